This is an optimization exercise on Yosys and OpenROAD, whose aim is small area, a short achievable clock period and few clock cycles per item, not a production implementation.
RTL that was checked went through simulation tests only; none was proved equivalent to the original.
The runs stand in the order in which they began. Some may have run side by side, so a run need not build on the results above it, and the first need not be the original design.
Not every run is shown, and edits may drop behaviour that the tests do not exercise.
For runs 5 to 8, 14, 20, 23, 24, 28, 29, 32, 35 and 39, only the layout was checked, not whether the RTL still works.

--- design/flow/run.sh ---
#!/bin/bash
# synth_recipe.tcl (not shown) runs the flow's synth.tcl, then flattens the netlist and writes it again
# the make line also repeats each setting of config.mk as NAME=value (left out here)
make -C /OpenROAD-flow-scripts/flow DESIGN_CONFIG=/design/flow/config.mk WORK_HOME=/design/flow/orfs CLKGATE_MAP_FILE= SYNTH_SCRIPT=/design/flow/synth_recipe.tcl finish
--- design/flow/config.mk ---
export PLATFORM = sky130hd
export DESIGN_NAME = fft_top
export DESIGN_NICKNAME = fft_top
export VERILOG_FILES = /design/flow/design.v
export SDC_FILE = /design/flow/constraint.sdc
export NUM_CORES = 4
export LEC_CHECK = 0
export CAP_MARGIN = 20
export CORE_MARGIN = 2
export CORE_UTILIZATION = 40
export SLEW_MARGIN = 20
--- design/flow/constraint.sdc ---
create_clock -name core_clock -period 6.0 [get_ports {clk}]
set_input_delay 1.2000 -clock core_clock [delete_from_list [all_inputs] [get_ports {clk}]]
set_output_delay 1.2000 -clock core_clock [all_outputs]
set_load 0.01 [all_outputs]
--- design/flow/design.v ---
`timescale 1ns/1ps
module fft_pipe_reg #(
  parameter int W = 1
) (
  input  logic         clk,
  input  logic         reset_i,
  input  logic         valid_i,
  output logic         ready_o,
  input  logic [W-1:0] data_i,
  output logic         valid_o,
  input  logic         ready_i,
  output logic [W-1:0] data_o
);
  logic         valid_q;
  logic [W-1:0] data_q;
  assign ready_o = !valid_q || ready_i;
  assign valid_o = valid_q;
  assign data_o  = data_q;
  always_ff @(posedge clk) begin
    if (reset_i) begin
      valid_q <= 1'b0;
    end else if (ready_o) begin
      valid_q <= valid_i;
    end
  end
  always_ff @(posedge clk) begin
    if (valid_i && ready_o) begin
      data_q <= data_i;
    end
  end
endmodule
`timescale 1ns/1ps
module fft_butterfly_stage #(
  parameter int STAGE = 0
) (
  input  logic [8*2*(4 + 4)-1:0] frame_i,
  output logic [8*2*(4 + 4)-1:0] frame_o
);
  localparam int SW      = (4 + 4);
  localparam int CW      = 2 * (4 + 4);
  localparam int SPAN    = 1 << STAGE;
  localparam int TW_STEP = (8 / 2) / SPAN;
  localparam int PROD_W  = 2 * (4 + 4);
  for (genvar g = 0; g < 8; g += 2 * SPAN) begin : g_group
    for (genvar j = 0; j < SPAN; j++) begin : g_fly
      localparam int LO   = g + j;
      localparam int HI   = LO + SPAN;
      localparam int TW_K = j * TW_STEP;
      localparam logic signed [SW-1:0] W_RE =
        (TW_K == 0) ? 8'sd16 : (TW_K == 1) ? 8'sd11 : (TW_K == 2) ? 8'sd0 : -8'sd11;
      localparam logic signed [SW-1:0] W_IM =
        (TW_K == 0) ? 8'sd0 : (TW_K == 1) ? -8'sd11 : (TW_K == 2) ? -8'sd16 : -8'sd11;
      logic signed [SW-1:0]     lo_re, lo_im, hi_re, hi_im;
      logic signed [PROD_W-1:0] prod_re, prod_im;
      logic signed [SW-1:0]     p_re, p_im;
      assign lo_re = frame_i[LO*CW+SW +: SW];
      assign lo_im = frame_i[LO*CW    +: SW];
      assign hi_re = frame_i[HI*CW+SW +: SW];
      assign hi_im = frame_i[HI*CW    +: SW];
      assign prod_re = hi_re * W_RE - hi_im * W_IM;
      assign prod_im = hi_im * W_RE + hi_re * W_IM;
      assign p_re    = prod_re[PROD_W-4-1:4];
      assign p_im    = prod_im[PROD_W-4-1:4];
      assign frame_o[LO*CW+SW +: SW] = lo_re + p_re;
      assign frame_o[LO*CW    +: SW] = lo_im + p_im;
      assign frame_o[HI*CW+SW +: SW] = lo_re - p_re;
      assign frame_o[HI*CW    +: SW] = lo_im - p_im;
    end
  end
endmodule
`timescale 1ns/1ps
module fft_sample_loader (
  input  logic                                   clk,
  input  logic                                   reset_i,
  input  logic                                   in_valid_i,
  output logic                                   in_ready_o,
  input  logic [2*(4 + 4)-1:0]             in_sample_i,
  output logic                                   frame_valid_o,
  input  logic                                   frame_ready_i,
  output logic [8*2*(4 + 4)-1:0] frame_o
);
  localparam int CW = 2 * (4 + 4);
  logic [3-1:0]                 wr_count;
  logic [3-1:0]                 wr_slot;
  logic [8*2*(4 + 4)-1:0] frame_q;
  logic                                   full_q;
  logic                                   sample_fire;
  logic                                   frame_fire;
  assign sample_fire   = in_valid_i && in_ready_o;
  assign frame_fire    = frame_valid_o && frame_ready_i;
  assign in_ready_o    = !full_q;
  assign frame_valid_o = full_q;
  assign frame_o       = frame_q;
  always_ff @(posedge clk) begin
    if (reset_i) begin
      wr_count <= '0;
      full_q   <= 1'b0;
    end else begin
      if (sample_fire) begin
        wr_count <= wr_count + 1'b1;
        if (wr_count == 3'(8 - 1)) begin
          full_q <= 1'b1;
        end
      end
      if (frame_fire) begin
        full_q <= 1'b0;
      end
    end
  end
  for (genvar i = 0; i < 3; i++) begin : g_rev
    assign wr_slot[i] = wr_count[3-1-i];
  end
  always_ff @(posedge clk) begin
    if (sample_fire) begin
      frame_q[wr_slot*CW +: CW] <= in_sample_i;
    end
  end
endmodule
`timescale 1ns/1ps
module fft_bin_serializer (
  input  logic                                   clk,
  input  logic                                   reset_i,
  input  logic                                   frame_valid_i,
  output logic                                   frame_ready_o,
  input  logic [8*2*(4 + 4)-1:0] frame_i,
  output logic                                   out_valid_o,
  input  logic                                   out_ready_i,
  output logic [2*(4 + 4)-1:0]             out_bin_o,
  output logic                                   out_last_o
);
  localparam int CW = 2 * (4 + 4);
  logic [8*2*(4 + 4)-1:0] spec_q;
  logic [3-1:0]                 bin_q;
  logic                                   busy_q;
  assign frame_ready_o = !busy_q;
  assign out_valid_o   = busy_q;
  assign out_bin_o     = spec_q[bin_q*CW +: CW];
  assign out_last_o    = (bin_q == 3'(8 - 1));
  always_ff @(posedge clk) begin
    if (reset_i) begin
      busy_q <= 1'b0;
      bin_q  <= '0;
    end else if (frame_valid_i && frame_ready_o) begin
      busy_q <= 1'b1;
      bin_q  <= '0;
    end else if (out_valid_o && out_ready_i) begin
      bin_q <= bin_q + 1'b1;
      if (out_last_o) begin
        busy_q <= 1'b0;
      end
    end
  end
  always_ff @(posedge clk) begin
    if (frame_valid_i && frame_ready_o) begin
      spec_q <= frame_i;
    end
  end
endmodule
`timescale 1ns/1ps
module fft_top (
  input  logic                       clk,
  input  logic                       reset_i,
  input  logic                       in_valid_i,
  output logic                       in_ready_o,
  input  logic [2*(4 + 4)-1:0] in_sample_i,
  output logic                       out_valid_o,
  input  logic                       out_ready_i,
  output logic [2*(4 + 4)-1:0] out_bin_o,
  output logic                       out_last_o
);
  localparam int FW = 8 * 2 * (4 + 4);
  logic [3+1:0] pipe_valid;
  logic [3+1:0] pipe_ready;
  logic [FW-1:0] reg_d [3+1];
  logic [FW-1:0] reg_q [3+1];
  fft_sample_loader u_loader (
    .clk           (clk),
    .reset_i       (reset_i),
    .in_valid_i    (in_valid_i),
    .in_ready_o    (in_ready_o),
    .in_sample_i   (in_sample_i),
    .frame_valid_o (pipe_valid[0]),
    .frame_ready_i (pipe_ready[0]),
    .frame_o       (reg_d[0])
  );
  for (genvar k = 0; k <= 3; k++) begin : g_reg
    fft_pipe_reg #(
      .W (FW)
    ) u_reg (
      .clk     (clk),
      .reset_i (reset_i),
      .valid_i (pipe_valid[k]),
      .ready_o (pipe_ready[k]),
      .data_i  (reg_d[k]),
      .valid_o (pipe_valid[k+1]),
      .ready_i (pipe_ready[k+1]),
      .data_o  (reg_q[k])
    );
  end
  for (genvar k = 0; k < 3; k++) begin : g_stage
    fft_butterfly_stage #(
      .STAGE (k)
    ) u_stage (
      .frame_i (reg_q[k]),
      .frame_o (reg_d[k+1])
    );
  end
  fft_bin_serializer u_serializer (
    .clk           (clk),
    .reset_i       (reset_i),
    .frame_valid_i (pipe_valid[3+1]),
    .frame_ready_o (pipe_ready[3+1]),
    .frame_i       (reg_q[3]),
    .out_valid_o   (out_valid_o),
    .out_ready_i   (out_ready_i),
    .out_bin_o     (out_bin_o),
    .out_last_o    (out_last_o)
  );
endmodule
==> summary.txt, run 1 <==
initial DRC count - 1589
synthesis-to-layout area growth - 11.4%
Slew HR - 0.283
starting density of the core - 0.403
top cells by area, synth - edfxtp_1 50%, ha_1 14%, fa_1 5.3%, xnor2_1 4.9%, inv_1 4.6%
post-synth cell types - 62
share of layout cells above drive strength 1 - 0.0599
unrepaired setup endpoints after global routing - no
final WL - 92100 microns
ys async rst share - 0
Post-synth EDFFs - 736
Worst Path Arrival - 5.92 ns
Root Buffer - clkbuf_16
Final Hold Fails - 0
Gate Count Post-Synth - 3462
# DRC - 0
Hold Path Class - flop to flop
gr ovfl total - 0
H-tree Lvls - 3
row count - 121
mapped cell area - 43800 sq um
total track usage - 0.166
I/O Buffers - 38
via count - 24.3k
clock latency on the worst-skew pair - 0.65 ns
chip height - 335 microns
initial antenna violation count - 0
FF/Latch Area - 22300 sq um
Tmin final - 5.56 ns
Synth Flop Type - edfxtp_1
Routed Antenna Nets - 0
Yosys reg bits - 748
first-pass GRT wire length - 142000 microns
Mean Syn Cell Area - 12.7 sq um
IO Pins - 39
crit path kind - flop to flop
part of the cycle the worst path needs - 0.927
maxcap violations - 0
DR pass1 iterations - 5
top-area cell type share of the netlist area - 0.504
TritonCTS clock tree - done
crit end category - flop
Nets - 4179
Multi-input gate area - 19300 sq um
achievable frequency - 0.180 GHz
Slew @ Worst Pin - 1.07 ns
wire per inst - 18.3 microns
Syn. warnings - 6
Post-CTS Resized - 0
die area - 112000 sq um
chip width - 335 microns
vias in the first global route - 24.3k
setup_tns - 0 ns
Seq/Total Area, Yosys - 0.510
CTS Hold Buffers Added - 0
worst endpoint required time - 6.36 ns
commonest non-fill, non-tap cell in the layout - edfxtp_1
most frequent cells in the layout - 736 x edfxtp_1, 534 x inv_1, 501 x ha_1
pin count of the biggest net entering global routing - 130
clock-pin transition on the worst setup and hold timing paths - 0.06 ns
Worst setup SP type - flop
core area - 109000 sq um
DP Wirelength - 72000 microns
n_diodes - 0
vias per cell - 4.84
net count after synthesis - 4100
crit path max fanout - 6
clk_skew - 0.0390 ns
clk buf depth - 3
CTS sink count - 748
Fill cells - 9886
status - timing/DRC/antenna clean
setup violators final - 0
GP Congestion - 0.853
largest area contributor in the netlist - edfxtp_1
TritonCTS buffer count - 80
max-slew violations - 0
Post-CTS Setup Bufs - 0
==> routing by layer <==
metal	up-vias	routed length, microns	track usage
li1	12100	-	-
met1	11700	43800	0.231
met2	353	42500	0.269
met3	132	2740	0.0213
met4	0	3000	0.0554
met5	-	0	0
==> Yosys cell counts (6+ instances only) <==
library cell  number
mux4_2            30
a32o_1            28
nor2b_1           39
o21bai_1         113
xor2_1           168
fa_1             117
a22o_1            86
a21o_1            44
inv_1            534
or3_1              8
mux2_2            18
nor3_1            18
dfxtp_1           12
clkbuf_1          52
a21oi_1          232
xnor2_1          247
nand2b_1          43
o21ai_0           64
and3_1            18
edfxtp_1         736
nand2_1           38
ha_1             501
nand3_1            9
o21a_1             6
mux2i_1            6
nor2_1           226
buf_1             12
==> area by class of cell <==
type                       count  area share
sequential                   748       0.458
multi-input combinational   2115       0.395
clock buffer                  90      0.0422
inverter                     535      0.0411
tap                         1414      0.0362
clock inverter                58      0.0152
timing repair buffer          61      0.0124
==> logic make-up after synthesis <==
family                   synth area share
multiplexers                       0.0217
buffers and inverters              0.0513
AO/OA/AOI/OAI                      0.0913
XOR/XNOR                           0.0842
AND/OR/NAND/NOR                    0.0451
adder cells (fa/ha/maj)             0.197
flip-flops                          0.510
==> stage by stage <==
step	worst slack (ns)	util	cells	hold slack [ns]	cell area, sq um
6_report	0.440	0.449	5021	0.415	48800
5_1_grt	0.135	0.449	5021	0.421	48800
4_1_cts	0.469	0.449	5021	0.415	48800
3_5_place_dp	0.490	0.423	4873	0.405	46000
3_3_place_gp	0.568	0.423	4873	0.401	46000
2_1_floorplan	0.539	-	3462	0.400	43800
==> critical path: stages (launching register included) <==
cell and delay [ns]:
edfxtp_1 0.50, inv_1 0.09, ha_1 0.35, fa_1 0.48
fa_1 0.54, inv_1 0.05, fa_1 0.53, inv_1 0.05
fa_1 0.47, ha_1 0.33, a21oi_1 0.29, xnor2_1 0.22
ha_1 0.34, inv_1 0.11, nor2_1 0.05, nor2_1 0.16
o21bai_1 0.09, a21oi_1 0.24, o21bai_1 0.10, a21oi_1 0.19
xnor2_1 0.09
==> worst paths after layout <==
kind	from	to	slack, ns	cells after the start
max	g_reg[2].u_reg.data_q[89]	g_reg[3].u_reg.data_q[23]	0.44	20
min	g_reg[3].u_reg.data_q[57]	u_serializer.spec_q[57]	0.41	0
max reg2reg	g_reg[2].u_reg.data_q[89]	g_reg[3].u_reg.data_q[23]	0.44	20
min reg2reg	g_reg[3].u_reg.data_q[57]	u_serializer.spec_q[57]	0.41	0
==> flip-flops by register name, indices dropped and copies added, names as in the netlist <==
register and count:
g.u_reg.data_q 488, u_loader.full_q 1, u_loader.frame_q 128, u_serializer.bin_q 3, u_loader.wr_count 3, u_serializer.spec_q 120
g.u_reg.valid_q 4, u_serializer.busy_q 1
Testbench counts, summed over its fixed seeds: cycles 4,704, frames 512.
Power of run 1 is not shown: the default activity estimate is doubtful for this run.
==> run 2, diff against run 1 <==
==> design/flow/design.v (replaced) <==
`timescale 1ns/1ps
module fft_top (
  input  logic                       clk,
  input  logic                       reset_i,
  input  logic                       in_valid_i,
  output logic                       in_ready_o,
  input  logic [2*(4 + 4)-1:0] in_sample_i,
  output logic                       out_valid_o,
  input  logic                       out_ready_i,
  output logic [2*(4 + 4)-1:0] out_bin_o,
  output logic                       out_last_o
);
  logic [3:0][15:0] d_q, s_q, hi_q;
  logic [7:0][15:0] bk_q;
  logic [8:0]       u_q;
  logic [9:0]       v_q;
  logic [15:0]      out_q;
  logic             out_v_q, out_last_q;
  logic [2:0] fc_q;       
  logic       ffull_q;    
  logic       pa_cur_q;   
  logic [2:0] pa_q;       
  logic [1:0] shc_q;      
  logic       bk_rdy_q;   
  logic [2:0] ob_q;       
  logic fire;
  logic front_ok;
  always_comb begin
    case (fc_q)
      3'd0:                front_ok = (pa_q >= 3'd1);
      3'd1, 3'd2, 3'd3:    front_ok = (pa_q >= 3'd2);
      3'd4:                front_ok = (pa_q >= 3'd3);
      default:             front_ok = (pa_q >= 3'd4);
    endcase
  end
  assign in_ready_o = !ffull_q && (pa_cur_q || front_ok);
  assign fire       = in_valid_i && in_ready_o;
  logic [15:0] x_sum, x_dif;
  assign x_sum = {d_q[0][15:8] + in_sample_i[15:8], d_q[0][7:0] + in_sample_i[7:0]};
  assign x_dif = {d_q[0][15:8] - in_sample_i[15:8], d_q[0][7:0] - in_sample_i[7:0]};
  always_ff @(posedge clk) begin
    if (fire) begin
      d_q[0] <= d_q[1];
      d_q[1] <= d_q[2];
      d_q[2] <= d_q[3];
      d_q[3] <= fc_q[2] ? x_dif : in_sample_i;
    end
    if (fire && fc_q[2]) begin
      s_q[0] <= s_q[1];
      s_q[1] <= s_q[2];
      s_q[2] <= s_q[3];
      s_q[3] <= x_sum;
    end
  end
  logic start, step1;
  assign start = (pa_q == 3'd5) && !bk_rdy_q &&
                 ((fc_q == 3'd7 && !pa_cur_q) || ffull_q);
  assign step1 = (pa_q == 3'd1) && !pa_cur_q;
  logic        dsel13, w2;
  logic [15:0] opa, opb;
  logic [7:0]  bx, by;
  assign w2     = start || (pa_q == 3'd1);
  assign dsel13 = start ? (shc_q == 2'd0) : (shc_q == 2'd1);
  always_comb begin
    if (w2) begin
      opa = dsel13 ? d_q[1] : d_q[0];
      opb = dsel13 ? d_q[3] : d_q[2];
    end else if (pa_q == 3'd2) begin
      opa = s_q[0];
      opb = s_q[2];
    end else begin
      opa = s_q[1];
      opb = s_q[3];
    end
    bx = w2 ? opb[7:0] : opb[15:8];
    by = w2 ? opb[15:8] : opb[7:0];
  end
  logic [15:0] s1_lo, s1_hi;
  assign s1_lo = {opa[15:8] + bx, w2 ? opa[7:0] - by : opa[7:0] + by};
  assign s1_hi = {opa[15:8] - bx, w2 ? opa[7:0] + by : opa[7:0] - by};
  logic signed [7:0] tw_r, tw_i;
  logic signed [8:0] tw_u;
  logic signed [9:0] tw_v;
  assign tw_r = (pa_q == 3'd2) ? bk_q[5][15:8] : bk_q[7][15:8];
  assign tw_i = (pa_q == 3'd2) ? bk_q[5][7:0]  : bk_q[7][7:0];
  always_comb begin
    if (pa_q == 3'd2) begin
      tw_u = tw_r + tw_i;                  
      tw_v = tw_i - tw_r;                  
    end else begin
      tw_u = tw_i - tw_r;                  
      tw_v = -(10'(tw_r) + 10'(tw_i));     
    end
  end
  logic signed [12:0] m_u, m_v;
  assign m_u = 13'(signed'(u_q)) * 13'sd11;
  assign m_v = 13'(signed'(v_q)) * 13'sd11;
  logic [15:0] tw_out;
  assign tw_out = {m_u[11:4], m_v[11:4]};
  always_ff @(posedge clk) begin
    u_q <= tw_u;
    v_q <= tw_v;
  end
  always_ff @(posedge clk) begin
    if (start) begin
      bk_q[1] <= s1_lo;                            
      bk_q[3] <= s1_hi;                            
    end
    if (step1) begin
      bk_q[5] <= s1_lo;                            
      bk_q[7] <= s1_hi;                            
    end
    if (pa_q == 3'd2) begin
      bk_q[0] <= s1_lo;                            
      bk_q[2] <= s1_hi;                            
    end
    if (pa_q == 3'd3) begin
      bk_q[4] <= s1_lo;                            
      bk_q[6] <= {s1_hi[7:0], s1_hi[15:8]};        
      bk_q[5] <= tw_out;                           
    end
    if (pa_q == 3'd4) begin
      bk_q[7] <= tw_out;                           
    end
  end
  logic        out_acc, ev;
  logic [1:0]  j;
  logic [15:0] pa2, pb2;
  logic [7:0]  qx, qy;
  logic        j2;
  logic [15:0] x_lo, x_hi;
  assign out_acc = !out_v_q || out_ready_i;
  assign ev      = out_acc && (ob_q[2] || bk_rdy_q);
  assign j       = ob_q[1:0];
  assign j2      = (j == 2'd2);
  assign pa2     = bk_q[{1'b0, j}];
  assign pb2     = bk_q[{1'b1, j}];
  assign qx      = pb2[15:8];
  assign qy      = pb2[7:0];
  assign x_lo    = {pa2[15:8] + qx, j2 ? pa2[7:0] - qy : pa2[7:0] + qy};
  assign x_hi    = {pa2[15:8] - qx, j2 ? pa2[7:0] + qy : pa2[7:0] - qy};
  always_ff @(posedge clk) begin
    if (ev) begin
      out_q      <= ob_q[2] ? hi_q[0] : x_lo;
      out_last_q <= (ob_q == 3'd7);
      hi_q[0]    <= hi_q[1];
      hi_q[1]    <= hi_q[2];
      hi_q[2]    <= hi_q[3];
      hi_q[3]    <= x_hi;
    end
  end
  always_ff @(posedge clk) begin
    if (reset_i) begin
      fc_q     <= 3'd0;
      ffull_q  <= 1'b0;
      pa_cur_q <= 1'b0;
      pa_q     <= 3'd5;
      shc_q    <= 2'd0;
      bk_rdy_q <= 1'b0;
      ob_q     <= 3'd0;
      out_v_q  <= 1'b0;
    end else begin
      if (fire) begin
        fc_q <= fc_q + 3'd1;
        if (fc_q == 3'd6)
          shc_q <= 2'd0;
        else if (shc_q != 2'd2)
          shc_q <= shc_q + 2'd1;
      end
      if (start && ffull_q)
        ffull_q <= 1'b0;
      if (fire && fc_q == 3'd7) begin
        if (!pa_cur_q && !start)
          ffull_q <= 1'b1;
        pa_cur_q <= 1'b0;
      end else if (start && !ffull_q) begin
        pa_cur_q <= 1'b1;
      end
      if (start)
        pa_q <= 3'd1;
      else if (step1)
        pa_q <= 3'd2;
      else if (pa_q == 3'd2 || pa_q == 3'd3 || pa_q == 3'd4)
        pa_q <= pa_q + 3'd1;
      if (pa_q == 3'd3)
        bk_rdy_q <= 1'b1;
      else if (ev && ob_q == 3'd3)
        bk_rdy_q <= 1'b0;
      if (ev) begin
        ob_q    <= ob_q + 3'd1;
        out_v_q <= 1'b1;
      end else if (out_acc) begin
        out_v_q <= 1'b0;
      end
    end
  end
  assign out_valid_o = out_v_q;
  assign out_bin_o   = out_q;
  assign out_last_o  = out_last_q;
endmodule
==> summary.txt, run 2 <==
initial antenna violation count - 0 (unchanged)
max reg flops - 122 (-75%)
maxcap violations - 0 (unchanged)
DR pass1 iterations - 5 (unchanged)
Top reg by flops - bk_q
starting density of the core - 0.403 (about the same)
Post-CTS Setup Bufs - 0 (unchanged)
RR Endpoint - bk_q[117]
Routed Antenna Nets - 0 (unchanged)
top-area cell type share of the netlist area - 0.483 (-0.0215)
FF/Latch Area - 10600 sq um (-53%)
R2R cell count - 16 (-20%)
CTS sink count - 364 (-51%)
row count - 83 (-31%)
synthesis-to-layout area growth - 11.4% (about the same)
Yosys reg bits - 364 (-51%)
DP Wirelength - 31500 microns (-56%)
Gate Count Post-Synth - 1734 (-50%)
setup_tns - 0 ns (unchanged)
crit path max fanout - 23 (+17)
Tmin final - 4.77 ns (-0.788 ns)
H-tree Lvls - 2 (-1)
total track usage - 0.163 (-0.00261)
net count after synthesis - 1950 (-52%)
Synth top cells by count - 331 x edfxtp_1, 179 x inv_1, 169 x ha_1
Fill cells - 4719 (-52%)
Root Buffer - clkbuf_16
gr ovfl total - 0 (unchanged)
part of the cycle the worst path needs - 0.795 (-0.131)
Slew HR - 0.342 (+0.0588)
first-pass GRT wire length - 68800 microns (-52%)
final WL - 43000 microns (-53%)
Worst Path Arrival - 5.06 ns (-0.86 ns)
status - timing/DRC/antenna clean
Slew @ Worst Pin - 0.987 ns (-0.0860 ns)
CP startpoint - pa_q[1]
Post-CTS Resized - 0 (unchanged)
post-layout util - 0.449 (about the same)
clock-pin transition on the worst setup and hold timing paths - 0.06 ns (about the same)
R2R setup slack - 1.23 ns (+0.79 ns)
crit path kind - flop to flop
critical path's largest stage delay - 0.74 ns (+0.20 ns)
worst r2r src - pa_q[1]
IO Pins - 39 (unchanged)
share of layout cells above drive strength 1 - 0.0870 (+0.0271)
n_diodes - 0 (unchanged)
# DRC - 0 (unchanged)
worst setup path endpoint - bk_q[117]
wire per inst - 17.3 microns (-5.6%)
commonest non-fill, non-tap cell in the layout - edfxtp_1
mapped cell area - 20600 sq um (-53%)
vias per cell - 5.11 (+5.5%)
post-synth cell types - 82 (+32%)
initial DRC count - 908 (-43%)
clk_skew - 0.0181 ns (-0.0209 ns)
Hold Path Class - flop to flop
TritonCTS buffer count - 40 (-50%)
TritonCTS clock tree - done
crit end category - flop
unrepaired setup endpoints after global routing - no
clk buf depth - 3 (unchanged)
Syn. warnings - 1 (-5)
Post-synth EDFFs - 331 (-55%)
chip height - 231 microns (-31%)
worst hold slack - 0.411 ns (-0.00415 ns)
I/O Buffers - 38 (unchanged)
CTS Hold Buffers Added - 0 (unchanged)
Final Hold Fails - 0 (unchanged)
Mean Syn Cell Area - 11.9 sq um (-6.2%)
slowest stage cell, crit path - a21boi_4
Multi-input gate area - 9060 sq um (-53%)
PnR worst setup slack - 1.23 ns (+0.788 ns)
count leader, synth - edfxtp_1
GP Congestion - 0.863 (+1.1%)
ys async rst share - 0 (unchanged)
core area - 51100 sq um (-53%)
Nets - 1992 (-52%)
die area - 53300 sq um (-53%)
CP Cell Sequence - inv_1, ha_1, and3b_4, o211ai_2, a21boi_4, buf_4, nor2b_1, a211oi_1, a31oi_1, ha_1, or2_2, o221ai_1, a211oi_1, a22oi_1, xor2_1, mux2_2
setup violators final - 0 (unchanged)
top cells by area, synth - edfxtp_1 48%, ha_1 10%, inv_1 3.3%, dfxtp_1 3.2%, xnor2_1 3.2%
Worst setup SP type - flop
Seq/Total Area, Yosys - 0.515 (+0.00510)
Synth Flop Type - edfxtp_1
most frequent cells in the layout - 331 x edfxtp_1, 179 x inv_1, 168 x ha_1
clock latency on the worst-skew pair - 0.53 ns (-0.12 ns)
max-slew violations - 0 (unchanged)
chip width - 231 microns (-31%)
worst endpoint required time - 6.28 ns (-0.08 ns)
vias in the first global route - 12.7k (-48%)
via count - 12.7k (-48%)
pin count of the biggest net entering global routing - 82 (-37%)
achievable frequency - 0.210 GHz (+17%)
pre-CTS setup slack - 1.27 ns (+0.779 ns)
largest area contributor in the netlist - edfxtp_1
==> run 2: cell types whose count changed after synthesis, moves of 121 or more <==
| cell | delta |
|---|---|
| nor2_1 | -121 |
| ha_1 | -332 |
| nand2_1 | +126 |
| xor2_1 | -125 |
| inv_1 | -355 |
| xnor2_1 | -172 |
| a21oi_1 | -145 |
| edfxtp_1 | -405 |
==> run 2: cell families after synthesis <==
family                     Yosys count  synth area share
muxes                               97            0.0656
DFF                                364             0.515
buffers and inverters              237            0.0463
xor gates and xnor gates           118            0.0502
AOI/OAI and AO/OA                  319             0.104
adders and majority gates          196             0.129
and+or+nand+nor                    403            0.0897
==> run 2: through the flow <==
stage / std cells / instance area (sq um)
after floorplan: 1734 / 20600
after global placement: 2414 / 21700
after detailed placement: 2414 / 21700
after CTS: 2484 / 22900
after global routing: 2484 / 22900
final: 2484 / 22900
==> run 2: worst min path at each step <==
stage | cells after the start | startpoint | end | slack [ns]
global placement | 0 | hi_q[61] | hi_q[45] | 0.40
floorplan | 0 | hi_q[16] | hi_q[0] | 0.40
finish | 0 | hi_q[16] | hi_q[0] | 0.41
detailed placement | 0 | hi_q[60] | hi_q[44] | 0.40
global route | 0 | hi_q[16] | hi_q[0] | 0.42
CTS | 0 | hi_q[16] | hi_q[0] | 0.42
==> run 2: cell type report <==
type | instances | share of cell area
sequential | 364 | 0.462
timing repair buffer | 56 | 0.0230
inverter | 181 | 0.0297
clock inverter | 22 | 0.00693
tap | 680 | 0.0371
multi-input combinational | 1133 | 0.395
clock buffer | 48 | 0.0459
==> run 2: routing by layer <==
metal,part of all wire,GRT usage
met5,0,0
met4,0.025,0.0486
met3,0.037,0.0191
met2,0.49,0.282
met1,0.45,0.216
==> run 2: worst max-delay path, delay by kind of cell (launching register included) <==
family	cells	cell delay [ns]
buffers and inverters	2	0.44
adder cells (fa/ha/maj)	2	0.58
XOR/XNOR	1	0.16
flip-flops	1	0.57
multiplexers	1	0.29
AO/OA/AOI/OAI	7	1.87
AND/OR/NAND/NOR	3	0.61
Testbench counts for the RTL of run 2, summed over its fixed seeds: cycles 4,192, frames 512.
Power of run 2 is not shown: the default activity estimate is doubtful for this run.
==> run 3, diff against run 2 <==
--- a/design/flow/config.mk
+++ b/design/flow/config.mk
@@ -6,6 +6,8 @@
 export NUM_CORES = 4
 export LEC_CHECK = 0
+export ABC_CLOCK_PERIOD_IN_PS = 2800
 export CAP_MARGIN = 20
 export CORE_MARGIN = 2
 export CORE_UTILIZATION = 40
+export SETUP_SLACK_MARGIN = 3.2
 export SLEW_MARGIN = 20
==> summary.txt, run 3 <==
mapped cell area - 20600 sq um (unchanged)
Hold Path Class - flop to flop
R2R setup slack - 2.15 ns (+0.93 ns)
synthesis-to-layout area growth - 29.2%
ys async rst share - 0 (unchanged)
worst endpoint required time - 6.30 ns (+0.02 ns)
count leader, synth - edfxtp_1
part of the cycle the worst path needs - 0.641 (-0.154)
DP Wirelength - 31400 microns (-0.18%)
Mean Syn Cell Area - 11.9 sq um (unchanged)
CTS sink count - 364 (unchanged)
crit path max fanout - 5 (-78%)
post-synth cell types - 82 (unchanged)
IO Pins - 39 (unchanged)
row count - 83 (unchanged)
Worst setup SP type - flop
Post-synth EDFFs - 331 (unchanged)
max reg flops - 122 (unchanged)
maxcap violations - 0 (unchanged)
core area - 51100 sq um (unchanged)
status - timing/DRC/antenna clean
largest area contributor in the netlist - edfxtp_1
DR pass1 iterations - 5 (unchanged)
Non-Filler Instances - 2644 (+6.4%)
Gate Count Post-Synth - 1734 (unchanged)
top-area cell type share of the netlist area - 0.483 (unchanged)
Nets - 2155 (+8.2%)
initial antenna violation count - 0 (unchanged)
clk_skew - 0.0102 ns (-0.00790 ns)
Syn. warnings - 1 (unchanged)
RR Endpoint - bk_q[87]
wire per inst - 19.2 microns (+11%)
vias in the first global route - 13.7k (+7.4%)
dpl cells - 2412 (-0.083%)
I/O Buffers - 38 (unchanged)
Yosys reg bits - 364 (unchanged)
final WL - 50700 microns (+18%)
Slew HR - 0.356 (+0.0138)
starting density of the core - 0.403 (unchanged)
clk buf depth - 3 (unchanged)
via count - 13.7k (+8.2%)
die area - 53300 sq um (unchanged)
Root Buffer - clkbuf_16
vias per cell - 5.20 (+1.6%)
clock latency on the worst-skew pair - 0.54 ns (about the same)
chip height - 231 microns (unchanged)
setup violators final - 0 (unchanged)
gr ovfl total - 0 (unchanged)
top cells by area, synth - edfxtp_1 48%, ha_1 10%, inv_1 3.3%, dfxtp_1 3.2%, xnor2_1 3.2%
Seq/Total Area, Yosys - 0.515 (unchanged)
GP Congestion - 0.858 (-0.60%)
R2R cell count - 16 (unchanged)
Worst Path Arrival - 4.15 ns (-0.91 ns)
commonest non-fill, non-tap cell in the layout - edfxtp_1
WHS Endpoint - hi_q[16]
TritonCTS buffer count - 41 (+2.5%)
Slew @ Worst Pin - 0.964 ns (-0.0230 ns)
Hold Path Stages - 0 (unchanged)
crit end category - flop
crit path kind - flop to flop
clock-pin transition on the worst setup and hold timing paths - 0.06 ns (about the same)
chip width - 231 microns (unchanged)
share of layout cells above drive strength 1 - 0.299 (+0.212)
setup_tns - 0 ns (unchanged)
Synth Flop Type - edfxtp_1
initial DRC count - 1009 (+11%)
first-pass GRT wire length - 76000 microns (+11%)
HP Start - hi_q[32]
# DRC - 0 (unchanged)
H-tree Lvls - 2 (unchanged)
Routed Antenna Nets - 0 (unchanged)
Tmin final - 3.85 ns (-0.926 ns)
pin count of the biggest net entering global routing - 75 (-8.5%)
achievable frequency - 0.260 GHz (+24%)
n_diodes - 0 (unchanged)
worst r2r src - fc_q[1]
CP startpoint - fc_q[1]
total track usage - 0.184 (+0.0209)
TritonCTS clock tree - done
most frequent cells in the layout - 331 x edfxtp_1, 153 x inv_1, 141 x nand2_1
Synth top cells by count - 331 x edfxtp_1, 179 x inv_1, 169 x ha_1
Top reg by flops - bk_q
unrepaired setup endpoints after global routing - yes
Final Hold Fails - 0 (unchanged)
max-slew violations - 0 (unchanged)
net count after synthesis - 1950 (unchanged)
[run 3: cell counts after synthesis]
No cell type changed its count.
[run 3: worst max-delay path by stage]
stage / end / cells after the start
final: bk_q[87] / 16
after global routing: bk_q[95] / 17
after CTS: bk_q[117] / 16
after detailed placement: bk_q[117] / 16
after global placement: bk_q[94] / 16
after floorplan: bk_q[87] / 16
[run 3: cell type report]
cell class	instances	area, sq um
clock buffers	46	1040
flip-flops and latches	364	10600
clock inverters	22	246
multi-input cells	1135	10900
repair buffers	216	2250
well taps	680	851
fillers	4274	24500
inverters	181	709
[run 3: repair_timing]
item	in CTS	in global routing
setup buffers	94	57
hold buffers	0	0
setup endpoints to repair	363	240
pin swaps	82	83
gates cloned	12	1
resized for setup	230	175
[run 3: per-stage QoR]
stage | setup WS (ns) | utilization | cell area (sq um) | hold slack (ns)
final | 2.15 | 0.521 | 26600 | 0.416
after global routing | 2.02 | 0.521 | 26600 | 0.425
after CTS | 2.23 | 0.496 | 25400 | 0.417
after detailed placement | 1.88 | 0.430 | 21900 | 0.405
after global placement | 1.95 | 0.430 | 21900 | 0.401
after floorplan | 2.48 | - | 20900 | 0.400
[run 3: kinds of logic after synthesis]
logic type               after synthesis  synth area share
AO/OA/AOI/OAI                        319             0.104
XOR/XNOR                             118            0.0502
adder cells (fa/ha/maj)              196             0.129
buffers and inverters                237            0.0463
flip-flops                           364             0.515
multiplexers                          97            0.0656
AND/OR/NAND/NOR                      403            0.0897
[run 3: critical path: stages, from the launching register on]
cell	delay (ns)
dfxtp_4	0.35
ha_4	0.17
ha_4	0.15
nor2b_4	0.14
o211ai_2	0.17
a21boi_4	0.34
buf_12	0.17
mux2i_1	0.22
nor2_1	0.07
or2_1	0.26
ha_4	0.23
a21o_1	0.17
a211o_1	0.37
a211oi_2	0.28
o22ai_2	0.12
a211o_1	0.26
and3_1	0.14
[run 3: layer usage]
| metal | vias to the layer above | global-route usage | wire [microns] |
|---|---|---|---|
| li1 | 6578 | - | - |
| met1 | 6796 | 0.234 | 21800 |
| met2 | 265 | 0.316 | 25100 |
| met3 | 99 | 0.0251 | 1700 |
| met4 | 0 | 0.0780 | 2070 |
| met5 | - | 0 | 0 |
Power of run 3 is not shown: the default activity estimate is doubtful for this run.
==> run 4, diff against run 3 <==
--- a/design/flow/config.mk
+++ b/design/flow/config.mk
@@ -6,5 +6,4 @@
 export NUM_CORES = 4
 export LEC_CHECK = 0
-export ABC_CLOCK_PERIOD_IN_PS = 2800
 export CAP_MARGIN = 20
 export CORE_MARGIN = 2
==> summary.txt, run 4 <==
Gate Count Post-Synth - 1734 (unchanged)
met3 Track Usage GR - 0.0251 (unchanged)
crit end category - flop
Yosys reg bits - 364 (unchanged)
Seq/Total Area, Yosys - 0.515 (unchanged)
chip height - 231 microns (unchanged)
Final Hold Fails - 0 (unchanged)
post-layout util - 0.521 (unchanged)
CTS sink count - 364 (unchanged)
clock latency on the worst-skew pair - 0.54 ns (about the same)
H-tree Lvls - 2 (unchanged)
Synth Flop Type - edfxtp_1
Slew @ Worst Pin - 0.964 ns (unchanged)
setup_tns - 0 ns (unchanged)
die area - 53300 sq um (unchanged)
row count - 83 (unchanged)
max-slew violations - 0 (unchanged)
wire per inst - 19.2 microns (unchanged)
top cells by area, synth - edfxtp_1 48%, ha_1 10%, inv_1 3.3%, dfxtp_1 3.2%, xnor2_1 3.2%
synthesis-to-layout area growth - 29.2% (unchanged)
clk buf depth - 3 (unchanged)
Slew HR - 0.356 (unchanged)
count leader, synth - edfxtp_1
ys async rst share - 0 (unchanged)
Nets - 2155 (unchanged)
crit path max fanout - 5 (unchanged)
HP Start - hi_q[32]
clk_skew - 0.0102 ns (unchanged)
share of layout cells above drive strength 1 - 0.299 (unchanged)
gr ovfl total - 0 (unchanged)
M2 GR Usage - 0.316 (unchanged)
DP Wirelength - 31400 microns (unchanged)
final WL - 50700 microns (unchanged)
TritonCTS clock tree - done
critical path's largest stage delay - 0.37 ns (about the same)
Worst Path Arrival - 4.15 ns (about the same)
max reg flops - 122 (unchanged)
gr busiest metal - met2
design area - 26600 sq um (unchanged)
initial antenna violation count - 0 (unchanged)
worst path bufs/invs - 1 (unchanged)
Hold Path Class - flop to flop
unrepaired setup endpoints after global routing - yes
n_diodes - 0 (unchanged)
PnR worst setup slack - 2.15 ns (unchanged)
most frequent cells in the layout - 331 x edfxtp_1, 153 x inv_1, 141 x nand2_1
CP startpoint - fc_q[1]
GP Congestion - 0.858 (unchanged)
crit path kind - flop to flop
achievable frequency - 0.260 GHz (unchanged)
worst r2r src - fc_q[1]
routing usage on met1 - 0.234 (unchanged)
first-pass GRT wire length - 76000 microns (unchanged)
Root Buffer - clkbuf_16
mapped cell area - 20600 sq um (unchanged)
part of the cycle the worst path needs - 0.641 (unchanged)
setup violators final - 0 (unchanged)
# DRC - 0 (unchanged)
CTS Hold Buffers Added - 0 (unchanged)
worst endpoint required time - 6.30 ns (about the same)
Post-DP Area - 21900 sq um (unchanged)
total track usage - 0.184 (unchanged)
initial DRC count - 1009 (unchanged)
status - timing/DRC/antenna clean
Syn. warnings - 1 (unchanged)
CP Cell Sequence - ha_4, ha_4, nor2b_4, o211ai_2, a21boi_4, buf_12, mux2i_1, nor2_1, or2_1, ha_4, a21o_1, a211o_1, a211oi_2, o22ai_2, a211o_1, and3_1
vias per cell - 5.20 (unchanged)
starting density of the core - 0.403 (unchanged)
Routed Antenna Nets - 0 (unchanged)
commonest non-fill, non-tap cell in the layout - edfxtp_1
Post-synth EDFFs - 331 (unchanged)
maxcap violations - 0 (unchanged)
chip width - 231 microns (unchanged)
DR pass1 iterations - 5 (unchanged)
Tmin final - 3.85 ns (unchanged)
post-synth cell types - 82 (unchanged)
Top reg by flops - bk_q
top-area cell type share of the netlist area - 0.483 (unchanged)
TritonCTS buffer count - 41 (unchanged)
clock-pin transition on the worst setup and hold timing paths - 0.06 ns (about the same)
slowest stage cell, crit path - a211o_1
core area - 51100 sq um (unchanged)
via count - 13.7k (unchanged)
Worst setup SP type - flop
pin count of the biggest net entering global routing - 75 (unchanged)
Mean Syn Cell Area - 11.9 sq um (unchanged)
vias in the first global route - 13.7k (unchanged)
CP dominant cell by count - ha_4
largest delay contributor family on the critical path - compound AO/OA/AOI/OAI gates
Synth top cells by count - 331 x edfxtp_1, 179 x inv_1, 169 x ha_1
IO Pins - 39 (unchanged)
pre-CTS setup slack - 1.88 ns (unchanged)
net count after synthesis - 1950 (unchanged)
I/O Buffers - 38 (unchanged)
largest area contributor in the netlist - edfxtp_1
[run 4: cell counts in the layout (fill, tap and decap cells not counted)]
No cell type changed its count.
[run 4: kinds of logic after synthesis]
group                    synth area share
multiplexers                       0.0656
flip-flops                          0.515
adder cells (fa/ha/maj)             0.129
AND/OR/NAND/NOR                    0.0897
AO/OA/AOI/OAI                       0.104
XOR/XNOR                           0.0502
buffers and inverters              0.0463
[run 4: path summary, 6_finish.rpt]
kind	to	slack, ns	cells past startpoint
setup reg to reg	bk_q[87]	2.15	16
hold / removal	hi_q[16]	0.42	0
hold reg to reg	hi_q[16]	0.42	0
setup / recovery	bk_q[87]	2.15	16
[run 4: stage by stage]
step,cells,hold slack [ns]
after floorplan,1734,0.400
after detailed placement,2412,0.405
after global routing,2644,0.425
final,2644,0.416
after CTS,2586,0.417
after global placement,2412,0.401
[run 4: area by class of cell]
class / count / area [sq um]
Clock buffer: 46 / 1040
Clock inverter: 22 / 246
Fill cell: 4274 / 24500
Inverter: 181 / 709
Multi-Input combinational cell: 1135 / 10900
Sequential cell: 364 / 10600
Tap cell: 680 / 851
Timing Repair Buffer: 216 / 2250
[run 4: layer usage]
layer	part of all wire	vias up
li1	-	6578
met1	0.43	6796
met2	0.50	265
met3	0.033	99
met4	0.041	0
met5	0	-
[run 4: timing repair]
item	4_1_cts	5_1_grt
gates cloned	12	1
endpoints found under the setup margin	363	240
pin swaps	82	83
resized for setup	230	175
setup buffers	94	57
Power of run 4 is not shown: the default activity estimate is doubtful for this run.
==> run 5, diff against run 4 <==
==> design/flow/design.v (replaced) <==
`timescale 1ns/1ps
module fft_top (
  input  logic                       clk,
  input  logic                       reset_i,
  input  logic                       in_valid_i,
  output logic                       in_ready_o,
  input  logic [2*(4 + 4)-1:0] in_sample_i,
  output logic                       out_valid_o,
  input  logic                       out_ready_i,
  output logic [2*(4 + 4)-1:0] out_bin_o,
  output logic                       out_last_o
);
  logic [3:0][15:0] d_q, s_q, hi_q;
  logic [15:0]      bk1_q, bk3_q, bk5_q, bk7_q;
  logic [8:0]       z_q;
  logic             c7_q;
  logic [15:0]      out_q;
  logic             out_v_q, out_last_q;
  logic [2:0] fc_q;       
  logic       pa_cur_q;   
  logic [2:0] pa_q;       
  logic       bk_rdy_q;   
  logic [2:0] jc_q;       
  logic [2:0] ob_q;       
  logic       ir_q;       
  logic fire, start, step1, out_acc, ev, jstep;
  assign fire    = in_valid_i && ir_q;
  assign start   = (pa_q == 3'd7) && !bk_rdy_q && (fc_q == 3'd7) && !pa_cur_q;
  assign step1   = (pa_q == 3'd1) && !pa_cur_q;
  assign out_acc = !out_v_q || out_ready_i;
  assign ev      = out_acc && (ob_q[2] || bk_rdy_q);
  assign jstep   = ev && !ob_q[2];
  logic [2:0] fc_n, pa_n, jc_n;
  logic       pa_cur_n, bk_rdy_n, ir_n;
  always_comb begin
    fc_n = fire ? fc_q + 3'd1 : fc_q;
    if (fire && fc_q == 3'd7)
      pa_cur_n = 1'b0;
    else if (start)
      pa_cur_n = 1'b1;
    else
      pa_cur_n = pa_cur_q;
    if (start)
      pa_n = 3'd1;
    else if (step1)
      pa_n = 3'd2;
    else if (pa_q >= 3'd2 && pa_q <= 3'd6)
      pa_n = pa_q + 3'd1;
    else
      pa_n = pa_q;
    if (pa_q == 3'd3)
      bk_rdy_n = 1'b1;
    else if (jstep && ob_q == 3'd3)
      bk_rdy_n = 1'b0;
    else
      bk_rdy_n = bk_rdy_q;
    if (pa_q == 3'd3)
      jc_n = 3'd0;
    else if (jstep)
      jc_n = jc_q + 3'd1;
    else
      jc_n = jc_q;
    case (fc_n)
      3'd0:             ir_n = (pa_n >= 3'd1);
      3'd1, 3'd2, 3'd3: ir_n = (pa_n >= 3'd2);
      3'd4, 3'd5:       ir_n = (pa_n >= 3'd4) && (jc_n >= 3'd1);
      3'd6:             ir_n = (pa_n >= 3'd4) && (jc_n >= 3'd3);
      default:          ir_n = pa_cur_n || (pa_n == 3'd7 && !bk_rdy_n);
    endcase
  end
  always_ff @(posedge clk) begin
    if (reset_i) begin
      fc_q     <= 3'd0;
      pa_cur_q <= 1'b0;
      pa_q     <= 3'd7;
      bk_rdy_q <= 1'b0;
      jc_q     <= 3'd4;
      ob_q     <= 3'd0;
      out_v_q  <= 1'b0;
      ir_q     <= 1'b1;
    end else begin
      fc_q     <= fc_n;
      pa_cur_q <= pa_cur_n;
      pa_q     <= pa_n;
      bk_rdy_q <= bk_rdy_n;
      jc_q     <= jc_n;
      ir_q     <= ir_n;
      if (ev) begin
        ob_q    <= ob_q + 3'd1;
        out_v_q <= 1'b1;
      end else if (out_acc) begin
        out_v_q <= 1'b0;
      end
    end
  end
  assign in_ready_o = ir_q;
  logic [15:0] x_sum, x_dif;
  assign x_sum = {d_q[0][15:8] + in_sample_i[15:8], d_q[0][7:0] + in_sample_i[7:0]};
  assign x_dif = {d_q[0][15:8] - in_sample_i[15:8], d_q[0][7:0] - in_sample_i[7:0]};
  always_ff @(posedge clk) begin
    if (fire) begin
      d_q[0] <= d_q[1];
      d_q[1] <= d_q[2];
      d_q[2] <= d_q[3];
      d_q[3] <= fc_q[2] ? x_dif : in_sample_i;
    end
  end
  logic        w2;
  logic [15:0] opa, opb;
  logic [7:0]  bx, by;
  logic [15:0] s1_lo, s1_hi;
  assign w2  = start || (pa_q == 3'd1);
  assign opa = w2 ? d_q[1] : (pa_q == 3'd2) ? s_q[0] : s_q[1];
  assign opb = w2 ? d_q[3] : (pa_q == 3'd2) ? s_q[2] : s_q[3];
  assign bx  = w2 ? opb[7:0]  : opb[15:8];
  assign by  = w2 ? opb[15:8] : opb[7:0];
  assign s1_lo = {opa[15:8] + bx, w2 ? opa[7:0] - by : opa[7:0] + by};
  assign s1_hi = {opa[15:8] - bx, w2 ? opa[7:0] + by : opa[7:0] - by};
  logic              tw7, tw_nr;
  logic signed [7:0] tw_r, tw_i;
  logic signed [8:0] tw_z;
  logic signed [12:0] tw_m;
  logic [7:0]        tw_f;
  assign tw7   = (pa_q == 3'd4) || (pa_q == 3'd5);
  assign tw_nr = (pa_q == 3'd3) || (pa_q == 3'd4);
  assign tw_r  = tw7 ? bk7_q[15:8] : bk5_q[15:8];
  assign tw_i  = tw7 ? bk7_q[7:0]  : bk5_q[7:0];
  assign tw_z  = tw_nr ? {tw_i[7], tw_i} - {tw_r[7], tw_r} : {tw_i[7], tw_i} + {tw_r[7], tw_r};
  assign tw_m  = {{4{z_q[8]}}, z_q} * 13'd11;
  assign tw_f  = tw_m[11:4];
  always_ff @(posedge clk) begin
    z_q <= tw_z;
    if (pa_q == 3'd6)
      c7_q <= (z_q[3:0] == 4'd0);
  end
  always_ff @(posedge clk) begin
    if (start) begin
      bk1_q <= s1_lo;                               
      bk3_q <= s1_hi;                               
    end
    if (step1) begin
      bk5_q <= s1_lo;                               
      bk7_q <= s1_hi;                               
    end
    if (pa_q == 3'd3) bk5_q[15:8] <= tw_f;          
    if (pa_q == 3'd4) bk5_q[7:0]  <= tw_f;          
    if (pa_q == 3'd5) bk7_q[15:8] <= tw_f;          
    if (pa_q == 3'd6) bk7_q[7:0]  <= tw_f;          
  end
  always_ff @(posedge clk) begin
    if (fire && fc_q[2])
      s_q[fc_q[1:0]] <= x_sum;
    if (pa_q == 3'd2) begin
      s_q[0] <= s1_lo;                              
      s_q[2] <= s1_hi;                              
    end
    if (pa_q == 3'd3) begin
      s_q[1] <= s1_lo;                              
      s_q[3] <= {s1_hi[7:0], s1_hi[15:8]};          
    end
  end
  logic [1:0]  j;
  logic [15:0] pa2, pb2;
  logic        inv, cin_lo, cin_hi;
  logic [7:0]  qy;
  logic [15:0] x_lo, x_hi;
  assign j   = ob_q[1:0];
  always_comb begin
    case (j)
      2'd0:    begin pa2 = s_q[0]; pb2 = s_q[1]; end
      2'd1:    begin pa2 = bk1_q;  pb2 = bk5_q;  end
      2'd2:    begin pa2 = s_q[2]; pb2 = s_q[3]; end
      default: begin pa2 = bk3_q;  pb2 = bk7_q;  end
    endcase
  end
  assign inv    = j[1];
  assign cin_lo = (j == 2'd2) || (j == 2'd3 && c7_q);
  assign cin_hi = !j[1] || (j == 2'd3 && !c7_q);
  assign qy     = pb2[7:0];
  assign x_lo = {pa2[15:8] + pb2[15:8], pa2[7:0] + (inv ? ~qy : qy) + 8'(cin_lo)};
  assign x_hi = {pa2[15:8] - pb2[15:8], pa2[7:0] + (inv ? qy : ~qy) + 8'(cin_hi)};
  always_ff @(posedge clk) begin
    if (ev) begin
      out_q      <= ob_q[2] ? hi_q[0] : x_lo;
      out_last_q <= (ob_q == 3'd7);
      hi_q[0]    <= hi_q[1];
      hi_q[1]    <= hi_q[2];
      hi_q[2]    <= hi_q[3];
      hi_q[3]    <= x_hi;
    end
  end
  assign out_valid_o = out_v_q;
  assign out_bin_o   = out_q;
  assign out_last_o  = out_last_q;
endmodule
==> summary.txt, run 5 <==
status - timing/DRC/antenna clean
TritonCTS buffer count - 35 (-15%)
row count - 78 (-6.0%)
GP Congestion - 0.920 (+7.3%)
Routed Antenna Nets - 0 (unchanged)
via count - 14.4k (+5.0%)
CTS sink count - 297 (-18%)
# DRC - 0 (unchanged)
starting density of the core - 0.403 (about the same)
worst endpoint required time - 6.26 ns (-0.04 ns)
vias per cell - 5.70 (+9.7%)
top-area cell type share of the netlist area - 0.449 (-0.0342)
clk buf depth - 3 (unchanged)
setup_tns - 0 ns (unchanged)
Final Hold Fails - 0 (unchanged)
CTS Hold Buffers Added - 0 (unchanged)
post-synth cell types - 82 (unchanged)
crit path max fanout - 5 (unchanged)
met1 wire length - 22900 microns (+5.1%)
commonest non-fill, non-tap cell in the layout - edfxtp_1
n_diodes - 0 (unchanged)
wire per inst - 22.9 microns (+19%)
pin count of the biggest net entering global routing - 84 (+12%)
setup violators final - 0 (unchanged)
unrepaired setup endpoints after global routing - yes
H-tree Lvls - 2 (unchanged)
chip height - 217 microns (-5.9%)
Tmin final - 3.70 ns (-0.147 ns)
Root Buffer - clkbuf_16
final WL - 57900 microns (+14%)
biggest regs - d_q: 64 flops, hi_q: 64 flops, s_q: 64 flops
top sig layer - met4
Gate Count Post-Synth - 1742 (+0.46%)
chip width - 217 microns (-5.9%)
Hold Path Class - flop to flop
first-pass GRT wire length - 85000 microns (+12%)
die area - 47200 sq um (-11%)
vias in the first global route - 13.8k (+1.1%)
total track usage - 0.239 (+0.0548)
crit end category - flop
maxcap violations - 0 (unchanged)
mapped cell area - 18200 sq um (-12%)
DP Wirelength - 37700 microns (+20%)
clock latency on the worst-skew pair - 0.56 ns (+0.02 ns)
WL met2 - 26000 microns (+3.4%)
I/O Buffers - 38 (unchanged)
TritonCTS clock tree - done
Worst Path Arrival - 3.96 ns (-0.19 ns)
achievable frequency - 0.270 GHz (+4.0%)
initial antenna violation count - 1 (+1)
clk_skew - 0.0221 ns (+0.0119 ns)
Synth top cells by count - 272 x edfxtp_1, 176 x nand2_1, 170 x nor2_1
Mean Syn Cell Area - 10.5 sq um (-12%)
max-slew violations - 0 (unchanged)
Seq/Total Area, Yosys - 0.476 (-0.0388)
crit path kind - flop to flop
part of the cycle the worst path needs - 0.617 (-0.0245)
count leader, synth - edfxtp_1
top cells by area, synth - edfxtp_1 45%, ha_1 8.7%, nand2_1 3.6%, nor2_1 3.5%, xnor2_1 3.3%
net count after synthesis - 1908 (-2.2%)
ys async rst share - 0 (unchanged)
met3 wire length - 5860 microns (+250%)
Worst setup SP type - flop
synthesis-to-layout area growth - 29.8%
share of layout cells above drive strength 1 - 0.289 (-0.00939)
clock-pin transition on the worst setup and hold timing paths - 0.06 ns (about the same)
gr ovfl total - 0 (unchanged)
Slew @ Worst Pin - 1.09 ns (+0.127 ns)
Synth Flop Type - edfxtp_1
Nets - 2076 (-3.7%)
most frequent cells in the layout - 272 x edfxtp_1, 168 x nand2_1, 149 x nor2_1
Post-synth EDFFs - 272 (-18%)
Yosys reg bits - 297 (-18%)
Slew HR - 0.269 (-0.0870)
IO Pins - 39 (unchanged)
core area - 45200 sq um (-12%)
Syn. warnings - 1 (unchanged)
initial DRC count - 1789 (+77%)
largest area contributor in the netlist - edfxtp_1
DR pass1 iterations - 8 (+3)
## run 5: changes by cell type in the layout (fill, tap and decap cells not counted), moves of 27 or more
| cell | delta |
|---|---|
| inv_1 | -41 |
| edfxtp_1 | -59 |
| nor2_1 | +54 |
| a221oi_1 | +35 |
| nand2_1 | +27 |
| mux4_2 | -28 |
| a21oi_2 | +27 |
| ha_1 | -39 |
## run 5: cells by family after synthesis
family,share of synthesized area
simple gates,0.116
compound gates,0.160
flops,0.476
buf+inv,0.0515
fa+ha+maj,0.109
xor+xnor,0.0547
mux,0.0331
## run 5: what timing repair did
item | in CTS | in global routing
setup buffers | 108 | 45
pin swaps | 119 | 101
gates resized for setup | 230 | 147
cloned | 8 | 2
setup endpoints to repair | 174 | 152
## run 5: per-layer routing
layer	up-vias	track usage
met5	-	0
met4	0	0.117
met3	151	0.0541
met2	715	0.374
met1	6945	0.313
li1	6617	-
## run 5: critical path, cell delays in order, from the launching register on
cell and delay [ns]:
dfxtp_4 0.34, and2_4 0.16, ha_4 0.16, nor4bb_4 0.16, buf_6 0.15, buf_6 0.13, or2_4 0.26, buf_4 0.15
buf_4 0.13, a21o_1 0.21, ha_4 0.26, nor2b_4 0.13, o31a_1 0.27, or3_4 0.42, o2bb2ai_4 0.16, xnor2_4 0.21
mux2i_1 0.10
## run 5: worst paths after layout
check,from,cells after the start,slack (ns),to
setup / recovery,pa_q[0],16,2.30,bk7_q[6]
hold / removal,hi_q[53],0,0.42,hi_q[37]
setup reg to reg,pa_q[0],16,2.30,bk7_q[6]
hold reg to reg,hi_q[53],0,0.42,hi_q[37]
## run 5: metrics by stage
stage          worst slack (ns)   util  cell area (sq um)  hold slack [ns]  instances
5_1_grt                    2.22  0.523              23600            0.421       2531
4_1_cts                    2.43  0.501              22700            0.417       2484
3_3_place_gp               1.47  0.433              19600            0.401       2310
6_report                   2.30  0.523              23600            0.417       2531
3_5_place_dp               1.34  0.433              19600            0.405       2310
2_1_floorplan              2.12      -              18800            0.400       1742
## run 5: final cells by class
class                   count  area (sq um)
repair buffers            212          2030
flip-flops and latches    297          8690
fillers                  3864         21600
inverters                 141           571
clock inverters            16           178
repair inverters            2          12.5
well taps                 600           751
multi-input cells        1221         10500
clock buffers              42           923
Power of run 5 is not shown: the default activity estimate is doubtful for this run.
==> run 6, diff against run 5 <==
--- a/design/flow/config.mk
+++ b/design/flow/config.mk
@@ -9,4 +9,3 @@
 export CORE_MARGIN = 2
 export CORE_UTILIZATION = 40
-export SETUP_SLACK_MARGIN = 3.2
 export SLEW_MARGIN = 20
==> summary.txt, run 6 <==
achievable frequency - 0.217 GHz (-20%)
CP Cell Sequence - ha_1, ha_1, nor4bb_4, nor2_2, buf_4, nor2_1, a31oi_1, ha_1, inv_1, fa_1, nor2b_1, o21ai_0, a21o_1, mux2i_1, nor2_1, nor2_1
most frequent cells in the layout - 272 x edfxtp_1, 174 x nand2_1, 168 x nor2_1
die area - 47200 sq um (unchanged)
TritonCTS buffer count - 31 (-11%)
top-area cell type share of the netlist area - 0.449 (unchanged)
worst endpoint required time - 6.45 ns (+0.19 ns)
Post-synth EDFFs - 272 (unchanged)
Routed Antenna Nets - 0 (unchanged)
row count - 78 (unchanged)
CTS Hold Buffers Added - 0 (unchanged)
vias in the first global route - 12.6k (-8.7%)
Hold Path Class - flop to flop
WHS Endpoint - hi_q[0]
Nets - 1912 (-7.9%)
clock latency on the worst-skew pair - 0.61 ns (+0.05 ns)
status - timing/DRC/antenna clean
Syn. warnings - 1 (unchanged)
clk_skew - 0.0166 ns (-0.00545 ns)
Seq/Total Area, Yosys - 0.476 (unchanged)
post-layout util - 0.446 (-0.0771)
synthesis-to-layout area growth - 10.7%
vias per cell - 5.67 (-0.49%)
Slew @ Worst Pin - 1.12 ns (+0.0255 ns)
slowest stage cell, crit path - nor2_2
wire per inst - 21.0 microns (-8.0%)
Tmin final - 4.61 ns (+0.913 ns)
commonest non-fill, non-tap cell in the layout - edfxtp_1
setup violators final - 0 (unchanged)
Gate Count Post-Synth - 1742 (unchanged)
HP Start - hi_q[16]
R2R cell count - 16 (unchanged)
Non-Filler Instances - 2371 (-6.3%)
via count - 13.5k (-6.8%)
worst path bufs/invs - 2 (-2)
dpl cells - 2313 (+0.13%)
starting density of the core - 0.403 (unchanged)
mapped cell area - 18200 sq um (unchanged)
post-synth cell types - 82 (unchanged)
Synth top cells by count - 272 x edfxtp_1, 176 x nand2_1, 170 x nor2_1
ys async rst share - 0 (unchanged)
Synth Flop Type - edfxtp_1
DR pass1 iterations - 6 (-2)
CTS sink count - 297 (unchanged)
clock-pin transition on the worst setup and hold timing paths - 0.06 ns (about the same)
total track usage - 0.211 (-0.0277)
initial antenna violation count - 2 (+1)
part of the cycle the worst path needs - 0.769 (+0.152)
n_diodes - 0 (unchanged)
IO Pins - 39 (unchanged)
share of layout cells above drive strength 1 - 0.0779 (-0.212)
Worst setup SP type - flop
crit path kind - flop to flop
I/O Buffers - 38 (unchanged)
Post-CTS Resized - 0 (-100%)
Hold Path Stages - 0 (unchanged)
Final Hold Fails - 0 (unchanged)
DP Wirelength - 36400 microns (-3.2%)
chip width - 217 microns (unchanged)
setup_tns - 0 ns (unchanged)
R2R setup slack - 1.39 ns (-0.91 ns)
initial DRC count - 1720 (-3.9%)
# DRC - 0 (unchanged)
first-pass GRT wire length - 76700 microns (-9.8%)
clk buf depth - 3 (unchanged)
unrepaired setup endpoints after global routing - no
TritonCTS clock tree - done
RR Endpoint - s_q[36]
Fill cells - 4246 (+9.9%)
Worst Path Arrival - 5.06 ns (+1.10 ns)
critical path's largest stage delay - 0.68 ns (+0.26 ns)
H-tree Lvls - 1 (-1)
max-slew violations - 0 (unchanged)
GP Congestion - 0.904 (-1.7%)
biggest regs - d_q: 64 flops, hi_q: 64 flops, s_q: 64 flops
worst r2r src - fc_q[0]
net count after synthesis - 1908 (unchanged)
crit path max fanout - 13 (+8)
final WL - 49900 microns (-14%)
chip height - 217 microns (unchanged)
largest area contributor in the netlist - edfxtp_1
Mean Syn Cell Area - 10.5 sq um (unchanged)
largest delay contributor family on the critical path - simple AND/OR/NAND/NOR gates
core area - 45200 sq um (unchanged)
maxcap violations - 0 (unchanged)
Post-CTS Setup Bufs - 0 (-100%)
Slew HR - 0.252 (-0.0171)
Yosys reg bits - 297 (unchanged)
gr ovfl total - 0 (unchanged)
pin count of the biggest net entering global routing - 84 (unchanged)
count leader, synth - edfxtp_1
Root Buffer - clkbuf_16
crit end category - flop
top cells by area, synth - edfxtp_1 45%, ha_1 8.7%, nand2_1 3.6%, nor2_1 3.5%, xnor2_1 3.3%
-- run 6: cell count changes in the layout (fill, tap and decap cells not counted), moves of 38 or more --
cell     previous run  this run
a21oi_1            59       110
a21oi_2            44         2
buf_4             119        23
buf_6              38         0
ha_1               73       124
ha_4               40         0
o21ai_0            40        78
-- run 6: worst reg2reg max path, cell delays in order (launching register included) --
cell and delay (ns):
dfxtp_1 0.43, ha_1 0.26, ha_1 0.21, nor4bb_4 0.17
nor2_2 0.68, buf_4 0.28, nor2_1 0.05, a31oi_1 0.28
ha_1 0.29, inv_1 0.07, fa_1 0.42, nor2b_1 0.16
o21ai_0 0.09, a21o_1 0.21, mux2i_1 0.63, nor2_1 0.08
nor2_1 0.15
-- run 6: cell type report --
type,instances,area [sq um],area share
Inverter,141,529,0.0263
Timing Repair Buffer,61,553,0.0275
Tap cell,600,751,0.0373
Clock buffer,36,795,0.0394
Multi-Input combinational cell,1214,8660,0.430
Sequential cell,297,8670,0.430
Clock inverter,22,195,0.00969
-- run 6: cells by family (layout without fill, tap and decap cells) --
group / Yosys count / count (layout) / synth area share
xor+xnor: 112 / 112 / 0.0547
fa+ha+maj: 146 / 146 / 0.109
buf+inv: 231 / 260 / 0.0515
flops: 297 / 297 / 0.476
simple gates: 477 / 477 / 0.116
compound gates: 422 / 422 / 0.160
mux: 57 / 57 / 0.0331
-- run 6: worst max-delay path by stage --
stage | startpoint | to | slack, ns | cells after the start
floorplan | out_ready_i | ob_q[1] | 0.68 | 4
global placement | fc_q[0] | bk7_q[4] | 1.49 | 16
detailed placement | fc_q[0] | s_q[36] | 1.46 | 16
CTS | fc_q[0] | s_q[36] | 1.41 | 16
global route | fc_q[0] | bk7_q[4] | 0.99 | 16
finish | fc_q[0] | s_q[36] | 1.39 | 16
-- run 6: per-stage QoR --
step / worst slack [ns] / hold WS (ns) / instance area (sq um)
6_report: 1.39 / 0.416 / 20100
5_1_grt: 0.988 / 0.421 / 20100
4_1_cts: 1.41 / 0.414 / 20100
3_5_place_dp: 1.46 / 0.405 / 19200
3_3_place_gp: 1.49 / 0.401 / 19200
2_1_floorplan: 0.677 / 0.400 / 18200
-- run 6: routing by layer --
metal	GRT usage	up-vias	routed length (microns)
met1	0.297	6384	21300
met3	0.0435	121	4540
li1	-	6285	-
met4	0.0838	4	2310
met2	0.319	656	21700
met5	0	-	27
Power of run 6 is not shown: the default activity estimate is doubtful for this run.
==> run 7, diff against run 6 <==
--- a/design/flow/design.v
+++ b/design/flow/design.v
@@ -24,8 +24,9 @@
   logic [2:0] ob_q;       
   logic       ir_q;       
+  logic       st0_q, st1_q, w2_q, p2_q, p3_q, p4_q, p5_q, p6_q;
   logic fire, start, step1, out_acc, ev, jstep;
   assign fire    = in_valid_i && ir_q;
-  assign start   = (pa_q == 3'd7) && !bk_rdy_q && (fc_q == 3'd7) && !pa_cur_q;
-  assign step1   = (pa_q == 3'd1) && !pa_cur_q;
+  assign start   = st0_q;
+  assign step1   = st1_q;
   assign out_acc = !out_v_q || out_ready_i;
   assign ev      = out_acc && (ob_q[2] || bk_rdy_q);
@@ -49,5 +50,5 @@
     else
       pa_n = pa_q;
-    if (pa_q == 3'd3)
+    if (p3_q)
       bk_rdy_n = 1'b1;
     else if (jstep && ob_q == 3'd3)
@@ -55,5 +56,5 @@
     else
       bk_rdy_n = bk_rdy_q;
-    if (pa_q == 3'd3)
+    if (p3_q)
       jc_n = 3'd0;
     else if (jstep)
@@ -79,5 +80,22 @@
       out_v_q  <= 1'b0;
       ir_q     <= 1'b1;
+      st0_q    <= 1'b0;
+      st1_q    <= 1'b0;
+      w2_q     <= 1'b0;
+      p2_q     <= 1'b0;
+      p3_q     <= 1'b0;
+      p4_q     <= 1'b0;
+      p5_q     <= 1'b0;
+      p6_q     <= 1'b0;
     end else begin
+      st0_q    <= (pa_n == 3'd7) && !bk_rdy_n && (fc_n == 3'd7) && !pa_cur_n;
+      st1_q    <= (pa_n == 3'd1) && !pa_cur_n;
+      w2_q     <= ((pa_n == 3'd7) && !bk_rdy_n && (fc_n == 3'd7) && !pa_cur_n) ||
+                  (pa_n == 3'd1);
+      p2_q     <= (pa_n == 3'd2);
+      p3_q     <= (pa_n == 3'd3);
+      p4_q     <= (pa_n == 3'd4);
+      p5_q     <= (pa_n == 3'd5);
+      p6_q     <= (pa_n == 3'd6);
       fc_q     <= fc_n;
       pa_cur_q <= pa_cur_n;
@@ -110,7 +128,7 @@
   logic [7:0]  bx, by;
   logic [15:0] s1_lo, s1_hi;
-  assign w2  = start || (pa_q == 3'd1);
-  assign opa = w2 ? d_q[1] : (pa_q == 3'd2) ? s_q[0] : s_q[1];
-  assign opb = w2 ? d_q[3] : (pa_q == 3'd2) ? s_q[2] : s_q[3];
+  assign w2  = w2_q;
+  assign opa = w2 ? d_q[1] : p2_q ? s_q[0] : s_q[1];
+  assign opb = w2 ? d_q[3] : p2_q ? s_q[2] : s_q[3];
   assign bx  = w2 ? opb[7:0]  : opb[15:8];
   assign by  = w2 ? opb[15:8] : opb[7:0];
@@ -122,6 +140,6 @@
   logic signed [12:0] tw_m;
   logic [7:0]        tw_f;
-  assign tw7   = (pa_q == 3'd4) || (pa_q == 3'd5);
-  assign tw_nr = (pa_q == 3'd3) || (pa_q == 3'd4);
+  assign tw7   = p4_q || p5_q;
+  assign tw_nr = p3_q || p4_q;
   assign tw_r  = tw7 ? bk7_q[15:8] : bk5_q[15:8];
   assign tw_i  = tw7 ? bk7_q[7:0]  : bk5_q[7:0];
@@ -131,5 +149,5 @@
   always_ff @(posedge clk) begin
     z_q <= tw_z;
-    if (pa_q == 3'd6)
+    if (p6_q)
       c7_q <= (z_q[3:0] == 4'd0);
   end
@@ -143,17 +161,17 @@
       bk7_q <= s1_hi;                               
     end
-    if (pa_q == 3'd3) bk5_q[15:8] <= tw_f;          
-    if (pa_q == 3'd4) bk5_q[7:0]  <= tw_f;          
-    if (pa_q == 3'd5) bk7_q[15:8] <= tw_f;          
-    if (pa_q == 3'd6) bk7_q[7:0]  <= tw_f;          
+    if (p3_q) bk5_q[15:8] <= tw_f;          
+    if (p4_q) bk5_q[7:0]  <= tw_f;          
+    if (p5_q) bk7_q[15:8] <= tw_f;          
+    if (p6_q) bk7_q[7:0]  <= tw_f;          
   end
   always_ff @(posedge clk) begin
     if (fire && fc_q[2])
       s_q[fc_q[1:0]] <= x_sum;
-    if (pa_q == 3'd2) begin
+    if (p2_q) begin
       s_q[0] <= s1_lo;                              
       s_q[2] <= s1_hi;                              
     end
-    if (pa_q == 3'd3) begin
+    if (p3_q) begin
       s_q[1] <= s1_lo;                              
       s_q[3] <= {s1_hi[7:0], s1_hi[15:8]};          
--- a/design/flow/config.mk
+++ b/design/flow/config.mk
@@ -9,3 +9,4 @@
 export CORE_MARGIN = 2
 export CORE_UTILIZATION = 40
+export SETUP_SLACK_MARGIN = 3.2
 export SLEW_MARGIN = 20
==> summary.txt, run 7 <==
DP Wirelength - 36800 microns (+1.0%)
commonest non-fill, non-tap cell in the layout - edfxtp_1
Mean Syn Cell Area - 10.7 sq um (+2.0%)
crit path max fanout - 7 (-6)
clock-pin transition on the worst setup and hold timing paths - 0.06 ns (about the same)
chip height - 219 microns (+0.80%)
CTS sink count - 305 (+2.7%)
most frequent cells in the layout - 272 x edfxtp_1, 140 x inv_1, 127 x nand2_1
wire per inst - 23.3 microns (+11%)
Tmin final - 3.43 ns (-1.18 ns)
worst hold slack - 0.412 ns (-0.00351 ns)
crit path kind - flop to flop
unrepaired setup endpoints after global routing - yes
Syn. warnings - 1 (unchanged)
# DRC - 0 (unchanged)
synthesis-to-layout area growth - 30.5%
count leader, synth - edfxtp_1
DR pass1 iterations - 6 (unchanged)
clk_skew - 0.0103 ns (-0.00631 ns)
final WL - 58500 microns (+17%)
post-synth cell types - 68 (-17%)
Worst Path Arrival - 3.81 ns (-1.25 ns)
largest area contributor in the netlist - edfxtp_1
setup violators final - 0 (unchanged)
Gate Count Post-Synth - 1736 (-0.34%)
Root Buffer - clkbuf_16
TritonCTS buffer count - 35 (+13%)
IO Pins - 39 (unchanged)
Nets - 2046 (+7.0%)
ys async rst share - 0 (unchanged)
initial antenna violation count - 0 (-2)
Seq/Total Area, Yosys - 0.477 (+0.00102)
part of the cycle the worst path needs - 0.572 (-0.197)
top-area cell type share of the netlist area - 0.441 (-0.00719)
Synth top cells by count - 272 x edfxtp_1, 164 x inv_1, 131 x nand2_1
H-tree Lvls - 2 (+1)
chip width - 219 microns (+0.80%)
net count after synthesis - 1898 (-0.52%)
Routed Antenna Nets - 0 (unchanged)
pre-CTS setup slack - 2.17 ns (+0.706 ns)
achievable frequency - 0.292 GHz (+34%)
via count - 14.6k (+8.5%)
I/O Buffers - 38 (unchanged)
vias per cell - 5.82 (+2.6%)
total track usage - 0.233 (+0.0214)
Hold Path Stages - 0 (unchanged)
Hold Path Class - flop to flop
Post-synth EDFFs - 272 (unchanged)
clk buf depth - 3 (unchanged)
row count - 78 (unchanged)
vias in the first global route - 14.1k (+11%)
n_diodes - 0 (unchanged)
clock latency on the worst-skew pair - 0.55 ns (-0.06 ns)
GP Congestion - 0.914 (+1.1%)
top cells by area, synth - edfxtp_1 44%, ha_1 8.3%, mux2i_1 4.9%, dfxtp_1 3.6%, inv_1 3.3%
Slew @ Worst Pin - 1.07 ns (-0.0473 ns)
Stages on worst setup path - 11 (-5)
Yosys reg bits - 305 (+2.7%)
slowest stage cell, crit path - a222oi_1
critical path's largest stage delay - 0.66 ns (-0.02 ns)
maxcap violations - 0 (unchanged)
setup_tns - 0 ns (unchanged)
initial DRC count - 1625 (-5.5%)
R2R cell count - 11 (-5)
pin count of the biggest net entering global routing - 82 (-2.4%)
die area - 48000 sq um (+1.6%)
biggest regs - d_q: 64 flops, hi_q: 64 flops, s_q: 64 flops
HP Start - d_q[32]
mapped cell area - 18500 sq um (+1.6%)
max-slew violations - 0 (unchanged)
largest delay contributor family on the critical path - compound AO/OA/AOI/OAI gates
starting density of the core - 0.407 (+0.00393)
worst endpoint required time - 6.38 ns (-0.07 ns)
CP Cell Sequence - buf_6, ha_4, buf_4, a222oi_1, mux2i_1, ha_4, inv_2, o211ai_1, nor4_2, or4_1, o211ai_1
Slew HR - 0.286 (+0.0348)
post-layout util - 0.531 (+0.0852)
Worst setup SP type - flop
Synth Flop Type - edfxtp_1
worst path bufs/invs - 3 (+1)
crit end category - flop
PnR worst setup slack - 2.57 ns (+1.18 ns)
TritonCTS clock tree - done
Final Hold Fails - 0 (unchanged)
core area - 45500 sq um (+0.65%)
status - timing/DRC/antenna clean
first-pass GRT wire length - 84000 microns (+9.6%)
share of layout cells above drive strength 1 - 0.297 (+0.219)
gr ovfl total - 0 (unchanged)
CP startpoint - ob_q[0]
worst r2r src - ob_q[0]
==> run 7: stage by stage <==
step                      area [sq um]  std cells
after floorplan                  18900       1736
after CTS                        22500       2447
after detailed placement         19700       2294
after global routing             24200       2509
final                            24200       2509
after global placement           19700       2294
==> run 7: final cells by class <==
type,count,area [sq um]
Fill cell,3900,21300
Multi-Input combinational cell,1170,10600
Timing Repair Buffer,206,2130
Sequential cell,305,8860
Inverter,166,643
Clock inverter,12,159
Tap cell,600,751
Clock buffer,50,1010
==> run 7: kinds of logic after synthesis <==
group,count (synthesis),share of synthesized area
xor+xnor,102,0.0483
buf+inv,262,0.0541
flops,305,0.477
mux,108,0.0598
compound gates,415,0.154
fa+ha+maj,142,0.104
simple gates,402,0.103
==> run 7: worst reg2reg max path: stages, from the launching register on <==
cell,delay [ns]
dfxtp_4,0.36
buf_6,0.12
ha_4,0.18
buf_4,0.19
a222oi_1,0.66
mux2i_1,0.40
ha_4,0.40
inv_2,0.04
o211ai_1,0.24
nor4_2,0.10
or4_1,0.40
o211ai_1,0.18
==> run 7: worst paths after layout <==
path	slack (ns)	to
worst max-delay path	2.57	out_q[7]
worst min-delay path	0.41	d_q[16]
worst max register to register	2.57	out_q[7]
worst min register to register	0.41	d_q[16]
==> run 7: layer usage <==
metal | part of all wire | routed length [microns] | GRT usage | up-vias
met1 | 0.39 | 22900 | 0.295 | 7093
li1 | - | - | - | 6634
met2 | 0.46 | 27000 | 0.374 | 696
met4 | 0.059 | 3440 | 0.119 | 0
met5 | 0 | 0 | 0 | -
met3 | 0.087 | 5080 | 0.0524 | 175
==> run 7: timing repair <==
item | in CTS | in global routing
hold buffers | 0 | 0
gates cloned | 3 | 3
resized for setup | 197 | 251
setup buffers | 88 | 59
pin swaps | 67 | 132
endpoints found under the setup margin | 176 | 138
Power of run 7 is not shown: the default activity estimate is doubtful for this run.
==> run 8, diff against run 7 <==
--- a/design/flow/config.mk
+++ b/design/flow/config.mk
@@ -9,4 +9,3 @@
 export CORE_MARGIN = 2
 export CORE_UTILIZATION = 40
-export SETUP_SLACK_MARGIN = 3.2
 export SLEW_MARGIN = 20
==> summary.txt, run 8 <==
Stages on worst setup path - 8 (-3)
n_diodes - 0 (unchanged)
crit path kind - flop to flop
Mean Syn Cell Area - 10.7 sq um (unchanged)
max-slew violations - 0 (unchanged)
Root Buffer - clkbuf_16
Slew @ Worst Pin - 1.05 ns (-0.0162 ns)
crit path max fanout - 46 (+39)
TritonCTS clock tree - done
final WL - 48000 microns (-18%)
CTS sink count - 305 (unchanged)
Gate Count Post-Synth - 1736 (unchanged)
commonest non-fill, non-tap cell in the layout - edfxtp_1
pin count of the biggest net entering global routing - 73 (-11%)
post-layout util - 0.454 (-0.0773)
Worst setup SP type - flop
largest area contributor in the netlist - edfxtp_1
Final Hold Fails - 0 (unchanged)
clock-pin transition on the worst setup and hold timing paths - 0.06 ns (about the same)
ys async rst share - 0 (unchanged)
Post-DP Area - 19400 sq um (-1.4%)
chip width - 219 microns (unchanged)
critical path's largest stage delay - 0.94 ns (+0.28 ns)
initial antenna violation count - 0 (unchanged)
slowest stage cell, crit path - o311ai_0
Slew HR - 0.289 (+0.00264)
status - timing/DRC/antenna clean
DP Wirelength - 35300 microns (-4.1%)
Tmin final - 4.02 ns (+0.594 ns)
crit end category - flop
R2R cell count - 8 (-3)
gr ovfl total - 0 (unchanged)
clock latency on the worst-skew pair - 0.56 ns (about the same)
Synth top cells by count - 272 x edfxtp_1, 164 x inv_1, 131 x nand2_1
biggest regs - d_q: 64 flops, hi_q: 64 flops, s_q: 64 flops
dpl cells - 2295 (+0.044%)
CP Cell Sequence - buf_4, mux2i_1, o21ai_0, ha_1, o311ai_0, nor2_1, xnor2_1, a21oi_1
vias per cell - 5.60 (-3.8%)
design area - 20600 sq um (-15%)
H-tree Lvls - 2 (unchanged)
largest delay contributor family on the critical path - compound AO/OA/AOI/OAI gates
achievable frequency - 0.248 GHz (-15%)
CTS Hold Buffers Added - 0 (unchanged)
row count - 78 (unchanged)
synthesis-to-layout area growth - 11.6%
TritonCTS buffer count - 36 (+2.9%)
DR pass1 iterations - 5 (-1)
IO Pins - 39 (unchanged)
share of layout cells above drive strength 1 - 0.0698 (-0.227)
core area - 45500 sq um (unchanged)
vias in the first global route - 12.8k (-9.0%)
clk_skew - 0.0327 ns (+0.0224 ns)
top-area cell type share of the netlist area - 0.441 (unchanged)
first-pass GRT wire length - 73900 microns (-12%)
maxcap violations - 0 (unchanged)
worst endpoint required time - 6.28 ns (-0.10 ns)
net count after synthesis - 1898 (unchanged)
GP Congestion - 0.890 (-2.6%)
most frequent cells in the layout - 272 x edfxtp_1, 164 x inv_1, 129 x nand2_1
worst path bufs/invs - 1 (-2)
unrepaired setup endpoints after global routing - no
Yosys reg bits - 305 (unchanged)
Nets - 1895 (-7.4%)
post-synth cell types - 68 (unchanged)
mapped cell area - 18500 sq um (unchanged)
Non-Filler Instances - 2361 (-5.9%)
total track usage - 0.202 (-0.0313)
part of the cycle the worst path needs - 0.671 (+0.0990)
count leader, synth - edfxtp_1
chip height - 219 microns (unchanged)
Seq/Total Area, Yosys - 0.477 (unchanged)
clk buf depth - 3 (unchanged)
initial DRC count - 1306 (-20%)
Post-CTS Resized - 0 (-100%)
Synth Flop Type - edfxtp_1
Hold Path Stages - 0 (unchanged)
starting density of the core - 0.407 (unchanged)
top cells by area, synth - edfxtp_1 44%, ha_1 8.3%, mux2i_1 4.9%, dfxtp_1 3.6%, inv_1 3.3%
Post-CTS Setup Bufs - 0 (-100%)
die area - 48000 sq um (unchanged)
setup_tns - 0 ns (unchanged)
wire per inst - 20.3 microns (-13%)
setup violators final - 0 (unchanged)
# DRC - 0 (unchanged)
Hold Path Class - flop to flop
Post-synth EDFFs - 272 (unchanged)
I/O Buffers - 38 (unchanged)
Syn. warnings - 1 (unchanged)
Worst Path Arrival - 4.30 ns (+0.49 ns)
via count - 13.2k (-9.5%)
Routed Antenna Nets - 0 (unchanged)
[run 8: changes by cell type in the layout (fill, tap and decap cells not counted), moves of 21 or more]
| cell | previous run | this run |
|---|---|---|
| buf_4 | 112 | 17 |
| ha_1 | 72 | 120 |
| o21ai_0 | 49 | 94 |
| ha_4 | 35 | 0 |
| a21oi_1 | 68 | 97 |
| buf_6 | 28 | 0 |
| mux2i_1 | 63 | 91 |
| a21oi_2 | 29 | 4 |
| inv_1 | 140 | 164 |
| xnor2_1 | 47 | 70 |
| inv_2 | 23 | 1 |
| o21ai_2 | 21 | 0 |
[run 8: cells by family (layout without fill, tap and decap cells)]
group / count (synthesis) / after routing / share of synthesized area
compound gates: 415 / 415 / 0.154
simple gates: 402 / 402 / 0.103
flops: 305 / 305 / 0.477
buf+inv: 262 / 287 / 0.0541
fa+ha+maj: 142 / 142 / 0.104
mux: 108 / 108 / 0.0598
xor+xnor: 102 / 102 / 0.0483
[run 8: cell type report]
| type | count | area (sq um) |
|---|---|---|
| Tap cell | 600 | 751 |
| Inverter | 166 | 623 |
| Clock inverter | 21 | 239 |
| Multi-Input combinational cell | 1169 | 8700 |
| Sequential cell | 305 | 8830 |
| Clock buffer | 45 | 987 |
| Fill cell | 4336 | 24800 |
| Timing Repair Buffer | 55 | 508 |
[run 8: worst register-to-register path: cells and delay by family (launching register included)]
kind	cells	cell delay [ns]
AOI/OAI and AO/OA	3	1.25
muxes	1	0.25
xor gates and xnor gates	1	0.52
adders and majority gates	1	0.47
and+or+nand+nor	1	0.11
DFF	1	0.70
buffers and inverters	1	0.45
[run 8: per-layer routing]
layer	track usage	routed length, microns	up-vias
met5	0	0	-
met4	0.0779	1660	0
met3	0.0302	3040	86
met2	0.315	21700	429
met1	0.282	21600	6372
li1	-	-	6327
[run 8: final timing paths]
check | startpoint | to | slack (ns)
worst max-delay path | p2_q | s_q[13] | 1.98
worst min-delay path | d_q[36] | d_q[20] | 0.41
worst max register to register | p2_q | s_q[13] | 1.98
worst min register to register | d_q[36] | d_q[20] | 0.41
[run 8: metrics by stage]
step,hold slack (ns),worst slack [ns]
after floorplan,0.400,0.657
after global placement,0.401,1.93
after detailed placement,0.405,1.82
after CTS,0.417,1.80
after global routing,0.422,1.75
final,0.415,1.98
Power of run 8 is not shown: the default activity estimate is doubtful for this run.
==> run 9, diff against run 8 <==
--- a/design/flow/design.v
+++ b/design/flow/design.v
@@ -24,7 +24,12 @@
   logic [2:0] ob_q;       
   logic       ir_q;       
+  logic       rdy_q;      
+  logic       vin_q;      
+  logic [15:0] in_q;
   logic       st0_q, st1_q, w2_q, p2_q, p3_q, p4_q, p5_q, p6_q;
   logic fire, start, step1, out_acc, ev, jstep;
-  assign fire    = in_valid_i && ir_q;
+  logic op;
+  assign fire    = in_valid_i && rdy_q;
+  assign op      = vin_q && ir_q;
   assign start   = st0_q;
   assign step1   = st1_q;
@@ -35,6 +40,6 @@
   logic       pa_cur_n, bk_rdy_n, ir_n;
   always_comb begin
-    fc_n = fire ? fc_q + 3'd1 : fc_q;
-    if (fire && fc_q == 3'd7)
+    fc_n = op ? fc_q + 3'd1 : fc_q;
+    if (op && fc_q == 3'd7)
       pa_cur_n = 1'b0;
     else if (start)
@@ -80,4 +85,6 @@
       out_v_q  <= 1'b0;
       ir_q     <= 1'b1;
+      rdy_q    <= 1'b1;
+      vin_q    <= 1'b0;
       st0_q    <= 1'b0;
       st1_q    <= 1'b0;
@@ -104,4 +111,6 @@
       jc_q     <= jc_n;
       ir_q     <= ir_n;
+      vin_q    <= rdy_q ? in_valid_i : vin_q;
+      rdy_q    <= !(rdy_q ? in_valid_i : vin_q) || ir_n;
       if (ev) begin
         ob_q    <= ob_q + 3'd1;
@@ -112,27 +121,32 @@
     end
   end
-  assign in_ready_o = ir_q;
+  assign in_ready_o = rdy_q;
+  always_ff @(posedge clk) begin
+    if (rdy_q)
+      in_q <= in_sample_i;
+  end
   logic [15:0] x_sum, x_dif;
-  assign x_sum = {d_q[0][15:8] + in_sample_i[15:8], d_q[0][7:0] + in_sample_i[7:0]};
-  assign x_dif = {d_q[0][15:8] - in_sample_i[15:8], d_q[0][7:0] - in_sample_i[7:0]};
-  always_ff @(posedge clk) begin
-    if (fire) begin
+  assign x_sum = {d_q[0][15:8] + in_q[15:8], d_q[0][7:0] + in_q[7:0]};
+  assign x_dif = {d_q[0][15:8] - in_q[15:8], d_q[0][7:0] - in_q[7:0]};
+  always_ff @(posedge clk) begin
+    if (op) begin
       d_q[0] <= d_q[1];
       d_q[1] <= d_q[2];
       d_q[2] <= d_q[3];
-      d_q[3] <= fc_q[2] ? x_dif : in_sample_i;
+      d_q[3] <= fc_q[2] ? x_dif : in_q;
     end
   end
   logic        w2;
-  logic [15:0] opa, opb;
+  logic [15:0] opa;
   logic [7:0]  bx, by;
-  logic [15:0] s1_lo, s1_hi;
+  logic [7:0]  s1_lr, s1_hr, s1_p, s1_m;
   assign w2  = w2_q;
   assign opa = w2 ? d_q[1] : p2_q ? s_q[0] : s_q[1];
-  assign opb = w2 ? d_q[3] : p2_q ? s_q[2] : s_q[3];
-  assign bx  = w2 ? opb[7:0]  : opb[15:8];
-  assign by  = w2 ? opb[15:8] : opb[7:0];
-  assign s1_lo = {opa[15:8] + bx, w2 ? opa[7:0] - by : opa[7:0] + by};
-  assign s1_hi = {opa[15:8] - bx, w2 ? opa[7:0] + by : opa[7:0] - by};
+  assign bx  = w2 ? d_q[3][7:0]  : p2_q ? s_q[2][15:8] : s_q[3][15:8];
+  assign by  = w2 ? d_q[3][15:8] : p2_q ? s_q[2][7:0]  : s_q[3][7:0];
+  assign s1_lr = opa[15:8] + bx;
+  assign s1_hr = opa[15:8] - bx;
+  assign s1_p  = opa[7:0] + by;
+  assign s1_m  = opa[7:0] - by;
   logic              tw7, tw_nr;
   logic signed [7:0] tw_r, tw_i;
@@ -154,10 +168,10 @@
   always_ff @(posedge clk) begin
     if (start) begin
-      bk1_q <= s1_lo;                               
-      bk3_q <= s1_hi;                               
+      bk1_q <= {s1_lr, s1_m};                       
+      bk3_q <= {s1_hr, s1_p};                       
     end
     if (step1) begin
-      bk5_q <= s1_lo;                               
-      bk7_q <= s1_hi;                               
+      bk5_q <= {s1_lr, s1_m};                       
+      bk7_q <= {s1_hr, s1_p};                       
     end
     if (p3_q) bk5_q[15:8] <= tw_f;          
@@ -167,19 +181,19 @@
   end
   always_ff @(posedge clk) begin
-    if (fire && fc_q[2])
+    if (op && fc_q[2])
       s_q[fc_q[1:0]] <= x_sum;
     if (p2_q) begin
-      s_q[0] <= s1_lo;                              
-      s_q[2] <= s1_hi;                              
+      s_q[0] <= {s1_lr, s1_p};                      
+      s_q[2] <= {s1_hr, s1_m};                      
     end
     if (p3_q) begin
-      s_q[1] <= s1_lo;                              
-      s_q[3] <= {s1_hi[7:0], s1_hi[15:8]};          
+      s_q[1] <= {s1_lr, s1_p};                      
+      s_q[3] <= {s1_m, s1_hr};                      
     end
   end
   logic [1:0]  j;
   logic [15:0] pa2, pb2;
-  logic        inv, cin_lo, cin_hi;
-  logic [7:0]  qy;
+  logic        c_p, c_m;
+  logic [8:0]  t_p, t_m;
   logic [15:0] x_lo, x_hi;
   assign j   = ob_q[1:0];
@@ -192,10 +206,10 @@
     endcase
   end
-  assign inv    = j[1];
-  assign cin_lo = (j == 2'd2) || (j == 2'd3 && c7_q);
-  assign cin_hi = !j[1] || (j == 2'd3 && !c7_q);
-  assign qy     = pb2[7:0];
-  assign x_lo = {pa2[15:8] + pb2[15:8], pa2[7:0] + (inv ? ~qy : qy) + 8'(cin_lo)};
-  assign x_hi = {pa2[15:8] - pb2[15:8], pa2[7:0] + (inv ? qy : ~qy) + 8'(cin_hi)};
+  assign c_p  = (j == 2'd3) && !c7_q;
+  assign c_m  = (j != 2'd3) || c7_q;
+  assign t_p  = {pa2[7:0], 1'b1} + {pb2[7:0], c_p};
+  assign t_m  = {pa2[7:0], 1'b1} + {~pb2[7:0], c_m};
+  assign x_lo = {pa2[15:8] + pb2[15:8], j[1] ? t_m[8:1] : t_p[8:1]};
+  assign x_hi = {pa2[15:8] - pb2[15:8], j[1] ? t_p[8:1] : t_m[8:1]};
   always_ff @(posedge clk) begin
     if (ev) begin
==> summary.txt, run 9 <==
count leader, synth - edfxtp_1
starting density of the core - 0.407 (about the same)
ys async rst share - 0 (unchanged)
setup_tns - 0 ns (unchanged)
WHS Endpoint - hi_q[37]
PnR worst setup slack - 1.82 ns (-0.151 ns)
clk buf depth - 3 (unchanged)
chip width - 222 microns (+1.3%)
largest area contributor in the netlist - edfxtp_1
# DRC - 0 (unchanged)
vias in the first global route - 13.1k (+2.3%)
via count - 13.6k (+2.6%)
share of layout cells above drive strength 1 - 0.0718 (+0.00198)
synthesis-to-layout area growth - 11.5% (about the same)
status - timing/DRC/antenna clean
worst hold slack - 0.413 ns (-0.00120 ns)
Routed Antenna Nets - 0 (unchanged)
M2 GR Usage - 0.313 (-0.00286)
Synth top cells by count - 288 x edfxtp_1, 164 x inv_1, 127 x nand2_1
mapped cell area - 19000 sq um (+2.6%)
Nets - 1929 (+1.8%)
crit path max fanout - 17 (-63%)
post-synthesis xor/xnor area fraction - 0.0459 (-0.00234)
unrepaired setup endpoints after global routing - no
worst endpoint required time - 6.29 ns (about the same)
Worst setup SP type - flop
commonest non-fill, non-tap cell in the layout - edfxtp_1
core area - 46700 sq um (+2.6%)
DR pass1 iterations - 16 (+11)
Post-synth EDFFs - 288 (+5.9%)
H-tree Lvls - 2 (unchanged)
Compound-Gate Fraction of Synth Area - 0.144 (-0.00955)
clk_skew - 0.0135 ns (-0.0192 ns)
Slew HR - 0.311 (+0.0224)
Slew @ Worst Pin - 1.03 ns (-0.0227 ns)
Root Buffer - clkbuf_16
net count after synthesis - 1918 (+1.1%)
CTS Hold Buffers Added - 0 (unchanged)
pin count of the biggest net entering global routing - 70 (-4.1%)
final WL - 48400 microns (+0.86%)
Hold Path Class - flop to flop
TritonCTS clock tree - done
vias per cell - 5.64 (+0.82%)
post-synth cell types - 73 (+7.4%)
setup violators final - 0 (unchanged)
TritonCTS buffer count - 38 (+5.6%)
crit end category - flop
die area - 49200 sq um (+2.5%)
crit path kind - flop to flop
clock-pin transition on the worst setup and hold timing paths - 0.06 ns (about the same)
n_diodes - 0 (unchanged)
Gate Count Post-Synth - 1757 (+1.2%)
top-area cell type share of the netlist area - 0.456 (+0.0142)
first-pass GRT wire length - 75900 microns (+2.7%)
row count - 79 (+1.3%)
Yosys reg bits - 323 (+5.9%)
R2R setup slack - 1.82 ns (-0.15 ns)
R2R cell count - 13 (+5)
gr busiest metal - met2
dpl cells - 2335 (+1.7%)
initial antenna violation count - 0 (unchanged)
Fill cells - 4363 (+0.62%)
DP Wirelength - 35500 microns (+0.50%)
Seq/Total Area, Yosys - 0.493 (+0.0154)
top cells by area, synth - edfxtp_1 46%, ha_1 8.1%, mux2i_1 4.4%, dfxtp_1 3.7%, inv_1 3.2%
IO Pins - 39 (unchanged)
pre-CTS setup slack - 1.84 ns (+0.0268 ns)
initial DRC count - 1193 (-8.7%)
achievable frequency - 0.240 GHz (-3.6%)
wire per inst - 20.2 microns (-0.90%)
adder and majority cell fraction of the synthesized area - 0.100 (-0.00407)
clock latency on the worst-skew pair - 0.56 ns (about the same)
max-slew violations - 0 (unchanged)
total track usage - 0.196 (-0.00507)
I/O Buffers - 38 (unchanged)
worst r2r src - ob_q[1]
HP Start - hi_q[53]
gr ovfl total - 0 (unchanged)
Syn. warnings - 1 (unchanged)
Non-Filler Instances - 2403 (+1.8%)
routing usage on met1 - 0.276 (-0.00520)
Worst Path Arrival - 4.46 ns (+0.16 ns)
simple-gate area share of the yosys netlist - 0.103 (+0.000319)
mux cell area share after synthesis - 0.0617 (+0.00192)
most frequent cells in the layout - 288 x edfxtp_1, 164 x inv_1, 125 x nand2_1
Post-CTS Resized - 0 (unchanged)
biggest regs - d_q: 64 flops, hi_q: 64 flops, s_q: 64 flops
Synth Flop Type - edfxtp_1
part of the cycle the worst path needs - 0.696 (+0.0251)
met3 Track Usage GR - 0.0330 (+0.00278)
Hold Path Stages - 0 (unchanged)
CTS sink count - 323 (+5.9%)
Final Hold Fails - 0 (unchanged)
FF/Latch Area - 9360 sq um (+5.9%)
Post-CTS Setup Bufs - 0 (unchanged)
Multi-input gate area - 8650 sq um (-0.52%)
Mean Syn Cell Area - 10.8 sq um (+1.4%)
GP Congestion - 0.873 (-1.9%)
RR Endpoint - out_q[15]
combinational family with the most area after synthesis - compound AO/OA/AOI/OAI gates
Tmin final - 4.18 ns (+0.151 ns)
chip height - 222 microns (+1.3%)
maxcap violations - 0 (unchanged)
==> run 9: changes by cell type after synthesis, moves of 8 or more <==
cell / change
o21ai_1: +21
edfxtp_1: +16
o21ai_0: -14
mux2_2: +12
nand3_1: +12
a211oi_1: +10
clkbuf_1: -10
or3_1: +10
a221oi_1: -9
nor2_1: -8
nor3_1: +8
==> run 9: logic make-up (layout without fill, tap and decap cells) <==
group	Yosys count	count (layout)
compound gates	414	414
xor+xnor	98	98
fa+ha+maj	141	141
buf+inv	258	297
flops	323	323
mux	113	113
simple gates	410	410
==> run 9: metrics by stage <==
stage          instance area, sq um  utilization
2_1_floorplan                 19000            -
3_3_place_gp                  19900        0.427
3_5_place_dp                  19900        0.427
4_1_cts                       21200        0.453
5_1_grt                       21200        0.453
6_report                      21200        0.453
==> run 9: cell type report <==
type,count,area share
clock buffer,55,0.0519
inverter,170,0.0302
timing repair buffer,59,0.0254
sequential,323,0.442
clock inverter,13,0.00544
multi-input combinational,1176,0.409
tap,607,0.0359
==> run 9: how the worst max path moves through the flow <==
| stage | to | cells after the start | slack, ns | from |
|---|---|---|---|---|
| detailed placement | out_q[15] | 13 | 1.84 | ob_q[1] |
| CTS | out_q[15] | 13 | 1.82 | ob_q[1] |
| finish | out_q[15] | 13 | 1.82 | ob_q[1] |
| global route | out_q[15] | 13 | 1.41 | ob_q[1] |
| global placement | out_q[15] | 13 | 1.93 | ob_q[1] |
| floorplan | ob_q[1] | 4 | 0.66 | out_ready_i |
==> run 9: metal layers <==
metal | up-vias | wire length, microns
met5 | - | 0
met4 | 0 | 1160
met3 | 73 | 3510
met2 | 498 | 21800
met1 | 6575 | 22000
li1 | 6413 | -
==> run 9: critical path: stages (launching register included) <==
cell and delay [ns]:
dfxtp_1 0.30, buf_4 0.18, inv_1 0.32, ha_1 0.71, buf_4 0.35, a222oi_1 0.13
mux2i_1 0.46, ha_1 0.35, a21o_1 0.17, a211oi_1 0.26, nor2_1 0.11, o41ai_1 0.31
xnor2_1 0.16, o21ai_1 0.08
Testbench counts for the RTL of run 9, summed over its fixed seeds: cycles 4,200, frames 512.
Power of run 9 is not shown: the default activity estimate is doubtful for this run.
==> run 10, diff against run 9 <==
--- a/design/flow/config.mk
+++ b/design/flow/config.mk
@@ -9,3 +9,4 @@
 export CORE_MARGIN = 2
 export CORE_UTILIZATION = 40
+export SETUP_SLACK_MARGIN = 3.3
 export SLEW_MARGIN = 20
==> summary.txt, run 10 <==
status - timing/DRC/antenna clean
gr ovfl total - 0 (unchanged)
total track usage - 0.215 (+0.0186)
mapped cell area - 19000 sq um (unchanged)
largest delay contributor family on the critical path - compound AO/OA/AOI/OAI gates
most frequent cells in the layout - 288 x edfxtp_1, 143 x inv_1, 121 x nand2_1
slowest stage cell, crit path - a222oi_1
critical path's largest stage delay - 0.42 ns (-0.29 ns)
Worst Path Arrival - 3.46 ns (-1.00 ns)
clock-pin transition on the worst setup and hold timing paths - 0.06 ns (about the same)
Mean Syn Cell Area - 10.8 sq um (unchanged)
largest area contributor in the netlist - edfxtp_1
dpl cells - 2327 (-0.34%)
Yosys reg bits - 323 (unchanged)
TritonCTS clock tree - done
final WL - 55100 microns (+14%)
IO Pins - 39 (unchanged)
# DRC - 0 (unchanged)
Synth top cells by count - 288 x edfxtp_1, 164 x inv_1, 127 x nand2_1
die area - 49200 sq um (unchanged)
post-synth cell types - 73 (unchanged)
H-tree Lvls - 2 (unchanged)
clock latency on the worst-skew pair - 0.54 ns (-0.02 ns)
core area - 46700 sq um (unchanged)
Seq/Total Area, Yosys - 0.493 (unchanged)
Syn. warnings - 1 (unchanged)
Hold Path Class - flop to flop
initial DRC count - 1439 (+21%)
crit end category - flop
part of the cycle the worst path needs - 0.531 (-0.164)
count leader, synth - edfxtp_1
Nets - 2075 (+7.6%)
CP Cell Sequence - buf_4, ha_4, a222oi_1, mux2i_1, ha_4, nor2_2, a221oi_4, o31ai_2, a221o_1, mux2_4, o311ai_2
Slew HR - 0.283 (-0.0284)
TritonCTS buffer count - 38 (unchanged)
achievable frequency - 0.314 GHz (+31%)
chip width - 222 microns (unchanged)
worst r2r src - ob_q[1]
ys async rst share - 0 (unchanged)
crit path kind - flop to flop
worst endpoint required time - 6.27 ns (-0.02 ns)
clk buf depth - 3 (unchanged)
first-pass GRT wire length - 82500 microns (+8.7%)
CTS sink count - 323 (unchanged)
Non-Filler Instances - 2548 (+6.0%)
Tmin final - 3.19 ns (-0.986 ns)
initial antenna violation count - 0 (unchanged)
clk_skew - 0.0113 ns (-0.00219 ns)
top cells by area, synth - edfxtp_1 46%, ha_1 8.1%, mux2i_1 4.4%, dfxtp_1 3.7%, inv_1 3.2%
Synth Flop Type - edfxtp_1
top-area cell type share of the netlist area - 0.456 (unchanged)
setup violators final - 0 (unchanged)
unrepaired setup endpoints after global routing - yes
commonest non-fill, non-tap cell in the layout - edfxtp_1
setup_tns - 0 ns (unchanged)
Gate Count Post-Synth - 1757 (unchanged)
share of layout cells above drive strength 1 - 0.263 (+0.191)
maxcap violations - 0 (unchanged)
CP dominant cell by count - ha_4
starting density of the core - 0.407 (unchanged)
n_diodes - 0 (unchanged)
wire per inst - 21.6 microns (+7.3%)
vias per cell - 5.68 (+0.72%)
HP Start - d_q[45]
Root Buffer - clkbuf_16
row count - 79 (unchanged)
via count - 14.5k (+6.8%)
I/O Buffers - 38 (unchanged)
biggest regs - d_q: 64 flops, hi_q: 64 flops, s_q: 64 flops
vias in the first global route - 13.9k (+6.3%)
max-slew violations - 0 (unchanged)
crit path max fanout - 7 (-10)
Final Hold Fails - 0 (unchanged)
CP startpoint - ob_q[1]
DR pass1 iterations - 17 (+1)
Post-synth EDFFs - 288 (unchanged)
Routed Antenna Nets - 0 (unchanged)
synthesis-to-layout area growth - 27.6%
DP Wirelength - 35200 microns (-0.77%)
net count after synthesis - 1918 (unchanged)
Worst setup SP type - flop
GP Congestion - 0.893 (+2.3%)
worst path bufs/invs - 1 (-2)
pin count of the biggest net entering global routing - 71 (+1.4%)
Slew @ Worst Pin - 1.08 ns (+0.0450 ns)
chip height - 222 microns (unchanged)
CTS Hold Buffers Added - 0 (unchanged)
-- run 10: cell count changes in the layout (fill, tap and decap cells not counted), moves of 20 or more --
cell	before	now
xnor2_1	66	46
o21ai_2	0	20
ha_1	122	85
buf_6	0	35
inv_1	164	143
o21ai_0	80	50
mux2i_1	84	64
a21oi_1	104	79
buf_4	21	110
ha_4	0	26
-- run 10: cell families after synthesis --
logic type               after synthesis  share of synthesized area
buffers and inverters                258                     0.0524
AO/OA/AOI/OAI                        414                      0.144
flip-flops                           323                      0.493
XOR/XNOR                              98                     0.0459
multiplexers                         113                     0.0617
adder cells (fa/ha/maj)              141                      0.100
AND/OR/NAND/NOR                      410                      0.103
-- run 10: final cells by class --
class                           instances  area (sq um)
Clock buffer                           48          1010
Clock inverter                         19          90.1
Fill cell                            3973         22400
Inverter                              170           658
Multi-Input combinational cell       1177         10300
Sequential cell                       323          9390
Tap cell                              607           759
Timing Repair Buffer                  204          2010
-- run 10: worst reg2reg max path, stage by stage (launching register included) --
cell and delay (ns):
dfxtp_4 0.37, buf_4 0.15, ha_4 0.22, a222oi_1 0.43
mux2i_1 0.25, ha_4 0.38, nor2_2 0.06, a221oi_4 0.29
o31ai_2 0.11, a221o_1 0.37, mux2_4 0.22, o311ai_2 0.08
-- run 10: path summary, 6_finish.rpt --
path              end  slack, ns  cells after the start
max          out_q[6]       2.81                     11
min reg2reg   d_q[29]       0.41                      0
min           d_q[29]       0.41                      0
max reg2reg  out_q[6]       2.81                     11
-- run 10: timing repair --
action                                  in CTS  in global routing
gates cloned                                 2                  3
setup buffers                              103                 46
endpoints found under the setup margin     241                104
pin swaps                                   91                108
resized for setup                          176                186
-- run 10: layer usage --
metal | track usage | up-vias | share of wire
met1 | 0.291 | 7009 | 0.42
met3 | 0.0394 | 131 | 0.075
met4 | 0.0721 | 0 | 0.044
met5 | 0 | - | 0
met2 | 0.349 | 625 | 0.46
li1 | - | 6716 | -
-- run 10: through the flow --
| stage | setup slack (ns) | instance area [sq um] | util | hold slack [ns] |
|---|---|---|---|---|
| after floorplan | 2.76 | 19300 | - | 0.400 |
| after global placement | 2.27 | 20100 | 0.430 | 0.402 |
| after detailed placement | 2.22 | 20100 | 0.430 | 0.405 |
| after CTS | 2.83 | 22900 | 0.491 | 0.417 |
| after global routing | 2.74 | 24200 | 0.519 | 0.422 |
| final | 2.81 | 24200 | 0.519 | 0.413 |
Power of run 10 is not shown: the default activity estimate is doubtful for this run.
==> run 11, diff against run 10 <==
--- a/design/flow/config.mk
+++ b/design/flow/config.mk
@@ -9,4 +9,4 @@
 export CORE_MARGIN = 2
 export CORE_UTILIZATION = 40
-export SETUP_SLACK_MARGIN = 3.3
+export SETUP_SLACK_MARGIN = 3.7
 export SLEW_MARGIN = 20
==> summary.txt, run 11 <==
Synth top cells by count - 288 x edfxtp_1, 164 x inv_1, 127 x nand2_1
starting density of the core - 0.407 (unchanged)
PnR worst setup slack - 2.91 ns (+0.0997 ns)
ys async rst share - 0 (unchanged)
Syn. warnings - 1 (unchanged)
gr ovfl total - 0 (unchanged)
mux cell area share after synthesis - 0.0617 (unchanged)
post-layout util - 0.541 (+0.0215)
TritonCTS clock tree - done
top cells by area, synth - edfxtp_1 46%, ha_1 8.1%, mux2i_1 4.4%, dfxtp_1 3.7%, inv_1 3.2%
share of layout cells above drive strength 1 - 0.333 (+0.0706)
initial antenna violation count - 0 (unchanged)
CTS Hold Buffers Added - 0 (unchanged)
largest area contributor in the netlist - edfxtp_1
net count after synthesis - 1918 (unchanged)
chip height - 222 microns (unchanged)
Compound-Gate Fraction of Synth Area - 0.144 (unchanged)
DR pass1 iterations - 18 (+1)
# DRC - 0 (unchanged)
Final Hold Fails - 0 (unchanged)
commonest non-fill, non-tap cell in the layout - edfxtp_1
IO Pins - 39 (unchanged)
combinational family with the most area after synthesis - compound AO/OA/AOI/OAI gates
R2R setup slack - 2.91 ns (+0.10 ns)
part of the cycle the worst path needs - 0.515 (-0.0166)
Mean Syn Cell Area - 10.8 sq um (unchanged)
biggest regs - d_q: 64 flops, hi_q: 64 flops, s_q: 64 flops
worst endpoint required time - 6.38 ns (+0.11 ns)
pre-CTS setup slack - 2.38 ns (+0.160 ns)
via count - 14.7k (+1.6%)
Synth Flop Type - edfxtp_1
n_diodes - 0 (unchanged)
Slew HR - 0.320 (+0.0368)
total track usage - 0.226 (+0.0105)
die area - 49200 sq um (unchanged)
status - timing/DRC/antenna clean
TritonCTS buffer count - 37 (-2.6%)
Tmin final - 3.09 ns (-0.0997 ns)
core area - 46700 sq um (unchanged)
Seq/Total Area, Yosys - 0.493 (unchanged)
adder and majority cell fraction of the synthesized area - 0.100 (unchanged)
Root Buffer - clkbuf_16
maxcap violations - 0 (unchanged)
H-tree Lvls - 2 (unchanged)
crit end category - flop
achievable frequency - 0.324 GHz (+3.2%)
post-synth cell types - 73 (unchanged)
clk buf depth - 3 (unchanged)
wire per inst - 22.2 microns (+2.7%)
max-slew violations - 0 (unchanged)
most frequent cells in the layout - 288 x edfxtp_1, 123 x inv_1, 121 x nand2_1
mapped cell area - 19000 sq um (unchanged)
Post-synth EDFFs - 288 (unchanged)
unrepaired setup endpoints after global routing - yes
vias in the first global route - 14.4k (+3.7%)
row count - 79 (unchanged)
clock-pin transition on the worst setup and hold timing paths - 0.06 ns (about the same)
top-area cell type share of the netlist area - 0.456 (unchanged)
count leader, synth - edfxtp_1
initial DRC count - 1481 (+2.9%)
simple-gate area share of the yosys netlist - 0.103 (unchanged)
Hold Path Class - flop to flop
setup violators final - 0 (unchanged)
Nets - 2107 (+1.5%)
I/O Buffers - 38 (unchanged)
CTS sink count - 323 (unchanged)
Gate Count Post-Synth - 1757 (unchanged)
final WL - 57300 microns (+4.0%)
GP Congestion - 0.886 (-0.73%)
chip width - 222 microns (unchanged)
crit path kind - flop to flop
Routed Antenna Nets - 0 (unchanged)
synthesis-to-layout area growth - 32.9%
crit path max fanout - 6 (-1)
Yosys reg bits - 323 (unchanged)
clk_skew - 0.0199 ns (+0.00856 ns)
clock latency on the worst-skew pair - 0.56 ns (+0.02 ns)
first-pass GRT wire length - 85900 microns (+4.0%)
Slew @ Worst Pin - 1.00 ns (-0.0711 ns)
vias per cell - 5.70 (+0.32%)
DP Wirelength - 36200 microns (+2.9%)
setup_tns - 0 ns (unchanged)
post-synthesis xor/xnor area fraction - 0.0459 (unchanged)
Worst setup SP type - flop
pin count of the biggest net entering global routing - 71 (unchanged)
Worst Path Arrival - 3.47 ns (about the same)
==> run 11: cell count changes in the layout (fill, tap and decap cells not counted), moves of 11 or more <==
cell / change
buf_6: +37
clkdlybuf4s50_1: -20
inv_1: -20
buf_2: +17
o21ai_0: -17
o21ai_1: +15
inv_2: +12
a21oi_1: -11
==> run 11: worst max-delay path: stages, from the launching register on <==
cell      delay [ns]
dfxtp_4         0.39
inv_4           0.05
ha_4            0.20
buf_4           0.15
a222oi_1        0.40
mux2i_1         0.25
ha_4            0.38
inv_4           0.05
a21oi_4         0.19
o31ai_4         0.10
a221o_1         0.38
mux2_4          0.31
o311ai_1        0.07
==> run 11: kinds of logic (layout without fill, tap and decap cells) <==
logic type,after synthesis,after routing
AOI/OAI and AO/OA,414,414
and+or+nand+nor,410,412
DFF,323,323
buffers and inverters,258,473
adders and majority gates,141,141
muxes,113,113
xor gates and xnor gates,98,98
==> run 11: layer usage <==
layer  track usage  part of all wire
met5             0                 0
met4         0.116             0.050
met3        0.0349             0.071
met2         0.352              0.45
met1         0.305              0.42
==> run 11: stage by stage <==
step / hold WS [ns] / cell area [sq um] / std cells
after floorplan: 0.400 / 19600 / 1757
after CTS: 0.408 / 23900 / 2534
after global routing: 0.416 / 25200 / 2581
final: 0.408 / 25200 / 2581
after global placement: 0.400 / 20300 / 2330
after detailed placement: 0.405 / 20300 / 2330
==> run 11: layout make-up <==
type	count	area, sq um
clock buffer	50	1030
clock inverter	17	141
fill	3933	21400
inverter	170	694
multi-input combinational	1178	10900
sequential	323	9390
tap	607	759
timing repair buffer	236	2290
==> run 11: path summary, 6_finish.rpt <==
check / from / to / cells past startpoint
worst max-delay path: ob_q[0] / out_q[6] / 12
worst max register to register: ob_q[0] / out_q[6] / 12
worst min register to register: hi_q[63] / hi_q[47] / 0
worst min-delay path: hi_q[63] / hi_q[47] / 0
==> run 11: what timing repair did <==
action | 4_1_cts | 5_1_grt
pin swaps | 129 | 113
setup endpoints to repair | 306 | 187
gates resized for setup | 375 | 194
gates cloned | 2 | 1
setup buffers | 135 | 46
Power of run 11 is not shown: the default activity estimate is doubtful for this run.
==> run 12, diff against run 11 <==
--- a/design/flow/config.mk
+++ b/design/flow/config.mk
@@ -6,7 +6,8 @@
 export NUM_CORES = 4
 export LEC_CHECK = 0
+export ABC_AREA = 1
 export CAP_MARGIN = 20
 export CORE_MARGIN = 2
 export CORE_UTILIZATION = 40
-export SETUP_SLACK_MARGIN = 3.7
+export SETUP_SLACK_MARGIN = 3.3
 export SLEW_MARGIN = 20
==> summary.txt, run 12 <==
Syn. warnings - 1 (unchanged)
top-area cell type share of the netlist area - 0.450 (-0.00590)
crit path kind - flop to flop
count leader, synth - nand2_1
unrepaired setup endpoints after global routing - yes
worst hold slack - 0.413 ns (+0.00555 ns)
Final Hold Fails - 0 (unchanged)
slowest stage cell, crit path - dfxtp_4
net count after synthesis - 2341 (+22%)
chip width - 223 microns (+0.64%)
total track usage - 0.239 (+0.0133)
largest area contributor in the netlist - edfxtp_1
clk buf depth - 3 (unchanged)
chip height - 223 microns (+0.64%)
TritonCTS clock tree - done
# DRC - 0 (unchanged)
post-synth cell types - 46 (-37%)
ys async rst share - 0 (unchanged)
Non-Filler Instances - 3008 (+17%)
pin count of the biggest net entering global routing - 67 (-5.6%)
Slew HR - 0.425 (+0.105)
final WL - 63000 microns (+9.8%)
Seq/Total Area, Yosys - 0.486 (-0.00638)
synthesis-to-layout area growth - 33.6%
gr ovfl total - 0 (unchanged)
IO Pins - 39 (unchanged)
Fill cells - 4125 (+4.9%)
setup_tns - 0 ns (unchanged)
largest delay contributor family on the critical path - buffers and inverters
die area - 49800 sq um (+1.3%)
wire per inst - 20.9 microns (-5.7%)
n_diodes - 0 (unchanged)
initial DRC count - 1783 (+20%)
Worst setup SP type - flop
dpl cells - 2765 (+19%)
worst path bufs/invs - 6 (+3)
crit end category - flop
first-pass GRT wire length - 91400 microns (+6.5%)
Root Buffer - clkbuf_16
Synth top cells by count - 490 x nand2_1, 288 x edfxtp_1, 279 x inv_1
row count - 80 (+1.3%)
I/O Buffers - 38 (unchanged)
initial antenna violation count - 0 (unchanged)
Mean Syn Cell Area - 8.82 sq um (-18%)
CP Cell Sequence - buf_12, ha_4, clkinvlp_4, buf_6, buf_16, o22ai_4, inv_2, buf_6, ha_4, nand2_4, o21ai_4, nand4_1, nand3_2, nand2_1, o21a_1
Synth Flop Type - edfxtp_1
Gate Count Post-Synth - 2180 (+24%)
max-slew violations - 0 (unchanged)
CTS Hold Buffers Added - 0 (unchanged)
top cells by area, synth - edfxtp_1 45%, nand2_1 9.6%, ha_1 8.0%, inv_1 5.4%, a21oi_1 5.0%
setup violators final - 0 (unchanged)
status - timing/DRC/antenna clean
GP Congestion - 0.936 (+5.6%)
Post-synth EDFFs - 288 (unchanged)
clk_skew - 0.0232 ns (+0.00326 ns)
starting density of the core - 0.404 (-0.00239)
core area - 47500 sq um (+1.9%)
H-tree Lvls - 2 (unchanged)
Worst Path Arrival - 3.22 ns (-0.25 ns)
crit path max fanout - 5 (-1)
achievable frequency - 0.344 GHz (+6.1%)
Routed Antenna Nets - 0 (unchanged)
Slew @ Worst Pin - 0.863 ns (-0.141 ns)
CTS sink count - 323 (unchanged)
biggest regs - d_q: 64 flops, hi_q: 64 flops, s_q: 64 flops
Hold Path Class - flop to flop
vias per cell - 5.58 (-2.1%)
DR pass1 iterations - 6 (-12)
vias in the first global route - 15.6k (+8.2%)
Tmin final - 2.91 ns (-0.179 ns)
most frequent cells in the layout - 391 x nand2_1, 288 x edfxtp_1, 222 x inv_1
critical path's largest stage delay - 0.38 ns (-0.02 ns)
share of layout cells above drive strength 1 - 0.294 (-0.0391)
maxcap violations - 0 (unchanged)
clock latency on the worst-skew pair - 0.57 ns (about the same)
worst endpoint required time - 6.31 ns (-0.07 ns)
clock-pin transition on the worst setup and hold timing paths - 0.06 ns (about the same)
mapped cell area - 19200 sq um (+1.3%)
part of the cycle the worst path needs - 0.485 (-0.0298)
TritonCTS buffer count - 38 (+2.7%)
via count - 16.8k (+14%)
commonest non-fill, non-tap cell in the layout - nand2_1
DP Wirelength - 40600 microns (+12%)
Nets - 2527 (+20%)
Yosys reg bits - 323 (unchanged)
run 12: changes by cell type after synthesis, sizes merged, moves of 28 or more:
cell / delta
nor3: -33
nor2: +44
a221oi: -30
mux2i: -84
nand2: +366
nand3: +85
xnor2: -53
a21oi: +89
mux2: -28
o21ai: +44
inv: +118
run 12: worst register-to-register path: cells and delay by family (launching register included):
kind / cells / cell delay (ns)
AO/OA/AOI/OAI: 3 / 0.58
AND/OR/NAND/NOR: 4 / 0.43
buffers and inverters: 6 / 0.78
adder cells (fa/ha/maj): 2 / 0.46
flip-flops: 1 / 0.38
run 12: worst paths after layout:
check,startpoint,end,slack [ns],depth (start not counted)
worst min register to register,hi_q[43],hi_q[27],0.41,0
worst min-delay path,hi_q[43],hi_q[27],0.41,0
worst max register to register,ob_q[1],hi_q[54],3.09,15
worst max-delay path,ob_q[1],hi_q[54],3.09,15
run 12: logic make-up after synthesis:
family / synth area share
muxes: 0.000586
and+or+nand+nor: 0.177
buffers and inverters: 0.0767
DFF: 0.486
adders and majority gates: 0.0988
AOI/OAI and AO/OA: 0.131
xor gates and xnor gates: 0.0301
run 12: layer usage:
layer  vias up  wire length [microns]  global-route usage
li1       7752                      -                   -
met1      8044                  25300               0.323
met2       822                  29500               0.383
met3       165                   5610              0.0417
met4         0                   2510              0.0955
met5         -                      0                   0
run 12: area by class of cell:
type                            instances  area, sq um  area share
Timing Repair Buffer                  232         2430      0.0946
Sequential cell                       323         9380       0.365
Tap cell                              615          769      0.0300
Inverter                              288         1200      0.0468
Timing Repair inverter                  3         25.0    0.000974
Multi-Input combinational cell       1480        10600       0.414
Clock inverter                         18          164     0.00638
Clock buffer                           49         1090      0.0423
run 12: what timing repair did:
item                       CTS  global route
setup buffers               71            88
setup endpoints to repair  247           174
gates cloned                13             4
resized for setup          312           357
pin swaps                   77           152
run 12: per-stage QoR:
stage | worst slack [ns] | util | area, sq um
3_3_place_gp | 2.36 | 0.427 | 20300
4_1_cts | 3.15 | 0.497 | 23600
3_5_place_dp | 2.33 | 0.427 | 20300
6_report | 3.09 | 0.540 | 25700
2_1_floorplan | 3.00 | - | 19500
5_1_grt | 2.97 | 0.540 | 25700
Power of run 12 is not shown: the default activity estimate is doubtful for this run.
==> run 13, diff against run 12 <==
--- a/design/flow/config.mk
+++ b/design/flow/config.mk
@@ -10,4 +10,4 @@
 export CORE_MARGIN = 2
 export CORE_UTILIZATION = 40
-export SETUP_SLACK_MARGIN = 3.3
+export SETUP_SLACK_MARGIN = 3.5
 export SLEW_MARGIN = 20
==> summary.txt, run 13 <==
initial antenna violation count - 0 (unchanged)
core area - 47500 sq um (unchanged)
PnR worst setup slack - 3.19 ns (+0.0964 ns)
Tmin final - 2.81 ns (-0.0964 ns)
die area - 49800 sq um (unchanged)
I/O Buffers - 38 (unchanged)
TritonCTS buffer count - 38 (unchanged)
H-tree Lvls - 2 (unchanged)
achievable frequency - 0.355 GHz (+3.4%)
initial DRC count - 1817 (+1.9%)
Hold Path Class - flop to flop
dpl cells - 2760 (-0.18%)
largest area contributor in the netlist - edfxtp_1
unrepaired setup endpoints after global routing - yes
Worst setup SP type - flop
TritonCTS clock tree - done
clock-pin transition on the worst setup and hold timing paths - 0.06 ns (about the same)
count leader, synth - nand2_1
crit path kind - flop to flop
top cells by area, synth - edfxtp_1 45%, nand2_1 9.6%, ha_1 8.0%, inv_1 5.4%, a21oi_1 5.0%
Seq/Total Area, Yosys - 0.486 (unchanged)
Fill cells - 3879 (-6.0%)
post-synth cell types - 46 (unchanged)
Mean Syn Cell Area - 8.82 sq um (unchanged)
gr ovfl total - 0 (unchanged)
RR Endpoint - bk5_q[13]
row count - 80 (unchanged)
Syn. warnings - 1 (unchanged)
n_diodes - 0 (unchanged)
R2R cell count - 13 (-2)
Synth top cells by count - 490 x nand2_1, 288 x edfxtp_1, 279 x inv_1
setup_tns - 0 ns (unchanged)
Slew HR - 0.419 (-0.00596)
max-slew violations - 0 (unchanged)
synthesis-to-layout area growth - 40.0%
R2R setup slack - 3.19 ns (+0.10 ns)
most frequent cells in the layout - 376 x nand2_1, 288 x edfxtp_1, 204 x inv_1
pre-CTS setup slack - 2.33 ns (-0.000520 ns)
status - timing/DRC/antenna clean
worst r2r src - p2_q
chip height - 223 microns (unchanged)
GP Congestion - 0.952 (+1.7%)
CTS Hold Buffers Added - 0 (unchanged)
crit path max fanout - 7 (+2)
IO Pins - 39 (unchanged)
share of layout cells above drive strength 1 - 0.343 (+0.0488)
wire per inst - 21.3 microns (+1.9%)
mapped cell area - 19200 sq um (unchanged)
Non-Filler Instances - 3067 (+2.0%)
clock latency on the worst-skew pair - 0.57 ns (about the same)
final WL - 65400 microns (+3.9%)
Routed Antenna Nets - 0 (unchanged)
net count after synthesis - 2341 (unchanged)
Slew @ Worst Pin - 0.872 ns (+0.00895 ns)
WHS Endpoint - d_q[31]
top-area cell type share of the netlist area - 0.450 (unchanged)
ys async rst share - 0 (unchanged)
Hold Path Stages - 0 (unchanged)
Gate Count Post-Synth - 2180 (unchanged)
# DRC - 0 (unchanged)
vias in the first global route - 16.4k (+5.3%)
DP Wirelength - 41700 microns (+2.8%)
via count - 17.4k (+3.6%)
starting density of the core - 0.404 (unchanged)
total track usage - 0.247 (+0.00845)
Yosys reg bits - 323 (unchanged)
crit end category - flop
part of the cycle the worst path needs - 0.469 (-0.0161)
first-pass GRT wire length - 94400 microns (+3.3%)
Root Buffer - clkbuf_16
maxcap violations - 0 (unchanged)
commonest non-fill, non-tap cell in the layout - nand2_1
Nets - 2584 (+2.3%)
HP Start - d_q[47]
clk_skew - 0.0255 ns (+0.00233 ns)
post-layout util - 0.566 (+0.0261)
pin count of the biggest net entering global routing - 67 (unchanged)
clk buf depth - 3 (unchanged)
CTS sink count - 323 (unchanged)
setup violators final - 0 (unchanged)
worst endpoint required time - 6.40 ns (+0.09 ns)
Worst Path Arrival - 3.22 ns (about the same)
DR pass1 iterations - 7 (+1)
biggest regs - d_q: 64 flops, hi_q: 64 flops, s_q: 64 flops
chip width - 223 microns (unchanged)
Synth Flop Type - edfxtp_1
Post-synth EDFFs - 288 (unchanged)
Final Hold Fails - 0 (unchanged)
vias per cell - 5.67 (+1.6%)
[run 13: cell counts after synthesis]
Identical to the previous run, type by type.
[run 13: logic make-up (layout without fill, tap and decap cells)]
logic type                 count (synthesis)  count (layout)  share of synthesized area
muxes                                      1               1                   0.000586
AOI/OAI and AO/OA                        455             455                      0.131
buffers and inverters                    378             648                     0.0767
xor gates and xnor gates                  66              66                     0.0301
adders and majority gates                141             141                     0.0988
and+or+nand+nor                          816             818                      0.177
DFF                                      323             323                      0.486
[run 13: layout make-up]
cell class | instances | area [sq um] | share of cell area
multi-input cells | 1481 | 11300 | 0.418
flip-flops and latches | 323 | 9390 | 0.349
repair buffers | 285 | 2870 | 0.106
inverters | 288 | 1280 | 0.0476
clock buffers | 55 | 1150 | 0.0427
well taps | 615 | 769 | 0.0286
clock inverters | 14 | 149 | 0.00553
repair inverters | 6 | 53.8 | 0.00200
[run 13: per-layer routing]
layer  GRT usage  part of all wire
met4       0.100             0.049
met2       0.408              0.47
met1       0.321              0.39
met5           0                 0
met3      0.0475             0.089
[run 13: what timing repair did]
action / 4_1_cts / 5_1_grt
pin swaps: 149 / 173
endpoints found under the setup margin: 327 / 122
gates resized for setup: 436 / 325
setup buffers: 130 / 89
gates cloned: 15 / 4
[run 13: metrics by stage]
step                      instance area [sq um]  hold WS [ns]
final                                     26900         0.415
after global routing                      26900         0.420
after CTS                                 24900         0.418
after detailed placement                  20600         0.405
after global placement                    20600         0.401
after floorplan                           19900         0.400
[run 13: how the worst max path moves through the flow]
stage                           start   endpoint  slack [ns]  depth (start not counted)
after detailed placement         p2_q  bk5_q[13]        2.33                         15
after global placement           p2_q    s_q[13]        2.40                         15
after CTS                     ob_q[1]  out_q[14]        3.31                         17
final                            p2_q  bk5_q[13]        3.19                         13
after floorplan           out_ready_i    hi_q[0]        3.00                          4
after global routing          ob_q[0]   hi_q[62]        3.09                         16
[run 13: worst max-delay path, stage by stage (launching register included)]
cell	delay (ns)
dfxtp_4	0.37
clkinvlp_4	0.18
clkbuf_16	0.22
o211ai_1	0.28
o21ai_1	0.15
inv_1	0.11
ha_4	0.23
buf_6	0.13
nor2_4	0.13
nand3_1	0.09
o21ai_2	0.19
xor2_2	0.29
inv_2	0.09
o21ai_0	0.18
Power of run 13 is not shown: the default activity estimate is doubtful for this run.
==> run 14, diff against run 13 <==
--- a/design/flow/design.v
+++ b/design/flow/design.v
@@ -137,16 +137,42 @@
     end
   end
-  logic        w2;
-  logic [15:0] opa;
+  logic [1:0]  j;
+  logic        s1m;
+  logic [15:0] opa, opb2;
   logic [7:0]  bx, by;
+  logic        c_p, c_m;
+  logic [8:0]  t_p, t_m;
   logic [7:0]  s1_lr, s1_hr, s1_p, s1_m;
-  assign w2  = w2_q;
-  assign opa = w2 ? d_q[1] : p2_q ? s_q[0] : s_q[1];
-  assign bx  = w2 ? d_q[3][7:0]  : p2_q ? s_q[2][15:8] : s_q[3][15:8];
-  assign by  = w2 ? d_q[3][15:8] : p2_q ? s_q[2][7:0]  : s_q[3][7:0];
+  assign j   = ob_q[1:0];
+  assign s1m = w2_q || p2_q || p3_q;
+  always_comb begin
+    case (j)
+      2'd0:    opb2 = s_q[1];
+      2'd1:    opb2 = bk5_q;
+      2'd2:    opb2 = s_q[3];
+      default: opb2 = bk7_q;
+    endcase
+    if (w2_q)      opa = d_q[1];
+    else if (p2_q) opa = s_q[0];
+    else if (p3_q) opa = s_q[1];
+    else case (j)
+      2'd0:    opa = s_q[0];
+      2'd1:    opa = bk1_q;
+      2'd2:    opa = s_q[2];
+      default: opa = bk3_q;
+    endcase
+    if (w2_q)      begin bx = d_q[3][7:0];  by = d_q[3][15:8]; end
+    else if (p2_q) begin bx = s_q[2][15:8]; by = s_q[2][7:0];  end
+    else if (p3_q) begin bx = s_q[3][15:8]; by = s_q[3][7:0];  end
+    else           begin bx = opb2[15:8];   by = opb2[7:0];    end
+  end
+  assign c_p   = !s1m && (j == 2'd3) && !c7_q;
+  assign c_m   = s1m || (j != 2'd3) || c7_q;
+  assign t_p   = {opa[7:0], 1'b1} + {by, c_p};
+  assign t_m   = {opa[7:0], 1'b1} + {~by, c_m};
   assign s1_lr = opa[15:8] + bx;
   assign s1_hr = opa[15:8] - bx;
-  assign s1_p  = opa[7:0] + by;
-  assign s1_m  = opa[7:0] - by;
+  assign s1_p  = t_p[8:1];
+  assign s1_m  = t_m[8:1];
   logic              tw7, tw_nr;
   logic signed [7:0] tw_r, tw_i;
@@ -192,24 +218,7 @@
     end
   end
-  logic [1:0]  j;
-  logic [15:0] pa2, pb2;
-  logic        c_p, c_m;
-  logic [8:0]  t_p, t_m;
   logic [15:0] x_lo, x_hi;
-  assign j   = ob_q[1:0];
-  always_comb begin
-    case (j)
-      2'd0:    begin pa2 = s_q[0]; pb2 = s_q[1]; end
-      2'd1:    begin pa2 = bk1_q;  pb2 = bk5_q;  end
-      2'd2:    begin pa2 = s_q[2]; pb2 = s_q[3]; end
-      default: begin pa2 = bk3_q;  pb2 = bk7_q;  end
-    endcase
-  end
-  assign c_p  = (j == 2'd3) && !c7_q;
-  assign c_m  = (j != 2'd3) || c7_q;
-  assign t_p  = {pa2[7:0], 1'b1} + {pb2[7:0], c_p};
-  assign t_m  = {pa2[7:0], 1'b1} + {~pb2[7:0], c_m};
-  assign x_lo = {pa2[15:8] + pb2[15:8], j[1] ? t_m[8:1] : t_p[8:1]};
-  assign x_hi = {pa2[15:8] - pb2[15:8], j[1] ? t_p[8:1] : t_m[8:1]};
+  assign x_lo = {s1_lr, j[1] ? s1_m : s1_p};
+  assign x_hi = {s1_hr, j[1] ? s1_p : s1_m};
   always_ff @(posedge clk) begin
     if (ev) begin
--- a/design/flow/config.mk
+++ b/design/flow/config.mk
@@ -10,4 +10,4 @@
 export CORE_MARGIN = 2
 export CORE_UTILIZATION = 40
-export SETUP_SLACK_MARGIN = 3.5
+export SETUP_SLACK_MARGIN = 3.3
 export SLEW_MARGIN = 20
==> summary.txt, run 14 <==
CP startpoint - ob_q[1]
biggest regs - d_q: 64 flops, hi_q: 64 flops, s_q: 64 flops
Post-synth EDFFs - 288 (unchanged)
CP Cell Sequence - inv_8, ha_4, buf_6, buf_12, buf_16, a221oi_2, o21ai_1, nand2_1, nand2_2, ha_4, buf_6, buf_6, buf_6, xor2_1, buf_4, clkinvlp_4, a21oi_2
Hold Path Class - flop to flop
crit path max fanout - 7 (unchanged)
commonest non-fill, non-tap cell in the layout - nand2_1
Yosys reg bits - 323 (unchanged)
initial DRC count - 1867 (+2.8%)
Hold Path Stages - 0 (unchanged)
status - timing/DRC/antenna clean
final WL - 64400 microns (-1.5%)
wire per inst - 23.1 microns (+8.2%)
maxcap violations - 0 (unchanged)
total track usage - 0.267 (+0.0198)
CP dominant cell by count - buf_6
top cells by area, synth - edfxtp_1 48%, nand2_1 9.5%, ha_1 6.5%, a21oi_1 4.4%, inv_1 4.3%
count leader, synth - nand2_1
via count - 15.9k (-8.6%)
# DRC - 0 (unchanged)
row count - 78 (-2.5%)
post-layout util - 0.537 (-0.0296)
Worst setup SP type - flop
R2R setup slack - 2.75 ns (-0.43 ns)
CTS sink count - 323 (unchanged)
synthesis-to-layout area growth - 33.3%
Tmin final - 3.25 ns (+0.435 ns)
initial antenna violation count - 0 (unchanged)
Routed Antenna Nets - 0 (unchanged)
Syn. warnings - 1 (unchanged)
pin count of the biggest net entering global routing - 78 (+16%)
post-synth cell types - 55 (+20%)
Final Hold Fails - 0 (unchanged)
unrepaired setup endpoints after global routing - yes
chip height - 217 microns (-2.8%)
Synth top cells by count - 459 x nand2_1, 288 x edfxtp_1, 209 x inv_1
starting density of the core - 0.403 (-0.00191)
top-area cell type share of the netlist area - 0.477 (+0.0268)
Seq/Total Area, Yosys - 0.515 (+0.0289)
Worst Path Arrival - 3.66 ns (+0.44 ns)
TritonCTS buffer count - 38 (unchanged)
crit path kind - flop to flop
crit end category - flop
clock latency on the worst-skew pair - 0.58 ns (about the same)
Synth Flop Type - edfxtp_1
worst r2r src - ob_q[1]
n_diodes - 0 (unchanged)
TritonCTS clock tree - done
core area - 45100 sq um (-5.2%)
worst setup path endpoint - s_q[33]
Nets - 2292 (-11%)
Slew @ Worst Pin - 0.943 ns (+0.0711 ns)
slowest stage cell, crit path - dfxtp_4
chip width - 217 microns (-2.8%)
clock-pin transition on the worst setup and hold timing paths - 0.07 ns (about the same)
vias in the first global route - 15.3k (-6.8%)
Gate Count Post-Synth - 1988 (-8.8%)
gr ovfl total - 0 (unchanged)
IO Pins - 39 (unchanged)
first-pass GRT wire length - 93900 microns (-0.55%)
clk buf depth - 3 (unchanged)
mapped cell area - 18100 sq um (-5.6%)
clk_skew - 0.0350 ns (+0.00946 ns)
Root Buffer - clkbuf_16
I/O Buffers - 38 (unchanged)
share of layout cells above drive strength 1 - 0.280 (-0.0629)
max-slew violations - 0 (unchanged)
ys async rst share - 0 (unchanged)
DP Wirelength - 41500 microns (-0.54%)
most frequent cells in the layout - 371 x nand2_1, 288 x edfxtp_1, 175 x inv_1
Fill cells - 3865 (-0.36%)
vias per cell - 5.69 (+0.36%)
GP Congestion - 0.907 (-4.7%)
Mean Syn Cell Area - 9.13 sq um (+3.5%)
CTS Hold Buffers Added - 0 (unchanged)
DR pass1 iterations - 8 (+1)
R2R cell count - 17 (+4)
H-tree Lvls - 2 (unchanged)
setup violators final - 0 (unchanged)
achievable frequency - 0.308 GHz (-13%)
RR Endpoint - s_q[33]
worst endpoint required time - 6.41 ns (about the same)
critical path's largest stage delay - 0.42 ns (+0.05 ns)
die area - 47100 sq um (-5.5%)
Slew HR - 0.367 (-0.0519)
net count after synthesis - 2117 (-9.6%)
part of the cycle the worst path needs - 0.541 (+0.0724)
largest area contributor in the netlist - edfxtp_1
setup_tns - 0 ns (unchanged)
run 14: cells by family (layout without fill, tap and decap cells):
group | count (synthesis) | count (layout) | share of synthesized area
adders and majority gates | 109 | 109 | 0.0809
xor gates and xnor gates | 48 | 48 | 0.0240
DFF | 323 | 323 | 0.515
buffers and inverters | 314 | 515 | 0.0688
AOI/OAI and AO/OA | 418 | 418 | 0.130
muxes | 7 | 7 | 0.00386
and+or+nand+nor | 769 | 772 | 0.177
run 14: worst max-delay path, delay by kind of cell, from the launching register on:
kind,cells,cell delay [ns]
and+or+nand+nor,2,0.20
DFF,1,0.42
buffers and inverters,9,1.13
adders and majority gates,2,0.59
AOI/OAI and AO/OA,3,0.55
xor gates and xnor gates,1,0.17
run 14: per-layer routing:
layer | wire length [microns] | up-vias | track usage
met5 | 0 | - | 0
met4 | 3720 | 0 | 0.145
met3 | 6330 | 206 | 0.0580
met2 | 29400 | 821 | 0.422
met1 | 25000 | 7680 | 0.343
li1 | - | 7173 | -
run 14: repair_timing:
item	CTS	global route
pin swaps	95	107
setup buffers	105	52
endpoints found under the setup margin	247	152
gates resized for setup	320	185
cloned	6	0
run 14: through the flow:
stage               area (sq um)  cells  setup slack [ns]  hold slack (ns)
floorplan                  18600   1988              2.46            0.400
global placement           19400   2560              1.70            0.401
finish                     24200   2792              2.75            0.408
global route               24200   2792              2.63            0.422
detailed placement         19400   2560              1.68            0.405
CTS                        23000   2740              2.88            0.408
run 14: worst min-delay path by stage:
| stage | slack, ns | end | start |
|---|---|---|---|
| floorplan | 0.40 | d_q[16] | d_q[32] |
| global placement | 0.40 | d_q[19] | d_q[35] |
| detailed placement | 0.40 | d_q[26] | d_q[42] |
| CTS | 0.41 | hi_q[18] | hi_q[34] |
| global route | 0.42 | hi_q[25] | hi_q[41] |
| finish | 0.41 | hi_q[18] | hi_q[34] |
run 14: cell type report:
| class | count | area, sq um | area share |
|---|---|---|---|
| tap | 600 | 751 | 0.0310 |
| multi-input combinational | 1354 | 9590 | 0.396 |
| timing repair inverter | 1 | 11.3 | 0.000465 |
| clock buffer | 50 | 1040 | 0.0429 |
| clock inverter | 19 | 221 | 0.00915 |
| timing repair buffer | 224 | 2270 | 0.0938 |
| inverter | 221 | 941 | 0.0389 |
| sequential | 323 | 9380 | 0.387 |
Power of run 14 is not shown: the default activity estimate is doubtful for this run.
==> run 15, diff against run 14 <==
--- a/design/flow/design.v
+++ b/design/flow/design.v
@@ -28,4 +28,7 @@
   logic [15:0] in_q;
   logic       st0_q, st1_q, w2_q, p2_q, p3_q, p4_q, p5_q, p6_q;
+  logic       sa_d_q, sa_s0_q, sa_s1_q, sa_s2_q, sa_b1_q, sa_b3_q;
+  logic       sb_d_q, sb_s1_q, sb_s2_q, sb_s3_q, sb_b5_q, sb_b7_q;
+  logic       jx_q, j3_q;
   logic fire, start, step1, out_acc, ev, jstep;
   logic op;
@@ -74,4 +77,37 @@
       default:          ir_n = pa_cur_n || (pa_n == 3'd7 && !bk_rdy_n);
     endcase
+  end
+  logic       w2_e, p2_e, p3_e, s1m_e;
+  logic [2:0] ob_e;
+  always_comb begin
+    if (reset_i) begin
+      w2_e = 1'b0;
+      p2_e = 1'b0;
+      p3_e = 1'b0;
+      ob_e = 3'd0;
+    end else begin
+      w2_e = ((pa_n == 3'd7) && !bk_rdy_n && (fc_n == 3'd7) && !pa_cur_n) ||
+             (pa_n == 3'd1);
+      p2_e = (pa_n == 3'd2);
+      p3_e = (pa_n == 3'd3);
+      ob_e = ev ? ob_q + 3'd1 : ob_q;
+    end
+    s1m_e = w2_e || p2_e || p3_e;
+  end
+  always_ff @(posedge clk) begin
+    sa_d_q  <= w2_e;
+    sa_s0_q <= p2_e || (!s1m_e && ob_e[1:0] == 2'd0);
+    sa_s1_q <= p3_e;
+    sa_s2_q <= !s1m_e && ob_e[1:0] == 2'd2;
+    sa_b1_q <= !s1m_e && ob_e[1:0] == 2'd1;
+    sa_b3_q <= !s1m_e && ob_e[1:0] == 2'd3;
+    sb_d_q  <= w2_e;
+    sb_s2_q <= p2_e;
+    sb_s3_q <= p3_e || (!s1m_e && ob_e[1:0] == 2'd2);
+    sb_s1_q <= !s1m_e && ob_e[1:0] == 2'd0;
+    sb_b5_q <= !s1m_e && ob_e[1:0] == 2'd1;
+    sb_b7_q <= !s1m_e && ob_e[1:0] == 2'd3;
+    jx_q    <= ob_e[1];
+    j3_q    <= !s1m_e && ob_e[1:0] == 2'd3;
   end
   always_ff @(posedge clk) begin
@@ -146,27 +182,15 @@
   assign j   = ob_q[1:0];
   assign s1m = w2_q || p2_q || p3_q;
-  always_comb begin
-    case (j)
-      2'd0:    opb2 = s_q[1];
-      2'd1:    opb2 = bk5_q;
-      2'd2:    opb2 = s_q[3];
-      default: opb2 = bk7_q;
-    endcase
-    if (w2_q)      opa = d_q[1];
-    else if (p2_q) opa = s_q[0];
-    else if (p3_q) opa = s_q[1];
-    else case (j)
-      2'd0:    opa = s_q[0];
-      2'd1:    opa = bk1_q;
-      2'd2:    opa = s_q[2];
-      default: opa = bk3_q;
-    endcase
-    if (w2_q)      begin bx = d_q[3][7:0];  by = d_q[3][15:8]; end
-    else if (p2_q) begin bx = s_q[2][15:8]; by = s_q[2][7:0];  end
-    else if (p3_q) begin bx = s_q[3][15:8]; by = s_q[3][7:0];  end
-    else           begin bx = opb2[15:8];   by = opb2[7:0];    end
-  end
-  assign c_p   = !s1m && (j == 2'd3) && !c7_q;
-  assign c_m   = s1m || (j != 2'd3) || c7_q;
+  assign opa = ({16{sa_d_q}}  & d_q[1]) | ({16{sa_s0_q}} & s_q[0]) |
+               ({16{sa_s1_q}} & s_q[1]) | ({16{sa_s2_q}} & s_q[2]) |
+               ({16{sa_b1_q}} & bk1_q)  | ({16{sa_b3_q}} & bk3_q);
+  assign opb2 = ({16{sb_d_q}}  & {d_q[3][7:0], d_q[3][15:8]}) |
+                ({16{sb_s1_q}} & s_q[1]) | ({16{sb_s2_q}} & s_q[2]) |
+                ({16{sb_s3_q}} & s_q[3]) | ({16{sb_b5_q}} & bk5_q) |
+                ({16{sb_b7_q}} & bk7_q);
+  assign bx = opb2[15:8];
+  assign by = opb2[7:0];
+  assign c_p   = j3_q && !c7_q;
+  assign c_m   = !j3_q || c7_q;
   assign t_p   = {opa[7:0], 1'b1} + {by, c_p};
   assign t_m   = {opa[7:0], 1'b1} + {~by, c_m};
@@ -219,6 +243,6 @@
   end
   logic [15:0] x_lo, x_hi;
-  assign x_lo = {s1_lr, j[1] ? s1_m : s1_p};
-  assign x_hi = {s1_hr, j[1] ? s1_p : s1_m};
+  assign x_lo = {s1_lr, jx_q ? s1_m : s1_p};
+  assign x_hi = {s1_hr, jx_q ? s1_p : s1_m};
   always_ff @(posedge clk) begin
     if (ev) begin
==> summary.txt, run 15 <==
status - timing/DRC/antenna clean
RR Endpoint - s_q[53]
R2R cell count - 18 (+1)
IO Pins - 39 (unchanged)
H-tree Lvls - 2 (unchanged)
R2R setup slack - 3.16 ns (+0.41 ns)
I/O Buffers - 38 (unchanged)
# DRC - 0 (unchanged)
clock latency on the worst-skew pair - 0.56 ns (-0.02 ns)
Seq/Total Area, Yosys - 0.530 (+0.0147)
total track usage - 0.238 (-0.0295)
Post-synth EDFFs - 288 (unchanged)
unrepaired setup endpoints after global routing - yes
wire per inst - 21.4 microns (-7.4%)
dpl cells - 2504 (-2.2%)
final WL - 57900 microns (-10%)
Root Buffer - clkbuf_16
Slew @ Worst Pin - 1.05 ns (+0.103 ns)
achievable frequency - 0.352 GHz (+14%)
starting density of the core - 0.405 (+0.00252)
Tmin final - 2.84 ns (-0.411 ns)
Worst Path Arrival - 3.25 ns (-0.41 ns)
vias per cell - 5.58 (-1.8%)
clk_skew - 0.0184 ns (-0.0165 ns)
Gate Count Post-Synth - 1929 (-3.0%)
Fill cells - 3903 (+0.98%)
Synth Flop Type - edfxtp_1
share of layout cells above drive strength 1 - 0.250 (-0.0301)
Final Hold Fails - 0 (unchanged)
Mean Syn Cell Area - 9.26 sq um (+1.5%)
core area - 44100 sq um (-2.1%)
slowest stage cell, crit path - dfxtp_4
first-pass GRT wire length - 84000 microns (-11%)
initial DRC count - 1594 (-15%)
mapped cell area - 17900 sq um (-1.5%)
worst hold slack - 0.414 ns (+0.00641 ns)
row count - 77 (-1.3%)
post-synth cell types - 55 (unchanged)
Hold Path Class - flop to flop
Yosys reg bits - 329 (+1.9%)
CTS Hold Buffers Added - 0 (unchanged)
Slew HR - 0.302 (-0.0650)
top cells by area, synth - edfxtp_1 48%, nand2_1 10%, ha_1 6.4%, inv_1 4.9%, dfxtp_1 4.6%
clk buf depth - 3 (unchanged)
Worst setup SP type - flop
Syn. warnings - 1 (unchanged)
TritonCTS clock tree - done
most frequent cells in the layout - 419 x nand2_1, 288 x edfxtp_1, 199 x inv_1
TritonCTS buffer count - 38 (unchanged)
worst endpoint required time - 6.41 ns (about the same)
largest area contributor in the netlist - edfxtp_1
maxcap violations - 0 (unchanged)
ys async rst share - 0 (unchanged)
pin count of the biggest net entering global routing - 67 (-14%)
max-slew violations - 0 (unchanged)
Hold Path Stages - 0 (unchanged)
part of the cycle the worst path needs - 0.473 (-0.0684)
count leader, synth - nand2_1
crit path kind - flop to flop
DP Wirelength - 37000 microns (-11%)
setup violators final - 0 (unchanged)
biggest regs - d_q: 64 flops, hi_q: 64 flops, s_q: 64 flops
WHS Endpoint - hi_q[15]
Routed Antenna Nets - 0 (unchanged)
via count - 15.1k (-4.8%)
net count after synthesis - 2055 (-2.9%)
crit path max fanout - 7 (unchanged)
HP Start - hi_q[31]
worst path bufs/invs - 5 (-4)
vias in the first global route - 14.4k (-6.0%)
Synth top cells by count - 485 x nand2_1, 288 x edfxtp_1, 235 x inv_1
Non-Filler Instances - 2708 (-3.0%)
synthesis-to-layout area growth - 29.9%
top-area cell type share of the netlist area - 0.484 (+0.00737)
critical path's largest stage delay - 0.38 ns (-0.04 ns)
worst r2r src - sa_d_q
die area - 46400 sq um (-1.5%)
design area - 23200 sq um (-4.1%)
gr ovfl total - 0 (unchanged)
setup_tns - 0 ns (unchanged)
DR pass1 iterations - 6 (-2)
chip height - 215 microns (-0.75%)
Post-DP Area - 18900 sq um (-2.6%)
crit end category - flop
GP Congestion - 0.942 (+3.8%)
largest delay contributor family on the critical path - simple AND/OR/NAND/NOR gates
clock-pin transition on the worst setup and hold timing paths - 0.06 ns (about the same)
initial antenna violation count - 0 (unchanged)
Nets - 2213 (-3.4%)
commonest non-fill, non-tap cell in the layout - nand2_1
n_diodes - 0 (unchanged)
CP dominant cell by count - nand2_1
CTS sink count - 329 (+1.9%)
chip width - 215 microns (-0.75%)
CP Cell Sequence - buf_12, buf_12, buf_8, nand2_8, o21ai_4, nor3_2, inv_1, ha_4, inv_4, a21oi_4, nand2_2, nand2_1, nand2_1, nand2_1, nand2_2, xor2_4, nor2_1, a21oi_1
[run 15: worst max-delay path by stage]
stage          endpoint  depth (start not counted)   startpoint  slack (ns)
5_1_grt         s_q[45]                         18       sa_d_q        3.03
3_3_place_gp   out_q[8]                          6  out_ready_i        2.03
6_report        s_q[53]                         18       sa_d_q        3.16
3_5_place_dp   out_q[4]                         13      sa_s1_q        2.27
4_1_cts          s_q[7]                         14       sa_d_q        3.19
2_1_floorplan    s_q[0]                          3      fc_q[2]        2.57
[run 15: cells by family after synthesis]
| logic type | count (synthesis) | share of synthesized area |
|---|---|---|
| muxes | 7 | 0.00434 |
| DFF | 329 | 0.530 |
| AOI/OAI and AO/OA | 341 | 0.107 |
| adders and majority gates | 106 | 0.0801 |
| buffers and inverters | 315 | 0.0701 |
| and+or+nand+nor | 783 | 0.184 |
| xor gates and xnor gates | 48 | 0.0244 |
[run 15: through the flow]
stage / utilization / worst slack [ns]
2_1_floorplan: - / 2.57
5_1_grt: 0.526 / 3.03
3_3_place_gp: 0.427 / 2.03
4_1_cts: 0.493 / 3.19
3_5_place_dp: 0.428 / 2.27
6_report: 0.526 / 3.16
[run 15: timing repair]
action,4_1_cts,5_1_grt
gates cloned,6,5
pin swaps,54,99
setup endpoints to repair,192,124
setup buffers,73,51
gates resized for setup,240,239
[run 15: layout make-up]
type                       instances  area [sq um]  area share
clock buffer                      47          1040      0.0447
clock inverter                    22           198     0.00852
inverter                         240           981      0.0423
multi-input combinational       1288          8850       0.381
sequential                       329          9520       0.410
tap                              592           741      0.0319
timing repair buffer             185          1850      0.0798
timing repair inverter             5          31.3     0.00135
[run 15: per-layer routing]
layer,vias to the layer above,global-route usage,share of wire
met1,7283,0.313,0.39
met2,801,0.380,0.46
li1,6860,-,-
met4,0,0.0975,0.044
met3,180,0.0520,0.11
met5,-,0,0
Testbench counts for the RTL of run 15, summed over its fixed seeds: cycles 4,200, frames 512.
Power of run 15 is not shown: the default activity estimate is doubtful for this run.
==> run 16, diff against run 15 <==
--- a/design/flow/config.mk
+++ b/design/flow/config.mk
@@ -10,4 +10,4 @@
 export CORE_MARGIN = 2
 export CORE_UTILIZATION = 40
-export SETUP_SLACK_MARGIN = 3.3
+export SETUP_SLACK_MARGIN = 3.0
 export SLEW_MARGIN = 20
==> summary.txt, run 16 <==
status - timing/DRC/antenna clean
synthesis-to-layout area growth - 15.9%
chip height - 215 microns (unchanged)
IO Pins - 39 (unchanged)
clk buf depth - 3 (unchanged)
count leader, synth - nand2_1
Syn. warnings - 1 (unchanged)
clk_skew - 0.0319 ns (+0.0135 ns)
Post-synth EDFFs - 288 (unchanged)
CP startpoint - sb_s1_q
initial antenna violation count - 0 (unchanged)
CTS Hold Buffers Added - 0 (unchanged)
chip width - 215 microns (unchanged)
TritonCTS buffer count - 37 (-2.6%)
unrepaired setup endpoints after global routing - yes
Routed Antenna Nets - 0 (unchanged)
largest area contributor in the netlist - edfxtp_1
part of the cycle the worst path needs - 0.513 (+0.0400)
gr ovfl total - 0 (unchanged)
clock-pin transition on the worst setup and hold timing paths - 0.06 ns (about the same)
worst endpoint required time - 6.41 ns (about the same)
n_diodes - 0 (unchanged)
top-area cell type share of the netlist area - 0.484 (unchanged)
RR Endpoint - s_q[43]
wire per inst - 21.0 microns (-1.7%)
clock latency on the worst-skew pair - 0.56 ns (about the same)
Fill cells - 4241 (+8.7%)
# DRC - 0 (unchanged)
most frequent cells in the layout - 466 x nand2_1, 288 x edfxtp_1, 223 x inv_1
first-pass GRT wire length - 81900 microns (-2.4%)
vias in the first global route - 13.8k (-4.1%)
CTS sink count - 329 (unchanged)
vias per cell - 5.53 (-0.95%)
pin count of the biggest net entering global routing - 67 (unchanged)
top cells by area, synth - edfxtp_1 48%, nand2_1 10%, ha_1 6.4%, inv_1 4.9%, dfxtp_1 4.6%
initial DRC count - 1574 (-1.3%)
core area - 44100 sq um (unchanged)
Tmin final - 3.08 ns (+0.240 ns)
Yosys reg bits - 329 (unchanged)
post-synth cell types - 55 (unchanged)
Synth Flop Type - edfxtp_1
setup violators final - 0 (unchanged)
via count - 14.4k (-5.1%)
ys async rst share - 0 (unchanged)
row count - 77 (unchanged)
DP Wirelength - 37400 microns (+1.2%)
Gate Count Post-Synth - 1929 (unchanged)
Slew @ Worst Pin - 1.04 ns (-0.00291 ns)
DR pass1 iterations - 5 (-1)
Worst Path Arrival - 3.49 ns (+0.24 ns)
R2R setup slack - 2.92 ns (-0.24 ns)
die area - 46400 sq um (unchanged)
max-slew violations - 0 (unchanged)
TritonCTS clock tree - done
crit path max fanout - 6 (-1)
worst setup path endpoint - s_q[43]
worst r2r src - sb_s1_q
Mean Syn Cell Area - 9.26 sq um (unchanged)
achievable frequency - 0.325 GHz (-7.8%)
mapped cell area - 17900 sq um (unchanged)
net count after synthesis - 2055 (unchanged)
Synth top cells by count - 485 x nand2_1, 288 x edfxtp_1, 235 x inv_1
share of layout cells above drive strength 1 - 0.112 (-0.138)
Root Buffer - clkbuf_16
total track usage - 0.231 (-0.00700)
H-tree Lvls - 2 (unchanged)
final WL - 54500 microns (-5.9%)
R2R cell count - 12 (-6)
Seq/Total Area, Yosys - 0.530 (unchanged)
Slew HR - 0.304 (+0.00215)
biggest regs - d_q: 64 flops, hi_q: 64 flops, s_q: 64 flops
Final Hold Fails - 0 (unchanged)
I/O Buffers - 38 (unchanged)
maxcap violations - 0 (unchanged)
crit end category - flop
setup_tns - 0 ns (unchanged)
Worst setup SP type - flop
starting density of the core - 0.405 (unchanged)
commonest non-fill, non-tap cell in the layout - nand2_1
GP Congestion - 0.900 (-4.4%)
Nets - 2102 (-5.0%)
Hold Path Class - flop to flop
crit path kind - flop to flop
==> run 16: cell counts after synthesis <==
No cell type changed its count.
==> run 16: layout make-up <==
class                      count  area, sq um  area share
clock buffer                  52         1020      0.0494
clock inverter                13         68.8     0.00332
inverter                     240          932      0.0450
multi-input combinational   1286         7610       0.368
sequential                   329         9490       0.458
tap                          592          741      0.0358
timing repair buffer          80          831      0.0401
timing repair inverter         2         12.5    0.000604
==> run 16: cells by family after synthesis <==
| group | Yosys count | synth area share |
|---|---|---|
| simple gates | 783 | 0.184 |
| compound gates | 341 | 0.107 |
| flops | 329 | 0.530 |
| buf+inv | 315 | 0.0701 |
| fa+ha+maj | 106 | 0.0801 |
| xor+xnor | 48 | 0.0244 |
| mux | 7 | 0.00434 |
==> run 16: timing repair <==
action	CTS	global route
gates cloned	4	1
resized for setup	58	71
endpoints found under the setup margin	170	126
pin swaps	8	15
setup buffers	9	15
==> run 16: routing by layer <==
layer | up-vias | global-route usage | share of wire
li1 | 6634 | - | -
met5 | - | 0 | 0
met4 | 0 | 0.0913 | 0.042
met1 | 6935 | 0.313 | 0.42
met3 | 127 | 0.0324 | 0.084
met2 | 654 | 0.374 | 0.46
==> run 16: critical path, cell delays in order (launching register included) <==
cell and delay, ns:
dfxtp_4 0.40, clkinvlp_4 0.16, buf_12 0.17, o21ai_0 0.41, nor3_2 0.14, inv_1 0.15
ha_1 0.26, nor2_1 0.09, nand2_1 0.05, nand2_1 0.12, xor2_1 0.75, nor2_1 0.08
a21oi_1 0.15
==> run 16: worst min-delay path by stage <==
stage / end / from / depth (start not counted) / slack, ns
after floorplan: d_q[16] / d_q[32] / 0 / 0.40
after global placement: hi_q[33] / hi_q[49] / 0 / 0.40
after detailed placement: d_q[23] / d_q[39] / 0 / 0.40
after CTS: hi_q[33] / hi_q[49] / 0 / 0.41
after global routing: hi_q[36] / hi_q[52] / 0 / 0.42
final: hi_q[36] / hi_q[52] / 0 / 0.41
==> run 16: metrics by stage <==
| step | utilization | setup WS, ns | instance area (sq um) | hold slack (ns) | std cells |
|---|---|---|---|---|---|
| floorplan | - | 2.57 | 17900 | 0.400 | 1929 |
| global placement | 0.426 | 2.23 | 18800 | 0.401 | 2500 |
| detailed placement | 0.426 | 2.15 | 18800 | 0.405 | 2500 |
| CTS | 0.459 | 2.86 | 20300 | 0.405 | 2578 |
| global route | 0.469 | 2.87 | 20700 | 0.417 | 2594 |
| finish | 0.469 | 2.92 | 20700 | 0.411 | 2594 |
Power of run 16 is not shown: the default activity estimate is doubtful for this run.
==> run 17, diff against run 16 <==
--- a/design/flow/config.mk
+++ b/design/flow/config.mk
@@ -10,4 +10,4 @@
 export CORE_MARGIN = 2
 export CORE_UTILIZATION = 40
-export SETUP_SLACK_MARGIN = 3.0
+export SETUP_SLACK_MARGIN = 2.7
 export SLEW_MARGIN = 20
==> summary.txt, run 17 <==
status - timing/DRC/antenna clean
Slew @ Worst Pin - 1.10 ns (+0.0604 ns)
total track usage - 0.223 (-0.00715)
gr ovfl total - 0 (unchanged)
wire per inst - 20.6 microns (-1.9%)
crit path max fanout - 16 (+10)
TritonCTS clock tree - done
clock latency on the worst-skew pair - 0.57 ns (about the same)
Root Buffer - clkbuf_16
PnR worst setup slack - 2.84 ns (-0.0856 ns)
initial antenna violation count - 2 (+2)
max-slew violations - 0 (unchanged)
chip height - 215 microns (unchanged)
crit end category - flop
DP Wirelength - 37300 microns (-0.37%)
H-tree Lvls - 2 (unchanged)
post-synth cell types - 55 (unchanged)
part of the cycle the worst path needs - 0.527 (+0.0143)
clk buf depth - 3 (unchanged)
Seq/Total Area, Yosys - 0.530 (unchanged)
setup violators final - 0 (unchanged)
clock-pin transition on the worst setup and hold timing paths - 0.06 ns (about the same)
via count - 14.1k (-1.5%)
commonest non-fill, non-tap cell in the layout - nand2_1
worst endpoint required time - 6.24 ns (-0.17 ns)
vias per cell - 5.48 (-0.98%)
Post-synth EDFFs - 288 (unchanged)
count leader, synth - nand2_1
first-pass GRT wire length - 79100 microns (-3.5%)
vias in the first global route - 13.5k (-2.1%)
largest area contributor in the netlist - edfxtp_1
Routed Antenna Nets - 0 (unchanged)
mapped cell area - 17900 sq um (unchanged)
synthesis-to-layout area growth - 13.8%
share of layout cells above drive strength 1 - 0.0775 (-0.0349)
n_diodes - 0 (unchanged)
net count after synthesis - 2055 (unchanged)
initial DRC count - 1570 (-0.25%)
I/O Buffers - 38 (unchanged)
die area - 46400 sq um (unchanged)
unrepaired setup endpoints after global routing - no
Synth Flop Type - edfxtp_1
Nets - 2083 (-0.90%)
biggest regs - d_q: 64 flops, hi_q: 64 flops, s_q: 64 flops
most frequent cells in the layout - 479 x nand2_1, 288 x edfxtp_1, 229 x inv_1
Slew HR - 0.259 (-0.0448)
Mean Syn Cell Area - 9.26 sq um (unchanged)
Synth top cells by count - 485 x nand2_1, 288 x edfxtp_1, 235 x inv_1
top cells by area, synth - edfxtp_1 48%, nand2_1 10%, ha_1 6.4%, inv_1 4.9%, dfxtp_1 4.6%
critical path's largest stage delay - 0.59 ns (-0.16 ns)
slowest stage cell, crit path - dfxtp_1
GP Congestion - 0.903 (+0.26%)
largest delay contributor family on the critical path - simple AND/OR/NAND/NOR gates
DR pass1 iterations - 8 (+3)
core area - 44100 sq um (unchanged)
CTS Hold Buffers Added - 0 (unchanged)
Tmin final - 3.16 ns (+0.0856 ns)
achievable frequency - 0.316 GHz (-2.7%)
CP dominant cell by count - nand2_1
Gate Count Post-Synth - 1929 (unchanged)
final WL - 53200 microns (-2.4%)
starting density of the core - 0.405 (unchanged)
Worst Path Arrival - 3.41 ns (-0.08 ns)
setup_tns - 0 ns (unchanged)
Hold Path Class - flop to flop
pre-CTS setup slack - 2.27 ns (+0.126 ns)
Syn. warnings - 1 (unchanged)
worst path bufs/invs - 2 (-1)
row count - 77 (unchanged)
maxcap violations - 0 (unchanged)
pin count of the biggest net entering global routing - 67 (unchanged)
Worst setup SP type - flop
crit path kind - flop to flop
top-area cell type share of the netlist area - 0.484 (unchanged)
Yosys reg bits - 329 (unchanged)
ys async rst share - 0 (unchanged)
Final Hold Fails - 0 (unchanged)
IO Pins - 39 (unchanged)
CP Cell Sequence - nand2_1, nand3_1, nor3_1, inv_1, ha_1, a21oi_1, nand2_1, nand2_1, nand2_1, nand2_1, nand2_1, nand2_1, nand2_1, inv_1, o21ai_0
CTS sink count - 329 (unchanged)
chip width - 215 microns (unchanged)
TritonCTS buffer count - 39 (+5.4%)
clk_skew - 0.0236 ns (-0.00828 ns)
# DRC - 0 (unchanged)
post-layout util - 0.461 (-0.00820)
-- run 17: area by class of cell --
type | count | area, sq um
well taps | 592 | 741
fillers | 4269 | 23800
repair buffers | 59 | 579
clock inverters | 22 | 240
inverters | 240 | 916
multi-input cells | 1286 | 7320
clock buffers | 50 | 1060
flip-flops and latches | 329 | 9480
repair inverters | 2 | 10.0
-- run 17: path summary, 6_finish.rpt --
kind	start	endpoint	slack (ns)	cells past startpoint
hold reg to reg	hi_q[53]	hi_q[37]	0.41	0
hold / removal	hi_q[53]	hi_q[37]	0.41	0
setup reg to reg	sb_s3_q	out_q[13]	2.84	15
setup / recovery	sb_s3_q	out_q[13]	2.84	15
-- run 17: metrics by stage --
step | hold WS (ns) | std cells | area, sq um
2_1_floorplan | 0.400 | 1929 | 17900
3_3_place_gp | 0.400 | 2499 | 18800
3_5_place_dp | 0.405 | 2499 | 18800
4_1_cts | 0.415 | 2571 | 20100
5_1_grt | 0.416 | 2580 | 20300
6_report | 0.413 | 2580 | 20300
-- run 17: logic make-up (layout without fill, tap and decap cells) --
kind of cell,Yosys count,after routing,share of synthesized area
multiplexers,7,7,0.00434
adder cells (fa/ha/maj),106,106,0.0801
AO/OA/AOI/OAI,341,341,0.107
flip-flops,329,329,0.530
AND/OR/NAND/NOR,783,784,0.184
buffers and inverters,315,373,0.0701
XOR/XNOR,48,48,0.0244
-- run 17: metal layers --
metal	vias to the layer above	share of wire	track usage
li1	6610	-	-
met1	6734	0.42	0.302
met2	654	0.45	0.359
met3	135	0.088	0.0395
met4	0	0.036	0.0874
met5	-	0	0
-- run 17: repair_timing --
action                                  CTS  global route
endpoints found under the setup margin  100           125
resized for setup                        16            37
cloned                                    0             4
setup buffers                             0             5
pin swaps                                 0             3
Power of run 17 is not shown: the default activity estimate is doubtful for this run.
==> run 18, diff against run 17 <==
--- a/design/flow/config.mk
+++ b/design/flow/config.mk
@@ -9,5 +9,5 @@
 export CAP_MARGIN = 20
 export CORE_MARGIN = 2
-export CORE_UTILIZATION = 40
-export SETUP_SLACK_MARGIN = 2.7
+export CORE_UTILIZATION = 60
+export SETUP_SLACK_MARGIN = 3.0
 export SLEW_MARGIN = 20
==> summary.txt, run 18 <==
Tmin final - 3.00 ns (-0.160 ns)
via count - 14.5k (+2.3%)
first-pass GRT wire length - 79100 microns (about the same)
worst endpoint required time - 6.38 ns (+0.14 ns)
DR pass1 iterations - 8 (unchanged)
post-synth cell types - 55 (unchanged)
Final Hold Fails - 0 (unchanged)
TritonCTS clock tree - done
starting density of the core - 0.606 (+0.201)
Worst setup SP type - flop
die area - 31200 sq um (-33%)
PnR worst setup slack - 3.00 ns (+0.160 ns)
unrepaired setup endpoints after global routing - yes
post-synthesis xor/xnor area fraction - 0.0244 (unchanged)
largest delay contributor family on the critical path - simple AND/OR/NAND/NOR gates
R2R setup slack - 3.00 ns (+0.16 ns)
total track usage - 0.340 (+0.116)
RR Endpoint - out_q[12]
biggest regs - d_q: 64 flops, hi_q: 64 flops, s_q: 64 flops
CTS sink count - 329 (unchanged)
Stages on worst setup path - 11 (-4)
Seq/Total Area, Yosys - 0.530 (unchanged)
critical path's largest stage delay - 0.57 ns (-0.02 ns)
Fill cells - 2319 (-46%)
wire per inst - 22.1 microns (+7.2%)
Slew @ Worst Pin - 0.996 ns (-0.108 ns)
pin count of the biggest net entering global routing - 67 (unchanged)
chip height - 177 microns (-18%)
simple-gate area share of the yosys netlist - 0.184 (unchanged)
clk_skew - 0.0180 ns (-0.00563 ns)
core area - 29500 sq um (-33%)
Syn. warnings - 1 (unchanged)
gr ovfl total - 0 (unchanged)
ys async rst share - 0 (unchanged)
Slew HR - 0.331 (+0.0723)
achievable frequency - 0.333 GHz (+5.3%)
clock-pin transition on the worst setup and hold timing paths - 0.06 ns (about the same)
top-area cell type share of the netlist area - 0.484 (unchanged)
combinational family with the most area after synthesis - simple AND/OR/NAND/NOR gates
chip width - 177 microns (-18%)
initial DRC count - 2027 (+29%)
share of layout cells above drive strength 1 - 0.111 (+0.0334)
initial antenna violation count - 1 (-1)
Post-synth EDFFs - 288 (unchanged)
net count after synthesis - 2055 (unchanged)
FF/Latch Area - 9490 sq um (about the same)
DP Wirelength - 37000 microns (-0.79%)
row count - 63 (-18%)
most frequent cells in the layout - 464 x nand2_1, 288 x edfxtp_1, 224 x inv_1
maxcap violations - 0 (unchanged)
I/O Buffers - 38 (unchanged)
crit path kind - flop to flop
Worst Path Arrival - 3.39 ns (-0.02 ns)
Routed Antenna Nets - 0 (unchanged)
Root Buffer - clkbuf_16
mapped cell area - 17900 sq um (unchanged)
status - timing/DRC/antenna clean
clock latency on the worst-skew pair - 0.53 ns (-0.04 ns)
worst setup path endpoint - out_q[12]
Mean Syn Cell Area - 9.26 sq um (unchanged)
# DRC - 0 (unchanged)
CP dominant cell by count - nand2_1
setup_tns - 0 ns (unchanged)
R2R cell count - 11 (-4)
Gate Count Post-Synth - 1929 (unchanged)
adder and majority cell fraction of the synthesized area - 0.0801 (unchanged)
Multi-input gate area - 7650 sq um (+4.5%)
pre-CTS setup slack - 2.26 ns (-0.00740 ns)
part of the cycle the worst path needs - 0.501 (-0.0267)
clk buf depth - 3 (unchanged)
Synth top cells by count - 485 x nand2_1, 288 x edfxtp_1, 235 x inv_1
count leader, synth - nand2_1
Synth Flop Type - edfxtp_1
post-layout util - 0.694 (+0.233)
synthesis-to-layout area growth - 14.4%
top cells by area, synth - edfxtp_1 48%, nand2_1 10%, ha_1 6.4%, inv_1 4.9%, dfxtp_1 4.6%
setup violators final - 0 (unchanged)
worst path bufs/invs - 2 (unchanged)
commonest non-fill, non-tap cell in the layout - nand2_1
Hold Path Class - flop to flop
crit path max fanout - 32 (+16)
H-tree Lvls - 2 (unchanged)
final WL - 52900 microns (-0.51%)
vias per cell - 6.04 (+10%)
TritonCTS buffer count - 36 (-7.7%)
crit end category - flop
Compound-Gate Fraction of Synth Area - 0.107 (unchanged)
mux cell area share after synthesis - 0.00434 (unchanged)
vias in the first global route - 13.6k (+0.24%)
max-slew violations - 0 (unchanged)
worst r2r src - sa_d_q
worst hold slack - 0.416 ns (+0.00308 ns)
Yosys reg bits - 329 (unchanged)
CP startpoint - sa_d_q
CP Cell Sequence - buf_8, nand2_1, o21ai_0, nor3_2, inv_1, fa_1, nand3_1, nand3_2, xor2_1, nand2_1, nand2_1
GP Congestion - 0.948 (+5.0%)
Nets - 2104 (+1.0%)
largest area contributor in the netlist - edfxtp_1
slowest stage cell, crit path - xor2_1
IO Pins - 39 (unchanged)
## run 18: cell counts after synthesis
Identical to the previous run, type by type.
## run 18: timing repair
item,4_1_cts,5_1_grt
setup endpoints to repair,174,98
gates resized for setup,60,81
cloned,1,2
pin swaps,0,20
setup buffers,8,18
hold buffers,0,0
## run 18: layout make-up
cell class | count | area share
Clock buffer | 52 | 0.0489
Inverter | 240 | 0.0452
Tap cell | 390 | 0.0239
Timing Repair inverter | 1 | 0.000367
Multi-Input combinational cell | 1286 | 0.374
Sequential cell | 329 | 0.464
Timing Repair Buffer | 84 | 0.0397
Antenna cell | 1 | 0.000122
Clock inverter | 11 | 0.00373
## run 18: worst min path at each step
stage / startpoint / end / cells after the start
floorplan: d_q[32] / d_q[16] / 0
global placement: d_q[33] / d_q[17] / 0
detailed placement: d_q[36] / d_q[20] / 0
CTS: hi_q[16] / hi_q[0] / 0
global route: hi_q[20] / hi_q[4] / 0
finish: hi_q[40] / hi_q[24] / 0
## run 18: cells by family after synthesis
group                      Yosys count
muxes                                7
xor gates and xnor gates            48
AOI/OAI and AO/OA                  341
DFF                                329
adders and majority gates          106
and+or+nand+nor                    783
buffers and inverters              315
## run 18: metrics by stage
step	cell area, sq um	cells
after floorplan	17900	1929
after global placement	18600	2301
after detailed placement	18600	2301
after CTS	19900	2373
after global routing	20500	2393
final	20500	2394
## run 18: routing by layer
| metal | vias to the layer above | track usage | routed length, microns |
|---|---|---|---|
| met5 | - | 0 | 13 |
| met4 | 2 | 0.151 | 2660 |
| met3 | 170 | 0.0562 | 5510 |
| met2 | 813 | 0.516 | 23200 |
| met1 | 6841 | 0.483 | 21500 |
| li1 | 6631 | - | - |
Power of run 18 is not shown: the default activity estimate is doubtful for this run.
==> run 19, diff against run 18 <==
--- a/design/flow/config.mk
+++ b/design/flow/config.mk
@@ -9,5 +9,6 @@
 export CAP_MARGIN = 20
 export CORE_MARGIN = 2
-export CORE_UTILIZATION = 60
+export CORE_UTILIZATION = 40
+export CTS_BUF_LIST = sky130_fd_sc_hd__clkbuf_4 sky130_fd_sc_hd__clkbuf_8
 export SETUP_SLACK_MARGIN = 3.0
 export SLEW_MARGIN = 20
==> summary.txt, run 19 <==
I/O Buffers - 38 (unchanged)
HP Start - hi_q[38]
Nets - 2128 (+1.1%)
met1 wire length - 22700 microns (+5.6%)
worst hold slack - 0.414 ns (-0.00257 ns)
status - timing/DRC/antenna clean
top-area cell type share of the netlist area - 0.484 (unchanged)
unrepaired setup endpoints after global routing - yes
crit path kind - flop to flop
CTS sink count - 329 (unchanged)
crit path max fanout - 8 (-75%)
top sig layer - met4
Hold Path Class - flop to flop
max-slew violations - 0 (unchanged)
met3 wire length - 4460 microns (-19%)
Hold Path Stages - 0 (unchanged)
ys async rst share - 0 (unchanged)
synthesis-to-layout area growth - 17.6%
vias per cell - 5.43 (-10%)
clk buf depth - 3 (unchanged)
chip width - 215 microns (+22%)
Tmin final - 2.95 ns (-0.0527 ns)
commonest non-fill, non-tap cell in the layout - nand2_1
TritonCTS clock tree - done
Gate Count Post-Synth - 1929 (unchanged)
DP Wirelength - 37400 microns (+1.2%)
Slew HR - 0.290 (-0.0413)
Mean Syn Cell Area - 9.26 sq um (unchanged)
Final Hold Fails - 0 (unchanged)
Worst setup SP type - flop
Yosys reg bits - 329 (unchanged)
# DRC - 0 (unchanged)
Synth Flop Type - edfxtp_1
chip height - 215 microns (+22%)
TritonCTS buffer count - 57 (+58%)
Post-DP Area - 18800 sq um (+1.3%)
first-pass GRT wire length - 81800 microns (+3.5%)
WL met2 - 25300 microns (+8.7%)
Synth top cells by count - 485 x nand2_1, 288 x edfxtp_1, 235 x inv_1
most frequent cells in the layout - 466 x nand2_1, 288 x edfxtp_1, 224 x inv_1
total track usage - 0.231 (-0.109)
clock-pin transition on the worst setup and hold timing paths - 0.06 ns (about the same)
share of layout cells above drive strength 1 - 0.139 (+0.0277)
worst r2r src - sb_s1_q
n_diodes - 0 (-1)
via count - 14.3k (-0.84%)
clock latency on the worst-skew pair - 0.67 ns (+0.14 ns)
H-tree Lvls - 2 (unchanged)
WHS Endpoint - hi_q[22]
Routed Antenna Nets - 0 (unchanged)
worst endpoint required time - 6.42 ns (+0.04 ns)
Post-synth EDFFs - 288 (unchanged)
post-synth cell types - 55 (unchanged)
Worst Path Arrival - 3.37 ns (-0.02 ns)
clk_skew - 0.0340 ns (+0.0160 ns)
biggest regs - d_q: 64 flops, hi_q: 64 flops, s_q: 64 flops
row count - 77 (+22%)
net count after synthesis - 2055 (unchanged)
pin count of the biggest net entering global routing - 67 (unchanged)
DR pass1 iterations - 7 (-1)
vias in the first global route - 14.0k (+3.0%)
GP Congestion - 0.900 (-5.0%)
RR Endpoint - bk3_q[14]
mapped cell area - 17900 sq um (unchanged)
final WL - 54200 microns (+2.5%)
Root Buffer - clkbuf_8
CTS Hold Buffers Added - 0 (unchanged)
IO Pins - 39 (unchanged)
setup violators final - 0 (unchanged)
Syn. warnings - 1 (unchanged)
count leader, synth - nand2_1
initial antenna violation count - 0 (-1)
top cells by area, synth - edfxtp_1 48%, nand2_1 10%, ha_1 6.4%, inv_1 4.9%, dfxtp_1 4.6%
gr ovfl total - 0 (unchanged)
design area - 21000 sq um (+2.7%)
starting density of the core - 0.405 (-0.201)
maxcap violations - 0 (unchanged)
setup_tns - 0 ns (unchanged)
wire per inst - 20.5 microns (-7.1%)
achievable frequency - 0.339 GHz (+1.8%)
R2R cell count - 16 (+5)
Slew @ Worst Pin - 1.06 ns (+0.0680 ns)
Seq/Total Area, Yosys - 0.530 (unchanged)
largest area contributor in the netlist - edfxtp_1
crit end category - flop
R2R setup slack - 3.05 ns (+0.05 ns)
core area - 44100 sq um (+50%)
initial DRC count - 1506 (-26%)
die area - 46400 sq um (+49%)
part of the cycle the worst path needs - 0.492 (-0.00879)
-- run 19: final cells by class --
cell class	instances	area, sq um
fillers	4209	23100
flip-flops and latches	329	9490
multi-input cells	1286	7660
clock buffers	84	1040
inverters	240	930
repair buffers	87	857
well taps	592	741
clock inverters	23	275
repair inverters	1	5.00
-- run 19: worst max-delay path by stage --
stage | end | cells after the start | start | slack [ns]
after CTS | s_q[30] | 16 | s_q[24] | 2.98
after detailed placement | out_q[3] | 6 | out_ready_i | 2.15
after floorplan | s_q[0] | 3 | fc_q[2] | 2.57
after global routing | out_q[7] | 15 | sb_s1_q | 2.92
final | bk3_q[14] | 16 | sb_s1_q | 3.05
after global placement | out_q[5] | 6 | out_ready_i | 2.23
-- run 19: worst max-delay path, stage by stage (launching register included) --
cell and delay (ns):
dfxtp_4 0.40, clkinvlp_4 0.21, buf_6 0.18, o21ai_4 0.15, a221oi_4 0.07, nand3_2 0.11
buf_4 0.11, ha_1 0.13, inv_1 0.06, fa_2 0.37, nand3_1 0.12, nand2_2 0.09
nand2_2 0.08, a21oi_1 0.06, o21ai_1 0.16, nand2_2 0.20, buf_4 0.20
-- run 19: cell families (layout without fill, tap and decap cells) --
group                      count (synthesis)  in the layout  share of synthesized area
buffers and inverters                    315            435                     0.0701
muxes                                      7              7                    0.00434
AOI/OAI and AO/OA                        341            341                      0.107
DFF                                      329            329                      0.530
xor gates and xnor gates                  48             48                     0.0244
and+or+nand+nor                          783            784                      0.184
adders and majority gates                106            106                     0.0801
-- run 19: repair_timing --
action	4_1_cts	5_1_grt
setup buffers	7	23
gates cloned	2	2
setup endpoints to repair	164	98
resized for setup	52	93
pin swaps	5	28
-- run 19: metal layers --
layer  GRT usage  up-vias
met5           0        -
met1       0.312     6912
li1            -     6691
met2       0.374      619
met3      0.0366      114
met4      0.0897        0
-- run 19: through the flow --
step	worst slack, ns	util	std cells
5_1_grt	2.92	0.476	2642
4_1_cts	2.98	0.463	2616
6_report	3.05	0.476	2642
3_5_place_dp	2.15	0.426	2500
2_1_floorplan	2.57	-	1929
3_3_place_gp	2.23	0.426	2500
Power of run 19 is not shown: the default activity estimate is doubtful for this run.
==> run 20, diff against run 19 <==
--- a/design/flow/design.v
+++ b/design/flow/design.v
@@ -16,5 +16,5 @@
   logic             c7_q;
   logic [15:0]      out_q;
-  logic             out_v_q, out_last_q;
+  logic             out_v_q;
   logic [2:0] fc_q;       
   logic       pa_cur_q;   
@@ -24,19 +24,17 @@
   logic [2:0] ob_q;       
   logic       ir_q;       
-  logic       rdy_q;      
-  logic       vin_q;      
-  logic [15:0] in_q;
   logic       st0_q, st1_q, w2_q, p2_q, p3_q, p4_q, p5_q, p6_q;
   logic       sa_d_q, sa_s0_q, sa_s1_q, sa_s2_q, sa_b1_q, sa_b3_q;
   logic       sb_d_q, sb_s1_q, sb_s2_q, sb_s3_q, sb_b5_q, sb_b7_q;
   logic       jx_q, j3_q;
+  logic       evc_q;      
   logic fire, start, step1, out_acc, ev, jstep;
   logic op;
-  assign fire    = in_valid_i && rdy_q;
-  assign op      = vin_q && ir_q;
+  assign fire    = in_valid_i && ir_q;
+  assign op      = fire;
   assign start   = st0_q;
   assign step1   = st1_q;
   assign out_acc = !out_v_q || out_ready_i;
-  assign ev      = out_acc && (ob_q[2] || bk_rdy_q);
+  assign ev      = out_acc && evc_q;
   assign jstep   = ev && !ob_q[2];
   logic [2:0] fc_n, pa_n, jc_n;
@@ -120,7 +118,6 @@
       ob_q     <= 3'd0;
       out_v_q  <= 1'b0;
+      evc_q    <= 1'b0;
       ir_q     <= 1'b1;
-      rdy_q    <= 1'b1;
-      vin_q    <= 1'b0;
       st0_q    <= 1'b0;
       st1_q    <= 1'b0;
@@ -147,6 +144,5 @@
       jc_q     <= jc_n;
       ir_q     <= ir_n;
-      vin_q    <= rdy_q ? in_valid_i : vin_q;
-      rdy_q    <= !(rdy_q ? in_valid_i : vin_q) || ir_n;
+      evc_q    <= (ev ? (ob_q[2] ^ (ob_q[1:0] == 2'd3)) : ob_q[2]) || bk_rdy_n;
       if (ev) begin
         ob_q    <= ob_q + 3'd1;
@@ -157,9 +153,7 @@
     end
   end
-  assign in_ready_o = rdy_q;
-  always_ff @(posedge clk) begin
-    if (rdy_q)
-      in_q <= in_sample_i;
-  end
+  assign in_ready_o = ir_q;
+  logic [15:0] in_q;
+  assign in_q = in_sample_i;
   logic [15:0] x_sum, x_dif;
   assign x_sum = {d_q[0][15:8] + in_q[15:8], d_q[0][7:0] + in_q[7:0]};
@@ -248,5 +242,4 @@
     if (ev) begin
       out_q      <= ob_q[2] ? hi_q[0] : x_lo;
-      out_last_q <= (ob_q == 3'd7);
       hi_q[0]    <= hi_q[1];
       hi_q[1]    <= hi_q[2];
@@ -257,4 +250,4 @@
   assign out_valid_o = out_v_q;
   assign out_bin_o   = out_q;
-  assign out_last_o  = out_last_q;
+  assign out_last_o  = (ob_q == 3'd0);
 endmodule
--- a/design/flow/config.mk
+++ b/design/flow/config.mk
@@ -10,5 +10,4 @@
 export CORE_MARGIN = 2
 export CORE_UTILIZATION = 40
-export CTS_BUF_LIST = sky130_fd_sc_hd__clkbuf_4 sky130_fd_sc_hd__clkbuf_8
 export SETUP_SLACK_MARGIN = 3.0
 export SLEW_MARGIN = 20
==> summary.txt, run 20 <==
chip width - 213 microns (-1.2%)
chip height - 213 microns (-1.2%)
Synth top cells by count - 482 x nand2_1, 271 x edfxtp_1, 241 x inv_1
H-tree Lvls - 2 (unchanged)
Final Hold Fails - 0 (unchanged)
first-pass GRT wire length - 83700 microns (+2.3%)
clk_skew - 0.0272 ns (-0.00686 ns)
Worst Path Arrival - 3.21 ns (-0.16 ns)
CTS sink count - 311 (-5.5%)
clk buf depth - 3 (unchanged)
Hold Path Stages - 0 (unchanged)
top-area cell type share of the netlist area - 0.467 (-0.0171)
clock-pin transition on the worst setup and hold timing paths - 0.06 ns (about the same)
worst endpoint required time - 6.25 ns (-0.17 ns)
Nets - 2133 (+0.23%)
Seq/Total Area, Yosys - 0.513 (-0.0171)
initial DRC count - 1778 (+18%)
Routed Antenna Nets - 0 (unchanged)
final WL - 56100 microns (+3.4%)
n_diodes - 0 (unchanged)
Compound-Gate Fraction of Synth Area - 0.105 (-0.00155)
unrepaired setup endpoints after global routing - yes
IO Pins - 39 (unchanged)
Hold Path Class - flop to flop
combinational family with the most area after synthesis - simple AND/OR/NAND/NOR gates
total track usage - 0.249 (+0.0185)
row count - 76 (-1.3%)
Root Buffer - clkbuf_16
post-synthesis xor/xnor area fraction - 0.0246 (+0.000253)
status - timing/DRC/antenna clean
initial antenna violation count - 1 (+1)
Gate Count Post-Synth - 1941 (+0.62%)
Slew HR - 0.281 (-0.00954)
top sig layer - met5
mapped cell area - 17400 sq um (-2.5%)
commonest non-fill, non-tap cell in the layout - nand2_1
crit path kind - flop to flop
crit path max fanout - 36 (+28)
vias per cell - 5.49 (+1.1%)
mux cell area share after synthesis - 0.00445 (+0.000109)
WL met2 - 25100 microns (-0.53%)
Fill cells - 4013 (-4.7%)
setup_tns - 0 ns (unchanged)
largest area contributor in the netlist - edfxtp_1
max-slew violations - 0 (unchanged)
starting density of the core - 0.405 (about the same)
GP Congestion - 0.958 (+6.4%)
vias in the first global route - 13.8k (-1.0%)
core area - 43100 sq um (-2.4%)
count leader, synth - nand2_1
biggest regs - d_q: 64 flops, hi_q: 64 flops, s_q: 64 flops
adder and majority cell fraction of the synthesized area - 0.0821 (+0.00201)
clock latency on the worst-skew pair - 0.56 ns (-0.11 ns)
Worst setup SP type - flop
TritonCTS clock tree - done
worst hold slack - 0.409 ns (-0.00481 ns)
Yosys reg bits - 311 (-5.5%)
post-synth cell types - 50 (-9.1%)
crit end category - flop
Slew @ Worst Pin - 1.07 ns (+0.00883 ns)
DP Wirelength - 38800 microns (+3.7%)
Post-DP Area - 18400 sq um (-2.2%)
Tmin final - 2.96 ns (+0.00961 ns)
Syn. warnings - 1 (unchanged)
top cells by area, synth - edfxtp_1 47%, nand2_1 10%, ha_1 6.6%, inv_1 5.2%, dfxtp_1 4.6%
DR pass1 iterations - 6 (-1)
CTS Hold Buffers Added - 0 (unchanged)
R2R cell count - 9 (-7)
design area - 20900 sq um (-0.68%)
most frequent cells in the layout - 469 x nand2_1, 271 x edfxtp_1, 226 x inv_1
I/O Buffers - 38 (unchanged)
Mean Syn Cell Area - 8.98 sq um (-3.1%)
share of layout cells above drive strength 1 - 0.142 (+0.00348)
achievable frequency - 0.338 GHz (-0.32%)
Post-synth EDFFs - 271 (-5.9%)
part of the cycle the worst path needs - 0.493 (+0.00160)
die area - 45300 sq um (-2.4%)
pin count of the biggest net entering global routing - 65 (-3.0%)
Synth Flop Type - edfxtp_1
met1 wire length - 23800 microns (+4.9%)
gr ovfl total - 0 (unchanged)
setup violators final - 0 (unchanged)
synthesis-to-layout area growth - 19.7%
met3 wire length - 4650 microns (+4.1%)
wire per inst - 21.4 microns (+4.3%)
ys async rst share - 0 (unchanged)
# DRC - 0 (unchanged)
via count - 14.4k (+0.26%)
simple-gate area share of the yosys netlist - 0.198 (+0.0142)
maxcap violations - 0 (unchanged)
net count after synthesis - 2067 (+0.58%)
TritonCTS buffer count - 38 (-33%)
run 20: cell count changes in the layout (fill, tap and decap cells not counted), sizes merged, moves of 6 or more:
cell and delta:
inv +12, o21ai -10, clkbuf -35, buf +9, nand3 +20, edfxtp -17, nand2 -6, a21oi -7
o211ai +7, nor2 +19
run 20: worst paths after layout:
| kind | from | to | slack [ns] |
|---|---|---|---|
| worst max-delay path | fc_q[0] | s_q[4] | 3.04 |
| worst min-delay path | hi_q[31] | hi_q[15] | 0.41 |
| worst max register to register | fc_q[0] | s_q[4] | 3.04 |
| worst min register to register | hi_q[31] | hi_q[15] | 0.41 |
run 20: cells by family (layout without fill, tap and decap cells):
kind of cell             Yosys count  after routing
adder cells (fa/ha/maj)          106            106
flip-flops                       311            311
AO/OA/AOI/OAI                    325            325
AND/OR/NAND/NOR                  821            822
buffers and inverters            322            415
XOR/XNOR                          49             49
multiplexers                       7              7
run 20: per-stage QoR:
stage                      util  std cells  worst slack (ns)
after floorplan               -       1941              2.42
after global placement    0.427       2509              1.62
after detailed placement  0.427       2509              1.72
after CTS                 0.470       2602              2.99
after global routing      0.484       2620              2.92
final                     0.484       2620              3.04
run 20: area by class of cell:
cell class              count  area (sq um)  area share
multi-input cells        1309          8000       0.383
flip-flops and latches    311          8960       0.430
repair inverters            3          22.5     0.00108
inverters                 250           980      0.0469
repair buffers             94           911      0.0437
clock buffers              50          1060      0.0508
clock inverters            18           201     0.00965
well taps                 585           732      0.0351
run 20: worst max-delay path, stage by stage (launching register included):
cell,delay [ns]
dfxtp_1,0.30
buf_4,0.40
inv_1,0.27
ha_4,0.33
inv_2,0.62
nor3_4,0.12
inv_2,0.25
o22ai_1,0.14
nand2_1,0.07
o21ai_0,0.12
run 20: per-layer routing:
| metal | vias to the layer above | track usage |
|---|---|---|
| met5 | - | 0 |
| met4 | 2 | 0.0962 |
| met3 | 149 | 0.0491 |
| met2 | 641 | 0.393 |
| met1 | 6894 | 0.339 |
| li1 | 6687 | - |
run 20: repair_timing:
item                                    4_1_cts  5_1_grt
gates cloned                                  4        0
resized for setup                            84      118
setup buffers                                21       18
pin swaps                                    12       26
endpoints found under the setup margin      182      170
Power of run 20 is not shown: the default activity estimate is doubtful for this run.
==> run 21, diff against run 20 <==
--- a/design/flow/design.v
+++ b/design/flow/design.v
@@ -24,4 +24,7 @@
   logic [2:0] ob_q;       
   logic       ir_q;       
+  logic       rdy_q;      
+  logic       vin_q;      
+  logic [15:0] in_q;
   logic       st0_q, st1_q, w2_q, p2_q, p3_q, p4_q, p5_q, p6_q;
   logic       sa_d_q, sa_s0_q, sa_s1_q, sa_s2_q, sa_b1_q, sa_b3_q;
@@ -31,6 +34,6 @@
   logic fire, start, step1, out_acc, ev, jstep;
   logic op;
-  assign fire    = in_valid_i && ir_q;
-  assign op      = fire;
+  assign fire    = in_valid_i && rdy_q;
+  assign op      = vin_q && ir_q;
   assign start   = st0_q;
   assign step1   = st1_q;
@@ -120,4 +123,6 @@
       evc_q    <= 1'b0;
       ir_q     <= 1'b1;
+      rdy_q    <= 1'b1;
+      vin_q    <= 1'b0;
       st0_q    <= 1'b0;
       st1_q    <= 1'b0;
@@ -145,4 +150,6 @@
       ir_q     <= ir_n;
       evc_q    <= (ev ? (ob_q[2] ^ (ob_q[1:0] == 2'd3)) : ob_q[2]) || bk_rdy_n;
+      vin_q    <= rdy_q ? in_valid_i : vin_q;
+      rdy_q    <= !(rdy_q ? in_valid_i : vin_q) || ir_n;
       if (ev) begin
         ob_q    <= ob_q + 3'd1;
@@ -153,7 +160,9 @@
     end
   end
-  assign in_ready_o = ir_q;
-  logic [15:0] in_q;
-  assign in_q = in_sample_i;
+  assign in_ready_o = rdy_q;
+  always_ff @(posedge clk) begin
+    if (!vin_q || ir_q)
+      in_q <= in_sample_i;
+  end
   logic [15:0] x_sum, x_dif;
   assign x_sum = {d_q[0][15:8] + in_q[15:8], d_q[0][7:0] + in_q[7:0]};
==> summary.txt, run 21 <==
status - timing/DRC/antenna clean
IO Pins - 39 (unchanged)
crit path kind - flop to flop
initial DRC count - 1468 (-17%)
setup_tns - 0 ns (unchanged)
# DRC - 0 (unchanged)
count leader, synth - nand2_1
achievable frequency - 0.343 GHz (+1.7%)
clk buf depth - 3 (unchanged)
clk_skew - 0.0236 ns (-0.00358 ns)
Root Buffer - clkbuf_16
PnR worst setup slack - 3.09 ns (+0.0484 ns)
H-tree Lvls - 2 (unchanged)
pin count of the biggest net entering global routing - 52 (-20%)
largest area contributor in the netlist - edfxtp_1
Fill cells - 4179 (+4.1%)
DR pass1 iterations - 5 (-1)
worst path bufs/invs - 2 (-2)
CTS sink count - 329 (+5.8%)
Seq/Total Area, Yosys - 0.532 (+0.0197)
Slew @ Worst Pin - 0.906 ns (-0.167 ns)
biggest regs - d_q: 64 flops, hi_q: 64 flops, s_q: 64 flops
initial antenna violation count - 0 (-1)
critical path's largest stage delay - 0.62 ns (about the same)
Slew HR - 0.392 (+0.111)
mapped cell area - 17800 sq um (+1.9%)
Nets - 2100 (-1.5%)
Non-Filler Instances - 2596 (-0.92%)
slowest stage cell, crit path - xnor2_1
max-slew violations - 0 (unchanged)
vias in the first global route - 13.6k (-1.5%)
crit end category - flop
part of the cycle the worst path needs - 0.485 (-0.00807)
chip height - 215 microns (+0.93%)
crit path max fanout - 4 (-89%)
net count after synthesis - 2058 (-0.44%)
row count - 77 (+1.3%)
gr ovfl total - 0 (unchanged)
TritonCTS buffer count - 38 (unchanged)
unrepaired setup endpoints after global routing - yes
CP startpoint - z_q[4]
worst endpoint required time - 6.27 ns (+0.02 ns)
largest delay contributor family on the critical path - adder cells
wire per inst - 20.4 microns (-4.8%)
chip width - 215 microns (+0.93%)
GP Congestion - 0.915 (-4.5%)
worst r2r src - z_q[4]
Worst setup SP type - flop
Syn. warnings - 1 (unchanged)
CP Cell Sequence - ha_1, inv_1, fa_1, inv_1, ha_1, a21oi_1, o21ai_1, xnor2_1, o21ai_1
most frequent cells in the layout - 459 x nand2_1, 287 x edfxtp_1, 199 x inv_1
RR Endpoint - bk7_q[2]
clock-pin transition on the worst setup and hold timing paths - 0.06 ns (about the same)
Final Hold Fails - 0 (unchanged)
Mean Syn Cell Area - 9.20 sq um (+2.4%)
Synth Flop Type - edfxtp_1
maxcap violations - 0 (unchanged)
Tmin final - 2.91 ns (-0.0484 ns)
clock latency on the worst-skew pair - 0.57 ns (about the same)
top-area cell type share of the netlist area - 0.485 (+0.0183)
Routed Antenna Nets - 0 (unchanged)
starting density of the core - 0.404 (-0.00122)
via count - 14.1k (-2.2%)
Hold Path Class - flop to flop
Worst Path Arrival - 3.19 ns (-0.02 ns)
ys async rst share - 0 (unchanged)
final WL - 52900 microns (-5.6%)
n_diodes - 0 (unchanged)
I/O Buffers - 38 (unchanged)
top cells by area, synth - edfxtp_1 49%, nand2_1 10%, ha_1 6.5%, dfxtp_1 4.7%, inv_1 4.3%
Gate Count Post-Synth - 1932 (-0.46%)
pre-CTS setup slack - 2.28 ns (+0.564 ns)
Synth top cells by count - 473 x nand2_1, 287 x edfxtp_1, 204 x inv_1
vias per cell - 5.42 (-1.3%)
setup violators final - 0 (unchanged)
Stages on worst setup path - 9 (unchanged)
core area - 44000 sq um (+2.2%)
commonest non-fill, non-tap cell in the layout - nand2_1
R2R setup slack - 3.09 ns (+0.05 ns)
synthesis-to-layout area growth - 16.2%
Hold Path Stages - 0 (unchanged)
die area - 46100 sq um (+1.9%)
HP Start - d_q[45]
total track usage - 0.226 (-0.0233)
DP Wirelength - 37800 microns (-2.7%)
R2R cell count - 9 (unchanged)
Post-synth EDFFs - 287 (+5.9%)
first-pass GRT wire length - 79700 microns (-4.7%)
WHS Endpoint - d_q[29]
Yosys reg bits - 329 (+5.8%)
TritonCTS clock tree - done
share of layout cells above drive strength 1 - 0.116 (-0.0257)
dpl cells - 2506 (-0.12%)
CTS Hold Buffers Added - 0 (unchanged)
post-synth cell types - 47 (-6.0%)
run 21: logic make-up (layout without fill, tap and decap cells):
kind of cell / after synthesis / in the layout / share of synthesized area
simple gates: 777 / 778 / 0.182
compound gates: 345 / 345 / 0.108
flops: 329 / 329 / 0.532
buf+inv: 322 / 393 / 0.0699
fa+ha+maj: 106 / 106 / 0.0806
xor+xnor: 46 / 46 / 0.0227
mux: 7 / 7 / 0.00437
run 21: worst max-delay path by stage:
stage / to / slack, ns
2_1_floorplan: s_q[0] / 2.44
3_3_place_gp: hi_q[54] / 2.37
3_5_place_dp: hi_q[54] / 2.28
4_1_cts: out_last_o / 2.98
5_1_grt: s_q[52] / 2.95
6_report: bk7_q[2] / 3.09
run 21: worst register-to-register path: cells and delay by family, from the launching register on:
| kind | cells | cell delay (ns) |
|---|---|---|
| AO/OA/AOI/OAI | 3 | 0.42 |
| buffers and inverters | 2 | 0.09 |
| adder cells (fa/ha/maj) | 3 | 1.15 |
| XOR/XNOR | 1 | 0.62 |
| flip-flops | 1 | 0.36 |
run 21: final cells by class:
class	count	area, sq um	share of cell area
clock buffer	47	1000	0.0487
clock inverter	23	295	0.0143
inverter	248	972	0.0471
multi-input combinational	1282	7440	0.361
sequential	329	9480	0.459
tap	592	741	0.0359
timing repair buffer	74	698	0.0338
timing repair inverter	1	8.76	0.000424
run 21: repair_timing:
item                       4_1_cts  5_1_grt
pin swaps                        4       12
resized for setup               50       70
setup buffers                    6       12
setup endpoints to repair      139      146
gates cloned                     1        1
run 21: per-stage QoR:
stage          utilization  cell area (sq um)  hold WS [ns]
2_1_floorplan            -              17800         0.400
3_3_place_gp         0.426              18700         0.400
3_5_place_dp         0.426              18700         0.405
4_1_cts              0.461              20300         0.416
5_1_grt              0.469              20600         0.426
6_report             0.469              20600         0.414
run 21: metal layers:
metal | routed length [microns] | part of all wire | track usage | vias to the layer above
met1 | 22600 | 0.43 | 0.313 | 6655
met5 | 0 | 0 | 0 | -
li1 | - | - | - | 6651
met2 | 23500 | 0.44 | 0.348 | 632
met4 | 2160 | 0.041 | 0.0958 | 0
met3 | 4690 | 0.089 | 0.0413 | 124
Testbench counts for the RTL of run 21, summed over its fixed seeds: cycles 4,200, frames 512.
Power of run 21 is not shown: the default activity estimate is doubtful for this run.
==> run 22, diff against run 21 <==
--- a/design/flow/config.mk
+++ b/design/flow/config.mk
@@ -10,4 +10,6 @@
 export CORE_MARGIN = 2
 export CORE_UTILIZATION = 40
+export CTS_CLUSTER_DIAMETER = 100
+export CTS_CLUSTER_SIZE = 30
 export SETUP_SLACK_MARGIN = 3.0
 export SLEW_MARGIN = 20
==> summary.txt, run 22 <==
status - timing/DRC/antenna clean
wire per inst - 20.4 microns (+0.17%)
DR pass1 iterations - 5 (unchanged)
Worst Path Arrival - 1.72 ns (-1.47 ns)
synthesis-to-layout area growth - 11.6%
Root Buffer - clkbuf_16
net count after synthesis - 2058 (unchanged)
initial DRC count - 1382 (-5.9%)
initial antenna violation count - 0 (unchanged)
M2 GR Usage - 0.349 (+0.000755)
row count - 77 (unchanged)
biggest regs - d_q: 64 flops, hi_q: 64 flops, s_q: 64 flops
Fill cells - 4255 (+1.8%)
Gate Count Post-Synth - 1932 (unchanged)
Slew HR - 0.396 (+0.00411)
vias in the first global route - 13.4k (-1.9%)
setup_tns - 0 ns (unchanged)
achievable frequency - 0.342 GHz (-0.30%)
clock latency on the worst-skew pair - 0.53 ns (-0.04 ns)
Slew @ Worst Pin - 0.900 ns (-0.00612 ns)
GP Congestion - 0.915 (unchanged)
vias per cell - 5.45 (+0.57%)
setup violators final - 0 (unchanged)
core area - 44000 sq um (unchanged)
Seq/Total Area, Yosys - 0.532 (unchanged)
Synth Flop Type - edfxtp_1
max-slew violations - 0 (unchanged)
H-tree Lvls - 1 (-1)
post-synth cell types - 47 (unchanged)
Syn. warnings - 1 (unchanged)
Worst setup SP type - flop
DP Wirelength - 37800 microns (unchanged)
# DRC - 0 (unchanged)
crit path max fanout - 18 (+14)
I/O Buffers - 38 (unchanged)
gr busiest metal - met2
TritonCTS buffer count - 15 (-61%)
pin count of the biggest net entering global routing - 52 (unchanged)
crit path kind - flop to output port
clk buf depth - 3 (unchanged)
Post-synth EDFFs - 287 (unchanged)
mapped cell area - 17800 sq um (unchanged)
maxcap violations - 0 (unchanged)
unrepaired setup endpoints after global routing - yes
part of the cycle the worst path needs - 0.487 (+0.00144)
top cells by area, synth - edfxtp_1 49%, nand2_1 10%, ha_1 6.5%, dfxtp_1 4.7%, inv_1 4.3%
gr ovfl total - 0 (unchanged)
routing usage on met1 - 0.313 (-0.000373)
top-area cell type share of the netlist area - 0.485 (unchanged)
starting density of the core - 0.404 (unchanged)
ys async rst share - 0 (unchanged)
worst endpoint required time - 4.80 ns (-1.47 ns)
largest area contributor in the netlist - edfxtp_1
Yosys reg bits - 329 (unchanged)
Nets - 2076 (-1.1%)
chip height - 215 microns (unchanged)
clk_skew - 0.0354 ns (+0.0118 ns)
via count - 13.9k (-1.2%)
Final Hold Fails - 0 (unchanged)
commonest non-fill, non-tap cell in the layout - nand2_1
Tmin final - 2.92 ns (+0.00863 ns)
chip width - 215 microns (unchanged)
share of layout cells above drive strength 1 - 0.0980 (-0.0183)
first-pass GRT wire length - 78900 microns (-1.1%)
Routed Antenna Nets - 0 (unchanged)
CTS sink count - 329 (unchanged)
count leader, synth - nand2_1
met3 Track Usage GR - 0.0316 (-0.00977)
final WL - 52100 microns (-1.6%)
clock-pin transition on the worst setup and hold timing paths - 0.12 ns (+0.06 ns)
n_diodes - 0 (unchanged)
crit end category - output port
die area - 46100 sq um (unchanged)
TritonCTS clock tree - done
IO Pins - 39 (unchanged)
most frequent cells in the layout - 460 x nand2_1, 287 x edfxtp_1, 199 x inv_1
Mean Syn Cell Area - 9.20 sq um (unchanged)
Hold Path Class - flop to flop
Synth top cells by count - 473 x nand2_1, 287 x edfxtp_1, 204 x inv_1
total track usage - 0.221 (-0.00478)
[run 22: changes by cell type in the layout (fill, tap and decap cells not counted), moves of 2 or more]
cell and change:
buf_4 -2, bufinv_16 -6, clkbuf_1 -2, clkbuf_16 -21, clkbuf_8 -2, clkinv_1 -4, clkinv_2 -4, clkinv_4 -3
clkinvlp_4 -2, inv_6 -2, inv_8 +2, o21ai_0 +2
[run 22: cell type report]
class,instances,area (sq um),area share
timing repair inverter,1,8.76,0.000442
tap,592,741,0.0374
clock buffer,22,444,0.0224
clock inverter,4,36.3,0.00183
multi-input combinational,1282,7450,0.376
inverter,248,970,0.0489
sequential,329,9480,0.478
timing repair buffer,73,698,0.0352
[run 22: logic make-up (layout without fill, tap and decap cells)]
| kind of cell | Yosys count | after routing | share of synthesized area |
|---|---|---|---|
| DFF | 329 | 329 | 0.532 |
| xor gates and xnor gates | 46 | 46 | 0.0227 |
| and+or+nand+nor | 777 | 778 | 0.182 |
| adders and majority gates | 106 | 106 | 0.0806 |
| buffers and inverters | 322 | 348 | 0.0699 |
| AOI/OAI and AO/OA | 345 | 345 | 0.108 |
| muxes | 7 | 7 | 0.00437 |
[run 22: stage by stage]
step / instance area, sq um / setup WS (ns) / cells / utilization / hold WS (ns)
global placement: 18700 / 2.37 / 2506 / 0.426 / 0.400
global route: 19800 / 2.94 / 2551 / 0.450 / 0.438
CTS: 19500 / 2.98 / 2538 / 0.442 / 0.428
finish: 19800 / 3.08 / 2551 / 0.450 / 0.418
detailed placement: 18700 / 2.28 / 2506 / 0.426 / 0.405
floorplan: 17800 / 2.44 / 1932 / - / 0.400
[run 22: critical path, stage by stage, from the launching register on]
cell and delay (ns):
dfxtp_1 0.51, buf_4 0.31, nor2_1 0.09, dlygate4sd2_1 0.29
[run 22: timing repair]
action,in CTS,in global routing
endpoints found under the hold margin,0,0
pin swaps,4,12
resized for setup,50,65
hold buffers,0,0
cloned,1,1
setup buffers,5,12
endpoints found under the setup margin,141,148
[run 22: per-layer routing]
| layer | routed length, microns | part of all wire |
|---|---|---|
| met5 | 0 | 0 |
| met3 | 4140 | 0.079 |
| met1 | 22700 | 0.44 |
| met2 | 23400 | 0.45 |
| met4 | 1810 | 0.035 |
[run 22: worst paths after layout]
check        startpoint    endpoint  slack (ns)  depth (start not counted)
max reg2reg      z_q[3]    bk7_q[7]        3.14                         12
min             d_q[41]     d_q[25]        0.42                          0
min reg2reg     d_q[41]     d_q[25]        0.42                          0
max             ob_q[2]  out_last_o        3.08                          3
Power of run 22 is not shown: the default activity estimate is doubtful for this run.
==> run 23, diff against run 22 <==
--- a/design/flow/design.v
+++ b/design/flow/design.v
@@ -21,5 +21,4 @@
   logic [2:0] pa_q;       
   logic       bk_rdy_q;   
-  logic [2:0] jc_q;       
   logic [2:0] ob_q;       
   logic       ir_q;       
@@ -41,5 +40,6 @@
   assign ev      = out_acc && evc_q;
   assign jstep   = ev && !ob_q[2];
-  logic [2:0] fc_n, pa_n, jc_n;
+  logic [2:0] fc_n, pa_n, ob_n;
+  logic       j1_done, j3_done;
   logic       pa_cur_n, bk_rdy_n, ir_n;
   always_comb begin
@@ -65,15 +65,12 @@
     else
       bk_rdy_n = bk_rdy_q;
-    if (p3_q)
-      jc_n = 3'd0;
-    else if (jstep)
-      jc_n = jc_q + 3'd1;
-    else
-      jc_n = jc_q;
+    ob_n    = ev ? ob_q + 3'd1 : ob_q;
+    j1_done = !bk_rdy_n || (!ob_n[2] && ob_n[1:0] != 2'd0);
+    j3_done = !bk_rdy_n || (!ob_n[2] && ob_n[1:0] == 2'd3);
     case (fc_n)
       3'd0:             ir_n = (pa_n >= 3'd1);
       3'd1, 3'd2, 3'd3: ir_n = (pa_n >= 3'd2);
-      3'd4, 3'd5:       ir_n = (pa_n >= 3'd4) && (jc_n >= 3'd1);
-      3'd6:             ir_n = (pa_n >= 3'd4) && (jc_n >= 3'd3);
+      3'd4, 3'd5:       ir_n = (pa_n >= 3'd4) && j1_done;
+      3'd6:             ir_n = (pa_n >= 3'd4) && j3_done;
       default:          ir_n = pa_cur_n || (pa_n == 3'd7 && !bk_rdy_n);
     endcase
@@ -118,5 +115,4 @@
       pa_q     <= 3'd7;
       bk_rdy_q <= 1'b0;
-      jc_q     <= 3'd4;
       ob_q     <= 3'd0;
       out_v_q  <= 1'b0;
@@ -147,5 +143,4 @@
       pa_q     <= pa_n;
       bk_rdy_q <= bk_rdy_n;
-      jc_q     <= jc_n;
       ir_q     <= ir_n;
       evc_q    <= (ev ? (ob_q[2] ^ (ob_q[1:0] == 2'd3)) : ob_q[2]) || bk_rdy_n;
--- a/design/flow/config.mk
+++ b/design/flow/config.mk
@@ -11,5 +11,5 @@
 export CORE_UTILIZATION = 40
 export CTS_CLUSTER_DIAMETER = 100
-export CTS_CLUSTER_SIZE = 30
+export CTS_CLUSTER_SIZE = 24
 export SETUP_SLACK_MARGIN = 3.0
 export SLEW_MARGIN = 20
==> summary.txt, run 23 <==
final WL - 54500 microns (+4.8%)
clock-pin transition on the worst setup and hold timing paths - 0.11 ns (about the same)
IO Pins - 39 (unchanged)
Slew @ Worst Pin - 0.949 ns (+0.0490 ns)
initial DRC count - 1502 (+8.7%)
worst r2r src - sa_s1_q
vias in the first global route - 13.6k (+1.8%)
achievable frequency - 0.336 GHz (-2.0%)
RR Endpoint - s_q[39]
Tmin final - 2.98 ns (+0.0584 ns)
Mean Syn Cell Area - 9.26 sq um (+0.71%)
clk_skew - 0.0316 ns (-0.00376 ns)
total track usage - 0.232 (+0.0105)
R2R setup slack - 3.02 ns (-0.12 ns)
part of the cycle the worst path needs - 0.497 (+0.00973)
clk buf depth - 3 (unchanged)
clock latency on the worst-skew pair - 0.56 ns (+0.03 ns)
Post-DP Area - 18700 sq um (about the same)
status - timing/DRC/antenna clean
row count - 77 (unchanged)
combinational family with the most area after synthesis - simple AND/OR/NAND/NOR gates
top cells by area, synth - edfxtp_1 49%, nand2_1 10%, ha_1 6.4%, inv_1 4.9%, dfxtp_1 4.4%
Root Buffer - clkbuf_16
largest area contributor in the netlist - edfxtp_1
core area - 44000 sq um (unchanged)
ys async rst share - 0 (unchanged)
Final Hold Fails - 0 (unchanged)
Seq/Total Area, Yosys - 0.530 (-0.00275)
post-synth cell types - 50 (+6.4%)
setup_tns - 0 ns (unchanged)
M2 GR Usage - 0.365 (+0.0154)
via count - 14.2k (+2.1%)
unrepaired setup endpoints after global routing - yes
crit end category - flop
# DRC - 0 (unchanged)
Routed Antenna Nets - 0 (unchanged)
R2R cell count - 15 (+3)
DR pass1 iterations - 7 (+2)
Synth Flop Type - edfxtp_1
CP dominant cell by count - nand2_1
Slew HR - 0.368 (-0.0284)
DP Wirelength - 39000 microns (+3.3%)
gr ovfl total - 0 (unchanged)
gr busiest metal - met2
first-pass GRT wire length - 82100 microns (+4.2%)
top-area cell type share of the netlist area - 0.486 (+0.000581)
CP startpoint - sa_s1_q
Gate Count Post-Synth - 1916 (-0.83%)
die area - 46100 sq um (-0.12%)
Compound-Gate Fraction of Synth Area - 0.108 (about the same)
worst setup path endpoint - s_q[39]
commonest non-fill, non-tap cell in the layout - nand2_1
synthesis-to-layout area growth - 13.8%
chip width - 215 microns (about the same)
Nets - 2088 (+0.58%)
Syn. warnings - 1 (unchanged)
max-slew violations - 0 (unchanged)
pin count of the biggest net entering global routing - 65 (+25%)
biggest regs - d_q: 64 flops, hi_q: 64 flops, s_q: 64 flops
GP Congestion - 0.960 (+4.9%)
slowest stage cell, crit path - ha_2
most frequent cells in the layout - 474 x nand2_1, 287 x edfxtp_1, 218 x inv_1
H-tree Lvls - 1 (unchanged)
largest delay contributor family on the critical path - compound AO/OA/AOI/OAI gates
Worst setup SP type - flop
vias per cell - 5.53 (+1.5%)
CTS sink count - 326 (-0.91%)
I/O Buffers - 38 (unchanged)
maxcap violations - 0 (unchanged)
routing usage on met1 - 0.324 (+0.0113)
Synth top cells by count - 487 x nand2_1, 287 x edfxtp_1, 233 x inv_1
simple-gate area share of the yosys netlist - 0.182 (-0.000628)
met3 Track Usage GR - 0.0437 (+0.0121)
Yosys reg bits - 326 (-0.91%)
crit path kind - flop to flop
adder and majority cell fraction of the synthesized area - 0.0800 (-0.000609)
Post-synth EDFFs - 287 (unchanged)
TritonCTS clock tree - done
crit path max fanout - 6 (-12)
CTS Hold Buffers Added - 0 (unchanged)
Hold Path Class - flop to flop
TritonCTS buffer count - 18 (+3)
critical path's largest stage delay - 0.42 ns (-0.09 ns)
Stages on worst setup path - 15 (+12)
initial antenna violation count - 0 (unchanged)
worst path bufs/invs - 4 (+2)
count leader, synth - nand2_1
starting density of the core - 0.403 (-0.000483)
share of layout cells above drive strength 1 - 0.111 (+0.0129)
mapped cell area - 17700 sq um (-0.12%)
worst endpoint required time - 6.30 ns (+1.50 ns)
chip height - 215 microns (about the same)
Worst Path Arrival - 3.28 ns (+1.56 ns)
n_diodes - 0 (unchanged)
CP Cell Sequence - clkinvlp_4, buf_4, o21ai_0, a221oi_1, o211ai_1, ha_2, inv_2, a21oi_1, nand2_1, nand2_1, nand2_1, nand3_1, nand2_2, o21ai_0, inv_1
net count after synthesis - 2041 (-0.83%)
setup violators final - 0 (unchanged)
mux cell area share after synthesis - 0.00437 (+0.00000523)
post-synthesis xor/xnor area fraction - 0.0271 (+0.00440)
wire per inst - 21.2 microns (+4.1%)
design area - 20200 sq um (+1.9%)
==> run 23: per-stage QoR <==
stage	hold slack [ns]	instances	utilization	setup WS, ns
after floorplan	0.400	1916	-	2.55
after global placement	0.401	2495	0.425	2.09
after detailed placement	0.405	2495	0.425	2.19
after CTS	0.422	2536	0.445	2.97
after global routing	0.430	2567	0.459	2.87
final	0.424	2567	0.459	3.02
==> run 23: final cells by class <==
class / count / area [sq um]
multi-input cells: 1277 / 7600
inverters: 242 / 948
clock inverters: 5 / 47.5
clock buffers: 27 / 505
repair buffers: 96 / 910
flip-flops and latches: 326 / 9430
repair inverters: 2 / 12.5
well taps: 592 / 741
fillers: 4269 / 23800
==> run 23: worst min path at each step <==
stage               startpoint  endpoint  depth (start not counted)
floorplan              d_q[32]   d_q[16]                          0
detailed placement    hi_q[35]  hi_q[19]                          0
finish                 d_q[47]   d_q[31]                          0
global route          hi_q[35]  hi_q[19]                          0
global placement      hi_q[58]  hi_q[42]                          0
CTS                   hi_q[35]  hi_q[19]                          0
==> run 23: worst register-to-register path, cell delays in order (launching register included) <==
cell and delay [ns]:
dfxtp_4 0.38, clkinvlp_4 0.15, buf_4 0.15, o21ai_0 0.09, a221oi_1 0.23, o211ai_1 0.21
ha_2 0.42, inv_2 0.08, a21oi_1 0.20, nand2_1 0.12, nand2_1 0.13, nand2_1 0.07
nand3_1 0.10, nand2_2 0.15, o21ai_0 0.21, inv_1 0.05
==> run 23: metal layers <==
layer | part of all wire | up-vias
li1 | - | 6581
met1 | 0.42 | 6813
met2 | 0.45 | 684
met3 | 0.093 | 117
met4 | 0.036 | 0
met5 | 0 | -
==> run 23: logic make-up (layout without fill, tap and decap cells) <==
group	count (synthesis)	count (layout)
xor gates and xnor gates	54	54
DFF	326	326
muxes	7	7
and+or+nand+nor	771	772
AOI/OAI and AO/OA	339	339
adders and majority gates	105	105
buffers and inverters	314	372
==> run 23: what timing repair did <==
action,in CTS,in global routing
endpoints found under the hold margin,0,0
gates resized for setup,63,92
setup buffers,7,29
endpoints found under the setup margin,136,161
cloned,2,2
pin swaps,8,28
Power of run 23 is not shown: the default activity estimate is doubtful for this run.
==> run 24, diff against run 23 <==
--- a/design/flow/config.mk
+++ b/design/flow/config.mk
@@ -11,5 +11,5 @@
 export CORE_UTILIZATION = 40
 export CTS_CLUSTER_DIAMETER = 100
-export CTS_CLUSTER_SIZE = 24
+export CTS_CLUSTER_SIZE = 20
 export SETUP_SLACK_MARGIN = 3.0
 export SLEW_MARGIN = 20
==> summary.txt, run 24 <==
net count after synthesis - 2041 (unchanged)
top cells by area, synth - edfxtp_1 49%, nand2_1 10%, ha_1 6.4%, inv_1 4.9%, dfxtp_1 4.4%
Hold Path Class - flop to flop
CTS Hold Buffers Added - 0 (unchanged)
starting density of the core - 0.403 (unchanged)
share of layout cells above drive strength 1 - 0.107 (-0.00400)
vias in the first global route - 13.7k (+0.69%)
TritonCTS clock tree - done
biggest regs - d_q: 64 flops, hi_q: 64 flops, s_q: 64 flops
DR pass1 iterations - 8 (+1)
via count - 14.2k (+0.099%)
Gate Count Post-Synth - 1916 (unchanged)
Yosys reg bits - 326 (unchanged)
chip height - 215 microns (unchanged)
maxcap violations - 0 (unchanged)
Syn. warnings - 1 (unchanged)
IO Pins - 39 (unchanged)
adder and majority cell fraction of the synthesized area - 0.0800 (unchanged)
gr ovfl total - 0 (unchanged)
worst endpoint required time - 6.31 ns (about the same)
crit end category - flop
initial antenna violation count - 1 (+1)
Seq/Total Area, Yosys - 0.530 (unchanged)
status - timing/DRC/antenna clean
simple-gate area share of the yosys netlist - 0.182 (unchanged)
row count - 77 (unchanged)
most frequent cells in the layout - 476 x nand2_1, 287 x edfxtp_1, 218 x inv_1
clk buf depth - 3 (unchanged)
crit path max fanout - 26 (+20)
Fill cells - 4264 (-0.12%)
pin count of the biggest net entering global routing - 65 (unchanged)
combinational family with the most area after synthesis - simple AND/OR/NAND/NOR gates
first-pass GRT wire length - 82300 microns (+0.23%)
post-synth cell types - 50 (unchanged)
Slew @ Worst Pin - 0.959 ns (+0.0106 ns)
clk_skew - 0.0250 ns (-0.00659 ns)
GP Congestion - 0.960 (unchanged)
DP Wirelength - 39000 microns (unchanged)
total track usage - 0.232 (+0.000400)
CTS sink count - 326 (unchanged)
Worst setup SP type - flop
Slew HR - 0.360 (-0.00709)
# DRC - 0 (unchanged)
top-area cell type share of the netlist area - 0.486 (unchanged)
final WL - 54300 microns (-0.41%)
mapped cell area - 17700 sq um (unchanged)
Routed Antenna Nets - 0 (unchanged)
achievable frequency - 0.335 GHz (about the same)
part of the cycle the worst path needs - 0.497 (about the same)
die area - 46100 sq um (unchanged)
initial DRC count - 1415 (-5.8%)
largest area contributor in the netlist - edfxtp_1
setup_tns - 0 ns (unchanged)
FF/Latch Area - 9420 sq um (about the same)
Multi-input gate area - 7590 sq um (-0.21%)
ys async rst share - 0 (unchanged)
H-tree Lvls - 1 (unchanged)
vias per cell - 5.54 (+0.14%)
unrepaired setup endpoints after global routing - yes
mux cell area share after synthesis - 0.00437 (unchanged)
post-synthesis xor/xnor area fraction - 0.0271 (unchanged)
Root Buffer - clkbuf_16
Post-synth EDFFs - 287 (unchanged)
Compound-Gate Fraction of Synth Area - 0.108 (unchanged)
Nets - 2085 (-0.14%)
core area - 44000 sq um (unchanged)
synthesis-to-layout area growth - 13.6%
I/O Buffers - 38 (unchanged)
commonest non-fill, non-tap cell in the layout - nand2_1
Tmin final - 2.98 ns (+0.00284 ns)
TritonCTS buffer count - 20 (+2)
Synth top cells by count - 487 x nand2_1, 287 x edfxtp_1, 233 x inv_1
clock-pin transition on the worst setup and hold timing paths - 0.09 ns (-0.02 ns)
max-slew violations - 0 (unchanged)
Final Hold Fails - 0 (unchanged)
wire per inst - 21.2 microns (-0.37%)
count leader, synth - nand2_1
clock latency on the worst-skew pair - 0.56 ns (about the same)
n_diodes - 0 (unchanged)
Worst Path Arrival - 3.29 ns (about the same)
crit path kind - flop to flop
chip width - 215 microns (unchanged)
Mean Syn Cell Area - 9.26 sq um (unchanged)
setup violators final - 0 (unchanged)
Synth Flop Type - edfxtp_1
-- run 24: kinds of logic after synthesis --
kind of cell	Yosys count
simple gates	771
compound gates	339
flops	326
mux	7
fa+ha+maj	105
xor+xnor	54
buf+inv	314
-- run 24: metrics by stage --
step | instances | cell area [sq um] | util | hold slack (ns) | setup WS (ns)
after floorplan | 1916 | 17800 | - | 0.400 | 2.55
after global placement | 2495 | 18700 | 0.425 | 0.401 | 2.09
after detailed placement | 2495 | 18700 | 0.425 | 0.405 | 2.19
after CTS | 2540 | 19600 | 0.446 | 0.424 | 2.98
after global routing | 2566 | 20200 | 0.458 | 0.425 | 2.80
final | 2566 | 20200 | 0.458 | 0.418 | 3.02
-- run 24: layout make-up --
| type | count | share of cell area |
|---|---|---|
| Clock buffer | 34 | 0.0285 |
| Clock inverter | 2 | 0.000745 |
| Inverter | 242 | 0.0468 |
| Multi-Input combinational cell | 1277 | 0.376 |
| Sequential cell | 326 | 0.467 |
| Tap cell | 592 | 0.0367 |
| Timing Repair Buffer | 91 | 0.0431 |
| Timing Repair inverter | 2 | 0.000496 |
-- run 24: worst paths after layout --
kind | startpoint | end | slack, ns | depth (start not counted)
max reg2reg | sa_d_q | s_q[55] | 3.02 | 15
min | d_q[32] | d_q[16] | 0.42 | 0
max | sa_d_q | s_q[55] | 3.02 | 15
min reg2reg | d_q[32] | d_q[16] | 0.42 | 0
-- run 24: what timing repair did --
| item | in CTS | in global routing |
|---|---|---|
| gates resized for setup | 64 | 84 |
| setup endpoints to repair | 136 | 165 |
| setup buffers | 7 | 24 |
| pin swaps | 9 | 26 |
| gates cloned | 2 | 2 |
-- run 24: worst max-delay path, cell delays in order (launching register included) --
cell and delay [ns]:
dfxtp_4 0.37, buf_12 0.16, nand2_1 0.19, o21ai_0 0.21, nor3_2 0.23, inv_1 0.07
ha_1 0.35, inv_2 0.14, nand2_1 0.08, or2_2 0.30, nand3_1 0.11, inv_1 0.05
nand2_1 0.07, nand2_2 0.15, nor2_1 0.17, a21oi_1 0.06
-- run 24: per-layer routing --
layer,vias up,global-route usage,share of wire
met1,6813,0.324,0.42
met5,-,0,0.00024
met2,713,0.365,0.45
li1,6570,-,-
met3,111,0.0451,0.095
met4,2,0.0727,0.035
Power of run 24 is not shown: the default activity estimate is doubtful for this run.
==> run 25, diff against run 24 <==
--- a/design/flow/design.v
+++ b/design/flow/design.v
@@ -21,4 +21,5 @@
   logic [2:0] pa_q;       
   logic       bk_rdy_q;   
+  logic [2:0] jc_q;       
   logic [2:0] ob_q;       
   logic       ir_q;       
@@ -40,6 +41,5 @@
   assign ev      = out_acc && evc_q;
   assign jstep   = ev && !ob_q[2];
-  logic [2:0] fc_n, pa_n, ob_n;
-  logic       j1_done, j3_done;
+  logic [2:0] fc_n, pa_n, jc_n;
   logic       pa_cur_n, bk_rdy_n, ir_n;
   always_comb begin
@@ -65,12 +65,15 @@
     else
       bk_rdy_n = bk_rdy_q;
-    ob_n    = ev ? ob_q + 3'd1 : ob_q;
-    j1_done = !bk_rdy_n || (!ob_n[2] && ob_n[1:0] != 2'd0);
-    j3_done = !bk_rdy_n || (!ob_n[2] && ob_n[1:0] == 2'd3);
+    if (p3_q)
+      jc_n = 3'd0;
+    else if (jstep)
+      jc_n = jc_q + 3'd1;
+    else
+      jc_n = jc_q;
     case (fc_n)
       3'd0:             ir_n = (pa_n >= 3'd1);
       3'd1, 3'd2, 3'd3: ir_n = (pa_n >= 3'd2);
-      3'd4, 3'd5:       ir_n = (pa_n >= 3'd4) && j1_done;
-      3'd6:             ir_n = (pa_n >= 3'd4) && j3_done;
+      3'd4, 3'd5:       ir_n = (pa_n >= 3'd4) && (jc_n >= 3'd1);
+      3'd6:             ir_n = (pa_n >= 3'd4) && (jc_n >= 3'd3);
       default:          ir_n = pa_cur_n || (pa_n == 3'd7 && !bk_rdy_n);
     endcase
@@ -115,4 +118,5 @@
       pa_q     <= 3'd7;
       bk_rdy_q <= 1'b0;
+      jc_q     <= 3'd4;
       ob_q     <= 3'd0;
       out_v_q  <= 1'b0;
@@ -143,4 +147,5 @@
       pa_q     <= pa_n;
       bk_rdy_q <= bk_rdy_n;
+      jc_q     <= jc_n;
       ir_q     <= ir_n;
       evc_q    <= (ev ? (ob_q[2] ^ (ob_q[1:0] == 2'd3)) : ob_q[2]) || bk_rdy_n;
--- a/design/flow/config.mk
+++ b/design/flow/config.mk
@@ -11,5 +11,5 @@
 export CORE_UTILIZATION = 40
 export CTS_CLUSTER_DIAMETER = 100
-export CTS_CLUSTER_SIZE = 20
+export CTS_CLUSTER_SIZE = 24
 export SETUP_SLACK_MARGIN = 3.0
 export SLEW_MARGIN = 20
==> summary.txt, run 25 <==
net count after synthesis - 2058 (+0.83%)
Root Buffer - clkbuf_16
top sig layer - met4
vias in the first global route - 13.3k (-2.9%)
GP Congestion - 0.915 (-4.7%)
Slew @ Worst Pin - 0.987 ns (+0.0283 ns)
Seq/Total Area, Yosys - 0.532 (+0.00275)
H-tree Lvls - 1 (unchanged)
wire per inst - 20.5 microns (-3.1%)
DP Wirelength - 37800 microns (-3.2%)
maxcap violations - 0 (unchanged)
synthesis-to-layout area growth - 11.2%
Final Hold Fails - 0 (unchanged)
Hold Path Stages - 0 (unchanged)
Mean Syn Cell Area - 9.20 sq um (-0.71%)
vias per cell - 5.45 (-1.6%)
initial antenna violation count - 0 (-1)
Gate Count Post-Synth - 1932 (+0.84%)
crit end category - flop
Routed Antenna Nets - 0 (unchanged)
met1 wire length - 22900 microns (+0.39%)
post-synth cell types - 47 (-6.0%)
# DRC - 0 (unchanged)
ys async rst share - 0 (unchanged)
crit path max fanout - 51 (+96%)
part of the cycle the worst path needs - 0.487 (-0.00964)
via count - 13.9k (-2.1%)
Fill cells - 4255 (-0.21%)
first-pass GRT wire length - 79000 microns (-4.1%)
Hold Path Class - flop to flop
CTS Hold Buffers Added - 0 (unchanged)
max-slew violations - 0 (unchanged)
initial DRC count - 1455 (+2.8%)
setup violators final - 0 (unchanged)
TritonCTS buffer count - 17 (-15%)
clk buf depth - 3 (unchanged)
mapped cell area - 17800 sq um (+0.12%)
HP Start - d_q[41]
commonest non-fill, non-tap cell in the layout - nand2_1
Nets - 2076 (-0.43%)
setup_tns - 0 ns (unchanged)
pin count of the biggest net entering global routing - 52 (-20%)
clock-pin transition on the worst setup and hold timing paths - 0.11 ns (+0.02 ns)
most frequent cells in the layout - 459 x nand2_1, 287 x edfxtp_1, 198 x inv_1
clk_skew - 0.0267 ns (+0.00172 ns)
n_diodes - 0 (unchanged)
starting density of the core - 0.404 (+0.000483)
core area - 44000 sq um (unchanged)
row count - 77 (unchanged)
Syn. warnings - 1 (unchanged)
final WL - 52400 microns (-3.6%)
top cells by area, synth - edfxtp_1 49%, nand2_1 10%, ha_1 6.5%, dfxtp_1 4.7%, inv_1 4.3%
Synth Flop Type - edfxtp_1
die area - 46100 sq um (+0.12%)
status - timing/DRC/antenna clean
Synth top cells by count - 473 x nand2_1, 287 x edfxtp_1, 204 x inv_1
met3 wire length - 4130 microns (-20%)
top-area cell type share of the netlist area - 0.485 (-0.000581)
chip width - 215 microns (about the same)
WHS Endpoint - d_q[25]
Tmin final - 2.92 ns (-0.0579 ns)
RR Endpoint - s_q[50]
gr ovfl total - 0 (unchanged)
R2R setup slack - 3.08 ns (+0.06 ns)
Post-synth EDFFs - 287 (unchanged)
Slew HR - 0.337 (-0.0235)
chip height - 215 microns (about the same)
WL met2 - 23600 microns (-3.5%)
R2R cell count - 10 (-5)
worst endpoint required time - 6.39 ns (+0.08 ns)
biggest regs - d_q: 64 flops, hi_q: 64 flops, s_q: 64 flops
crit path kind - flop to flop
share of layout cells above drive strength 1 - 0.0939 (-0.0130)
IO Pins - 39 (unchanged)
Yosys reg bits - 329 (+0.92%)
CTS sink count - 329 (+0.92%)
unrepaired setup endpoints after global routing - yes
DR pass1 iterations - 5 (-3)
achievable frequency - 0.342 GHz (+2.0%)
Worst setup SP type - flop
TritonCTS clock tree - done
I/O Buffers - 38 (unchanged)
clock latency on the worst-skew pair - 0.53 ns (-0.03 ns)
largest area contributor in the netlist - edfxtp_1
Worst Path Arrival - 3.32 ns (+0.03 ns)
count leader, synth - nand2_1
total track usage - 0.222 (-0.0105)
worst r2r src - sa_s1_q
-- run 25: changes by cell type after synthesis, moves of 9 or more --
| cell | delta |
|---|---|
| inv_2 | +34 |
| nor2_1 | +14 |
| inv_1 | -29 |
| nand3_1 | +14 |
| xor2_1 | -9 |
| clkbuf_1 | +12 |
| o21ai_1 | +66 |
| o21ai_0 | -60 |
| nand2_1 | -14 |
-- run 25: timing repair --
| action | 4_1_cts | 5_1_grt |
|---|---|---|
| setup buffers | 5 | 10 |
| pin swaps | 2 | 15 |
| endpoints found under the setup margin | 142 | 161 |
| resized for setup | 45 | 63 |
| cloned | 1 | 1 |
-- run 25: worst max-delay path by stage --
stage,slack [ns],to,depth (start not counted),startpoint
finish,3.08,s_q[50],10,sa_s1_q
global route,2.95,out_q[14],17,sa_d_q
CTS,2.85,hi_q[54],15,sa_s1_q
detailed placement,2.28,hi_q[54],15,sa_s1_q
global placement,2.37,hi_q[54],15,sa_s1_q
floorplan,2.44,s_q[0],4,fc_q[2]
-- run 25: cells by family (layout without fill, tap and decap cells) --
kind of cell    Yosys count  after routing  share of synthesized area
compound gates          345            345                      0.108
mux                       7              7                    0.00437
flops                   329            329                      0.532
xor+xnor                 46             46                     0.0227
simple gates            777            778                      0.182
buf+inv                 322            349                     0.0699
fa+ha+maj               106            106                     0.0806
-- run 25: per-layer routing --
metal | vias to the layer above | global-route usage
met2 | 579 | 0.347
met3 | 105 | 0.0304
met5 | - | 0
met4 | 0 | 0.0780
met1 | 6653 | 0.315
li1 | 6568 | -
-- run 25: per-stage QoR --
stage,hold slack (ns),utilization,setup slack [ns],instance area [sq um],instances
floorplan,0.400,-,2.44,17800,1932
global placement,0.400,0.426,2.37,18700,2506
detailed placement,0.405,0.426,2.28,18700,2506
CTS,0.419,0.441,2.85,19400,2541
global route,0.432,0.449,2.95,19800,2552
finish,0.420,0.449,3.08,19800,2552
-- run 25: worst max-delay path, stage by stage, from the launching register on --
cell	delay [ns]
dfxtp_4	0.41
buf_6	0.24
a21oi_1	0.21
nand3_2	0.14
inv_1	0.09
ha_1	0.14
inv_1	0.06
fa_1	0.40
xnor2_1	0.81
nor2_1	0.11
a21oi_1	0.15
-- run 25: area by class of cell --
class | instances | area (sq um) | area share
Clock inverter | 1 | 8.76 | 0.000443
Sequential cell | 329 | 9480 | 0.480
Inverter | 248 | 970 | 0.0491
Timing Repair Buffer | 71 | 673 | 0.0341
Timing Repair inverter | 1 | 8.76 | 0.000443
Clock buffer | 28 | 467 | 0.0236
Multi-Input combinational cell | 1282 | 7420 | 0.375
Tap cell | 592 | 741 | 0.0375
Testbench counts for the RTL of run 25, summed over its fixed seeds: cycles 4,200, frames 512.
Power of run 25 is not shown: the default activity estimate is doubtful for this run.
==> run 26, diff against run 25 <==
==> design/flow/flow/run.sh (new file) <==
#!/bin/bash
# The standard layout, except that the port buffers are buf_4 cells
# instead of the default (a slow delay-buffer cell).
set -euo pipefail
export BUFFER_PORTS_ARGS="-buffer_cell sky130_fd_sc_hd__buf_4"
bash standard.sh > standard.log 2>&1
==> design/flow/standard.sh (new file) <==
#!/bin/bash
# synth_recipe.tcl (not shown) runs the flow's synth.tcl, then flattens the netlist and writes it again
# the make line also repeats each setting of config.mk as NAME=value (left out here)
make -C /OpenROAD-flow-scripts/flow DESIGN_CONFIG=/design/flow/config.mk WORK_HOME=/design/flow/orfs CLKGATE_MAP_FILE= SYNTH_SCRIPT=/design/flow/synth_recipe.tcl "${@:-finish}"
removed: design/flow/run.sh
==> summary.txt, run 26 <==
initial antenna violation count - 1 (+1)
DP Wirelength - 37800 microns (+0.21%)
slowest stage cell, crit path - xor2_1
Non-Filler Instances - 2558 (+0.24%)
Multi-input gate area - 7430 sq um (+0.22%)
die area - 46100 sq um (unchanged)
Slew HR - 0.426 (+0.0894)
PnR worst setup slack - 3.03 ns (-0.0484 ns)
starting density of the core - 0.404 (unchanged)
wire per inst - 20.9 microns (+1.9%)
via count - 14.1k (+1.2%)
Post-synth EDFFs - 287 (unchanged)
achievable frequency - 0.336 GHz (-1.6%)
top cells by area, synth - edfxtp_1 49%, nand2_1 10%, ha_1 6.5%, dfxtp_1 4.7%, inv_1 4.3%
FF/Latch Area - 9480 sq um (about the same)
Synth top cells by count - 473 x nand2_1, 287 x edfxtp_1, 204 x inv_1
IO Pins - 39 (unchanged)
core area - 44000 sq um (unchanged)
Slew @ Worst Pin - 0.860 ns (-0.127 ns)
count leader, synth - nand2_1
unrepaired setup endpoints after global routing - yes
I/O Buffers - 38 (unchanged)
biggest regs - d_q: 64 flops, hi_q: 64 flops, s_q: 64 flops
post-layout util - 0.450 (+0.00148)
Nets - 2079 (+0.14%)
chip width - 215 microns (unchanged)
Tmin final - 2.97 ns (+0.0484 ns)
setup_tns - 0 ns (unchanged)
pin count of the biggest net entering global routing - 67 (+29%)
max-slew violations - 0 (unchanged)
status - timing/DRC/antenna clean
Gate Count Post-Synth - 1932 (unchanged)
critical path's largest stage delay - 0.58 ns (-0.23 ns)
vias per cell - 5.50 (+1.0%)
total track usage - 0.225 (+0.00307)
# DRC - 0 (unchanged)
row count - 77 (unchanged)
largest area contributor in the netlist - edfxtp_1
DR pass1 iterations - 5 (unchanged)
vias in the first global route - 13.3k (+0.32%)
pre-CTS setup slack - 2.24 ns (-0.0403 ns)
first-pass GRT wire length - 79700 microns (+0.95%)
GP Congestion - 0.896 (-2.1%)
crit path kind - flop to flop
Stages on worst setup path - 13 (+3)
initial DRC count - 1581 (+8.7%)
maxcap violations - 0 (unchanged)
gr ovfl total - 0 (unchanged)
Synth Flop Type - edfxtp_1
Seq/Total Area, Yosys - 0.532 (unchanged)
Root Buffer - clkbuf_16
crit path max fanout - 12 (-76%)
clock latency on the worst-skew pair - 0.54 ns (about the same)
post-synth cell types - 47 (unchanged)
Hold Path Class - flop to flop
TritonCTS clock tree - done
final WL - 53500 microns (+2.1%)
mapped cell area - 17800 sq um (unchanged)
top-area cell type share of the netlist area - 0.485 (unchanged)
clock-pin transition on the worst setup and hold timing paths - 0.11 ns (about the same)
ys async rst share - 0 (unchanged)
synthesis-to-layout area growth - 11.6%
part of the cycle the worst path needs - 0.495 (+0.00806)
CTS Hold Buffers Added - 0 (unchanged)
crit end category - flop
share of layout cells above drive strength 1 - 0.121 (+0.0272)
R2R cell count - 13 (+3)
Worst Path Arrival - 3.38 ns (+0.06 ns)
Routed Antenna Nets - 0 (unchanged)
net count after synthesis - 2058 (unchanged)
Mean Syn Cell Area - 9.20 sq um (unchanged)
Syn. warnings - 1 (unchanged)
TritonCTS buffer count - 18 (+1)
CTS sink count - 329 (unchanged)
Fill cells - 4279 (+0.56%)
Final Hold Fails - 0 (unchanged)
Hold Path Stages - 0 (unchanged)
dpl cells - 2505 (-0.040%)
clk_skew - 0.0252 ns (-0.00158 ns)
commonest non-fill, non-tap cell in the layout - nand2_1
largest delay contributor family on the critical path - XOR/XNOR gates
Yosys reg bits - 329 (unchanged)
setup violators final - 0 (unchanged)
chip height - 215 microns (unchanged)
most frequent cells in the layout - 459 x nand2_1, 287 x edfxtp_1, 198 x inv_1
worst endpoint required time - 6.40 ns (about the same)
CP Cell Sequence - clkinvlp_4, o21ai_0, a21oi_1, nand3_1, inv_1, ha_1, inv_1, fa_1, nand3_1, nand2_1, xor2_1, nor2_1, a21oi_1
worst path bufs/invs - 3 (unchanged)
clk buf depth - 3 (unchanged)
H-tree Lvls - 1 (unchanged)
Worst setup SP type - flop
==> run 26: layer usage <==
layer | global-route usage | up-vias | routed length (microns)
li1 | - | 6602 | -
met1 | 0.313 | 6707 | 22500
met2 | 0.351 | 655 | 23700
met3 | 0.0463 | 113 | 5260
met4 | 0.0734 | 0 | 2040
met5 | 0 | - | 0
==> run 26: stage by stage <==
step           hold slack, ns  instance area (sq um)
2_1_floorplan           0.400                  17800
3_3_place_gp            0.400                  18600
3_5_place_dp            0.405                  18600
4_1_cts                 0.425                  19400
5_1_grt                 0.424                  19800
6_report                0.419                  19800
==> run 26: final cells by class <==
cell class              instances  share of cell area
repair inverters                2            0.000694
well taps                     592              0.0374
multi-input cells            1282               0.375
repair buffers                 72              0.0315
inverters                     248              0.0489
diodes                          1            0.000126
clock buffers                  29              0.0269
flip-flops and latches        329               0.478
clock inverters                 3             0.00170
==> run 26: path summary, 6_finish.rpt <==
path | from | slack [ns] | endpoint
min reg2reg | d_q[36] | 0.42 | d_q[20]
min | d_q[36] | 0.42 | d_q[20]
max | sa_s0_q | 3.03 | s_q[44]
max reg2reg | sa_s0_q | 3.03 | s_q[44]
==> run 26: timing repair <==
item / in CTS / in global routing
setup buffers: 2 / 15
pin swaps: 7 / 8
resized for setup: 53 / 57
endpoints found under the setup margin: 143 / 97
gates cloned: 1 / 2
==> run 26: cells by family (layout without fill, tap and decap cells) <==
logic type / Yosys count / in the layout / synth area share
XOR/XNOR: 46 / 46 / 0.0227
AO/OA/AOI/OAI: 345 / 345 / 0.108
buffers and inverters: 322 / 354 / 0.0699
multiplexers: 7 / 7 / 0.00437
flip-flops: 329 / 329 / 0.532
AND/OR/NAND/NOR: 777 / 778 / 0.182
adder cells (fa/ha/maj): 106 / 106 / 0.0806
other: 0 / 1 / 0
Power of run 26 is not shown: the default activity estimate is doubtful for this run.
==> run 27, diff against run 26 <==
--- a/design/flow/config.mk
+++ b/design/flow/config.mk
@@ -12,4 +12,4 @@
 export CTS_CLUSTER_DIAMETER = 100
 export CTS_CLUSTER_SIZE = 24
-export SETUP_SLACK_MARGIN = 3.0
+export SETUP_SLACK_MARGIN = 3.3
 export SLEW_MARGIN = 20
==> summary.txt, run 27 <==
worst endpoint required time - 6.28 ns (-0.12 ns)
most frequent cells in the layout - 405 x nand2_1, 287 x edfxtp_1, 186 x inv_1
Yosys reg bits - 329 (unchanged)
Slew HR - 0.466 (+0.0395)
starting density of the core - 0.404 (unchanged)
R2R setup slack - 3.22 ns (+0.19 ns)
H-tree Lvls - 1 (unchanged)
part of the cycle the worst path needs - 0.464 (-0.0319)
Synth top cells by count - 473 x nand2_1, 287 x edfxtp_1, 204 x inv_1
achievable frequency - 0.360 GHz (+6.9%)
row count - 77 (unchanged)
TritonCTS clock tree - done
Slew @ Worst Pin - 0.800 ns (-0.0601 ns)
Hold Path Class - flop to flop
gr ovfl total - 0 (unchanged)
largest area contributor in the netlist - edfxtp_1
top cells by area, synth - edfxtp_1 49%, nand2_1 10%, ha_1 6.5%, dfxtp_1 4.7%, inv_1 4.3%
Multi-input gate area - 8550 sq um (+15%)
HP Start - d_q[42]
top-area cell type share of the netlist area - 0.485 (unchanged)
initial DRC count - 1629 (+3.0%)
vias in the first global route - 13.9k (+4.0%)
commonest non-fill, non-tap cell in the layout - nand2_1
crit path max fanout - 8 (-4)
Worst setup SP type - flop
clock latency on the worst-skew pair - 0.55 ns (about the same)
mapped cell area - 17800 sq um (unchanged)
net count after synthesis - 2058 (unchanged)
wire per inst - 21.6 microns (+3.4%)
Mean Syn Cell Area - 9.20 sq um (unchanged)
core area - 44000 sq um (unchanged)
IO Pins - 39 (unchanged)
TritonCTS buffer count - 18 (unchanged)
setup violators final - 0 (unchanged)
Worst Path Arrival - 3.07 ns (-0.31 ns)
Seq/Total Area, Yosys - 0.532 (unchanged)
status - timing/DRC/antenna clean
Tmin final - 2.78 ns (-0.191 ns)
FF/Latch Area - 9520 sq um (+0.41%)
DP Wirelength - 39100 microns (+3.3%)
first-pass GRT wire length - 83600 microns (+4.9%)
share of layout cells above drive strength 1 - 0.246 (+0.124)
Root Buffer - clkbuf_16
final WL - 57200 microns (+6.9%)
Syn. warnings - 1 (unchanged)
setup_tns - 0 ns (unchanged)
biggest regs - d_q: 64 flops, hi_q: 64 flops, s_q: 64 flops
DR pass1 iterations - 5 (unchanged)
via count - 14.7k (+4.7%)
pin count of the biggest net entering global routing - 63 (-6.0%)
I/O Buffers - 38 (unchanged)
clk buf depth - 3 (unchanged)
crit end category - flop
clk_skew - 0.0228 ns (-0.00236 ns)
Nets - 2166 (+4.2%)
crit path kind - flop to flop
chip height - 215 microns (unchanged)
unrepaired setup endpoints after global routing - yes
Gate Count Post-Synth - 1932 (unchanged)
synthesis-to-layout area growth - 22.7%
Post-synth EDFFs - 287 (unchanged)
post-synth cell types - 47 (unchanged)
CTS sink count - 329 (unchanged)
n_diodes - 0 (-1)
max-slew violations - 0 (unchanged)
Synth Flop Type - edfxtp_1
GP Congestion - 0.950 (+6.0%)
Routed Antenna Nets - 0 (unchanged)
clock-pin transition on the worst setup and hold timing paths - 0.10 ns (about the same)
Fill cells - 4052 (-5.3%)
Final Hold Fails - 0 (unchanged)
# DRC - 0 (unchanged)
CP startpoint - sa_d_q
ys async rst share - 0 (unchanged)
total track usage - 0.237 (+0.0121)
die area - 46100 sq um (unchanged)
count leader, synth - nand2_1
worst r2r src - sa_d_q
chip width - 215 microns (unchanged)
initial antenna violation count - 1 (unchanged)
vias per cell - 5.57 (+1.3%)
maxcap violations - 0 (unchanged)
run 27: cell counts after synthesis:
No cell type changed its count.
run 27: final timing paths:
check	endpoint	cells past startpoint
max	bk5_q[14]	17
min	d_q[26]	0
max reg2reg	bk5_q[14]	17
min reg2reg	d_q[26]	0
run 27: cell families after synthesis:
kind of cell / count (synthesis) / share of synthesized area
AO/OA/AOI/OAI: 345 / 0.108
XOR/XNOR: 46 / 0.0227
adder cells (fa/ha/maj): 106 / 0.0806
buffers and inverters: 322 / 0.0699
flip-flops: 329 / 0.532
multiplexers: 7 / 0.00437
AND/OR/NAND/NOR: 777 / 0.182
run 27: per-stage QoR:
step / utilization / setup slack, ns / cell area [sq um] / cells / hold WS (ns)
after floorplan: - / 2.44 / 17800 / 1932 / 0.400
after global placement: 0.424 / 2.31 / 18700 / 2506 / 0.401
after detailed placement: 0.424 / 2.26 / 18700 / 2506 / 0.405
after CTS: 0.460 / 3.16 / 20300 / 2574 / 0.415
after global routing: 0.495 / 3.15 / 21800 / 2644 / 0.425
final: 0.495 / 3.22 / 21800 / 2644 / 0.405
run 27: worst max-delay path: stages, from the launching register on:
cell and delay [ns]:
dfxtp_4 0.40, buf_12 0.16, nand2_8 0.08, o21ai_4 0.06, a221oi_4 0.26, nand3_2 0.17
ha_4 0.20, fa_2 0.40, nand3_2 0.07, nand3_2 0.08, nand2_2 0.08, nand2_2 0.06
a21oi_2 0.16, inv_1 0.06, nand2_2 0.07, nand2_4 0.08, inv_2 0.07, o21ai_1 0.06
run 27: metal layers:
metal	global-route usage	part of all wire
met1	0.344	0.42
met2	0.370	0.45
met3	0.0292	0.093
met4	0.0715	0.039
met5	0	0
run 27: final cells by class:
cell class | count | share of cell area
clock buffers | 29 | 0.0245
clock inverters | 3 | 0.00155
inverters | 248 | 0.0455
multi-input cells | 1283 | 0.392
flip-flops and latches | 329 | 0.437
well taps | 592 | 0.0340
repair buffers | 158 | 0.0651
repair inverters | 2 | 0.000746
run 27: repair_timing:
| action | in CTS | in global routing |
|---|---|---|
| gates resized for setup | 178 | 233 |
| setup endpoints to repair | 164 | 127 |
| gates cloned | 5 | 3 |
| setup buffers | 31 | 67 |
| pin swaps | 29 | 76 |
| hold buffers | 0 | 0 |
Power of run 27 is not shown: the default activity estimate is doubtful for this run.
==> run 28, diff against run 27 <==
--- a/design/flow/design.v
+++ b/design/flow/design.v
@@ -16,10 +16,9 @@
   logic             c7_q;
   logic [15:0]      out_q;
-  logic             out_v_q;
+  logic             out_v_q, out_last_q;
   logic [2:0] fc_q;       
   logic       pa_cur_q;   
   logic [2:0] pa_q;       
   logic       bk_rdy_q;   
-  logic [2:0] jc_q;       
   logic [2:0] ob_q;       
   logic       ir_q;       
@@ -41,5 +40,6 @@
   assign ev      = out_acc && evc_q;
   assign jstep   = ev && !ob_q[2];
-  logic [2:0] fc_n, pa_n, jc_n;
+  logic [2:0] fc_n, pa_n, ob_n;
+  logic       j1_done, j3_done;
   logic       pa_cur_n, bk_rdy_n, ir_n;
   always_comb begin
@@ -65,19 +65,16 @@
     else
       bk_rdy_n = bk_rdy_q;
-    if (p3_q)
-      jc_n = 3'd0;
-    else if (jstep)
-      jc_n = jc_q + 3'd1;
-    else
-      jc_n = jc_q;
+    ob_n    = ev ? ob_q + 3'd1 : ob_q;
+    j1_done = !bk_rdy_n || (!ob_n[2] && ob_n[1:0] != 2'd0);
+    j3_done = !bk_rdy_n || (!ob_n[2] && ob_n[1:0] == 2'd3);
     case (fc_n)
       3'd0:             ir_n = (pa_n >= 3'd1);
       3'd1, 3'd2, 3'd3: ir_n = (pa_n >= 3'd2);
-      3'd4, 3'd5:       ir_n = (pa_n >= 3'd4) && (jc_n >= 3'd1);
-      3'd6:             ir_n = (pa_n >= 3'd4) && (jc_n >= 3'd3);
+      3'd4, 3'd5:       ir_n = (pa_n >= 3'd4) && j1_done;
+      3'd6:             ir_n = (pa_n >= 3'd4) && j3_done;
       default:          ir_n = pa_cur_n || (pa_n == 3'd7 && !bk_rdy_n);
     endcase
   end
-  logic       w2_e, p2_e, p3_e, s1m_e;
+  logic       w2_e, p2_e, p3_e, jm_e;
   logic [2:0] ob_e;
   always_comb begin
@@ -87,4 +84,5 @@
       p3_e = 1'b0;
       ob_e = 3'd0;
+      jm_e = 1'b0;
     end else begin
       w2_e = ((pa_n == 3'd7) && !bk_rdy_n && (fc_n == 3'd7) && !pa_cur_n) ||
@@ -93,22 +91,22 @@
       p3_e = (pa_n == 3'd3);
       ob_e = ev ? ob_q + 3'd1 : ob_q;
-    end
-    s1m_e = w2_e || p2_e || p3_e;
+      jm_e = bk_rdy_n && !ob_e[2];
+    end
   end
   always_ff @(posedge clk) begin
     sa_d_q  <= w2_e;
-    sa_s0_q <= p2_e || (!s1m_e && ob_e[1:0] == 2'd0);
+    sa_s0_q <= p2_e || (jm_e && ob_e[1:0] == 2'd0);
     sa_s1_q <= p3_e;
-    sa_s2_q <= !s1m_e && ob_e[1:0] == 2'd2;
-    sa_b1_q <= !s1m_e && ob_e[1:0] == 2'd1;
-    sa_b3_q <= !s1m_e && ob_e[1:0] == 2'd3;
+    sa_s2_q <= jm_e && ob_e[1:0] == 2'd2;
+    sa_b1_q <= jm_e && ob_e[1:0] == 2'd1;
+    sa_b3_q <= jm_e && ob_e[1:0] == 2'd3;
     sb_d_q  <= w2_e;
     sb_s2_q <= p2_e;
-    sb_s3_q <= p3_e || (!s1m_e && ob_e[1:0] == 2'd2);
-    sb_s1_q <= !s1m_e && ob_e[1:0] == 2'd0;
-    sb_b5_q <= !s1m_e && ob_e[1:0] == 2'd1;
-    sb_b7_q <= !s1m_e && ob_e[1:0] == 2'd3;
+    sb_s3_q <= p3_e || (jm_e && ob_e[1:0] == 2'd2);
+    sb_s1_q <= jm_e && ob_e[1:0] == 2'd0;
+    sb_b5_q <= jm_e && ob_e[1:0] == 2'd1;
+    sb_b7_q <= jm_e && ob_e[1:0] == 2'd3;
     jx_q    <= ob_e[1];
-    j3_q    <= !s1m_e && ob_e[1:0] == 2'd3;
+    j3_q    <= jm_e && ob_e[1:0] == 2'd3;
   end
   always_ff @(posedge clk) begin
@@ -118,5 +116,4 @@
       pa_q     <= 3'd7;
       bk_rdy_q <= 1'b0;
-      jc_q     <= 3'd4;
       ob_q     <= 3'd0;
       out_v_q  <= 1'b0;
@@ -147,5 +144,4 @@
       pa_q     <= pa_n;
       bk_rdy_q <= bk_rdy_n;
-      jc_q     <= jc_n;
       ir_q     <= ir_n;
       evc_q    <= (ev ? (ob_q[2] ^ (ob_q[1:0] == 2'd3)) : ob_q[2]) || bk_rdy_n;
@@ -251,4 +247,5 @@
     if (ev) begin
       out_q      <= ob_q[2] ? hi_q[0] : x_lo;
+      out_last_q <= (ob_q == 3'd7);
       hi_q[0]    <= hi_q[1];
       hi_q[1]    <= hi_q[2];
@@ -259,4 +256,4 @@
   assign out_valid_o = out_v_q;
   assign out_bin_o   = out_q;
-  assign out_last_o  = (ob_q == 3'd0);
+  assign out_last_o  = out_last_q;
 endmodule
--- a/design/flow/config.mk
+++ b/design/flow/config.mk
@@ -12,4 +12,4 @@
 export CTS_CLUSTER_DIAMETER = 100
 export CTS_CLUSTER_SIZE = 24
-export SETUP_SLACK_MARGIN = 3.3
+export SETUP_SLACK_MARGIN = 3.0
 export SLEW_MARGIN = 20
==> summary.txt, run 28 <==
n_diodes - 0 (unchanged)
CTS sink count - 327 (-0.61%)
gr ovfl total - 0 (unchanged)
via count - 14.8k (+0.39%)
Hold Path Class - flop to flop
max-slew violations - 0 (unchanged)
Seq/Total Area, Yosys - 0.521 (-0.0114)
maxcap violations - 0 (unchanged)
R2R cell count - 13 (-4)
DP Wirelength - 41100 microns (+5.1%)
clock-pin transition on the worst setup and hold timing paths - 0.10 ns (about the same)
crit path max fanout - 16 (+8)
H-tree Lvls - 1 (unchanged)
crit path kind - flop to flop
first-pass GRT wire length - 85800 microns (+2.6%)
critical path's largest stage delay - 0.39 ns (about the same)
worst endpoint required time - 6.27 ns (about the same)
chip height - 217 microns (+0.91%)
crit end category - flop
ys async rst share - 0 (unchanged)
setup violators final - 0 (unchanged)
Worst setup SP type - flop
biggest regs - d_q: 64 flops, hi_q: 64 flops, s_q: 64 flops
chip width - 217 microns (+0.91%)
initial antenna violation count - 0 (-1)
TritonCTS buffer count - 18 (unchanged)
Hold Path Stages - 0 (unchanged)
row count - 77 (unchanged)
synthesis-to-layout area growth - 12.9%
GP Congestion - 0.960 (+1.1%)
slowest stage cell, crit path - fa_2
IO Pins - 39 (unchanged)
net count after synthesis - 2121 (+3.1%)
largest area contributor in the netlist - edfxtp_1
achievable frequency - 0.339 GHz (-5.7%)
unrepaired setup endpoints after global routing - yes
initial DRC count - 1794 (+10%)
Worst Path Arrival - 3.22 ns (+0.15 ns)
Slew HR - 0.327 (-0.138)
top cells by area, synth - edfxtp_1 48%, nand2_1 11%, ha_1 6.3%, inv_1 4.8%, dfxtp_1 4.3%
Yosys reg bits - 327 (-0.61%)
Nets - 2159 (-0.32%)
mapped cell area - 18100 sq um (+1.9%)
worst hold slack - 0.415 ns (+0.0105 ns)
final WL - 58500 microns (+2.4%)
count leader, synth - nand2_1
Syn. warnings - 1 (unchanged)
Final Hold Fails - 0 (unchanged)
part of the cycle the worst path needs - 0.491 (+0.0279)
Post-synth EDFFs - 288 (+0.35%)
I/O Buffers - 38 (unchanged)
# DRC - 0 (unchanged)
status - timing/DRC/antenna clean
clk buf depth - 3 (unchanged)
Routed Antenna Nets - 0 (unchanged)
vias in the first global route - 14.1k (+1.6%)
wire per inst - 22.2 microns (+2.6%)
pin count of the biggest net entering global routing - 76 (+21%)
clock latency on the worst-skew pair - 0.54 ns (about the same)
commonest non-fill, non-tap cell in the layout - nand2_1
Gate Count Post-Synth - 1996 (+3.3%)
WHS Endpoint - d_q[21]
HP Start - d_q[37]
R2R setup slack - 3.05 ns (-0.17 ns)
starting density of the core - 0.407 (+0.00394)
share of layout cells above drive strength 1 - 0.128 (-0.118)
Synth top cells by count - 537 x nand2_1, 288 x edfxtp_1, 233 x inv_1
total track usage - 0.242 (+0.00503)
CP Cell Sequence - buf_12, nand2_1, o21ai_0, a221oi_2, nand3_2, ha_1, fa_2, inv_1, a21oi_1, o21ai_2, xor2_2, buf_4, a22oi_1
FF/Latch Area - 9460 sq um (-0.63%)
Multi-input gate area - 7830 sq um (-8.4%)
post-layout util - 0.460 (-0.0351)
Tmin final - 2.95 ns (+0.167 ns)
Root Buffer - clkbuf_16
setup_tns - 0 ns (unchanged)
Fill cells - 4225 (+4.3%)
RR Endpoint - s_q[44]
clk_skew - 0.0249 ns (+0.00208 ns)
top-area cell type share of the netlist area - 0.478 (-0.00720)
die area - 47000 sq um (+1.8%)
TritonCTS clock tree - done
most frequent cells in the layout - 533 x nand2_1, 288 x edfxtp_1, 225 x inv_1
Synth Flop Type - edfxtp_1
worst r2r src - sa_d_q
post-synth cell types - 56 (+19%)
core area - 44400 sq um (+0.88%)
DR pass1 iterations - 6 (+1)
Mean Syn Cell Area - 9.07 sq um (-1.4%)
Slew @ Worst Pin - 1.01 ns (+0.207 ns)
CTS Hold Buffers Added - 0 (unchanged)
vias per cell - 5.61 (+0.62%)
==> run 28: changes by cell type in the layout (fill, tap and decap cells not counted), sizes merged, moves of 5 or more <==
cell	before	now
a21oi	135	128
a31oi	13	6
buf	155	88
inv	242	247
mux2	6	0
nand2	474	554
nand3	132	141
o21ai	136	119
==> run 28: layout make-up <==
cell class	instances	share of cell area
clock inverters	4	0.00202
well taps	592	0.0363
multi-input cells	1346	0.383
repair buffers	92	0.0430
inverters	249	0.0476
flip-flops and latches	327	0.463
clock buffers	28	0.0249
==> run 28: layer usage <==
metal / GRT usage / wire [microns] / vias up
met4: 0.0984 / 2540 / 0
met5: 0 / 0 / -
li1: - / - / 6741
met1: 0.336 / 24100 / 7169
met3: 0.0375 / 5470 / 143
met2: 0.378 / 26400 / 740
==> run 28: worst max-delay path by stage <==
stage / start / end / slack, ns / depth (start not counted)
4_1_cts: sa_d_q / s_q[54] / 3.00 / 13
3_3_place_gp: sb_s1_q / s_q[52] / 2.10 / 11
2_1_floorplan: fc_q[2] / s_q[0] / 2.68 / 3
6_report: sa_d_q / s_q[44] / 3.05 / 13
5_1_grt: p5_q / z_q[8] / 2.96 / 18
3_5_place_dp: sb_s1_q / s_q[52] / 2.10 / 11
==> run 28: what timing repair did <==
item / CTS / global route
setup endpoints to repair: 139 / 111
gates resized for setup: 52 / 82
gates cloned: 1 / 3
setup buffers: 10 / 26
pin swaps: 4 / 13
==> run 28: per-stage QoR <==
step                area (sq um)  cells  setup WS, ns
floorplan                  18100   1996          2.68
global placement           18900   2566          2.10
detailed placement         18900   2566          2.10
CTS                        19800   2609          3.00
global route               20400   2638          2.96
finish                     20400   2638          3.05
==> run 28: cell families (layout without fill, tap and decap cells) <==
| logic type | Yosys count | count (layout) | synth area share |
|---|---|---|---|
| and+or+nand+nor | 884 | 884 | 0.208 |
| adders and majority gates | 105 | 105 | 0.0784 |
| buffers and inverters | 323 | 373 | 0.0720 |
| DFF | 327 | 327 | 0.521 |
| xor gates and xnor gates | 44 | 44 | 0.0230 |
| AOI/OAI and AO/OA | 312 | 312 | 0.0971 |
| muxes | 1 | 1 | 0.000553 |
==> run 28: critical path: cells and delay by family (launching register included) <==
kind	cells	cell delay [ns]
AOI/OAI and AO/OA	5	0.75
adders and majority gates	2	0.68
buffers and inverters	3	0.45
DFF	1	0.38
and+or+nand+nor	2	0.25
xor gates and xnor gates	1	0.17
Power of run 28 is not shown: the default activity estimate is doubtful for this run.
==> run 29, diff against run 28 <==
--- a/design/flow/config.mk
+++ b/design/flow/config.mk
@@ -12,4 +12,4 @@
 export CTS_CLUSTER_DIAMETER = 100
 export CTS_CLUSTER_SIZE = 24
-export SETUP_SLACK_MARGIN = 3.0
+export SETUP_SLACK_MARGIN = 3.2
 export SLEW_MARGIN = 20
==> summary.txt, run 29 <==
status - timing/DRC/antenna clean
pin count of the biggest net entering global routing - 70 (-7.9%)
vias in the first global route - 13.9k (-1.4%)
# DRC - 0 (unchanged)
maxcap violations - 0 (unchanged)
most frequent cells in the layout - 513 x nand2_1, 288 x edfxtp_1, 214 x inv_1
worst endpoint required time - 6.38 ns (+0.11 ns)
top-area cell type share of the netlist area - 0.478 (unchanged)
starting density of the core - 0.407 (unchanged)
biggest regs - d_q: 64 flops, hi_q: 64 flops, s_q: 64 flops
Nets - 2189 (+1.4%)
ys async rst share - 0 (unchanged)
Seq/Total Area, Yosys - 0.521 (unchanged)
crit path max fanout - 11 (-5)
Synth top cells by count - 537 x nand2_1, 288 x edfxtp_1, 233 x inv_1
initial antenna violation count - 0 (unchanged)
clk buf depth - 3 (unchanged)
achievable frequency - 0.355 GHz (+4.5%)
gr ovfl total - 0 (unchanged)
count leader, synth - nand2_1
CP dominant cell by count - nand3_2
n_diodes - 0 (unchanged)
largest area contributor in the netlist - edfxtp_1
DP Wirelength - 40100 microns (-2.3%)
Mean Syn Cell Area - 9.07 sq um (unchanged)
CTS sink count - 327 (unchanged)
clock-pin transition on the worst setup and hold timing paths - 0.10 ns (about the same)
slowest stage cell, crit path - dfxtp_4
commonest non-fill, non-tap cell in the layout - nand2_1
Synth Flop Type - edfxtp_1
vias per cell - 5.52 (-1.5%)
synthesis-to-layout area growth - 17.0%
Post-synth EDFFs - 288 (unchanged)
unrepaired setup endpoints after global routing - yes
critical path's largest stage delay - 0.39 ns (about the same)
core area - 44400 sq um (unchanged)
Worst Path Arrival - 3.20 ns (-0.02 ns)
top cells by area, synth - edfxtp_1 48%, nand2_1 11%, ha_1 6.3%, inv_1 4.8%, dfxtp_1 4.3%
final WL - 57200 microns (-2.3%)
Slew HR - 0.368 (+0.0409)
Hold Path Class - flop to flop
CP Cell Sequence - buf_12, nand2_1, o21ai_1, a221oi_2, nand3_2, ha_4, fa_2, inv_2, nand4_1, nand3_2, xor2_4, buf_6, nor2_1, a21oi_1
clk_skew - 0.0166 ns (-0.00823 ns)
mapped cell area - 18100 sq um (unchanged)
Worst setup SP type - flop
max-slew violations - 0 (unchanged)
Fill cells - 4172 (-1.3%)
share of layout cells above drive strength 1 - 0.183 (+0.0552)
part of the cycle the worst path needs - 0.470 (-0.0214)
setup violators final - 0 (unchanged)
chip height - 217 microns (unchanged)
R2R setup slack - 3.18 ns (+0.13 ns)
crit path kind - flop to flop
Syn. warnings - 1 (unchanged)
total track usage - 0.237 (-0.00429)
via count - 14.7k (-0.48%)
Final Hold Fails - 0 (unchanged)
clock latency on the worst-skew pair - 0.53 ns (about the same)
post-synth cell types - 56 (unchanged)
chip width - 217 microns (unchanged)
H-tree Lvls - 1 (unchanged)
wire per inst - 21.5 microns (-3.3%)
initial DRC count - 1521 (-15%)
crit end category - flop
TritonCTS buffer count - 17 (-1)
net count after synthesis - 2121 (unchanged)
TritonCTS clock tree - done
Tmin final - 2.82 ns (-0.128 ns)
Routed Antenna Nets - 0 (unchanged)
IO Pins - 39 (unchanged)
Yosys reg bits - 327 (unchanged)
first-pass GRT wire length - 84200 microns (-1.9%)
GP Congestion - 0.958 (-0.26%)
setup_tns - 0 ns (unchanged)
Slew @ Worst Pin - 0.947 ns (-0.0610 ns)
row count - 77 (unchanged)
die area - 47000 sq um (unchanged)
DR pass1 iterations - 6 (unchanged)
Root Buffer - clkbuf_16
I/O Buffers - 38 (unchanged)
Gate Count Post-Synth - 1996 (unchanged)
==> run 29: cell counts after synthesis <==
Identical to the previous run, type by type.
==> run 29: what timing repair did <==
| item | CTS | global route |
|---|---|---|
| setup buffers | 38 | 30 |
| gates resized for setup | 134 | 134 |
| hold buffers | 0 | 0 |
| pin swaps | 23 | 45 |
| setup endpoints to repair | 158 | 114 |
| cloned | 1 | 1 |
==> run 29: cell type report <==
class	count	area, sq um	area share
sequential	327	9460	0.447
multi-input combinational	1346	8370	0.395
timing repair buffer	123	1120	0.0527
inverter	249	985	0.0465
tap	592	741	0.0350
clock buffer	27	484	0.0229
clock inverter	2	22.5	0.00106
==> run 29: worst paths after layout <==
kind	cells past startpoint	start	end
min reg2reg	0	hi_q[43]	hi_q[27]
max	14	sa_d_q	s_q[54]
max reg2reg	14	sa_d_q	s_q[54]
min	0	hi_q[43]	hi_q[27]
==> run 29: cell families after synthesis <==
family	Yosys count	synth area share
compound gates	312	0.0971
xor+xnor	44	0.0230
fa+ha+maj	105	0.0784
buf+inv	323	0.0720
flops	327	0.521
mux	1	0.000553
simple gates	884	0.208
==> run 29: routing by layer <==
layer,share of wire,up-vias,track usage
met5,0,-,0
met1,0.41,7090,0.326
met4,0.048,0,0.102
met2,0.45,698,0.374
met3,0.088,125,0.0362
li1,-,6809,-
==> run 29: per-stage QoR <==
stage | hold slack, ns | cell area [sq um] | std cells | setup WS [ns] | util
floorplan | 0.400 | 18100 | 1996 | 2.68 | -
global placement | 0.401 | 18900 | 2567 | 2.21 | 0.426
detailed placement | 0.405 | 18900 | 2567 | 2.14 | 0.426
CTS | 0.427 | 20400 | 2635 | 3.14 | 0.458
global route | 0.432 | 21200 | 2666 | 3.08 | 0.477
finish | 0.427 | 21200 | 2666 | 3.18 | 0.477
==> run 29: worst max-delay path, delay by kind of cell (launching register included) <==
family	cells	cell delay [ns]
AOI/OAI and AO/OA	3	0.46
buffers and inverters	3	0.38
xor gates and xnor gates	1	0.27
DFF	1	0.39
and+or+nand+nor	5	0.58
adders and majority gates	2	0.61
Power of run 29 is not shown: the default activity estimate is doubtful for this run.
==> run 30, diff against run 29 <==
==> design/flow/design.v: back to that of run 21 <==
==> design/flow/run.sh (new file) <==
#!/bin/bash
# synth_recipe.tcl (not shown) runs the flow's synth.tcl, then flattens the netlist and writes it again
# the make line also repeats each setting of config.mk as NAME=value (left out here)
make -C /OpenROAD-flow-scripts/flow DESIGN_CONFIG=/design/flow/config.mk WORK_HOME=/design/flow/orfs CLKGATE_MAP_FILE= SYNTH_SCRIPT=/design/flow/synth_recipe.tcl finish
--- a/design/flow/config.mk
+++ b/design/flow/config.mk
@@ -12,4 +12,5 @@
 export CTS_CLUSTER_DIAMETER = 100
 export CTS_CLUSTER_SIZE = 24
-export SETUP_SLACK_MARGIN = 3.2
+export PLACE_DENSITY = 0.85
+export SETUP_SLACK_MARGIN = 3.0
 export SLEW_MARGIN = 20
removed: design/flow/flow/run.sh
removed: design/flow/standard.sh
==> summary.txt, run 30 <==
HP Start - hi_q[28]
row count - 77 (unchanged)
H-tree Lvls - 1 (unchanged)
Worst Path Arrival - 3.35 ns (+0.15 ns)
pin count of the biggest net entering global routing - 67 (-4.3%)
Syn. warnings - 1 (unchanged)
GP Congestion - 0.995 (+3.9%)
WHS Endpoint - hi_q[12]
Hold Path Class - flop to flop
via count - 14.6k (-0.79%)
Gate Count Post-Synth - 1932 (-3.2%)
initial DRC count - 2338 (+54%)
I/O Buffers - 38 (unchanged)
ys async rst share - 0 (unchanged)
wire per inst - 20.8 microns (-3.2%)
R2R cell count - 7 (-7)
Hold Path Stages - 0 (unchanged)
Tmin final - 2.99 ns (+0.171 ns)
TritonCTS clock tree - done
share of layout cells above drive strength 1 - 0.0948 (-0.0885)
gr ovfl total - 0 (unchanged)
met1 wire length - 19700 microns (-16%)
Post-DP Area - 18800 sq um (-0.81%)
Yosys reg bits - 329 (+0.61%)
core area - 44000 sq um (-0.87%)
maxcap violations - 0 (unchanged)
part of the cycle the worst path needs - 0.499 (+0.0285)
crit end category - flop
vias in the first global route - 14.0k (+0.85%)
first-pass GRT wire length - 80100 microns (-4.9%)
crit path kind - flop to flop
clk_skew - 0.0349 ns (+0.0182 ns)
final WL - 53100 microns (-7.2%)
net count after synthesis - 2058 (-3.0%)
DP Wirelength - 37200 microns (-7.4%)
vias per cell - 5.71 (+3.5%)
Synth top cells by count - 473 x nand2_1, 287 x edfxtp_1, 204 x inv_1
biggest regs - d_q: 64 flops, hi_q: 64 flops, s_q: 64 flops
CTS Hold Buffers Added - 0 (unchanged)
count leader, synth - nand2_1
Synth Flop Type - edfxtp_1
R2R setup slack - 3.01 ns (-0.17 ns)
most frequent cells in the layout - 462 x nand2_1, 287 x edfxtp_1, 197 x inv_1
initial antenna violation count - 5 (+5)
clock latency on the worst-skew pair - 0.53 ns (about the same)
Slew @ Worst Pin - 0.998 ns (+0.0515 ns)
Routed Antenna Nets - 0 (unchanged)
met3 wire length - 6390 microns (+27%)
Fill cells - 4044 (-3.1%)
die area - 46100 sq um (-1.8%)
mapped cell area - 17800 sq um (-1.8%)
total track usage - 0.222 (-0.0157)
Post-synth EDFFs - 287 (-0.35%)
setup_tns - 0 ns (unchanged)
post-synth cell types - 47 (-16%)
chip height - 215 microns (-0.90%)
CTS sink count - 329 (+0.61%)
setup violators final - 0 (unchanged)
Slew HR - 0.330 (-0.0385)
FF/Latch Area - 9470 sq um (+0.15%)
achievable frequency - 0.334 GHz (-5.7%)
top cells by area, synth - edfxtp_1 49%, nand2_1 10%, ha_1 6.5%, dfxtp_1 4.7%, inv_1 4.3%
clock-pin transition on the worst setup and hold timing paths - 0.11 ns (about the same)
# DRC - 0 (unchanged)
Seq/Total Area, Yosys - 0.532 (+0.0114)
Multi-input gate area - 7380 sq um (-12%)
DR pass1 iterations - 9 (+3)
design area - 19800 sq um (-6.5%)
worst endpoint required time - 6.36 ns (-0.02 ns)
max-slew violations - 0 (unchanged)
clk buf depth - 3 (unchanged)
top sig layer - met5
Root Buffer - clkbuf_16
largest area contributor in the netlist - edfxtp_1
commonest non-fill, non-tap cell in the layout - nand2_1
Final Hold Fails - 0 (unchanged)
WL met2 - 23300 microns (-9.9%)
unrepaired setup endpoints after global routing - yes
status - timing/DRC/antenna clean
IO Pins - 39 (unchanged)
crit path max fanout - 40 (+29)
Worst setup SP type - flop
starting density of the core - 0.404 (-0.00394)
Nets - 2079 (-5.0%)
top-area cell type share of the netlist area - 0.485 (+0.00720)
chip width - 215 microns (-0.90%)
RR Endpoint - out_q[1]
worst r2r src - sa_s1_q
Mean Syn Cell Area - 9.20 sq um (+1.4%)
synthesis-to-layout area growth - 11.4%
TritonCTS buffer count - 17 (unchanged)
run 30: cell types whose count changed after synthesis, sizes merged, moves of 4 or more:
cell	delta
a21oi	+7
nor2	-6
buf	-17
nand2	-80
inv	-4
a21o	-4
mux2	+6
clkbuf	+17
nand3	-9
a31oi	+7
o21ai	+17
run 30: through the flow:
step,instances,hold WS (ns),util,setup WS (ns)
final,2556,0.415,0.450,3.01
after global placement,2508,0.400,0.426,2.48
after global routing,2555,0.430,0.450,2.95
after floorplan,1932,0.400,-,2.44
after CTS,2540,0.425,0.440,2.98
after detailed placement,2508,0.405,0.426,2.43
run 30: per-layer routing:
metal,global-route usage,up-vias
met3,0.0511,237
met1,0.284,6831
met5,0,-
met4,0.127,6
li1,-,6576
met2,0.346,956
run 30: area by class of cell:
class	count	share of cell area
inverters	248	0.0491
clock inverters	2	0.00177
well taps	592	0.0374
repair buffers	74	0.0364
flip-flops and latches	329	0.478
diodes	1	0.000126
repair inverters	1	0.000379
clock buffers	27	0.0234
multi-input cells	1282	0.373
run 30: cells by family after synthesis:
group / share of synthesized area
compound gates: 0.108
xor+xnor: 0.0227
flops: 0.532
mux: 0.00437
buf+inv: 0.0699
fa+ha+maj: 0.0806
simple gates: 0.182
run 30: how the worst max path moves through the flow:
stage / start / end
6_report: sa_s1_q / out_q[1]
3_3_place_gp: out_ready_i / hi_q[6]
4_1_cts: ob_q[1] / out_last_o
5_1_grt: sb_s2_q / s_q[55]
3_5_place_dp: out_ready_i / hi_q[6]
2_1_floorplan: fc_q[2] / s_q[0]
run 30: worst max-delay path, cell delays in order (launching register included):
cell	delay, ns
dfxtp_2	0.41
clkinv_8	0.20
o2111ai_1	0.47
nor2_4	0.09
fa_1	0.49
xnor2_1	0.82
nand2_1	0.15
a31oi_1	0.20
run 30: repair_timing:
item	CTS	global route
pin swaps	2	11
setup buffers	2	14
gates cloned	1	1
setup endpoints to repair	194	96
resized for setup	31	76
Testbench counts for the RTL of run 30, summed over its fixed seeds: cycles 4,200, frames 512.
Power of run 30 is not shown: the default activity estimate is doubtful for this run.
==> run 31, diff against run 30 <==
--- a/design/flow/config.mk
+++ b/design/flow/config.mk
@@ -9,8 +9,8 @@
 export CAP_MARGIN = 20
 export CORE_MARGIN = 2
-export CORE_UTILIZATION = 40
+export CORE_UTILIZATION = 55
 export CTS_CLUSTER_DIAMETER = 100
 export CTS_CLUSTER_SIZE = 24
-export PLACE_DENSITY = 0.85
+export PLACE_DENSITY = 0.75
 export SETUP_SLACK_MARGIN = 3.0
 export SLEW_MARGIN = 20
==> summary.txt, run 31 <==
HP Start - d_q[46]
Synth Flop Type - edfxtp_1
Hold Path Stages - 0 (unchanged)
initial antenna violation count - 1 (-4)
status - timing/DRC/antenna clean
crit end category - flop
die area - 33800 sq um (-27%)
crit path kind - flop to flop
commonest non-fill, non-tap cell in the layout - nand2_1
Syn. warnings - 1 (unchanged)
first-pass GRT wire length - 76700 microns (-4.3%)
IO Pins - 39 (unchanged)
initial DRC count - 2300 (-1.6%)
row count - 65 (-16%)
Nets - 2082 (+0.14%)
CTS Hold Buffers Added - 0 (unchanged)
WHS Endpoint - d_q[30]
chip width - 184 microns (-14%)
vias per cell - 6.11 (+6.9%)
DR pass1 iterations - 6 (-3)
total track usage - 0.301 (+0.0796)
Mean Syn Cell Area - 9.20 sq um (unchanged)
crit path max fanout - 12 (-70%)
most frequent cells in the layout - 465 x nand2_1, 287 x edfxtp_1, 199 x inv_1
Worst Path Arrival - 3.36 ns (about the same)
clock latency on the worst-skew pair - 0.53 ns (about the same)
Yosys reg bits - 329 (unchanged)
RR Endpoint - s_q[44]
ys async rst share - 0 (unchanged)
gr ovfl total - 0 (unchanged)
Non-Filler Instances - 2369 (-7.3%)
Synth top cells by count - 473 x nand2_1, 287 x edfxtp_1, 204 x inv_1
H-tree Lvls - 1 (unchanged)
clk buf depth - 3 (unchanged)
wire per inst - 21.9 microns (+5.2%)
Routed Antenna Nets - 0 (unchanged)
unrepaired setup endpoints after global routing - yes
Final Hold Fails - 0 (unchanged)
Slew @ Worst Pin - 1.05 ns (+0.0511 ns)
top-area cell type share of the netlist area - 0.485 (unchanged)
setup violators final - 0 (unchanged)
largest area contributor in the netlist - edfxtp_1
maxcap violations - 0 (unchanged)
clk_skew - 0.0285 ns (-0.00636 ns)
via count - 14.5k (-0.97%)
I/O Buffers - 38 (unchanged)
Hold Path Class - flop to flop
worst endpoint required time - 6.36 ns (about the same)
mapped cell area - 17800 sq um (unchanged)
share of layout cells above drive strength 1 - 0.0900 (-0.00472)
clock-pin transition on the worst setup and hold timing paths - 0.10 ns (about the same)
top cells by area, synth - edfxtp_1 49%, nand2_1 10%, ha_1 6.5%, dfxtp_1 4.7%, inv_1 4.3%
Seq/Total Area, Yosys - 0.532 (unchanged)
Fill cells - 2682 (-34%)
chip height - 184 microns (-14%)
R2R cell count - 14 (+7)
achievable frequency - 0.333 GHz (-0.42%)
vias in the first global route - 13.5k (-3.9%)
Multi-input gate area - 7350 sq um (-0.41%)
# DRC - 0 (unchanged)
net count after synthesis - 2058 (unchanged)
part of the cycle the worst path needs - 0.501 (+0.00210)
biggest regs - d_q: 64 flops, hi_q: 64 flops, s_q: 64 flops
GP Congestion - 0.983 (-1.2%)
FF/Latch Area - 9480 sq um (about the same)
worst r2r src - sa_s0_q
Worst setup SP type - flop
final WL - 51800 microns (-2.5%)
Tmin final - 3.00 ns (+0.0126 ns)
dpl cells - 2316 (-7.7%)
starting density of the core - 0.560 (+0.157)
Root Buffer - clkbuf_16
DP Wirelength - 36600 microns (-1.6%)
CTS sink count - 329 (unchanged)
TritonCTS buffer count - 17 (unchanged)
core area - 31700 sq um (-28%)
TritonCTS clock tree - done
Post-synth EDFFs - 287 (unchanged)
Gate Count Post-Synth - 1932 (unchanged)
max-slew violations - 0 (unchanged)
count leader, synth - nand2_1
Slew HR - 0.301 (-0.0293)
post-synth cell types - 47 (unchanged)
synthesis-to-layout area growth - 9.99%
R2R setup slack - 3.00 ns (about the same)
setup_tns - 0 ns (unchanged)
pin count of the biggest net entering global routing - 81 (+21%)
-- run 31: logic make-up after synthesis --
| group | Yosys count | synth area share |
|---|---|---|
| flip-flops | 329 | 0.532 |
| adder cells (fa/ha/maj) | 106 | 0.0806 |
| XOR/XNOR | 46 | 0.0227 |
| AO/OA/AOI/OAI | 345 | 0.108 |
| multiplexers | 7 | 0.00437 |
| buffers and inverters | 322 | 0.0699 |
| AND/OR/NAND/NOR | 777 | 0.182 |
-- run 31: layout make-up --
type / count / area share
antenna: 1 / 0.000128
inverter: 248 / 0.0496
clock buffer: 28 / 0.0239
sequential: 329 / 0.485
tap: 402 / 0.0257
multi-input combinational: 1283 / 0.376
timing repair buffer: 76 / 0.0382
timing repair inverter: 1 / 0.000448
clock inverter: 1 / 0.000448
-- run 31: per-layer routing --
layer | part of all wire | vias to the layer above | GRT usage | routed length (microns)
li1 | - | 6583 | - | -
met1 | 0.38 | 6753 | 0.418 | 19900
met2 | 0.42 | 952 | 0.448 | 22000
met3 | 0.14 | 177 | 0.0788 | 7100
met4 | 0.054 | 0 | 0.133 | 2800
met5 | 0 | - | 0 | 0
-- run 31: worst max-delay path by stage --
stage | startpoint | end | slack (ns) | depth (start not counted)
after floorplan | fc_q[2] | s_q[0] | 2.44 | 4
after global placement | j3_q | out_q[4] | 2.53 | 12
after detailed placement | sb_s2_q | s_q[30] | 2.50 | 17
after CTS | sa_s0_q | s_q[46] | 2.99 | 17
after global routing | sb_s1_q | s_q[46] | 2.97 | 14
final | sa_s0_q | s_q[44] | 3.00 | 14
-- run 31: metrics by stage --
stage	utilization	worst slack, ns	hold WS [ns]	area (sq um)
3_5_place_dp	0.583	2.50	0.405	18500
4_1_cts	0.604	2.99	0.422	19200
5_1_grt	0.616	2.97	0.431	19500
3_3_place_gp	0.583	2.53	0.401	18500
2_1_floorplan	-	2.44	0.400	17800
6_report	0.616	3.00	0.423	19500
-- run 31: what timing repair did --
| item | 4_1_cts | 5_1_grt |
|---|---|---|
| cloned | 1 | 3 |
| gates resized for setup | 42 | 52 |
| setup buffers | 2 | 17 |
| pin swaps | 2 | 13 |
| endpoints found under the setup margin | 150 | 114 |
-- run 31: worst max-delay path, stage by stage, from the launching register on --
cell and delay (ns):
dfxtp_1 0.32, buf_4 0.27, inv_4 0.09, o21ai_1 0.35, a21oi_2 0.06, nand3_2 0.12, inv_1 0.06, ha_1 0.19
inv_1 0.09, fa_2 0.24, nand3_1 0.09, nand2_1 0.11, xor2_1 0.60, nor2_1 0.08, a21oi_1 0.17
Power of run 31 is not shown: the default activity estimate is doubtful for this run.
==> run 32, diff against run 31 <==
--- a/design/flow/design.v
+++ b/design/flow/design.v
@@ -24,7 +24,4 @@
   logic [2:0] ob_q;       
   logic       ir_q;       
-  logic       rdy_q;      
-  logic       vin_q;      
-  logic [15:0] in_q;
   logic       st0_q, st1_q, w2_q, p2_q, p3_q, p4_q, p5_q, p6_q;
   logic       sa_d_q, sa_s0_q, sa_s1_q, sa_s2_q, sa_b1_q, sa_b3_q;
@@ -34,6 +31,6 @@
   logic fire, start, step1, out_acc, ev, jstep;
   logic op;
-  assign fire    = in_valid_i && rdy_q;
-  assign op      = vin_q && ir_q;
+  assign fire    = in_valid_i && ir_q;
+  assign op      = fire;
   assign start   = st0_q;
   assign step1   = st1_q;
@@ -123,6 +120,4 @@
       evc_q    <= 1'b0;
       ir_q     <= 1'b1;
-      rdy_q    <= 1'b1;
-      vin_q    <= 1'b0;
       st0_q    <= 1'b0;
       st1_q    <= 1'b0;
@@ -150,6 +145,4 @@
       ir_q     <= ir_n;
       evc_q    <= (ev ? (ob_q[2] ^ (ob_q[1:0] == 2'd3)) : ob_q[2]) || bk_rdy_n;
-      vin_q    <= rdy_q ? in_valid_i : vin_q;
-      rdy_q    <= !(rdy_q ? in_valid_i : vin_q) || ir_n;
       if (ev) begin
         ob_q    <= ob_q + 3'd1;
@@ -160,9 +153,7 @@
     end
   end
-  assign in_ready_o = rdy_q;
-  always_ff @(posedge clk) begin
-    if (!vin_q || ir_q)
-      in_q <= in_sample_i;
-  end
+  assign in_ready_o = ir_q;
+  logic [15:0] in_q;
+  assign in_q = in_sample_i;
   logic [15:0] x_sum, x_dif;
   assign x_sum = {d_q[0][15:8] + in_q[15:8], d_q[0][7:0] + in_q[7:0]};
==> design/flow/flow/run.sh (new file) <==
#!/bin/bash
# The standard layout, except that the port buffers are buf_4 cells
# instead of the default (a slow delay-buffer cell).
set -euo pipefail
export BUFFER_PORTS_ARGS="-buffer_cell sky130_fd_sc_hd__buf_4"
bash standard.sh > standard.log 2>&1
==> design/flow/standard.sh (new file) <==
#!/bin/bash
# synth_recipe.tcl (not shown) runs the flow's synth.tcl, then flattens the netlist and writes it again
# the make line also repeats each setting of config.mk as NAME=value (left out here)
make -C /OpenROAD-flow-scripts/flow DESIGN_CONFIG=/design/flow/config.mk WORK_HOME=/design/flow/orfs CLKGATE_MAP_FILE= SYNTH_SCRIPT=/design/flow/synth_recipe.tcl "${@:-finish}"
--- a/design/flow/config.mk
+++ b/design/flow/config.mk
@@ -9,8 +9,7 @@
 export CAP_MARGIN = 20
 export CORE_MARGIN = 2
-export CORE_UTILIZATION = 55
+export CORE_UTILIZATION = 40
 export CTS_CLUSTER_DIAMETER = 100
 export CTS_CLUSTER_SIZE = 24
-export PLACE_DENSITY = 0.75
 export SETUP_SLACK_MARGIN = 3.0
 export SLEW_MARGIN = 20
removed: design/flow/run.sh
==> summary.txt, run 32 <==
gr ovfl total - 0 (unchanged)
DP Wirelength - 39500 microns (+7.9%)
crit path kind - flop to flop
max-slew violations - 0 (unchanged)
n_diodes - 0 (-1)
dpl cells - 2507 (+8.2%)
CP Cell Sequence - clkinvlp_4, o21ai_0, nor3_2, inv_1, ha_1, inv_1, nor3_1, a21oi_1, xor2_2, buf_4, nor2_1, a21oi_1
design area - 19800 sq um (+1.3%)
row count - 76 (+17%)
R2R cell count - 12 (-2)
wire per inst - 21.9 microns (about the same)
starting density of the core - 0.405 (-0.155)
initial antenna violation count - 0 (-1)
initial DRC count - 1758 (-24%)
first-pass GRT wire length - 83200 microns (+8.5%)
IO Pins - 39 (unchanged)
Non-Filler Instances - 2580 (+8.9%)
chip width - 213 microns (+16%)
Post-DP Area - 18300 sq um (-1.1%)
commonest non-fill, non-tap cell in the layout - nand2_1
clock-pin transition on the worst setup and hold timing paths - 0.11 ns (about the same)
Yosys reg bits - 311 (-5.5%)
met1 wire length - 23900 microns (+20%)
total track usage - 0.246 (-0.0552)
most frequent cells in the layout - 473 x nand2_1, 271 x edfxtp_1, 230 x inv_1
largest area contributor in the netlist - edfxtp_1
clk buf depth - 3 (unchanged)
Hold Path Stages - 0 (unchanged)
largest delay contributor family on the critical path - simple AND/OR/NAND/NOR gates
via count - 14.4k (-0.60%)
clk_skew - 0.0283 ns (-0.000249 ns)
share of layout cells above drive strength 1 - 0.128 (+0.0378)
top sig layer - met4
CTS Hold Buffers Added - 0 (unchanged)
CTS sink count - 311 (-5.5%)
crit path max fanout - 7 (-5)
unrepaired setup endpoints after global routing - yes
part of the cycle the worst path needs - 0.489 (-0.0120)
net count after synthesis - 2067 (+0.44%)
post-synth cell types - 50 (+6.4%)
Nets - 2110 (+1.3%)
Routed Antenna Nets - 0 (unchanged)
slowest stage cell, crit path - ha_1
Hold Path Class - flop to flop
Gate Count Post-Synth - 1941 (+0.47%)
TritonCTS clock tree - done
Root Buffer - clkbuf_16
biggest regs - d_q: 64 flops, hi_q: 64 flops, s_q: 64 flops
post-layout util - 0.459 (-0.157)
met3 wire length - 4850 microns (-32%)
clock latency on the worst-skew pair - 0.54 ns (about the same)
DR pass1 iterations - 8 (+2)
GP Congestion - 0.959 (-2.4%)
WL met2 - 24800 microns (+13%)
worst endpoint required time - 6.30 ns (-0.06 ns)
maxcap violations - 0 (unchanged)
Worst setup SP type - flop
vias per cell - 5.57 (-8.7%)
core area - 43100 sq um (+36%)
count leader, synth - nand2_1
Mean Syn Cell Area - 8.98 sq um (-2.3%)
Synth Flop Type - edfxtp_1
achievable frequency - 0.341 GHz (+2.5%)
top cells by area, synth - edfxtp_1 47%, nand2_1 10%, ha_1 6.6%, inv_1 5.2%, dfxtp_1 4.6%
Syn. warnings - 1 (unchanged)
vias in the first global route - 13.7k (+1.7%)
status - timing/DRC/antenna clean
Synth top cells by count - 482 x nand2_1, 271 x edfxtp_1, 241 x inv_1
final WL - 56400 microns (+8.9%)
Slew @ Worst Pin - 1.06 ns (+0.0133 ns)
# DRC - 0 (unchanged)
Post-synth EDFFs - 271 (-5.6%)
Stages on worst setup path - 12 (-2)
pin count of the biggest net entering global routing - 65 (-20%)
critical path's largest stage delay - 0.43 ns (-0.17 ns)
Slew HR - 0.287 (-0.0132)
top-area cell type share of the netlist area - 0.467 (-0.0183)
TritonCTS buffer count - 17 (unchanged)
mapped cell area - 17400 sq um (-1.9%)
crit end category - flop
Worst Path Arrival - 3.23 ns (-0.13 ns)
Final Hold Fails - 0 (unchanged)
Tmin final - 2.93 ns (-0.0719 ns)
I/O Buffers - 38 (unchanged)
synthesis-to-layout area growth - 13.5%
setup_tns - 0 ns (unchanged)
chip height - 213 microns (+16%)
H-tree Lvls - 1 (unchanged)
setup violators final - 0 (unchanged)
ys async rst share - 0 (unchanged)
Seq/Total Area, Yosys - 0.513 (-0.0197)
worst path bufs/invs - 4 (unchanged)
die area - 45300 sq um (+34%)
[run 32: cell type report]
type / count / area, sq um
fillers: 4141 / 23300
flip-flops and latches: 311 / 8970
multi-input cells: 1309 / 7760
inverters: 250 / 986
repair buffers: 92 / 800
well taps: 585 / 732
clock buffers: 26 / 480
clock inverters: 4 / 35.0
repair inverters: 3 / 18.8
[run 32: final timing paths]
check,start,to,slack [ns]
hold / removal,hi_q[32],hi_q[16],0.41
hold reg to reg,hi_q[32],hi_q[16],0.41
setup reg to reg,sb_s1_q,s_q[14],3.07
setup / recovery,sb_s1_q,s_q[14],3.07
[run 32: repair_timing]
item | in CTS | in global routing
gates resized for setup | 66 | 79
gates cloned | 4 | 1
endpoints found under the hold margin | 0 | 0
endpoints found under the setup margin | 180 | 144
setup buffers | 14 | 24
pin swaps | 8 | 21
[run 32: cells by family after synthesis]
kind of cell | count (synthesis) | synth area share
AOI/OAI and AO/OA | 325 | 0.105
and+or+nand+nor | 821 | 0.198
adders and majority gates | 106 | 0.0821
buffers and inverters | 322 | 0.0723
muxes | 7 | 0.00445
xor gates and xnor gates | 49 | 0.0246
DFF | 311 | 0.513
[run 32: per-layer routing]
layer / vias to the layer above / global-route usage
li1: 6626 / -
met1: 6921 / 0.343
met2: 685 / 0.383
met3: 146 / 0.0356
met4: 0 / 0.107
met5: - / 0
[run 32: per-stage QoR]
step	setup slack [ns]	hold slack, ns
after global placement	1.55	0.401
after CTS	2.99	0.409
after floorplan	2.42	0.400
final	3.07	0.407
after global routing	2.96	0.418
after detailed placement	1.54	0.405
Power of run 32 is not shown: the default activity estimate is doubtful for this run.
==> run 33, diff against run 32 <==
--- a/design/flow/design.v
+++ b/design/flow/design.v
@@ -24,4 +24,7 @@
   logic [2:0] ob_q;       
   logic       ir_q;       
+  logic       rdy_q;      
+  logic       vin_q;      
+  logic [15:0] in_q;
   logic       st0_q, st1_q, w2_q, p2_q, p3_q, p4_q, p5_q, p6_q;
   logic       sa_d_q, sa_s0_q, sa_s1_q, sa_s2_q, sa_b1_q, sa_b3_q;
@@ -31,6 +34,6 @@
   logic fire, start, step1, out_acc, ev, jstep;
   logic op;
-  assign fire    = in_valid_i && ir_q;
-  assign op      = fire;
+  assign fire    = in_valid_i && rdy_q;
+  assign op      = vin_q && ir_q;
   assign start   = st0_q;
   assign step1   = st1_q;
@@ -120,4 +123,6 @@
       evc_q    <= 1'b0;
       ir_q     <= 1'b1;
+      rdy_q    <= 1'b1;
+      vin_q    <= 1'b0;
       st0_q    <= 1'b0;
       st1_q    <= 1'b0;
@@ -145,4 +150,6 @@
       ir_q     <= ir_n;
       evc_q    <= (ev ? (ob_q[2] ^ (ob_q[1:0] == 2'd3)) : ob_q[2]) || bk_rdy_n;
+      vin_q    <= rdy_q ? in_valid_i : vin_q;
+      rdy_q    <= !(rdy_q ? in_valid_i : vin_q) || ir_n;
       if (ev) begin
         ob_q    <= ob_q + 3'd1;
@@ -153,7 +160,9 @@
     end
   end
-  assign in_ready_o = ir_q;
-  logic [15:0] in_q;
-  assign in_q = in_sample_i;
+  assign in_ready_o = rdy_q;
+  always_ff @(posedge clk) begin
+    if (!vin_q || ir_q)
+      in_q <= in_sample_i;
+  end
   logic [15:0] x_sum, x_dif;
   assign x_sum = {d_q[0][15:8] + in_q[15:8], d_q[0][7:0] + in_q[7:0]};
==> design/flow/run.sh (new file) <==
#!/bin/bash
# synth_recipe.tcl (not shown) runs the flow's synth.tcl, then flattens the netlist and writes it again
# the make line also repeats each setting of config.mk as NAME=value (left out here)
make -C /OpenROAD-flow-scripts/flow DESIGN_CONFIG=/design/flow/config.mk WORK_HOME=/design/flow/orfs CLKGATE_MAP_FILE= SYNTH_SCRIPT=/design/flow/synth_recipe.tcl finish
--- a/design/flow/config.mk
+++ b/design/flow/config.mk
@@ -12,4 +12,5 @@
 export CTS_CLUSTER_DIAMETER = 100
 export CTS_CLUSTER_SIZE = 24
+export GPL_TIMING_DRIVEN = 0
 export SETUP_SLACK_MARGIN = 3.0
 export SLEW_MARGIN = 20
removed: design/flow/flow/run.sh
removed: design/flow/standard.sh
==> summary.txt, run 33 <==
status - timing/DRC/antenna clean
PnR worst setup slack - 2.97 ns (-0.0943 ns)
biggest regs - d_q: 64 flops, hi_q: 64 flops, s_q: 64 flops
R2R setup slack - 2.97 ns (-0.09 ns)
post-synth cell types - 47 (-6.0%)
RR Endpoint - out_q[7]
first-pass GRT wire length - 85000 microns (+2.2%)
crit path max fanout - 10 (+3)
top cells by area, synth - edfxtp_1 49%, nand2_1 10%, ha_1 6.5%, dfxtp_1 4.7%, inv_1 4.3%
Gate Count Post-Synth - 1932 (-0.46%)
gr ovfl total - 0 (unchanged)
commonest non-fill, non-tap cell in the layout - nand2_1
Tmin final - 3.03 ns (+0.0943 ns)
total track usage - 0.243 (-0.00279)
crit end category - flop
GP Congestion - 0.989 (+3.1%)
crit path kind - flop to flop
dpl cells - 2569 (+2.5%)
row count - 77 (+1.3%)
CP Cell Sequence - buf_6, inv_6, clkbuf_16, buf_4, o2111ai_4, nor2_4, buf_4, fa_2, nand3b_1, nand2_2, nand2_1, nand3_4, inv_2, nand2_2, nand3_1, nand3_2, nand2_1
pre-CTS setup slack - 1.90 ns (+0.357 ns)
achievable frequency - 0.330 GHz (-3.1%)
vias in the first global route - 14.2k (+3.4%)
H-tree Lvls - 1 (unchanged)
synthesis-to-layout area growth - 19.6%
worst r2r src - sa_s1_q
count leader, synth - nand2_1
setup_tns - 0 ns (unchanged)
maxcap violations - 0 (unchanged)
starting density of the core - 0.404 (-0.00122)
slowest stage cell, crit path - fa_2
DR pass1 iterations - 6 (-2)
Non-Filler Instances - 2642 (+2.4%)
Post-synth EDFFs - 287 (+5.9%)
Fill cells - 4104 (-0.89%)
clk_skew - 0.0319 ns (+0.00361 ns)
top-area cell type share of the netlist area - 0.485 (+0.0183)
initial antenna violation count - 0 (unchanged)
I/O Buffers - 38 (unchanged)
R2R cell count - 17 (+5)
unrepaired setup endpoints after global routing - yes
largest area contributor in the netlist - edfxtp_1
pin count of the biggest net entering global routing - 64 (-1.5%)
Hold Path Stages - 0 (unchanged)
Yosys reg bits - 329 (+5.8%)
clock latency on the worst-skew pair - 0.56 ns (+0.02 ns)
HP Start - d_q[37]
die area - 46100 sq um (+1.9%)
setup violators final - 0 (unchanged)
Slew @ Worst Pin - 1.01 ns (-0.0505 ns)
Seq/Total Area, Yosys - 0.532 (+0.0197)
via count - 14.7k (+2.0%)
final WL - 57400 microns (+1.8%)
chip height - 215 microns (+0.93%)
Syn. warnings - 1 (unchanged)
Root Buffer - clkbuf_16
clk buf depth - 3 (unchanged)
Slew HR - 0.323 (+0.0358)
vias per cell - 5.55 (-0.38%)
worst endpoint required time - 6.30 ns (about the same)
chip width - 215 microns (+0.93%)
max-slew violations - 0 (unchanged)
critical path's largest stage delay - 0.41 ns (-0.02 ns)
CTS sink count - 329 (+5.8%)
Synth Flop Type - edfxtp_1
# DRC - 0 (unchanged)
core area - 44000 sq um (+2.2%)
initial DRC count - 1658 (-5.7%)
Hold Path Class - flop to flop
Mean Syn Cell Area - 9.20 sq um (+2.4%)
TritonCTS buffer count - 18 (+1)
TritonCTS clock tree - done
ys async rst share - 0 (unchanged)
Nets - 2163 (+2.5%)
Final Hold Fails - 0 (unchanged)
share of layout cells above drive strength 1 - 0.159 (+0.0308)
Worst setup SP type - flop
mapped cell area - 17800 sq um (+1.9%)
WHS Endpoint - d_q[21]
Worst Path Arrival - 3.32 ns (+0.09 ns)
wire per inst - 21.7 microns (-0.55%)
most frequent cells in the layout - 436 x nand2_1, 287 x edfxtp_1, 197 x inv_1
IO Pins - 39 (unchanged)
part of the cycle the worst path needs - 0.504 (+0.0157)
clock-pin transition on the worst setup and hold timing paths - 0.10 ns (about the same)
Routed Antenna Nets - 0 (unchanged)
Synth top cells by count - 473 x nand2_1, 287 x edfxtp_1, 204 x inv_1
DP Wirelength - 43000 microns (+8.8%)
net count after synthesis - 2058 (-0.44%)
-- run 33: area by class of cell --
| class | instances | area (sq um) | area share |
|---|---|---|---|
| antenna | 1 | 2.50 | 0.000118 |
| buffer | 74 | 526 | 0.0247 |
| clock buffer | 27 | 547 | 0.0257 |
| clock inverter | 5 | 48.8 | 0.00230 |
| inverter | 248 | 980 | 0.0461 |
| multi-input combinational | 1281 | 8000 | 0.377 |
| sequential | 329 | 9480 | 0.446 |
| tap | 592 | 741 | 0.0348 |
| timing repair buffer | 85 | 927 | 0.0436 |
-- run 33: logic make-up (layout without fill, tap and decap cells) --
logic type / count (synthesis) / in the layout / share of synthesized area
xor+xnor: 46 / 46 / 0.0227
fa+ha+maj: 106 / 106 / 0.0806
buf+inv: 322 / 439 / 0.0699
other cells: 0 / 1 / 0
compound gates: 345 / 345 / 0.108
flops: 329 / 329 / 0.532
simple gates: 777 / 777 / 0.182
mux: 7 / 7 / 0.00437
-- run 33: through the flow --
stage	hold WS (ns)	util	instance area, sq um
floorplan	0.400	-	17800
global placement	0.401	0.429	18900
detailed placement	0.405	0.434	19100
CTS	0.417	0.467	20600
global route	0.430	0.483	21300
finish	0.414	0.483	21300
-- run 33: worst max path at each step --
stage	slack (ns)	cells past startpoint	to	from
3_5_place_dp	1.90	11	out_q[12]	sb_s3_q
6_report	2.97	17	out_q[7]	sa_s1_q
5_1_grt	2.88	17	s_q[61]	sa_s1_q
3_3_place_gp	0.32	4	s_q[43]	fc_q[2]
2_1_floorplan	2.44	4	s_q[0]	fc_q[2]
4_1_cts	2.98	16	out_q[7]	sa_s1_q
-- run 33: per-layer routing --
layer | GRT usage | share of wire | routed length, microns | vias up
met4 | 0.111 | 0.047 | 2680 | 0
li1 | - | - | - | 6765
met1 | 0.326 | 0.42 | 23800 | 7104
met2 | 0.382 | 0.45 | 26000 | 654
met5 | 0 | 0 | 0 | -
met3 | 0.0474 | 0.086 | 4960 | 144
-- run 33: repair_timing --
action,4_1_cts,5_1_grt
endpoints found under the setup margin,155,103
setup buffers,20,20
gates resized for setup,179,135
pin swaps,24,43
hold buffers,0,0
endpoints found under the hold margin,0,0
-- run 33: worst max-delay path, delay by kind of cell (launching register included) --
family / cells / cell delay [ns]
AOI/OAI and AO/OA: 1 / 0.28
DFF: 1 / 0.34
buffers and inverters: 6 / 0.71
and+or+nand+nor: 9 / 1.03
adders and majority gates: 1 / 0.41
Testbench counts for the RTL of run 33, summed over its fixed seeds: cycles 4,200, frames 512.
Power of run 33 is not shown: the default activity estimate is doubtful for this run.
==> run 34, diff against run 33 <==
--- a/design/flow/config.mk
+++ b/design/flow/config.mk
@@ -6,5 +6,5 @@
 export NUM_CORES = 4
 export LEC_CHECK = 0
-export ABC_AREA = 1
+export ABC_AREA = 0
 export CAP_MARGIN = 20
 export CORE_MARGIN = 2
@@ -12,5 +12,4 @@
 export CTS_CLUSTER_DIAMETER = 100
 export CTS_CLUSTER_SIZE = 24
-export GPL_TIMING_DRIVEN = 0
 export SETUP_SLACK_MARGIN = 3.0
 export SLEW_MARGIN = 20
==> summary.txt, run 34 <==
top cells by area, synth - edfxtp_1 50%, ha_1 6.6%, a22oi_1 4.9%, dfxtp_1 4.8%, a21oi_1 2.9%
Post-synth EDFFs - 287 (unchanged)
Stages on worst setup path - 10 (-7)
Worst setup SP type - flop
GP Congestion - 0.942 (-4.7%)
CP dominant cell by count - inv_1
first-pass GRT wire length - 76100 microns (-11%)
max-slew violations - 0 (unchanged)
TritonCTS clock tree - done
setup violators final - 0 (unchanged)
worst endpoint required time - 6.39 ns (+0.09 ns)
achievable frequency - 0.327 GHz (-1.2%)
Fill cells - 3977 (-3.1%)
top sig layer - met5
Hold Path Class - flop to flop
Non-Filler Instances - 2162 (-18%)
most frequent cells in the layout - 287 x edfxtp_1, 116 x inv_1, 102 x a22oi_1
crit end category - flop
unrepaired setup endpoints after global routing - yes
Slew HR - 0.261 (-0.0618)
post-synth cell types - 81 (+72%)
H-tree Lvls - 1 (unchanged)
design area - 20000 sq um (-5.7%)
IO Pins - 39 (unchanged)
setup_tns - 0 ns (unchanged)
clock-pin transition on the worst setup and hold timing paths - 0.11 ns (about the same)
net count after synthesis - 1646 (-20%)
Tmin final - 3.06 ns (+0.0360 ns)
met3 wire length - 4490 microns (-9.5%)
CP Cell Sequence - buf_8, a22oi_1, nand3_1, inv_1, ha_2, inv_1, fa_2, buf_4, xnor2_1, mux2_2
top-area cell type share of the netlist area - 0.496 (+0.0110)
share of layout cells above drive strength 1 - 0.160 (+0.00128)
core area - 43000 sq um (-2.4%)
crit path max fanout - 9 (-1)
mapped cell area - 17400 sq um (-2.2%)
commonest non-fill, non-tap cell in the layout - edfxtp_1
synthesis-to-layout area growth - 15.3%
die area - 45100 sq um (-2.2%)
clk_skew - 0.0269 ns (-0.00504 ns)
DP Wirelength - 34800 microns (-19%)
vias per cell - 5.90 (+6.3%)
wire per inst - 23.9 microns (+10%)
initial DRC count - 1375 (-17%)
worst path bufs/invs - 4 (-2)
clk buf depth - 3 (unchanged)
Routed Antenna Nets - 0 (unchanged)
chip height - 212 microns (-1.1%)
vias in the first global route - 12.3k (-13%)
Yosys reg bits - 329 (unchanged)
Synth Flop Type - edfxtp_1
dpl cells - 2080 (-19%)
DR pass1 iterations - 7 (+1)
CTS sink count - 329 (unchanged)
# DRC - 0 (unchanged)
starting density of the core - 0.404 (+0.000662)
clock latency on the worst-skew pair - 0.53 ns (-0.03 ns)
Worst Path Arrival - 3.45 ns (+0.13 ns)
largest area contributor in the netlist - edfxtp_1
ys async rst share - 0 (unchanged)
Syn. warnings - 1 (unchanged)
Hold Path Stages - 0 (unchanged)
Final Hold Fails - 0 (unchanged)
critical path's largest stage delay - 0.86 ns (+0.45 ns)
Post-DP Area - 18300 sq um (-4.1%)
via count - 12.8k (-13%)
crit path kind - flop to flop
slowest stage cell, crit path - xnor2_1
chip width - 212 microns (-1.1%)
biggest regs - d_q: 64 flops, hi_q: 64 flops, s_q: 64 flops
Gate Count Post-Synth - 1520 (-21%)
Slew @ Worst Pin - 1.10 ns (+0.0882 ns)
Nets - 1692 (-22%)
Seq/Total Area, Yosys - 0.545 (+0.0121)
largest delay contributor family on the critical path - XOR/XNOR gates
R2R cell count - 10 (-7)
pin count of the biggest net entering global routing - 71 (+11%)
row count - 76 (-1.3%)
total track usage - 0.226 (-0.0176)
Synth top cells by count - 287 x edfxtp_1, 122 x inv_1, 114 x a22oi_1
TritonCTS buffer count - 17 (-1)
initial antenna violation count - 3 (+3)
CTS Hold Buffers Added - 0 (unchanged)
gr ovfl total - 0 (unchanged)
part of the cycle the worst path needs - 0.510 (+0.00601)
Mean Syn Cell Area - 11.4 sq um (+24%)
I/O Buffers - 38 (unchanged)
status - timing/DRC/antenna clean
final WL - 51700 microns (-10%)
maxcap violations - 0 (unchanged)
count leader, synth - edfxtp_1
Root Buffer - clkbuf_16
met1 wire length - 20900 microns (-12%)
WL met2 - 23600 microns (-9.1%)
==> run 34: changes by cell type in the layout (fill, tap and decap cells not counted), sizes merged, moves of 16 or more <==
cell	change
nand2	-414
inv	-124
a22oi	+95
nand3	-77
o21ai	-60
clkbuf	-44
a21oi	-35
a221oi	+31
xnor2	+31
nand4	-29
nand2b	+23
mux2i	+21
mux2	+19
nor2b	+16
==> run 34: logic make-up (layout without fill, tap and decap cells) <==
family | after synthesis | count (layout) | synth area share
fa+ha+maj | 106 | 106 | 0.0824
compound gates | 421 | 421 | 0.165
flops | 329 | 329 | 0.545
xor+xnor | 63 | 63 | 0.0326
simple gates | 347 | 348 | 0.0997
mux | 47 | 47 | 0.0289
other cells | 0 | 1 | 0
buf+inv | 207 | 262 | 0.0465
==> run 34: path summary, 6_finish.rpt <==
| check | to | slack (ns) | from |
|---|---|---|---|
| setup / recovery | bk7_q[10] | 2.94 | sa_s0_q |
| hold / removal | d_q[20] | 0.42 | d_q[36] |
| setup reg to reg | bk7_q[10] | 2.94 | sa_s0_q |
| hold reg to reg | d_q[20] | 0.42 | d_q[36] |
==> run 34: final cells by class <==
type | count | area (sq um) | share of cell area
multi-input cells | 985 | 7790 | 0.389
repair buffers | 109 | 1050 | 0.0526
clock buffers | 28 | 467 | 0.0233
well taps | 585 | 732 | 0.0365
inverters | 124 | 473 | 0.0236
diodes | 1 | 2.50 | 0.000125
clock inverters | 1 | 8.76 | 0.000437
flip-flops and latches | 329 | 9510 | 0.475
==> run 34: layer usage <==
layer / GRT usage / up-vias
met4: 0.112 / 2
met2: 0.353 / 622
met1: 0.302 / 6260
met3: 0.0419 / 128
li1: - / 5746
met5: 0 / -
==> run 34: repair_timing <==
item                       4_1_cts  5_1_grt
resized for setup              103       58
pin swaps                       21       28
cloned                           2        1
setup buffers                   34       15
setup endpoints to repair      179       69
==> run 34: stage by stage <==
step                       util  worst slack, ns  hold slack, ns
after floorplan               -             2.65           0.400
after global placement    0.427             2.10           0.401
after CTS                 0.456             2.92           0.421
after detailed placement  0.427             2.08           0.405
final                     0.466             2.94           0.416
after global routing      0.466             2.85           0.432
Power of run 34 is not shown: the default activity estimate is doubtful for this run.
==> run 35, diff against run 34 <==
==> design/flow/design.v: back to that of run 28 <==
--- a/design/flow/config.mk
+++ b/design/flow/config.mk
@@ -6,5 +6,5 @@
 export NUM_CORES = 4
 export LEC_CHECK = 0
-export ABC_AREA = 0
+export ABC_AREA = 1
 export CAP_MARGIN = 20
 export CORE_MARGIN = 2
==> summary.txt, run 35 <==
CTS Hold Buffers Added - 0 (unchanged)
Worst setup SP type - flop
I/O Buffers - 38 (unchanged)
setup_tns - 0 ns (unchanged)
CTS sink count - 327 (-0.61%)
ys async rst share - 0 (unchanged)
Hold Path Class - flop to flop
TritonCTS clock tree - done
initial DRC count - 1960 (+43%)
row count - 77 (+1.3%)
Syn. warnings - 1 (unchanged)
met1 wire length - 23600 microns (+13%)
design area - 20500 sq um (+2.2%)
combinational family with the most area after synthesis - simple AND/OR/NAND/NOR gates
crit path kind - flop to flop
largest area contributor in the netlist - edfxtp_1
largest delay contributor family on the critical path - adder cells
Tmin final - 2.93 ns (-0.128 ns)
chip height - 217 microns (+2.0%)
status - timing/DRC/antenna clean
Nets - 2152 (+27%)
pin count of the biggest net entering global routing - 82 (+15%)
share of layout cells above drive strength 1 - 0.107 (-0.0533)
CP Cell Sequence - buf_12, nand2_1, o21ai_0, a221oi_1, nand3_1, ha_2, inv_1, fa_1, inv_1, nand4_1, o211ai_2, xor2_4, nor2_1, a21oi_1
Routed Antenna Nets - 0 (unchanged)
DR pass1 iterations - 5 (-2)
Worst Path Arrival - 3.32 ns (-0.13 ns)
Compound-Gate Fraction of Synth Area - 0.0971 (-0.0683)
Non-Filler Instances - 2627 (+22%)
H-tree Lvls - 1 (unchanged)
GP Congestion - 0.949 (+0.72%)
Post-synth EDFFs - 288 (+0.35%)
TritonCTS buffer count - 18 (+1)
slowest stage cell, crit path - fa_1
part of the cycle the worst path needs - 0.489 (-0.0214)
IO Pins - 39 (unchanged)
Yosys reg bits - 327 (-0.61%)
chip width - 217 microns (+2.0%)
critical path's largest stage delay - 0.47 ns (-0.39 ns)
total track usage - 0.234 (+0.00846)
Post-DP Area - 19000 sq um (+3.5%)
mapped cell area - 18100 sq um (+4.2%)
wire per inst - 21.5 microns (-10%)
top cells by area, synth - edfxtp_1 48%, nand2_1 11%, ha_1 6.3%, inv_1 4.8%, dfxtp_1 4.3%
Mean Syn Cell Area - 9.07 sq um (-21%)
achievable frequency - 0.341 GHz (+4.4%)
CP dominant cell by count - inv_1
final WL - 56400 microns (+9.0%)
maxcap violations - 0 (unchanged)
initial antenna violation count - 0 (-3)
most frequent cells in the layout - 528 x nand2_1, 288 x edfxtp_1, 225 x inv_1
post-synth cell types - 56 (-31%)
top-area cell type share of the netlist area - 0.478 (-0.0182)
commonest non-fill, non-tap cell in the layout - nand2_1
post-synthesis xor/xnor area fraction - 0.0230 (-0.00967)
Synth Flop Type - edfxtp_1
gr ovfl total - 0 (unchanged)
vias per cell - 5.57 (-5.6%)
worst hold slack - 0.424 ns (+0.00822 ns)
n_diodes - 0 (-1)
simple-gate area share of the yosys netlist - 0.208 (+0.108)
biggest regs - d_q: 64 flops, hi_q: 64 flops, s_q: 64 flops
Root Buffer - clkbuf_16
clk_skew - 0.0259 ns (-0.000935 ns)
crit path max fanout - 16 (+7)
starting density of the core - 0.407 (+0.00327)
mux cell area share after synthesis - 0.000553 (-0.0283)
Slew HR - 0.277 (+0.0152)
DP Wirelength - 39600 microns (+14%)
# DRC - 0 (unchanged)
die area - 47000 sq um (+4.1%)
vias in the first global route - 13.9k (+13%)
WL met2 - 24600 microns (+4.4%)
Gate Count Post-Synth - 1996 (+31%)
met3 wire length - 5350 microns (+19%)
clk buf depth - 3 (unchanged)
unrepaired setup endpoints after global routing - yes
worst path bufs/invs - 3 (-1)
max-slew violations - 0 (unchanged)
Seq/Total Area, Yosys - 0.521 (-0.0235)
core area - 44400 sq um (+3.3%)
setup violators final - 0 (unchanged)
count leader, synth - nand2_1
dpl cells - 2565 (+23%)
net count after synthesis - 2121 (+29%)
worst endpoint required time - 6.39 ns (about the same)
synthesis-to-layout area growth - 13.1%
Slew @ Worst Pin - 1.09 ns (-0.0149 ns)
clock latency on the worst-skew pair - 0.56 ns (+0.03 ns)
top sig layer - met4
crit end category - flop
clock-pin transition on the worst setup and hold timing paths - 0.09 ns (-0.02 ns)
first-pass GRT wire length - 83600 microns (+9.9%)
Final Hold Fails - 0 (unchanged)
Synth top cells by count - 537 x nand2_1, 288 x edfxtp_1, 233 x inv_1
via count - 14.6k (+15%)
adder and majority cell fraction of the synthesized area - 0.0784 (-0.00399)
run 35: layout make-up:
type                            instances  area, sq um
Clock buffer                           24          494
Clock inverter                          4         66.3
Fill cell                            4214        23900
Inverter                              249          963
Multi-Input combinational cell       1346         7840
Sequential cell                       327         9460
Tap cell                              592          741
Timing Repair Buffer                   85          905
run 35: cells by family (layout without fill, tap and decap cells):
group | Yosys count | count (layout)
AND/OR/NAND/NOR | 884 | 884
flip-flops | 327 | 327
buffers and inverters | 323 | 362
AO/OA/AOI/OAI | 312 | 312
adder cells (fa/ha/maj) | 105 | 105
XOR/XNOR | 44 | 44
multiplexers | 1 | 1
run 35: per-stage QoR:
stage	setup WS [ns]	util
6_report	3.07	0.461
5_1_grt	2.94	0.461
4_1_cts	2.99	0.450
3_5_place_dp	2.24	0.427
3_3_place_gp	2.31	0.427
2_1_floorplan	2.68	-
run 35: layer usage:
metal  vias up  GRT usage
met4         0      0.102
li1       6745          -
met5         -          0
met3       143     0.0392
met2       746      0.361
met1      7003      0.326
run 35: final timing paths:
path,start,to,slack [ns],depth (start not counted)
setup / recovery,sa_d_q,s_q[14],3.07,14
setup reg to reg,sa_d_q,s_q[14],3.07,14
hold reg to reg,hi_q[39],hi_q[23],0.42,0
hold / removal,hi_q[39],hi_q[23],0.42,0
run 35: what timing repair did:
item                                    CTS  global route
gates resized for setup                  60            77
setup buffers                            12            18
pin swaps                                 5            27
gates cloned                              1             3
endpoints found under the setup margin  147            87
Power of run 35 is not shown: the default activity estimate is doubtful for this run.
==> run 36, diff against run 35 <==
==> design/flow/design.v: back to that of run 21 <==
--- a/design/flow/config.mk
+++ b/design/flow/config.mk
@@ -6,5 +6,6 @@
 export NUM_CORES = 4
 export LEC_CHECK = 0
-export ABC_AREA = 1
+export ABC_AREA = 0
+export ABC_CLOCK_PERIOD_IN_PS = 2500
 export CAP_MARGIN = 20
 export CORE_MARGIN = 2
==> summary.txt, run 36 <==
Worst setup SP type - flop
maxcap violations - 0 (unchanged)
Syn. warnings - 1 (unchanged)
Post-synth EDFFs - 287 (-0.35%)
Slew @ Worst Pin - 1.10 ns (+0.0149 ns)
Yosys reg bits - 329 (+0.61%)
gr busiest metal - met2
CP startpoint - sa_s0_q
# DRC - 0 (unchanged)
die area - 45100 sq um (-3.9%)
dpl cells - 2080 (-19%)
M2 GR Usage - 0.353 (-0.00740)
setup violators final - 0 (unchanged)
chip height - 212 microns (-2.0%)
routing usage on met1 - 0.302 (-0.0243)
commonest non-fill, non-tap cell in the layout - edfxtp_1
post-synth cell types - 81 (+45%)
max-slew violations - 0 (unchanged)
unrepaired setup endpoints after global routing - yes
gr ovfl total - 0 (unchanged)
CTS sink count - 329 (+0.61%)
Hold Path Class - flop to flop
net count after synthesis - 1646 (-22%)
pin count of the biggest net entering global routing - 71 (-13%)
I/O Buffers - 38 (unchanged)
met3 Track Usage GR - 0.0419 (+0.00279)
CP Cell Sequence - buf_8, a22oi_1, nand3_1, inv_1, ha_2, inv_1, fa_2, buf_4, xnor2_1, mux2_2
Gate Count Post-Synth - 1520 (-24%)
Fill cells - 3977 (-5.6%)
count leader, synth - edfxtp_1
crit path kind - flop to flop
first-pass GRT wire length - 76100 microns (-9.0%)
synthesis-to-layout area growth - 15.3%
worst path bufs/invs - 4 (+1)
top-area cell type share of the netlist area - 0.496 (+0.0182)
clock latency on the worst-skew pair - 0.53 ns (-0.03 ns)
Mean Syn Cell Area - 11.4 sq um (+26%)
vias per cell - 5.90 (+5.9%)
largest delay contributor family on the critical path - XOR/XNOR gates
vias in the first global route - 12.3k (-12%)
setup_tns - 0 ns (unchanged)
chip width - 212 microns (-2.0%)
slowest stage cell, crit path - xnor2_1
wire per inst - 23.9 microns (+11%)
Routed Antenna Nets - 0 (unchanged)
most frequent cells in the layout - 287 x edfxtp_1, 116 x inv_1, 102 x a22oi_1
Slew HR - 0.261 (-0.0152)
DP Wirelength - 34800 microns (-12%)
R2R setup slack - 2.94 ns (-0.13 ns)
clk_skew - 0.0269 ns (+0.000935 ns)
GP Congestion - 0.942 (-0.72%)
Tmin final - 3.06 ns (+0.128 ns)
status - timing/DRC/antenna clean
Non-Filler Instances - 2162 (-18%)
worst setup path endpoint - bk7_q[10]
DR pass1 iterations - 7 (+2)
initial DRC count - 1375 (-30%)
Stages on worst setup path - 10 (-4)
via count - 12.8k (-13%)
Worst Path Arrival - 3.45 ns (+0.13 ns)
mapped cell area - 17400 sq um (-4.0%)
core area - 43000 sq um (-3.2%)
final WL - 51700 microns (-8.3%)
row count - 76 (-1.3%)
total track usage - 0.226 (-0.00846)
R2R cell count - 10 (-4)
Nets - 1692 (-21%)
largest area contributor in the netlist - edfxtp_1
Synth top cells by count - 287 x edfxtp_1, 122 x inv_1, 114 x a22oi_1
worst endpoint required time - 6.39 ns (about the same)
Root Buffer - clkbuf_16
worst r2r src - sa_s0_q
CTS Hold Buffers Added - 0 (unchanged)
Seq/Total Area, Yosys - 0.545 (+0.0235)
CP dominant cell by count - inv_1
crit path max fanout - 9 (-7)
achievable frequency - 0.327 GHz (-4.2%)
top cells by area, synth - edfxtp_1 50%, ha_1 6.6%, a22oi_1 4.9%, dfxtp_1 4.8%, a21oi_1 2.9%
part of the cycle the worst path needs - 0.510 (+0.0214)
clk buf depth - 3 (unchanged)
clock-pin transition on the worst setup and hold timing paths - 0.11 ns (+0.02 ns)
share of layout cells above drive strength 1 - 0.160 (+0.0533)
H-tree Lvls - 1 (unchanged)
IO Pins - 39 (unchanged)
Final Hold Fails - 0 (unchanged)
RR Endpoint - bk7_q[10]
biggest regs - d_q: 64 flops, hi_q: 64 flops, s_q: 64 flops
ys async rst share - 0 (unchanged)
TritonCTS buffer count - 17 (-1)
critical path's largest stage delay - 0.86 ns (+0.39 ns)
initial antenna violation count - 3 (+3)
Synth Flop Type - edfxtp_1
TritonCTS clock tree - done
crit end category - flop
starting density of the core - 0.404 (-0.00327)
## run 36: changes by cell type after synthesis, moves of 28 or more
cell and change:
nand2_1 -477, a22oi_1 +98, xnor2_1 +32, nand3_1 -84, nand4_1 -29, a221oi_1 +28, inv_1 -111
## run 36: cells by family (layout without fill, tap and decap cells)
| group | Yosys count | after routing | share of synthesized area |
|---|---|---|---|
| compound gates | 421 | 421 | 0.165 |
| xor+xnor | 63 | 63 | 0.0326 |
| fa+ha+maj | 106 | 106 | 0.0824 |
| buf+inv | 207 | 262 | 0.0465 |
| flops | 329 | 329 | 0.545 |
| mux | 47 | 47 | 0.0289 |
| other cells | 0 | 1 | 0 |
| simple gates | 347 | 348 | 0.0997 |
## run 36: cell type report
| class | count | area, sq um | area share |
|---|---|---|---|
| antenna | 1 | 2.50 | 0.000125 |
| multi-input combinational | 985 | 7790 | 0.389 |
| clock buffer | 28 | 467 | 0.0233 |
| sequential | 329 | 9510 | 0.475 |
| clock inverter | 1 | 8.76 | 0.000437 |
| timing repair buffer | 109 | 1050 | 0.0526 |
| inverter | 124 | 473 | 0.0236 |
| tap | 585 | 732 | 0.0365 |
## run 36: worst register-to-register path, cell delays in order (launching register included)
cell	delay [ns]
dfxtp_4	0.41
buf_8	0.17
a22oi_1	0.18
nand3_1	0.14
inv_1	0.10
ha_2	0.21
inv_1	0.06
fa_2	0.35
buf_4	0.14
xnor2_1	0.86
mux2_2	0.32
## run 36: stage by stage
stage / hold slack, ns / cell area, sq um / worst slack [ns] / utilization
after floorplan: 0.400 / 17400 / 2.65 / -
after detailed placement: 0.405 / 18300 / 2.08 / 0.427
after CTS: 0.421 / 19600 / 2.92 / 0.456
final: 0.416 / 20000 / 2.94 / 0.466
after global routing: 0.432 / 20000 / 2.85 / 0.466
after global placement: 0.401 / 18300 / 2.10 / 0.427
## run 36: worst min-delay path by stage
| stage | startpoint | to | slack, ns | cells after the start |
|---|---|---|---|---|
| 6_report | d_q[36] | d_q[20] | 0.42 | 0 |
| 5_1_grt | hi_q[61] | hi_q[45] | 0.43 | 0 |
| 4_1_cts | d_q[36] | d_q[20] | 0.42 | 0 |
| 3_5_place_dp | d_q[47] | d_q[31] | 0.40 | 0 |
| 3_3_place_gp | hi_q[56] | hi_q[40] | 0.40 | 0 |
| 2_1_floorplan | d_q[32] | d_q[16] | 0.40 | 0 |
## run 36: per-layer routing
| metal | vias up | part of all wire |
|---|---|---|
| li1 | 5746 | - |
| met1 | 6260 | 0.40 |
| met2 | 622 | 0.46 |
| met3 | 128 | 0.087 |
| met4 | 2 | 0.052 |
| met5 | - | 0.00025 |
## run 36: timing repair
item	4_1_cts	5_1_grt
resized for setup	103	58
pin swaps	21	28
cloned	2	1
hold endpoints to repair	0	0
setup buffers	34	15
setup endpoints to repair	179	69
Testbench counts for the RTL of run 36, summed over its fixed seeds: cycles 4,200, frames 512.
Power of run 36 is not shown: the default activity estimate is doubtful for this run.
==> run 37, diff against run 36 <==
--- a/design/flow/config.mk
+++ b/design/flow/config.mk
@@ -6,6 +6,5 @@
 export NUM_CORES = 4
 export LEC_CHECK = 0
-export ABC_AREA = 0
-export ABC_CLOCK_PERIOD_IN_PS = 2500
+export ABC_AREA = 1
 export CAP_MARGIN = 20
 export CORE_MARGIN = 2
@@ -13,4 +12,4 @@
 export CTS_CLUSTER_DIAMETER = 100
 export CTS_CLUSTER_SIZE = 24
-export SETUP_SLACK_MARGIN = 3.0
+export SETUP_SLACK_MARGIN = 2.9
 export SLEW_MARGIN = 20
==> summary.txt, run 37 <==
chip height - 215 microns (+1.1%)
crit end category - flop
Synth Flop Type - edfxtp_1
I/O Buffers - 38 (unchanged)
pin count of the biggest net entering global routing - 65 (-8.5%)
Root Buffer - clkbuf_16
slowest stage cell, crit path - ha_2
Mean Syn Cell Area - 9.20 sq um (-20%)
achievable frequency - 0.327 GHz (about the same)
Final Hold Fails - 0 (unchanged)
Syn. warnings - 1 (unchanged)
Tmin final - 3.06 ns (-0.00296 ns)
Slew HR - 0.300 (+0.0391)
setup violators final - 0 (unchanged)
starting density of the core - 0.404 (-0.000662)
top-area cell type share of the netlist area - 0.485 (-0.0110)
Worst Path Arrival - 3.34 ns (-0.11 ns)
worst endpoint required time - 6.28 ns (-0.11 ns)
gr ovfl total - 0 (unchanged)
chip width - 215 microns (+1.1%)
Slew @ Worst Pin - 1.04 ns (-0.0582 ns)
vias per cell - 5.48 (-7.2%)
top cells by area, synth - edfxtp_1 49%, nand2_1 10%, ha_1 6.5%, dfxtp_1 4.7%, inv_1 4.3%
biggest regs - d_q: 64 flops, hi_q: 64 flops, s_q: 64 flops
final WL - 53000 microns (+2.5%)
commonest non-fill, non-tap cell in the layout - nand2_1
share of layout cells above drive strength 1 - 0.0844 (-0.0755)
total track usage - 0.222 (-0.00385)
crit path kind - flop to flop
Synth top cells by count - 473 x nand2_1, 287 x edfxtp_1, 204 x inv_1
via count - 13.9k (+9.3%)
vias in the first global route - 13.2k (+7.1%)
initial DRC count - 1488 (+8.2%)
# DRC - 0 (unchanged)
DR pass1 iterations - 5 (-2)
PnR worst setup slack - 2.94 ns (+0.00296 ns)
crit path max fanout - 32 (+23)
Hold Path Class - flop to flop
worst path bufs/invs - 3 (-1)
GP Congestion - 0.921 (-2.3%)
IO Pins - 39 (unchanged)
synthesis-to-layout area growth - 10.9%
H-tree Lvls - 1 (unchanged)
CTS Hold Buffers Added - 0 (unchanged)
maxcap violations - 0 (unchanged)
TritonCTS buffer count - 17 (unchanged)
largest delay contributor family on the critical path - simple AND/OR/NAND/NOR gates
most frequent cells in the layout - 464 x nand2_1, 287 x edfxtp_1, 199 x inv_1
Worst setup SP type - flop
max-slew violations - 0 (unchanged)
first-pass GRT wire length - 79200 microns (+4.2%)
clk buf depth - 3 (unchanged)
CP Cell Sequence - buf_6, nand2_1, o21ai_0, nor3_1, inv_1, ha_2, nand2_1, o21ai_2, a21oi_1, xor2_2, inv_2, nand2_1, nand3_1, nand2_1
die area - 46100 sq um (+2.2%)
net count after synthesis - 2058 (+25%)
unrepaired setup endpoints after global routing - no
critical path's largest stage delay - 0.42 ns (-0.44 ns)
Routed Antenna Nets - 0 (unchanged)
DP Wirelength - 37700 microns (+8.5%)
clk_skew - 0.0301 ns (+0.00326 ns)
status - timing/DRC/antenna clean
count leader, synth - nand2_1
Gate Count Post-Synth - 1932 (+27%)
post-synth cell types - 47 (-42%)
CP dominant cell by count - nand2_1
mapped cell area - 17800 sq um (+2.3%)
clock-pin transition on the worst setup and hold timing paths - 0.11 ns (about the same)
largest area contributor in the netlist - edfxtp_1
ys async rst share - 0 (unchanged)
Yosys reg bits - 329 (unchanged)
core area - 44000 sq um (+2.4%)
Post-synth EDFFs - 287 (unchanged)
setup_tns - 0 ns (unchanged)
TritonCTS clock tree - done
Nets - 2070 (+22%)
clock latency on the worst-skew pair - 0.54 ns (about the same)
Non-Filler Instances - 2547 (+18%)
part of the cycle the worst path needs - 0.510 (about the same)
pre-CTS setup slack - 2.29 ns (+0.208 ns)
initial antenna violation count - 1 (-2)
Seq/Total Area, Yosys - 0.532 (-0.0121)
row count - 77 (+1.3%)
wire per inst - 20.8 microns (-13%)
dpl cells - 2502 (+20%)
CTS sink count - 329 (unchanged)
run 37: cell types whose count changed in the layout (fill, tap and decap cells not counted), moves of 31 or more:
cell,change
nand2_1,+407
a22oi_1,-83
inv_1,+83
nand3_1,+82
o21ai_1,+62
a21oi_1,+39
inv_2,+35
buf_4,-31
run 37: cells by family (layout without fill, tap and decap cells):
logic type	Yosys count	after routing	share of synthesized area
xor+xnor	46	46	0.0227
other cells	0	1	0
mux	7	7	0.00437
compound gates	345	345	0.108
buf+inv	322	343	0.0699
flops	329	329	0.532
fa+ha+maj	106	106	0.0806
simple gates	777	778	0.182
run 37: metal layers:
metal | track usage | wire (microns) | vias to the layer above
met5 | 0 | 0 | -
met4 | 0.0602 | 1460 | 0
met3 | 0.0358 | 4420 | 88
met2 | 0.347 | 23800 | 586
met1 | 0.320 | 23400 | 6710
li1 | - | - | 6562
run 37: final timing paths:
check | from | endpoint | slack (ns) | depth (start not counted)
worst min register to register | d_q[33] | d_q[17] | 0.41 | 0
worst max register to register | sa_d_q | out_q[4] | 2.94 | 14
worst min-delay path | d_q[33] | d_q[17] | 0.41 | 0
worst max-delay path | sa_d_q | out_q[4] | 2.94 | 14
run 37: timing repair:
| item | CTS | global route |
|---|---|---|
| setup buffers | 0 | 13 |
| setup endpoints to repair | 126 | 86 |
| resized for setup | 35 | 49 |
| pin swaps | 2 | 8 |
| cloned | 1 | 1 |
run 37: final cells by class:
cell class | instances | area [sq um]
antenna | 1 | 2.50
clock buffer | 27 | 463
clock inverter | 2 | 35.0
fill | 4295 | 24300
inverter | 248 | 963
multi-input combinational | 1282 | 7350
sequential | 329 | 9480
tap | 592 | 741
timing repair buffer | 66 | 666
run 37: stage by stage:
step            util  hold WS (ns)  area (sq um)
6_report       0.448         0.408         19700
5_1_grt        0.447         0.419         19700
4_1_cts        0.440         0.417         19400
3_5_place_dp   0.425         0.405         18700
3_3_place_gp   0.425         0.401         18700
2_1_floorplan      -         0.400         17800
run 37: worst reg2reg max path, stage by stage (launching register included):
cell,delay (ns)
dfxtp_1,0.32
buf_6,0.18
nand2_1,0.19
o21ai_0,0.18
nor3_1,0.25
inv_1,0.09
ha_2,0.42
nand2_1,0.12
o21ai_2,0.29
a21oi_1,0.16
xor2_2,0.19
inv_2,0.18
nand2_1,0.07
nand3_1,0.13
nand2_1,0.06
Power of run 37 is not shown: the default activity estimate is doubtful for this run.
==> run 38, diff against run 37 <==
--- a/design/flow/config.mk
+++ b/design/flow/config.mk
@@ -12,4 +12,4 @@
 export CTS_CLUSTER_DIAMETER = 100
 export CTS_CLUSTER_SIZE = 24
-export SETUP_SLACK_MARGIN = 2.9
+export SETUP_SLACK_MARGIN = 3.1
 export SLEW_MARGIN = 20
==> summary.txt, run 38 <==
Yosys reg bits - 329 (unchanged)
DP Wirelength - 37800 microns (about the same)
Nets - 2099 (+1.4%)
Tmin final - 2.81 ns (-0.247 ns)
Worst setup SP type - flop
crit path kind - flop to output port
core area - 44000 sq um (unchanged)
unrepaired setup endpoints after global routing - yes
clk_skew - 0.0265 ns (-0.00365 ns)
n_diodes - 0 (-1)
design area - 20300 sq um (+3.0%)
Root Buffer - clkbuf_16
crit path max fanout - 9 (-72%)
commonest non-fill, non-tap cell in the layout - nand2_1
chip height - 215 microns (unchanged)
vias in the first global route - 13.3k (+1.1%)
Slew HR - 0.446 (+0.146)
I/O Buffers - 38 (unchanged)
max-slew violations - 0 (unchanged)
status - timing/DRC/antenna clean
GP Congestion - 0.915 (-0.61%)
Worst Path Arrival - 1.61 ns (-1.73 ns)
starting density of the core - 0.404 (unchanged)
row count - 77 (unchanged)
worst endpoint required time - 4.80 ns (-1.48 ns)
part of the cycle the worst path needs - 0.469 (-0.0412)
Slew @ Worst Pin - 0.828 ns (-0.214 ns)
# DRC - 0 (unchanged)
pin count of the biggest net entering global routing - 52 (-20%)
clock-pin transition on the worst setup and hold timing paths - 0.10 ns (about the same)
count leader, synth - nand2_1
clk buf depth - 3 (unchanged)
initial antenna violation count - 0 (-1)
initial DRC count - 1588 (+6.7%)
Fill cells - 4221 (-1.7%)
top-area cell type share of the netlist area - 0.485 (unchanged)
Post-DP Area - 18700 sq um (+0.15%)
clock latency on the worst-skew pair - 0.53 ns (about the same)
crit end category - output port
die area - 46100 sq um (unchanged)
worst hold slack - 0.420 ns (+0.0120 ns)
total track usage - 0.222 (-0.000407)
final WL - 53200 microns (+0.47%)
post-synth cell types - 47 (unchanged)
H-tree Lvls - 1 (unchanged)
DR pass1 iterations - 5 (unchanged)
first-pass GRT wire length - 78900 microns (-0.39%)
Gate Count Post-Synth - 1932 (unchanged)
Post-synth EDFFs - 287 (unchanged)
Compound-Gate Fraction of Synth Area - 0.108 (unchanged)
vias per cell - 5.48 (about the same)
chip width - 215 microns (unchanged)
CTS sink count - 329 (unchanged)
setup_tns - 0 ns (unchanged)
ys async rst share - 0 (unchanged)
TritonCTS clock tree - done
wire per inst - 20.7 microns (-0.62%)
Seq/Total Area, Yosys - 0.532 (unchanged)
most frequent cells in the layout - 453 x nand2_1, 287 x edfxtp_1, 196 x inv_1
simple-gate area share of the yosys netlist - 0.182 (unchanged)
Synth Flop Type - edfxtp_1
combinational family with the most area after synthesis - simple AND/OR/NAND/NOR gates
TritonCTS buffer count - 17 (unchanged)
adder and majority cell fraction of the synthesized area - 0.0806 (unchanged)
via count - 14.1k (+1.1%)
Routed Antenna Nets - 0 (unchanged)
setup violators final - 0 (unchanged)
net count after synthesis - 2058 (unchanged)
Syn. warnings - 1 (unchanged)
largest area contributor in the netlist - edfxtp_1
achievable frequency - 0.356 GHz (+8.8%)
Final Hold Fails - 0 (unchanged)
biggest regs - d_q: 64 flops, hi_q: 64 flops, s_q: 64 flops
Mean Syn Cell Area - 9.20 sq um (unchanged)
Synth top cells by count - 473 x nand2_1, 287 x edfxtp_1, 204 x inv_1
gr ovfl total - 0 (unchanged)
mapped cell area - 17800 sq um (unchanged)
maxcap violations - 0 (unchanged)
mux cell area share after synthesis - 0.00437 (unchanged)
post-synthesis xor/xnor area fraction - 0.0227 (unchanged)
Hold Path Class - flop to flop
IO Pins - 39 (unchanged)
synthesis-to-layout area growth - 14.3%
top cells by area, synth - edfxtp_1 49%, nand2_1 10%, ha_1 6.5%, dfxtp_1 4.7%, inv_1 4.3%
share of layout cells above drive strength 1 - 0.129 (+0.0442)
-- run 38: kinds of logic (layout without fill, tap and decap cells) --
family / count (synthesis) / after routing
adders and majority gates: 106 / 106
buffers and inverters: 322 / 372
muxes: 7 / 7
and+or+nand+nor: 777 / 778
AOI/OAI and AO/OA: 345 / 345
xor gates and xnor gates: 46 / 46
DFF: 329 / 329
-- run 38: path summary, 6_finish.rpt --
check               start  cells past startpoint  slack (ns)         end
hold / removal    d_q[41]                      0        0.42     d_q[25]
setup / recovery  ob_q[1]                      5        3.19  out_last_o
hold reg to reg   d_q[41]                      0        0.42     d_q[25]
setup reg to reg   sa_d_q                     16        3.19     s_q[47]
-- run 38: routing by layer --
layer | global-route usage | share of wire
met5 | 0 | 0
met4 | 0.0764 | 0.038
met3 | 0.0321 | 0.088
met2 | 0.349 | 0.45
met1 | 0.313 | 0.43
-- run 38: area by class of cell --
cell class                 instances  area (sq um)  share of cell area
clock buffer                      28           467              0.0230
clock inverter                     1          8.76            0.000431
inverter                         248           972              0.0479
multi-input combinational       1282          7640               0.376
sequential                       329          9500               0.468
tap                              592           741              0.0365
timing repair buffer              94           968              0.0477
timing repair inverter             1          8.76            0.000431
-- run 38: repair_timing --
item                                    4_1_cts  5_1_grt
pin swaps                                     3       31
hold buffers                                  0        0
endpoints found under the setup margin      195      113
cloned                                        1        4
gates resized for setup                      75      105
setup buffers                                 7       28
-- run 38: metrics by stage --
step,std cells,util,setup WS [ns]
after global routing,2575,0.461,3.02
after detailed placement,2506,0.426,2.28
after global placement,2506,0.426,2.37
final,2575,0.461,3.19
after CTS,2543,0.444,3.02
after floorplan,1932,-,2.44
-- run 38: worst max-delay path, stage by stage, from the launching register on --
cell and delay (ns):
dfxtp_4 0.38, inv_6 0.11, ha_4 0.18, inv_1 0.04
nor2_1 0.10, dlygate4sd2_1 0.29
Power of run 38 is not shown: the default activity estimate is doubtful for this run.
==> run 39, diff against run 38 <==
--- a/design/flow/design.v
+++ b/design/flow/design.v
@@ -59,56 +59,73 @@
     else
       pa_n = pa_q;
-    if (p3_q)
-      bk_rdy_n = 1'b1;
-    else if (jstep && ob_q == 3'd3)
-      bk_rdy_n = 1'b0;
-    else
-      bk_rdy_n = bk_rdy_q;
-    if (p3_q)
-      jc_n = 3'd0;
-    else if (jstep)
-      jc_n = jc_q + 3'd1;
-    else
-      jc_n = jc_q;
-    case (fc_n)
-      3'd0:             ir_n = (pa_n >= 3'd1);
-      3'd1, 3'd2, 3'd3: ir_n = (pa_n >= 3'd2);
-      3'd4, 3'd5:       ir_n = (pa_n >= 3'd4) && (jc_n >= 3'd1);
-      3'd6:             ir_n = (pa_n >= 3'd4) && (jc_n >= 3'd3);
-      default:          ir_n = pa_cur_n || (pa_n == 3'd7 && !bk_rdy_n);
-    endcase
-  end
-  logic       w2_e, p2_e, p3_e, s1m_e;
-  logic [2:0] ob_e;
-  always_comb begin
-    if (reset_i) begin
-      w2_e = 1'b0;
-      p2_e = 1'b0;
-      p3_e = 1'b0;
-      ob_e = 3'd0;
-    end else begin
-      w2_e = ((pa_n == 3'd7) && !bk_rdy_n && (fc_n == 3'd7) && !pa_cur_n) ||
-             (pa_n == 3'd1);
-      p2_e = (pa_n == 3'd2);
-      p3_e = (pa_n == 3'd3);
-      ob_e = ev ? ob_q + 3'd1 : ob_q;
-    end
-    s1m_e = w2_e || p2_e || p3_e;
-  end
-  always_ff @(posedge clk) begin
-    sa_d_q  <= w2_e;
-    sa_s0_q <= p2_e || (!s1m_e && ob_e[1:0] == 2'd0);
-    sa_s1_q <= p3_e;
-    sa_s2_q <= !s1m_e && ob_e[1:0] == 2'd2;
-    sa_b1_q <= !s1m_e && ob_e[1:0] == 2'd1;
-    sa_b3_q <= !s1m_e && ob_e[1:0] == 2'd3;
-    sb_d_q  <= w2_e;
-    sb_s2_q <= p2_e;
-    sb_s3_q <= p3_e || (!s1m_e && ob_e[1:0] == 2'd2);
-    sb_s1_q <= !s1m_e && ob_e[1:0] == 2'd0;
-    sb_b5_q <= !s1m_e && ob_e[1:0] == 2'd1;
-    sb_b7_q <= !s1m_e && ob_e[1:0] == 2'd3;
-    jx_q    <= ob_e[1];
-    j3_q    <= !s1m_e && ob_e[1:0] == 2'd3;
+  end
+  logic [1:0]      c_bk_rdy, c_ir, c_evc, c_st0, c_w2;
+  logic [1:0]      c_sa_s0, c_sa_s2, c_sa_b1, c_sa_b3;
+  logic [1:0]      c_sb_s3, c_sb_s1, c_sb_b5, c_sb_b7, c_jx, c_j3;
+  logic [1:0][2:0] c_jc;
+  for (genvar e = 0; e < 2; e++) begin : g_ev
+    logic [2:0] ob_ee;
+    logic       p2_ee, p3_ee, s1m_ee;
+    always_comb begin
+      ob_ee = (e == 1) ? ob_q + 3'd1 : ob_q;
+      if (p3_q)
+        c_bk_rdy[e] = 1'b1;
+      else if ((e == 1) && !ob_q[2] && ob_q == 3'd3)
+        c_bk_rdy[e] = 1'b0;
+      else
+        c_bk_rdy[e] = bk_rdy_q;
+      if (p3_q)
+        c_jc[e] = 3'd0;
+      else if ((e == 1) && !ob_q[2])
+        c_jc[e] = jc_q + 3'd1;
+      else
+        c_jc[e] = jc_q;
+      case (fc_n)
+        3'd0:             c_ir[e] = (pa_n >= 3'd1);
+        3'd1, 3'd2, 3'd3: c_ir[e] = (pa_n >= 3'd2);
+        3'd4, 3'd5:       c_ir[e] = (pa_n >= 3'd4) && (c_jc[e] >= 3'd1);
+        3'd6:             c_ir[e] = (pa_n >= 3'd4) && (c_jc[e] >= 3'd3);
+        default:          c_ir[e] = pa_cur_n || (pa_n == 3'd7 && !c_bk_rdy[e]);
+      endcase
+      c_evc[e]   = ob_ee[2] || c_bk_rdy[e];
+      c_st0[e]   = (pa_n == 3'd7) && !c_bk_rdy[e] && (fc_n == 3'd7) && !pa_cur_n;
+      c_w2[e]    = c_st0[e] || (pa_n == 3'd1);
+      p2_ee      = (pa_n == 3'd2);
+      p3_ee      = (pa_n == 3'd3);
+      s1m_ee     = c_w2[e] || p2_ee || p3_ee;
+      c_sa_s0[e] = p2_ee || (!s1m_ee && ob_ee[1:0] == 2'd0);
+      c_sa_s2[e] = !s1m_ee && ob_ee[1:0] == 2'd2;
+      c_sa_b1[e] = !s1m_ee && ob_ee[1:0] == 2'd1;
+      c_sa_b3[e] = !s1m_ee && ob_ee[1:0] == 2'd3;
+      c_sb_s3[e] = p3_ee || (!s1m_ee && ob_ee[1:0] == 2'd2);
+      c_sb_s1[e] = !s1m_ee && ob_ee[1:0] == 2'd0;
+      c_sb_b5[e] = !s1m_ee && ob_ee[1:0] == 2'd1;
+      c_sb_b7[e] = !s1m_ee && ob_ee[1:0] == 2'd3;
+      c_jx[e]    = ob_ee[1];
+      c_j3[e]    = !s1m_ee && ob_ee[1:0] == 2'd3;
+    end
+  end
+  logic nx_st0, nx_w2, nx_evc;
+  assign bk_rdy_n = c_bk_rdy[ev];
+  assign jc_n     = c_jc[ev];
+  assign ir_n     = c_ir[ev];
+  assign nx_st0   = c_st0[ev];
+  assign nx_w2    = c_w2[ev];
+  assign nx_evc   = c_evc[ev];
+  always_ff @(posedge clk) begin
+    sa_d_q  <= nx_w2;
+    sa_s0_q <= c_sa_s0[ev];
+    sa_s1_q <= (pa_n == 3'd3);
+    sa_s2_q <= c_sa_s2[ev];
+    sa_b1_q <= c_sa_b1[ev];
+    sa_b3_q <= c_sa_b3[ev];
+    sb_d_q  <= nx_w2;
+    sb_s2_q <= (pa_n == 3'd2);
+    sb_s3_q <= c_sb_s3[ev];
+    sb_s1_q <= c_sb_s1[ev];
+    sb_b5_q <= c_sb_b5[ev];
+    sb_b7_q <= c_sb_b7[ev];
+    jx_q    <= c_jx[ev];
+    j3_q    <= c_j3[ev];
   end
   always_ff @(posedge clk) begin
@@ -134,8 +151,7 @@
       p6_q     <= 1'b0;
     end else begin
-      st0_q    <= (pa_n == 3'd7) && !bk_rdy_n && (fc_n == 3'd7) && !pa_cur_n;
+      st0_q    <= nx_st0;
       st1_q    <= (pa_n == 3'd1) && !pa_cur_n;
-      w2_q     <= ((pa_n == 3'd7) && !bk_rdy_n && (fc_n == 3'd7) && !pa_cur_n) ||
-                  (pa_n == 3'd1);
+      w2_q     <= nx_w2;
       p2_q     <= (pa_n == 3'd2);
       p3_q     <= (pa_n == 3'd3);
@@ -149,5 +165,5 @@
       jc_q     <= jc_n;
       ir_q     <= ir_n;
-      evc_q    <= (ev ? (ob_q[2] ^ (ob_q[1:0] == 2'd3)) : ob_q[2]) || bk_rdy_n;
+      evc_q    <= nx_evc;
       vin_q    <= rdy_q ? in_valid_i : vin_q;
       rdy_q    <= !(rdy_q ? in_valid_i : vin_q) || ir_n;
==> summary.txt, run 39 <==
status - timing/DRC/antenna clean
Routed Antenna Nets - 0 (unchanged)
worst endpoint required time - 6.29 ns (+1.49 ns)
worst r2r src - sb_s1_q
Synth Flop Type - edfxtp_1
critical path's largest stage delay - 0.41 ns (+0.03 ns)
R2R cell count - 16 (unchanged)
post-synth cell types - 60 (+28%)
gr ovfl total - 0 (unchanged)
WHS Endpoint - hi_q[26]
Post-synth EDFFs - 288 (+0.35%)
CTS Hold Buffers Added - 0 (unchanged)
I/O Buffers - 38 (unchanged)
chip width - 218 microns (+1.6%)
row count - 78 (+1.3%)
R2R setup slack - 3.15 ns (-0.04 ns)
share of layout cells above drive strength 1 - 0.124 (-0.00505)
initial DRC count - 1765 (+11%)
net count after synthesis - 2150 (+4.5%)
biggest regs - d_q: 64 flops, hi_q: 64 flops, s_q: 64 flops
IO Pins - 39 (unchanged)
CP Cell Sequence - clkinvlp_4, buf_12, o21ai_1, nor3_2, inv_1, ha_4, buf_4, buf_4, nor3_1, nand2_2, nand2_2, inv_1, nand2_2, nand2_4, o21ai_1, inv_1
CP startpoint - sb_s1_q
mapped cell area - 18300 sq um (+3.3%)
Final Hold Fails - 0 (unchanged)
Worst Path Arrival - 3.14 ns (+1.53 ns)
post-layout util - 0.463 (+0.00173)
Seq/Total Area, Yosys - 0.520 (-0.0120)
Tmin final - 2.85 ns (+0.0379 ns)
chip height - 218 microns (+1.6%)
top cells by area, synth - edfxtp_1 47%, nand2_1 10%, ha_1 6.7%, inv_1 5.0%, dfxtp_1 4.9%
vias per cell - 5.51 (+0.53%)
crit end category - flop
Synth top cells by count - 509 x nand2_1, 288 x edfxtp_1, 246 x inv_1
# DRC - 0 (unchanged)
maxcap violations - 0 (unchanged)
die area - 47600 sq um (+3.2%)
final WL - 55800 microns (+4.9%)
Hold Path Stages - 0 (unchanged)
clk buf depth - 3 (unchanged)
crit path kind - flop to flop
achievable frequency - 0.351 GHz (-1.3%)
DR pass1 iterations - 6 (+1)
clock latency on the worst-skew pair - 0.55 ns (+0.02 ns)
unrepaired setup endpoints after global routing - yes
commonest non-fill, non-tap cell in the layout - nand2_1
first-pass GRT wire length - 83400 microns (+5.6%)
Root Buffer - clkbuf_16
HP Start - hi_q[42]
clk_skew - 0.0319 ns (+0.00542 ns)
Hold Path Class - flop to flop
via count - 14.7k (+4.0%)
RR Endpoint - s_q[39]
setup_tns - 0 ns (unchanged)
wire per inst - 21.0 microns (+1.3%)
top-area cell type share of the netlist area - 0.471 (-0.0138)
count leader, synth - nand2_1
total track usage - 0.229 (+0.00785)
Slew @ Worst Pin - 1.07 ns (+0.243 ns)
TritonCTS clock tree - done
clock-pin transition on the worst setup and hold timing paths - 0.11 ns (about the same)
core area - 45300 sq um (+2.9%)
Worst setup SP type - flop
Yosys reg bits - 333 (+1.2%)
ys async rst share - 0 (unchanged)
design area - 21000 sq um (+3.2%)
setup violators final - 0 (unchanged)
pin count of the biggest net entering global routing - 80 (+54%)
H-tree Lvls - 1 (unchanged)
Slew HR - 0.285 (-0.161)
starting density of the core - 0.405 (+0.00169)
synthesis-to-layout area growth - 14.2% (about the same)
initial antenna violation count - 3 (+3)
Mean Syn Cell Area - 9.08 sq um (-1.2%)
part of the cycle the worst path needs - 0.475 (+0.00631)
vias in the first global route - 14.0k (+5.0%)
GP Congestion - 0.978 (+6.8%)
max-slew violations - 0 (unchanged)
largest area contributor in the netlist - edfxtp_1
Nets - 2182 (+4.0%)
TritonCTS buffer count - 18 (+1)
most frequent cells in the layout - 482 x nand2_1, 288 x edfxtp_1, 231 x inv_1
slowest stage cell, crit path - dfxtp_2
DP Wirelength - 40100 microns (+6.1%)
crit path max fanout - 6 (-3)
Post-DP Area - 19200 sq um (+2.7%)
Gate Count Post-Synth - 2020 (+4.6%)
Syn. warnings - 1 (unchanged)
CTS sink count - 333 (+1.2%)
run 39: cell count changes in the layout (fill, tap and decap cells not counted), sizes merged, moves of 4 or more:
cell   change
a31oi      -4
xor2       +5
xnor2      -5
nand3     +12
nor2       -6
nand2     +40
ha         +6
or2        +4
o21a       +5
inv       +10
run 39: how the worst max path moves through the flow:
stage          endpoint  cells after the start  slack, ns
2_1_floorplan  out_q[4]                     16       3.31
4_1_cts         s_q[54]                     11       3.03
3_5_place_dp   bk5_q[3]                     12       2.48
5_1_grt         s_q[46]                     13       3.00
6_report        s_q[39]                     16       3.15
3_3_place_gp   bk5_q[3]                     12       2.53
run 39: through the flow:
step / worst slack (ns) / hold slack [ns] / cells
2_1_floorplan: 3.31 / 0.400 / 2020
4_1_cts: 3.03 / 0.427 / 2632
3_5_place_dp: 2.48 / 0.405 / 2590
5_1_grt: 3.00 / 0.430 / 2664
3_3_place_gp: 2.53 / 0.400 / 2590
6_report: 3.15 / 0.424 / 2665
run 39: cell type report:
type / instances / area [sq um]
clock buffer: 28 / 519
timing repair buffer: 94 / 878
inverter: 259 / 997
sequential: 333 / 9580
antenna: 1 / 2.50
clock inverter: 4 / 46.3
tap: 600 / 751
fill: 4326 / 24300
multi-input combinational: 1346 / 8190
run 39: cell families after synthesis:
logic type | after synthesis | synth area share
AOI/OAI and AO/OA | 346 | 0.107
buffers and inverters | 342 | 0.0728
and+or+nand+nor | 836 | 0.194
muxes | 7 | 0.00423
DFF | 333 | 0.520
xor gates and xnor gates | 46 | 0.0224
adders and majority gates | 110 | 0.0799
run 39: routing by layer:
layer | GRT usage | up-vias | part of all wire | wire, microns
met4 | 0.0866 | 4 | 0.039 | 2180
met3 | 0.0296 | 110 | 0.079 | 4400
met1 | 0.315 | 7042 | 0.42 | 23600
met5 | 0 | - | 0.00041 | 23
li1 | - | 6876 | - | -
met2 | 0.371 | 641 | 0.46 | 25600
run 39: critical path, delay by kind of cell, from the launching register on:
kind	cells	cell delay (ns)
flops	1	0.41
simple gates	6	0.67
compound gates	2	0.35
fa+ha+maj	1	0.23
buf+inv	7	0.94
run 39: timing repair:
action / CTS / global route
pin swaps: 8 / 36
endpoints found under the setup margin: 125 / 189
setup buffers: 9 / 31
cloned: 1 / 1
gates resized for setup: 83 / 110
Power of run 39 is not shown: the default activity estimate is doubtful for this run.
==> run 40, diff against run 39 <==
==> design/flow/design.v: back to that of run 21 <==
--- a/design/flow/config.mk
+++ b/design/flow/config.mk
@@ -12,4 +12,4 @@
 export CTS_CLUSTER_DIAMETER = 100
 export CTS_CLUSTER_SIZE = 24
-export SETUP_SLACK_MARGIN = 3.1
+export SETUP_SLACK_MARGIN = 3.2
 export SLEW_MARGIN = 20
==> summary.txt, run 40 <==
crit path kind - flop to flop
achievable frequency - 0.361 GHz (+2.8%)
clk_skew - 0.0227 ns (-0.00918 ns)
post-synth cell types - 47 (-22%)
top-area cell type share of the netlist area - 0.485 (+0.0138)
wire per inst - 20.8 microns (-0.76%)
TritonCTS clock tree - done
FF/Latch Area - 9500 sq um (-0.82%)
Syn. warnings - 1 (unchanged)
Hold Path Class - flop to flop
n_diodes - 0 (-1)
worst endpoint required time - 6.29 ns (about the same)
part of the cycle the worst path needs - 0.462 (-0.0129)
Slew @ Worst Pin - 0.778 ns (-0.293 ns)
Synth top cells by count - 473 x nand2_1, 287 x edfxtp_1, 204 x inv_1
setup violators final - 0 (unchanged)
max-slew violations - 0 (unchanged)
synthesis-to-layout area growth - 17.1%
final WL - 54000 microns (-3.3%)
status - timing/DRC/antenna clean
chip width - 215 microns (-1.6%)
row count - 77 (-1.3%)
share of layout cells above drive strength 1 - 0.168 (+0.0440)
starting density of the core - 0.404 (-0.00169)
# DRC - 0 (unchanged)
ys async rst share - 0 (unchanged)
H-tree Lvls - 1 (unchanged)
Seq/Total Area, Yosys - 0.532 (+0.0120)
DP Wirelength - 37800 microns (-5.7%)
IO Pins - 39 (unchanged)
Non-Filler Instances - 2597 (-2.6%)
biggest regs - d_q: 64 flops, hi_q: 64 flops, s_q: 64 flops
I/O Buffers - 38 (unchanged)
TritonCTS buffer count - 17 (-1)
Post-synth EDFFs - 287 (-0.35%)
Gate Count Post-Synth - 1932 (-4.4%)
via count - 14.2k (-2.9%)
gr ovfl total - 0 (unchanged)
CTS sink count - 329 (-1.2%)
largest area contributor in the netlist - edfxtp_1
vias per cell - 5.48 (-0.40%)
Slew HR - 0.480 (+0.195)
clk buf depth - 3 (unchanged)
chip height - 215 microns (-1.6%)
count leader, synth - nand2_1
clock-pin transition on the worst setup and hold timing paths - 0.10 ns (about the same)
GP Congestion - 0.915 (-6.4%)
Fill cells - 4160 (-3.8%)
CTS Hold Buffers Added - 0 (unchanged)
initial DRC count - 1432 (-19%)
die area - 46100 sq um (-3.1%)
Routed Antenna Nets - 0 (unchanged)
Yosys reg bits - 329 (-1.2%)
commonest non-fill, non-tap cell in the layout - nand2_1
Root Buffer - clkbuf_16
most frequent cells in the layout - 436 x nand2_1, 287 x edfxtp_1, 192 x inv_1
dpl cells - 2506 (-3.2%)
Synth Flop Type - edfxtp_1
top cells by area, synth - edfxtp_1 49%, nand2_1 10%, ha_1 6.5%, dfxtp_1 4.7%, inv_1 4.3%
unrepaired setup endpoints after global routing - yes
Multi-input gate area - 7980 sq um (-2.5%)
Final Hold Fails - 0 (unchanged)
Nets - 2121 (-2.8%)
Worst setup SP type - flop
initial antenna violation count - 0 (-3)
maxcap violations - 0 (unchanged)
Mean Syn Cell Area - 9.20 sq um (+1.2%)
crit end category - flop
pin count of the biggest net entering global routing - 52 (-35%)
first-pass GRT wire length - 80200 microns (-3.8%)
DR pass1 iterations - 6 (unchanged)
core area - 44000 sq um (-2.8%)
mapped cell area - 17800 sq um (-3.2%)
PnR worst setup slack - 3.23 ns (+0.0772 ns)
net count after synthesis - 2058 (-4.3%)
setup_tns - 0 ns (unchanged)
vias in the first global route - 13.5k (-3.3%)
clock latency on the worst-skew pair - 0.53 ns (-0.02 ns)
Tmin final - 2.77 ns (-0.0772 ns)
Worst Path Arrival - 3.06 ns (-0.08 ns)
total track usage - 0.226 (-0.00360)
crit path max fanout - 8 (+2)
pre-CTS setup slack - 2.28 ns (-0.202 ns)
[run 40: worst paths after layout]
kind,from,end,slack [ns],depth (start not counted)
worst max-delay path,sa_d_q,s_q[7],3.23,13
worst min-delay path,d_q[41],d_q[25],0.42,0
worst max register to register,sa_d_q,s_q[7],3.23,13
worst min register to register,d_q[41],d_q[25],0.42,0
[run 40: critical path, cell delays in order, from the launching register on]
cell and delay, ns:
dfxtp_4 0.39, buf_12 0.16, nand2_1 0.17, o21ai_0 0.14, nor3_2 0.33, inv_1 0.13, ha_4 0.33, inv_2 0.08
o21ai_1 0.15, nand3_1 0.09, nand3_1 0.09, nand3b_1 0.15, nand2_2 0.15, o21a_1 0.20
[run 40: area by class of cell]
cell class                 instances  share of cell area
sequential                       329               0.456
multi-input combinational       1283               0.384
timing repair buffer             115              0.0542
inverter                         248              0.0470
tap                              592              0.0356
clock buffer                      28              0.0224
clock inverter                     1            0.000421
timing repair inverter             1            0.000301
[run 40: what timing repair did]
action,4_1_cts,5_1_grt
resized for setup,120,144
pin swaps,11,39
setup buffers,18,37
cloned,4,3
endpoints found under the setup margin,204,103
[run 40: cells by family after synthesis]
| kind of cell | count (synthesis) | synth area share |
|---|---|---|
| xor+xnor | 46 | 0.0227 |
| mux | 7 | 0.00437 |
| compound gates | 345 | 0.108 |
| buf+inv | 322 | 0.0699 |
| simple gates | 777 | 0.182 |
| flops | 329 | 0.532 |
| fa+ha+maj | 106 | 0.0806 |
[run 40: per-stage QoR]
| step | utilization | hold WS [ns] | instance area [sq um] |
|---|---|---|---|
| floorplan | - | 0.400 | 17800 |
| global placement | 0.426 | 0.400 | 18700 |
| detailed placement | 0.426 | 0.405 | 18700 |
| CTS | 0.452 | 0.419 | 19900 |
| global route | 0.473 | 0.433 | 20800 |
| finish | 0.473 | 0.421 | 20800 |
[run 40: metal layers]
| layer | global-route usage | wire length [microns] |
|---|---|---|
| met1 | 0.318 | 22800 |
| met2 | 0.358 | 24300 |
| met3 | 0.0307 | 4750 |
| met4 | 0.0803 | 2190 |
| met5 | 0 | 0 |
Testbench counts for the RTL of run 40, summed over its fixed seeds: cycles 4,200, frames 512.
Power of run 40 is not shown: the default activity estimate is doubtful for this run.
==> run 41, diff against run 40 <==
--- a/design/flow/config.mk
+++ b/design/flow/config.mk
@@ -11,5 +11,5 @@
 export CORE_UTILIZATION = 40
 export CTS_CLUSTER_DIAMETER = 100
-export CTS_CLUSTER_SIZE = 24
-export SETUP_SLACK_MARGIN = 3.2
+export CTS_CLUSTER_SIZE = 20
+export SETUP_SLACK_MARGIN = 3.1
 export SLEW_MARGIN = 20
==> summary.txt, run 41 <==
top cells by area, synth - edfxtp_1 49%, nand2_1 10%, ha_1 6.5%, dfxtp_1 4.7%, inv_1 4.3%
Synth Flop Type - edfxtp_1
clock latency on the worst-skew pair - 0.54 ns (about the same)
biggest regs - d_q: 64 flops, hi_q: 64 flops, s_q: 64 flops
TritonCTS buffer count - 20 (+3)
crit path max fanout - 25 (+17)
Hold Path Class - flop to flop
mapped cell area - 17800 sq um (unchanged)
row count - 77 (unchanged)
DP Wirelength - 37800 microns (unchanged)
Worst setup SP type - flop
DR pass1 iterations - 6 (unchanged)
CTS sink count - 329 (unchanged)
ys async rst share - 0 (unchanged)
top-area cell type share of the netlist area - 0.485 (unchanged)
total track usage - 0.223 (-0.00301)
gr ovfl total - 0 (unchanged)
Nets - 2101 (-0.94%)
Mean Syn Cell Area - 9.20 sq um (unchanged)
share of layout cells above drive strength 1 - 0.128 (-0.0397)
HP Start - hi_q[25]
Worst Path Arrival - 3.26 ns (+0.20 ns)
Syn. warnings - 1 (unchanged)
setup violators final - 0 (unchanged)
R2R cell count - 9 (-4)
Routed Antenna Nets - 0 (unchanged)
worst endpoint required time - 6.40 ns (+0.11 ns)
TritonCTS clock tree - done
Post-synth EDFFs - 287 (unchanged)
Tmin final - 2.86 ns (+0.0855 ns)
chip width - 215 microns (unchanged)
initial DRC count - 1411 (-1.5%)
Gate Count Post-Synth - 1932 (unchanged)
slowest stage cell, crit path - xnor2_1
die area - 46100 sq um (unchanged)
vias per cell - 5.46 (-0.47%)
n_diodes - 0 (unchanged)
GP Congestion - 0.915 (unchanged)
CP Cell Sequence - buf_12, clkinvlp_4, o211ai_1, nor3_2, buf_4, fa_2, xnor2_1, nor2_1, a21oi_1
clk buf depth - 3 (unchanged)
core area - 44000 sq um (unchanged)
worst path bufs/invs - 3 (unchanged)
Slew HR - 0.280 (-0.201)
achievable frequency - 0.350 GHz (-3.0%)
H-tree Lvls - 1 (unchanged)
Final Hold Fails - 0 (unchanged)
Synth top cells by count - 473 x nand2_1, 287 x edfxtp_1, 204 x inv_1
critical path's largest stage delay - 0.86 ns (+0.47 ns)
chip height - 215 microns (unchanged)
IO Pins - 39 (unchanged)
setup_tns - 0 ns (unchanged)
unrepaired setup endpoints after global routing - yes
net count after synthesis - 2058 (unchanged)
# DRC - 0 (unchanged)
status - timing/DRC/antenna clean
clk_skew - 0.0218 ns (-0.000889 ns)
Slew @ Worst Pin - 1.07 ns (+0.295 ns)
part of the cycle the worst path needs - 0.476 (+0.0142)
commonest non-fill, non-tap cell in the layout - nand2_1
largest area contributor in the netlist - edfxtp_1
Fill cells - 4223 (+1.5%)
WHS Endpoint - hi_q[9]
largest delay contributor family on the critical path - XOR/XNOR gates
post-synth cell types - 47 (unchanged)
wire per inst - 20.7 microns (-0.44%)
first-pass GRT wire length - 79400 microns (-1.0%)
count leader, synth - nand2_1
initial antenna violation count - 0 (unchanged)
Yosys reg bits - 329 (unchanged)
synthesis-to-layout area growth - 14.6%
via count - 14.1k (-1.2%)
clock-pin transition on the worst setup and hold timing paths - 0.09 ns (about the same)
final WL - 53400 microns (-1.2%)
starting density of the core - 0.404 (unchanged)
worst r2r src - sb_s2_q
maxcap violations - 0 (unchanged)
CTS Hold Buffers Added - 0 (unchanged)
vias in the first global route - 13.4k (-1.1%)
I/O Buffers - 38 (unchanged)
Seq/Total Area, Yosys - 0.532 (unchanged)
Hold Path Stages - 0 (unchanged)
R2R setup slack - 3.14 ns (-0.09 ns)
RR Endpoint - s_q[50]
Root Buffer - clkbuf_16
crit path kind - flop to flop
crit end category - flop
most frequent cells in the layout - 452 x nand2_1, 287 x edfxtp_1, 197 x inv_1
max-slew violations - 0 (unchanged)
pin count of the biggest net entering global routing - 52 (unchanged)
-- run 41: cell count changes in the layout (fill, tap and decap cells not counted), moves of 7 or more --
cell | previous run | this run
a21oi_2 | 15 | 8
buf_4 | 62 | 39
a21oi_1 | 119 | 126
nand3_1 | 114 | 121
nand2_1 | 436 | 452
nand2_2 | 29 | 19
ha_4 | 17 | 10
-- run 41: kinds of logic (layout without fill, tap and decap cells) --
logic type / count (synthesis) / after routing / share of synthesized area
flops: 329 / 329 / 0.532
fa+ha+maj: 106 / 106 / 0.0806
buf+inv: 322 / 375 / 0.0699
mux: 7 / 7 / 0.00437
xor+xnor: 46 / 46 / 0.0227
compound gates: 345 / 345 / 0.108
simple gates: 777 / 778 / 0.182
-- run 41: worst max path at each step --
stage	start	endpoint	slack (ns)	cells past startpoint
CTS	ob_q[1]	out_last_o	3.01	5
floorplan	fc_q[2]	s_q[0]	2.44	4
detailed placement	sa_s1_q	hi_q[54]	2.28	15
finish	sb_s2_q	s_q[50]	3.14	9
global placement	sa_s1_q	hi_q[54]	2.37	15
global route	sa_d_q	out_q[5]	2.99	17
-- run 41: metrics by stage --
| stage | utilization | hold slack, ns | instances | setup WS, ns | instance area, sq um |
|---|---|---|---|---|---|
| detailed placement | 0.426 | 0.405 | 2506 | 2.28 | 18700 |
| CTS | 0.446 | 0.421 | 2548 | 3.01 | 19700 |
| finish | 0.462 | 0.420 | 2578 | 3.14 | 20400 |
| global route | 0.462 | 0.431 | 2578 | 2.99 | 20400 |
| global placement | 0.426 | 0.400 | 2506 | 2.37 | 18700 |
| floorplan | - | 0.400 | 1932 | 2.44 | 17800 |
-- run 41: repair_timing --
action | in CTS | in global routing
cloned | 1 | 4
setup endpoints to repair | 195 | 116
setup buffers | 8 | 26
hold endpoints to repair | 0 | 0
pin swaps | 5 | 24
resized for setup | 72 | 102
-- run 41: area by class of cell --
cell class,instances,area [sq um],share of cell area
clock buffers,30,559,0.0275
clock inverters,3,17.5,0.000861
repair buffers,93,953,0.0468
flip-flops and latches,329,9490,0.466
repair inverters,1,8.76,0.000430
multi-input cells,1282,7610,0.374
inverters,248,972,0.0478
well taps,592,741,0.0364
-- run 41: routing by layer --
layer  global-route usage  vias to the layer above  wire length, microns  part of all wire
li1                     -                     6632                     -                 -
met1                0.317                     6728                 23100              0.43
met2                0.353                      606                 23900              0.45
met3               0.0290                      105                  4240             0.079
met4               0.0711                        0                  2160             0.041
met5                    0                        -                     0                 0
Power of run 41 is not shown: the default activity estimate is doubtful for this run.
==> run 42, diff against run 41 <==
==> design/flow/flow/run.sh (new file) <==
#!/bin/bash
# The standard layout, except that the port buffers are buf_2 cells
# instead of the default delay-buffer cell (smaller and faster).
set -euo pipefail
export BUFFER_PORTS_ARGS="-buffer_cell sky130_fd_sc_hd__buf_2"
bash standard.sh > standard.log 2>&1
==> design/flow/standard.sh (new file) <==
#!/bin/bash
# synth_recipe.tcl (not shown) runs the flow's synth.tcl, then flattens the netlist and writes it again
# the make line also repeats each setting of config.mk as NAME=value (left out here)
make -C /OpenROAD-flow-scripts/flow DESIGN_CONFIG=/design/flow/config.mk WORK_HOME=/design/flow/orfs CLKGATE_MAP_FILE= SYNTH_SCRIPT=/design/flow/synth_recipe.tcl "${@:-finish}"
--- a/design/flow/config.mk
+++ b/design/flow/config.mk
@@ -11,5 +11,5 @@
 export CORE_UTILIZATION = 40
 export CTS_CLUSTER_DIAMETER = 100
-export CTS_CLUSTER_SIZE = 20
+export CTS_CLUSTER_SIZE = 24
 export SETUP_SLACK_MARGIN = 3.1
 export SLEW_MARGIN = 20
removed: design/flow/run.sh
==> summary.txt, run 42 <==
status - timing/DRC/antenna clean
crit path max fanout - 12 (-52%)
I/O Buffers - 38 (unchanged)
row count - 77 (unchanged)
H-tree Lvls - 1 (unchanged)
clk buf depth - 3 (unchanged)
maxcap violations - 0 (unchanged)
chip width - 215 microns (unchanged)
vias per cell - 5.50 (+0.84%)
unrepaired setup endpoints after global routing - yes
CP Cell Sequence - clkinv_8, buf_12, o2111ai_4, nor2_2, buf_4, fa_2, nand3b_1, nand2_1, nand2_1, nand2_1, inv_1, nand2_1, a31oi_1
count leader, synth - nand2_1
CTS Hold Buffers Added - 0 (unchanged)
crit end category - flop
max-slew violations - 0 (unchanged)
die area - 46100 sq um (unchanged)
total track usage - 0.226 (+0.00328)
Hold Path Stages - 0 (unchanged)
chip height - 215 microns (unchanged)
Syn. warnings - 1 (unchanged)
Root Buffer - clkbuf_16
CTS sink count - 329 (unchanged)
core area - 44000 sq um (unchanged)
setup violators final - 0 (unchanged)
pin count of the biggest net entering global routing - 68 (+31%)
slowest stage cell, crit path - dfxtp_4
mapped cell area - 17800 sq um (unchanged)
clock latency on the worst-skew pair - 0.54 ns (about the same)
largest area contributor in the netlist - edfxtp_1
Post-synth EDFFs - 287 (unchanged)
Slew @ Worst Pin - 0.914 ns (-0.159 ns)
share of layout cells above drive strength 1 - 0.146 (+0.0186)
Yosys reg bits - 329 (unchanged)
Tmin final - 2.80 ns (-0.0609 ns)
Hold Path Class - flop to flop
wire per inst - 20.9 microns (+1.1%)
TritonCTS buffer count - 18 (-10%)
net count after synthesis - 2058 (unchanged)
DR pass1 iterations - 6 (unchanged)
biggest regs - d_q: 64 flops, hi_q: 64 flops, s_q: 64 flops
first-pass GRT wire length - 80600 microns (+1.5%)
Seq/Total Area, Yosys - 0.532 (unchanged)
commonest non-fill, non-tap cell in the layout - nand2_1
top-area cell type share of the netlist area - 0.485 (unchanged)
ys async rst share - 0 (unchanged)
final WL - 54000 microns (+1.1%)
Routed Antenna Nets - 0 (unchanged)
Synth top cells by count - 473 x nand2_1, 287 x edfxtp_1, 204 x inv_1
Worst setup SP type - flop
# DRC - 0 (unchanged)
GP Congestion - 0.918 (+0.32%)
clk_skew - 0.0341 ns (+0.0123 ns)
Synth Flop Type - edfxtp_1
gr ovfl total - 0 (unchanged)
R2R cell count - 13 (+4)
TritonCTS clock tree - done
Mean Syn Cell Area - 9.20 sq um (unchanged)
vias in the first global route - 13.5k (+1.0%)
initial DRC count - 1493 (+5.8%)
DP Wirelength - 37600 microns (-0.53%)
via count - 14.2k (+0.87%)
Final Hold Fails - 0 (unchanged)
Slew HR - 0.386 (+0.107)
Nets - 2101 (unchanged)
setup_tns - 0 ns (unchanged)
part of the cycle the worst path needs - 0.466 (-0.0102)
clock-pin transition on the worst setup and hold timing paths - 0.11 ns (+0.02 ns)
IO Pins - 39 (unchanged)
most frequent cells in the layout - 451 x nand2_1, 287 x edfxtp_1, 195 x inv_1
starting density of the core - 0.404 (unchanged)
CP dominant cell by count - nand2_1
n_diodes - 0 (unchanged)
critical path's largest stage delay - 0.42 ns (-0.44 ns)
synthesis-to-layout area growth - 13.6%
Gate Count Post-Synth - 1932 (unchanged)
initial antenna violation count - 0 (unchanged)
achievable frequency - 0.357 GHz (+2.2%)
worst endpoint required time - 6.27 ns (-0.13 ns)
Worst Path Arrival - 3.06 ns (-0.20 ns)
top cells by area, synth - edfxtp_1 49%, nand2_1 10%, ha_1 6.5%, dfxtp_1 4.7%, inv_1 4.3%
post-synth cell types - 47 (unchanged)
crit path kind - flop to flop
run 42: cell types whose count changed in the layout (fill, tap and decap cells not counted), sizes merged:
cell | before | now
buf | 52 | 89
clkdlybuf4s50 | 37 | 0
clkbuf | 34 | 32
clkinv | 8 | 6
bufbuf | 0 | 1
bufinv | 0 | 1
clkinvlp | 3 | 4
inv | 241 | 242
nor2 | 107 | 108
run 42: cell type report:
class	count	area [sq um]
Fill cell	4179	23900
Tap cell	592	741
Clock buffer	29	523
Inverter	248	970
Sequential cell	329	9490
Timing Repair Buffer	93	773
Timing Repair inverter	2	13.8
Multi-Input combinational cell	1283	7600
Clock inverter	3	58.8
run 42: repair_timing:
action                                  4_1_cts  5_1_grt
pin swaps                                     8       25
gates resized for setup                      70       97
gates cloned                                  2        5
setup buffers                                11       25
endpoints found under the setup margin      145      110
run 42: cells by family (layout without fill, tap and decap cells):
group                      after synthesis  after routing  share of synthesized area
DFF                                    329            329                      0.532
and+or+nand+nor                        777            779                      0.182
xor gates and xnor gates                46             46                     0.0227
AOI/OAI and AO/OA                      345            345                      0.108
adders and majority gates              106            106                     0.0806
buffers and inverters                  322            375                     0.0699
muxes                                    7              7                    0.00437
run 42: routing by layer:
| metal | share of wire | GRT usage | routed length, microns | vias up |
|---|---|---|---|---|
| met5 | 0 | 0 | 0 | - |
| met3 | 0.093 | 0.0358 | 5010 | 125 |
| li1 | - | - | - | 6628 |
| met2 | 0.44 | 0.353 | 23800 | 676 |
| met4 | 0.038 | 0.0653 | 2030 | 0 |
| met1 | 0.43 | 0.326 | 23200 | 6765 |
run 42: through the flow:
step | utilization | instances | cell area [sq um] | hold slack (ns) | setup slack [ns]
5_1_grt | 0.458 | 2579 | 20200 | 0.405 | 3.07
3_3_place_gp | 0.421 | 2504 | 18500 | 0.401 | 2.40
4_1_cts | 0.443 | 2549 | 19500 | 0.415 | 3.07
2_1_floorplan | - | 1932 | 17800 | 0.400 | 2.44
6_report | 0.458 | 2579 | 20200 | 0.406 | 3.20
3_5_place_dp | 0.421 | 2504 | 18500 | 0.405 | 2.36
run 42: path summary, 6_finish.rpt:
kind	slack, ns	start	endpoint
max	3.20	sa_s1_q	out_q[3]
min reg2reg	0.41	d_q[43]	d_q[27]
max reg2reg	3.20	sa_s1_q	out_q[3]
min	0.41	d_q[43]	d_q[27]
run 42: critical path: cells and delay by family (launching register included):
family          cells  cell delay [ns]
compound gates      2             0.31
fa+ha+maj           1             0.39
buf+inv             4             0.54
flops               1             0.42
simple gates        6             0.84
Power of run 42 is not shown: the default activity estimate is doubtful for this run.
==> run 43, diff against run 42 <==
--- a/design/flow/flow/run.sh
+++ b/design/flow/flow/run.sh
@@ -4,3 +4,4 @@
 set -euo pipefail
 export BUFFER_PORTS_ARGS="-buffer_cell sky130_fd_sc_hd__buf_2"
+export MATCH_CELL_FOOTPRINT=0
 bash standard.sh > standard.log 2>&1
==> summary.txt, run 43 <==
setup violators final - 0 (unchanged)
Synth Flop Type - edfxtp_1
n_diodes - 0 (unchanged)
chip width - 215 microns (unchanged)
share of layout cells above drive strength 1 - 0.146 (unchanged)
CP Cell Sequence - clkinv_8, buf_12, o2111ai_4, nor2_2, buf_4, fa_2, nand3b_1, nand2_1, nand2_1, nand2_1, inv_1, nand2_1, a31oi_1
FF/Latch Area - 9490 sq um (unchanged)
max-slew violations - 0 (unchanged)
synthesis-to-layout area growth - 13.6% (unchanged)
Stages on worst setup path - 13 (unchanged)
Mean Syn Cell Area - 9.20 sq um (unchanged)
maxcap violations - 0 (unchanged)
commonest non-fill, non-tap cell in the layout - nand2_1
Yosys reg bits - 329 (unchanged)
TritonCTS clock tree - done
post-synth cell types - 47 (unchanged)
die area - 46100 sq um (unchanged)
TritonCTS buffer count - 18 (unchanged)
IO Pins - 39 (unchanged)
Hold Path Class - flop to flop
WL met2 - 23800 microns (unchanged)
Compound-Gate Fraction of Synth Area - 0.108 (unchanged)
crit end category - flop
CTS Hold Buffers Added - 0 (unchanged)
Slew HR - 0.386 (unchanged)
Root Buffer - clkbuf_16
row count - 77 (unchanged)
GP Congestion - 0.918 (unchanged)
top sig layer - met4
DR pass1 iterations - 6 (unchanged)
Synth top cells by count - 473 x nand2_1, 287 x edfxtp_1, 204 x inv_1
Seq/Total Area, Yosys - 0.532 (unchanged)
clk_skew - 0.0341 ns (unchanged)
adder and majority cell fraction of the synthesized area - 0.0806 (unchanged)
largest area contributor in the netlist - edfxtp_1
Final Hold Fails - 0 (unchanged)
Routed Antenna Nets - 0 (unchanged)
critical path's largest stage delay - 0.42 ns (about the same)
slowest stage cell, crit path - dfxtp_4
crit path kind - flop to flop
total track usage - 0.226 (unchanged)
Tmin final - 2.80 ns (unchanged)
vias per cell - 5.50 (unchanged)
combinational family with the most area after synthesis - simple AND/OR/NAND/NOR gates
Slew @ Worst Pin - 0.914 ns (unchanged)
Worst Path Arrival - 3.06 ns (about the same)
part of the cycle the worst path needs - 0.466 (unchanged)
status - timing/DRC/antenna clean
clk buf depth - 3 (unchanged)
net count after synthesis - 2058 (unchanged)
Post-synth EDFFs - 287 (unchanged)
ys async rst share - 0 (unchanged)
setup_tns - 0 ns (unchanged)
vias in the first global route - 13.5k (unchanged)
worst endpoint required time - 6.27 ns (about the same)
met1 wire length - 23200 microns (unchanged)
pin count of the biggest net entering global routing - 68 (unchanged)
top-area cell type share of the netlist area - 0.485 (unchanged)
gr ovfl total - 0 (unchanged)
most frequent cells in the layout - 451 x nand2_1, 287 x edfxtp_1, 195 x inv_1
core area - 44000 sq um (unchanged)
initial DRC count - 1493 (unchanged)
CP startpoint - sa_s1_q
crit path max fanout - 12 (unchanged)
post-synthesis xor/xnor area fraction - 0.0227 (unchanged)
achievable frequency - 0.357 GHz (unchanged)
top cells by area, synth - edfxtp_1 49%, nand2_1 10%, ha_1 6.5%, dfxtp_1 4.7%, inv_1 4.3%
Nets - 2101 (unchanged)
count leader, synth - nand2_1
biggest regs - d_q: 64 flops, hi_q: 64 flops, s_q: 64 flops
I/O Buffers - 38 (unchanged)
unrepaired setup endpoints after global routing - yes
initial antenna violation count - 0 (unchanged)
Fill cells - 4179 (unchanged)
simple-gate area share of the yosys netlist - 0.182 (unchanged)
met3 wire length - 5010 microns (unchanged)
worst r2r src - sa_s1_q
via count - 14.2k (unchanged)
mux cell area share after synthesis - 0.00437 (unchanged)
wire per inst - 20.9 microns (unchanged)
chip height - 215 microns (unchanged)
Gate Count Post-Synth - 1932 (unchanged)
Syn. warnings - 1 (unchanged)
Worst setup SP type - flop
CP dominant cell by count - nand2_1
starting density of the core - 0.404 (unchanged)
H-tree Lvls - 1 (unchanged)
clock latency on the worst-skew pair - 0.54 ns (about the same)
Hold Path Stages - 0 (unchanged)
first-pass GRT wire length - 80600 microns (unchanged)
R2R cell count - 13 (unchanged)
largest delay contributor family on the critical path - simple AND/OR/NAND/NOR gates
Multi-input gate area - 7600 sq um (unchanged)
# DRC - 0 (unchanged)
DP Wirelength - 37600 microns (unchanged)
CTS sink count - 329 (unchanged)
clock-pin transition on the worst setup and hold timing paths - 0.11 ns (about the same)
worst path bufs/invs - 4 (unchanged)
final WL - 54000 microns (unchanged)
mapped cell area - 17800 sq um (unchanged)
HP Start - d_q[43]
-- run 43: cell counts in the layout (fill, tap and decap cells not counted) --
No cell type changed its count.
-- run 43: area by class of cell --
type                    instances  share of cell area
multi-input cells            1283               0.377
well taps                     592              0.0367
clock inverters                 3             0.00292
repair buffers                 93              0.0383
flip-flops and latches        329               0.471
clock buffers                  29              0.0259
inverters                     248              0.0481
repair inverters                2            0.000682
-- run 43: worst reg2reg max path: stages, from the launching register on --
cell	delay, ns
dfxtp_4	0.42
clkinv_8	0.11
buf_12	0.17
o2111ai_4	0.24
nor2_2	0.10
buf_4	0.15
fa_2	0.39
nand3b_1	0.18
nand2_1	0.10
nand2_1	0.07
nand2_1	0.31
inv_1	0.12
nand2_1	0.08
a31oi_1	0.07
-- run 43: metal layers --
layer	GRT usage	up-vias
li1	-	6628
met5	0	-
met2	0.353	676
met4	0.0653	0
met1	0.326	6765
met3	0.0358	125
-- run 43: final timing paths --
kind	endpoint	slack [ns]
worst min register to register	d_q[27]	0.41
worst min-delay path	d_q[27]	0.41
worst max-delay path	out_q[3]	3.20
worst max register to register	out_q[3]	3.20
-- run 43: cells by family after synthesis --
group / count (synthesis)
AOI/OAI and AO/OA: 345
xor gates and xnor gates: 46
adders and majority gates: 106
muxes: 7
and+or+nand+nor: 777
DFF: 329
buffers and inverters: 322
-- run 43: what timing repair did --
| item | CTS | global route |
|---|---|---|
| setup endpoints to repair | 145 | 110 |
| pin swaps | 8 | 25 |
| gates resized for setup | 70 | 97 |
| setup buffers | 11 | 25 |
| cloned | 2 | 5 |
-- run 43: through the flow --
stage	cell area (sq um)	utilization	hold slack, ns	cells	worst slack (ns)
after floorplan	17800	-	0.400	1932	2.44
after global placement	18500	0.421	0.401	2504	2.40
after detailed placement	18500	0.421	0.405	2504	2.36
after CTS	19500	0.443	0.415	2549	3.07
after global routing	20200	0.458	0.405	2579	3.07
final	20200	0.458	0.406	2579	3.20
Power of run 43 is not shown: the default activity estimate is doubtful for this run.
==> run 44, diff against run 43 <==
--- a/design/flow/flow/run.sh
+++ b/design/flow/flow/run.sh
@@ -4,4 +4,4 @@
 set -euo pipefail
 export BUFFER_PORTS_ARGS="-buffer_cell sky130_fd_sc_hd__buf_2"
-export MATCH_CELL_FOOTPRINT=0
+export RECOVER_POWER=100
 bash standard.sh > standard.log 2>&1
==> summary.txt, run 44 <==
Syn. warnings - 1 (unchanged)
Root Buffer - clkbuf_16
combinational family with the most area after synthesis - simple AND/OR/NAND/NOR gates
Compound-Gate Fraction of Synth Area - 0.108 (unchanged)
status - failed layout checks
FF/Latch Area - 9480 sq um (-0.12%)
achievable frequency - 0.233 GHz (-35%)
Fill cells - 4239 (+1.4%)
share of layout cells above drive strength 1 - 0.102 (-0.0443)
Yosys reg bits - 329 (unchanged)
die area - 46100 sq um (unchanged)
met1 wire length - 23400 microns (+0.75%)
Synth top cells by count - 473 x nand2_1, 287 x edfxtp_1, 204 x inv_1
critical path's largest stage delay - 1.32 ns (+0.90 ns)
count leader, synth - nand2_1
largest delay contributor family on the critical path - buffers and inverters
CTS sink count - 329 (unchanged)
most frequent cells in the layout - 464 x nand2_1, 287 x edfxtp_1, 209 x inv_1
part of the cycle the worst path needs - 0.716 (+0.250)
Tmin final - 4.30 ns (+1.50 ns)
Slew HR - -1.29 (-1.68)
layout check faults - max-capacitance violations, max-slew violations
Nets - 2101 (unchanged)
CP Cell Sequence - clkbuf_1, inv_1, ha_4, inv_2, nor3_2, clkbuf_1, nand2_1, o211ai_1, o21ai_0, inv_1
crit end category - flop
top-area cell type share of the netlist area - 0.485 (unchanged)
Synth Flop Type - edfxtp_1
setup_tns - 0 ns (unchanged)
slowest stage cell, crit path - clkbuf_1
crit path max fanout - 36 (+24)
unrepaired setup endpoints after global routing - yes
# DRC - 0 (unchanged)
clk_skew - 0.0303 ns (-0.00378 ns)
maxcap violations - 6 (+6)
DR pass1 iterations - 6 (unchanged)
CTS Hold Buffers Added - 0 (unchanged)
top sig layer - met4
TritonCTS buffer count - 18 (unchanged)
top cells by area, synth - edfxtp_1 49%, nand2_1 10%, ha_1 6.5%, dfxtp_1 4.7%, inv_1 4.3%
net count after synthesis - 2058 (unchanged)
Worst setup SP type - flop
Gate Count Post-Synth - 1932 (unchanged)
biggest regs - d_q: 64 flops, hi_q: 64 flops, s_q: 64 flops
chip height - 215 microns (unchanged)
IO Pins - 39 (unchanged)
Routed Antenna Nets - 0 (unchanged)
WL met2 - 23800 microns (about the same)
clock-pin transition on the worst setup and hold timing paths - 0.11 ns (about the same)
n_diodes - 0 (unchanged)
first-pass GRT wire length - 80600 microns (unchanged)
core area - 44000 sq um (unchanged)
post-synthesis xor/xnor area fraction - 0.0227 (unchanged)
worst path bufs/invs - 5 (+1)
GP Congestion - 0.918 (unchanged)
via count - 14.2k (-0.21%)
clk buf depth - 3 (unchanged)
setup violators final - 0 (unchanged)
row count - 77 (unchanged)
simple-gate area share of the yosys netlist - 0.182 (unchanged)
Slew @ Worst Pin - 3.44 ns (+2.52 ns)
chip width - 215 microns (unchanged)
vias in the first global route - 13.5k (unchanged)
Seq/Total Area, Yosys - 0.532 (unchanged)
pin count of the biggest net entering global routing - 68 (unchanged)
gr ovfl total - 0 (unchanged)
initial DRC count - 1598 (+7.0%)
I/O Buffers - 38 (unchanged)
largest area contributor in the netlist - edfxtp_1
worst endpoint required time - 6.30 ns (+0.03 ns)
worst hold slack - 0.406 ns (+0.000353 ns)
met3 wire length - 4990 microns (-0.32%)
adder and majority cell fraction of the synthesized area - 0.0806 (unchanged)
Hold Path Class - flop to flop
Final Hold Fails - 0 (unchanged)
max-slew violations - 214 (+214)
vias per cell - 5.49 (-0.21%)
initial antenna violation count - 1 (+1)
post-synth cell types - 47 (unchanged)
mapped cell area - 17800 sq um (unchanged)
crit path kind - flop to flop
Multi-input gate area - 7400 sq um (-2.6%)
Worst Path Arrival - 4.60 ns (+1.54 ns)
total track usage - 0.226 (unchanged)
TritonCTS clock tree - done
starting density of the core - 0.404 (unchanged)
Post-synth EDFFs - 287 (unchanged)
mux cell area share after synthesis - 0.00437 (unchanged)
synthesis-to-layout area growth - 11.9%
Mean Syn Cell Area - 9.20 sq um (unchanged)
clock latency on the worst-skew pair - 0.54 ns (about the same)
final WL - 54100 microns (+0.21%)
H-tree Lvls - 1 (unchanged)
DP Wirelength - 37600 microns (unchanged)
commonest non-fill, non-tap cell in the layout - nand2_1
wire per inst - 21.0 microns (+0.21%)
ys async rst share - 0 (unchanged)
-- run 44: kinds of logic after synthesis --
| family | count (synthesis) |
|---|---|
| flops | 329 |
| fa+ha+maj | 106 |
| mux | 7 |
| xor+xnor | 46 |
| simple gates | 777 |
| buf+inv | 322 |
| compound gates | 345 |
-- run 44: timing repair --
action / in CTS / in global routing
cloned: 2 / 5
hold endpoints to repair: 0 / 0
setup buffers: 11 / 25
endpoints found under the setup margin: 145 / 110
pin swaps: 8 / 25
resized for setup: 70 / 97
-- run 44: cell type report --
type / instances / share of cell area
Tap cell: 592 / 0.0373
Sequential cell: 329 / 0.477
Clock inverter: 3 / 0.00296
Inverter: 248 / 0.0488
Clock buffer: 29 / 0.0263
Timing Repair Buffer: 93 / 0.0349
Timing Repair inverter: 2 / 0.000692
Multi-Input combinational cell: 1283 / 0.372
-- run 44: routing by layer --
layer  GRT usage  up-vias
met5           0        -
met3      0.0358      123
met2       0.353      643
met1       0.326     6778
li1            -     6620
met4      0.0653        0
-- run 44: worst paths after layout --
| kind | depth (start not counted) | endpoint | from | slack (ns) |
|---|---|---|---|---|
| setup / recovery | 10 | s_q[1] | fc_q[0] | 1.70 |
| hold / removal | 0 | d_q[27] | d_q[43] | 0.41 |
| setup reg to reg | 10 | s_q[1] | fc_q[0] | 1.70 |
| hold reg to reg | 0 | d_q[27] | d_q[43] | 0.41 |
-- run 44: worst reg2reg max path, cell delays in order (launching register included) --
cell and delay, ns:
dfxtp_1 0.32, clkbuf_1 1.32, inv_1 0.47, ha_4 0.40
inv_2 0.60, nor3_2 0.13, clkbuf_1 0.42, nand2_1 0.16
o211ai_1 0.09, o21ai_0 0.09, inv_1 0.05
-- run 44: through the flow --
step / worst slack (ns) / cell area (sq um) / util / cells
after floorplan: 2.44 / 17800 / - / 1932
after global placement: 2.40 / 18500 / 0.421 / 2504
after detailed placement: 2.36 / 18500 / 0.421 / 2504
after CTS: 3.07 / 19500 / 0.443 / 2549
after global routing: 1.58 / 19900 / 0.452 / 2579
final: 1.70 / 19900 / 0.452 / 2579
Power of run 44 is not shown: the default activity estimate is doubtful for this run.
==> run 45, diff against run 44 <==
--- a/design/flow/flow/run.sh
+++ b/design/flow/flow/run.sh
@@ -4,4 +4,4 @@
 set -euo pipefail
 export BUFFER_PORTS_ARGS="-buffer_cell sky130_fd_sc_hd__buf_2"
-export RECOVER_POWER=100
+export SETUP_MOVE_SEQUENCE="unbuffer,sizeup,swap"
 bash standard.sh > standard.log 2>&1
--- a/design/flow/config.mk
+++ b/design/flow/config.mk
@@ -12,4 +12,4 @@
 export CTS_CLUSTER_DIAMETER = 100
 export CTS_CLUSTER_SIZE = 24
-export SETUP_SLACK_MARGIN = 3.1
+export SETUP_SLACK_MARGIN = 3.4
 export SLEW_MARGIN = 20
==> summary.txt, run 45 <==
status - timing/DRC/antenna clean
clock-pin transition on the worst setup and hold timing paths - 0.10 ns (about the same)
Nets - 2059 (-2.0%)
IO Pins - 39 (unchanged)
pin count of the biggest net entering global routing - 67 (-1.5%)
first-pass GRT wire length - 81700 microns (+1.3%)
via count - 14.1k (-0.69%)
Multi-input gate area - 8990 sq um (+21%)
synthesis-to-layout area growth - 19.6%
Final Hold Fails - 0 (unchanged)
Mean Syn Cell Area - 9.20 sq um (unchanged)
clk_skew - 0.0230 ns (-0.00729 ns)
Slew HR - 0.447 (+1.74)
R2R cell count - 14 (+4)
wire per inst - 21.5 microns (+2.4%)
Hold Path Class - flop to flop
# DRC - 0 (unchanged)
DR pass1 iterations - 5 (-1)
part of the cycle the worst path needs - 0.501 (-0.215)
final WL - 54500 microns (+0.76%)
share of layout cells above drive strength 1 - 0.243 (+0.141)
ys async rst share - 0 (unchanged)
Fill cells - 4089 (-3.5%)
total track usage - 0.230 (+0.00435)
CP Cell Sequence - buf_12, clkinvlp_4, buf_12, o211ai_1, nor3_2, inv_1, ha_4, inv_8, o21ai_4, nand3_2, nand3_2, nand3b_1, nand2_2, o21a_1
initial antenna violation count - 2 (+1)
gr ovfl total - 0 (unchanged)
slowest stage cell, crit path - dfxtp_2
GP Congestion - 0.916 (-0.16%)
Root Buffer - clkbuf_16
Yosys reg bits - 329 (unchanged)
Routed Antenna Nets - 0 (unchanged)
top cells by area, synth - edfxtp_1 49%, nand2_1 10%, ha_1 6.5%, dfxtp_1 4.7%, inv_1 4.3%
chip height - 215 microns (unchanged)
setup violators final - 0 (unchanged)
Seq/Total Area, Yosys - 0.532 (unchanged)
n_diodes - 0 (unchanged)
maxcap violations - 0 (-6)
core area - 44000 sq um (unchanged)
Tmin final - 3.01 ns (-1.29 ns)
Worst setup SP type - flop
RR Endpoint - s_q[7]
worst setup path endpoint - s_q[7]
H-tree Lvls - 1 (unchanged)
crit end category - flop
FF/Latch Area - 9500 sq um (+0.16%)
DP Wirelength - 38500 microns (+2.5%)
setup_tns - 0 ns (unchanged)
worst r2r src - sb_s2_q
mapped cell area - 17800 sq um (unchanged)
Synth top cells by count - 473 x nand2_1, 287 x edfxtp_1, 204 x inv_1
CTS sink count - 329 (unchanged)
commonest non-fill, non-tap cell in the layout - nand2_1
R2R setup slack - 2.99 ns (+1.29 ns)
unrepaired setup endpoints after global routing - yes
CP startpoint - sb_s2_q
row count - 77 (unchanged)
biggest regs - d_q: 64 flops, hi_q: 64 flops, s_q: 64 flops
Worst Path Arrival - 3.31 ns (-1.29 ns)
vias per cell - 5.54 (+0.95%)
starting density of the core - 0.404 (unchanged)
post-synth cell types - 47 (unchanged)
Synth Flop Type - edfxtp_1
net count after synthesis - 2058 (unchanged)
CTS Hold Buffers Added - 0 (unchanged)
worst endpoint required time - 6.31 ns (about the same)
largest area contributor in the netlist - edfxtp_1
max-slew violations - 0 (-100%)
crit path kind - flop to flop
Post-synth EDFFs - 287 (unchanged)
critical path's largest stage delay - 0.35 ns (-0.97 ns)
Gate Count Post-Synth - 1932 (unchanged)
crit path max fanout - 49 (+36%)
chip width - 215 microns (unchanged)
initial DRC count - 1419 (-11%)
achievable frequency - 0.333 GHz (+43%)
top-area cell type share of the netlist area - 0.485 (unchanged)
count leader, synth - nand2_1
vias in the first global route - 13.4k (-0.73%)
TritonCTS clock tree - done
die area - 46100 sq um (unchanged)
Slew @ Worst Pin - 0.830 ns (-2.61 ns)
clk buf depth - 3 (unchanged)
clock latency on the worst-skew pair - 0.54 ns (about the same)
Syn. warnings - 1 (unchanged)
I/O Buffers - 38 (unchanged)
most frequent cells in the layout - 383 x nand2_1, 287 x edfxtp_1, 182 x inv_1
TritonCTS buffer count - 18 (unchanged)
## run 45: cell counts after synthesis
No cell type changed its count.
## run 45: logic make-up (layout without fill, tap and decap cells)
group / Yosys count / after routing / synth area share
adders and majority gates: 106 / 106 / 0.0806
AOI/OAI and AO/OA: 345 / 345 / 0.108
xor gates and xnor gates: 46 / 46 / 0.0227
buffers and inverters: 322 / 335 / 0.0699
DFF: 329 / 329 / 0.532
and+or+nand+nor: 777 / 777 / 0.182
muxes: 7 / 7 / 0.00437
## run 45: final cells by class
| cell class | instances | area share |
|---|---|---|
| clock buffer | 28 | 0.0240 |
| clock inverter | 4 | 0.00200 |
| inverter | 248 | 0.0491 |
| multi-input combinational | 1281 | 0.423 |
| sequential | 329 | 0.447 |
| tap | 592 | 0.0349 |
| timing repair buffer | 55 | 0.0201 |
## run 45: timing repair
item,4_1_cts,5_1_grt
setup buffers,0,0
setup endpoints to repair,169,186
pin swaps,78,92
gates cloned,0,0
resized for setup,319,194
## run 45: routing by layer
metal / part of all wire / global-route usage / routed length (microns)
met4: 0.041 / 0.0759 / 2240
met1: 0.43 / 0.322 / 23200
met2: 0.46 / 0.373 / 25000
met3: 0.074 / 0.0289 / 4060
met5: 0.00042 / 0 / 23
## run 45: how the worst min path moves through the flow
stage / from / endpoint / slack, ns / cells after the start
floorplan: d_q[32] / d_q[16] / 0.40 / 0
global placement: hi_q[26] / hi_q[10] / 0.40 / 0
detailed placement: hi_q[27] / hi_q[11] / 0.40 / 0
CTS: d_q[46] / d_q[30] / 0.42 / 0
global route: d_q[47] / d_q[31] / 0.42 / 0
finish: d_q[47] / d_q[31] / 0.41 / 0
## run 45: stage by stage
step	cell area (sq um)	hold slack, ns	utilization	instances	worst slack [ns]
detailed placement	18600	0.405	0.422	2505	2.45
global route	21200	0.415	0.483	2537	2.83
CTS	20500	0.416	0.465	2537	3.11
finish	21200	0.412	0.483	2537	2.99
floorplan	17800	0.400	-	1932	2.58
global placement	18600	0.401	0.422	2505	2.45
## run 45: critical path: cells and delay by family (launching register included)
kind | cells | cell delay, ns
AOI/OAI and AO/OA | 3 | 0.58
adders and majority gates | 1 | 0.26
buffers and inverters | 5 | 0.99
DFF | 1 | 0.35
and+or+nand+nor | 5 | 0.57
Power of run 45 is not shown: the default activity estimate is doubtful for this run.
==> run 46, diff against run 45 <==
--- a/design/flow/config.mk
+++ b/design/flow/config.mk
@@ -12,4 +12,4 @@
 export CTS_CLUSTER_DIAMETER = 100
 export CTS_CLUSTER_SIZE = 24
-export SETUP_SLACK_MARGIN = 3.4
+export SETUP_SLACK_MARGIN = 3.2
 export SLEW_MARGIN = 20
==> summary.txt, run 46 <==
status - timing/DRC/antenna clean
row count - 77 (unchanged)
most frequent cells in the layout - 413 x nand2_1, 287 x edfxtp_1, 191 x inv_1
CP dominant cell by count - nand2_4
largest area contributor in the netlist - edfxtp_1
Post-CTS Setup Bufs - 0 (unchanged)
Root Buffer - clkbuf_16
Tmin final - 2.91 ns (-0.0962 ns)
clk_skew - 0.0298 ns (+0.00675 ns)
unrepaired setup endpoints after global routing - yes
setup_tns - 0 ns (unchanged)
GP Congestion - 0.918 (+0.16%)
post-synth cell types - 47 (unchanged)
vias in the first global route - 13.5k (+0.71%)
I/O Buffers - 38 (unchanged)
chip height - 215 microns (unchanged)
crit path kind - flop to flop
combinational family with the most area after synthesis - simple AND/OR/NAND/NOR gates
Mean Syn Cell Area - 9.20 sq um (unchanged)
CP Cell Sequence - inv_12, buf_16, o21ai_4, a221oi_2, o211ai_1, ha_4, inv_2, a21oi_2, nand2_2, nand2_2, nand2_2, nand2_4, nand2_4, nand2_4, nand2_8, nand2_4, nand2_1
synthesis-to-layout area growth - 16.0%
chip width - 215 microns (unchanged)
max-slew violations - 0 (unchanged)
worst endpoint required time - 6.29 ns (-0.02 ns)
Routed Antenna Nets - 0 (unchanged)
TritonCTS buffer count - 18 (unchanged)
pre-CTS setup slack - 2.36 ns (-0.0846 ns)
vias per cell - 5.57 (+0.37%)
CTS sink count - 329 (unchanged)
crit path max fanout - 29 (-41%)
Slew HR - 0.408 (-0.0394)
pin count of the biggest net entering global routing - 68 (+1.5%)
clock-pin transition on the worst setup and hold timing paths - 0.11 ns (about the same)
initial DRC count - 1504 (+6.0%)
DP Wirelength - 37600 microns (-2.4%)
n_diodes - 0 (unchanged)
adder and majority cell fraction of the synthesized area - 0.0806 (unchanged)
Gate Count Post-Synth - 1932 (unchanged)
DR pass1 iterations - 5 (unchanged)
final WL - 53200 microns (-2.4%)
achievable frequency - 0.344 GHz (+3.3%)
wire per inst - 21.0 microns (-2.3%)
share of layout cells above drive strength 1 - 0.193 (-0.0498)
PnR worst setup slack - 3.09 ns (+0.0962 ns)
via count - 14.1k (+0.33%)
# DRC - 0 (unchanged)
Slew @ Worst Pin - 0.889 ns (+0.0592 ns)
Fill cells - 4125 (+0.88%)
Synth top cells by count - 473 x nand2_1, 287 x edfxtp_1, 204 x inv_1
H-tree Lvls - 1 (unchanged)
starting density of the core - 0.404 (unchanged)
Hold Path Class - flop to flop
Syn. warnings - 1 (unchanged)
maxcap violations - 0 (unchanged)
CTS Hold Buffers Added - 0 (unchanged)
count leader, synth - nand2_1
Compound-Gate Fraction of Synth Area - 0.108 (unchanged)
part of the cycle the worst path needs - 0.485 (-0.0160)
first-pass GRT wire length - 80300 microns (-1.7%)
ys async rst share - 0 (unchanged)
mapped cell area - 17800 sq um (unchanged)
IO Pins - 39 (unchanged)
Worst Path Arrival - 3.20 ns (-0.11 ns)
Nets - 2058 (-0.049%)
gr ovfl total - 0 (unchanged)
clock latency on the worst-skew pair - 0.53 ns (about the same)
Seq/Total Area, Yosys - 0.532 (unchanged)
top-area cell type share of the netlist area - 0.485 (unchanged)
net count after synthesis - 2058 (unchanged)
die area - 46100 sq um (unchanged)
TritonCTS clock tree - done
worst path bufs/invs - 3 (-2)
crit end category - flop
post-synthesis xor/xnor area fraction - 0.0227 (unchanged)
Worst setup SP type - flop
critical path's largest stage delay - 0.45 ns (+0.10 ns)
commonest non-fill, non-tap cell in the layout - nand2_1
Synth Flop Type - edfxtp_1
core area - 44000 sq um (unchanged)
largest delay contributor family on the critical path - simple AND/OR/NAND/NOR gates
Yosys reg bits - 329 (unchanged)
Post-synth EDFFs - 287 (unchanged)
simple-gate area share of the yosys netlist - 0.182 (unchanged)
biggest regs - d_q: 64 flops, hi_q: 64 flops, s_q: 64 flops
slowest stage cell, crit path - ha_4
clk buf depth - 3 (unchanged)
initial antenna violation count - 0 (-2)
Final Hold Fails - 0 (unchanged)
top cells by area, synth - edfxtp_1 49%, nand2_1 10%, ha_1 6.5%, dfxtp_1 4.7%, inv_1 4.3%
total track usage - 0.225 (-0.00525)
R2R setup slack - 3.09 ns (+0.10 ns)
setup violators final - 0 (unchanged)
mux cell area share after synthesis - 0.00437 (unchanged)
==> run 46: final timing paths <==
| path | start | end | cells past startpoint |
|---|---|---|---|
| max | sa_s1_q | bk5_q[5] | 17 |
| max reg2reg | sa_s1_q | bk5_q[5] | 17 |
| min reg2reg | d_q[43] | d_q[27] | 0 |
| min | d_q[43] | d_q[27] | 0 |
==> run 46: logic make-up after synthesis <==
kind of cell,count (synthesis)
flops,329
xor+xnor,46
simple gates,777
buf+inv,322
compound gates,345
fa+ha+maj,106
mux,7
==> run 46: layer usage <==
| metal | part of all wire | GRT usage | up-vias |
|---|---|---|---|
| li1 | - | - | 6549 |
| met1 | 0.43 | 0.327 | 6825 |
| met2 | 0.45 | 0.350 | 644 |
| met3 | 0.086 | 0.0296 | 95 |
| met4 | 0.034 | 0.0694 | 0 |
| met5 | 0 | 0 | - |
==> run 46: cell type report <==
class	count	area [sq um]	share of cell area
sequential	329	9490	0.461
clock buffer	29	523	0.0254
clock inverter	3	58.8	0.00285
timing repair buffer	54	387	0.0188
multi-input combinational	1281	8420	0.408
inverter	248	992	0.0481
tap	592	741	0.0359
==> run 46: through the flow <==
stage          hold slack [ns]  area (sq um)  std cells  utilization
2_1_floorplan            0.400         17800       1932            -
3_3_place_gp             0.401         18500       2504        0.421
3_5_place_dp             0.405         18500       2504        0.421
4_1_cts                  0.415         19800       2536        0.449
5_1_grt                  0.405         20600       2536        0.468
6_report                 0.408         20600       2536        0.468
==> run 46: what timing repair did <==
item | 4_1_cts | 5_1_grt
pin swaps | 25 | 80
gates resized for setup | 154 | 207
setup endpoints to repair | 162 | 113
Power of run 46 is not shown: the default activity estimate is doubtful for this run.

## port drivers added, routing unchanged
In the flow no input, the clock included, has a driving cell. The finished layouts below were timed again as built, in two steps. Step 1 sets driving cells, clkbuf_16 on the clock port and buf_2 on the other inputs (assumed; they add their load-dependent delay and slew). Step 2 also shifts input and output timing later by t, the mid clock arrival at the registers, as if the neighbouring blocks saw the same clock. a / b / c = ideal ports / drivers / drivers and shift; a / b = the first two.
run | t (ns) | setup slack, ns | clock arrival spread, ns | worst data-port slew with drivers (ns)
run 1 | 0.699 | 0.440 / 0.440 / 0.440 | 0.040 / 0.041 | 0.04
run 2 | 0.583 | 1.228 / 1.228 / 1.228 | 0.020 / 0.019 | 0.03
run 3 | 0.594 | 2.154 / 2.154 / 2.154 | 0.013 / 0.014 | 0.04
run 4 | 0.594 | 2.154 / 2.154 / 2.154 | 0.013 / 0.014 | 0.04
run 5 | 0.603 | 2.301 / 2.301 / 2.279 | 0.022 / 0.022 | 0.08
run 6 | 0.661 | 1.388 / 1.388 / 1.388 | 0.017 / 0.016 | 0.05
run 7 | 0.599 | 2.569 / 2.569 / 2.569 | 0.011 / 0.011 | 0.04
run 8 | 0.596 | 1.976 / 1.976 / 1.976 | 0.036 / 0.036 | 0.05
run 9 | 0.612 | 1.825 / 1.825 / 1.825 | 0.014 / 0.014 | 0.04
run 10 | 0.593 | 2.811 / 2.811 / 2.811 | 0.013 / 0.013 | 0.04
run 11 | 0.609 | 2.911 / 2.911 / 2.911 | 0.023 / 0.023 | 0.04
run 12 | 0.618 | 3.089 / 3.089 / 2.873 | 0.024 / 0.024 | 0.04
run 13 | 0.611 | 3.186 / 3.186 / 3.080 | 0.026 / 0.027 | 0.03
run 14 | 0.624 | 2.751 / 2.751 / 2.751 | 0.035 / 0.036 | 0.03
run 15 | 0.605 | 3.162 / 3.162 / 2.731 | 0.018 / 0.019 | 0.03
run 16 | 0.601 | 2.922 / 2.922 / 2.688 | 0.033 / 0.033 | 0.03
run 17 | 0.609 | 2.836 / 2.836 / 2.465 | 0.025 / 0.025 | 0.03
run 18 | 0.573 | 2.996 / 2.996 / 2.564 | 0.018 / 0.018 | 0.04
run 19 | 0.711 | 3.049 / 2.998 / 2.507 | 0.034 / 0.034 | 0.03
run 20 | 0.599 | 3.039 / 3.027 / 2.541 | 0.028 / 0.028 | 0.04
run 21 | 0.611 | 3.088 / 3.088 / 2.589 | 0.024 / 0.024 | 0.03
run 22 | 0.572 | 3.079 / 3.026 / 2.662 | 0.039 / 0.039 | 0.03
run 23 | 0.594 | 3.021 / 3.021 / 2.680 | 0.032 / 0.032 | 0.04
run 24 | 0.601 | 3.018 / 3.018 / 2.606 | 0.026 / 0.025 | 0.04
run 25 | 0.573 | 3.076 / 3.043 / 2.647 | 0.029 / 0.028 | 0.03
run 26 | 0.583 | 3.027 / 3.027 / 2.918 | 0.026 / 0.026 | 0.03
run 27 | 0.591 | 3.219 / 3.219 / 3.042 | 0.023 / 0.023 | 0.03
run 28 | 0.579 | 3.051 / 3.051 / 3.029 | 0.025 / 0.025 | 0.04
run 29 | 0.575 | 3.180 / 3.180 / 2.912 | 0.017 / 0.017 | 0.04
run 30 | 0.567 | 3.009 / 3.009 / 2.706 | 0.035 / 0.035 | 0.04
run 31 | 0.569 | 2.996 / 2.996 / 2.661 | 0.030 / 0.029 | 0.04
run 32 | 0.584 | 3.068 / 3.068 / 2.583 | 0.028 / 0.028 | 0.06
run 33 | 0.599 | 2.974 / 2.974 / 2.636 | 0.032 / 0.032 | 0.04
run 34 | 0.577 | 2.938 / 2.938 / 2.746 | 0.027 / 0.027 | 0.03
run 35 | 0.597 | 3.066 / 3.066 / 2.815 | 0.027 / 0.026 | 0.03
run 36 | 0.577 | 2.938 / 2.938 / 2.746 | 0.027 / 0.027 | 0.03
run 37 | 0.582 | 2.941 / 2.941 / 2.531 | 0.030 / 0.030 | 0.04
run 38 | 0.573 | 3.188 / 3.134 / 2.723 | 0.028 / 0.028 | 0.03
run 39 | 0.587 | 3.150 / 3.150 / 2.729 | 0.033 / 0.033 | 0.04
run 40 | 0.572 | 3.227 / 3.227 / 3.116 | 0.024 / 0.024 | 0.03
run 41 | 0.583 | 3.141 / 3.128 / 2.722 | 0.022 / 0.022 | 0.03
run 42 | 0.578 | 3.202 / 3.193 / 2.841 | 0.035 / 0.035 | 0.03
run 43 | 0.578 | 3.202 / 3.193 / 2.841 | 0.035 / 0.035 | 0.03
run 44 | 0.576 | 1.702 / 1.702 / 1.702 | 0.031 / 0.030 | 0.03
run 45 | 0.583 | 2.994 / 2.994 / 2.994 | 0.023 / 0.023 | 0.05
run 46 | 0.577 | 3.090 / 3.090 / 2.853 | 0.030 / 0.029 | 0.03
For run 19, which loses most, drivers alone change the setup slack by -0.051 ns; drivers and shift together by -0.542 ns.
